Context: an optimization exercise on an open-source flow, tuned for small area. The choices shown serve that exercise and are no tape-out recipe. At most, simulation tests tie the RTL to the original design; equivalence was not proved. Runs are listed by start time; runs that overlapped did not see each other's results, and the first one shown may already differ from the original design. The series may have gaps, and a smaller design here may also do less where the tests do not look. The RTL of runs 10 and 19 was laid out without a check of its function. Power figures rest on the tool's default switching activity, not on a simulated workload.

==> design.v <==
package calc1_pkg;
  localparam int unsigned NUM_CH  = 4;
  localparam int unsigned DATA_W  = 32;
  localparam int unsigned CMD_W   = 4;
  localparam int unsigned RESP_W  = 2;
  localparam int unsigned SHAMT_W = 5;
  localparam logic [CMD_W-1:0] CMD_NOP = 4'd0;
  localparam logic [CMD_W-1:0] CMD_ADD = 4'd1;
  localparam logic [CMD_W-1:0] CMD_SUB = 4'd2;
  localparam logic [CMD_W-1:0] CMD_SHL = 4'd5;
  localparam logic [CMD_W-1:0] CMD_SHR = 4'd6;
  localparam logic [RESP_W-1:0] RESP_NONE    = 2'd0;
  localparam logic [RESP_W-1:0] RESP_OK      = 2'd1;
  localparam logic [RESP_W-1:0] RESP_ERR     = 2'd2;
  localparam logic [RESP_W-1:0] RESP_INVALID = 2'd3;
  typedef enum logic [1:0] {
    ST_IDLE = 2'd0,
    ST_OP2  = 2'd1,
    ST_EXEC = 2'd2
  } state_e;
endpackage
import calc1_pkg::*;
module calc1_channel (
  input  logic              c_clk,
  input  logic              reset,
  input  logic [CMD_W-1:0]  cmd_i,
  input  logic [DATA_W-1:0] data_i,
  output logic [RESP_W-1:0] resp_o,
  output logic [DATA_W-1:0] data_o
);
  calc1_pkg::state_e  state_q;
  logic [CMD_W-1:0]   cmd_q;
  logic [DATA_W-1:0]  op1_q;
  logic [DATA_W-1:0]  op2_q;
  logic [RESP_W-1:0]  resp_q;
  logic [DATA_W-1:0]  data_q;
  logic [RESP_W-1:0]  resp_d;
  logic [DATA_W-1:0]  data_d;
  logic [DATA_W:0]    sum_c;
  always_comb begin
    resp_d = RESP_INVALID;
    data_d = '0;
    sum_c  = {1'b0, op1_q} + {1'b0, op2_q};
    case (cmd_q)
      CMD_ADD: begin
        if (sum_c[DATA_W]) begin
          resp_d = RESP_ERR;
        end else begin
          resp_d = RESP_OK;
          data_d = sum_c[DATA_W-1:0];
        end
      end
      CMD_SUB: begin
        if (op2_q > op1_q) begin
          resp_d = RESP_ERR;
        end else begin
          resp_d = RESP_OK;
          data_d = op1_q - op2_q;
        end
      end
      CMD_SHL: begin
        resp_d = RESP_OK;
        data_d = op1_q << op2_q[SHAMT_W-1:0];
      end
      CMD_SHR: begin
        resp_d = RESP_OK;
        data_d = op1_q >> op2_q[SHAMT_W-1:0];
      end
      default: begin
        resp_d = RESP_INVALID;
        data_d = '0;
      end
    endcase
  end
  always_ff @(posedge c_clk) begin
    if (!reset) begin
      state_q <= ST_IDLE;
      cmd_q   <= CMD_NOP;
      op1_q   <= '0;
      op2_q   <= '0;
      resp_q  <= RESP_NONE;
      data_q  <= '0;
    end else begin
      resp_q <= RESP_NONE;
      data_q <= '0;
      case (state_q)
        ST_IDLE: begin
          if (cmd_i != CMD_NOP) begin
            cmd_q   <= cmd_i;
            op1_q   <= data_i;
            state_q <= ST_OP2;
          end
        end
        ST_OP2: begin
          op2_q   <= data_i;
          state_q <= ST_EXEC;
        end
        ST_EXEC: begin
          resp_q  <= resp_d;
          data_q  <= data_d;
          state_q <= ST_IDLE;
        end
        default: state_q <= ST_IDLE;
      endcase
    end
  end
  assign resp_o = resp_q;
  assign data_o = data_q;
endmodule
module calc1 (
  input  logic        c_clk,
  input  logic        reset,
  input  logic [3:0]  req1_cmd_in,
  input  logic [3:0]  req2_cmd_in,
  input  logic [3:0]  req3_cmd_in,
  input  logic [3:0]  req4_cmd_in,
  input  logic [31:0] req1_data_in,
  input  logic [31:0] req2_data_in,
  input  logic [31:0] req3_data_in,
  input  logic [31:0] req4_data_in,
  output logic [1:0]  out_resp1,
  output logic [1:0]  out_resp2,
  output logic [1:0]  out_resp3,
  output logic [1:0]  out_resp4,
  output logic [31:0] out_data1,
  output logic [31:0] out_data2,
  output logic [31:0] out_data3,
  output logic [31:0] out_data4
);
  calc1_channel u_ch1 (
    .c_clk  (c_clk),
    .reset  (reset),
    .cmd_i  (req1_cmd_in),
    .data_i (req1_data_in),
    .resp_o (out_resp1),
    .data_o (out_data1)
  );
  calc1_channel u_ch2 (
    .c_clk  (c_clk),
    .reset  (reset),
    .cmd_i  (req2_cmd_in),
    .data_i (req2_data_in),
    .resp_o (out_resp2),
    .data_o (out_data2)
  );
  calc1_channel u_ch3 (
    .c_clk  (c_clk),
    .reset  (reset),
    .cmd_i  (req3_cmd_in),
    .data_i (req3_data_in),
    .resp_o (out_resp3),
    .data_o (out_data3)
  );
  calc1_channel u_ch4 (
    .c_clk  (c_clk),
    .reset  (reset),
    .cmd_i  (req4_cmd_in),
    .data_i (req4_data_in),
    .resp_o (out_resp4),
    .data_o (out_data4)
  );
endmodule
==> run.sh <==
#!/bin/bash
# synth_recipe.tcl (not shown) runs the flow's synth.tcl, then flattens the netlist and writes it again
# the make line also repeats each setting of config.mk as NAME=value (left out here)
make -C /OpenROAD-flow-scripts/flow DESIGN_CONFIG=/design/flow/config.mk WORK_HOME=/design/flow/orfs CLKGATE_MAP_FILE= SYNTH_SCRIPT=/design/flow/synth_recipe.tcl finish
==> config.mk <==
export PLATFORM = sky130hd
export DESIGN_NAME = calc1
export DESIGN_NICKNAME = calc1
export VERILOG_FILES = /design/flow/design.v
export SDC_FILE = /design/flow/constraint.sdc
export NUM_CORES = 4
export LEC_CHECK = 0
export CAP_MARGIN = 20
export CORE_MARGIN = 2
export CORE_UTILIZATION = 40
export SLEW_MARGIN = 20
==> constraint.sdc <==
create_clock -name core_clock -period 5.0 [get_ports {c_clk}]
set_input_delay 1.0000 -clock core_clock [delete_from_list [all_inputs] [get_ports {c_clk}]]
set_output_delay 1.0000 -clock core_clock [all_outputs]
set_load 0.01 [all_outputs]
==> impl_metrics.toml, run 1 <==
[route]
drt-vias-per-instance = 6.158
drcViolationCount = 0
wl_per_cell_um = 23.61
firstDrtPassIters = 7
totalWireLength_um = 168300
postRouteAntennaNets = 0
drt_iter0_markers = 4745
vias = 43890

[sta]
tns_ns = 0
worst-slew-pin-transition_ns = 1.145
timing.hold.ws_ns = 0.4811
rsz0062_at_grt = "no"
clock.fmax_ghz = 0.2229
relSlewSlack = 0.2370
finalMaxSlewViolations = 0
fin_crit_ns = 4.487
setup_viol = 0
finClkSkew_ns = 0.02048
fin_crit_sh = 0.8974
finalHoldViolations = 0

[worst_setup_path]
worstPathRequired_ns = 5.60
regToRegEndpoint = "u_ch2.data_q[6]"
path_class = "flop to flop"
endpoint = "u_ch2.data_q[6]"
cp-start-kind = "flop"
worst_ep_arrival_time_ns = 5.09
crit_start = "u_ch2.op1_q[0]"
worstPathMaxFanout = 19
rrSetupSlack_ns = 0.51
r2r-start = "u_ch2.op1_q[0]"
reg2reg_depth = 13
crit_path_end_kind = "flop"

[floorplanning]
row_count = 117
core_um2 = 102200
boundaryPins = 282
die-area_um2 = 105900
fp.dieW_um = 325.4
start_util = 0.4044
die_y_um = 325.4

[status]
status = "complete, no violations"

[clock_network]
cts_tree = "done"
cts_resized = 0
cts_setup_buffers = 0
cts-root-buf = "clkbuf_16"
cts_hold_buf = 0
clockBufferDepth = 3
clock_sinks = 416
clkLatencyLatePin_ns = 0.68
clk_pin_slew_ns = 0.07
cts_buffers = 54
h-tree-depth = 2

[cells_and_area]
drive_gt1_frac = 0.07869
num-fill-cells = 10560
fin_area_um2 = 47200
final_nets = 6131
fin_cells = 7128
area_delta_synth_final_pct = 14.22

[synthesis]
synthArstFlopShare = 0
ys_seq_area_frac = 0.2015
yosys_warnings = 1
synthCells = 5672
synth_edf_count = 0
synthFlopType = "dfxtp_1"
syn_nets = 6090
synth_seq_cells = 416
synthesis.area_um2 = 41320
synth_cell_type_count = 98
postSynthAreaPerCell_um2 = 7.285

[global_routing]
grt_pass1_vias = 41150
grt_max_degree = 177
globalRouteOverflowTotal = 0
antenna_found_initial = 11
grt_pass1_wl_um = 256100
grtUsageTotal = 0.3044

[hold_path]
min_path_type = "flop to flop"
hold_start = "u_ch4.cmd_q[0]"

[placed_design]
gp_congestion = 0.9967
port_buffers = 281
post_dp_cell_area_um2 = 45170
place_inst = 7025
hpwl_um = 126400

[pwr]
cellLeakagePower_nw = 18.04
power.density_nw_per_um2 = 289.6
total_power_mw = 13.67
ir_drop_uv = 296.1

[flow_run]
max_cap_violations = 0
metal layers:
metal  vias up  global-route usage  share of wire
li1      20600                   -              -
met1     21020              0.4250           0.44
met2      1943              0.4762           0.44
met3       318             0.05049          0.083
met4        12             0.09738          0.031
met5         -                   0        0.00045
worst min-delay path by stage:
stage                                 to  slack, ns  cells after the start
after detailed placement  u_ch4.cmd_q[0]       0.47                      2
after floorplan           u_ch2.cmd_q[0]       0.45                      2
after global placement    u_ch4.cmd_q[0]       0.47                      2
after global routing      u_ch2.cmd_q[1]       0.50                      2
final                     u_ch4.cmd_q[0]       0.48                      2
after CTS                 u_ch4.cmd_q[0]       0.48                      2
synthesized netlist by cell type (23+ instances only):
master      n  share of area
o21a_1     31         0.0056
buf_1      39         0.0035
a21o_1     56          0.010
nor3_1     75         0.0091
o211ai_1   91          0.017
nor2_1    501          0.046
o22ai_1   124          0.019
nand2_1   851          0.077
o221ai_1   36         0.0076
o21bai_1   70          0.013
mux4_2     84          0.046
a22oi_1    43         0.0078
o31ai_1    23         0.0042
a21oi_1   488          0.059
clkbuf_1  312          0.028
a211oi_1   52         0.0094
nor2b_1    54         0.0082
xnor2_1    69          0.015
dfxtp_1   416           0.20
and2_1     30         0.0045
inv_1     268          0.024
ha_1      264          0.080
a221oi_1   40         0.0085
a221o_1    32         0.0078
mux2i_1   228          0.055
buf_2      49         0.0059
nand2b_1  112          0.017
a31oi_1    76          0.012
mux2_2     49          0.013
a21boi_0  275          0.050
nand3_1    66         0.0080
nor4_1     38         0.0058
o21ai_0   356          0.043
layout make-up:
type,count,area (um^2),share of cell area
Antenna cell,3,7.507,0.0001591
Clock buffer,67,1564,0.03314
Clock inverter,33,449.2,0.009517
Inverter,281,1055,0.02235
Multi-Input combinational cell,4564,30330,0.6427
Sequential cell,416,8358,0.1771
Tap cell,1368,1712,0.03627
Timing Repair Buffer,396,3717,0.07876
cells by family (layout without fill, tap and decap cells):
logic type / Yosys count / count (layout) / share of synthesized area
AO/OA/AOI/OAI: 2010 / 2010 / 0.3223
AND/OR/NAND/NOR: 1842 / 1842 / 0.1951
buffers and inverters: 692 / 777 / 0.06607
flip-flops: 416 / 416 / 0.2015
multiplexers: 361 / 361 / 0.1144
adder cells (fa/ha/maj): 272 / 272 / 0.08382
XOR/XNOR: 79 / 79 / 0.01674
other: 0 / 3 / 0
per-stage QoR:
stage | setup slack (ns) | utilization
final | 0.5129 | 0.4619
after global routing | 0.3155 | 0.4618
after CTS | 0.6384 | 0.4618
after detailed placement | 0.6850 | 0.4421
after global placement | 0.7342 | 0.4420
after floorplan | 0.9822 | -
sequential cells by signal, indices dropped and copies added (netlist names):
signal and flops:
u_ch2.op1_q 32, u_ch3.op2_q 32, u_ch2.state_q 2, u_ch1.cmd_q 4
u_ch1.op1_q 32, u_ch1.resp_q 2, u_ch4.data_q 32, u_ch3.cmd_q 4
u_ch4.cmd_q 4, u_ch1.op2_q 32, u_ch2.resp_q 2, u_ch3.resp_q 2
u_ch4.op2_q 32, u_ch3.data_q 32, u_ch2.cmd_q 4, u_ch4.op1_q 32
u_ch4.resp_q 2, u_ch1.state_q 2, u_ch1.data_q 32, u_ch4.state_q 2
u_ch2.op2_q 32, u_ch2.data_q 32, u_ch3.op1_q 32, u_ch3.state_q 2
cells in the final DEF (no fill, tap or decap), types with 15 or more instances in the layout:
master           synthesis  layout
o22ai_1                124     124
mux2_2                  49      49
and2_1                  30      30
nor4_1                  38      37
o31a_1                  17      17
a221o_1                 32      32
a211oi_1                52      52
xnor2_1                 69      69
o221ai_1                36      36
a21boi_0               275     275
clkbuf_16                0      57
dfxtp_1                416     400
nand4_1                 18      18
ha_1                   264     264
nor2_1                 501     500
o211ai_1                91      91
o21bai_1                70      69
mux2i_1                228     228
a21o_1                  56      56
o21ai_0                356     355
o2bb2ai_1               17      17
clkdlybuf4s50_1          0     280
a31oi_1                 76      76
or2_2                   19      19
o31ai_1                 23      23
nand2_1                851     851
o21a_1                  31      31
a22oi_1                 43      43
nor2b_1                 54      50
mux4_2                  84      84
buf_4                    3     112
a22o_1                  15      15
a21oi_1                488     488
nand3_1                 66      66
or3_1                   20      20
a221oi_1                40      40
nor3_1                  75      68
inv_1                  268     266
nand2b_1               112     111
critical path, stage by stage, from the launching register on:
cell       delay, ns
dfxtp_1         0.41
inv_1           0.11
ha_1            0.21
fa_1            0.39
nor2b_1         0.19
o211ai_1        0.16
a31oi_1         0.55
o2111ai_1       0.30
a31oi_1         0.38
o21ai_1         0.19
or3_1           0.74
o221ai_1        0.32
o21ai_0         0.24
a31oi_1         0.21
power by group:
part / internal [mW] / total (mW) / switching, mW
logic: 1.94 / 5.31 / 3.37
clock network: 2.73 / 4.50 / 1.77
registers: 3.51 / 3.86 / 0.348
==> inputs of run 2 (changes only) <==
==> design.v (replaced) <==
package calc1_pkg;
  localparam int unsigned NUM_CH  = 4;
  localparam int unsigned DATA_W  = 32;
  localparam int unsigned CMD_W   = 4;
  localparam int unsigned RESP_W  = 2;
  localparam int unsigned SHAMT_W = 5;
  localparam logic [CMD_W-1:0] CMD_NOP = 4'd0;
  localparam logic [CMD_W-1:0] CMD_ADD = 4'd1;
  localparam logic [CMD_W-1:0] CMD_SUB = 4'd2;
  localparam logic [CMD_W-1:0] CMD_SHL = 4'd5;
  localparam logic [CMD_W-1:0] CMD_SHR = 4'd6;
  localparam logic [RESP_W-1:0] RESP_NONE    = 2'd0;
  localparam logic [RESP_W-1:0] RESP_OK      = 2'd1;
  localparam logic [RESP_W-1:0] RESP_ERR     = 2'd2;
  localparam logic [RESP_W-1:0] RESP_INVALID = 2'd3;
  localparam logic [1:0] ST_IDLE = 2'd0;
  localparam logic [1:0] ST_OP2  = 2'd1;
  localparam logic [1:0] ST_EXEC = 2'd2;
  localparam logic [1:0] ST_SHOW = 2'd3;
endpackage
import calc1_pkg::*;
module calc1_channel (
  input  logic              c_clk,
  input  logic              reset,
  input  logic [CMD_W-1:0]  cmd_i,
  input  logic [DATA_W-1:0] data_i,
  output logic [RESP_W-1:0] resp_o,
  output logic [DATA_W-1:0] data_o
);
  logic [1:0]        st_q;
  logic [2:0]        k_q;      
  logic [DATA_W-1:0] r_q;
  logic [2:0]        k_cmd;
  logic [2:0]        k_res;
  logic [DATA_W-1:0] r_rev;
  logic [DATA_W-1:0] r_d;
  logic [DATA_W-1:0] shl_c;
  logic [DATA_W:0]   sum_c;
  logic              accept;
  logic              sub;
  logic              shift;
  logic              inv;
  always_comb begin
    for (int i = 0; i < DATA_W; i++) r_rev[i] = r_q[DATA_W-1-i];
  end
  always_comb begin
    case (cmd_i)
      CMD_ADD: k_cmd = 3'b000;
      CMD_SUB: k_cmd = 3'b001;
      CMD_SHL: k_cmd = 3'b010;
      CMD_SHR: k_cmd = 3'b110;
      default: k_cmd = 3'b111;
    endcase
  end
  assign accept = st_q[0] == st_q[1];    
  assign inv    = k_q == 3'b111;
  assign sub    = k_q[0];
  assign shift  = k_q[1];
  assign sum_c = {1'b0, r_q} + {1'b0, data_i ^ {DATA_W{sub}}} + {{DATA_W{1'b0}}, sub};
  assign shl_c = r_q << data_i[SHAMT_W-1:0];
  always_comb begin
    if (inv)                k_res = {1'b0, RESP_INVALID};
    else if (shift)         k_res = {k_q[2], RESP_OK};
    else if (sum_c[DATA_W] ^ sub) k_res = {1'b0, RESP_ERR};
    else                    k_res = {1'b0, RESP_OK};
  end
  always_comb begin
    if (accept) begin
      r_d = data_i;
      if (cmd_i == CMD_SHR)
        for (int i = 0; i < DATA_W; i++) r_d[i] = data_i[DATA_W-1-i];
    end else if (st_q == ST_OP2) begin
      r_d = shift ? shl_c : sum_c[DATA_W-1:0];
    end else begin
      r_d = r_q;
    end
  end
  always_ff @(posedge c_clk) begin
    r_q <= r_d;
    if (accept) k_q <= k_cmd;
    else if (st_q == ST_OP2) k_q <= k_res;
  end
  always_ff @(posedge c_clk) begin
    if (!reset) begin
      st_q <= ST_IDLE;
    end else begin
      case (st_q)
        ST_OP2:  st_q <= ST_EXEC;
        ST_EXEC: st_q <= ST_SHOW;
        default: st_q <= (cmd_i != CMD_NOP) ? ST_OP2 : ST_IDLE;
      endcase
    end
  end
  logic show;
  logic ok;
  assign show   = st_q == ST_SHOW;
  assign ok     = show && k_q[1:0] == RESP_OK;
  assign resp_o = show ? k_q[1:0] : RESP_NONE;
  assign data_o = ok ? (k_q[2] ? r_rev : r_q) : '0;
endmodule
module calc1 (
  input  logic        c_clk,
  input  logic        reset,
  input  logic [3:0]  req1_cmd_in,
  input  logic [3:0]  req2_cmd_in,
  input  logic [3:0]  req3_cmd_in,
  input  logic [3:0]  req4_cmd_in,
  input  logic [31:0] req1_data_in,
  input  logic [31:0] req2_data_in,
  input  logic [31:0] req3_data_in,
  input  logic [31:0] req4_data_in,
  output logic [1:0]  out_resp1,
  output logic [1:0]  out_resp2,
  output logic [1:0]  out_resp3,
  output logic [1:0]  out_resp4,
  output logic [31:0] out_data1,
  output logic [31:0] out_data2,
  output logic [31:0] out_data3,
  output logic [31:0] out_data4
);
  calc1_channel u_ch1 (
    .c_clk  (c_clk),
    .reset  (reset),
    .cmd_i  (req1_cmd_in),
    .data_i (req1_data_in),
    .resp_o (out_resp1),
    .data_o (out_data1)
  );
  calc1_channel u_ch2 (
    .c_clk  (c_clk),
    .reset  (reset),
    .cmd_i  (req2_cmd_in),
    .data_i (req2_data_in),
    .resp_o (out_resp2),
    .data_o (out_data2)
  );
  calc1_channel u_ch3 (
    .c_clk  (c_clk),
    .reset  (reset),
    .cmd_i  (req3_cmd_in),
    .data_i (req3_data_in),
    .resp_o (out_resp3),
    .data_o (out_data3)
  );
  calc1_channel u_ch4 (
    .c_clk  (c_clk),
    .reset  (reset),
    .cmd_i  (req4_cmd_in),
    .data_i (req4_data_in),
    .resp_o (out_resp4),
    .data_o (out_data4)
  );
endmodule
==> impl_metrics.toml, run 2 <==
[status]
status = "complete, no violations"

[global_routing]
grtUsageMet3 = 0.04500
antenna_found_initial = 7
grtUsageTotal = 0.2885
globalRouteOverflowTotal = 0
busiest_layer = "met2"
grt_pass1_wl_um = 141100
groute.layer.met2.usage = 0.4366
grt_pass1_vias = 23420
use_met1 = 0.4144
grt_max_degree = 58

[synthesis]
synthTopCellsByArea = "edfxtp_1, mux2i_1, nand2_1"
synth_seq_cells = 148
synth_cell_type_count = 87
yosys.area.top_type = "edfxtp_1"
ys_seq_area_frac = 0.1801
synthFlopType = "edfxtp_1"
postSynthAreaPerCell_um2 = 7.452
synthCells = 3252
synthArstFlopShare = 0
synth.most_common_cell = "nand2_1"
syn_nets = 3539
yosys_warnings = 1
synth_edf_count = 140
yosys-top-cells-count = "nand2_1, nor2_1, mux2i_1"
synth_top_area_frac = 0.1735
synthesis.area_um2 = 24230

[flow_run]
max_cap_violations = 0

[placed_design]
gp_congestion = 0.9921
port_buffers = 281
hpwl_um = 71510
post_dp_cell_area_um2 = 27650
dp_slack_ns = 0.3331

[pwr]
switchingPower_mw = 11.30
swShare = 0.5408
ir_drop_uv = 461.8
p_clk_frac = 0.069
power.density_nw_per_um2 = 739.8
cellLeakagePower_nw = 11.48
p_seq_frac = 0.191
p_int_mw = 9.600
combPwrFrac = 0.740

[floorplanning]
fp.dieW_um = 250.1
die-area_um2 = 62570
start_util = 0.4030
boundaryPins = 282
die_y_um = 250.1
core_um2 = 60130
row_count = 90

[sta]
setup_viol = 0
fin_crit_sh = 0.8336
fin_ws_ns = 0.8318
worst-slew-pin-transition_ns = 1.102
relSlewSlack = 0.2625
fin_crit_ns = 4.168
finalMaxSlewViolations = 0
clock.fmax_ghz = 0.2399
finalHoldViolations = 0
finClkSkew_ns = 0.009664
tns_ns = 0
rsz0062_at_grt = "no"

[worst_setup_path]
crit_family = "compound AO/OA/AOI/OAI gates"
cp.buffers_inverters = 1
cp_slowest_cell = "a311oi_1"
cp-start-kind = "primary input"
path_class = "primary input to flop"
crit_chain = "clkdlybuf4s50_1, xor2_1, ha_1, nor2b_1, o21bai_1, a211oi_1, o41ai_1, o21ai_0, a311oi_1, o21ai_0, xor2_1, a22o_1"
worst_ep_arrival_time_ns = 4.42
crit_path_end_kind = "flop"
worstPathMaxFanout = 5
cpPeakStageDelay_ns = 0.63
worstPathRequired_ns = 5.25

[clock_network]
cts_hold_buf = 0
clockBufferDepth = 2
cts_tree = "done"
cts_resized = 0
h-tree-depth = 4
clk_pin_slew_ns = 0.07
clkLatencyLatePin_ns = 0.50
cts_buffers = 17
cts_setup_buffers = 0
cts-root-buf = "clkbuf_16"
clock_sinks = 148

[route]
firstDrtPassIters = 6
postRouteAntennaNets = 0
drt_iter0_markers = 2674
drcViolationCount = 0
totalWireLength_um = 93260
wl_per_cell_um = 22.28
vias = 25450
drt-vias-per-instance = 6.080

[cells_and_area]
area_delta_synth_final_pct = 16.59
fin_area_um2 = 28260
drive_gt1_frac = 0.06435
final_nets = 3677
final_common_cell = "nand2_1"
diodes = 0
mostFrequentLayoutCells = "nand2_1, nor2_1, clkdlybuf4s50_1"
multi_input_area_um2 = 18740
regArea_um2 = 4364
num-fill-cells = 6141
finalCoreUtilization = 0.4699

[hold_path]
min_path_type = "flop to flop"
==> run 2: power by group through the flow <==
stage          combinational, mW  clock, mW  sequential [mW]
2_1_floorplan               11.6          0             3.12
3_3_place_gp                15.2          0             3.91
3_5_place_dp                15.1          0             3.92
4_1_cts                     15.2       1.47             3.89
5_1_grt                     17.0       1.50             4.00
6_report                    15.5       1.44             3.99
==> run 2: worst min-delay path: cells and delay by family, from the launching register on <==
kind | cells | cell delay, ns
DFF | 1 | 0.37
adders and majority gates | 1 | 0.16
AOI/OAI and AO/OA | 1 | 0.12
==> run 2: through the flow <==
| step | cells | hold slack [ns] | total power [mW] |
|---|---|---|---|
| after floorplan | 3252 | 0.6166 | 14.73 |
| after global placement | 4153 | 0.6467 | 19.09 |
| after detailed placement | 4153 | 0.6596 | 19.06 |
| after CTS | 4185 | 0.6769 | 20.60 |
| after global routing | 4185 | 0.7137 | 22.48 |
| final | 4185 | 0.6719 | 20.90 |
==> run 2: final cells by class <==
type | instances | area share
Clock buffer | 18 | 0.01519
Sequential cell | 148 | 0.1545
Clock inverter | 14 | 0.006199
Multi-Input combinational cell | 2807 | 0.6632
Inverter | 70 | 0.009299
Tap cell | 782 | 0.03463
Timing Repair Buffer | 346 | 0.1170
==> run 2: path summary, 6_finish.rpt <==
path,from,to,slack (ns),depth (start not counted)
worst max-delay path,req2_data_in[2],u_ch2.r_q[30],0.83,12
worst min-delay path,u_ch4.st_q[1],u_ch4.st_q[0],0.67,2
worst max register to register,u_ch1.k_q[0],u_ch1.r_q[28],0.89,11
worst min register to register,u_ch4.st_q[1],u_ch4.st_q[0],0.67,2
==> run 2: logic make-up after synthesis <==
kind of cell,Yosys count,synth area share
AND/OR/NAND/NOR,1183,0.2095
AO/OA/AOI/OAI,904,0.2399
multiplexers,349,0.1659
buffers and inverters,297,0.04745
XOR/XNOR,230,0.08312
flip-flops,148,0.1801
adder cells (fa/ha/maj),141,0.07404
==> run 2: per-layer routing <==
layer,vias to the layer above,share of wire
li1,12140,-
met1,12040,0.45
met2,1093,0.44
met3,155,0.077
met4,14,0.030
met5,-,0.00098
==> inputs of run 3 (changes only) <==
--- a/design.v
+++ b/design.v
@@ -56,7 +56,30 @@
   assign inv    = k_q == 3'b111;
   assign sub    = k_q[0];
   assign shift  = k_q[1];
-  assign sum_c = {1'b0, r_q} + {1'b0, data_i ^ {DATA_W{sub}}} + {{DATA_W{1'b0}}, sub};
+  logic [DATA_W-1:0] bx;
+  logic [DATA_W-1:0] pp;
+  logic [DATA_W-1:0] gg;
+  logic [DATA_W-1:0] pg;
+  always_comb begin
+    bx = data_i ^ {DATA_W{sub}};
+    pp = r_q ^ bx;
+    gg = r_q & bx;
+    gg[0] = gg[0] | (pp[0] & sub);
+    pg = pp;
+    for (int d = 1; d < DATA_W; d = d * 2)
+      for (int i = 2 * d - 1; i < DATA_W; i = i + 2 * d) begin
+        gg[i] = gg[i] | (pg[i] & gg[i-d]);
+        pg[i] = pg[i] & pg[i-d];
+      end
+    for (int d = DATA_W / 4; d >= 1; d = d / 2)
+      for (int i = 3 * d - 1; i < DATA_W; i = i + 2 * d) begin
+        gg[i] = gg[i] | (pg[i] & gg[i-d]);
+        pg[i] = pg[i] & pg[i-d];
+      end
+    sum_c[0] = pp[0] ^ sub;
+    for (int i = 1; i < DATA_W; i++) sum_c[i] = pp[i] ^ gg[i-1];
+    sum_c[DATA_W] = gg[DATA_W-1];
+  end
   assign shl_c = r_q << data_i[SHAMT_W-1:0];
   always_comb begin
     if (inv)                k_res = {1'b0, RESP_INVALID};
@@ -64,17 +87,23 @@
     else if (sum_c[DATA_W] ^ sub) k_res = {1'b0, RESP_ERR};
     else                    k_res = {1'b0, RESP_OK};
   end
+  logic              sel_in;
+  logic              sel_inr;
+  logic              sel_sum;
+  logic              sel_shl;
+  logic              sel_hold;
+  logic [DATA_W-1:0] d_rev;
   always_comb begin
-    if (accept) begin
-      r_d = data_i;
-      if (cmd_i == CMD_SHR)
-        for (int i = 0; i < DATA_W; i++) r_d[i] = data_i[DATA_W-1-i];
-    end else if (st_q == ST_OP2) begin
-      r_d = shift ? shl_c : sum_c[DATA_W-1:0];
-    end else begin
-      r_d = r_q;
-    end
+    for (int i = 0; i < DATA_W; i++) d_rev[i] = data_i[DATA_W-1-i];
   end
+  assign sel_in   = accept && cmd_i != CMD_SHR;
+  assign sel_inr  = accept && cmd_i == CMD_SHR;
+  assign sel_sum  = st_q == ST_OP2 && !shift;
+  assign sel_shl  = st_q == ST_OP2 && shift;
+  assign sel_hold = st_q == ST_EXEC;
+  assign r_d = ({DATA_W{sel_in}} & data_i) | ({DATA_W{sel_inr}} & d_rev) |
+               ({DATA_W{sel_sum}} & sum_c[DATA_W-1:0]) | ({DATA_W{sel_shl}} & shl_c) |
+               ({DATA_W{sel_hold}} & r_q);
   always_ff @(posedge c_clk) begin
     r_q <= r_d;
     if (accept) k_q <= k_cmd;
==> impl_metrics.toml, run 3 <==
[status]
status = "complete, no violations"

[route]
vias = 21530
wl_per_cell_um = 23.83
totalWireLength_um = 80950
firstDrtPassIters = 7
drt_iter0_markers = 2889
drcViolationCount = 0
drt-vias-per-instance = 6.339
postRouteAntennaNets = 0

[clock_network]
cts_resized = 0
clkLatencyLatePin_ns = 0.50
cts-root-buf = "clkbuf_16"
cts_hold_buf = 0
clk_pin_slew_ns = 0.07
cts_tree = "done"
h-tree-depth = 4
clock_sinks = 148
cts_buffers = 17
clockBufferDepth = 2
cts_setup_buffers = 0

[floorplanning]
boundaryPins = 282
start_util = 0.4068
row_count = 83
core_um2 = 51510
die_y_um = 232.9
die-area_um2 = 54230
fp.dieW_um = 232.9

[sta]
fin_crit_ns = 4.375
finClkSkew_ns = 0.01075
fin_crit_sh = 0.8750
worst-slew-pin-transition_ns = 0.9548
rsz0062_at_grt = "no"
tns_ns = 0
setup_viol = 0
finalMaxSlewViolations = 0
clock.fmax_ghz = 0.2286
finalHoldViolations = 0
relSlewSlack = 0.3635

[pwr]
switchingPower_mw = 8.804
ir_drop_uv = 377.0
p_clk_frac = 0.088
cellLeakagePower_nw = 10.33
p_seq_frac = 0.211
p_int_mw = 7.948
swShare = 0.5255
total_power_mw = 16.75
power.density_nw_per_um2 = 670.9
combPwrFrac = 0.701

[global_routing]
grtUsageTotal = 0.2944
grt_pass1_wl_um = 123900
grt_max_degree = 45
globalRouteOverflowTotal = 0
grt_pass1_vias = 20900
antenna_found_initial = 1

[placed_design]
hpwl_um = 61820
post_dp_cell_area_um2 = 24330
port_buffers = 281
gp_congestion = 0.9454

[hold_path]
hold_end = "u_ch3.r_q[0]"
hold_start = "u_ch3.r_q[0]"
hold_path_depth = 2
min_path_type = "flop to flop"

[synthesis]
synthCells = 2531
muxShareOfSynthArea = 0.2075
yosys.area.top_type = "dfxtp_1"
yosys_warnings = 1
synth.most_common_cell = "nand2_1"
synth_cell_type_count = 75
syn_nets = 2878
synth_top_area_frac = 0.1299
synth_fa_ha_area_frac = 0.1430
postSynthAreaPerCell_um2 = 8.278
synthFlopType = "dfxtp_1"
synthTopCellsByArea = "dfxtp_1, mux2i_1, ha_1"
synth_simple_gate_area_frac = 0.1457
synth_comb_area_leader = "compound AO/OA/AOI/OAI gates"
synthesis.area_um2 = 20950
synthArstFlopShare = 0
synth_compound_area_frac = 0.2249
synth_edf_count = 12
synth-xor-area-share = 0.07984
yosys-top-cells-count = "nand2_1, mux2i_1, nor2_1"
ys_seq_area_frac = 0.1471
synth_seq_cells = 148

[worst_setup_path]
regToRegEndpoint = "u_ch3.r_q[22]"
cp-start-kind = "primary input"
path_class = "primary input to flop"
rrSetupSlack_ns = 0.64
reg2reg_depth = 15
worst_ep_arrival_time_ns = 4.82
worstPathMaxFanout = 4
r2r-start = "u_ch3.k_q[0]"
crit_path_end_kind = "flop"
worstPathRequired_ns = 5.45

[cells_and_area]
area_delta_synth_final_pct = 19.18
final_common_cell = "nand2_1"
drive_gt1_frac = 0.08616
fin_area_um2 = 24970
final_nets = 3050
mostFrequentLayoutCells = "nand2_1, clkdlybuf4s50_1, mux2i_1"

[flow_run]
max_cap_violations = 0
-- run 3: worst max-delay path by stage --
stage / from / cells after the start / end
CTS: u_ch3.k_q[0] / 15 / u_ch3.r_q[31]
finish: req2_data_in[1] / 15 / u_ch2.r_q[30]
detailed placement: req4_data_in[4] / 15 / u_ch4.r_q[23]
global route: u_ch3.k_q[0] / 15 / u_ch3.r_q[23]
floorplan: req1_data_in[2] / 18 / u_ch1.r_q[30]
global placement: req3_data_in[4] / 15 / u_ch3.r_q[23]
-- run 3: area by class of cell --
cell class / instances / area (um^2)
diodes: 1 / 2.502
clock buffers: 23 / 478.0
clock inverters: 9 / 151.4
fillers: 5043 / 26540
inverters: 87 / 326.6
multi-input cells: 2107 / 16810
flip-flops and latches: 148 / 3083
well taps: 680 / 850.8
repair buffers: 342 / 3268
-- run 3: kinds of logic after synthesis --
group	Yosys count
AO/OA/AOI/OAI	654
multiplexers	357
flip-flops	148
adder cells (fa/ha/maj)	201
buffers and inverters	276
XOR/XNOR	191
AND/OR/NAND/NOR	704
-- run 3: worst max-delay path, stage by stage --
cell and delay (ns):
clkdlybuf4s50_1 0.44, xor2_1 0.18, fa_1 0.44, a21oi_1 0.32, o221ai_1 0.32, o21ai_1 0.35
a31oi_4 0.15, a21oi_2 0.36, o21bai_1 0.10, a21oi_1 0.20, fa_1 0.44, o21ai_0 0.18
a221oi_1 0.07, o21ai_0 0.11, a31o_2 0.13
-- run 3: through the flow --
step	hold slack, ns	std cells	setup slack (ns)	util
final	0.6625	3397	0.6248	0.4848
after detailed placement	0.6392	3364	0.1522	0.4724
after global routing	0.6931	3397	0.3202	0.4848
after floorplan	0.5347	2531	0.2406	-
after CTS	0.6496	3396	0.6490	0.4846
after global placement	0.6076	3364	0.2611	0.4724
-- run 3: power groups by stage --
stage | registers (mW) | clock network [mW] | logic (mW)
after global placement | 3.46 | 0 | 11.3
after global routing | 3.60 | 1.53 | 12.9
after detailed placement | 3.49 | 0 | 11.5
final | 3.53 | 1.47 | 11.8
after floorplan | 2.69 | 0 | 8.71
after CTS | 3.46 | 1.49 | 11.6
-- run 3: layer usage --
layer / share of wire / vias to the layer above / track usage
li1: - / 9762 / -
met1: 0.42 / 10530 / 0.3938
met2: 0.47 / 1090 / 0.4748
met3: 0.083 / 152 / 0.04767
met4: 0.032 / 0 / 0.1117
met5: 0 / - / 0
==> inputs of run 4 (changes only) <==
==> design.v (replaced) <==
package calc1_pkg;
  localparam int unsigned NUM_CH  = 4;
  localparam int unsigned DATA_W  = 32;
  localparam int unsigned CMD_W   = 4;
  localparam int unsigned RESP_W  = 2;
  localparam int unsigned SHAMT_W = 5;
  localparam logic [CMD_W-1:0] CMD_NOP = 4'd0;
  localparam logic [CMD_W-1:0] CMD_ADD = 4'd1;
  localparam logic [CMD_W-1:0] CMD_SUB = 4'd2;
  localparam logic [CMD_W-1:0] CMD_SHL = 4'd5;
  localparam logic [CMD_W-1:0] CMD_SHR = 4'd6;
  localparam logic [RESP_W-1:0] RESP_NONE    = 2'd0;
  localparam logic [RESP_W-1:0] RESP_OK      = 2'd1;
  localparam logic [RESP_W-1:0] RESP_ERR     = 2'd2;
  localparam logic [RESP_W-1:0] RESP_INVALID = 2'd3;
  localparam logic [1:0] ST_IDLE = 2'd0;
  localparam logic [1:0] ST_OP2  = 2'd1;
  localparam logic [1:0] ST_EXEC = 2'd2;
  localparam logic [1:0] ST_SHOW = 2'd3;
endpackage
import calc1_pkg::*;
module cl_inv (input logic A, output logic Y);
  assign Y = ~A;
endmodule
module cl_nand2 (input logic A, input logic B, output logic Y);
  assign Y = ~(A & B);
endmodule
module cl_nor2 (input logic A, input logic B, output logic Y);
  assign Y = ~(A | B);
endmodule
module cl_nand3 (input logic A, input logic B, input logic C, output logic Y);
  assign Y = ~(A & B & C);
endmodule
module cl_xor2 (input logic A, input logic B, output logic X);
  assign X = A ^ B;
endmodule
module cl_xnor2 (input logic A, input logic B, output logic Y);
  assign Y = ~(A ^ B);
endmodule
module cl_o22ai (input logic A1, input logic A2, input logic B1, input logic B2, output logic Y);
  assign Y = ~((A1 | A2) & (B1 | B2));
endmodule
module cl_a22oi (input logic A1, input logic A2, input logic B1, input logic B2, output logic Y);
  assign Y = ~((A1 & A2) | (B1 & B2));
endmodule
module cl_a22o (input logic A1, input logic A2, input logic B1, input logic B2, output logic X);
  assign X = (A1 & A2) | (B1 & B2);
endmodule
module cl_a21oi (input logic A1, input logic A2, input logic B1, output logic Y);
  assign Y = ~((A1 & A2) | B1);
endmodule
module cl_o21ai (input logic A1, input logic A2, input logic B1, output logic Y);
  assign Y = ~((A1 | A2) & B1);
endmodule
module cl_a21boi (input logic A1, input logic A2, input logic B1_N, output logic Y);
  assign Y = ~((A1 & A2) | ~B1_N);
endmodule
module cl_a21o (input logic A1, input logic A2, input logic B1, output logic X);
  assign X = (A1 & A2) | B1;
endmodule
module cl_and4bb (input logic A_N, input logic B_N, input logic C, input logic D, output logic X);
  assign X = ~A_N & ~B_N & C & D;
endmodule
module cl_ha (input logic A, input logic B, output logic SUM, output logic COUT);
  assign SUM  = A ^ B;
  assign COUT = A & B;
endmodule
module calc1_channel (
  input  logic              c_clk,
  input  logic              reset,
  input  logic [CMD_W-1:0]  cmd_i,
  input  logic [DATA_W-1:0] data_i,
  output logic [RESP_W-1:0] resp_o,
  output logic [DATA_W-1:0] data_o
);
  logic [1:0]        st_q;     
  logic [2:0]        k_q;      
  logic [DATA_W-1:0] r_q;
  logic [DATA_W-1:0] r_d;
  logic [2:0]        k_cmd;
  logic [2:0]        k_res;
  logic              accept;
  logic              op2;
  logic              exec;
  logic              show;
  logic              inv;
  logic              sub;
  logic              shift;
  logic              cout;
  logic              sel_n;
  logic              sel_r;
  logic              sel_sum;
  logic              g0;
  logic              g1;
  logic              out_n;
  logic              out_r;
  logic [3:0]        sh;
  logic [3:0]        shn;
  always_comb begin
    case (cmd_i)
      CMD_ADD: k_cmd = 3'b000;
      CMD_SUB: k_cmd = 3'b001;
      CMD_SHL: k_cmd = 3'b010;
      CMD_SHR: k_cmd = 3'b110;
      default: k_cmd = 3'b111;
    endcase
  end
  assign accept  = st_q[0] == st_q[1];
  assign op2     = st_q == ST_OP2;
  assign exec    = st_q == ST_EXEC;
  assign show    = st_q == ST_SHOW;
  assign inv     = k_q == 3'b111;
  assign sub     = k_q[0];
  assign shift   = k_q[1];
  assign sel_n   = accept && cmd_i != CMD_SHR;
  assign sel_r   = accept && cmd_i == CMD_SHR;
  assign sel_sum = op2 && !shift;
  assign sh      = data_i[3:0] & {4{!st_q[1]}};
  assign shn     = ~sh;
  assign g0      = (op2 && shift && !data_i[4]) || exec;
  assign g1      = op2 && shift && data_i[4];
  always_comb begin
    if (inv)                      k_res = {1'b0, RESP_INVALID};
    else if (shift)               k_res = {k_q[2], RESP_OK};
    else if (cout ^ sub)          k_res = {1'b0, RESP_ERR};
    else                          k_res = {1'b0, RESP_OK};
  end
  logic n_xor2_0;
  cl_xor2 u_xor2_0 (.A(data_i[0]), .B(sub), .X(n_xor2_0));
  logic n_xor2_1;
  cl_xor2 u_xor2_1 (.A(data_i[1]), .B(sub), .X(n_xor2_1));
  logic n_xor2_2;
  cl_xor2 u_xor2_2 (.A(data_i[2]), .B(sub), .X(n_xor2_2));
  logic n_xor2_3;
  cl_xor2 u_xor2_3 (.A(data_i[3]), .B(sub), .X(n_xor2_3));
  logic n_xor2_4;
  cl_xor2 u_xor2_4 (.A(data_i[4]), .B(sub), .X(n_xor2_4));
  logic n_xor2_5;
  cl_xor2 u_xor2_5 (.A(data_i[5]), .B(sub), .X(n_xor2_5));
  logic n_xor2_6;
  cl_xor2 u_xor2_6 (.A(data_i[6]), .B(sub), .X(n_xor2_6));
  logic n_xor2_7;
  cl_xor2 u_xor2_7 (.A(data_i[7]), .B(sub), .X(n_xor2_7));
  logic n_xor2_8;
  cl_xor2 u_xor2_8 (.A(data_i[8]), .B(sub), .X(n_xor2_8));
  logic n_xor2_9;
  cl_xor2 u_xor2_9 (.A(data_i[9]), .B(sub), .X(n_xor2_9));
  logic n_xor2_10;
  cl_xor2 u_xor2_10 (.A(data_i[10]), .B(sub), .X(n_xor2_10));
  logic n_xor2_11;
  cl_xor2 u_xor2_11 (.A(data_i[11]), .B(sub), .X(n_xor2_11));
  logic n_xor2_12;
  cl_xor2 u_xor2_12 (.A(data_i[12]), .B(sub), .X(n_xor2_12));
  logic n_xor2_13;
  cl_xor2 u_xor2_13 (.A(data_i[13]), .B(sub), .X(n_xor2_13));
  logic n_xor2_14;
  cl_xor2 u_xor2_14 (.A(data_i[14]), .B(sub), .X(n_xor2_14));
  logic n_xor2_15;
  cl_xor2 u_xor2_15 (.A(data_i[15]), .B(sub), .X(n_xor2_15));
  logic n_xor2_16;
  cl_xor2 u_xor2_16 (.A(data_i[16]), .B(sub), .X(n_xor2_16));
  logic n_xor2_17;
  cl_xor2 u_xor2_17 (.A(data_i[17]), .B(sub), .X(n_xor2_17));
  logic n_xor2_18;
  cl_xor2 u_xor2_18 (.A(data_i[18]), .B(sub), .X(n_xor2_18));
  logic n_xor2_19;
  cl_xor2 u_xor2_19 (.A(data_i[19]), .B(sub), .X(n_xor2_19));
  logic n_xor2_20;
  cl_xor2 u_xor2_20 (.A(data_i[20]), .B(sub), .X(n_xor2_20));
  logic n_xor2_21;
  cl_xor2 u_xor2_21 (.A(data_i[21]), .B(sub), .X(n_xor2_21));
  logic n_xor2_22;
  cl_xor2 u_xor2_22 (.A(data_i[22]), .B(sub), .X(n_xor2_22));
  logic n_xor2_23;
  cl_xor2 u_xor2_23 (.A(data_i[23]), .B(sub), .X(n_xor2_23));
  logic n_xor2_24;
  cl_xor2 u_xor2_24 (.A(data_i[24]), .B(sub), .X(n_xor2_24));
  logic n_xor2_25;
  cl_xor2 u_xor2_25 (.A(data_i[25]), .B(sub), .X(n_xor2_25));
  logic n_xor2_26;
  cl_xor2 u_xor2_26 (.A(data_i[26]), .B(sub), .X(n_xor2_26));
  logic n_xor2_27;
  cl_xor2 u_xor2_27 (.A(data_i[27]), .B(sub), .X(n_xor2_27));
  logic n_xor2_28;
  cl_xor2 u_xor2_28 (.A(data_i[28]), .B(sub), .X(n_xor2_28));
  logic n_xor2_29;
  cl_xor2 u_xor2_29 (.A(data_i[29]), .B(sub), .X(n_xor2_29));
  logic n_xor2_30;
  cl_xor2 u_xor2_30 (.A(data_i[30]), .B(sub), .X(n_xor2_30));
  logic n_xor2_31;
  cl_xor2 u_xor2_31 (.A(data_i[31]), .B(sub), .X(n_xor2_31));
  logic n_xor2_32;
  cl_xor2 u_xor2_32 (.A(r_q[0]), .B(n_xor2_0), .X(n_xor2_32));
  logic n_nand2_33;
  cl_nand2 u_nand2_33 (.A(r_q[0]), .B(n_xor2_0), .Y(n_nand2_33));
  logic n_xnor2_34;
  cl_xnor2 u_xnor2_34 (.A(r_q[1]), .B(n_xor2_1), .Y(n_xnor2_34));
  logic n_nand2_35;
  cl_nand2 u_nand2_35 (.A(r_q[1]), .B(n_xor2_1), .Y(n_nand2_35));
  logic n_hs_36, n_hc_36;
  cl_ha u_ha_36 (.A(r_q[2]), .B(n_xor2_2), .SUM(n_hs_36), .COUT(n_hc_36));
  logic n_xnor2_37;
  cl_xnor2 u_xnor2_37 (.A(r_q[3]), .B(n_xor2_3), .Y(n_xnor2_37));
  logic n_nand2_38;
  cl_nand2 u_nand2_38 (.A(r_q[3]), .B(n_xor2_3), .Y(n_nand2_38));
  logic n_a21boi_39;
  cl_a21boi u_a21boi_39 (.A1(n_xor2_32), .A2(sub), .B1_N(n_nand2_33), .Y(n_a21boi_39));
  logic n_o21ai_40;
  cl_o21ai u_o21ai_40 (.A1(n_xnor2_34), .A2(n_a21boi_39), .B1(n_nand2_35), .Y(n_o21ai_40));
  logic n_a21oi_41;
  cl_a21oi u_a21oi_41 (.A1(n_hs_36), .A2(n_o21ai_40), .B1(n_hc_36), .Y(n_a21oi_41));
  logic n_xor2_42;
  cl_xor2 u_xor2_42 (.A(n_xor2_32), .B(sub), .X(n_xor2_42));
  logic n_xor2_43;
  cl_xor2 u_xor2_43 (.A(n_xnor2_34), .B(n_a21boi_39), .X(n_xor2_43));
  logic n_xor2_44;
  cl_xor2 u_xor2_44 (.A(n_hs_36), .B(n_o21ai_40), .X(n_xor2_44));
  logic n_xor2_45;
  cl_xor2 u_xor2_45 (.A(n_xnor2_37), .B(n_a21oi_41), .X(n_xor2_45));
  logic n_o21ai_46;
  cl_o21ai u_o21ai_46 (.A1(n_xnor2_37), .A2(n_a21oi_41), .B1(n_nand2_38), .Y(n_o21ai_46));
  logic n_xor2_47;
  cl_xor2 u_xor2_47 (.A(r_q[4]), .B(n_xor2_4), .X(n_xor2_47));
  logic n_nand2_48;
  cl_nand2 u_nand2_48 (.A(r_q[4]), .B(n_xor2_4), .Y(n_nand2_48));
  logic n_xnor2_49;
  cl_xnor2 u_xnor2_49 (.A(r_q[5]), .B(n_xor2_5), .Y(n_xnor2_49));
  logic n_nand2_50;
  cl_nand2 u_nand2_50 (.A(r_q[5]), .B(n_xor2_5), .Y(n_nand2_50));
  logic n_hs_51, n_hc_51;
  cl_ha u_ha_51 (.A(r_q[6]), .B(n_xor2_6), .SUM(n_hs_51), .COUT(n_hc_51));
  logic n_xnor2_52;
  cl_xnor2 u_xnor2_52 (.A(r_q[7]), .B(n_xor2_7), .Y(n_xnor2_52));
  logic n_nand2_53;
  cl_nand2 u_nand2_53 (.A(r_q[7]), .B(n_xor2_7), .Y(n_nand2_53));
  logic n_a21boi_54;
  cl_a21boi u_a21boi_54 (.A1(n_xor2_47), .A2(n_o21ai_46), .B1_N(n_nand2_48), .Y(n_a21boi_54));
  logic n_o21ai_55;
  cl_o21ai u_o21ai_55 (.A1(n_xnor2_49), .A2(n_a21boi_54), .B1(n_nand2_50), .Y(n_o21ai_55));
  logic n_a21oi_56;
  cl_a21oi u_a21oi_56 (.A1(n_hs_51), .A2(n_o21ai_55), .B1(n_hc_51), .Y(n_a21oi_56));
  logic n_xor2_57;
  cl_xor2 u_xor2_57 (.A(n_xor2_47), .B(n_o21ai_46), .X(n_xor2_57));
  logic n_xor2_58;
  cl_xor2 u_xor2_58 (.A(n_xnor2_49), .B(n_a21boi_54), .X(n_xor2_58));
  logic n_xor2_59;
  cl_xor2 u_xor2_59 (.A(n_hs_51), .B(n_o21ai_55), .X(n_xor2_59));
  logic n_xor2_60;
  cl_xor2 u_xor2_60 (.A(n_xnor2_52), .B(n_a21oi_56), .X(n_xor2_60));
  logic n_o21ai_61;
  cl_o21ai u_o21ai_61 (.A1(n_xnor2_49), .A2(n_nand2_48), .B1(n_nand2_50), .Y(n_o21ai_61));
  logic n_a21oi_62;
  cl_a21oi u_a21oi_62 (.A1(n_hs_51), .A2(n_o21ai_61), .B1(n_hc_51), .Y(n_a21oi_62));
  logic n_o21ai_63;
  cl_o21ai u_o21ai_63 (.A1(n_xnor2_52), .A2(n_a21oi_62), .B1(n_nand2_53), .Y(n_o21ai_63));
  logic n_and4bb_64;
  cl_and4bb u_and4bb_64 (.A_N(n_xnor2_49), .B_N(n_xnor2_52), .C(n_xor2_47), .D(n_hs_51), .X(n_and4bb_64));
  logic n_a21o_65;
  cl_a21o u_a21o_65 (.A1(n_and4bb_64), .A2(n_o21ai_46), .B1(n_o21ai_63), .X(n_a21o_65));
  logic n_xor2_66;
  cl_xor2 u_xor2_66 (.A(r_q[8]), .B(n_xor2_8), .X(n_xor2_66));
  logic n_nand2_67;
  cl_nand2 u_nand2_67 (.A(r_q[8]), .B(n_xor2_8), .Y(n_nand2_67));
  logic n_xnor2_68;
  cl_xnor2 u_xnor2_68 (.A(r_q[9]), .B(n_xor2_9), .Y(n_xnor2_68));
  logic n_nand2_69;
  cl_nand2 u_nand2_69 (.A(r_q[9]), .B(n_xor2_9), .Y(n_nand2_69));
  logic n_hs_70, n_hc_70;
  cl_ha u_ha_70 (.A(r_q[10]), .B(n_xor2_10), .SUM(n_hs_70), .COUT(n_hc_70));
  logic n_xnor2_71;
  cl_xnor2 u_xnor2_71 (.A(r_q[11]), .B(n_xor2_11), .Y(n_xnor2_71));
  logic n_nand2_72;
  cl_nand2 u_nand2_72 (.A(r_q[11]), .B(n_xor2_11), .Y(n_nand2_72));
  logic n_a21boi_73;
  cl_a21boi u_a21boi_73 (.A1(n_xor2_66), .A2(n_a21o_65), .B1_N(n_nand2_67), .Y(n_a21boi_73));
  logic n_o21ai_74;
  cl_o21ai u_o21ai_74 (.A1(n_xnor2_68), .A2(n_a21boi_73), .B1(n_nand2_69), .Y(n_o21ai_74));
  logic n_a21oi_75;
  cl_a21oi u_a21oi_75 (.A1(n_hs_70), .A2(n_o21ai_74), .B1(n_hc_70), .Y(n_a21oi_75));
  logic n_xor2_76;
  cl_xor2 u_xor2_76 (.A(n_xor2_66), .B(n_a21o_65), .X(n_xor2_76));
  logic n_xor2_77;
  cl_xor2 u_xor2_77 (.A(n_xnor2_68), .B(n_a21boi_73), .X(n_xor2_77));
  logic n_xor2_78;
  cl_xor2 u_xor2_78 (.A(n_hs_70), .B(n_o21ai_74), .X(n_xor2_78));
  logic n_xor2_79;
  cl_xor2 u_xor2_79 (.A(n_xnor2_71), .B(n_a21oi_75), .X(n_xor2_79));
  logic n_o21ai_80;
  cl_o21ai u_o21ai_80 (.A1(n_xnor2_68), .A2(n_nand2_67), .B1(n_nand2_69), .Y(n_o21ai_80));
  logic n_a21oi_81;
  cl_a21oi u_a21oi_81 (.A1(n_hs_70), .A2(n_o21ai_80), .B1(n_hc_70), .Y(n_a21oi_81));
  logic n_o21ai_82;
  cl_o21ai u_o21ai_82 (.A1(n_xnor2_71), .A2(n_a21oi_81), .B1(n_nand2_72), .Y(n_o21ai_82));
  logic n_and4bb_83;
  cl_and4bb u_and4bb_83 (.A_N(n_xnor2_68), .B_N(n_xnor2_71), .C(n_xor2_66), .D(n_hs_70), .X(n_and4bb_83));
  logic n_a21o_84;
  cl_a21o u_a21o_84 (.A1(n_and4bb_83), .A2(n_a21o_65), .B1(n_o21ai_82), .X(n_a21o_84));
  logic n_xor2_85;
  cl_xor2 u_xor2_85 (.A(r_q[12]), .B(n_xor2_12), .X(n_xor2_85));
  logic n_nand2_86;
  cl_nand2 u_nand2_86 (.A(r_q[12]), .B(n_xor2_12), .Y(n_nand2_86));
  logic n_xnor2_87;
  cl_xnor2 u_xnor2_87 (.A(r_q[13]), .B(n_xor2_13), .Y(n_xnor2_87));
  logic n_nand2_88;
  cl_nand2 u_nand2_88 (.A(r_q[13]), .B(n_xor2_13), .Y(n_nand2_88));
  logic n_hs_89, n_hc_89;
  cl_ha u_ha_89 (.A(r_q[14]), .B(n_xor2_14), .SUM(n_hs_89), .COUT(n_hc_89));
  logic n_xnor2_90;
  cl_xnor2 u_xnor2_90 (.A(r_q[15]), .B(n_xor2_15), .Y(n_xnor2_90));
  logic n_nand2_91;
  cl_nand2 u_nand2_91 (.A(r_q[15]), .B(n_xor2_15), .Y(n_nand2_91));
  logic n_a21boi_92;
  cl_a21boi u_a21boi_92 (.A1(n_xor2_85), .A2(n_a21o_84), .B1_N(n_nand2_86), .Y(n_a21boi_92));
  logic n_o21ai_93;
  cl_o21ai u_o21ai_93 (.A1(n_xnor2_87), .A2(n_a21boi_92), .B1(n_nand2_88), .Y(n_o21ai_93));
  logic n_a21oi_94;
  cl_a21oi u_a21oi_94 (.A1(n_hs_89), .A2(n_o21ai_93), .B1(n_hc_89), .Y(n_a21oi_94));
  logic n_xor2_95;
  cl_xor2 u_xor2_95 (.A(n_xor2_85), .B(n_a21o_84), .X(n_xor2_95));
  logic n_xor2_96;
  cl_xor2 u_xor2_96 (.A(n_xnor2_87), .B(n_a21boi_92), .X(n_xor2_96));
  logic n_xor2_97;
  cl_xor2 u_xor2_97 (.A(n_hs_89), .B(n_o21ai_93), .X(n_xor2_97));
  logic n_xor2_98;
  cl_xor2 u_xor2_98 (.A(n_xnor2_90), .B(n_a21oi_94), .X(n_xor2_98));
  logic n_o21ai_99;
  cl_o21ai u_o21ai_99 (.A1(n_xnor2_87), .A2(n_nand2_86), .B1(n_nand2_88), .Y(n_o21ai_99));
  logic n_a21oi_100;
  cl_a21oi u_a21oi_100 (.A1(n_hs_89), .A2(n_o21ai_99), .B1(n_hc_89), .Y(n_a21oi_100));
  logic n_o21ai_101;
  cl_o21ai u_o21ai_101 (.A1(n_xnor2_90), .A2(n_a21oi_100), .B1(n_nand2_91), .Y(n_o21ai_101));
  logic n_and4bb_102;
  cl_and4bb u_and4bb_102 (.A_N(n_xnor2_87), .B_N(n_xnor2_90), .C(n_xor2_85), .D(n_hs_89), .X(n_and4bb_102));
  logic n_a21o_103;
  cl_a21o u_a21o_103 (.A1(n_and4bb_102), .A2(n_a21o_84), .B1(n_o21ai_101), .X(n_a21o_103));
  logic n_xor2_104;
  cl_xor2 u_xor2_104 (.A(r_q[16]), .B(n_xor2_16), .X(n_xor2_104));
  logic n_nand2_105;
  cl_nand2 u_nand2_105 (.A(r_q[16]), .B(n_xor2_16), .Y(n_nand2_105));
  logic n_xnor2_106;
  cl_xnor2 u_xnor2_106 (.A(r_q[17]), .B(n_xor2_17), .Y(n_xnor2_106));
  logic n_nand2_107;
  cl_nand2 u_nand2_107 (.A(r_q[17]), .B(n_xor2_17), .Y(n_nand2_107));
  logic n_hs_108, n_hc_108;
  cl_ha u_ha_108 (.A(r_q[18]), .B(n_xor2_18), .SUM(n_hs_108), .COUT(n_hc_108));
  logic n_xnor2_109;
  cl_xnor2 u_xnor2_109 (.A(r_q[19]), .B(n_xor2_19), .Y(n_xnor2_109));
  logic n_nand2_110;
  cl_nand2 u_nand2_110 (.A(r_q[19]), .B(n_xor2_19), .Y(n_nand2_110));
  logic n_a21boi_111;
  cl_a21boi u_a21boi_111 (.A1(n_xor2_104), .A2(n_a21o_103), .B1_N(n_nand2_105), .Y(n_a21boi_111));
  logic n_o21ai_112;
  cl_o21ai u_o21ai_112 (.A1(n_xnor2_106), .A2(n_a21boi_111), .B1(n_nand2_107), .Y(n_o21ai_112));
  logic n_a21oi_113;
  cl_a21oi u_a21oi_113 (.A1(n_hs_108), .A2(n_o21ai_112), .B1(n_hc_108), .Y(n_a21oi_113));
  logic n_xor2_114;
  cl_xor2 u_xor2_114 (.A(n_xor2_104), .B(n_a21o_103), .X(n_xor2_114));
  logic n_xor2_115;
  cl_xor2 u_xor2_115 (.A(n_xnor2_106), .B(n_a21boi_111), .X(n_xor2_115));
  logic n_xor2_116;
  cl_xor2 u_xor2_116 (.A(n_hs_108), .B(n_o21ai_112), .X(n_xor2_116));
  logic n_xor2_117;
  cl_xor2 u_xor2_117 (.A(n_xnor2_109), .B(n_a21oi_113), .X(n_xor2_117));
  logic n_o21ai_118;
  cl_o21ai u_o21ai_118 (.A1(n_xnor2_106), .A2(n_nand2_105), .B1(n_nand2_107), .Y(n_o21ai_118));
  logic n_a21oi_119;
  cl_a21oi u_a21oi_119 (.A1(n_hs_108), .A2(n_o21ai_118), .B1(n_hc_108), .Y(n_a21oi_119));
  logic n_o21ai_120;
  cl_o21ai u_o21ai_120 (.A1(n_xnor2_109), .A2(n_a21oi_119), .B1(n_nand2_110), .Y(n_o21ai_120));
  logic n_and4bb_121;
  cl_and4bb u_and4bb_121 (.A_N(n_xnor2_106), .B_N(n_xnor2_109), .C(n_xor2_104), .D(n_hs_108), .X(n_and4bb_121));
  logic n_a21o_122;
  cl_a21o u_a21o_122 (.A1(n_and4bb_121), .A2(n_a21o_103), .B1(n_o21ai_120), .X(n_a21o_122));
  logic n_xor2_123;
  cl_xor2 u_xor2_123 (.A(r_q[20]), .B(n_xor2_20), .X(n_xor2_123));
  logic n_nand2_124;
  cl_nand2 u_nand2_124 (.A(r_q[20]), .B(n_xor2_20), .Y(n_nand2_124));
  logic n_xnor2_125;
  cl_xnor2 u_xnor2_125 (.A(r_q[21]), .B(n_xor2_21), .Y(n_xnor2_125));
  logic n_nand2_126;
  cl_nand2 u_nand2_126 (.A(r_q[21]), .B(n_xor2_21), .Y(n_nand2_126));
  logic n_hs_127, n_hc_127;
  cl_ha u_ha_127 (.A(r_q[22]), .B(n_xor2_22), .SUM(n_hs_127), .COUT(n_hc_127));
  logic n_xnor2_128;
  cl_xnor2 u_xnor2_128 (.A(r_q[23]), .B(n_xor2_23), .Y(n_xnor2_128));
  logic n_nand2_129;
  cl_nand2 u_nand2_129 (.A(r_q[23]), .B(n_xor2_23), .Y(n_nand2_129));
  logic n_a21boi_130;
  cl_a21boi u_a21boi_130 (.A1(n_xor2_123), .A2(n_a21o_122), .B1_N(n_nand2_124), .Y(n_a21boi_130));
  logic n_o21ai_131;
  cl_o21ai u_o21ai_131 (.A1(n_xnor2_125), .A2(n_a21boi_130), .B1(n_nand2_126), .Y(n_o21ai_131));
  logic n_a21oi_132;
  cl_a21oi u_a21oi_132 (.A1(n_hs_127), .A2(n_o21ai_131), .B1(n_hc_127), .Y(n_a21oi_132));
  logic n_xor2_133;
  cl_xor2 u_xor2_133 (.A(n_xor2_123), .B(n_a21o_122), .X(n_xor2_133));
  logic n_xor2_134;
  cl_xor2 u_xor2_134 (.A(n_xnor2_125), .B(n_a21boi_130), .X(n_xor2_134));
  logic n_xor2_135;
  cl_xor2 u_xor2_135 (.A(n_hs_127), .B(n_o21ai_131), .X(n_xor2_135));
  logic n_xor2_136;
  cl_xor2 u_xor2_136 (.A(n_xnor2_128), .B(n_a21oi_132), .X(n_xor2_136));
  logic n_o21ai_137;
  cl_o21ai u_o21ai_137 (.A1(n_xnor2_125), .A2(n_nand2_124), .B1(n_nand2_126), .Y(n_o21ai_137));
  logic n_a21oi_138;
  cl_a21oi u_a21oi_138 (.A1(n_hs_127), .A2(n_o21ai_137), .B1(n_hc_127), .Y(n_a21oi_138));
  logic n_o21ai_139;
  cl_o21ai u_o21ai_139 (.A1(n_xnor2_128), .A2(n_a21oi_138), .B1(n_nand2_129), .Y(n_o21ai_139));
  logic n_and4bb_140;
  cl_and4bb u_and4bb_140 (.A_N(n_xnor2_125), .B_N(n_xnor2_128), .C(n_xor2_123), .D(n_hs_127), .X(n_and4bb_140));
  logic n_a21o_141;
  cl_a21o u_a21o_141 (.A1(n_and4bb_140), .A2(n_a21o_122), .B1(n_o21ai_139), .X(n_a21o_141));
  logic n_xor2_142;
  cl_xor2 u_xor2_142 (.A(r_q[24]), .B(n_xor2_24), .X(n_xor2_142));
  logic n_nand2_143;
  cl_nand2 u_nand2_143 (.A(r_q[24]), .B(n_xor2_24), .Y(n_nand2_143));
  logic n_xnor2_144;
  cl_xnor2 u_xnor2_144 (.A(r_q[25]), .B(n_xor2_25), .Y(n_xnor2_144));
  logic n_nand2_145;
  cl_nand2 u_nand2_145 (.A(r_q[25]), .B(n_xor2_25), .Y(n_nand2_145));
  logic n_hs_146, n_hc_146;
  cl_ha u_ha_146 (.A(r_q[26]), .B(n_xor2_26), .SUM(n_hs_146), .COUT(n_hc_146));
  logic n_xnor2_147;
  cl_xnor2 u_xnor2_147 (.A(r_q[27]), .B(n_xor2_27), .Y(n_xnor2_147));
  logic n_nand2_148;
  cl_nand2 u_nand2_148 (.A(r_q[27]), .B(n_xor2_27), .Y(n_nand2_148));
  logic n_a21boi_149;
  cl_a21boi u_a21boi_149 (.A1(n_xor2_142), .A2(n_a21o_141), .B1_N(n_nand2_143), .Y(n_a21boi_149));
  logic n_o21ai_150;
  cl_o21ai u_o21ai_150 (.A1(n_xnor2_144), .A2(n_a21boi_149), .B1(n_nand2_145), .Y(n_o21ai_150));
  logic n_a21oi_151;
  cl_a21oi u_a21oi_151 (.A1(n_hs_146), .A2(n_o21ai_150), .B1(n_hc_146), .Y(n_a21oi_151));
  logic n_xor2_152;
  cl_xor2 u_xor2_152 (.A(n_xor2_142), .B(n_a21o_141), .X(n_xor2_152));
  logic n_xor2_153;
  cl_xor2 u_xor2_153 (.A(n_xnor2_144), .B(n_a21boi_149), .X(n_xor2_153));
  logic n_xor2_154;
  cl_xor2 u_xor2_154 (.A(n_hs_146), .B(n_o21ai_150), .X(n_xor2_154));
  logic n_xor2_155;
  cl_xor2 u_xor2_155 (.A(n_xnor2_147), .B(n_a21oi_151), .X(n_xor2_155));
  logic n_o21ai_156;
  cl_o21ai u_o21ai_156 (.A1(n_xnor2_144), .A2(n_nand2_143), .B1(n_nand2_145), .Y(n_o21ai_156));
  logic n_a21oi_157;
  cl_a21oi u_a21oi_157 (.A1(n_hs_146), .A2(n_o21ai_156), .B1(n_hc_146), .Y(n_a21oi_157));
  logic n_o21ai_158;
  cl_o21ai u_o21ai_158 (.A1(n_xnor2_147), .A2(n_a21oi_157), .B1(n_nand2_148), .Y(n_o21ai_158));
  logic n_and4bb_159;
  cl_and4bb u_and4bb_159 (.A_N(n_xnor2_144), .B_N(n_xnor2_147), .C(n_xor2_142), .D(n_hs_146), .X(n_and4bb_159));
  logic n_a21o_160;
  cl_a21o u_a21o_160 (.A1(n_and4bb_159), .A2(n_a21o_141), .B1(n_o21ai_158), .X(n_a21o_160));
  logic n_xor2_161;
  cl_xor2 u_xor2_161 (.A(r_q[28]), .B(n_xor2_28), .X(n_xor2_161));
  logic n_nand2_162;
  cl_nand2 u_nand2_162 (.A(r_q[28]), .B(n_xor2_28), .Y(n_nand2_162));
  logic n_xnor2_163;
  cl_xnor2 u_xnor2_163 (.A(r_q[29]), .B(n_xor2_29), .Y(n_xnor2_163));
  logic n_nand2_164;
  cl_nand2 u_nand2_164 (.A(r_q[29]), .B(n_xor2_29), .Y(n_nand2_164));
  logic n_hs_165, n_hc_165;
  cl_ha u_ha_165 (.A(r_q[30]), .B(n_xor2_30), .SUM(n_hs_165), .COUT(n_hc_165));
  logic n_xnor2_166;
  cl_xnor2 u_xnor2_166 (.A(r_q[31]), .B(n_xor2_31), .Y(n_xnor2_166));
  logic n_nand2_167;
  cl_nand2 u_nand2_167 (.A(r_q[31]), .B(n_xor2_31), .Y(n_nand2_167));
  logic n_a21boi_168;
  cl_a21boi u_a21boi_168 (.A1(n_xor2_161), .A2(n_a21o_160), .B1_N(n_nand2_162), .Y(n_a21boi_168));
  logic n_o21ai_169;
  cl_o21ai u_o21ai_169 (.A1(n_xnor2_163), .A2(n_a21boi_168), .B1(n_nand2_164), .Y(n_o21ai_169));
  logic n_a21oi_170;
  cl_a21oi u_a21oi_170 (.A1(n_hs_165), .A2(n_o21ai_169), .B1(n_hc_165), .Y(n_a21oi_170));
  logic n_xor2_171;
  cl_xor2 u_xor2_171 (.A(n_xor2_161), .B(n_a21o_160), .X(n_xor2_171));
  logic n_xor2_172;
  cl_xor2 u_xor2_172 (.A(n_xnor2_163), .B(n_a21boi_168), .X(n_xor2_172));
  logic n_xor2_173;
  cl_xor2 u_xor2_173 (.A(n_hs_165), .B(n_o21ai_169), .X(n_xor2_173));
  logic n_xor2_174;
  cl_xor2 u_xor2_174 (.A(n_xnor2_166), .B(n_a21oi_170), .X(n_xor2_174));
  logic n_o21ai_175;
  cl_o21ai u_o21ai_175 (.A1(n_xnor2_163), .A2(n_nand2_162), .B1(n_nand2_164), .Y(n_o21ai_175));
  logic n_a21oi_176;
  cl_a21oi u_a21oi_176 (.A1(n_hs_165), .A2(n_o21ai_175), .B1(n_hc_165), .Y(n_a21oi_176));
  logic n_o21ai_177;
  cl_o21ai u_o21ai_177 (.A1(n_xnor2_166), .A2(n_a21oi_176), .B1(n_nand2_167), .Y(n_o21ai_177));
  logic n_and4bb_178;
  cl_and4bb u_and4bb_178 (.A_N(n_xnor2_163), .B_N(n_xnor2_166), .C(n_xor2_161), .D(n_hs_165), .X(n_and4bb_178));
  logic n_a21o_179;
  cl_a21o u_a21o_179 (.A1(n_and4bb_178), .A2(n_a21o_160), .B1(n_o21ai_177), .X(n_a21o_179));
  assign cout = n_a21o_179;
  logic n_nand2_180;
  cl_nand2 u_nand2_180 (.A(r_q[0]), .B(shn[0]), .Y(n_nand2_180));
  logic n_o22ai_181;
  cl_o22ai u_o22ai_181 (.A1(r_q[1]), .A2(sh[0]), .B1(r_q[0]), .B2(shn[0]), .Y(n_o22ai_181));
  logic n_o22ai_182;
  cl_o22ai u_o22ai_182 (.A1(r_q[2]), .A2(sh[0]), .B1(r_q[1]), .B2(shn[0]), .Y(n_o22ai_182));
  logic n_o22ai_183;
  cl_o22ai u_o22ai_183 (.A1(r_q[3]), .A2(sh[0]), .B1(r_q[2]), .B2(shn[0]), .Y(n_o22ai_183));
  logic n_o22ai_184;
  cl_o22ai u_o22ai_184 (.A1(r_q[4]), .A2(sh[0]), .B1(r_q[3]), .B2(shn[0]), .Y(n_o22ai_184));
  logic n_o22ai_185;
  cl_o22ai u_o22ai_185 (.A1(r_q[5]), .A2(sh[0]), .B1(r_q[4]), .B2(shn[0]), .Y(n_o22ai_185));
  logic n_o22ai_186;
  cl_o22ai u_o22ai_186 (.A1(r_q[6]), .A2(sh[0]), .B1(r_q[5]), .B2(shn[0]), .Y(n_o22ai_186));
  logic n_o22ai_187;
  cl_o22ai u_o22ai_187 (.A1(r_q[7]), .A2(sh[0]), .B1(r_q[6]), .B2(shn[0]), .Y(n_o22ai_187));
  logic n_o22ai_188;
  cl_o22ai u_o22ai_188 (.A1(r_q[8]), .A2(sh[0]), .B1(r_q[7]), .B2(shn[0]), .Y(n_o22ai_188));
  logic n_o22ai_189;
  cl_o22ai u_o22ai_189 (.A1(r_q[9]), .A2(sh[0]), .B1(r_q[8]), .B2(shn[0]), .Y(n_o22ai_189));
  logic n_o22ai_190;
  cl_o22ai u_o22ai_190 (.A1(r_q[10]), .A2(sh[0]), .B1(r_q[9]), .B2(shn[0]), .Y(n_o22ai_190));
  logic n_o22ai_191;
  cl_o22ai u_o22ai_191 (.A1(r_q[11]), .A2(sh[0]), .B1(r_q[10]), .B2(shn[0]), .Y(n_o22ai_191));
  logic n_o22ai_192;
  cl_o22ai u_o22ai_192 (.A1(r_q[12]), .A2(sh[0]), .B1(r_q[11]), .B2(shn[0]), .Y(n_o22ai_192));
  logic n_o22ai_193;
  cl_o22ai u_o22ai_193 (.A1(r_q[13]), .A2(sh[0]), .B1(r_q[12]), .B2(shn[0]), .Y(n_o22ai_193));
  logic n_o22ai_194;
  cl_o22ai u_o22ai_194 (.A1(r_q[14]), .A2(sh[0]), .B1(r_q[13]), .B2(shn[0]), .Y(n_o22ai_194));
  logic n_o22ai_195;
  cl_o22ai u_o22ai_195 (.A1(r_q[15]), .A2(sh[0]), .B1(r_q[14]), .B2(shn[0]), .Y(n_o22ai_195));
  logic n_o22ai_196;
  cl_o22ai u_o22ai_196 (.A1(r_q[16]), .A2(sh[0]), .B1(r_q[15]), .B2(shn[0]), .Y(n_o22ai_196));
  logic n_o22ai_197;
  cl_o22ai u_o22ai_197 (.A1(r_q[17]), .A2(sh[0]), .B1(r_q[16]), .B2(shn[0]), .Y(n_o22ai_197));
  logic n_o22ai_198;
  cl_o22ai u_o22ai_198 (.A1(r_q[18]), .A2(sh[0]), .B1(r_q[17]), .B2(shn[0]), .Y(n_o22ai_198));
  logic n_o22ai_199;
  cl_o22ai u_o22ai_199 (.A1(r_q[19]), .A2(sh[0]), .B1(r_q[18]), .B2(shn[0]), .Y(n_o22ai_199));
  logic n_o22ai_200;
  cl_o22ai u_o22ai_200 (.A1(r_q[20]), .A2(sh[0]), .B1(r_q[19]), .B2(shn[0]), .Y(n_o22ai_200));
  logic n_o22ai_201;
  cl_o22ai u_o22ai_201 (.A1(r_q[21]), .A2(sh[0]), .B1(r_q[20]), .B2(shn[0]), .Y(n_o22ai_201));
  logic n_o22ai_202;
  cl_o22ai u_o22ai_202 (.A1(r_q[22]), .A2(sh[0]), .B1(r_q[21]), .B2(shn[0]), .Y(n_o22ai_202));
  logic n_o22ai_203;
  cl_o22ai u_o22ai_203 (.A1(r_q[23]), .A2(sh[0]), .B1(r_q[22]), .B2(shn[0]), .Y(n_o22ai_203));
  logic n_o22ai_204;
  cl_o22ai u_o22ai_204 (.A1(r_q[24]), .A2(sh[0]), .B1(r_q[23]), .B2(shn[0]), .Y(n_o22ai_204));
  logic n_o22ai_205;
  cl_o22ai u_o22ai_205 (.A1(r_q[25]), .A2(sh[0]), .B1(r_q[24]), .B2(shn[0]), .Y(n_o22ai_205));
  logic n_o22ai_206;
  cl_o22ai u_o22ai_206 (.A1(r_q[26]), .A2(sh[0]), .B1(r_q[25]), .B2(shn[0]), .Y(n_o22ai_206));
  logic n_o22ai_207;
  cl_o22ai u_o22ai_207 (.A1(r_q[27]), .A2(sh[0]), .B1(r_q[26]), .B2(shn[0]), .Y(n_o22ai_207));
  logic n_o22ai_208;
  cl_o22ai u_o22ai_208 (.A1(r_q[28]), .A2(sh[0]), .B1(r_q[27]), .B2(shn[0]), .Y(n_o22ai_208));
  logic n_o22ai_209;
  cl_o22ai u_o22ai_209 (.A1(r_q[29]), .A2(sh[0]), .B1(r_q[28]), .B2(shn[0]), .Y(n_o22ai_209));
  logic n_o22ai_210;
  cl_o22ai u_o22ai_210 (.A1(r_q[30]), .A2(sh[0]), .B1(r_q[29]), .B2(shn[0]), .Y(n_o22ai_210));
  logic n_o22ai_211;
  cl_o22ai u_o22ai_211 (.A1(r_q[31]), .A2(sh[0]), .B1(r_q[30]), .B2(shn[0]), .Y(n_o22ai_211));
  logic n_nor2_212;
  cl_nor2 u_nor2_212 (.A(n_nand2_180), .B(sh[1]), .Y(n_nor2_212));
  logic n_nor2_213;
  cl_nor2 u_nor2_213 (.A(n_o22ai_181), .B(sh[1]), .Y(n_nor2_213));
  logic n_o22ai_214;
  cl_o22ai u_o22ai_214 (.A1(n_o22ai_182), .A2(sh[1]), .B1(n_nand2_180), .B2(shn[1]), .Y(n_o22ai_214));
  logic n_o22ai_215;
  cl_o22ai u_o22ai_215 (.A1(n_o22ai_183), .A2(sh[1]), .B1(n_o22ai_181), .B2(shn[1]), .Y(n_o22ai_215));
  logic n_o22ai_216;
  cl_o22ai u_o22ai_216 (.A1(n_o22ai_184), .A2(sh[1]), .B1(n_o22ai_182), .B2(shn[1]), .Y(n_o22ai_216));
  logic n_o22ai_217;
  cl_o22ai u_o22ai_217 (.A1(n_o22ai_185), .A2(sh[1]), .B1(n_o22ai_183), .B2(shn[1]), .Y(n_o22ai_217));
  logic n_o22ai_218;
  cl_o22ai u_o22ai_218 (.A1(n_o22ai_186), .A2(sh[1]), .B1(n_o22ai_184), .B2(shn[1]), .Y(n_o22ai_218));
  logic n_o22ai_219;
  cl_o22ai u_o22ai_219 (.A1(n_o22ai_187), .A2(sh[1]), .B1(n_o22ai_185), .B2(shn[1]), .Y(n_o22ai_219));
  logic n_o22ai_220;
  cl_o22ai u_o22ai_220 (.A1(n_o22ai_188), .A2(sh[1]), .B1(n_o22ai_186), .B2(shn[1]), .Y(n_o22ai_220));
  logic n_o22ai_221;
  cl_o22ai u_o22ai_221 (.A1(n_o22ai_189), .A2(sh[1]), .B1(n_o22ai_187), .B2(shn[1]), .Y(n_o22ai_221));
  logic n_o22ai_222;
  cl_o22ai u_o22ai_222 (.A1(n_o22ai_190), .A2(sh[1]), .B1(n_o22ai_188), .B2(shn[1]), .Y(n_o22ai_222));
  logic n_o22ai_223;
  cl_o22ai u_o22ai_223 (.A1(n_o22ai_191), .A2(sh[1]), .B1(n_o22ai_189), .B2(shn[1]), .Y(n_o22ai_223));
  logic n_o22ai_224;
  cl_o22ai u_o22ai_224 (.A1(n_o22ai_192), .A2(sh[1]), .B1(n_o22ai_190), .B2(shn[1]), .Y(n_o22ai_224));
  logic n_o22ai_225;
  cl_o22ai u_o22ai_225 (.A1(n_o22ai_193), .A2(sh[1]), .B1(n_o22ai_191), .B2(shn[1]), .Y(n_o22ai_225));
  logic n_o22ai_226;
  cl_o22ai u_o22ai_226 (.A1(n_o22ai_194), .A2(sh[1]), .B1(n_o22ai_192), .B2(shn[1]), .Y(n_o22ai_226));
  logic n_o22ai_227;
  cl_o22ai u_o22ai_227 (.A1(n_o22ai_195), .A2(sh[1]), .B1(n_o22ai_193), .B2(shn[1]), .Y(n_o22ai_227));
  logic n_o22ai_228;
  cl_o22ai u_o22ai_228 (.A1(n_o22ai_196), .A2(sh[1]), .B1(n_o22ai_194), .B2(shn[1]), .Y(n_o22ai_228));
  logic n_o22ai_229;
  cl_o22ai u_o22ai_229 (.A1(n_o22ai_197), .A2(sh[1]), .B1(n_o22ai_195), .B2(shn[1]), .Y(n_o22ai_229));
  logic n_o22ai_230;
  cl_o22ai u_o22ai_230 (.A1(n_o22ai_198), .A2(sh[1]), .B1(n_o22ai_196), .B2(shn[1]), .Y(n_o22ai_230));
  logic n_o22ai_231;
  cl_o22ai u_o22ai_231 (.A1(n_o22ai_199), .A2(sh[1]), .B1(n_o22ai_197), .B2(shn[1]), .Y(n_o22ai_231));
  logic n_o22ai_232;
  cl_o22ai u_o22ai_232 (.A1(n_o22ai_200), .A2(sh[1]), .B1(n_o22ai_198), .B2(shn[1]), .Y(n_o22ai_232));
  logic n_o22ai_233;
  cl_o22ai u_o22ai_233 (.A1(n_o22ai_201), .A2(sh[1]), .B1(n_o22ai_199), .B2(shn[1]), .Y(n_o22ai_233));
  logic n_o22ai_234;
  cl_o22ai u_o22ai_234 (.A1(n_o22ai_202), .A2(sh[1]), .B1(n_o22ai_200), .B2(shn[1]), .Y(n_o22ai_234));
  logic n_o22ai_235;
  cl_o22ai u_o22ai_235 (.A1(n_o22ai_203), .A2(sh[1]), .B1(n_o22ai_201), .B2(shn[1]), .Y(n_o22ai_235));
  logic n_o22ai_236;
  cl_o22ai u_o22ai_236 (.A1(n_o22ai_204), .A2(sh[1]), .B1(n_o22ai_202), .B2(shn[1]), .Y(n_o22ai_236));
  logic n_o22ai_237;
  cl_o22ai u_o22ai_237 (.A1(n_o22ai_205), .A2(sh[1]), .B1(n_o22ai_203), .B2(shn[1]), .Y(n_o22ai_237));
  logic n_o22ai_238;
  cl_o22ai u_o22ai_238 (.A1(n_o22ai_206), .A2(sh[1]), .B1(n_o22ai_204), .B2(shn[1]), .Y(n_o22ai_238));
  logic n_o22ai_239;
  cl_o22ai u_o22ai_239 (.A1(n_o22ai_207), .A2(sh[1]), .B1(n_o22ai_205), .B2(shn[1]), .Y(n_o22ai_239));
  logic n_o22ai_240;
  cl_o22ai u_o22ai_240 (.A1(n_o22ai_208), .A2(sh[1]), .B1(n_o22ai_206), .B2(shn[1]), .Y(n_o22ai_240));
  logic n_o22ai_241;
  cl_o22ai u_o22ai_241 (.A1(n_o22ai_209), .A2(sh[1]), .B1(n_o22ai_207), .B2(shn[1]), .Y(n_o22ai_241));
  logic n_o22ai_242;
  cl_o22ai u_o22ai_242 (.A1(n_o22ai_210), .A2(sh[1]), .B1(n_o22ai_208), .B2(shn[1]), .Y(n_o22ai_242));
  logic n_o22ai_243;
  cl_o22ai u_o22ai_243 (.A1(n_o22ai_211), .A2(sh[1]), .B1(n_o22ai_209), .B2(shn[1]), .Y(n_o22ai_243));
  logic n_nand2_244;
  cl_nand2 u_nand2_244 (.A(n_nor2_212), .B(shn[2]), .Y(n_nand2_244));
  logic n_nand2_245;
  cl_nand2 u_nand2_245 (.A(n_nor2_213), .B(shn[2]), .Y(n_nand2_245));
  logic n_nand2_246;
  cl_nand2 u_nand2_246 (.A(n_o22ai_214), .B(shn[2]), .Y(n_nand2_246));
  logic n_nand2_247;
  cl_nand2 u_nand2_247 (.A(n_o22ai_215), .B(shn[2]), .Y(n_nand2_247));
  logic n_o22ai_248;
  cl_o22ai u_o22ai_248 (.A1(n_o22ai_216), .A2(sh[2]), .B1(n_nor2_212), .B2(shn[2]), .Y(n_o22ai_248));
  logic n_o22ai_249;
  cl_o22ai u_o22ai_249 (.A1(n_o22ai_217), .A2(sh[2]), .B1(n_nor2_213), .B2(shn[2]), .Y(n_o22ai_249));
  logic n_o22ai_250;
  cl_o22ai u_o22ai_250 (.A1(n_o22ai_218), .A2(sh[2]), .B1(n_o22ai_214), .B2(shn[2]), .Y(n_o22ai_250));
  logic n_o22ai_251;
  cl_o22ai u_o22ai_251 (.A1(n_o22ai_219), .A2(sh[2]), .B1(n_o22ai_215), .B2(shn[2]), .Y(n_o22ai_251));
  logic n_o22ai_252;
  cl_o22ai u_o22ai_252 (.A1(n_o22ai_220), .A2(sh[2]), .B1(n_o22ai_216), .B2(shn[2]), .Y(n_o22ai_252));
  logic n_o22ai_253;
  cl_o22ai u_o22ai_253 (.A1(n_o22ai_221), .A2(sh[2]), .B1(n_o22ai_217), .B2(shn[2]), .Y(n_o22ai_253));
  logic n_o22ai_254;
  cl_o22ai u_o22ai_254 (.A1(n_o22ai_222), .A2(sh[2]), .B1(n_o22ai_218), .B2(shn[2]), .Y(n_o22ai_254));
  logic n_o22ai_255;
  cl_o22ai u_o22ai_255 (.A1(n_o22ai_223), .A2(sh[2]), .B1(n_o22ai_219), .B2(shn[2]), .Y(n_o22ai_255));
  logic n_o22ai_256;
  cl_o22ai u_o22ai_256 (.A1(n_o22ai_224), .A2(sh[2]), .B1(n_o22ai_220), .B2(shn[2]), .Y(n_o22ai_256));
  logic n_o22ai_257;
  cl_o22ai u_o22ai_257 (.A1(n_o22ai_225), .A2(sh[2]), .B1(n_o22ai_221), .B2(shn[2]), .Y(n_o22ai_257));
  logic n_o22ai_258;
  cl_o22ai u_o22ai_258 (.A1(n_o22ai_226), .A2(sh[2]), .B1(n_o22ai_222), .B2(shn[2]), .Y(n_o22ai_258));
  logic n_o22ai_259;
  cl_o22ai u_o22ai_259 (.A1(n_o22ai_227), .A2(sh[2]), .B1(n_o22ai_223), .B2(shn[2]), .Y(n_o22ai_259));
  logic n_o22ai_260;
  cl_o22ai u_o22ai_260 (.A1(n_o22ai_228), .A2(sh[2]), .B1(n_o22ai_224), .B2(shn[2]), .Y(n_o22ai_260));
  logic n_o22ai_261;
  cl_o22ai u_o22ai_261 (.A1(n_o22ai_229), .A2(sh[2]), .B1(n_o22ai_225), .B2(shn[2]), .Y(n_o22ai_261));
  logic n_o22ai_262;
  cl_o22ai u_o22ai_262 (.A1(n_o22ai_230), .A2(sh[2]), .B1(n_o22ai_226), .B2(shn[2]), .Y(n_o22ai_262));
  logic n_o22ai_263;
  cl_o22ai u_o22ai_263 (.A1(n_o22ai_231), .A2(sh[2]), .B1(n_o22ai_227), .B2(shn[2]), .Y(n_o22ai_263));
  logic n_o22ai_264;
  cl_o22ai u_o22ai_264 (.A1(n_o22ai_232), .A2(sh[2]), .B1(n_o22ai_228), .B2(shn[2]), .Y(n_o22ai_264));
  logic n_o22ai_265;
  cl_o22ai u_o22ai_265 (.A1(n_o22ai_233), .A2(sh[2]), .B1(n_o22ai_229), .B2(shn[2]), .Y(n_o22ai_265));
  logic n_o22ai_266;
  cl_o22ai u_o22ai_266 (.A1(n_o22ai_234), .A2(sh[2]), .B1(n_o22ai_230), .B2(shn[2]), .Y(n_o22ai_266));
  logic n_o22ai_267;
  cl_o22ai u_o22ai_267 (.A1(n_o22ai_235), .A2(sh[2]), .B1(n_o22ai_231), .B2(shn[2]), .Y(n_o22ai_267));
  logic n_o22ai_268;
  cl_o22ai u_o22ai_268 (.A1(n_o22ai_236), .A2(sh[2]), .B1(n_o22ai_232), .B2(shn[2]), .Y(n_o22ai_268));
  logic n_o22ai_269;
  cl_o22ai u_o22ai_269 (.A1(n_o22ai_237), .A2(sh[2]), .B1(n_o22ai_233), .B2(shn[2]), .Y(n_o22ai_269));
  logic n_o22ai_270;
  cl_o22ai u_o22ai_270 (.A1(n_o22ai_238), .A2(sh[2]), .B1(n_o22ai_234), .B2(shn[2]), .Y(n_o22ai_270));
  logic n_o22ai_271;
  cl_o22ai u_o22ai_271 (.A1(n_o22ai_239), .A2(sh[2]), .B1(n_o22ai_235), .B2(shn[2]), .Y(n_o22ai_271));
  logic n_o22ai_272;
  cl_o22ai u_o22ai_272 (.A1(n_o22ai_240), .A2(sh[2]), .B1(n_o22ai_236), .B2(shn[2]), .Y(n_o22ai_272));
  logic n_o22ai_273;
  cl_o22ai u_o22ai_273 (.A1(n_o22ai_241), .A2(sh[2]), .B1(n_o22ai_237), .B2(shn[2]), .Y(n_o22ai_273));
  logic n_o22ai_274;
  cl_o22ai u_o22ai_274 (.A1(n_o22ai_242), .A2(sh[2]), .B1(n_o22ai_238), .B2(shn[2]), .Y(n_o22ai_274));
  logic n_o22ai_275;
  cl_o22ai u_o22ai_275 (.A1(n_o22ai_243), .A2(sh[2]), .B1(n_o22ai_239), .B2(shn[2]), .Y(n_o22ai_275));
  logic n_nor2_276;
  cl_nor2 u_nor2_276 (.A(n_nand2_244), .B(sh[3]), .Y(n_nor2_276));
  logic n_nor2_277;
  cl_nor2 u_nor2_277 (.A(n_nand2_245), .B(sh[3]), .Y(n_nor2_277));
  logic n_nor2_278;
  cl_nor2 u_nor2_278 (.A(n_nand2_246), .B(sh[3]), .Y(n_nor2_278));
  logic n_nor2_279;
  cl_nor2 u_nor2_279 (.A(n_nand2_247), .B(sh[3]), .Y(n_nor2_279));
  logic n_nor2_280;
  cl_nor2 u_nor2_280 (.A(n_o22ai_248), .B(sh[3]), .Y(n_nor2_280));
  logic n_nor2_281;
  cl_nor2 u_nor2_281 (.A(n_o22ai_249), .B(sh[3]), .Y(n_nor2_281));
  logic n_nor2_282;
  cl_nor2 u_nor2_282 (.A(n_o22ai_250), .B(sh[3]), .Y(n_nor2_282));
  logic n_nor2_283;
  cl_nor2 u_nor2_283 (.A(n_o22ai_251), .B(sh[3]), .Y(n_nor2_283));
  logic n_o22ai_284;
  cl_o22ai u_o22ai_284 (.A1(n_o22ai_252), .A2(sh[3]), .B1(n_nand2_244), .B2(shn[3]), .Y(n_o22ai_284));
  logic n_o22ai_285;
  cl_o22ai u_o22ai_285 (.A1(n_o22ai_253), .A2(sh[3]), .B1(n_nand2_245), .B2(shn[3]), .Y(n_o22ai_285));
  logic n_o22ai_286;
  cl_o22ai u_o22ai_286 (.A1(n_o22ai_254), .A2(sh[3]), .B1(n_nand2_246), .B2(shn[3]), .Y(n_o22ai_286));
  logic n_o22ai_287;
  cl_o22ai u_o22ai_287 (.A1(n_o22ai_255), .A2(sh[3]), .B1(n_nand2_247), .B2(shn[3]), .Y(n_o22ai_287));
  logic n_o22ai_288;
  cl_o22ai u_o22ai_288 (.A1(n_o22ai_256), .A2(sh[3]), .B1(n_o22ai_248), .B2(shn[3]), .Y(n_o22ai_288));
  logic n_o22ai_289;
  cl_o22ai u_o22ai_289 (.A1(n_o22ai_257), .A2(sh[3]), .B1(n_o22ai_249), .B2(shn[3]), .Y(n_o22ai_289));
  logic n_o22ai_290;
  cl_o22ai u_o22ai_290 (.A1(n_o22ai_258), .A2(sh[3]), .B1(n_o22ai_250), .B2(shn[3]), .Y(n_o22ai_290));
  logic n_o22ai_291;
  cl_o22ai u_o22ai_291 (.A1(n_o22ai_259), .A2(sh[3]), .B1(n_o22ai_251), .B2(shn[3]), .Y(n_o22ai_291));
  logic n_o22ai_292;
  cl_o22ai u_o22ai_292 (.A1(n_o22ai_260), .A2(sh[3]), .B1(n_o22ai_252), .B2(shn[3]), .Y(n_o22ai_292));
  logic n_o22ai_293;
  cl_o22ai u_o22ai_293 (.A1(n_o22ai_261), .A2(sh[3]), .B1(n_o22ai_253), .B2(shn[3]), .Y(n_o22ai_293));
  logic n_o22ai_294;
  cl_o22ai u_o22ai_294 (.A1(n_o22ai_262), .A2(sh[3]), .B1(n_o22ai_254), .B2(shn[3]), .Y(n_o22ai_294));
  logic n_o22ai_295;
  cl_o22ai u_o22ai_295 (.A1(n_o22ai_263), .A2(sh[3]), .B1(n_o22ai_255), .B2(shn[3]), .Y(n_o22ai_295));
  logic n_o22ai_296;
  cl_o22ai u_o22ai_296 (.A1(n_o22ai_264), .A2(sh[3]), .B1(n_o22ai_256), .B2(shn[3]), .Y(n_o22ai_296));
  logic n_o22ai_297;
  cl_o22ai u_o22ai_297 (.A1(n_o22ai_265), .A2(sh[3]), .B1(n_o22ai_257), .B2(shn[3]), .Y(n_o22ai_297));
  logic n_o22ai_298;
  cl_o22ai u_o22ai_298 (.A1(n_o22ai_266), .A2(sh[3]), .B1(n_o22ai_258), .B2(shn[3]), .Y(n_o22ai_298));
  logic n_o22ai_299;
  cl_o22ai u_o22ai_299 (.A1(n_o22ai_267), .A2(sh[3]), .B1(n_o22ai_259), .B2(shn[3]), .Y(n_o22ai_299));
  logic n_o22ai_300;
  cl_o22ai u_o22ai_300 (.A1(n_o22ai_268), .A2(sh[3]), .B1(n_o22ai_260), .B2(shn[3]), .Y(n_o22ai_300));
  logic n_o22ai_301;
  cl_o22ai u_o22ai_301 (.A1(n_o22ai_269), .A2(sh[3]), .B1(n_o22ai_261), .B2(shn[3]), .Y(n_o22ai_301));
  logic n_o22ai_302;
  cl_o22ai u_o22ai_302 (.A1(n_o22ai_270), .A2(sh[3]), .B1(n_o22ai_262), .B2(shn[3]), .Y(n_o22ai_302));
  logic n_o22ai_303;
  cl_o22ai u_o22ai_303 (.A1(n_o22ai_271), .A2(sh[3]), .B1(n_o22ai_263), .B2(shn[3]), .Y(n_o22ai_303));
  logic n_o22ai_304;
  cl_o22ai u_o22ai_304 (.A1(n_o22ai_272), .A2(sh[3]), .B1(n_o22ai_264), .B2(shn[3]), .Y(n_o22ai_304));
  logic n_o22ai_305;
  cl_o22ai u_o22ai_305 (.A1(n_o22ai_273), .A2(sh[3]), .B1(n_o22ai_265), .B2(shn[3]), .Y(n_o22ai_305));
  logic n_o22ai_306;
  cl_o22ai u_o22ai_306 (.A1(n_o22ai_274), .A2(sh[3]), .B1(n_o22ai_266), .B2(shn[3]), .Y(n_o22ai_306));
  logic n_o22ai_307;
  cl_o22ai u_o22ai_307 (.A1(n_o22ai_275), .A2(sh[3]), .B1(n_o22ai_267), .B2(shn[3]), .Y(n_o22ai_307));
  logic n_nand2_308;
  cl_nand2 u_nand2_308 (.A(n_nor2_276), .B(g0), .Y(n_nand2_308));
  logic n_a22oi_309;
  cl_a22oi u_a22oi_309 (.A1(data_i[0]), .A2(sel_n), .B1(data_i[31]), .B2(sel_r), .Y(n_a22oi_309));
  logic n_nand2_310;
  cl_nand2 u_nand2_310 (.A(n_xor2_42), .B(sel_sum), .Y(n_nand2_310));
  logic n_nand3_311;
  cl_nand3 u_nand3_311 (.A(n_a22oi_309), .B(n_nand2_310), .C(n_nand2_308), .Y(n_nand3_311));
  assign r_d[0] = n_nand3_311;
  logic n_nand2_312;
  cl_nand2 u_nand2_312 (.A(n_nor2_277), .B(g0), .Y(n_nand2_312));
  logic n_a22oi_313;
  cl_a22oi u_a22oi_313 (.A1(data_i[1]), .A2(sel_n), .B1(data_i[30]), .B2(sel_r), .Y(n_a22oi_313));
  logic n_nand2_314;
  cl_nand2 u_nand2_314 (.A(n_xor2_43), .B(sel_sum), .Y(n_nand2_314));
  logic n_nand3_315;
  cl_nand3 u_nand3_315 (.A(n_a22oi_313), .B(n_nand2_314), .C(n_nand2_312), .Y(n_nand3_315));
  assign r_d[1] = n_nand3_315;
  logic n_nand2_316;
  cl_nand2 u_nand2_316 (.A(n_nor2_278), .B(g0), .Y(n_nand2_316));
  logic n_a22oi_317;
  cl_a22oi u_a22oi_317 (.A1(data_i[2]), .A2(sel_n), .B1(data_i[29]), .B2(sel_r), .Y(n_a22oi_317));
  logic n_nand2_318;
  cl_nand2 u_nand2_318 (.A(n_xor2_44), .B(sel_sum), .Y(n_nand2_318));
  logic n_nand3_319;
  cl_nand3 u_nand3_319 (.A(n_a22oi_317), .B(n_nand2_318), .C(n_nand2_316), .Y(n_nand3_319));
  assign r_d[2] = n_nand3_319;
  logic n_nand2_320;
  cl_nand2 u_nand2_320 (.A(n_nor2_279), .B(g0), .Y(n_nand2_320));
  logic n_a22oi_321;
  cl_a22oi u_a22oi_321 (.A1(data_i[3]), .A2(sel_n), .B1(data_i[28]), .B2(sel_r), .Y(n_a22oi_321));
  logic n_nand2_322;
  cl_nand2 u_nand2_322 (.A(n_xor2_45), .B(sel_sum), .Y(n_nand2_322));
  logic n_nand3_323;
  cl_nand3 u_nand3_323 (.A(n_a22oi_321), .B(n_nand2_322), .C(n_nand2_320), .Y(n_nand3_323));
  assign r_d[3] = n_nand3_323;
  logic n_nand2_324;
  cl_nand2 u_nand2_324 (.A(n_nor2_280), .B(g0), .Y(n_nand2_324));
  logic n_a22oi_325;
  cl_a22oi u_a22oi_325 (.A1(data_i[4]), .A2(sel_n), .B1(data_i[27]), .B2(sel_r), .Y(n_a22oi_325));
  logic n_nand2_326;
  cl_nand2 u_nand2_326 (.A(n_xor2_57), .B(sel_sum), .Y(n_nand2_326));
  logic n_nand3_327;
  cl_nand3 u_nand3_327 (.A(n_a22oi_325), .B(n_nand2_326), .C(n_nand2_324), .Y(n_nand3_327));
  assign r_d[4] = n_nand3_327;
  logic n_nand2_328;
  cl_nand2 u_nand2_328 (.A(n_nor2_281), .B(g0), .Y(n_nand2_328));
  logic n_a22oi_329;
  cl_a22oi u_a22oi_329 (.A1(data_i[5]), .A2(sel_n), .B1(data_i[26]), .B2(sel_r), .Y(n_a22oi_329));
  logic n_nand2_330;
  cl_nand2 u_nand2_330 (.A(n_xor2_58), .B(sel_sum), .Y(n_nand2_330));
  logic n_nand3_331;
  cl_nand3 u_nand3_331 (.A(n_a22oi_329), .B(n_nand2_330), .C(n_nand2_328), .Y(n_nand3_331));
  assign r_d[5] = n_nand3_331;
  logic n_nand2_332;
  cl_nand2 u_nand2_332 (.A(n_nor2_282), .B(g0), .Y(n_nand2_332));
  logic n_a22oi_333;
  cl_a22oi u_a22oi_333 (.A1(data_i[6]), .A2(sel_n), .B1(data_i[25]), .B2(sel_r), .Y(n_a22oi_333));
  logic n_nand2_334;
  cl_nand2 u_nand2_334 (.A(n_xor2_59), .B(sel_sum), .Y(n_nand2_334));
  logic n_nand3_335;
  cl_nand3 u_nand3_335 (.A(n_a22oi_333), .B(n_nand2_334), .C(n_nand2_332), .Y(n_nand3_335));
  assign r_d[6] = n_nand3_335;
  logic n_nand2_336;
  cl_nand2 u_nand2_336 (.A(n_nor2_283), .B(g0), .Y(n_nand2_336));
  logic n_a22oi_337;
  cl_a22oi u_a22oi_337 (.A1(data_i[7]), .A2(sel_n), .B1(data_i[24]), .B2(sel_r), .Y(n_a22oi_337));
  logic n_nand2_338;
  cl_nand2 u_nand2_338 (.A(n_xor2_60), .B(sel_sum), .Y(n_nand2_338));
  logic n_nand3_339;
  cl_nand3 u_nand3_339 (.A(n_a22oi_337), .B(n_nand2_338), .C(n_nand2_336), .Y(n_nand3_339));
  assign r_d[7] = n_nand3_339;
  logic n_nand2_340;
  cl_nand2 u_nand2_340 (.A(n_o22ai_284), .B(g0), .Y(n_nand2_340));
  logic n_a22oi_341;
  cl_a22oi u_a22oi_341 (.A1(data_i[8]), .A2(sel_n), .B1(data_i[23]), .B2(sel_r), .Y(n_a22oi_341));
  logic n_nand2_342;
  cl_nand2 u_nand2_342 (.A(n_xor2_76), .B(sel_sum), .Y(n_nand2_342));
  logic n_nand3_343;
  cl_nand3 u_nand3_343 (.A(n_a22oi_341), .B(n_nand2_342), .C(n_nand2_340), .Y(n_nand3_343));
  assign r_d[8] = n_nand3_343;
  logic n_nand2_344;
  cl_nand2 u_nand2_344 (.A(n_o22ai_285), .B(g0), .Y(n_nand2_344));
  logic n_a22oi_345;
  cl_a22oi u_a22oi_345 (.A1(data_i[9]), .A2(sel_n), .B1(data_i[22]), .B2(sel_r), .Y(n_a22oi_345));
  logic n_nand2_346;
  cl_nand2 u_nand2_346 (.A(n_xor2_77), .B(sel_sum), .Y(n_nand2_346));
  logic n_nand3_347;
  cl_nand3 u_nand3_347 (.A(n_a22oi_345), .B(n_nand2_346), .C(n_nand2_344), .Y(n_nand3_347));
  assign r_d[9] = n_nand3_347;
  logic n_nand2_348;
  cl_nand2 u_nand2_348 (.A(n_o22ai_286), .B(g0), .Y(n_nand2_348));
  logic n_a22oi_349;
  cl_a22oi u_a22oi_349 (.A1(data_i[10]), .A2(sel_n), .B1(data_i[21]), .B2(sel_r), .Y(n_a22oi_349));
  logic n_nand2_350;
  cl_nand2 u_nand2_350 (.A(n_xor2_78), .B(sel_sum), .Y(n_nand2_350));
  logic n_nand3_351;
  cl_nand3 u_nand3_351 (.A(n_a22oi_349), .B(n_nand2_350), .C(n_nand2_348), .Y(n_nand3_351));
  assign r_d[10] = n_nand3_351;
  logic n_nand2_352;
  cl_nand2 u_nand2_352 (.A(n_o22ai_287), .B(g0), .Y(n_nand2_352));
  logic n_a22oi_353;
  cl_a22oi u_a22oi_353 (.A1(data_i[11]), .A2(sel_n), .B1(data_i[20]), .B2(sel_r), .Y(n_a22oi_353));
  logic n_nand2_354;
  cl_nand2 u_nand2_354 (.A(n_xor2_79), .B(sel_sum), .Y(n_nand2_354));
  logic n_nand3_355;
  cl_nand3 u_nand3_355 (.A(n_a22oi_353), .B(n_nand2_354), .C(n_nand2_352), .Y(n_nand3_355));
  assign r_d[11] = n_nand3_355;
  logic n_nand2_356;
  cl_nand2 u_nand2_356 (.A(n_o22ai_288), .B(g0), .Y(n_nand2_356));
  logic n_a22oi_357;
  cl_a22oi u_a22oi_357 (.A1(data_i[12]), .A2(sel_n), .B1(data_i[19]), .B2(sel_r), .Y(n_a22oi_357));
  logic n_nand2_358;
  cl_nand2 u_nand2_358 (.A(n_xor2_95), .B(sel_sum), .Y(n_nand2_358));
  logic n_nand3_359;
  cl_nand3 u_nand3_359 (.A(n_a22oi_357), .B(n_nand2_358), .C(n_nand2_356), .Y(n_nand3_359));
  assign r_d[12] = n_nand3_359;
  logic n_nand2_360;
  cl_nand2 u_nand2_360 (.A(n_o22ai_289), .B(g0), .Y(n_nand2_360));
  logic n_a22oi_361;
  cl_a22oi u_a22oi_361 (.A1(data_i[13]), .A2(sel_n), .B1(data_i[18]), .B2(sel_r), .Y(n_a22oi_361));
  logic n_nand2_362;
  cl_nand2 u_nand2_362 (.A(n_xor2_96), .B(sel_sum), .Y(n_nand2_362));
  logic n_nand3_363;
  cl_nand3 u_nand3_363 (.A(n_a22oi_361), .B(n_nand2_362), .C(n_nand2_360), .Y(n_nand3_363));
  assign r_d[13] = n_nand3_363;
  logic n_nand2_364;
  cl_nand2 u_nand2_364 (.A(n_o22ai_290), .B(g0), .Y(n_nand2_364));
  logic n_a22oi_365;
  cl_a22oi u_a22oi_365 (.A1(data_i[14]), .A2(sel_n), .B1(data_i[17]), .B2(sel_r), .Y(n_a22oi_365));
  logic n_nand2_366;
  cl_nand2 u_nand2_366 (.A(n_xor2_97), .B(sel_sum), .Y(n_nand2_366));
  logic n_nand3_367;
  cl_nand3 u_nand3_367 (.A(n_a22oi_365), .B(n_nand2_366), .C(n_nand2_364), .Y(n_nand3_367));
  assign r_d[14] = n_nand3_367;
  logic n_nand2_368;
  cl_nand2 u_nand2_368 (.A(n_o22ai_291), .B(g0), .Y(n_nand2_368));
  logic n_a22oi_369;
  cl_a22oi u_a22oi_369 (.A1(data_i[15]), .A2(sel_n), .B1(data_i[16]), .B2(sel_r), .Y(n_a22oi_369));
  logic n_nand2_370;
  cl_nand2 u_nand2_370 (.A(n_xor2_98), .B(sel_sum), .Y(n_nand2_370));
  logic n_nand3_371;
  cl_nand3 u_nand3_371 (.A(n_a22oi_369), .B(n_nand2_370), .C(n_nand2_368), .Y(n_nand3_371));
  assign r_d[15] = n_nand3_371;
  logic n_a22oi_372;
  cl_a22oi u_a22oi_372 (.A1(n_o22ai_292), .A2(g0), .B1(n_nor2_276), .B2(g1), .Y(n_a22oi_372));
  logic n_a22oi_373;
  cl_a22oi u_a22oi_373 (.A1(data_i[16]), .A2(sel_n), .B1(data_i[15]), .B2(sel_r), .Y(n_a22oi_373));
  logic n_nand2_374;
  cl_nand2 u_nand2_374 (.A(n_xor2_114), .B(sel_sum), .Y(n_nand2_374));
  logic n_nand3_375;
  cl_nand3 u_nand3_375 (.A(n_a22oi_373), .B(n_nand2_374), .C(n_a22oi_372), .Y(n_nand3_375));
  assign r_d[16] = n_nand3_375;
  logic n_a22oi_376;
  cl_a22oi u_a22oi_376 (.A1(n_o22ai_293), .A2(g0), .B1(n_nor2_277), .B2(g1), .Y(n_a22oi_376));
  logic n_a22oi_377;
  cl_a22oi u_a22oi_377 (.A1(data_i[17]), .A2(sel_n), .B1(data_i[14]), .B2(sel_r), .Y(n_a22oi_377));
  logic n_nand2_378;
  cl_nand2 u_nand2_378 (.A(n_xor2_115), .B(sel_sum), .Y(n_nand2_378));
  logic n_nand3_379;
  cl_nand3 u_nand3_379 (.A(n_a22oi_377), .B(n_nand2_378), .C(n_a22oi_376), .Y(n_nand3_379));
  assign r_d[17] = n_nand3_379;
  logic n_a22oi_380;
  cl_a22oi u_a22oi_380 (.A1(n_o22ai_294), .A2(g0), .B1(n_nor2_278), .B2(g1), .Y(n_a22oi_380));
  logic n_a22oi_381;
  cl_a22oi u_a22oi_381 (.A1(data_i[18]), .A2(sel_n), .B1(data_i[13]), .B2(sel_r), .Y(n_a22oi_381));
  logic n_nand2_382;
  cl_nand2 u_nand2_382 (.A(n_xor2_116), .B(sel_sum), .Y(n_nand2_382));
  logic n_nand3_383;
  cl_nand3 u_nand3_383 (.A(n_a22oi_381), .B(n_nand2_382), .C(n_a22oi_380), .Y(n_nand3_383));
  assign r_d[18] = n_nand3_383;
  logic n_a22oi_384;
  cl_a22oi u_a22oi_384 (.A1(n_o22ai_295), .A2(g0), .B1(n_nor2_279), .B2(g1), .Y(n_a22oi_384));
  logic n_a22oi_385;
  cl_a22oi u_a22oi_385 (.A1(data_i[19]), .A2(sel_n), .B1(data_i[12]), .B2(sel_r), .Y(n_a22oi_385));
  logic n_nand2_386;
  cl_nand2 u_nand2_386 (.A(n_xor2_117), .B(sel_sum), .Y(n_nand2_386));
  logic n_nand3_387;
  cl_nand3 u_nand3_387 (.A(n_a22oi_385), .B(n_nand2_386), .C(n_a22oi_384), .Y(n_nand3_387));
  assign r_d[19] = n_nand3_387;
  logic n_a22oi_388;
  cl_a22oi u_a22oi_388 (.A1(n_o22ai_296), .A2(g0), .B1(n_nor2_280), .B2(g1), .Y(n_a22oi_388));
  logic n_a22oi_389;
  cl_a22oi u_a22oi_389 (.A1(data_i[20]), .A2(sel_n), .B1(data_i[11]), .B2(sel_r), .Y(n_a22oi_389));
  logic n_nand2_390;
  cl_nand2 u_nand2_390 (.A(n_xor2_133), .B(sel_sum), .Y(n_nand2_390));
  logic n_nand3_391;
  cl_nand3 u_nand3_391 (.A(n_a22oi_389), .B(n_nand2_390), .C(n_a22oi_388), .Y(n_nand3_391));
  assign r_d[20] = n_nand3_391;
  logic n_a22oi_392;
  cl_a22oi u_a22oi_392 (.A1(n_o22ai_297), .A2(g0), .B1(n_nor2_281), .B2(g1), .Y(n_a22oi_392));
  logic n_a22oi_393;
  cl_a22oi u_a22oi_393 (.A1(data_i[21]), .A2(sel_n), .B1(data_i[10]), .B2(sel_r), .Y(n_a22oi_393));
  logic n_nand2_394;
  cl_nand2 u_nand2_394 (.A(n_xor2_134), .B(sel_sum), .Y(n_nand2_394));
  logic n_nand3_395;
  cl_nand3 u_nand3_395 (.A(n_a22oi_393), .B(n_nand2_394), .C(n_a22oi_392), .Y(n_nand3_395));
  assign r_d[21] = n_nand3_395;
  logic n_a22oi_396;
  cl_a22oi u_a22oi_396 (.A1(n_o22ai_298), .A2(g0), .B1(n_nor2_282), .B2(g1), .Y(n_a22oi_396));
  logic n_a22oi_397;
  cl_a22oi u_a22oi_397 (.A1(data_i[22]), .A2(sel_n), .B1(data_i[9]), .B2(sel_r), .Y(n_a22oi_397));
  logic n_nand2_398;
  cl_nand2 u_nand2_398 (.A(n_xor2_135), .B(sel_sum), .Y(n_nand2_398));
  logic n_nand3_399;
  cl_nand3 u_nand3_399 (.A(n_a22oi_397), .B(n_nand2_398), .C(n_a22oi_396), .Y(n_nand3_399));
  assign r_d[22] = n_nand3_399;
  logic n_a22oi_400;
  cl_a22oi u_a22oi_400 (.A1(n_o22ai_299), .A2(g0), .B1(n_nor2_283), .B2(g1), .Y(n_a22oi_400));
  logic n_a22oi_401;
  cl_a22oi u_a22oi_401 (.A1(data_i[23]), .A2(sel_n), .B1(data_i[8]), .B2(sel_r), .Y(n_a22oi_401));
  logic n_nand2_402;
  cl_nand2 u_nand2_402 (.A(n_xor2_136), .B(sel_sum), .Y(n_nand2_402));
  logic n_nand3_403;
  cl_nand3 u_nand3_403 (.A(n_a22oi_401), .B(n_nand2_402), .C(n_a22oi_400), .Y(n_nand3_403));
  assign r_d[23] = n_nand3_403;
  logic n_a22oi_404;
  cl_a22oi u_a22oi_404 (.A1(n_o22ai_300), .A2(g0), .B1(n_o22ai_284), .B2(g1), .Y(n_a22oi_404));
  logic n_a22oi_405;
  cl_a22oi u_a22oi_405 (.A1(data_i[24]), .A2(sel_n), .B1(data_i[7]), .B2(sel_r), .Y(n_a22oi_405));
  logic n_nand2_406;
  cl_nand2 u_nand2_406 (.A(n_xor2_152), .B(sel_sum), .Y(n_nand2_406));
  logic n_nand3_407;
  cl_nand3 u_nand3_407 (.A(n_a22oi_405), .B(n_nand2_406), .C(n_a22oi_404), .Y(n_nand3_407));
  assign r_d[24] = n_nand3_407;
  logic n_a22oi_408;
  cl_a22oi u_a22oi_408 (.A1(n_o22ai_301), .A2(g0), .B1(n_o22ai_285), .B2(g1), .Y(n_a22oi_408));
  logic n_a22oi_409;
  cl_a22oi u_a22oi_409 (.A1(data_i[25]), .A2(sel_n), .B1(data_i[6]), .B2(sel_r), .Y(n_a22oi_409));
  logic n_nand2_410;
  cl_nand2 u_nand2_410 (.A(n_xor2_153), .B(sel_sum), .Y(n_nand2_410));
  logic n_nand3_411;
  cl_nand3 u_nand3_411 (.A(n_a22oi_409), .B(n_nand2_410), .C(n_a22oi_408), .Y(n_nand3_411));
  assign r_d[25] = n_nand3_411;
  logic n_a22oi_412;
  cl_a22oi u_a22oi_412 (.A1(n_o22ai_302), .A2(g0), .B1(n_o22ai_286), .B2(g1), .Y(n_a22oi_412));
  logic n_a22oi_413;
  cl_a22oi u_a22oi_413 (.A1(data_i[26]), .A2(sel_n), .B1(data_i[5]), .B2(sel_r), .Y(n_a22oi_413));
  logic n_nand2_414;
  cl_nand2 u_nand2_414 (.A(n_xor2_154), .B(sel_sum), .Y(n_nand2_414));
  logic n_nand3_415;
  cl_nand3 u_nand3_415 (.A(n_a22oi_413), .B(n_nand2_414), .C(n_a22oi_412), .Y(n_nand3_415));
  assign r_d[26] = n_nand3_415;
  logic n_a22oi_416;
  cl_a22oi u_a22oi_416 (.A1(n_o22ai_303), .A2(g0), .B1(n_o22ai_287), .B2(g1), .Y(n_a22oi_416));
  logic n_a22oi_417;
  cl_a22oi u_a22oi_417 (.A1(data_i[27]), .A2(sel_n), .B1(data_i[4]), .B2(sel_r), .Y(n_a22oi_417));
  logic n_nand2_418;
  cl_nand2 u_nand2_418 (.A(n_xor2_155), .B(sel_sum), .Y(n_nand2_418));
  logic n_nand3_419;
  cl_nand3 u_nand3_419 (.A(n_a22oi_417), .B(n_nand2_418), .C(n_a22oi_416), .Y(n_nand3_419));
  assign r_d[27] = n_nand3_419;
  logic n_a22oi_420;
  cl_a22oi u_a22oi_420 (.A1(n_o22ai_304), .A2(g0), .B1(n_o22ai_288), .B2(g1), .Y(n_a22oi_420));
  logic n_a22oi_421;
  cl_a22oi u_a22oi_421 (.A1(data_i[28]), .A2(sel_n), .B1(data_i[3]), .B2(sel_r), .Y(n_a22oi_421));
  logic n_nand2_422;
  cl_nand2 u_nand2_422 (.A(n_xor2_171), .B(sel_sum), .Y(n_nand2_422));
  logic n_nand3_423;
  cl_nand3 u_nand3_423 (.A(n_a22oi_421), .B(n_nand2_422), .C(n_a22oi_420), .Y(n_nand3_423));
  assign r_d[28] = n_nand3_423;
  logic n_a22oi_424;
  cl_a22oi u_a22oi_424 (.A1(n_o22ai_305), .A2(g0), .B1(n_o22ai_289), .B2(g1), .Y(n_a22oi_424));
  logic n_a22oi_425;
  cl_a22oi u_a22oi_425 (.A1(data_i[29]), .A2(sel_n), .B1(data_i[2]), .B2(sel_r), .Y(n_a22oi_425));
  logic n_nand2_426;
  cl_nand2 u_nand2_426 (.A(n_xor2_172), .B(sel_sum), .Y(n_nand2_426));
  logic n_nand3_427;
  cl_nand3 u_nand3_427 (.A(n_a22oi_425), .B(n_nand2_426), .C(n_a22oi_424), .Y(n_nand3_427));
  assign r_d[29] = n_nand3_427;
  logic n_a22oi_428;
  cl_a22oi u_a22oi_428 (.A1(n_o22ai_306), .A2(g0), .B1(n_o22ai_290), .B2(g1), .Y(n_a22oi_428));
  logic n_a22oi_429;
  cl_a22oi u_a22oi_429 (.A1(data_i[30]), .A2(sel_n), .B1(data_i[1]), .B2(sel_r), .Y(n_a22oi_429));
  logic n_nand2_430;
  cl_nand2 u_nand2_430 (.A(n_xor2_173), .B(sel_sum), .Y(n_nand2_430));
  logic n_nand3_431;
  cl_nand3 u_nand3_431 (.A(n_a22oi_429), .B(n_nand2_430), .C(n_a22oi_428), .Y(n_nand3_431));
  assign r_d[30] = n_nand3_431;
  logic n_a22oi_432;
  cl_a22oi u_a22oi_432 (.A1(n_o22ai_307), .A2(g0), .B1(n_o22ai_291), .B2(g1), .Y(n_a22oi_432));
  logic n_a22oi_433;
  cl_a22oi u_a22oi_433 (.A1(data_i[31]), .A2(sel_n), .B1(data_i[0]), .B2(sel_r), .Y(n_a22oi_433));
  logic n_nand2_434;
  cl_nand2 u_nand2_434 (.A(n_xor2_174), .B(sel_sum), .Y(n_nand2_434));
  logic n_nand3_435;
  cl_nand3 u_nand3_435 (.A(n_a22oi_433), .B(n_nand2_434), .C(n_a22oi_432), .Y(n_nand3_435));
  assign r_d[31] = n_nand3_435;
  logic n_a22o_436;
  cl_a22o u_a22o_436 (.A1(r_q[0]), .A2(out_n), .B1(r_q[31]), .B2(out_r), .X(n_a22o_436));
  assign data_o[0] = n_a22o_436;
  logic n_a22o_437;
  cl_a22o u_a22o_437 (.A1(r_q[1]), .A2(out_n), .B1(r_q[30]), .B2(out_r), .X(n_a22o_437));
  assign data_o[1] = n_a22o_437;
  logic n_a22o_438;
  cl_a22o u_a22o_438 (.A1(r_q[2]), .A2(out_n), .B1(r_q[29]), .B2(out_r), .X(n_a22o_438));
  assign data_o[2] = n_a22o_438;
  logic n_a22o_439;
  cl_a22o u_a22o_439 (.A1(r_q[3]), .A2(out_n), .B1(r_q[28]), .B2(out_r), .X(n_a22o_439));
  assign data_o[3] = n_a22o_439;
  logic n_a22o_440;
  cl_a22o u_a22o_440 (.A1(r_q[4]), .A2(out_n), .B1(r_q[27]), .B2(out_r), .X(n_a22o_440));
  assign data_o[4] = n_a22o_440;
  logic n_a22o_441;
  cl_a22o u_a22o_441 (.A1(r_q[5]), .A2(out_n), .B1(r_q[26]), .B2(out_r), .X(n_a22o_441));
  assign data_o[5] = n_a22o_441;
  logic n_a22o_442;
  cl_a22o u_a22o_442 (.A1(r_q[6]), .A2(out_n), .B1(r_q[25]), .B2(out_r), .X(n_a22o_442));
  assign data_o[6] = n_a22o_442;
  logic n_a22o_443;
  cl_a22o u_a22o_443 (.A1(r_q[7]), .A2(out_n), .B1(r_q[24]), .B2(out_r), .X(n_a22o_443));
  assign data_o[7] = n_a22o_443;
  logic n_a22o_444;
  cl_a22o u_a22o_444 (.A1(r_q[8]), .A2(out_n), .B1(r_q[23]), .B2(out_r), .X(n_a22o_444));
  assign data_o[8] = n_a22o_444;
  logic n_a22o_445;
  cl_a22o u_a22o_445 (.A1(r_q[9]), .A2(out_n), .B1(r_q[22]), .B2(out_r), .X(n_a22o_445));
  assign data_o[9] = n_a22o_445;
  logic n_a22o_446;
  cl_a22o u_a22o_446 (.A1(r_q[10]), .A2(out_n), .B1(r_q[21]), .B2(out_r), .X(n_a22o_446));
  assign data_o[10] = n_a22o_446;
  logic n_a22o_447;
  cl_a22o u_a22o_447 (.A1(r_q[11]), .A2(out_n), .B1(r_q[20]), .B2(out_r), .X(n_a22o_447));
  assign data_o[11] = n_a22o_447;
  logic n_a22o_448;
  cl_a22o u_a22o_448 (.A1(r_q[12]), .A2(out_n), .B1(r_q[19]), .B2(out_r), .X(n_a22o_448));
  assign data_o[12] = n_a22o_448;
  logic n_a22o_449;
  cl_a22o u_a22o_449 (.A1(r_q[13]), .A2(out_n), .B1(r_q[18]), .B2(out_r), .X(n_a22o_449));
  assign data_o[13] = n_a22o_449;
  logic n_a22o_450;
  cl_a22o u_a22o_450 (.A1(r_q[14]), .A2(out_n), .B1(r_q[17]), .B2(out_r), .X(n_a22o_450));
  assign data_o[14] = n_a22o_450;
  logic n_a22o_451;
  cl_a22o u_a22o_451 (.A1(r_q[15]), .A2(out_n), .B1(r_q[16]), .B2(out_r), .X(n_a22o_451));
  assign data_o[15] = n_a22o_451;
  logic n_a22o_452;
  cl_a22o u_a22o_452 (.A1(r_q[16]), .A2(out_n), .B1(r_q[15]), .B2(out_r), .X(n_a22o_452));
  assign data_o[16] = n_a22o_452;
  logic n_a22o_453;
  cl_a22o u_a22o_453 (.A1(r_q[17]), .A2(out_n), .B1(r_q[14]), .B2(out_r), .X(n_a22o_453));
  assign data_o[17] = n_a22o_453;
  logic n_a22o_454;
  cl_a22o u_a22o_454 (.A1(r_q[18]), .A2(out_n), .B1(r_q[13]), .B2(out_r), .X(n_a22o_454));
  assign data_o[18] = n_a22o_454;
  logic n_a22o_455;
  cl_a22o u_a22o_455 (.A1(r_q[19]), .A2(out_n), .B1(r_q[12]), .B2(out_r), .X(n_a22o_455));
  assign data_o[19] = n_a22o_455;
  logic n_a22o_456;
  cl_a22o u_a22o_456 (.A1(r_q[20]), .A2(out_n), .B1(r_q[11]), .B2(out_r), .X(n_a22o_456));
  assign data_o[20] = n_a22o_456;
  logic n_a22o_457;
  cl_a22o u_a22o_457 (.A1(r_q[21]), .A2(out_n), .B1(r_q[10]), .B2(out_r), .X(n_a22o_457));
  assign data_o[21] = n_a22o_457;
  logic n_a22o_458;
  cl_a22o u_a22o_458 (.A1(r_q[22]), .A2(out_n), .B1(r_q[9]), .B2(out_r), .X(n_a22o_458));
  assign data_o[22] = n_a22o_458;
  logic n_a22o_459;
  cl_a22o u_a22o_459 (.A1(r_q[23]), .A2(out_n), .B1(r_q[8]), .B2(out_r), .X(n_a22o_459));
  assign data_o[23] = n_a22o_459;
  logic n_a22o_460;
  cl_a22o u_a22o_460 (.A1(r_q[24]), .A2(out_n), .B1(r_q[7]), .B2(out_r), .X(n_a22o_460));
  assign data_o[24] = n_a22o_460;
  logic n_a22o_461;
  cl_a22o u_a22o_461 (.A1(r_q[25]), .A2(out_n), .B1(r_q[6]), .B2(out_r), .X(n_a22o_461));
  assign data_o[25] = n_a22o_461;
  logic n_a22o_462;
  cl_a22o u_a22o_462 (.A1(r_q[26]), .A2(out_n), .B1(r_q[5]), .B2(out_r), .X(n_a22o_462));
  assign data_o[26] = n_a22o_462;
  logic n_a22o_463;
  cl_a22o u_a22o_463 (.A1(r_q[27]), .A2(out_n), .B1(r_q[4]), .B2(out_r), .X(n_a22o_463));
  assign data_o[27] = n_a22o_463;
  logic n_a22o_464;
  cl_a22o u_a22o_464 (.A1(r_q[28]), .A2(out_n), .B1(r_q[3]), .B2(out_r), .X(n_a22o_464));
  assign data_o[28] = n_a22o_464;
  logic n_a22o_465;
  cl_a22o u_a22o_465 (.A1(r_q[29]), .A2(out_n), .B1(r_q[2]), .B2(out_r), .X(n_a22o_465));
  assign data_o[29] = n_a22o_465;
  logic n_a22o_466;
  cl_a22o u_a22o_466 (.A1(r_q[30]), .A2(out_n), .B1(r_q[1]), .B2(out_r), .X(n_a22o_466));
  assign data_o[30] = n_a22o_466;
  logic n_a22o_467;
  cl_a22o u_a22o_467 (.A1(r_q[31]), .A2(out_n), .B1(r_q[0]), .B2(out_r), .X(n_a22o_467));
  assign data_o[31] = n_a22o_467;
  always_ff @(posedge c_clk) begin
    r_q <= r_d;
    if (accept) k_q <= k_cmd;
    else if (op2) k_q <= k_res;
  end
  always_ff @(posedge c_clk) begin
    if (!reset) begin
      st_q <= ST_IDLE;
    end else begin
      case (st_q)
        ST_OP2:  st_q <= ST_EXEC;
        ST_EXEC: st_q <= ST_SHOW;
        default: st_q <= (cmd_i != CMD_NOP) ? ST_OP2 : ST_IDLE;
      endcase
    end
  end
  assign out_n  = show && k_q[1:0] == RESP_OK && !k_q[2];
  assign out_r  = show && k_q[1:0] == RESP_OK && k_q[2];
  assign resp_o = show ? k_q[1:0] : RESP_NONE;
endmodule
module calc1 (
  input  logic        c_clk,
  input  logic        reset,
  input  logic [3:0]  req1_cmd_in,
  input  logic [3:0]  req2_cmd_in,
  input  logic [3:0]  req3_cmd_in,
  input  logic [3:0]  req4_cmd_in,
  input  logic [31:0] req1_data_in,
  input  logic [31:0] req2_data_in,
  input  logic [31:0] req3_data_in,
  input  logic [31:0] req4_data_in,
  output logic [1:0]  out_resp1,
  output logic [1:0]  out_resp2,
  output logic [1:0]  out_resp3,
  output logic [1:0]  out_resp4,
  output logic [31:0] out_data1,
  output logic [31:0] out_data2,
  output logic [31:0] out_data3,
  output logic [31:0] out_data4
);
  calc1_channel u_ch1 (
    .c_clk  (c_clk),
    .reset  (reset),
    .cmd_i  (req1_cmd_in),
    .data_i (req1_data_in),
    .resp_o (out_resp1),
    .data_o (out_data1)
  );
  calc1_channel u_ch2 (
    .c_clk  (c_clk),
    .reset  (reset),
    .cmd_i  (req2_cmd_in),
    .data_i (req2_data_in),
    .resp_o (out_resp2),
    .data_o (out_data2)
  );
  calc1_channel u_ch3 (
    .c_clk  (c_clk),
    .reset  (reset),
    .cmd_i  (req3_cmd_in),
    .data_i (req3_data_in),
    .resp_o (out_resp3),
    .data_o (out_data3)
  );
  calc1_channel u_ch4 (
    .c_clk  (c_clk),
    .reset  (reset),
    .cmd_i  (req4_cmd_in),
    .data_i (req4_data_in),
    .resp_o (out_resp4),
    .data_o (out_data4)
  );
endmodule
--- a/config.mk
+++ b/config.mk
@@ -9,3 +9,4 @@
 export CORE_MARGIN = 2
 export CORE_UTILIZATION = 40
 export SLEW_MARGIN = 20
+export SYNTH_HIERARCHICAL = 1
==> impl_metrics.toml, run 4 <==
[clock_network]
cts_resized = 0
clkLatencyLatePin_ns = 0.50
clk_pin_slew_ns = 0.07
clockBufferDepth = 2
cts_setup_buffers = 0
cts-root-buf = "clkbuf_16"
clock_sinks = 148
cts_hold_buf = 0
cts_buffers = 17
cts_tree = "done"
h-tree-depth = 4

[global_routing]
busiest_layer = "met2"
grt_max_degree = 34
groute.layer.met2.usage = 0.4520
globalRouteOverflowTotal = 0
grt_pass1_wl_um = 109900
grt_pass1_vias = 18940
antenna_found_initial = 4
grtUsageTotal = 0.2787
use_met1 = 0.3743
grtUsageMet3 = 0.05235

[synthesis]
synthCells = 2356
yosys-top-cells-count = "o22ai_1, nand2_1, xor2_1"
synth_seq_cells = 148
yosys_warnings = 7
synth_edf_count = 12
syn_nets = 2550
synthFlopType = "dfxtp_1"
ys_seq_area_frac = 0.1624
synthTopCellsByArea = "o22ai_1, dfxtp_1, xor2_1"
synthArstFlopShare = 0
postSynthAreaPerCell_um2 = 8.057
synth.most_common_cell = "o22ai_1"
synth_cell_type_count = 33
synthesis.area_um2 = 18980
synth_top_area_frac = 0.1490
yosys.area.top_type = "o22ai_1"

[floorplanning]
boundaryPins = 282
die-area_um2 = 49220
row_count = 79
core_um2 = 46650
die_y_um = 221.9
start_util = 0.4069
fp.dieW_um = 221.9

[cells_and_area]
multi_input_area_um2 = 14880
finalCoreUtilization = 0.4900
area_delta_synth_final_pct = 20.43
final_common_cell = "o22ai_1"
regArea_um2 = 3083
num-fill-cells = 4636
drive_gt1_frac = 0.1678
mostFrequentLayoutCells = "o22ai_1, nand2_1, xor2_1"
final_nets = 2786
fin_area_um2 = 22860

[route]
postRouteAntennaNets = 0
drt_iter0_markers = 1812
drt-vias-per-instance = 6.262
firstDrtPassIters = 6
wl_per_cell_um = 22.00
vias = 20130
drcViolationCount = 0
totalWireLength_um = 70700

[sta]
worst-slew-pin-transition_ns = 1.045
relSlewSlack = 0.3033
fin_crit_ns = 4.538
fin_crit_sh = 0.9076
finClkSkew_ns = 0.01099
finalHoldViolations = 0
clock.fmax_ghz = 0.2204
setup_viol = 0
finalMaxSlewViolations = 0
timing.hold.ws_ns = 0.7227
tns_ns = 0
rsz0062_at_grt = "no"

[worst_setup_path]
rrSetupSlack_ns = 0.76
path_class = "primary input to flop"
worst_ep_arrival_time_ns = 4.92
crit_path_end_kind = "flop"
worstPathRequired_ns = 5.38
cp-start-kind = "primary input"
worstPathMaxFanout = 4

[hold_path]
min_path_type = "flop to flop"

[placed_design]
port_buffers = 281
post_dp_cell_area_um2 = 22270
hpwl_um = 54160
gp_congestion = 0.9707

[pwr]
power.density_nw_per_um2 = 774.2
total_power_mw = 17.70
cellLeakagePower_nw = 8.077
ir_drop_uv = 341.5

[flow_run]
max_cap_violations = 0

[status]
status = "complete, no violations"
## run 4: path summary, 6_finish.rpt
path / startpoint / end / depth (start not counted)
hold / removal: u_ch3.st_q[1] / u_ch3.st_q[1] / 2
setup / recovery: req4_data_in[0] / u_ch4.r_q[31] / 19
hold reg to reg: u_ch3.st_q[1] / u_ch3.st_q[1] / 2
setup reg to reg: u_ch4.k_q[0] / u_ch4.r_q[31] / 16
## run 4: cell families after synthesis
group,after synthesis,share of synthesized area
and+or+nand+nor,628,0.1569
AOI/OAI and AO/OA,1004,0.4229
xor gates and xnor gates,360,0.1661
buffers and inverters,168,0.06011
adders and majority gates,48,0.03164
DFF,148,0.1624
## run 4: through the flow
stage,setup WS [ns],instances
2_1_floorplan,0.1862,2356
3_3_place_gp,0.1705,3176
3_5_place_dp,0.04530,3180
4_1_cts,0.5448,3212
5_1_grt,0.2581,3212
6_report,0.4622,3214
## run 4: area by class of cell
cell class                      instances  share of cell area
Clock inverter                          8            0.004324
Timing Repair Buffer                  349              0.1489
Inverter                               36            0.005911
Antenna cell                            2           0.0002189
Multi-Input combinational cell       2040              0.6511
Tap cell                              607             0.03322
Clock buffer                           24             0.02151
Sequential cell                       148              0.1349
## run 4: where the power goes
part,switching (mW),internal [mW],leakage (nW)
sequential,1.29,1.89,1.26
clock,0.611,0.784,0.286
combinational,7.83,5.30,6.53
total,9.73,7.97,8.08
## run 4: modules after synthesis (local to each module, per instance), excerpt
module / cell area, um^2 / times used
cl_xor2: 8.758 / 288
cl_ha: 12.51 / 32
cl_o21ai: 5.005 / 92
cl_xnor2: 8.758 / 64
calc1_channel: 1324 / 4
cl_and4bb: 12.51 / 28
cl_nand2: 3.754 / 308
cl_a22o: 8.758 / 128
cl_a22oi: 12.51 / 192
## run 4: critical path, cell delays in order
cell and delay [ns]:
clkdlybuf4s50_1 0.57, xor2_1 0.23, xor2_1 0.27, a21boi_2 0.11, o21ai_1 0.26, a21oi_2 0.14, o21ai_1 0.22, a21o_1 0.23
a21o_1 0.22, a21o_1 0.19, a21o_1 0.22, a21o_1 0.23, a21o_1 0.29, a21boi_2 0.10, o21ai_1 0.23, a21oi_2 0.09
xor2_1 0.16, nand2_1 0.08, nand3_1 0.06
## run 4: metal layers
layer  vias up  share of wire
met5         -        0.00016
li1       9557              -
met4         2          0.021
met2       772           0.46
met3        96          0.070
met1      9698           0.45
==> inputs of run 5 (changes only) <==
==> flow/run.sh (new file) <==
#!/bin/bash
# Standard ORFS layout with two changes:
#  - synthesis may not pick the larger drive strengths of the simple gates the datapath's
#    one-gate modules map to (placement and timing repair later still may), and
#  - ports are buffered with buf_1 instead of the default buffer.
set -euo pipefail
PLAT=$FLOW_HOME/platforms/$FLOW_PLATFORM
LIB=$PLAT/lib/sky130_fd_sc_hd__tt_025C_1v80.lib
BASE=$(sed -n '/^export DONT_USE_CELLS/,/^#/p' $PLAT/config.mk | grep -o 'sky130_fd_sc_hd__[a-z0-9_]*' | tr '\n' ' ')
EXTRA=""
for c in a21boi a21oi a22oi a22o and4bb o22ai o21ai nand2 nand3 nor2 xor2 xnor2 ha a21o; do
  for s in 2 4 8; do
    if grep -q "cell (\"sky130_fd_sc_hd__${c}_$s\")" $LIB; then EXTRA="$EXTRA sky130_fd_sc_hd__${c}_$s"; fi
  done
done
bash standard.sh "DONT_USE_CELLS=$BASE $EXTRA" synth > synth.log 2>&1
bash standard.sh "BUFFER_PORTS_ARGS=-buffer_cell sky130_fd_sc_hd__buf_1" finish > layout.log 2>&1
==> standard.sh (new file) <==
#!/bin/bash
# synth_recipe.tcl (not shown) runs the flow's synth.tcl, then flattens the netlist and writes it again
# the make line also repeats each setting of config.mk as NAME=value (left out here)
make -C /OpenROAD-flow-scripts/flow DESIGN_CONFIG=/design/flow/config.mk WORK_HOME=/design/flow/orfs CLKGATE_MAP_FILE= SYNTH_SCRIPT=/design/flow/synth_recipe.tcl "${@:-finish}"
removed: run.sh
==> impl_metrics.toml, run 5 <==
[cells_and_area]
final_nets = 2775
mostFrequentLayoutCells = "o22ai_1, nand2_1, xor2_1"
fin_area_um2 = 19670
drive_gt1_frac = 0.04433
final_common_cell = "o22ai_1"
area_delta_synth_final_pct = 11.28
diodes = 0

[floorplanning]
fp.dieW_um = 214.2
start_util = 0.4024
row_count = 77
die-area_um2 = 45890
core_um2 = 43930
boundaryPins = 282
die_y_um = 214.2

[clock_network]
cts_tree = "done"
cts_resized = 0
cts_hold_buf = 0
clockBufferDepth = 2
clk_pin_slew_ns = 0.07
clock_sinks = 148
cts_setup_buffers = 0
cts_buffers = 17
clkLatencyLatePin_ns = 0.50
h-tree-depth = 4
cts-root-buf = "clkbuf_16"

[route]
wl_per_cell_um = 20.91
drcViolationCount = 0
totalWireLength_um = 66630
drt-vias-per-instance = 6.269
firstDrtPassIters = 6
vias = 19970
postRouteAntennaNets = 0
drt_iter0_markers = 2213

[placed_design]
port_buffers = 281
hpwl_um = 49860
gp_congestion = 0.9597
post_dp_cell_area_um2 = 18990

[flow_run]
max_cap_violations = 0

[synthesis]
yosys-top-cells-count = "o22ai_1, nand2_1, xor2_1"
synth_edf_count = 12
yosys.area.top_type = "o22ai_1"
synthesis.area_um2 = 17680
postSynthAreaPerCell_um2 = 7.503
synthTopCellsByArea = "o22ai_1, dfxtp_1, xor2_1"
syn_nets = 2550
synth.most_common_cell = "o22ai_1"
synthFlopType = "dfxtp_1"
ys_seq_area_frac = 0.1744
synth_top_area_frac = 0.1600
synthArstFlopShare = 0
synth_cell_type_count = 32
synth_seq_cells = 148
synthCells = 2356
yosys_warnings = 7

[sta]
finalMaxSlewViolations = 0
tns_ns = 0
relSlewSlack = 0.3650
rsz0062_at_grt = "no"
clock.fmax_ghz = 0.2295
worst-slew-pin-transition_ns = 0.9514
setup_viol = 0
fin_crit_ns = 4.358
fin_crit_sh = 0.8716
finalHoldViolations = 0
finClkSkew_ns = 0.01004

[hold_path]
hold_start = "u_ch1.st_q[1]"
min_path_type = "flop to flop"
hold_end = "u_ch1.st_q[1]"
hold_path_depth = 2

[global_routing]
antenna_found_initial = 0
globalRouteOverflowTotal = 0
grtUsageTotal = 0.2775
grt_pass1_wl_um = 102800
grt_max_degree = 39
grt_pass1_vias = 18170

[pwr]
total_power_mw = 16.22
power.density_nw_per_um2 = 824.4
ir_drop_uv = 311.3
cellLeakagePower_nw = 7.288

[status]
status = "complete, no violations"

[worst_setup_path]
cp-start-kind = "primary input"
r2r-start = "u_ch3.k_q[0]"
path_class = "primary input to flop"
regToRegEndpoint = "u_ch3.r_q[31]"
rrSetupSlack_ns = 0.74
crit_path_end_kind = "flop"
worstPathRequired_ns = 5.38
worstPathMaxFanout = 4
worst_ep_arrival_time_ns = 4.74
reg2reg_depth = 18
run 5: power breakdown:
group	switching, mW	internal [mW]	leakage (nW)	total [mW]
sequential	1.24	1.89	1.26	3.13
combinational	7.07	4.47	5.70	11.5
clock	0.602	0.940	0.336	1.54
total	8.92	7.30	7.29	16.2
run 5: area by class of cell:
| type | instances | area (um^2) |
|---|---|---|
| fill | 4588 | 24260 |
| clock inverter | 5 | 101.3 |
| multi-input combinational | 2040 | 13540 |
| timing repair buffer | 338 | 1495 |
| inverter | 36 | 135.1 |
| tap | 592 | 740.7 |
| clock buffer | 27 | 576.8 |
| sequential | 148 | 3083 |
run 5: layer usage:
metal  part of all wire  up-vias  GRT usage
li1                   -     9545          -
met1               0.45     9444     0.3752
met2               0.45      863     0.4394
met3              0.073      121    0.05007
met4              0.031        0     0.1046
met5                  0        -          0
run 5: per-stage QoR:
stage,utilization,setup slack (ns),hold slack [ns],instances
after floorplan,-,0.2009,0.6381,2356
after global placement,0.4323,0.4432,0.7040,3154
after detailed placement,0.4323,0.2374,0.7083,3154
after CTS,0.4477,0.7753,0.7211,3186
after global routing,0.4477,0.3599,0.7616,3186
final,0.4477,0.6422,0.7240,3186
run 5: worst max-delay path by stage:
stage	start	endpoint	slack (ns)	cells past startpoint
after floorplan	u_ch1.k_q[0]	out_data1[0]	0.20	4
after detailed placement	req4_data_in[0]	u_ch4.r_q[31]	0.24	19
after global placement	req1_data_in[0]	u_ch1.r_q[31]	0.44	19
after CTS	req4_data_in[0]	u_ch4.r_q[31]	0.78	19
final	req4_data_in[0]	u_ch4.r_q[31]	0.64	19
after global routing	req4_data_in[0]	u_ch4.r_q[31]	0.36	19
run 5: cells by family after synthesis:
| kind of cell | share of synthesized area |
|---|---|
| AOI/OAI and AO/OA | 0.3802 |
| xor gates and xnor gates | 0.1784 |
| adders and majority gates | 0.03398 |
| buffers and inverters | 0.06455 |
| DFF | 0.1744 |
| and+or+nand+nor | 0.1685 |
run 5: critical path, stage by stage:
cell	delay [ns]
buf_1	0.18
xor2_1	0.25
xor2_1	0.25
a21boi_1	0.13
o21ai_1	0.25
a21oi_1	0.14
o21ai_1	0.47
a21o_1	0.26
a21o_1	0.21
a21o_1	0.18
a21o_1	0.19
a21o_1	0.25
a21o_1	0.24
a21boi_1	0.12
o21ai_1	0.21
a21oi_1	0.11
xor2_1	0.16
nand2_1	0.08
nand3_1	0.06
run 5: per-module statistics from Yosys, one instance, submodules excluded, a selection:
module / times used / cells inside / flip-flops and latches / cell area (um^2)
cl_a22o: 128 / 1 / 0 / 8.758
cl_and4bb: 28 / 1 / 0 / 12.51
cl_a22oi: 192 / 1 / 0 / 7.507
cl_nand3: 128 / 1 / 0 / 5.005
cl_nor2: 40 / 1 / 0 / 3.754
cl_ha: 32 / 1 / 0 / 12.51
cl_a21boi: 32 / 1 / 0 / 7.507
cl_o21ai: 92 / 1 / 0 / 5.005
cl_nand2: 308 / 1 / 0 / 3.754
cl_a21oi: 60 / 1 / 0 / 5.005
cl_a21o: 28 / 1 / 0 / 7.507
calc1_channel: 4 / 121 / 37 / 1324
cl_o22ai: 452 / 1 / 0 / 6.256
cl_xnor2: 64 / 1 / 0 / 8.758
cl_xor2: 288 / 1 / 0 / 8.758
==> inputs of run 6 (changes only) <==
--- a/flow/run.sh
+++ b/flow/run.sh
@@ -13,5 +13,6 @@
     if grep -q "cell (\"sky130_fd_sc_hd__${c}_$s\")" $LIB; then EXTRA="$EXTRA sky130_fd_sc_hd__${c}_$s"; fi
   done
 done
+CTS="-sink_clustering_enable -repair_clock_nets -buf_list sky130_fd_sc_hd__clkbuf_8 -sink_clustering_size 30 -sink_clustering_max_diameter 100 -dont_use_dummy_load"
 bash standard.sh "DONT_USE_CELLS=$BASE $EXTRA" synth > synth.log 2>&1
-bash standard.sh "BUFFER_PORTS_ARGS=-buffer_cell sky130_fd_sc_hd__buf_1" finish > layout.log 2>&1
+bash standard.sh "BUFFER_PORTS_ARGS=-buffer_cell sky130_fd_sc_hd__buf_1" "CTS_ARGS=$CTS" finish > layout.log 2>&1
==> impl_metrics.toml, run 6 <==
[cells_and_area]
num-fill-cells = 4652
finalCoreUtilization = 0.4377
fin_cells = 3172
final_nets = 2775
area_delta_synth_final_pct = 8.777
mostFrequentLayoutCells = "o22ai_1, nand2_1, xor2_1"
final_common_cell = "o22ai_1"
drive_gt1_frac = 0.03955

[route]
postRouteAntennaNets = 0
wl_per_cell_um = 20.96
drt_iter0_markers = 2026
drt-vias-per-instance = 6.299
vias = 19980
totalWireLength_um = 66470
drcViolationCount = 0
firstDrtPassIters = 7

[pwr]
cellLeakagePower_nw = 7.075
power.density_nw_per_um2 = 804.3
ir_drop_uv = 309.0

[worst_setup_path]
worstPathRequired_ns = 5.47
crit_chain = "buf_1, xor2_1, xor2_1, a21boi_1, o21ai_1, a21oi_1, o21ai_1, a21o_1, a21o_1, a21o_1, a21o_1, a21o_1, a21o_1, a21boi_1, o21ai_1, a21oi_1, xor2_1, nand2_1, nand3_1"
cpPeakStageDelay_ns = 0.47
crit_path_end_kind = "flop"
crit_start = "req4_data_in[0]"
cp_common_cell = "a21o_1"
crit_family = "compound AO/OA/AOI/OAI gates"
cp_slowest_cell = "o21ai_1"
path_class = "primary input to flop"
cp-start-kind = "primary input"
r2r-start = "u_ch3.k_q[0]"
cp.buffers_inverters = 1
worstPathMaxFanout = 4
worst_ep_arrival_time_ns = 4.78

[synthesis]
synth.most_common_cell = "o22ai_1"
postSynthAreaPerCell_um2 = 7.503
synth_top_area_frac = 0.1600
yosys-top-cells-count = "o22ai_1, nand2_1, xor2_1"
yosys_warnings = 7
synthTopCellsByArea = "o22ai_1, dfxtp_1, xor2_1"
ys_seq_area_frac = 0.1744
synth_seq_cells = 148
syn_nets = 2550
yosys.area.top_type = "o22ai_1"
synth_edf_count = 12
synthFlopType = "dfxtp_1"
synth_cell_type_count = 32
synthCells = 2356
synthesis.area_um2 = 17680
synthArstFlopShare = 0

[floorplanning]
die_y_um = 214.2
start_util = 0.4024
die-area_um2 = 45890
fp.dieW_um = 214.2
core_um2 = 43930
boundaryPins = 282
row_count = 77

[sta]
fin_crit_ns = 4.307
setup_viol = 0
tns_ns = 0
finClkSkew_ns = 0.02731
relSlewSlack = 0.3634
finalMaxSlewViolations = 0
fin_crit_sh = 0.8613
finalHoldViolations = 0
worst-slew-pin-transition_ns = 0.9538
timing.hold.ws_ns = 0.7186
rsz0062_at_grt = "no"
clock.fmax_ghz = 0.2322

[hold_path]
min_path_type = "flop to flop"
hold_start = "u_ch1.st_q[1]"

[placed_design]
hpwl_um = 49860
place_inst = 3154
gp_congestion = 0.9597
port_buffers = 281

[clock_network]
cts_resized = 0
clkLatencyLatePin_ns = 0.58
cts_hold_buf = 0
cts-root-buf = "clkbuf_8"
cts_tree = "done"
h-tree-depth = 4
clk_pin_slew_ns = 0.09
cts_buffers = 17
clockBufferDepth = 2
clock_sinks = 148
cts_setup_buffers = 0

[global_routing]
grt_max_degree = 39
grtUsageTotal = 0.2774
antenna_found_initial = 1
grt_pass1_wl_um = 102500
globalRouteOverflowTotal = 0
grt_pass1_vias = 18140

[flow_run]
max_cap_violations = 0

[status]
status = "complete, no violations"
run 6: layout make-up:
cell class | instances | area (um^2) | share of cell area
antenna | 1 | 2.502 | 0.0001301
clock buffer | 17 | 234.0 | 0.01217
inverter | 36 | 135.1 | 0.007028
multi-input combinational | 2040 | 13540 | 0.7041
sequential | 148 | 3083 | 0.1603
tap | 592 | 740.7 | 0.03852
timing repair buffer | 338 | 1495 | 0.07776
run 6: cell families (layout without fill, tap and decap cells):
family / count (synthesis) / in the layout / share of synthesized area
compound gates: 1004 / 1004 / 0.3802
simple gates: 628 / 628 / 0.1685
buf+inv: 168 / 391 / 0.06455
xor+xnor: 360 / 360 / 0.1784
flops: 148 / 148 / 0.1744
fa+ha+maj: 48 / 48 / 0.03398
other cells: 0 / 1 / 0
run 6: worst reg2reg max path, stage by stage (launching register included):
cell	delay [ns]
edfxtp_1	0.57
xor2_1	0.32
xor2_1	0.25
a21boi_1	0.13
o21ai_1	0.32
a21oi_1	0.16
o21ai_1	0.30
a21o_1	0.23
a21o_1	0.22
a21o_1	0.19
a21o_1	0.20
a21o_1	0.21
a21o_1	0.28
a21boi_1	0.14
o21ai_1	0.23
a21oi_1	0.11
xor2_1	0.17
nand2_1	0.08
nand3_1	0.06
run 6: power breakdown:
| part | internal, mW | total, mW | switching, mW |
|---|---|---|---|
| sequential | 1.89 | 3.13 | 1.25 |
| combinational | 4.47 | 11.5 | 7.06 |
| clock | 0.299 | 0.804 | 0.505 |
| total | 6.65 | 15.5 | 8.81 |
run 6: final timing paths:
path | endpoint | slack (ns) | depth (start not counted)
worst min-delay path | u_ch1.st_q[1] | 0.72 | 2
worst max-delay path | u_ch4.r_q[31] | 0.69 | 19
worst min register to register | u_ch1.st_q[1] | 0.72 | 2
worst max register to register | u_ch3.r_q[31] | 0.72 | 18
run 6: through the flow:
step                setup slack [ns]  power [mW]  instance area, um^2
global route                  0.4603       16.68                19230
finish                        0.6933       15.47                19230
global placement              0.4432       14.30                18990
floorplan                     0.2009       11.27                17680
CTS                           0.8281       15.18                19230
detailed placement            0.2374       14.32                18990
run 6: per-layer routing:
layer | vias up | track usage | share of wire
li1 | 9528 | - | -
met1 | 9515 | 0.3753 | 0.45
met2 | 832 | 0.4408 | 0.45
met3 | 105 | 0.05163 | 0.066
met4 | 2 | 0.09815 | 0.027
met5 | - | 0 | 0.00015
run 6: modules after synthesis (local to each module, per instance), a selection:
module | times used | cell area [um^2] | flip-flops and latches | cells inside
cl_o22ai | 452 | 6.256 | 0 | 1
cl_ha | 32 | 12.51 | 0 | 1
calc1_channel | 4 | 1324 | 37 | 121
cl_nand3 | 128 | 5.005 | 0 | 1
cl_xor2 | 288 | 8.758 | 0 | 1
cl_and4bb | 28 | 12.51 | 0 | 1
cl_nor2 | 40 | 3.754 | 0 | 1
cl_a21oi | 60 | 5.005 | 0 | 1
cl_xnor2 | 64 | 8.758 | 0 | 1
cl_a21boi | 32 | 7.507 | 0 | 1
==> inputs of run 7 (changes only) <==
--- a/config.mk
+++ b/config.mk
@@ -8,5 +8,6 @@
 export CAP_MARGIN = 20
 export CORE_MARGIN = 2
 export CORE_UTILIZATION = 40
+export GPL_TIMING_DRIVEN = 0
 export SLEW_MARGIN = 20
 export SYNTH_HIERARCHICAL = 1
==> impl_metrics.toml, run 7 <==
[synthesis]
synth.most_common_cell = "o22ai_1"
postSynthAreaPerCell_um2 = 7.503
syn_nets = 2550
synth_cell_type_count = 32
synthCells = 2356
synthesis.area_um2 = 17680
synth_edf_count = 12
yosys_warnings = 7
synth_top_area_frac = 0.1600
synthFlopType = "dfxtp_1"
yosys.area.top_type = "o22ai_1"
synth_seq_cells = 148
yosys-top-cells-count = "o22ai_1, nand2_1, xor2_1"
synthArstFlopShare = 0
synthTopCellsByArea = "o22ai_1, dfxtp_1, xor2_1"
ys_seq_area_frac = 0.1744

[sta]
finalMaxSlewViolations = 0
finClkSkew_ns = 0.02296
fin_crit_ns = 4.652
worst-slew-pin-transition_ns = 1.115
fin_ws_ns = 0.3479
setup_viol = 0
fin_crit_sh = 0.9304
finalHoldViolations = 0
relSlewSlack = 0.2549
rsz0062_at_grt = "no"
clock.fmax_ghz = 0.2150

[cells_and_area]
fin_area_um2 = 20490
fin_cells = 3295
final_common_cell = "o22ai_1"
finalCoreUtilization = 0.4663
drive_gt1_frac = 0.08259
area_delta_synth_final_pct = 15.89
final_nets = 2896
mostFrequentLayoutCells = "o22ai_1, nand2_1, xor2_1"

[worst_setup_path]
regToRegEndpoint = "u_ch2.r_q[31]"
crit_path_end_kind = "flop"
r2r-start = "u_ch2.k_q[0]"
crit_start = "u_ch2.k_q[0]"
rrSetupSlack_ns = 0.35
path_class = "flop to flop"
reg2reg_depth = 18
worstPathRequired_ns = 5.47
worst_ep_arrival_time_ns = 5.12
worstPathMaxFanout = 14
endpoint = "u_ch2.r_q[31]"
cp-start-kind = "flop"

[pwr]
cellLeakagePower_nw = 7.837
switchingPower_mw = 8.676
p_int_mw = 6.804
swShare = 0.5605
total_power_mw = 15.48
p_clk_frac = 0.050
ir_drop_uv = 320.0
combPwrFrac = 0.754
p_seq_frac = 0.196
power.density_nw_per_um2 = 755.6

[route]
drcViolationCount = 0
firstDrtPassIters = 5
wl_met1_um = 29970
top_layer_used = "met5"
totalWireLength_um = 65910
drt-vias-per-instance = 6.194
wl_per_cell_um = 20.00
drt_iter0_markers = 1679
postRouteAntennaNets = 0
wl_met3_um = 4072
vias = 20410
met2_length_um = 30330

[placed_design]
place_inst = 3265
dp_slack_ns = -0.005379
post_dp_cell_area_um2 = 20150
gp_congestion = 0.9523
hpwl_um = 50100
port_buffers = 281

[hold_path]
min_path_type = "flop to flop"
hold_path_depth = 2

[clock_network]
cts_setup_buffers = 0
cts_tree = "done"
clk_pin_slew_ns = 0.09
clkLatencyLatePin_ns = 0.57
cts_hold_buf = 0
clockBufferDepth = 2
cts_resized = 0
cts_buffers = 17
h-tree-depth = 4
cts-root-buf = "clkbuf_8"
clock_sinks = 148

[flow_run]
max_cap_violations = 0

[global_routing]
grt_pass1_wl_um = 102800
grt_max_degree = 34
grtUsageTotal = 0.2758
antenna_found_initial = 6
globalRouteOverflowTotal = 0
grt_pass1_vias = 18380

[floorplanning]
die-area_um2 = 45890
fp.dieW_um = 214.2
start_util = 0.4024
core_um2 = 43930
boundaryPins = 282
row_count = 77
die_y_um = 214.2

[status]
status = "complete, no violations"
==> run 7: cell families after synthesis <==
logic type / synth area share
DFF: 0.1744
xor gates and xnor gates: 0.1784
AOI/OAI and AO/OA: 0.3802
buffers and inverters: 0.06455
and+or+nand+nor: 0.1685
adders and majority gates: 0.03398
==> run 7: power groups by stage <==
stage | sequential, mW | clock (mW) | combinational (mW)
after detailed placement | 3.06 | 0 | 11.3
after CTS | 3.03 | 0.817 | 11.4
after global placement | 3.15 | 0 | 10.8
final | 3.03 | 0.779 | 11.7
after floorplan | 2.71 | 0 | 8.57
after global routing | 3.14 | 0.844 | 12.7
==> run 7: cell type report <==
| class | count | area (um^2) |
|---|---|---|
| multi-input combinational | 2040 | 13630 |
| buffer | 132 | 1006 |
| antenna | 3 | 7.507 |
| timing repair buffer | 327 | 1652 |
| inverter | 36 | 135.1 |
| fill | 4641 | 23450 |
| sequential | 148 | 3083 |
| tap | 592 | 740.7 |
| clock buffer | 17 | 234.0 |
==> run 7: worst max-delay path, stage by stage (launching register included) <==
cell and delay (ns):
edfxtp_1 0.78, xor2_1 0.28, xor2_1 0.24, a21boi_1 0.13, o21ai_1 0.33, a21oi_1 0.18
o21ai_1 0.39, a21o_1 0.27, a21o_1 0.25, a21o_1 0.20, a21o_1 0.21, a21o_1 0.24
a21o_1 0.24, a21boi_1 0.12, o21ai_1 0.22, a21oi_1 0.11, xor2_1 0.17, nand2_1 0.11
nand3_1 0.07
==> run 7: how the worst min path moves through the flow <==
stage,startpoint,end,slack (ns)
6_report,u_ch4.st_q[1],u_ch4.st_q[1],0.72
3_5_place_dp,u_ch4.st_q[1],u_ch4.st_q[1],0.71
4_1_cts,req1_data_in[10],u_ch1.r_q[21],0.70
5_1_grt,u_ch1.st_q[1],u_ch1.st_q[1],0.77
3_3_place_gp,u_ch4.st_q[1],u_ch4.st_q[1],0.68
2_1_floorplan,u_ch1.st_q[1],u_ch1.st_q[1],0.64
==> run 7: per-layer routing <==
metal  GRT usage  vias up
met5           0        -
li1            -     9778
met3     0.04156       97
met2      0.4436      744
met4     0.09144        8
met1      0.3770     9782
==> run 7: through the flow <==
stage / setup TNS (ns) / hold WS [ns]
floorplan: 0 / 0.6381
global placement: -236.42 / 0.6833
detailed placement: -0.005379 / 0.7102
CTS: 0 / 0.7036
global route: 0 / 0.7696
finish: 0 / 0.7182
==> run 7: per-module statistics from Yosys (local to each module, per instance), a selection <==
module | flip-flops and latches | area, um^2 | copies in the design
cl_ha | 0 | 12.51 | 32
cl_o21ai | 0 | 5.005 | 92
calc1_channel | 37 | 1324 | 4
cl_a21oi | 0 | 5.005 | 60
cl_nand3 | 0 | 5.005 | 128
cl_a21o | 0 | 7.507 | 28
cl_a22oi | 0 | 7.507 | 192
cl_nor2 | 0 | 3.754 | 40
cl_xnor2 | 0 | 8.758 | 64
cl_and4bb | 0 | 12.51 | 28
cl_a21boi | 0 | 7.507 | 32
cl_xor2 | 0 | 8.758 | 288
cl_o22ai | 0 | 6.256 | 452
cl_a22o | 0 | 8.758 | 128
cl_nand2 | 0 | 3.754 | 308
==> inputs of run 8 (changes only) <==
--- a/flow/run.sh
+++ b/flow/run.sh
@@ -13,6 +13,6 @@
     if grep -q "cell (\"sky130_fd_sc_hd__${c}_$s\")" $LIB; then EXTRA="$EXTRA sky130_fd_sc_hd__${c}_$s"; fi
   done
 done
-CTS="-sink_clustering_enable -repair_clock_nets -buf_list sky130_fd_sc_hd__clkbuf_8 -sink_clustering_size 30 -sink_clustering_max_diameter 100 -dont_use_dummy_load"
+CTS="-sink_clustering_enable -repair_clock_nets -buf_list sky130_fd_sc_hd__clkbuf_8 -sink_clustering_size 40 -sink_clustering_max_diameter 300 -dont_use_dummy_load"
 bash standard.sh "DONT_USE_CELLS=$BASE $EXTRA" synth > synth.log 2>&1
 bash standard.sh "BUFFER_PORTS_ARGS=-buffer_cell sky130_fd_sc_hd__buf_1" "CTS_ARGS=$CTS" finish > layout.log 2>&1
--- a/config.mk
+++ b/config.mk
@@ -8,6 +8,5 @@
 export CAP_MARGIN = 20
 export CORE_MARGIN = 2
 export CORE_UTILIZATION = 40
-export GPL_TIMING_DRIVEN = 0
 export SLEW_MARGIN = 20
 export SYNTH_HIERARCHICAL = 1
==> impl_metrics.toml, run 8 <==
[hold_path]
min_path_type = "flop to flop"
hold_path_depth = 2

[worst_setup_path]
endpoint = "u_ch4.r_q[31]"
cp-start-kind = "primary input"
worst_ep_arrival_time_ns = 4.78
crit_start = "req4_data_in[0]"
r2r-start = "u_ch3.k_q[0]"
rrSetupSlack_ns = 0.72
worstPathRequired_ns = 5.47
regToRegEndpoint = "u_ch3.r_q[31]"
path_class = "primary input to flop"
worstPathMaxFanout = 4
crit_path_end_kind = "flop"
reg2reg_depth = 18

[global_routing]
grt_max_degree = 39
grtUsageTotal = 0.2774
grt_pass1_vias = 18140
grt_pass1_wl_um = 102500
globalRouteOverflowTotal = 0
antenna_found_initial = 1

[synthesis]
postSynthAreaPerCell_um2 = 7.503
synth_edf_count = 12
synthesis.area_um2 = 17680
synth_fa_ha_area_frac = 0.03398
muxShareOfSynthArea = 0
synth-xor-area-share = 0.1784
synthCells = 2356
synth_simple_gate_area_frac = 0.1685
synth_compound_area_frac = 0.3802
ys_seq_area_frac = 0.1744
synth_comb_area_leader = "compound AO/OA/AOI/OAI gates"
synth.most_common_cell = "o22ai_1"
synthFlopType = "dfxtp_1"
yosys-top-cells-count = "o22ai_1, nand2_1, xor2_1"
yosys.area.top_type = "o22ai_1"
synth_seq_cells = 148
synthTopCellsByArea = "o22ai_1, dfxtp_1, xor2_1"
synth_top_area_frac = 0.1600
yosys_warnings = 7
synth_cell_type_count = 32
synthArstFlopShare = 0
syn_nets = 2550

[cells_and_area]
final_nets = 2775
fin_area_um2 = 19230
final_common_cell = "o22ai_1"
mostFrequentLayoutCells = "o22ai_1, nand2_1, xor2_1"
area_delta_synth_final_pct = 8.777
finalCoreUtilization = 0.4377
drive_gt1_frac = 0.03955

[clock_network]
clockBufferDepth = 2
cts_buffers = 17
cts_tree = "done"
h-tree-depth = 4
cts_resized = 0
cts_hold_buf = 0
cts_setup_buffers = 0
clk_pin_slew_ns = 0.09
cts-root-buf = "clkbuf_8"
clock_sinks = 148
clkLatencyLatePin_ns = 0.58

[route]
postRouteAntennaNets = 0
drt-vias-per-instance = 6.299
wl_per_cell_um = 20.96
vias = 19980
firstDrtPassIters = 7
totalWireLength_um = 66470
drt_iter0_markers = 2026
drcViolationCount = 0

[status]
status = "complete, no violations"

[floorplanning]
core_um2 = 43930
boundaryPins = 282
fp.dieW_um = 214.2
row_count = 77
die_y_um = 214.2
die-area_um2 = 45890
start_util = 0.4024

[pwr]
p_int_mw = 6.652
cellLeakagePower_nw = 7.075
combPwrFrac = 0.745
p_seq_frac = 0.203
switchingPower_mw = 8.814
ir_drop_uv = 309.0
power.density_nw_per_um2 = 804.3
swShare = 0.5699
p_clk_frac = 0.052

[sta]
finClkSkew_ns = 0.02731
fin_crit_ns = 4.307
setup_viol = 0
worst-slew-pin-transition_ns = 0.9538
tns_ns = 0
finalHoldViolations = 0
clock.fmax_ghz = 0.2322
fin_crit_sh = 0.8613
finalMaxSlewViolations = 0
rsz0062_at_grt = "no"
relSlewSlack = 0.3634

[placed_design]
gp_congestion = 0.9597
port_buffers = 281
hpwl_um = 49860
post_dp_cell_area_um2 = 18990

[flow_run]
max_cap_violations = 0
==> run 8: per-layer routing <==
layer,vias up,share of wire,GRT usage
met3,105,0.066,0.05163
met4,2,0.027,0.09815
met5,-,0.00015,0
met1,9515,0.45,0.3753
li1,9528,-,-
met2,832,0.45,0.4408
==> run 8: modules after synthesis, one instance, submodules excluded, a selection <==
module,cell area [um^2],times used
calc1_channel,1324,4
cl_and4bb,12.51,28
cl_a22o,8.758,128
cl_xor2,8.758,288
cl_a21o,7.507,28
cl_a21boi,7.507,32
cl_a22oi,7.507,192
cl_a21oi,5.005,60
cl_nand3,5.005,128
==> run 8: worst min path at each step <==
stage                     start  slack, ns            end
2_1_floorplan     u_ch1.st_q[1]       0.64  u_ch1.st_q[1]
3_3_place_gp      u_ch1.st_q[1]       0.70  u_ch1.st_q[1]
3_5_place_dp      u_ch1.st_q[1]       0.71  u_ch1.st_q[1]
4_1_cts        req2_data_in[25]       0.70   u_ch2.r_q[6]
5_1_grt         req1_data_in[8]       0.74  u_ch1.r_q[23]
6_report          u_ch1.st_q[1]       0.72  u_ch1.st_q[1]
==> run 8: cell families after synthesis <==
kind of cell | Yosys count
compound gates | 1004
xor+xnor | 360
fa+ha+maj | 48
buf+inv | 168
flops | 148
simple gates | 628
==> run 8: final cells by class <==
cell class                      instances  area, um^2
Antenna cell                            1       2.502
Clock buffer                           17       234.0
Fill cell                            4652       24700
Inverter                               36       135.1
Multi-Input combinational cell       2040       13540
Sequential cell                       148        3083
Tap cell                              592       740.7
Timing Repair Buffer                  338        1495
==> run 8: power by group through the flow <==
stage	combinational [mW]	clock, mW	sequential, mW
after floorplan	8.57	0	2.71
after global placement	11.2	0	3.09
after detailed placement	11.2	0	3.12
after CTS	11.3	0.831	3.09
after global routing	12.6	0.870	3.22
final	11.5	0.804	3.13
==> run 8: critical path: stages <==
cell	delay, ns
buf_1	0.18
xor2_1	0.25
xor2_1	0.24
a21boi_1	0.13
o21ai_1	0.26
a21oi_1	0.14
o21ai_1	0.47
a21o_1	0.26
a21o_1	0.21
a21o_1	0.18
a21o_1	0.19
a21o_1	0.26
a21o_1	0.24
a21boi_1	0.12
o21ai_1	0.21
a21oi_1	0.11
xor2_1	0.16
nand2_1	0.08
nand3_1	0.06
==> run 8: per-stage QoR <==
stage,power (mW),setup WS (ns),hold slack [ns],instances
floorplan,11.27,0.2009,0.6381,2356
global placement,14.30,0.4432,0.7040,3154
detailed placement,14.32,0.2374,0.7083,3154
CTS,15.18,0.8281,0.7000,3171
global route,16.68,0.4603,0.7369,3171
finish,15.47,0.6933,0.7186,3172
==> inputs of run 9 (changes only) <==
--- a/design.v
+++ b/design.v
@@ -43,6 +43,9 @@
 module cl_a22oi (input logic A1, input logic A2, input logic B1, input logic B2, output logic Y);
   assign Y = ~((A1 & A2) | (B1 & B2));
 endmodule
+module cl_a222oi (input logic A1, input logic A2, input logic B1, input logic B2, input logic C1, input logic C2, output logic Y);
+  assign Y = ~((A1 & A2) | (B1 & B2) | (C1 & C2));
+endmodule
 module cl_a22o (input logic A1, input logic A2, input logic B1, input logic B2, output logic X);
   assign X = (A1 & A2) | (B1 & B2);
 endmodule
@@ -742,390 +745,326 @@
   cl_o22ai u_o22ai_306 (.A1(n_o22ai_274), .A2(sh[3]), .B1(n_o22ai_266), .B2(shn[3]), .Y(n_o22ai_306));
   logic n_o22ai_307;
   cl_o22ai u_o22ai_307 (.A1(n_o22ai_275), .A2(sh[3]), .B1(n_o22ai_267), .B2(shn[3]), .Y(n_o22ai_307));
-  logic n_nand2_308;
-  cl_nand2 u_nand2_308 (.A(n_nor2_276), .B(g0), .Y(n_nand2_308));
+  logic n_a22oi_308;
+  cl_a22oi u_a22oi_308 (.A1(n_nor2_276), .A2(g0), .B1(n_xor2_42), .B2(sel_sum), .Y(n_a22oi_308));
   logic n_a22oi_309;
   cl_a22oi u_a22oi_309 (.A1(data_i[0]), .A2(sel_n), .B1(data_i[31]), .B2(sel_r), .Y(n_a22oi_309));
   logic n_nand2_310;
-  cl_nand2 u_nand2_310 (.A(n_xor2_42), .B(sel_sum), .Y(n_nand2_310));
-  logic n_nand3_311;
-  cl_nand3 u_nand3_311 (.A(n_a22oi_309), .B(n_nand2_310), .C(n_nand2_308), .Y(n_nand3_311));
-  assign r_d[0] = n_nand3_311;
-  logic n_nand2_312;
-  cl_nand2 u_nand2_312 (.A(n_nor2_277), .B(g0), .Y(n_nand2_312));
-  logic n_a22oi_313;
-  cl_a22oi u_a22oi_313 (.A1(data_i[1]), .A2(sel_n), .B1(data_i[30]), .B2(sel_r), .Y(n_a22oi_313));
-  logic n_nand2_314;
-  cl_nand2 u_nand2_314 (.A(n_xor2_43), .B(sel_sum), .Y(n_nand2_314));
-  logic n_nand3_315;
-  cl_nand3 u_nand3_315 (.A(n_a22oi_313), .B(n_nand2_314), .C(n_nand2_312), .Y(n_nand3_315));
-  assign r_d[1] = n_nand3_315;
+  cl_nand2 u_nand2_310 (.A(n_a22oi_309), .B(n_a22oi_308), .Y(n_nand2_310));
+  assign r_d[0] = n_nand2_310;
+  logic n_a22oi_311;
+  cl_a22oi u_a22oi_311 (.A1(n_nor2_277), .A2(g0), .B1(n_xor2_43), .B2(sel_sum), .Y(n_a22oi_311));
+  logic n_a22oi_312;
+  cl_a22oi u_a22oi_312 (.A1(data_i[1]), .A2(sel_n), .B1(data_i[30]), .B2(sel_r), .Y(n_a22oi_312));
+  logic n_nand2_313;
+  cl_nand2 u_nand2_313 (.A(n_a22oi_312), .B(n_a22oi_311), .Y(n_nand2_313));
+  assign r_d[1] = n_nand2_313;
+  logic n_a22oi_314;
+  cl_a22oi u_a22oi_314 (.A1(n_nor2_278), .A2(g0), .B1(n_xor2_44), .B2(sel_sum), .Y(n_a22oi_314));
+  logic n_a22oi_315;
+  cl_a22oi u_a22oi_315 (.A1(data_i[2]), .A2(sel_n), .B1(data_i[29]), .B2(sel_r), .Y(n_a22oi_315));
   logic n_nand2_316;
-  cl_nand2 u_nand2_316 (.A(n_nor2_278), .B(g0), .Y(n_nand2_316));
+  cl_nand2 u_nand2_316 (.A(n_a22oi_315), .B(n_a22oi_314), .Y(n_nand2_316));
+  assign r_d[2] = n_nand2_316;
   logic n_a22oi_317;
-  cl_a22oi u_a22oi_317 (.A1(data_i[2]), .A2(sel_n), .B1(data_i[29]), .B2(sel_r), .Y(n_a22oi_317));
-  logic n_nand2_318;
-  cl_nand2 u_nand2_318 (.A(n_xor2_44), .B(sel_sum), .Y(n_nand2_318));
-  logic n_nand3_319;
-  cl_nand3 u_nand3_319 (.A(n_a22oi_317), .B(n_nand2_318), .C(n_nand2_316), .Y(n_nand3_319));
-  assign r_d[2] = n_nand3_319;
-  logic n_nand2_320;
-  cl_nand2 u_nand2_320 (.A(n_nor2_279), .B(g0), .Y(n_nand2_320));
+  cl_a22oi u_a22oi_317 (.A1(n_nor2_279), .A2(g0), .B1(n_xor2_45), .B2(sel_sum), .Y(n_a22oi_317));
+  logic n_a22oi_318;
+  cl_a22oi u_a22oi_318 (.A1(data_i[3]), .A2(sel_n), .B1(data_i[28]), .B2(sel_r), .Y(n_a22oi_318));
+  logic n_nand2_319;
+  cl_nand2 u_nand2_319 (.A(n_a22oi_318), .B(n_a22oi_317), .Y(n_nand2_319));
+  assign r_d[3] = n_nand2_319;
+  logic n_a22oi_320;
+  cl_a22oi u_a22oi_320 (.A1(n_nor2_280), .A2(g0), .B1(n_xor2_57), .B2(sel_sum), .Y(n_a22oi_320));
   logic n_a22oi_321;
-  cl_a22oi u_a22oi_321 (.A1(data_i[3]), .A2(sel_n), .B1(data_i[28]), .B2(sel_r), .Y(n_a22oi_321));
+  cl_a22oi u_a22oi_321 (.A1(data_i[4]), .A2(sel_n), .B1(data_i[27]), .B2(sel_r), .Y(n_a22oi_321));
   logic n_nand2_322;
-  cl_nand2 u_nand2_322 (.A(n_xor2_45), .B(sel_sum), .Y(n_nand2_322));
-  logic n_nand3_323;
-  cl_nand3 u_nand3_323 (.A(n_a22oi_321), .B(n_nand2_322), .C(n_nand2_320), .Y(n_nand3_323));
-  assign r_d[3] = n_nand3_323;
-  logic n_nand2_324;
-  cl_nand2 u_nand2_324 (.A(n_nor2_280), .B(g0), .Y(n_nand2_324));
-  logic n_a22oi_325;
-  cl_a22oi u_a22oi_325 (.A1(data_i[4]), .A2(sel_n), .B1(data_i[27]), .B2(sel_r), .Y(n_a22oi_325));
-  logic n_nand2_326;
-  cl_nand2 u_nand2_326 (.A(n_xor2_57), .B(sel_sum), .Y(n_nand2_326));
-  logic n_nand3_327;
-  cl_nand3 u_nand3_327 (.A(n_a22oi_325), .B(n_nand2_326), .C(n_nand2_324), .Y(n_nand3_327));
-  assign r_d[4] = n_nand3_327;
+  cl_nand2 u_nand2_322 (.A(n_a22oi_321), .B(n_a22oi_320), .Y(n_nand2_322));
+  assign r_d[4] = n_nand2_322;
+  logic n_a22oi_323;
+  cl_a22oi u_a22oi_323 (.A1(n_nor2_281), .A2(g0), .B1(n_xor2_58), .B2(sel_sum), .Y(n_a22oi_323));
+  logic n_a22oi_324;
+  cl_a22oi u_a22oi_324 (.A1(data_i[5]), .A2(sel_n), .B1(data_i[26]), .B2(sel_r), .Y(n_a22oi_324));
+  logic n_nand2_325;
+  cl_nand2 u_nand2_325 (.A(n_a22oi_324), .B(n_a22oi_323), .Y(n_nand2_325));
+  assign r_d[5] = n_nand2_325;
+  logic n_a22oi_326;
+  cl_a22oi u_a22oi_326 (.A1(n_nor2_282), .A2(g0), .B1(n_xor2_59), .B2(sel_sum), .Y(n_a22oi_326));
+  logic n_a22oi_327;
+  cl_a22oi u_a22oi_327 (.A1(data_i[6]), .A2(sel_n), .B1(data_i[25]), .B2(sel_r), .Y(n_a22oi_327));
   logic n_nand2_328;
-  cl_nand2 u_nand2_328 (.A(n_nor2_281), .B(g0), .Y(n_nand2_328));
+  cl_nand2 u_nand2_328 (.A(n_a22oi_327), .B(n_a22oi_326), .Y(n_nand2_328));
+  assign r_d[6] = n_nand2_328;
   logic n_a22oi_329;
-  cl_a22oi u_a22oi_329 (.A1(data_i[5]), .A2(sel_n), .B1(data_i[26]), .B2(sel_r), .Y(n_a22oi_329));
-  logic n_nand2_330;
-  cl_nand2 u_nand2_330 (.A(n_xor2_58), .B(sel_sum), .Y(n_nand2_330));
-  logic n_nand3_331;
-  cl_nand3 u_nand3_331 (.A(n_a22oi_329), .B(n_nand2_330), .C(n_nand2_328), .Y(n_nand3_331));
-  assign r_d[5] = n_nand3_331;
-  logic n_nand2_332;
-  cl_nand2 u_nand2_332 (.A(n_nor2_282), .B(g0), .Y(n_nand2_332));
+  cl_a22oi u_a22oi_329 (.A1(n_nor2_283), .A2(g0), .B1(n_xor2_60), .B2(sel_sum), .Y(n_a22oi_329));
+  logic n_a22oi_330;
+  cl_a22oi u_a22oi_330 (.A1(data_i[7]), .A2(sel_n), .B1(data_i[24]), .B2(sel_r), .Y(n_a22oi_330));
+  logic n_nand2_331;
+  cl_nand2 u_nand2_331 (.A(n_a22oi_330), .B(n_a22oi_329), .Y(n_nand2_331));
+  assign r_d[7] = n_nand2_331;
+  logic n_a22oi_332;
+  cl_a22oi u_a22oi_332 (.A1(n_o22ai_284), .A2(g0), .B1(n_xor2_76), .B2(sel_sum), .Y(n_a22oi_332));
   logic n_a22oi_333;
-  cl_a22oi u_a22oi_333 (.A1(data_i[6]), .A2(sel_n), .B1(data_i[25]), .B2(sel_r), .Y(n_a22oi_333));
+  cl_a22oi u_a22oi_333 (.A1(data_i[8]), .A2(sel_n), .B1(data_i[23]), .B2(sel_r), .Y(n_a22oi_333));
   logic n_nand2_334;
-  cl_nand2 u_nand2_334 (.A(n_xor2_59), .B(sel_sum), .Y(n_nand2_334));
-  logic n_nand3_335;
-  cl_nand3 u_nand3_335 (.A(n_a22oi_333), .B(n_nand2_334), .C(n_nand2_332), .Y(n_nand3_335));
-  assign r_d[6] = n_nand3_335;
-  logic n_nand2_336;
-  cl_nand2 u_nand2_336 (.A(n_nor2_283), .B(g0), .Y(n_nand2_336));
-  logic n_a22oi_337;
-  cl_a22oi u_a22oi_337 (.A1(data_i[7]), .A2(sel_n), .B1(data_i[24]), .B2(sel_r), .Y(n_a22oi_337));
-  logic n_nand2_338;
-  cl_nand2 u_nand2_338 (.A(n_xor2_60), .B(sel_sum), .Y(n_nand2_338));
-  logic n_nand3_339;
-  cl_nand3 u_nand3_339 (.A(n_a22oi_337), .B(n_nand2_338), .C(n_nand2_336), .Y(n_nand3_339));
-  assign r_d[7] = n_nand3_339;
+  cl_nand2 u_nand2_334 (.A(n_a22oi_333), .B(n_a22oi_332), .Y(n_nand2_334));
+  assign r_d[8] = n_nand2_334;
+  logic n_a22oi_335;
+  cl_a22oi u_a22oi_335 (.A1(n_o22ai_285), .A2(g0), .B1(n_xor2_77), .B2(sel_sum), .Y(n_a22oi_335));
+  logic n_a22oi_336;
+  cl_a22oi u_a22oi_336 (.A1(data_i[9]), .A2(sel_n), .B1(data_i[22]), .B2(sel_r), .Y(n_a22oi_336));
+  logic n_nand2_337;
+  cl_nand2 u_nand2_337 (.A(n_a22oi_336), .B(n_a22oi_335), .Y(n_nand2_337));
+  assign r_d[9] = n_nand2_337;
+  logic n_a22oi_338;
+  cl_a22oi u_a22oi_338 (.A1(n_o22ai_286), .A2(g0), .B1(n_xor2_78), .B2(sel_sum), .Y(n_a22oi_338));
+  logic n_a22oi_339;
+  cl_a22oi u_a22oi_339 (.A1(data_i[10]), .A2(sel_n), .B1(data_i[21]), .B2(sel_r), .Y(n_a22oi_339));
   logic n_nand2_340;
-  cl_nand2 u_nand2_340 (.A(n_o22ai_284), .B(g0), .Y(n_nand2_340));
+  cl_nand2 u_nand2_340 (.A(n_a22oi_339), .B(n_a22oi_338), .Y(n_nand2_340));
+  assign r_d[10] = n_nand2_340;
   logic n_a22oi_341;
-  cl_a22oi u_a22oi_341 (.A1(data_i[8]), .A2(sel_n), .B1(data_i[23]), .B2(sel_r), .Y(n_a22oi_341));
-  logic n_nand2_342;
-  cl_nand2 u_nand2_342 (.A(n_xor2_76), .B(sel_sum), .Y(n_nand2_342));
-  logic n_nand3_343;
-  cl_nand3 u_nand3_343 (.A(n_a22oi_341), .B(n_nand2_342), .C(n_nand2_340), .Y(n_nand3_343));
-  assign r_d[8] = n_nand3_343;
-  logic n_nand2_344;
-  cl_nand2 u_nand2_344 (.A(n_o22ai_285), .B(g0), .Y(n_nand2_344));
+  cl_a22oi u_a22oi_341 (.A1(n_o22ai_287), .A2(g0), .B1(n_xor2_79), .B2(sel_sum), .Y(n_a22oi_341));
+  logic n_a22oi_342;
+  cl_a22oi u_a22oi_342 (.A1(data_i[11]), .A2(sel_n), .B1(data_i[20]), .B2(sel_r), .Y(n_a22oi_342));
+  logic n_nand2_343;
+  cl_nand2 u_nand2_343 (.A(n_a22oi_342), .B(n_a22oi_341), .Y(n_nand2_343));
+  assign r_d[11] = n_nand2_343;
+  logic n_a22oi_344;
+  cl_a22oi u_a22oi_344 (.A1(n_o22ai_288), .A2(g0), .B1(n_xor2_95), .B2(sel_sum), .Y(n_a22oi_344));
   logic n_a22oi_345;
-  cl_a22oi u_a22oi_345 (.A1(data_i[9]), .A2(sel_n), .B1(data_i[22]), .B2(sel_r), .Y(n_a22oi_345));
+  cl_a22oi u_a22oi_345 (.A1(data_i[12]), .A2(sel_n), .B1(data_i[19]), .B2(sel_r), .Y(n_a22oi_345));
   logic n_nand2_346;
-  cl_nand2 u_nand2_346 (.A(n_xor2_77), .B(sel_sum), .Y(n_nand2_346));
-  logic n_nand3_347;
-  cl_nand3 u_nand3_347 (.A(n_a22oi_345), .B(n_nand2_346), .C(n_nand2_344), .Y(n_nand3_347));
-  assign r_d[9] = n_nand3_347;
-  logic n_nand2_348;
-  cl_nand2 u_nand2_348 (.A(n_o22ai_286), .B(g0), .Y(n_nand2_348));
-  logic n_a22oi_349;
-  cl_a22oi u_a22oi_349 (.A1(data_i[10]), .A2(sel_n), .B1(data_i[21]), .B2(sel_r), .Y(n_a22oi_349));
-  logic n_nand2_350;
-  cl_nand2 u_nand2_350 (.A(n_xor2_78), .B(sel_sum), .Y(n_nand2_350));
-  logic n_nand3_351;
-  cl_nand3 u_nand3_351 (.A(n_a22oi_349), .B(n_nand2_350), .C(n_nand2_348), .Y(n_nand3_351));
-  assign r_d[10] = n_nand3_351;
+  cl_nand2 u_nand2_346 (.A(n_a22oi_345), .B(n_a22oi_344), .Y(n_nand2_346));
+  assign r_d[12] = n_nand2_346;
+  logic n_a22oi_347;
+  cl_a22oi u_a22oi_347 (.A1(n_o22ai_289), .A2(g0), .B1(n_xor2_96), .B2(sel_sum), .Y(n_a22oi_347));
+  logic n_a22oi_348;
+  cl_a22oi u_a22oi_348 (.A1(data_i[13]), .A2(sel_n), .B1(data_i[18]), .B2(sel_r), .Y(n_a22oi_348));
+  logic n_nand2_349;
+  cl_nand2 u_nand2_349 (.A(n_a22oi_348), .B(n_a22oi_347), .Y(n_nand2_349));
+  assign r_d[13] = n_nand2_349;
+  logic n_a22oi_350;
+  cl_a22oi u_a22oi_350 (.A1(n_o22ai_290), .A2(g0), .B1(n_xor2_97), .B2(sel_sum), .Y(n_a22oi_350));
+  logic n_a22oi_351;
+  cl_a22oi u_a22oi_351 (.A1(data_i[14]), .A2(sel_n), .B1(data_i[17]), .B2(sel_r), .Y(n_a22oi_351));
   logic n_nand2_352;
-  cl_nand2 u_nand2_352 (.A(n_o22ai_287), .B(g0), .Y(n_nand2_352));
+  cl_nand2 u_nand2_352 (.A(n_a22oi_351), .B(n_a22oi_350), .Y(n_nand2_352));
+  assign r_d[14] = n_nand2_352;
   logic n_a22oi_353;
-  cl_a22oi u_a22oi_353 (.A1(data_i[11]), .A2(sel_n), .B1(data_i[20]), .B2(sel_r), .Y(n_a22oi_353));
-  logic n_nand2_354;
-  cl_nand2 u_nand2_354 (.A(n_xor2_79), .B(sel_sum), .Y(n_nand2_354));
-  logic n_nand3_355;
-  cl_nand3 u_nand3_355 (.A(n_a22oi_353), .B(n_nand2_354), .C(n_nand2_352), .Y(n_nand3_355));
-  assign r_d[11] = n_nand3_355;
-  logic n_nand2_356;
-  cl_nand2 u_nand2_356 (.A(n_o22ai_288), .B(g0), .Y(n_nand2_356));
+  cl_a22oi u_a22oi_353 (.A1(n_o22ai_291), .A2(g0), .B1(n_xor2_98), .B2(sel_sum), .Y(n_a22oi_353));
+  logic n_a22oi_354;
+  cl_a22oi u_a22oi_354 (.A1(data_i[15]), .A2(sel_n), .B1(data_i[16]), .B2(sel_r), .Y(n_a22oi_354));
+  logic n_nand2_355;
+  cl_nand2 u_nand2_355 (.A(n_a22oi_354), .B(n_a22oi_353), .Y(n_nand2_355));
+  assign r_d[15] = n_nand2_355;
+  logic n_a222oi_356;
+  cl_a222oi u_a222oi_356 (.A1(n_o22ai_292), .A2(g0), .B1(n_nor2_276), .B2(g1), .C1(n_xor2_114), .C2(sel_sum), .Y(n_a222oi_356));
   logic n_a22oi_357;
-  cl_a22oi u_a22oi_357 (.A1(data_i[12]), .A2(sel_n), .B1(data_i[19]), .B2(sel_r), .Y(n_a22oi_357));
+  cl_a22oi u_a22oi_357 (.A1(data_i[16]), .A2(sel_n), .B1(data_i[15]), .B2(sel_r), .Y(n_a22oi_357));
   logic n_nand2_358;
-  cl_nand2 u_nand2_358 (.A(n_xor2_95), .B(sel_sum), .Y(n_nand2_358));
-  logic n_nand3_359;
-  cl_nand3 u_nand3_359 (.A(n_a22oi_357), .B(n_nand2_358), .C(n_nand2_356), .Y(n_nand3_359));
-  assign r_d[12] = n_nand3_359;
-  logic n_nand2_360;
-  cl_nand2 u_nand2_360 (.A(n_o22ai_289), .B(g0), .Y(n_nand2_360));
-  logic n_a22oi_361;
-  cl_a22oi u_a22oi_361 (.A1(data_i[13]), .A2(sel_n), .B1(data_i[18]), .B2(sel_r), .Y(n_a22oi_361));
-  logic n_nand2_362;
-  cl_nand2 u_nand2_362 (.A(n_xor2_96), .B(sel_sum), .Y(n_nand2_362));
-  logic n_nand3_363;
-  cl_nand3 u_nand3_363 (.A(n_a22oi_361), .B(n_nand2_362), .C(n_nand2_360), .Y(n_nand3_363));
-  assign r_d[13] = n_nand3_363;
+  cl_nand2 u_nand2_358 (.A(n_a22oi_357), .B(n_a222oi_356), .Y(n_nand2_358));
+  assign r_d[16] = n_nand2_358;
+  logic n_a222oi_359;
+  cl_a222oi u_a222oi_359 (.A1(n_o22ai_293), .A2(g0), .B1(n_nor2_277), .B2(g1), .C1(n_xor2_115), .C2(sel_sum), .Y(n_a222oi_359));
+  logic n_a22oi_360;
+  cl_a22oi u_a22oi_360 (.A1(data_i[17]), .A2(sel_n), .B1(data_i[14]), .B2(sel_r), .Y(n_a22oi_360));
+  logic n_nand2_361;
+  cl_nand2 u_nand2_361 (.A(n_a22oi_360), .B(n_a222oi_359), .Y(n_nand2_361));
+  assign r_d[17] = n_nand2_361;
+  logic n_a222oi_362;
+  cl_a222oi u_a222oi_362 (.A1(n_o22ai_294), .A2(g0), .B1(n_nor2_278), .B2(g1), .C1(n_xor2_116), .C2(sel_sum), .Y(n_a222oi_362));
+  logic n_a22oi_363;
+  cl_a22oi u_a22oi_363 (.A1(data_i[18]), .A2(sel_n), .B1(data_i[13]), .B2(sel_r), .Y(n_a22oi_363));
   logic n_nand2_364;
-  cl_nand2 u_nand2_364 (.A(n_o22ai_290), .B(g0), .Y(n_nand2_364));
-  logic n_a22oi_365;
-  cl_a22oi u_a22oi_365 (.A1(data_i[14]), .A2(sel_n), .B1(data_i[17]), .B2(sel_r), .Y(n_a22oi_365));
-  logic n_nand2_366;
-  cl_nand2 u_nand2_366 (.A(n_xor2_97), .B(sel_sum), .Y(n_nand2_366));
-  logic n_nand3_367;
-  cl_nand3 u_nand3_367 (.A(n_a22oi_365), .B(n_nand2_366), .C(n_nand2_364), .Y(n_nand3_367));
-  assign r_d[14] = n_nand3_367;
-  logic n_nand2_368;
-  cl_nand2 u_nand2_368 (.A(n_o22ai_291), .B(g0), .Y(n_nand2_368));
+  cl_nand2 u_nand2_364 (.A(n_a22oi_363), .B(n_a222oi_362), .Y(n_nand2_364));
+  assign r_d[18] = n_nand2_364;
+  logic n_a222oi_365;
+  cl_a222oi u_a222oi_365 (.A1(n_o22ai_295), .A2(g0), .B1(n_nor2_279), .B2(g1), .C1(n_xor2_117), .C2(sel_sum), .Y(n_a222oi_365));
+  logic n_a22oi_366;
+  cl_a22oi u_a22oi_366 (.A1(data_i[19]), .A2(sel_n), .B1(data_i[12]), .B2(sel_r), .Y(n_a22oi_366));
+  logic n_nand2_367;
+  cl_nand2 u_nand2_367 (.A(n_a22oi_366), .B(n_a222oi_365), .Y(n_nand2_367));
+  assign r_d[19] = n_nand2_367;
+  logic n_a222oi_368;
+  cl_a222oi u_a222oi_368 (.A1(n_o22ai_296), .A2(g0), .B1(n_nor2_280), .B2(g1), .C1(n_xor2_133), .C2(sel_sum), .Y(n_a222oi_368));
   logic n_a22oi_369;
-  cl_a22oi u_a22oi_369 (.A1(data_i[15]), .A2(sel_n), .B1(data_i[16]), .B2(sel_r), .Y(n_a22oi_369));
+  cl_a22oi u_a22oi_369 (.A1(data_i[20]), .A2(sel_n), .B1(data_i[11]), .B2(sel_r), .Y(n_a22oi_369));
   logic n_nand2_370;
-  cl_nand2 u_nand2_370 (.A(n_xor2_98), .B(sel_sum), .Y(n_nand2_370));
-  logic n_nand3_371;
-  cl_nand3 u_nand3_371 (.A(n_a22oi_369), .B(n_nand2_370), .C(n_nand2_368), .Y(n_nand3_371));
-  assign r_d[15] = n_nand3_371;
+  cl_nand2 u_nand2_370 (.A(n_a22oi_369), .B(n_a222oi_368), .Y(n_nand2_370));
+  assign r_d[20] = n_nand2_370;
+  logic n_a222oi_371;
+  cl_a222oi u_a222oi_371 (.A1(n_o22ai_297), .A2(g0), .B1(n_nor2_281), .B2(g1), .C1(n_xor2_134), .C2(sel_sum), .Y(n_a222oi_371));
   logic n_a22oi_372;
-  cl_a22oi u_a22oi_372 (.A1(n_o22ai_292), .A2(g0), .B1(n_nor2_276), .B2(g1), .Y(n_a22oi_372));
-  logic n_a22oi_373;
-  cl_a22oi u_a22oi_373 (.A1(data_i[16]), .A2(sel_n), .B1(data_i[15]), .B2(sel_r), .Y(n_a22oi_373));
-  logic n_nand2_374;
-  cl_nand2 u_nand2_374 (.A(n_xor2_114), .B(sel_sum), .Y(n_nand2_374));
-  logic n_nand3_375;
-  cl_nand3 u_nand3_375 (.A(n_a22oi_373), .B(n_nand2_374), .C(n_a22oi_372), .Y(n_nand3_375));
-  assign r_d[16] = n_nand3_375;
-  logic n_a22oi_376;
-  cl_a22oi u_a22oi_376 (.A1(n_o22ai_293), .A2(g0), .B1(n_nor2_277), .B2(g1), .Y(n_a22oi_376));
-  logic n_a22oi_377;
-  cl_a22oi u_a22oi_377 (.A1(data_i[17]), .A2(sel_n), .B1(data_i[14]), .B2(sel_r), .Y(n_a22oi_377));
-  logic n_nand2_378;
-  cl_nand2 u_nand2_378 (.A(n_xor2_115), .B(sel_sum), .Y(n_nand2_378));
-  logic n_nand3_379;
-  cl_nand3 u_nand3_379 (.A(n_a22oi_377), .B(n_nand2_378), .C(n_a22oi_376), .Y(n_nand3_379));
-  assign r_d[17] = n_nand3_379;
-  logic n_a22oi_380;
-  cl_a22oi u_a22oi_380 (.A1(n_o22ai_294), .A2(g0), .B1(n_nor2_278), .B2(g1), .Y(n_a22oi_380));
+  cl_a22oi u_a22oi_372 (.A1(data_i[21]), .A2(sel_n), .B1(data_i[10]), .B2(sel_r), .Y(n_a22oi_372));
+  logic n_nand2_373;
+  cl_nand2 u_nand2_373 (.A(n_a22oi_372), .B(n_a222oi_371), .Y(n_nand2_373));
+  assign r_d[21] = n_nand2_373;
+  logic n_a222oi_374;
+  cl_a222oi u_a222oi_374 (.A1(n_o22ai_298), .A2(g0), .B1(n_nor2_282), .B2(g1), .C1(n_xor2_135), .C2(sel_sum), .Y(n_a222oi_374));
+  logic n_a22oi_375;
+  cl_a22oi u_a22oi_375 (.A1(data_i[22]), .A2(sel_n), .B1(data_i[9]), .B2(sel_r), .Y(n_a22oi_375));
+  logic n_nand2_376;
+  cl_nand2 u_nand2_376 (.A(n_a22oi_375), .B(n_a222oi_374), .Y(n_nand2_376));
+  assign r_d[22] = n_nand2_376;
+  logic n_a222oi_377;
+  cl_a222oi u_a222oi_377 (.A1(n_o22ai_299), .A2(g0), .B1(n_nor2_283), .B2(g1), .C1(n_xor2_136), .C2(sel_sum), .Y(n_a222oi_377));
+  logic n_a22oi_378;
+  cl_a22oi u_a22oi_378 (.A1(data_i[23]), .A2(sel_n), .B1(data_i[8]), .B2(sel_r), .Y(n_a22oi_378));
+  logic n_nand2_379;
+  cl_nand2 u_nand2_379 (.A(n_a22oi_378), .B(n_a222oi_377), .Y(n_nand2_379));
+  assign r_d[23] = n_nand2_379;
+  logic n_a222oi_380;
+  cl_a222oi u_a222oi_380 (.A1(n_o22ai_300), .A2(g0), .B1(n_o22ai_284), .B2(g1), .C1(n_xor2_152), .C2(sel_sum), .Y(n_a222oi_380));
   logic n_a22oi_381;
-  cl_a22oi u_a22oi_381 (.A1(data_i[18]), .A2(sel_n), .B1(data_i[13]), .B2(sel_r), .Y(n_a22oi_381));
+  cl_a22oi u_a22oi_381 (.A1(data_i[24]), .A2(sel_n), .B1(data_i[7]), .B2(sel_r), .Y(n_a22oi_381));
   logic n_nand2_382;
-  cl_nand2 u_nand2_382 (.A(n_xor2_116), .B(sel_sum), .Y(n_nand2_382));
-  logic n_nand3_383;
-  cl_nand3 u_nand3_383 (.A(n_a22oi_381), .B(n_nand2_382), .C(n_a22oi_380), .Y(n_nand3_383));
-  assign r_d[18] = n_nand3_383;
+  cl_nand2 u_nand2_382 (.A(n_a22oi_381), .B(n_a222oi_380), .Y(n_nand2_382));
+  assign r_d[24] = n_nand2_382;
+  logic n_a222oi_383;
+  cl_a222oi u_a222oi_383 (.A1(n_o22ai_301), .A2(g0), .B1(n_o22ai_285), .B2(g1), .C1(n_xor2_153), .C2(sel_sum), .Y(n_a222oi_383));
   logic n_a22oi_384;
-  cl_a22oi u_a22oi_384 (.A1(n_o22ai_295), .A2(g0), .B1(n_nor2_279), .B2(g1), .Y(n_a22oi_384));
-  logic n_a22oi_385;
-  cl_a22oi u_a22oi_385 (.A1(data_i[19]), .A2(sel_n), .B1(data_i[12]), .B2(sel_r), .Y(n_a22oi_385));
-  logic n_nand2_386;
-  cl_nand2 u_nand2_386 (.A(n_xor2_117), .B(sel_sum), .Y(n_nand2_386));
-  logic n_nand3_387;
-  cl_nand3 u_nand3_387 (.A(n_a22oi_385), .B(n_nand2_386), .C(n_a22oi_384), .Y(n_nand3_387));
-  assign r_d[19] = n_nand3_387;
-  logic n_a22oi_388;
-  cl_a22oi u_a22oi_388 (.A1(n_o22ai_296), .A2(g0), .B1(n_nor2_280), .B2(g1), .Y(n_a22oi_388));
-  logic n_a22oi_389;
-  cl_a22oi u_a22oi_389 (.A1(data_i[20]), .A2(sel_n), .B1(data_i[11]), .B2(sel_r), .Y(n_a22oi_389));
-  logic n_nand2_390;
-  cl_nand2 u_nand2_390 (.A(n_xor2_133), .B(sel_sum), .Y(n_nand2_390));
-  logic n_nand3_391;
-  cl_nand3 u_nand3_391 (.A(n_a22oi_389), .B(n_nand2_390), .C(n_a22oi_388), .Y(n_nand3_391));
-  assign r_d[20] = n_nand3_391;
-  logic n_a22oi_392;
-  cl_a22oi u_a22oi_392 (.A1(n_o22ai_297), .A2(g0), .B1(n_nor2_281), .B2(g1), .Y(n_a22oi_392));
+  cl_a22oi u_a22oi_384 (.A1(data_i[25]), .A2(sel_n), .B1(data_i[6]), .B2(sel_r), .Y(n_a22oi_384));
+  logic n_nand2_385;
+  cl_nand2 u_nand2_385 (.A(n_a22oi_384), .B(n_a222oi_383), .Y(n_nand2_385));
+  assign r_d[25] = n_nand2_385;
+  logic n_a222oi_386;
+  cl_a222oi u_a222oi_386 (.A1(n_o22ai_302), .A2(g0), .B1(n_o22ai_286), .B2(g1), .C1(n_xor2_154), .C2(sel_sum), .Y(n_a222oi_386));
+  logic n_a22oi_387;
+  cl_a22oi u_a22oi_387 (.A1(data_i[26]), .A2(sel_n), .B1(data_i[5]), .B2(sel_r), .Y(n_a22oi_387));
+  logic n_nand2_388;
+  cl_nand2 u_nand2_388 (.A(n_a22oi_387), .B(n_a222oi_386), .Y(n_nand2_388));
+  assign r_d[26] = n_nand2_388;
+  logic n_a222oi_389;
+  cl_a222oi u_a222oi_389 (.A1(n_o22ai_303), .A2(g0), .B1(n_o22ai_287), .B2(g1), .C1(n_xor2_155), .C2(sel_sum), .Y(n_a222oi_389));
+  logic n_a22oi_390;
+  cl_a22oi u_a22oi_390 (.A1(data_i[27]), .A2(sel_n), .B1(data_i[4]), .B2(sel_r), .Y(n_a22oi_390));
+  logic n_nand2_391;
+  cl_nand2 u_nand2_391 (.A(n_a22oi_390), .B(n_a222oi_389), .Y(n_nand2_391));
+  assign r_d[27] = n_nand2_391;
+  logic n_a222oi_392;
+  cl_a222oi u_a222oi_392 (.A1(n_o22ai_304), .A2(g0), .B1(n_o22ai_288), .B2(g1), .C1(n_xor2_171), .C2(sel_sum), .Y(n_a222oi_392));
   logic n_a22oi_393;
-  cl_a22oi u_a22oi_393 (.A1(data_i[21]), .A2(sel_n), .B1(data_i[10]), .B2(sel_r), .Y(n_a22oi_393));
+  cl_a22oi u_a22oi_393 (.A1(data_i[28]), .A2(sel_n), .B1(data_i[3]), .B2(sel_r), .Y(n_a22oi_393));
   logic n_nand2_394;
-  cl_nand2 u_nand2_394 (.A(n_xor2_134), .B(sel_sum), .Y(n_nand2_394));
-  logic n_nand3_395;
-  cl_nand3 u_nand3_395 (.A(n_a22oi_393), .B(n_nand2_394), .C(n_a22oi_392), .Y(n_nand3_395));
-  assign r_d[21] = n_nand3_395;
+  cl_nand2 u_nand2_394 (.A(n_a22oi_393), .B(n_a222oi_392), .Y(n_nand2_394));
+  assign r_d[28] = n_nand2_394;
+  logic n_a222oi_395;
+  cl_a222oi u_a222oi_395 (.A1(n_o22ai_305), .A2(g0), .B1(n_o22ai_289), .B2(g1), .C1(n_xor2_172), .C2(sel_sum), .Y(n_a222oi_395));
   logic n_a22oi_396;
-  cl_a22oi u_a22oi_396 (.A1(n_o22ai_298), .A2(g0), .B1(n_nor2_282), .B2(g1), .Y(n_a22oi_396));
-  logic n_a22oi_397;
-  cl_a22oi u_a22oi_397 (.A1(data_i[22]), .A2(sel_n), .B1(data_i[9]), .B2(sel_r), .Y(n_a22oi_397));
-  logic n_nand2_398;
-  cl_nand2 u_nand2_398 (.A(n_xor2_135), .B(sel_sum), .Y(n_nand2_398));
-  logic n_nand3_399;
-  cl_nand3 u_nand3_399 (.A(n_a22oi_397), .B(n_nand2_398), .C(n_a22oi_396), .Y(n_nand3_399));
-  assign r_d[22] = n_nand3_399;
-  logic n_a22oi_400;
-  cl_a22oi u_a22oi_400 (.A1(n_o22ai_299), .A2(g0), .B1(n_nor2_283), .B2(g1), .Y(n_a22oi_400));
-  logic n_a22oi_401;
-  cl_a22oi u_a22oi_401 (.A1(data_i[23]), .A2(sel_n), .B1(data_i[8]), .B2(sel_r), .Y(n_a22oi_401));
-  logic n_nand2_402;
-  cl_nand2 u_nand2_402 (.A(n_xor2_136), .B(sel_sum), .Y(n_nand2_402));
-  logic n_nand3_403;
-  cl_nand3 u_nand3_403 (.A(n_a22oi_401), .B(n_nand2_402), .C(n_a22oi_400), .Y(n_nand3_403));
-  assign r_d[23] = n_nand3_403;
-  logic n_a22oi_404;
-  cl_a22oi u_a22oi_404 (.A1(n_o22ai_300), .A2(g0), .B1(n_o22ai_284), .B2(g1), .Y(n_a22oi_404));
-  logic n_a22oi_405;
-  cl_a22oi u_a22oi_405 (.A1(data_i[24]), .A2(sel_n), .B1(data_i[7]), .B2(sel_r), .Y(n_a22oi_405));
-  logic n_nand2_406;
-  cl_nand2 u_nand2_406 (.A(n_xor2_152), .B(sel_sum), .Y(n_nand2_406));
-  logic n_nand3_407;
-  cl_nand3 u_nand3_407 (.A(n_a22oi_405), .B(n_nand2_406), .C(n_a22oi_404), .Y(n_nand3_407));
-  assign r_d[24] = n_nand3_407;
-  logic n_a22oi_408;
-  cl_a22oi u_a22oi_408 (.A1(n_o22ai_301), .A2(g0), .B1(n_o22ai_285), .B2(g1), .Y(n_a22oi_408));
-  logic n_a22oi_409;
-  cl_a22oi u_a22oi_409 (.A1(data_i[25]), .A2(sel_n), .B1(data_i[6]), .B2(sel_r), .Y(n_a22oi_409));
-  logic n_nand2_410;
-  cl_nand2 u_nand2_410 (.A(n_xor2_153), .B(sel_sum), .Y(n_nand2_410));
-  logic n_nand3_411;
-  cl_nand3 u_nand3_411 (.A(n_a22oi_409), .B(n_nand2_410), .C(n_a22oi_408), .Y(n_nand3_411));
-  assign r_d[25] = n_nand3_411;
-  logic n_a22oi_412;
-  cl_a22oi u_a22oi_412 (.A1(n_o22ai_302), .A2(g0), .B1(n_o22ai_286), .B2(g1), .Y(n_a22oi_412));
-  logic n_a22oi_413;
-  cl_a22oi u_a22oi_413 (.A1(data_i[26]), .A2(sel_n), .B1(data_i[5]), .B2(sel_r), .Y(n_a22oi_413));
-  logic n_nand2_414;
-  cl_nand2 u_nand2_414 (.A(n_xor2_154), .B(sel_sum), .Y(n_nand2_414));
-  logic n_nand3_415;
-  cl_nand3 u_nand3_415 (.A(n_a22oi_413), .B(n_nand2_414), .C(n_a22oi_412), .Y(n_nand3_415));
-  assign r_d[26] = n_nand3_415;
-  logic n_a22oi_416;
-  cl_a22oi u_a22oi_416 (.A1(n_o22ai_303), .A2(g0), .B1(n_o22ai_287), .B2(g1), .Y(n_a22oi_416));
-  logic n_a22oi_417;
-  cl_a22oi u_a22oi_417 (.A1(data_i[27]), .A2(sel_n), .B1(data_i[4]), .B2(sel_r), .Y(n_a22oi_417));
-  logic n_nand2_418;
-  cl_nand2 u_nand2_418 (.A(n_xor2_155), .B(sel_sum), .Y(n_nand2_418));
-  logic n_nand3_419;
-  cl_nand3 u_nand3_419 (.A(n_a22oi_417), .B(n_nand2_418), .C(n_a22oi_416), .Y(n_nand3_419));
-  assign r_d[27] = n_nand3_419;
-  logic n_a22oi_420;
-  cl_a22oi u_a22oi_420 (.A1(n_o22ai_304), .A2(g0), .B1(n_o22ai_288), .B2(g1), .Y(n_a22oi_420));
-  logic n_a22oi_421;
-  cl_a22oi u_a22oi_421 (.A1(data_i[28]), .A2(sel_n), .B1(data_i[3]), .B2(sel_r), .Y(n_a22oi_421));
-  logic n_nand2_422;
-  cl_nand2 u_nand2_422 (.A(n_xor2_171), .B(sel_sum), .Y(n_nand2_422));
-  logic n_nand3_423;
-  cl_nand3 u_nand3_423 (.A(n_a22oi_421), .B(n_nand2_422), .C(n_a22oi_420), .Y(n_nand3_423));
-  assign r_d[28] = n_nand3_423;
-  logic n_a22oi_424;
-  cl_a22oi u_a22oi_424 (.A1(n_o22ai_305), .A2(g0), .B1(n_o22ai_289), .B2(g1), .Y(n_a22oi_424));
-  logic n_a22oi_425;
-  cl_a22oi u_a22oi_425 (.A1(data_i[29]), .A2(sel_n), .B1(data_i[2]), .B2(sel_r), .Y(n_a22oi_425));
-  logic n_nand2_426;
-  cl_nand2 u_nand2_426 (.A(n_xor2_172), .B(sel_sum), .Y(n_nand2_426));
-  logic n_nand3_427;
-  cl_nand3 u_nand3_427 (.A(n_a22oi_425), .B(n_nand2_426), .C(n_a22oi_424), .Y(n_nand3_427));
-  assign r_d[29] = n_nand3_427;
-  logic n_a22oi_428;
-  cl_a22oi u_a22oi_428 (.A1(n_o22ai_306), .A2(g0), .B1(n_o22ai_290), .B2(g1), .Y(n_a22oi_428));
-  logic n_a22oi_429;
-  cl_a22oi u_a22oi_429 (.A1(data_i[30]), .A2(sel_n), .B1(data_i[1]), .B2(sel_r), .Y(n_a22oi_429));
-  logic n_nand2_430;
-  cl_nand2 u_nand2_430 (.A(n_xor2_173), .B(sel_sum), .Y(n_nand2_430));
-  logic n_nand3_431;
-  cl_nand3 u_nand3_431 (.A(n_a22oi_429), .B(n_nand2_430), .C(n_a22oi_428), .Y(n_nand3_431));
-  assign r_d[30] = n_nand3_431;
-  logic n_a22oi_432;
-  cl_a22oi u_a22oi_432 (.A1(n_o22ai_307), .A2(g0), .B1(n_o22ai_291), .B2(g1), .Y(n_a22oi_432));
-  logic n_a22oi_433;
-  cl_a22oi u_a22oi_433 (.A1(data_i[31]), .A2(sel_n), .B1(data_i[0]), .B2(sel_r), .Y(n_a22oi_433));
-  logic n_nand2_434;
-  cl_nand2 u_nand2_434 (.A(n_xor2_174), .B(sel_sum), .Y(n_nand2_434));
-  logic n_nand3_435;
-  cl_nand3 u_nand3_435 (.A(n_a22oi_433), .B(n_nand2_434), .C(n_a22oi_432), .Y(n_nand3_435));
-  assign r_d[31] = n_nand3_435;
-  logic n_a22o_436;
-  cl_a22o u_a22o_436 (.A1(r_q[0]), .A2(out_n), .B1(r_q[31]), .B2(out_r), .X(n_a22o_436));
-  assign data_o[0] = n_a22o_436;
-  logic n_a22o_437;
-  cl_a22o u_a22o_437 (.A1(r_q[1]), .A2(out_n), .B1(r_q[30]), .B2(out_r), .X(n_a22o_437));
-  assign data_o[1] = n_a22o_437;
-  logic n_a22o_438;
-  cl_a22o u_a22o_438 (.A1(r_q[2]), .A2(out_n), .B1(r_q[29]), .B2(out_r), .X(n_a22o_438));
-  assign data_o[2] = n_a22o_438;
-  logic n_a22o_439;
-  cl_a22o u_a22o_439 (.A1(r_q[3]), .A2(out_n), .B1(r_q[28]), .B2(out_r), .X(n_a22o_439));
-  assign data_o[3] = n_a22o_439;
-  logic n_a22o_440;
-  cl_a22o u_a22o_440 (.A1(r_q[4]), .A2(out_n), .B1(r_q[27]), .B2(out_r), .X(n_a22o_440));
-  assign data_o[4] = n_a22o_440;
-  logic n_a22o_441;
-  cl_a22o u_a22o_441 (.A1(r_q[5]), .A2(out_n), .B1(r_q[26]), .B2(out_r), .X(n_a22o_441));
-  assign data_o[5] = n_a22o_441;
-  logic n_a22o_442;
-  cl_a22o u_a22o_442 (.A1(r_q[6]), .A2(out_n), .B1(r_q[25]), .B2(out_r), .X(n_a22o_442));
-  assign data_o[6] = n_a22o_442;
-  logic n_a22o_443;
-  cl_a22o u_a22o_443 (.A1(r_q[7]), .A2(out_n), .B1(r_q[24]), .B2(out_r), .X(n_a22o_443));
-  assign data_o[7] = n_a22o_443;
-  logic n_a22o_444;
-  cl_a22o u_a22o_444 (.A1(r_q[8]), .A2(out_n), .B1(r_q[23]), .B2(out_r), .X(n_a22o_444));
-  assign data_o[8] = n_a22o_444;
-  logic n_a22o_445;
-  cl_a22o u_a22o_445 (.A1(r_q[9]), .A2(out_n), .B1(r_q[22]), .B2(out_r), .X(n_a22o_445));
-  assign data_o[9] = n_a22o_445;
-  logic n_a22o_446;
-  cl_a22o u_a22o_446 (.A1(r_q[10]), .A2(out_n), .B1(r_q[21]), .B2(out_r), .X(n_a22o_446));
-  assign data_o[10] = n_a22o_446;
-  logic n_a22o_447;
-  cl_a22o u_a22o_447 (.A1(r_q[11]), .A2(out_n), .B1(r_q[20]), .B2(out_r), .X(n_a22o_447));
-  assign data_o[11] = n_a22o_447;
-  logic n_a22o_448;
-  cl_a22o u_a22o_448 (.A1(r_q[12]), .A2(out_n), .B1(r_q[19]), .B2(out_r), .X(n_a22o_448));
-  assign data_o[12] = n_a22o_448;
-  logic n_a22o_449;
-  cl_a22o u_a22o_449 (.A1(r_q[13]), .A2(out_n), .B1(r_q[18]), .B2(out_r), .X(n_a22o_449));
-  assign data_o[13] = n_a22o_449;
-  logic n_a22o_450;
-  cl_a22o u_a22o_450 (.A1(r_q[14]), .A2(out_n), .B1(r_q[17]), .B2(out_r), .X(n_a22o_450));
-  assign data_o[14] = n_a22o_450;
-  logic n_a22o_451;
-  cl_a22o u_a22o_451 (.A1(r_q[15]), .A2(out_n), .B1(r_q[16]), .B2(out_r), .X(n_a22o_451));
-  assign data_o[15] = n_a22o_451;
-  logic n_a22o_452;
-  cl_a22o u_a22o_452 (.A1(r_q[16]), .A2(out_n), .B1(r_q[15]), .B2(out_r), .X(n_a22o_452));
-  assign data_o[16] = n_a22o_452;
-  logic n_a22o_453;
-  cl_a22o u_a22o_453 (.A1(r_q[17]), .A2(out_n), .B1(r_q[14]), .B2(out_r), .X(n_a22o_453));
-  assign data_o[17] = n_a22o_453;
-  logic n_a22o_454;
-  cl_a22o u_a22o_454 (.A1(r_q[18]), .A2(out_n), .B1(r_q[13]), .B2(out_r), .X(n_a22o_454));
-  assign data_o[18] = n_a22o_454;
-  logic n_a22o_455;
-  cl_a22o u_a22o_455 (.A1(r_q[19]), .A2(out_n), .B1(r_q[12]), .B2(out_r), .X(n_a22o_455));
-  assign data_o[19] = n_a22o_455;
-  logic n_a22o_456;
-  cl_a22o u_a22o_456 (.A1(r_q[20]), .A2(out_n), .B1(r_q[11]), .B2(out_r), .X(n_a22o_456));
-  assign data_o[20] = n_a22o_456;
-  logic n_a22o_457;
-  cl_a22o u_a22o_457 (.A1(r_q[21]), .A2(out_n), .B1(r_q[10]), .B2(out_r), .X(n_a22o_457));
-  assign data_o[21] = n_a22o_457;
-  logic n_a22o_458;
-  cl_a22o u_a22o_458 (.A1(r_q[22]), .A2(out_n), .B1(r_q[9]), .B2(out_r), .X(n_a22o_458));
-  assign data_o[22] = n_a22o_458;
-  logic n_a22o_459;
-  cl_a22o u_a22o_459 (.A1(r_q[23]), .A2(out_n), .B1(r_q[8]), .B2(out_r), .X(n_a22o_459));
-  assign data_o[23] = n_a22o_459;
-  logic n_a22o_460;
-  cl_a22o u_a22o_460 (.A1(r_q[24]), .A2(out_n), .B1(r_q[7]), .B2(out_r), .X(n_a22o_460));
-  assign data_o[24] = n_a22o_460;
-  logic n_a22o_461;
-  cl_a22o u_a22o_461 (.A1(r_q[25]), .A2(out_n), .B1(r_q[6]), .B2(out_r), .X(n_a22o_461));
-  assign data_o[25] = n_a22o_461;
-  logic n_a22o_462;
-  cl_a22o u_a22o_462 (.A1(r_q[26]), .A2(out_n), .B1(r_q[5]), .B2(out_r), .X(n_a22o_462));
-  assign data_o[26] = n_a22o_462;
-  logic n_a22o_463;
-  cl_a22o u_a22o_463 (.A1(r_q[27]), .A2(out_n), .B1(r_q[4]), .B2(out_r), .X(n_a22o_463));
-  assign data_o[27] = n_a22o_463;
-  logic n_a22o_464;
-  cl_a22o u_a22o_464 (.A1(r_q[28]), .A2(out_n), .B1(r_q[3]), .B2(out_r), .X(n_a22o_464));
-  assign data_o[28] = n_a22o_464;
-  logic n_a22o_465;
-  cl_a22o u_a22o_465 (.A1(r_q[29]), .A2(out_n), .B1(r_q[2]), .B2(out_r), .X(n_a22o_465));
-  assign data_o[29] = n_a22o_465;
-  logic n_a22o_466;
-  cl_a22o u_a22o_466 (.A1(r_q[30]), .A2(out_n), .B1(r_q[1]), .B2(out_r), .X(n_a22o_466));
-  assign data_o[30] = n_a22o_466;
-  logic n_a22o_467;
-  cl_a22o u_a22o_467 (.A1(r_q[31]), .A2(out_n), .B1(r_q[0]), .B2(out_r), .X(n_a22o_467));
-  assign data_o[31] = n_a22o_467;
+  cl_a22oi u_a22oi_396 (.A1(data_i[29]), .A2(sel_n), .B1(data_i[2]), .B2(sel_r), .Y(n_a22oi_396));
+  logic n_nand2_397;
+  cl_nand2 u_nand2_397 (.A(n_a22oi_396), .B(n_a222oi_395), .Y(n_nand2_397));
+  assign r_d[29] = n_nand2_397;
+  logic n_a222oi_398;
+  cl_a222oi u_a222oi_398 (.A1(n_o22ai_306), .A2(g0), .B1(n_o22ai_290), .B2(g1), .C1(n_xor2_173), .C2(sel_sum), .Y(n_a222oi_398));
+  logic n_a22oi_399;
+  cl_a22oi u_a22oi_399 (.A1(data_i[30]), .A2(sel_n), .B1(data_i[1]), .B2(sel_r), .Y(n_a22oi_399));
+  logic n_nand2_400;
+  cl_nand2 u_nand2_400 (.A(n_a22oi_399), .B(n_a222oi_398), .Y(n_nand2_400));
+  assign r_d[30] = n_nand2_400;
+  logic n_a222oi_401;
+  cl_a222oi u_a222oi_401 (.A1(n_o22ai_307), .A2(g0), .B1(n_o22ai_291), .B2(g1), .C1(n_xor2_174), .C2(sel_sum), .Y(n_a222oi_401));
+  logic n_a22oi_402;
+  cl_a22oi u_a22oi_402 (.A1(data_i[31]), .A2(sel_n), .B1(data_i[0]), .B2(sel_r), .Y(n_a22oi_402));
+  logic n_nand2_403;
+  cl_nand2 u_nand2_403 (.A(n_a22oi_402), .B(n_a222oi_401), .Y(n_nand2_403));
+  assign r_d[31] = n_nand2_403;
+  logic n_a22o_404;
+  cl_a22o u_a22o_404 (.A1(r_q[0]), .A2(out_n), .B1(r_q[31]), .B2(out_r), .X(n_a22o_404));
+  assign data_o[0] = n_a22o_404;
+  logic n_a22o_405;
+  cl_a22o u_a22o_405 (.A1(r_q[1]), .A2(out_n), .B1(r_q[30]), .B2(out_r), .X(n_a22o_405));
+  assign data_o[1] = n_a22o_405;
+  logic n_a22o_406;
+  cl_a22o u_a22o_406 (.A1(r_q[2]), .A2(out_n), .B1(r_q[29]), .B2(out_r), .X(n_a22o_406));
+  assign data_o[2] = n_a22o_406;
+  logic n_a22o_407;
+  cl_a22o u_a22o_407 (.A1(r_q[3]), .A2(out_n), .B1(r_q[28]), .B2(out_r), .X(n_a22o_407));
+  assign data_o[3] = n_a22o_407;
+  logic n_a22o_408;
+  cl_a22o u_a22o_408 (.A1(r_q[4]), .A2(out_n), .B1(r_q[27]), .B2(out_r), .X(n_a22o_408));
+  assign data_o[4] = n_a22o_408;
+  logic n_a22o_409;
+  cl_a22o u_a22o_409 (.A1(r_q[5]), .A2(out_n), .B1(r_q[26]), .B2(out_r), .X(n_a22o_409));
+  assign data_o[5] = n_a22o_409;
+  logic n_a22o_410;
+  cl_a22o u_a22o_410 (.A1(r_q[6]), .A2(out_n), .B1(r_q[25]), .B2(out_r), .X(n_a22o_410));
+  assign data_o[6] = n_a22o_410;
+  logic n_a22o_411;
+  cl_a22o u_a22o_411 (.A1(r_q[7]), .A2(out_n), .B1(r_q[24]), .B2(out_r), .X(n_a22o_411));
+  assign data_o[7] = n_a22o_411;
+  logic n_a22o_412;
+  cl_a22o u_a22o_412 (.A1(r_q[8]), .A2(out_n), .B1(r_q[23]), .B2(out_r), .X(n_a22o_412));
+  assign data_o[8] = n_a22o_412;
+  logic n_a22o_413;
+  cl_a22o u_a22o_413 (.A1(r_q[9]), .A2(out_n), .B1(r_q[22]), .B2(out_r), .X(n_a22o_413));
+  assign data_o[9] = n_a22o_413;
+  logic n_a22o_414;
+  cl_a22o u_a22o_414 (.A1(r_q[10]), .A2(out_n), .B1(r_q[21]), .B2(out_r), .X(n_a22o_414));
+  assign data_o[10] = n_a22o_414;
+  logic n_a22o_415;
+  cl_a22o u_a22o_415 (.A1(r_q[11]), .A2(out_n), .B1(r_q[20]), .B2(out_r), .X(n_a22o_415));
+  assign data_o[11] = n_a22o_415;
+  logic n_a22o_416;
+  cl_a22o u_a22o_416 (.A1(r_q[12]), .A2(out_n), .B1(r_q[19]), .B2(out_r), .X(n_a22o_416));
+  assign data_o[12] = n_a22o_416;
+  logic n_a22o_417;
+  cl_a22o u_a22o_417 (.A1(r_q[13]), .A2(out_n), .B1(r_q[18]), .B2(out_r), .X(n_a22o_417));
+  assign data_o[13] = n_a22o_417;
+  logic n_a22o_418;
+  cl_a22o u_a22o_418 (.A1(r_q[14]), .A2(out_n), .B1(r_q[17]), .B2(out_r), .X(n_a22o_418));
+  assign data_o[14] = n_a22o_418;
+  logic n_a22o_419;
+  cl_a22o u_a22o_419 (.A1(r_q[15]), .A2(out_n), .B1(r_q[16]), .B2(out_r), .X(n_a22o_419));
+  assign data_o[15] = n_a22o_419;
+  logic n_a22o_420;
+  cl_a22o u_a22o_420 (.A1(r_q[16]), .A2(out_n), .B1(r_q[15]), .B2(out_r), .X(n_a22o_420));
+  assign data_o[16] = n_a22o_420;
+  logic n_a22o_421;
+  cl_a22o u_a22o_421 (.A1(r_q[17]), .A2(out_n), .B1(r_q[14]), .B2(out_r), .X(n_a22o_421));
+  assign data_o[17] = n_a22o_421;
+  logic n_a22o_422;
+  cl_a22o u_a22o_422 (.A1(r_q[18]), .A2(out_n), .B1(r_q[13]), .B2(out_r), .X(n_a22o_422));
+  assign data_o[18] = n_a22o_422;
+  logic n_a22o_423;
+  cl_a22o u_a22o_423 (.A1(r_q[19]), .A2(out_n), .B1(r_q[12]), .B2(out_r), .X(n_a22o_423));
+  assign data_o[19] = n_a22o_423;
+  logic n_a22o_424;
+  cl_a22o u_a22o_424 (.A1(r_q[20]), .A2(out_n), .B1(r_q[11]), .B2(out_r), .X(n_a22o_424));
+  assign data_o[20] = n_a22o_424;
+  logic n_a22o_425;
+  cl_a22o u_a22o_425 (.A1(r_q[21]), .A2(out_n), .B1(r_q[10]), .B2(out_r), .X(n_a22o_425));
+  assign data_o[21] = n_a22o_425;
+  logic n_a22o_426;
+  cl_a22o u_a22o_426 (.A1(r_q[22]), .A2(out_n), .B1(r_q[9]), .B2(out_r), .X(n_a22o_426));
+  assign data_o[22] = n_a22o_426;
+  logic n_a22o_427;
+  cl_a22o u_a22o_427 (.A1(r_q[23]), .A2(out_n), .B1(r_q[8]), .B2(out_r), .X(n_a22o_427));
+  assign data_o[23] = n_a22o_427;
+  logic n_a22o_428;
+  cl_a22o u_a22o_428 (.A1(r_q[24]), .A2(out_n), .B1(r_q[7]), .B2(out_r), .X(n_a22o_428));
+  assign data_o[24] = n_a22o_428;
+  logic n_a22o_429;
+  cl_a22o u_a22o_429 (.A1(r_q[25]), .A2(out_n), .B1(r_q[6]), .B2(out_r), .X(n_a22o_429));
+  assign data_o[25] = n_a22o_429;
+  logic n_a22o_430;
+  cl_a22o u_a22o_430 (.A1(r_q[26]), .A2(out_n), .B1(r_q[5]), .B2(out_r), .X(n_a22o_430));
+  assign data_o[26] = n_a22o_430;
+  logic n_a22o_431;
+  cl_a22o u_a22o_431 (.A1(r_q[27]), .A2(out_n), .B1(r_q[4]), .B2(out_r), .X(n_a22o_431));
+  assign data_o[27] = n_a22o_431;
+  logic n_a22o_432;
+  cl_a22o u_a22o_432 (.A1(r_q[28]), .A2(out_n), .B1(r_q[3]), .B2(out_r), .X(n_a22o_432));
+  assign data_o[28] = n_a22o_432;
+  logic n_a22o_433;
+  cl_a22o u_a22o_433 (.A1(r_q[29]), .A2(out_n), .B1(r_q[2]), .B2(out_r), .X(n_a22o_433));
+  assign data_o[29] = n_a22o_433;
+  logic n_a22o_434;
+  cl_a22o u_a22o_434 (.A1(r_q[30]), .A2(out_n), .B1(r_q[1]), .B2(out_r), .X(n_a22o_434));
+  assign data_o[30] = n_a22o_434;
+  logic n_a22o_435;
+  cl_a22o u_a22o_435 (.A1(r_q[31]), .A2(out_n), .B1(r_q[0]), .B2(out_r), .X(n_a22o_435));
+  assign data_o[31] = n_a22o_435;
   always_ff @(posedge c_clk) begin
     r_q <= r_d;
     if (accept) k_q <= k_cmd;
--- a/flow/run.sh
+++ b/flow/run.sh
@@ -8,11 +8,11 @@
 LIB=$PLAT/lib/sky130_fd_sc_hd__tt_025C_1v80.lib
 BASE=$(sed -n '/^export DONT_USE_CELLS/,/^#/p' $PLAT/config.mk | grep -o 'sky130_fd_sc_hd__[a-z0-9_]*' | tr '\n' ' ')
 EXTRA=""
-for c in a21boi a21oi a22oi a22o and4bb o22ai o21ai nand2 nand3 nor2 xor2 xnor2 ha a21o; do
+for c in a21boi a21oi a22oi a222oi a22o and4bb o22ai o21ai nand2 nand3 nor2 xor2 xnor2 ha a21o; do
   for s in 2 4 8; do
     if grep -q "cell (\"sky130_fd_sc_hd__${c}_$s\")" $LIB; then EXTRA="$EXTRA sky130_fd_sc_hd__${c}_$s"; fi
   done
 done
-CTS="-sink_clustering_enable -repair_clock_nets -buf_list sky130_fd_sc_hd__clkbuf_8 -sink_clustering_size 40 -sink_clustering_max_diameter 300 -dont_use_dummy_load"
+CTS="-sink_clustering_enable -repair_clock_nets -buf_list sky130_fd_sc_hd__clkbuf_8 -sink_clustering_size 30 -sink_clustering_max_diameter 100 -dont_use_dummy_load"
 bash standard.sh "DONT_USE_CELLS=$BASE $EXTRA" synth > synth.log 2>&1
 bash standard.sh "BUFFER_PORTS_ARGS=-buffer_cell sky130_fd_sc_hd__buf_1" "CTS_ARGS=$CTS" finish > layout.log 2>&1
==> impl_metrics.toml, run 9 <==
[status]
status = "complete, no violations"

[placed_design]
gp_congestion = 0.9960
hpwl_um = 50990
dp_slack_ns = 0.1304
port_buffers = 281

[sta]
tns_ns = 0
finalHoldViolations = 0
clock.fmax_ghz = 0.2277
fin_ws_ns = 0.6090
setup_viol = 0
fin_crit_sh = 0.8782
timing.hold.ws_ns = 0.7078
fin_crit_ns = 4.391
relSlewSlack = 0.3618
rsz0062_at_grt = "no"
worst-slew-pin-transition_ns = 0.9562
finClkSkew_ns = 0.01957
finalMaxSlewViolations = 0

[synthesis]
synthTopCellsByArea = "o22ai_1, dfxtp_1, xor2_1"
yosys.area.top_type = "o22ai_1"
synth_top_area_frac = 0.1622
syn_nets = 2422
synthFlopType = "dfxtp_1"
yosys_warnings = 7
ys_seq_area_frac = 0.1768
yosys-top-cells-count = "o22ai_1, xor2_1, nand2_1"
synth_edf_count = 12
synthesis.area_um2 = 17440
synthCells = 2228
postSynthAreaPerCell_um2 = 7.826
synth_seq_cells = 148
synthArstFlopShare = 0
synth_cell_type_count = 33
synth.most_common_cell = "o22ai_1"

[flow_run]
max_cap_violations = 0

[cells_and_area]
drive_gt1_frac = 0.04434
final_common_cell = "o22ai_1"
area_delta_synth_final_pct = 9.206
final_nets = 2654
mostFrequentLayoutCells = "o22ai_1, xor2_1, buf_1"

[worst_setup_path]
cp-start-kind = "primary input"
worstPathMaxFanout = 4
path_class = "primary input to flop"
worst_ep_arrival_time_ns = 4.84
crit_path_end_kind = "flop"
rrSetupSlack_ns = 0.72
worstPathRequired_ns = 5.45

[route]
totalWireLength_um = 67380
drt-vias-per-instance = 6.559
drcViolationCount = 0
vias = 19970
wl_per_cell_um = 22.13
drt_iter0_markers = 2233
firstDrtPassIters = 10
postRouteAntennaNets = 0

[clock_network]
cts_hold_buf = 0
cts_resized = 0
clk_pin_slew_ns = 0.08
clockBufferDepth = 2
cts-root-buf = "clkbuf_8"
cts_tree = "done"
clock_sinks = 148
h-tree-depth = 4
cts_buffers = 17
clkLatencyLatePin_ns = 0.58
cts_setup_buffers = 0

[floorplanning]
start_util = 0.4048
die_y_um = 212.8
die-area_um2 = 45280
row_count = 76
core_um2 = 43080
boundaryPins = 282
fp.dieW_um = 212.8

[pwr]
total_power_mw = 15.77
cellLeakagePower_nw = 7.158
ir_drop_uv = 367.4
power.density_nw_per_um2 = 828.4

[hold_path]
min_path_type = "flop to flop"

[global_routing]
grt_pass1_vias = 18010
globalRouteOverflowTotal = 0
antenna_found_initial = 2
grt_pass1_wl_um = 102800
grt_max_degree = 39
grtUsageTotal = 0.2900
run 9: changes by cell type after synthesis:
cell and delta:
nand3_1 -128, a222oi_1 +64, nand2_1 -64
run 9: per-stage QoR:
step | area [um^2] | std cells | util
after CTS | 19030 | 3043 | 0.4418
after global placement | 18800 | 3026 | 0.4363
after global routing | 19040 | 3044 | 0.4420
after detailed placement | 18800 | 3026 | 0.4363
final | 19040 | 3045 | 0.4421
after floorplan | 17440 | 2228 | -
run 9: path summary, 6_finish.rpt:
kind | start | endpoint | cells past startpoint
setup / recovery | req4_data_in[0] | u_ch4.r_q[31] | 19
hold / removal | u_ch3.st_q[1] | u_ch3.st_q[1] | 2
setup reg to reg | u_ch3.k_q[0] | u_ch3.r_q[31] | 18
hold reg to reg | u_ch3.st_q[1] | u_ch3.st_q[1] | 2
run 9: power breakdown:
part           switching [mW]  total [mW]  internal [mW]
Combinational            7.30        11.9           4.55
Sequential               1.24        3.13           1.89
Clock                   0.491       0.790          0.299
Total                    9.04        15.8           6.74
run 9: worst max-delay path: stages:
cell and delay (ns):
buf_1 0.20, xor2_1 0.26, xor2_1 0.26, a21boi_1 0.15, o21ai_1 0.27, a21oi_1 0.15
o21ai_1 0.27, a21o_1 0.24, a21o_1 0.19, a21o_1 0.18, a21o_1 0.19, a21o_1 0.24
a21o_1 0.21, a21boi_1 0.11, o21ai_1 0.22, a21oi_1 0.11, xor2_1 0.18, a222oi_1 0.31
nand2_1 0.10
run 9: final cells by class:
class	instances	area [um^2]
clock buffer	17	234.0
fill	4511	24030
tap	585	732.0
multi-input combinational	1912	13310
timing repair buffer	345	1548
antenna	2	5.005
sequential	148	3083
inverter	36	135.1
run 9: logic make-up (layout without fill, tap and decap cells):
family                     Yosys count  after routing  share of synthesized area
AOI/OAI and AO/OA                 1068           1068                     0.4222
xor gates and xnor gates           360            360                     0.1808
adders and majority gates           48             48                    0.03444
buffers and inverters              168            398                    0.06544
DFF                                148            148                     0.1768
other                                0              2                          0
and+or+nand+nor                    436            436                     0.1203
run 9: per-module statistics from Yosys (local to each module, per instance), a selection:
| module | cells inside | flops+latches | area [um^2] |
|---|---|---|---|
| calc1_channel | 121 | 37 | 1324 |
| cl_ha | 1 | 0 | 12.51 |
| cl_a222oi | 1 | 0 | 10.01 |
| cl_a22o | 1 | 0 | 8.758 |
| cl_xnor2 | 1 | 0 | 8.758 |
| cl_xor2 | 1 | 0 | 8.758 |
| cl_a22oi | 1 | 0 | 7.507 |
| cl_o21ai | 1 | 0 | 5.005 |
| cl_a21oi | 1 | 0 | 5.005 |
run 9: routing by layer:
metal | track usage | wire length (um)
met5 | 0 | 0
met4 | 0.1114 | 1996
met3 | 0.04412 | 4745
met2 | 0.4554 | 30370
met1 | 0.3990 | 30270
==> inputs of run 10 (changes only) <==
--- a/design.v
+++ b/design.v
@@ -86,7 +86,6 @@
   logic              op2;
   logic              exec;
   logic              show;
-  logic              inv;
   logic              sub;
   logic              shift;
   logic              cout;
@@ -99,34 +98,36 @@
   logic              out_r;
   logic [3:0]        sh;
   logic [3:0]        shn;
+  logic is_shr;
+  logic err;
+  assign is_shr = cmd_i == CMD_SHR;
   always_comb begin
-    case (cmd_i)
-      CMD_ADD: k_cmd = 3'b000;
-      CMD_SUB: k_cmd = 3'b001;
-      CMD_SHL: k_cmd = 3'b010;
-      CMD_SHR: k_cmd = 3'b110;
-      default: k_cmd = 3'b111;
-    endcase
+    k_cmd[2] = is_shr;
+    k_cmd[1] = !(cmd_i == CMD_ADD || cmd_i == CMD_SUB);
+    k_cmd[0] = !(cmd_i == CMD_ADD || cmd_i == CMD_SHL || cmd_i == CMD_SHR);
   end
   assign accept  = st_q[0] == st_q[1];
-  assign op2     = st_q == ST_OP2;
-  assign exec    = st_q == ST_EXEC;
-  assign show    = st_q == ST_SHOW;
-  assign inv     = k_q == 3'b111;
+  assign op2     = !st_q[1] && st_q[0];
+  assign exec    = st_q[1] && !st_q[0];
+  assign show    = st_q[1] && st_q[0];
   assign sub     = k_q[0];
   assign shift   = k_q[1];
-  assign sel_n   = accept && cmd_i != CMD_SHR;
-  assign sel_r   = accept && cmd_i == CMD_SHR;
+  assign err     = cout ^ k_q[0];
+  assign sel_n   = accept && !is_shr;
+  assign sel_r   = accept && is_shr;
   assign sel_sum = op2 && !shift;
-  assign sh      = data_i[3:0] & {4{!st_q[1]}};
-  assign shn     = ~sh;
+  logic st1_n;
+  cl_inv u_st1_n (.A(st_q[1]), .Y(st1_n));
+  for (genvar l = 0; l < 4; l++) begin : g_sh
+    cl_nand2 u_shn (.A(data_i[l]), .B(st1_n), .Y(shn[l]));
+    cl_inv   u_sh  (.A(shn[l]), .Y(sh[l]));
+  end
   assign g0      = (op2 && shift && !data_i[4]) || exec;
   assign g1      = op2 && shift && data_i[4];
   always_comb begin
-    if (inv)                      k_res = {1'b0, RESP_INVALID};
-    else if (shift)               k_res = {k_q[2], RESP_OK};
-    else if (cout ^ sub)          k_res = {1'b0, RESP_ERR};
-    else                          k_res = {1'b0, RESP_OK};
+    k_res[2] = k_q[2];
+    k_res[1] = shift ? k_q[0] : err;
+    k_res[0] = shift || !err;
   end
   logic n_xor2_0;
   cl_xor2 u_xor2_0 (.A(data_i[0]), .B(sub), .X(n_xor2_0));
@@ -1082,7 +1083,7 @@
     end
   end
   assign out_n  = show && k_q[1:0] == RESP_OK && !k_q[2];
-  assign out_r  = show && k_q[1:0] == RESP_OK && k_q[2];
+  assign out_r  = show && k_q[2];
   assign resp_o = show ? k_q[1:0] : RESP_NONE;
 endmodule
 module calc1 (
--- a/flow/run.sh
+++ b/flow/run.sh
@@ -8,7 +8,7 @@
 LIB=$PLAT/lib/sky130_fd_sc_hd__tt_025C_1v80.lib
 BASE=$(sed -n '/^export DONT_USE_CELLS/,/^#/p' $PLAT/config.mk | grep -o 'sky130_fd_sc_hd__[a-z0-9_]*' | tr '\n' ' ')
 EXTRA=""
-for c in a21boi a21oi a22oi a222oi a22o and4bb o22ai o21ai nand2 nand3 nor2 xor2 xnor2 ha a21o; do
+for c in inv a21boi a21oi a22oi a222oi a22o and4bb o22ai o21ai nand2 nand3 nor2 xor2 xnor2 ha a21o; do
   for s in 2 4 8; do
     if grep -q "cell (\"sky130_fd_sc_hd__${c}_$s\")" $LIB; then EXTRA="$EXTRA sky130_fd_sc_hd__${c}_$s"; fi
   done
==> impl_metrics.toml, run 10 <==
[status]
status = "complete, no violations"

[floorplanning]
boundaryPins = 282
die-area_um2 = 44840
die_y_um = 211.8
fp.dieW_um = 211.8
start_util = 0.4026
row_count = 76
core_um2 = 42890

[route]
vias = 19540
drt_iter0_markers = 2215
drt-vias-per-instance = 6.523
wl_per_cell_um = 22.55
firstDrtPassIters = 9
drcViolationCount = 0
totalWireLength_um = 67540
postRouteAntennaNets = 0

[synthesis]
ys_seq_area_frac = 0.1786
synthArstFlopShare = 0
synth_comb_area_leader = "compound AO/OA/AOI/OAI gates"
yosys-top-cells-count = "o22ai_1, xor2_1, nand2_1"
muxShareOfSynthArea = 0.002319
yosys.area.top_type = "o22ai_1"
postSynthAreaPerCell_um2 = 7.891
synth_simple_gate_area_frac = 0.1038
synth-xor-area-share = 0.1846
yosys_warnings = 7
synthCells = 2188
syn_nets = 2382
synth_fa_ha_area_frac = 0.03478
synthFlopType = "dfxtp_1"
synthTopCellsByArea = "o22ai_1, dfxtp_1, xor2_1"
synth_edf_count = 12
synth_top_area_frac = 0.1638
synth.most_common_cell = "o22ai_1"
synthesis.area_um2 = 17270
synth_cell_type_count = 32
synth_compound_area_frac = 0.4313
synth_seq_cells = 148

[cells_and_area]
mostFrequentLayoutCells = "o22ai_1, xor2_1, buf_1"
area_delta_synth_final_pct = 8.862
drive_gt1_frac = 0.04028
fin_cells = 2995
finalCoreUtilization = 0.4383
final_common_cell = "o22ai_1"
final_nets = 2604

[sta]
finalHoldViolations = 0
fin_crit_ns = 4.343
relSlewSlack = 0.2961
rsz0062_at_grt = "no"
clock.fmax_ghz = 0.2303
finalMaxSlewViolations = 0
tns_ns = 0
finClkSkew_ns = 0.02586
worst-slew-pin-transition_ns = 1.055
fin_crit_sh = 0.8686
setup_viol = 0

[worst_setup_path]
path_class = "primary input to flop"
cp_slowest_cell = "o21ai_1"
crit_chain = "buf_1, xor2_1, xor2_1, a21boi_1, o21ai_1, a21oi_1, o21ai_1, a21o_1, a21o_1, a21o_1, a21o_1, a21o_1, a21o_1, a21boi_1, o21ai_1, a21oi_1, xor2_1, a222oi_1, nand2_1"
endpoint = "u_ch1.r_q[31]"
crit_path_end_kind = "flop"
cp-start-kind = "primary input"
worstPathRequired_ns = 5.44
worstPathMaxFanout = 4
worst_ep_arrival_time_ns = 4.79
cpPeakStageDelay_ns = 0.36
cp_common_cell = "a21o_1"
rrSetupSlack_ns = 0.74
reg2reg_depth = 18
crit_start = "req1_data_in[0]"
r2r-start = "u_ch4.k_q[0]"
regToRegEndpoint = "u_ch4.r_q[31]"

[clock_network]
clockBufferDepth = 2
cts_setup_buffers = 0
h-tree-depth = 4
cts_resized = 0
cts_hold_buf = 0
cts_buffers = 17
clkLatencyLatePin_ns = 0.57
cts_tree = "done"
clk_pin_slew_ns = 0.09
cts-root-buf = "clkbuf_8"
clock_sinks = 148

[global_routing]
antenna_found_initial = 5
grt_pass1_wl_um = 102500
grt_max_degree = 34
globalRouteOverflowTotal = 0
grtUsageTotal = 0.2915
grt_pass1_vias = 17750

[placed_design]
place_inst = 2976
hpwl_um = 50350
gp_congestion = 0.9632
port_buffers = 281

[pwr]
p_int_mw = 6.877
combPwrFrac = 0.755
switchingPower_mw = 9.180
p_clk_frac = 0.048
ir_drop_uv = 394.8
power.density_nw_per_um2 = 854.2
p_seq_frac = 0.196
cellLeakagePower_nw = 7.023
swShare = 0.5717

[hold_path]
min_path_type = "primary input to flop"

[flow_run]
max_cap_violations = 0
## run 10: cell count changes in the layout (fill, tap and decap cells not counted), moves of 6 or more
cell,delta
and2_1,+6
buf_4,-9
nand2b_1,-12
nor2_1,-16
nor2_2,-8
## run 10: critical path: cells and delay by family
family,cells,cell delay (ns)
AO/OA/AOI/OAI,14,2.83
XOR/XNOR,3,0.67
buffers and inverters,1,0.18
AND/OR/NAND/NOR,1,0.08
## run 10: metrics by stage
stage | hold WS [ns] | power, mW | worst slack [ns] | instance area, um^2
after floorplan | 0.6376 | 11.60 | 0.1453 | 17270
after global placement | 0.7380 | 14.80 | 0.2793 | 18550
after detailed placement | 0.7422 | 14.89 | 0.1352 | 18550
after CTS | 0.6932 | 15.74 | 0.7487 | 18780
after global routing | 0.7397 | 17.29 | 0.2946 | 18790
final | 0.7510 | 16.06 | 0.6570 | 18800
## run 10: power by group through the flow
stage | clock (mW) | sequential (mW) | combinational [mW]
after CTS | 0.821 | 3.10 | 11.8
final | 0.775 | 3.15 | 12.1
after global placement | 0 | 3.10 | 11.7
after global routing | 0.853 | 3.23 | 13.2
after floorplan | 0 | 2.73 | 8.87
after detailed placement | 0 | 3.13 | 11.8
## run 10: how the worst min path moves through the flow
stage	start	endpoint	slack [ns]	cells after the start
2_1_floorplan	u_ch1.st_q[1]	u_ch1.k_q[2]	0.64	1
3_3_place_gp	u_ch4.st_q[1]	u_ch4.k_q[1]	0.74	2
3_5_place_dp	u_ch3.st_q[1]	u_ch3.k_q[1]	0.74	2
4_1_cts	req4_data_in[17]	u_ch4.r_q[14]	0.69	3
5_1_grt	req1_data_in[11]	u_ch1.r_q[20]	0.74	3
6_report	req1_data_in[14]	u_ch1.r_q[17]	0.75	3
## run 10: final cells by class
class / instances / area (um^2)
Fill cell: 4527 / 24090
Antenna cell: 2 / 5.005
Multi-Input combinational cell: 1872 / 13150
Clock buffer: 17 / 234.0
Tap cell: 585 / 732.0
Sequential cell: 148 / 3083
Inverter: 36 / 135.1
Timing Repair Buffer: 335 / 1460
## run 10: logic make-up after synthesis
logic type	count (synthesis)
compound gates	1076
xor+xnor	364
fa+ha+maj	48
buf+inv	168
flops	148
mux	4
simple gates	380
## run 10: Yosys stat by module, one instance, submodules excluded, excerpt
module         area [um^2]  copies in the design  cells
calc1_channel         1247                     4    102
cl_a21oi             5.005                    60      1
cl_a22o              8.758                   128      1
cl_nand2             3.754                   260      1
cl_o22ai             6.256                   452      1
cl_xnor2             8.758                    64      1
## run 10: per-layer routing
| layer | part of all wire | global-route usage |
|---|---|---|
| met5 | 0.00053 | 0 |
| met4 | 0.025 | 0.1030 |
| met2 | 0.45 | 0.4613 |
| met1 | 0.45 | 0.3992 |
| met3 | 0.068 | 0.04747 |
==> run 11: too many edits to list; what changed since run 10 <==
design.v: 1141 -> 1156 lines; modules unchanged: 17
  cl_or3: new, 3 lines
  calc1_channel: edited, 1018 -> 1030 lines, shown in part
==> module cl_or3 as of run 11 <==
module cl_or3 (input logic A, input logic B, input logic C, output logic X);
  assign X = A | B | C;
endmodule
==> module calc1_channel, changes in run 11, first 35 of 1192 lines <==
@@ -205,303 +205,303 @@
   cl_xnor2 u_xnor2_71 (.A(r_q[11]), .B(n_xor2_11), .Y(n_xnor2_71));
   logic n_nand2_72;
   cl_nand2 u_nand2_72 (.A(r_q[11]), .B(n_xor2_11), .Y(n_nand2_72));
-  logic n_a21boi_73;
-  cl_a21boi u_a21boi_73 (.A1(n_xor2_66), .A2(n_a21o_65), .B1_N(n_nand2_67), .Y(n_a21boi_73));
-  logic n_o21ai_74;
-  cl_o21ai u_o21ai_74 (.A1(n_xnor2_68), .A2(n_a21boi_73), .B1(n_nand2_69), .Y(n_o21ai_74));
-  logic n_a21oi_75;
-  cl_a21oi u_a21oi_75 (.A1(n_hs_70), .A2(n_o21ai_74), .B1(n_hc_70), .Y(n_a21oi_75));
-  logic n_xor2_76;
-  cl_xor2 u_xor2_76 (.A(n_xor2_66), .B(n_a21o_65), .X(n_xor2_76));
-  logic n_xor2_77;
-  cl_xor2 u_xor2_77 (.A(n_xnor2_68), .B(n_a21boi_73), .X(n_xor2_77));
-  logic n_xor2_78;
-  cl_xor2 u_xor2_78 (.A(n_hs_70), .B(n_o21ai_74), .X(n_xor2_78));
-  logic n_xor2_79;
-  cl_xor2 u_xor2_79 (.A(n_xnor2_71), .B(n_a21oi_75), .X(n_xor2_79));
-  logic n_o21ai_80;
-  cl_o21ai u_o21ai_80 (.A1(n_xnor2_68), .A2(n_nand2_67), .B1(n_nand2_69), .Y(n_o21ai_80));
-  logic n_a21oi_81;
-  cl_a21oi u_a21oi_81 (.A1(n_hs_70), .A2(n_o21ai_80), .B1(n_hc_70), .Y(n_a21oi_81));
-  logic n_o21ai_82;
-  cl_o21ai u_o21ai_82 (.A1(n_xnor2_71), .A2(n_a21oi_81), .B1(n_nand2_72), .Y(n_o21ai_82));
-  logic n_and4bb_83;
-  cl_and4bb u_and4bb_83 (.A_N(n_xnor2_68), .B_N(n_xnor2_71), .C(n_xor2_66), .D(n_hs_70), .X(n_and4bb_83));
-  logic n_a21o_84;
-  cl_a21o u_a21o_84 (.A1(n_and4bb_83), .A2(n_a21o_65), .B1(n_o21ai_82), .X(n_a21o_84));
+  logic n_hs_73, n_hc_73;
+  cl_ha u_ha_73 (.A(r_q[12]), .B(n_xor2_12), .SUM(n_hs_73), .COUT(n_hc_73));
+  logic n_xnor2_74;
+  cl_xnor2 u_xnor2_74 (.A(r_q[13]), .B(n_xor2_13), .Y(n_xnor2_74));
+  logic n_nand2_75;
+  cl_nand2 u_nand2_75 (.A(r_q[13]), .B(n_xor2_13), .Y(n_nand2_75));
+  logic n_a21boi_76;
--- a/flow/run.sh
+++ b/flow/run.sh
@@ -8,7 +8,7 @@
 LIB=$PLAT/lib/sky130_fd_sc_hd__tt_025C_1v80.lib
 BASE=$(sed -n '/^export DONT_USE_CELLS/,/^#/p' $PLAT/config.mk | grep -o 'sky130_fd_sc_hd__[a-z0-9_]*' | tr '\n' ' ')
 EXTRA=""
-for c in inv a21boi a21oi a22oi a222oi a22o and4bb o22ai o21ai nand2 nand3 nor2 xor2 xnor2 ha a21o; do
+for c in inv a21boi a21oi a22oi a222oi a22o and4bb o22ai o21ai nand2 nand3 or3 nor2 xor2 xnor2 ha a21o; do
   for s in 2 4 8; do
     if grep -q "cell (\"sky130_fd_sc_hd__${c}_$s\")" $LIB; then EXTRA="$EXTRA sky130_fd_sc_hd__${c}_$s"; fi
   done
==> impl_metrics.toml, run 11 <==
[synthesis]
synth_edf_count = 12
yosys_warnings = 7
synthArstFlopShare = 0
yosys.area.top_type = "o22ai_1"
postSynthAreaPerCell_um2 = 7.779
synth.most_common_cell = "o22ai_1"
syn_nets = 2414
yosys-top-cells-count = "o22ai_1, xor2_1, nand2_1"
synthFlopType = "dfxtp_1"
synthTopCellsByArea = "o22ai_1, dfxtp_1, xor2_1"
synth_top_area_frac = 0.1643
synthesis.area_um2 = 17210
synthCells = 2212
ys_seq_area_frac = 0.1792
synth_seq_cells = 148
synth_cell_type_count = 34

[global_routing]
grtUsageMet3 = 0.05192
globalRouteOverflowTotal = 0
grt_max_degree = 37
antenna_found_initial = 5
grt_pass1_wl_um = 100200
use_met1 = 0.3825
grt_pass1_vias = 17730
groute.layer.met2.usage = 0.4542
busiest_layer = "met2"
grtUsageTotal = 0.2847

[floorplanning]
row_count = 75
die-area_um2 = 44690
fp.dieW_um = 211.4
core_um2 = 42230
die_y_um = 211.4
boundaryPins = 282
start_util = 0.4075

[clock_network]
clock_sinks = 148
cts_setup_buffers = 0
cts_buffers = 17
clk_pin_slew_ns = 0.09
cts-root-buf = "clkbuf_8"
clkLatencyLatePin_ns = 0.57
cts_resized = 0
clockBufferDepth = 2
cts_hold_buf = 0
h-tree-depth = 4
cts_tree = "done"

[flow_run]
max_cap_violations = 0

[cells_and_area]
mostFrequentLayoutCells = "o22ai_1, buf_1, xor2_1"
fin_cells = 2971
multi_input_area_um2 = 13080
regArea_um2 = 3083
final_common_cell = "o22ai_1"
drive_gt1_frac = 0.03871
area_delta_synth_final_pct = 8.522
final_nets = 2632
num-fill-cells = 4469
finalCoreUtilization = 0.4422

[placed_design]
gp_congestion = 0.9776
place_inst = 2950
dp_slack_ns = 0.02295
port_buffers = 281
hpwl_um = 49660

[sta]
relSlewSlack = 0.3753
clock.fmax_ghz = 0.2203
finClkSkew_ns = 0.02651
fin_crit_sh = 0.9080
finalHoldViolations = 0
tns_ns = 0
finalMaxSlewViolations = 0
worst-slew-pin-transition_ns = 0.9361
fin_ws_ns = 0.4598
fin_crit_ns = 4.540
rsz0062_at_grt = "no"
setup_viol = 0

[route]
drcViolationCount = 0
drt-vias-per-instance = 6.561
firstDrtPassIters = 10
vias = 19490
drt_iter0_markers = 2101
totalWireLength_um = 66480
postRouteAntennaNets = 0
wl_per_cell_um = 22.37

[worst_setup_path]
worstPathRequired_ns = 5.44
worstPathMaxFanout = 4
worst_ep_arrival_time_ns = 4.98
cp-start-kind = "primary input"
crit_path_end_kind = "flop"
path_class = "primary input to flop"

[pwr]
ir_drop_uv = 436.8
power.density_nw_per_um2 = 856.2
cellLeakagePower_nw = 6.862

[status]
status = "complete, no violations"

[hold_path]
min_path_type = "primary input to flop"
==> run 11: logic make-up after synthesis <==
kind of cell    Yosys count  share of synthesized area
compound gates         1084                     0.4328
simple gates            396                    0.09889
xor+xnor                356                     0.1812
buf+inv                 168                    0.06486
flops                   148                     0.1792
fa+ha+maj                56                    0.04072
mux                       4                   0.002327
==> run 11: critical path, stage by stage <==
cell	delay (ns)
buf_1	0.18
xor2_1	0.26
xor2_1	0.27
a21boi_1	0.14
o21ai_1	0.34
a21oi_1	0.18
o21ai_1	0.28
a21o_1	0.27
a21o_1	0.20
a21o_1	0.22
a21o_1	0.22
a21boi_1	0.12
o21ai_1	0.22
a21oi_1	0.13
o21ai_1	0.23
a21oi_1	0.11
xor2_1	0.17
a222oi_1	0.33
nand2_1	0.10
==> run 11: stage by stage <==
step | hold WS, ns | total power, mW | area (um^2)
after floorplan | 0.6376 | 11.61 | 17210
final | 0.7406 | 15.99 | 18670
after global placement | 0.7243 | 14.76 | 18430
after CTS | 0.6813 | 15.69 | 18660
after global routing | 0.7301 | 17.19 | 18670
after detailed placement | 0.7342 | 14.83 | 18430
==> run 11: per-layer routing <==
layer,vias to the layer above,part of all wire
met5,-,0.00087
met4,8,0.025
met3,104,0.076
met2,884,0.46
met1,9305,0.44
li1,9191,-
==> run 11: final timing paths <==
path / startpoint / endpoint / slack, ns / cells after the start
min: req4_data_in[24] / u_ch4.r_q[7] / 0.74 / 3
max: req4_data_in[0] / u_ch4.r_q[31] / 0.46 / 19
max reg2reg: u_ch4.k_q[0] / u_ch4.r_q[31] / 0.55 / 18
min reg2reg: u_ch2.st_q[1] / u_ch2.k_q[0] / 0.74 / 2
==> run 11: layout make-up <==
| class | instances | share of cell area |
|---|---|---|
| tap | 539 | 0.03612 |
| inverter | 36 | 0.007237 |
| multi-input combinational | 1896 | 0.7005 |
| antenna | 4 | 0.0005360 |
| clock buffer | 17 | 0.01253 |
| sequential | 148 | 0.1651 |
| timing repair buffer | 331 | 0.07793 |
==> run 11: modules after synthesis (local to each module, per instance), excerpt <==
module	flops+latches	area [um^2]
calc1_channel	37	1247
cl_ha	0	12.51
cl_and4bb	0	12.51
cl_a222oi	0	10.01
cl_a22o	0	8.758
cl_xor2	0	8.758
cl_a21boi	0	7.507
cl_a22oi	0	7.507
cl_or3	0	6.256
cl_nand3	0	5.005
cl_a21oi	0	5.005
cl_o21ai	0	5.005
cl_inv	0	3.754
cl_nand2	0	3.754
cl_nor2	0	3.754
==> run 11: power breakdown <==
group	internal (mW)	total, mW	switching (mW)
Combinational	4.63	12.1	7.48
Clock	0.299	0.780	0.482
Sequential	1.89	3.10	1.22
Total	6.81	16.0	9.18
==> inputs of run 12 (changes only) <==
--- a/config.mk
+++ b/config.mk
@@ -7,6 +7,6 @@
 export LEC_CHECK = 0
 export CAP_MARGIN = 20
 export CORE_MARGIN = 2
-export CORE_UTILIZATION = 40
+export CORE_UTILIZATION = 65
 export SLEW_MARGIN = 20
 export SYNTH_HIERARCHICAL = 1
==> impl_metrics.toml, run 12 <==
[status]
status = "complete, no violations"

[cells_and_area]
fin_area_um2 = 18350
final_nets = 2626
num-fill-cells = 2264
fin_cells = 2760
mostFrequentLayoutCells = "o22ai_1, buf_1, xor2_1"
final_common_cell = "o22ai_1"
area_delta_synth_final_pct = 6.624
drive_gt1_frac = 0.03675

[pwr]
p_seq_frac = 0.196
power.density_nw_per_um2 = 867.4
p_clk_frac = 0.048
combPwrFrac = 0.756
switchingPower_mw = 9.133
cellLeakagePower_nw = 6.821
ir_drop_uv = 586.5
p_int_mw = 6.780
swShare = 0.5739

[synthesis]
synthArstFlopShare = 0
muxShareOfSynthArea = 0.002327
synth_edf_count = 12
yosys-top-cells-count = "o22ai_1, xor2_1, nand2_1"
yosys_warnings = 7
synth_simple_gate_area_frac = 0.09889
synthFlopType = "dfxtp_1"
ys_seq_area_frac = 0.1792
postSynthAreaPerCell_um2 = 7.779
synth_comb_area_leader = "compound AO/OA/AOI/OAI gates"
synthTopCellsByArea = "o22ai_1, dfxtp_1, xor2_1"
synth_fa_ha_area_frac = 0.04072
synth_top_area_frac = 0.1643
synth_seq_cells = 148
syn_nets = 2414
synthesis.area_um2 = 17210
synth_compound_area_frac = 0.4328
yosys.area.top_type = "o22ai_1"
synth-xor-area-share = 0.1812
synthCells = 2212
synth_cell_type_count = 34
synth.most_common_cell = "o22ai_1"

[global_routing]
antenna_found_initial = 3
grt_max_degree = 34
globalRouteOverflowTotal = 0
grtUsageTotal = 0.4097
grt_pass1_wl_um = 94470
grt_pass1_vias = 17920

[route]
drt_iter0_markers = 3268
totalWireLength_um = 60850
firstDrtPassIters = 12
wl_per_cell_um = 22.05
postRouteAntennaNets = 0
drt-vias-per-instance = 7.288
vias = 20120
drcViolationCount = 0

[clock_network]
cts_setup_buffers = 0
cts_buffers = 17
cts_tree = "done"
cts_hold_buf = 0
clockBufferDepth = 2
cts-root-buf = "clkbuf_8"
h-tree-depth = 4
cts_resized = 0
clk_pin_slew_ns = 0.07
clock_sinks = 148
clkLatencyLatePin_ns = 0.49

[hold_path]
hold_path_depth = 2
min_path_type = "flop to flop"

[floorplanning]
core_um2 = 26060
die-area_um2 = 27790
start_util = 0.6603
boundaryPins = 282
fp.dieW_um = 166.7
row_count = 59
die_y_um = 166.7

[placed_design]
port_buffers = 281
gp_congestion = 1.064
place_inst = 2740
post_dp_cell_area_um2 = 18100
hpwl_um = 44620

[worst_setup_path]
path_class = "primary input to flop"
crit_path_end_kind = "flop"
worstPathRequired_ns = 5.33
cp-start-kind = "primary input"
reg2reg_depth = 19
worstPathMaxFanout = 4
worst_ep_arrival_time_ns = 4.84

[sta]
fin_crit_ns = 4.510
fin_crit_sh = 0.9020
finalHoldViolations = 0
worst-slew-pin-transition_ns = 0.9692
timing.hold.ws_ns = 0.7498
clock.fmax_ghz = 0.2217
rsz0062_at_grt = "no"
tns_ns = 0
finClkSkew_ns = 0.05004
finalMaxSlewViolations = 0
setup_viol = 0
relSlewSlack = 0.3532

[flow_run]
max_cap_violations = 0
-- run 12: cell counts after synthesis --
No cell type changed its count.
-- run 12: cells by family after synthesis --
family | count (synthesis)
AOI/OAI and AO/OA | 1084
xor gates and xnor gates | 356
adders and majority gates | 56
buffers and inverters | 168
DFF | 148
muxes | 4
and+or+nand+nor | 396
-- run 12: cell type report --
type | instances | area (um^2) | share of cell area
sequential | 148 | 3083 | 0.1680
antenna | 3 | 7.507 | 0.0004092
timing repair buffer | 325 | 1385 | 0.07550
multi-input combinational | 1896 | 13080 | 0.7131
clock buffer | 17 | 234.0 | 0.01275
inverter | 36 | 135.1 | 0.007366
tap | 335 | 419.2 | 0.02285
-- run 12: routing by layer --
metal	up-vias	wire, um	GRT usage
li1	9178	-	-
met1	9308	24140	0.5503
met2	1382	26830	0.6446
met3	248	6675	0.06630
met4	0	3210	0.1908
met5	-	0	0
-- run 12: Yosys stat by module (local to each module, per instance), a selection --
| module | cell area (um^2) | flops+latches | times used | cells inside |
|---|---|---|---|---|
| cl_nor2 | 3.754 | 0 | 56 | 1 |
| cl_a22o | 8.758 | 0 | 128 | 1 |
| cl_or3 | 6.256 | 0 | 16 | 1 |
| cl_xor2 | 8.758 | 0 | 280 | 1 |
| cl_nand3 | 5.005 | 0 | 16 | 1 |
| cl_o22ai | 6.256 | 0 | 452 | 1 |
| calc1_channel | 1247 | 37 | 4 | 102 |
-- run 12: path summary, 6_finish.rpt --
kind	startpoint	endpoint	slack (ns)
setup / recovery	req1_data_in[0]	u_ch1.r_q[31]	0.49
hold / removal	u_ch3.st_q[1]	u_ch3.k_q[1]	0.75
setup reg to reg	u_ch4.k_q[0]	u_ch4.r_q[31]	0.70
hold reg to reg	u_ch3.st_q[1]	u_ch3.k_q[1]	0.75
-- run 12: worst max-delay path, stage by stage --
cell	delay, ns
buf_1	0.18
xor2_1	0.28
xor2_1	0.28
a21boi_1	0.14
o21ai_1	0.23
a21oi_1	0.17
o21ai_1	0.29
a21o_1	0.28
a21o_1	0.21
a21o_1	0.19
a21o_1	0.23
a21boi_1	0.12
o21ai_1	0.21
a21oi_1	0.13
o21ai_1	0.22
a21oi_1	0.11
xor2_1	0.17
a222oi_1	0.33
nand2_1	0.08
-- run 12: metrics by stage --
stage / utilization / power (mW) / setup slack (ns)
2_1_floorplan: - / 11.61 / 0.1453
3_3_place_gp: 0.6946 / 14.28 / 0.3749
3_5_place_dp: 0.6946 / 14.56 / 0.1679
4_1_cts: 0.7036 / 15.37 / 0.6204
5_1_grt: 0.7040 / 16.91 / 0.2258
6_report: 0.7040 / 15.91 / 0.4902
-- run 12: power groups by stage --
stage	Combinational, mW	Sequential [mW]	Clock (mW)
after floorplan	8.89	2.72	0
after global placement	11.3	3.02	0
after detailed placement	11.5	3.05	0
after CTS	11.6	3.02	0.769
after global routing	12.9	3.16	0.814
final	12.0	3.12	0.769
==> inputs of run 13 (changes only) <==
--- a/config.mk
+++ b/config.mk
@@ -7,6 +7,6 @@
 export LEC_CHECK = 0
 export CAP_MARGIN = 20
 export CORE_MARGIN = 2
-export CORE_UTILIZATION = 65
+export CORE_UTILIZATION = 80
 export SLEW_MARGIN = 20
 export SYNTH_HIERARCHICAL = 1
==> impl_metrics.toml, run 13 <==
[status]
status = "complete, no violations"

[sta]
worst-slew-pin-transition_ns = 0.9278
rsz0062_at_grt = "no"
fin_crit_ns = 4.585
finalHoldViolations = 0
fin_crit_sh = 0.9169
relSlewSlack = 0.3808
tns_ns = 0
finClkSkew_ns = 0.03280
setup_viol = 0
finalMaxSlewViolations = 0
clock.fmax_ghz = 0.2181

[global_routing]
antenna_found_initial = 3
grt_pass1_vias = 18110
grt_max_degree = 34
globalRouteOverflowTotal = 0
grtUsageTotal = 0.4829
grt_pass1_wl_um = 89690

[route]
wl_per_cell_um = 21.83
vias = 20940
drt_iter0_markers = 4481
drcViolationCount = 0
totalWireLength_um = 58750
drt-vias-per-instance = 7.780
postRouteAntennaNets = 0
firstDrtPassIters = 22

[synthesis]
synth_cell_type_count = 34
synth.most_common_cell = "o22ai_1"
synthesis.area_um2 = 17210
synthCells = 2212
synth_seq_cells = 148
postSynthAreaPerCell_um2 = 7.779
synthFlopType = "dfxtp_1"
synth_edf_count = 12
synthArstFlopShare = 0
yosys.area.top_type = "o22ai_1"
synthTopCellsByArea = "o22ai_1, dfxtp_1, xor2_1"
synth_top_area_frac = 0.1643
yosys_warnings = 7
ys_seq_area_frac = 0.1792
syn_nets = 2414
yosys-top-cells-count = "o22ai_1, xor2_1, nand2_1"

[hold_path]
min_path_type = "flop to flop"
hold_path_depth = 2

[clock_network]
cts_tree = "done"
cts_resized = 0
clkLatencyLatePin_ns = 0.48
clockBufferDepth = 2
cts_buffers = 17
cts_hold_buf = 0
cts_setup_buffers = 0
clock_sinks = 148
cts-root-buf = "clkbuf_8"
h-tree-depth = 4
clk_pin_slew_ns = 0.06

[worst_setup_path]
cpPeakStageDelay_ns = 0.39
cp_slowest_cell = "a21oi_1"
path_class = "primary input to flop"
reg2reg_depth = 18
cp-start-kind = "primary input"
cp.buffers_inverters = 1
crit_chain = "buf_1, xor2_1, xor2_1, a21boi_1, o21ai_1, a21oi_1, o21ai_1, a21o_1, a21o_1, a21o_1, a21o_1, a21boi_1, o21ai_1, a21oi_1, o21ai_1, a21oi_1, xor2_1, a222oi_1, nand2_1"
crit_family = "compound AO/OA/AOI/OAI gates"
cp.depth = 19
worst_ep_arrival_time_ns = 4.91
worstPathMaxFanout = 4
worstPathRequired_ns = 5.33
rrSetupSlack_ns = 0.43
crit_path_end_kind = "flop"

[pwr]
p_int_mw = 6.772
ir_drop_uv = 702.8
swShare = 0.5749
p_seq_frac = 0.193
switchingPower_mw = 9.159
combPwrFrac = 0.760
power.density_nw_per_um2 = 873.6
cellLeakagePower_nw = 6.781
p_clk_frac = 0.047

[floorplanning]
row_count = 53
fp.dieW_um = 150.7
core_um2 = 21090
die_y_um = 150.7
boundaryPins = 282
die-area_um2 = 22700
start_util = 0.8159

[flow_run]
max_cap_violations = 0

[cells_and_area]
final_common_cell = "o22ai_1"
drive_gt1_frac = 0.03275
final_nets = 2616
finalCoreUtilization = 0.8648
area_delta_synth_final_pct = 5.984
mostFrequentLayoutCells = "o22ai_1, buf_1, xor2_1"

[placed_design]
hpwl_um = 42170
gp_congestion = 1.166
port_buffers = 281
## run 13: metrics by stage
stage / total power [mW] / hold WS [ns] / setup slack (ns) / cells / instance area, um^2
CTS: 15.18 / 0.7459 / 0.5947 / 2687 / 18220
detailed placement: 14.38 / 0.7342 / 0.1778 / 2670 / 17990
finish: 15.93 / 0.7458 / 0.4154 / 2691 / 18240
global placement: 13.89 / 0.7104 / 0.4540 / 2670 / 17960
floorplan: 11.61 / 0.6376 / 0.1453 / 2212 / 17210
global route: 16.73 / 0.7924 / 0.1380 / 2690 / 18230
## run 13: kinds of logic after synthesis
| kind of cell | Yosys count | synth area share |
|---|---|---|
| buffers and inverters | 168 | 0.06486 |
| multiplexers | 4 | 0.002327 |
| adder cells (fa/ha/maj) | 56 | 0.04072 |
| AO/OA/AOI/OAI | 1084 | 0.4328 |
| AND/OR/NAND/NOR | 396 | 0.09889 |
| XOR/XNOR | 356 | 0.1812 |
| flip-flops | 148 | 0.1792 |
## run 13: worst paths after layout
check / from / end
setup / recovery: req4_data_in[0] / u_ch4.r_q[31]
hold / removal: u_ch3.st_q[1] / u_ch3.k_q[0]
setup reg to reg: u_ch4.k_q[0] / u_ch4.r_q[31]
hold reg to reg: u_ch3.st_q[1] / u_ch3.k_q[0]
## run 13: power by group through the flow
| stage | Sequential (mW) | Combinational [mW] | Clock [mW] |
|---|---|---|---|
| 2_1_floorplan | 2.72 | 8.89 | 0 |
| 3_3_place_gp | 2.94 | 11.0 | 0 |
| 3_5_place_dp | 3.00 | 11.4 | 0 |
| 4_1_cts | 2.96 | 11.5 | 0.743 |
| 5_1_grt | 3.11 | 12.8 | 0.783 |
| 6_report | 3.07 | 12.1 | 0.751 |
## run 13: final cells by class
class / count / area, um^2
sequential: 148 / 3083
fill: 1288 / 2851
inverter: 36 / 135.1
clock buffer: 17 / 234.0
antenna: 4 / 10.01
timing repair buffer: 315 / 1323
tap: 275 / 344.1
multi-input combinational: 1896 / 13110
## run 13: per-module statistics from Yosys, one instance, submodules excluded, a selection
| module | cells inside | area, um^2 | flip-flops and latches |
|---|---|---|---|
| cl_a222oi | 1 | 10.01 | 0 |
| cl_inv | 1 | 3.754 | 0 |
| cl_nand3 | 1 | 5.005 | 0 |
| cl_and4bb | 1 | 12.51 | 0 |
| calc1_channel | 102 | 1247 | 37 |
| cl_nand2 | 1 | 3.754 | 0 |
| cl_a22oi | 1 | 7.507 | 0 |
| cl_a21oi | 1 | 5.005 | 0 |
| cl_or3 | 1 | 6.256 | 0 |
| cl_a21boi | 1 | 7.507 | 0 |
| cl_o22ai | 1 | 6.256 | 0 |
| cl_a21o | 1 | 7.507 | 0 |
| cl_o21ai | 1 | 5.005 | 0 |
| cl_xnor2 | 1 | 8.758 | 0 |
| cl_a22o | 1 | 8.758 | 0 |
## run 13: worst reg2reg max path: stages, from the launching register on
cell and delay, ns:
edfxtp_1 0.61, buf_4 0.26, xor2_1 0.25, xnor2_1 0.20, o21ai_1 0.12, a21oi_1 0.39
o21ai_1 0.23, a21o_1 0.25, a21o_1 0.21, a21o_1 0.21, a21o_1 0.24, a21boi_1 0.22
o21ai_1 0.14, a21oi_1 0.22, o21ai_1 0.14, a21oi_1 0.20, xor2_1 0.10, a222oi_1 0.33
nand2_1 0.09
## run 13: layer usage
| metal | part of all wire | vias up | track usage |
|---|---|---|---|
| li1 | - | 9184 | - |
| met1 | 0.36 | 9268 | 0.6188 |
| met2 | 0.42 | 1955 | 0.7352 |
| met3 | 0.15 | 528 | 0.1206 |
| met4 | 0.077 | 0 | 0.2822 |
| met5 | 0 | - | 0 |
==> inputs of run 14 (changes only) <==
--- a/design.v
+++ b/design.v
@@ -761,117 +761,117 @@
   cl_o22ai u_o22ai_312 (.A1(n_o22ai_280), .A2(sh[3]), .B1(n_o22ai_272), .B2(shn[3]), .Y(n_o22ai_312));
   logic n_o22ai_313;
   cl_o22ai u_o22ai_313 (.A1(n_o22ai_281), .A2(sh[3]), .B1(n_o22ai_273), .B2(shn[3]), .Y(n_o22ai_313));
-  logic n_a22oi_314;
-  cl_a22oi u_a22oi_314 (.A1(n_nor2_282), .A2(g0), .B1(n_xor2_42), .B2(sel_sum), .Y(n_a22oi_314));
-  logic n_a22oi_315;
-  cl_a22oi u_a22oi_315 (.A1(data_i[0]), .A2(sel_n), .B1(data_i[31]), .B2(sel_r), .Y(n_a22oi_315));
+  logic n_a222oi_314;
+  cl_a222oi u_a222oi_314 (.A1(n_nor2_282), .A2(g0), .B1(n_xor2_42), .B2(sel_sum), .C1(data_i[0]), .C2(sel_n), .Y(n_a222oi_314));
+  logic n_nand2_315;
+  cl_nand2 u_nand2_315 (.A(data_i[31]), .B(sel_r), .Y(n_nand2_315));
   logic n_nand2_316;
-  cl_nand2 u_nand2_316 (.A(n_a22oi_315), .B(n_a22oi_314), .Y(n_nand2_316));
+  cl_nand2 u_nand2_316 (.A(n_nand2_315), .B(n_a222oi_314), .Y(n_nand2_316));
   assign r_d[0] = n_nand2_316;
-  logic n_a22oi_317;
-  cl_a22oi u_a22oi_317 (.A1(n_nor2_283), .A2(g0), .B1(n_xor2_43), .B2(sel_sum), .Y(n_a22oi_317));
-  logic n_a22oi_318;
-  cl_a22oi u_a22oi_318 (.A1(data_i[1]), .A2(sel_n), .B1(data_i[30]), .B2(sel_r), .Y(n_a22oi_318));
+  logic n_a222oi_317;
+  cl_a222oi u_a222oi_317 (.A1(n_nor2_283), .A2(g0), .B1(n_xor2_43), .B2(sel_sum), .C1(data_i[1]), .C2(sel_n), .Y(n_a222oi_317));
+  logic n_nand2_318;
+  cl_nand2 u_nand2_318 (.A(data_i[30]), .B(sel_r), .Y(n_nand2_318));
   logic n_nand2_319;
-  cl_nand2 u_nand2_319 (.A(n_a22oi_318), .B(n_a22oi_317), .Y(n_nand2_319));
+  cl_nand2 u_nand2_319 (.A(n_nand2_318), .B(n_a222oi_317), .Y(n_nand2_319));
   assign r_d[1] = n_nand2_319;
-  logic n_a22oi_320;
-  cl_a22oi u_a22oi_320 (.A1(n_nor2_284), .A2(g0), .B1(n_xor2_44), .B2(sel_sum), .Y(n_a22oi_320));
-  logic n_a22oi_321;
-  cl_a22oi u_a22oi_321 (.A1(data_i[2]), .A2(sel_n), .B1(data_i[29]), .B2(sel_r), .Y(n_a22oi_321));
+  logic n_a222oi_320;
+  cl_a222oi u_a222oi_320 (.A1(n_nor2_284), .A2(g0), .B1(n_xor2_44), .B2(sel_sum), .C1(data_i[2]), .C2(sel_n), .Y(n_a222oi_320));
+  logic n_nand2_321;
+  cl_nand2 u_nand2_321 (.A(data_i[29]), .B(sel_r), .Y(n_nand2_321));
   logic n_nand2_322;
-  cl_nand2 u_nand2_322 (.A(n_a22oi_321), .B(n_a22oi_320), .Y(n_nand2_322));
+  cl_nand2 u_nand2_322 (.A(n_nand2_321), .B(n_a222oi_320), .Y(n_nand2_322));
   assign r_d[2] = n_nand2_322;
-  logic n_a22oi_323;
-  cl_a22oi u_a22oi_323 (.A1(n_nor2_285), .A2(g0), .B1(n_xor2_45), .B2(sel_sum), .Y(n_a22oi_323));
-  logic n_a22oi_324;
-  cl_a22oi u_a22oi_324 (.A1(data_i[3]), .A2(sel_n), .B1(data_i[28]), .B2(sel_r), .Y(n_a22oi_324));
+  logic n_a222oi_323;
+  cl_a222oi u_a222oi_323 (.A1(n_nor2_285), .A2(g0), .B1(n_xor2_45), .B2(sel_sum), .C1(data_i[3]), .C2(sel_n), .Y(n_a222oi_323));
+  logic n_nand2_324;
+  cl_nand2 u_nand2_324 (.A(data_i[28]), .B(sel_r), .Y(n_nand2_324));
   logic n_nand2_325;
-  cl_nand2 u_nand2_325 (.A(n_a22oi_324), .B(n_a22oi_323), .Y(n_nand2_325));
+  cl_nand2 u_nand2_325 (.A(n_nand2_324), .B(n_a222oi_323), .Y(n_nand2_325));
   assign r_d[3] = n_nand2_325;
-  logic n_a22oi_326;
-  cl_a22oi u_a22oi_326 (.A1(n_nor2_286), .A2(g0), .B1(n_xor2_57), .B2(sel_sum), .Y(n_a22oi_326));
-  logic n_a22oi_327;
-  cl_a22oi u_a22oi_327 (.A1(data_i[4]), .A2(sel_n), .B1(data_i[27]), .B2(sel_r), .Y(n_a22oi_327));
+  logic n_a222oi_326;
+  cl_a222oi u_a222oi_326 (.A1(n_nor2_286), .A2(g0), .B1(n_xor2_57), .B2(sel_sum), .C1(data_i[4]), .C2(sel_n), .Y(n_a222oi_326));
+  logic n_nand2_327;
+  cl_nand2 u_nand2_327 (.A(data_i[27]), .B(sel_r), .Y(n_nand2_327));
   logic n_nand2_328;
-  cl_nand2 u_nand2_328 (.A(n_a22oi_327), .B(n_a22oi_326), .Y(n_nand2_328));
+  cl_nand2 u_nand2_328 (.A(n_nand2_327), .B(n_a222oi_326), .Y(n_nand2_328));
   assign r_d[4] = n_nand2_328;
-  logic n_a22oi_329;
-  cl_a22oi u_a22oi_329 (.A1(n_nor2_287), .A2(g0), .B1(n_xor2_58), .B2(sel_sum), .Y(n_a22oi_329));
-  logic n_a22oi_330;
-  cl_a22oi u_a22oi_330 (.A1(data_i[5]), .A2(sel_n), .B1(data_i[26]), .B2(sel_r), .Y(n_a22oi_330));
+  logic n_a222oi_329;
+  cl_a222oi u_a222oi_329 (.A1(n_nor2_287), .A2(g0), .B1(n_xor2_58), .B2(sel_sum), .C1(data_i[5]), .C2(sel_n), .Y(n_a222oi_329));
+  logic n_nand2_330;
+  cl_nand2 u_nand2_330 (.A(data_i[26]), .B(sel_r), .Y(n_nand2_330));
   logic n_nand2_331;
-  cl_nand2 u_nand2_331 (.A(n_a22oi_330), .B(n_a22oi_329), .Y(n_nand2_331));
+  cl_nand2 u_nand2_331 (.A(n_nand2_330), .B(n_a222oi_329), .Y(n_nand2_331));
   assign r_d[5] = n_nand2_331;
-  logic n_a22oi_332;
-  cl_a22oi u_a22oi_332 (.A1(n_nor2_288), .A2(g0), .B1(n_xor2_59), .B2(sel_sum), .Y(n_a22oi_332));
-  logic n_a22oi_333;
-  cl_a22oi u_a22oi_333 (.A1(data_i[6]), .A2(sel_n), .B1(data_i[25]), .B2(sel_r), .Y(n_a22oi_333));
+  logic n_a222oi_332;
+  cl_a222oi u_a222oi_332 (.A1(n_nor2_288), .A2(g0), .B1(n_xor2_59), .B2(sel_sum), .C1(data_i[6]), .C2(sel_n), .Y(n_a222oi_332));
+  logic n_nand2_333;
+  cl_nand2 u_nand2_333 (.A(data_i[25]), .B(sel_r), .Y(n_nand2_333));
   logic n_nand2_334;
-  cl_nand2 u_nand2_334 (.A(n_a22oi_333), .B(n_a22oi_332), .Y(n_nand2_334));
+  cl_nand2 u_nand2_334 (.A(n_nand2_333), .B(n_a222oi_332), .Y(n_nand2_334));
   assign r_d[6] = n_nand2_334;
-  logic n_a22oi_335;
-  cl_a22oi u_a22oi_335 (.A1(n_nor2_289), .A2(g0), .B1(n_xor2_60), .B2(sel_sum), .Y(n_a22oi_335));
-  logic n_a22oi_336;
-  cl_a22oi u_a22oi_336 (.A1(data_i[7]), .A2(sel_n), .B1(data_i[24]), .B2(sel_r), .Y(n_a22oi_336));
+  logic n_a222oi_335;
+  cl_a222oi u_a222oi_335 (.A1(n_nor2_289), .A2(g0), .B1(n_xor2_60), .B2(sel_sum), .C1(data_i[7]), .C2(sel_n), .Y(n_a222oi_335));
+  logic n_nand2_336;
+  cl_nand2 u_nand2_336 (.A(data_i[24]), .B(sel_r), .Y(n_nand2_336));
   logic n_nand2_337;
-  cl_nand2 u_nand2_337 (.A(n_a22oi_336), .B(n_a22oi_335), .Y(n_nand2_337));
+  cl_nand2 u_nand2_337 (.A(n_nand2_336), .B(n_a222oi_335), .Y(n_nand2_337));
   assign r_d[7] = n_nand2_337;
-  logic n_a22oi_338;
-  cl_a22oi u_a22oi_338 (.A1(n_o22ai_290), .A2(g0), .B1(n_xor2_81), .B2(sel_sum), .Y(n_a22oi_338));
-  logic n_a22oi_339;
-  cl_a22oi u_a22oi_339 (.A1(data_i[8]), .A2(sel_n), .B1(data_i[23]), .B2(sel_r), .Y(n_a22oi_339));
+  logic n_a222oi_338;
+  cl_a222oi u_a222oi_338 (.A1(n_o22ai_290), .A2(g0), .B1(n_xor2_81), .B2(sel_sum), .C1(data_i[8]), .C2(sel_n), .Y(n_a222oi_338));
+  logic n_nand2_339;
+  cl_nand2 u_nand2_339 (.A(data_i[23]), .B(sel_r), .Y(n_nand2_339));
   logic n_nand2_340;
-  cl_nand2 u_nand2_340 (.A(n_a22oi_339), .B(n_a22oi_338), .Y(n_nand2_340));
+  cl_nand2 u_nand2_340 (.A(n_nand2_339), .B(n_a222oi_338), .Y(n_nand2_340));
   assign r_d[8] = n_nand2_340;
-  logic n_a22oi_341;
-  cl_a22oi u_a22oi_341 (.A1(n_o22ai_291), .A2(g0), .B1(n_xor2_82), .B2(sel_sum), .Y(n_a22oi_341));
-  logic n_a22oi_342;
-  cl_a22oi u_a22oi_342 (.A1(data_i[9]), .A2(sel_n), .B1(data_i[22]), .B2(sel_r), .Y(n_a22oi_342));
+  logic n_a222oi_341;
+  cl_a222oi u_a222oi_341 (.A1(n_o22ai_291), .A2(g0), .B1(n_xor2_82), .B2(sel_sum), .C1(data_i[9]), .C2(sel_n), .Y(n_a222oi_341));
+  logic n_nand2_342;
+  cl_nand2 u_nand2_342 (.A(data_i[22]), .B(sel_r), .Y(n_nand2_342));
   logic n_nand2_343;
-  cl_nand2 u_nand2_343 (.A(n_a22oi_342), .B(n_a22oi_341), .Y(n_nand2_343));
+  cl_nand2 u_nand2_343 (.A(n_nand2_342), .B(n_a222oi_341), .Y(n_nand2_343));
   assign r_d[9] = n_nand2_343;
-  logic n_a22oi_344;
-  cl_a22oi u_a22oi_344 (.A1(n_o22ai_292), .A2(g0), .B1(n_xor2_83), .B2(sel_sum), .Y(n_a22oi_344));
-  logic n_a22oi_345;
-  cl_a22oi u_a22oi_345 (.A1(data_i[10]), .A2(sel_n), .B1(data_i[21]), .B2(sel_r), .Y(n_a22oi_345));
+  logic n_a222oi_344;
+  cl_a222oi u_a222oi_344 (.A1(n_o22ai_292), .A2(g0), .B1(n_xor2_83), .B2(sel_sum), .C1(data_i[10]), .C2(sel_n), .Y(n_a222oi_344));
+  logic n_nand2_345;
+  cl_nand2 u_nand2_345 (.A(data_i[21]), .B(sel_r), .Y(n_nand2_345));
   logic n_nand2_346;
-  cl_nand2 u_nand2_346 (.A(n_a22oi_345), .B(n_a22oi_344), .Y(n_nand2_346));
+  cl_nand2 u_nand2_346 (.A(n_nand2_345), .B(n_a222oi_344), .Y(n_nand2_346));
   assign r_d[10] = n_nand2_346;
-  logic n_a22oi_347;
-  cl_a22oi u_a22oi_347 (.A1(n_o22ai_293), .A2(g0), .B1(n_xor2_84), .B2(sel_sum), .Y(n_a22oi_347));
-  logic n_a22oi_348;
-  cl_a22oi u_a22oi_348 (.A1(data_i[11]), .A2(sel_n), .B1(data_i[20]), .B2(sel_r), .Y(n_a22oi_348));
+  logic n_a222oi_347;
+  cl_a222oi u_a222oi_347 (.A1(n_o22ai_293), .A2(g0), .B1(n_xor2_84), .B2(sel_sum), .C1(data_i[11]), .C2(sel_n), .Y(n_a222oi_347));
+  logic n_nand2_348;
+  cl_nand2 u_nand2_348 (.A(data_i[20]), .B(sel_r), .Y(n_nand2_348));
   logic n_nand2_349;
-  cl_nand2 u_nand2_349 (.A(n_a22oi_348), .B(n_a22oi_347), .Y(n_nand2_349));
+  cl_nand2 u_nand2_349 (.A(n_nand2_348), .B(n_a222oi_347), .Y(n_nand2_349));
   assign r_d[11] = n_nand2_349;
-  logic n_a22oi_350;
-  cl_a22oi u_a22oi_350 (.A1(n_o22ai_294), .A2(g0), .B1(n_xor2_85), .B2(sel_sum), .Y(n_a22oi_350));
-  logic n_a22oi_351;
-  cl_a22oi u_a22oi_351 (.A1(data_i[12]), .A2(sel_n), .B1(data_i[19]), .B2(sel_r), .Y(n_a22oi_351));
+  logic n_a222oi_350;
+  cl_a222oi u_a222oi_350 (.A1(n_o22ai_294), .A2(g0), .B1(n_xor2_85), .B2(sel_sum), .C1(data_i[12]), .C2(sel_n), .Y(n_a222oi_350));
+  logic n_nand2_351;
+  cl_nand2 u_nand2_351 (.A(data_i[19]), .B(sel_r), .Y(n_nand2_351));
   logic n_nand2_352;
-  cl_nand2 u_nand2_352 (.A(n_a22oi_351), .B(n_a22oi_350), .Y(n_nand2_352));
+  cl_nand2 u_nand2_352 (.A(n_nand2_351), .B(n_a222oi_350), .Y(n_nand2_352));
   assign r_d[12] = n_nand2_352;
-  logic n_a22oi_353;
-  cl_a22oi u_a22oi_353 (.A1(n_o22ai_295), .A2(g0), .B1(n_xor2_86), .B2(sel_sum), .Y(n_a22oi_353));
-  logic n_a22oi_354;
-  cl_a22oi u_a22oi_354 (.A1(data_i[13]), .A2(sel_n), .B1(data_i[18]), .B2(sel_r), .Y(n_a22oi_354));
+  logic n_a222oi_353;
+  cl_a222oi u_a222oi_353 (.A1(n_o22ai_295), .A2(g0), .B1(n_xor2_86), .B2(sel_sum), .C1(data_i[13]), .C2(sel_n), .Y(n_a222oi_353));
+  logic n_nand2_354;
+  cl_nand2 u_nand2_354 (.A(data_i[18]), .B(sel_r), .Y(n_nand2_354));
   logic n_nand2_355;
-  cl_nand2 u_nand2_355 (.A(n_a22oi_354), .B(n_a22oi_353), .Y(n_nand2_355));
+  cl_nand2 u_nand2_355 (.A(n_nand2_354), .B(n_a222oi_353), .Y(n_nand2_355));
   assign r_d[13] = n_nand2_355;
-  logic n_a22oi_356;
-  cl_a22oi u_a22oi_356 (.A1(n_o22ai_296), .A2(g0), .B1(n_xor2_111), .B2(sel_sum), .Y(n_a22oi_356));
-  logic n_a22oi_357;
-  cl_a22oi u_a22oi_357 (.A1(data_i[14]), .A2(sel_n), .B1(data_i[17]), .B2(sel_r), .Y(n_a22oi_357));
+  logic n_a222oi_356;
+  cl_a222oi u_a222oi_356 (.A1(n_o22ai_296), .A2(g0), .B1(n_xor2_111), .B2(sel_sum), .C1(data_i[14]), .C2(sel_n), .Y(n_a222oi_356));
+  logic n_nand2_357;
+  cl_nand2 u_nand2_357 (.A(data_i[17]), .B(sel_r), .Y(n_nand2_357));
   logic n_nand2_358;
-  cl_nand2 u_nand2_358 (.A(n_a22oi_357), .B(n_a22oi_356), .Y(n_nand2_358));
+  cl_nand2 u_nand2_358 (.A(n_nand2_357), .B(n_a222oi_356), .Y(n_nand2_358));
   assign r_d[14] = n_nand2_358;
-  logic n_a22oi_359;
-  cl_a22oi u_a22oi_359 (.A1(n_o22ai_297), .A2(g0), .B1(n_xor2_112), .B2(sel_sum), .Y(n_a22oi_359));
-  logic n_a22oi_360;
-  cl_a22oi u_a22oi_360 (.A1(data_i[15]), .A2(sel_n), .B1(data_i[16]), .B2(sel_r), .Y(n_a22oi_360));
+  logic n_a222oi_359;
+  cl_a222oi u_a222oi_359 (.A1(n_o22ai_297), .A2(g0), .B1(n_xor2_112), .B2(sel_sum), .C1(data_i[15]), .C2(sel_n), .Y(n_a222oi_359));
+  logic n_nand2_360;
+  cl_nand2 u_nand2_360 (.A(data_i[16]), .B(sel_r), .Y(n_nand2_360));
   logic n_nand2_361;
-  cl_nand2 u_nand2_361 (.A(n_a22oi_360), .B(n_a22oi_359), .Y(n_nand2_361));
+  cl_nand2 u_nand2_361 (.A(n_nand2_360), .B(n_a222oi_359), .Y(n_nand2_361));
   assign r_d[15] = n_nand2_361;
   logic n_a222oi_362;
   cl_a222oi u_a222oi_362 (.A1(n_o22ai_298), .A2(g0), .B1(n_nor2_282), .B2(g1), .C1(n_xor2_113), .C2(sel_sum), .Y(n_a222oi_362));
--- a/config.mk
+++ b/config.mk
@@ -7,6 +7,6 @@
 export LEC_CHECK = 0
 export CAP_MARGIN = 20
 export CORE_MARGIN = 2
-export CORE_UTILIZATION = 80
+export CORE_UTILIZATION = 65
 export SLEW_MARGIN = 20
 export SYNTH_HIERARCHICAL = 1
==> impl_metrics.toml, run 14 <==
[status]
status = "complete, no violations"

[cells_and_area]
fin_cells = 2764
area_delta_synth_final_pct = 6.860
drive_gt1_frac = 0.03873
final_nets = 2631
mostFrequentLayoutCells = "o22ai_1, nand2_1, buf_1"
num-fill-cells = 2223
final_common_cell = "o22ai_1"

[synthesis]
synth.most_common_cell = "o22ai_1"
yosys-top-cells-count = "o22ai_1, nand2_1, xor2_1"
synth_cell_type_count = 34
yosys_warnings = 7
synth_simple_gate_area_frac = 0.1134
synth_top_area_frac = 0.1651
synthFlopType = "dfxtp_1"
synth_comb_area_leader = "compound AO/OA/AOI/OAI gates"
synth_edf_count = 12
synthesis.area_um2 = 17130
postSynthAreaPerCell_um2 = 7.743
synth-xor-area-share = 0.1821
synth_fa_ha_area_frac = 0.04091
synthArstFlopShare = 0
ys_seq_area_frac = 0.1800
syn_nets = 2414
synth_seq_cells = 148
synthCells = 2212
yosys.area.top_type = "o22ai_1"
synth_compound_area_frac = 0.4161
synthTopCellsByArea = "o22ai_1, dfxtp_1, xor2_1"
muxShareOfSynthArea = 0.002338

[pwr]
p_clk_frac = 0.048
ir_drop_uv = 646.4
combPwrFrac = 0.758
p_int_mw = 6.785
swShare = 0.5763
p_seq_frac = 0.194
switchingPower_mw = 9.228
power.density_nw_per_um2 = 875.0
cellLeakagePower_nw = 6.821

[sta]
finalMaxSlewViolations = 0
relSlewSlack = 0.3771
finClkSkew_ns = 0.04647
finalHoldViolations = 0
setup_viol = 0
fin_crit_sh = 0.9100
tns_ns = 0
fin_crit_ns = 4.550
clock.fmax_ghz = 0.2198
worst-slew-pin-transition_ns = 0.9333
rsz0062_at_grt = "no"

[clock_network]
clk_pin_slew_ns = 0.07
cts_setup_buffers = 0
h-tree-depth = 4
cts_resized = 0
clkLatencyLatePin_ns = 0.47
cts_hold_buf = 0
cts-root-buf = "clkbuf_8"
cts_tree = "done"
clock_sinks = 148
cts_buffers = 17
clockBufferDepth = 2

[worst_setup_path]
worst_ep_arrival_time_ns = 4.87
path_class = "primary input to flop"
cp-start-kind = "primary input"
r2r-start = "u_ch1.k_q[0]"
cp.buffers_inverters = 1
worstPathMaxFanout = 4
crit_chain = "buf_1, xor2_1, xor2_1, a21boi_1, o21ai_1, a21oi_1, o21ai_1, a21o_1, a21o_1, a21o_1, a21o_1, a21boi_1, o21ai_1, a21oi_1, o21ai_1, a21oi_1, xor2_1, a222oi_1, nand2_1"
worstPathRequired_ns = 5.32
cp_slowest_cell = "a222oi_1"
crit_path_end_kind = "flop"
crit_family = "compound AO/OA/AOI/OAI gates"
rrSetupSlack_ns = 0.55
crit_start = "req4_data_in[0]"
cpPeakStageDelay_ns = 0.35

[route]
vias = 20530
totalWireLength_um = 62480
firstDrtPassIters = 15
postRouteAntennaNets = 0
drcViolationCount = 0
wl_per_cell_um = 22.60
drt-vias-per-instance = 7.428
drt_iter0_markers = 3623

[floorplanning]
row_count = 59
boundaryPins = 282
start_util = 0.6591
fp.dieW_um = 166.3
die-area_um2 = 27660
die_y_um = 166.3
core_um2 = 25980

[placed_design]
place_inst = 2745
gp_congestion = 1.029
port_buffers = 281
hpwl_um = 45170

[hold_path]
min_path_type = "flop to flop"
hold_start = "u_ch1.st_q[1]"

[global_routing]
busiest_layer = "met2"
grtUsageTotal = 0.4171
use_met1 = 0.5639
grt_pass1_wl_um = 95800
globalRouteOverflowTotal = 0
antenna_found_initial = 6
groute.layer.met2.usage = 0.6404
grt_max_degree = 34
grt_pass1_vias = 18010
grtUsageMet3 = 0.08389

[flow_run]
max_cap_violations = 0
[run 14: cell count changes after synthesis]
cell	delta
a222oi_1	+64
nand2_1	+64
a22oi_1	-128
[run 14: layer usage]
metal | part of all wire | vias to the layer above
met5 | 0.00078 | -
met4 | 0.049 | 8
met3 | 0.13 | 282
met2 | 0.43 | 1597
met1 | 0.39 | 9471
li1 | - | 9174
[run 14: cell type report]
cell class / count / area, um^2 / area share
inverter: 36 / 135.1 / 0.007384
tap: 335 / 419.2 / 0.02290
clock buffer: 17 / 234.0 / 0.01278
multi-input combinational: 1896 / 13000 / 0.7105
antenna: 2 / 5.005 / 0.0002735
sequential: 148 / 3083 / 0.1685
timing repair buffer: 330 / 1423 / 0.07773
[run 14: final timing paths]
check / end / cells after the start
max: u_ch4.r_q[31] / 19
min: u_ch1.k_q[1] / 2
min reg2reg: u_ch1.k_q[1] / 2
max reg2reg: u_ch1.r_q[31] / 18
[run 14: power groups by stage]
stage                     combinational, mW  sequential, mW  clock [mW]
after global routing                   12.9            3.16       0.803
after detailed placement               11.6            3.04           0
after CTS                              11.6            3.01       0.768
after floorplan                        8.85            2.72           0
after global placement                 11.3            2.99           0
final                                  12.1            3.10       0.769
[run 14: tightest hold or removal path, delay by kind of cell (launching register included)]
kind | cells | cell delay, ns
adder cells (fa/ha/maj) | 1 | 0.19
buffers and inverters | 1 | 0.08
flip-flops | 1 | 0.35
[run 14: Yosys stat by module (local to each module, per instance), a selection]
module,copies in the design,area [um^2],cells inside,flip-flops and latches
calc1_channel,4,1247,102,37
cl_and4bb,4,12.51,1,0
cl_a21o,20,7.507,1,0
cl_a21boi,24,7.507,1,0
cl_or3,16,6.256,1,0
cl_a21oi,76,5.005,1,0
[run 14: cell families after synthesis]
kind of cell    count (synthesis)
compound gates               1020
simple gates                  460
xor+xnor                      356
buf+inv                       168
flops                         148
fa+ha+maj                      56
mux                             4
[run 14: metrics by stage]
step	power [mW]	hold WS (ns)	area, um^2	util	worst slack, ns
after floorplan	11.57	0.6376	17130	-	0.1453
after global placement	14.32	0.7173	18060	0.6949	0.3075
after detailed placement	14.60	0.7288	18060	0.6949	0.1784
after CTS	15.41	0.7455	18290	0.7039	0.6153
after global routing	16.89	0.7769	18300	0.7043	0.1498
final	16.01	0.7482	18300	0.7043	0.4502
==> inputs of run 15 (changes only) <==
--- a/flow/run.sh
+++ b/flow/run.sh
@@ -15,4 +15,4 @@
 done
 CTS="-sink_clustering_enable -repair_clock_nets -buf_list sky130_fd_sc_hd__clkbuf_8 -sink_clustering_size 30 -sink_clustering_max_diameter 100 -dont_use_dummy_load"
 bash standard.sh "DONT_USE_CELLS=$BASE $EXTRA" synth > synth.log 2>&1
-bash standard.sh "BUFFER_PORTS_ARGS=-buffer_cell sky130_fd_sc_hd__buf_1" "CTS_ARGS=$CTS" finish > layout.log 2>&1
+bash standard.sh "BUFFER_PORTS_ARGS=-buffer_cell sky130_fd_sc_hd__buf_1" "CTS_ARGS=$CTS" RECOVER_POWER=100 finish > layout.log 2>&1
==> impl_metrics.toml, run 15 <==
[worst_setup_path]
cpPeakStageDelay_ns = 0.52
reg2reg_depth = 17
cp-start-kind = "primary input"
crit_chain = "buf_1, xor2_1, xor2_1, a21boi_0, o21ai_1, a21oi_1, o21ai_0, a21o_1, a21o_1, a21o_1, a21o_1, a21boi_0, o21ai_1, a21oi_1, o21ai_1, a21oi_1, xor2_1, a222oi_1, nand2_1"
path_class = "primary input to flop"
worstPathRequired_ns = 5.34
cp_common_cell = "a21o_1"
worstPathMaxFanout = 4
cp_slowest_cell = "o21ai_0"
worst_ep_arrival_time_ns = 5.14
crit_path_end_kind = "flop"

[sta]
clock.fmax_ghz = 0.2084
worst-slew-pin-transition_ns = 1.646
fin_crit_ns = 4.798
finalHoldViolations = 0
fin_crit_sh = 0.9596
setup_viol = 0
fin_ws_ns = 0.2021
relSlewSlack = -0.09741
tns_ns = 0
finClkSkew_ns = 0.04592
finalMaxSlewViolations = 136
timing.hold.ws_ns = 0.7482
rsz0062_at_grt = "no"

[cells_and_area]
final_common_cell = "o22ai_1"
area_delta_synth_final_pct = 6.392
drive_gt1_frac = 0.03131
mostFrequentLayoutCells = "o22ai_1, nand2_1, xor2_1"
num-fill-cells = 2244
final_nets = 2631
multi_input_area_um2 = 12960
regArea_um2 = 3083

[synthesis]
yosys.area.top_type = "o22ai_1"
synth_cell_type_count = 34
ys_seq_area_frac = 0.1800
postSynthAreaPerCell_um2 = 7.743
synthCells = 2212
synth_edf_count = 12
synthArstFlopShare = 0
synth.most_common_cell = "o22ai_1"
yosys_warnings = 7
synth_top_area_frac = 0.1651
yosys-top-cells-count = "o22ai_1, nand2_1, xor2_1"
synthTopCellsByArea = "o22ai_1, dfxtp_1, xor2_1"
synthesis.area_um2 = 17130
synthFlopType = "dfxtp_1"
synth_seq_cells = 148
syn_nets = 2414

[clock_network]
clock_sinks = 148
cts_hold_buf = 0
cts-root-buf = "clkbuf_8"
clk_pin_slew_ns = 0.09
clockBufferDepth = 2
clkLatencyLatePin_ns = 0.47
cts_tree = "done"
h-tree-depth = 4
cts_buffers = 17
cts_setup_buffers = 0
cts_resized = 0

[status]
status = "finished with violations"
so.violations = "max-capacitance violations, max-slew violations"

[placed_design]
dp_slack_ns = 0.1784
gp_congestion = 1.029
hpwl_um = 45170
port_buffers = 281

[pwr]
cellLeakagePower_nw = 6.757
power.density_nw_per_um2 = 876.2
ir_drop_uv = 635.0
total_power_mw = 15.97

[route]
drcViolationCount = 0
wl_per_cell_um = 22.59
firstDrtPassIters = 14
totalWireLength_um = 62440
postRouteAntennaNets = 0
drt_iter0_markers = 3505
vias = 20540
drt-vias-per-instance = 7.433

[floorplanning]
die_y_um = 166.3
die-area_um2 = 27660
core_um2 = 25980
start_util = 0.6591
fp.dieW_um = 166.3
row_count = 59
boundaryPins = 282

[hold_path]
hold_path_depth = 2
min_path_type = "flop to flop"

[flow_run]
max_cap_violations = 4

[global_routing]
globalRouteOverflowTotal = 0
grt_pass1_wl_um = 95800
grtUsageTotal = 0.4171
grt_max_degree = 34
grt_pass1_vias = 18010
antenna_found_initial = 6
[run 15: cell count changes in the layout (fill, tap and decap cells not counted), sizes merged]
cell and delta:
clkbuf +14, buf -14
[run 15: Yosys stat by module (local to each module, per instance), a selection]
module	flops+latches	cell area [um^2]
cl_o21ai	0	5.005
cl_inv	0	3.754
cl_or3	0	6.256
cl_xnor2	0	8.758
cl_xor2	0	8.758
cl_a21o	0	7.507
cl_nand3	0	5.005
cl_and4bb	0	12.51
cl_a22o	0	8.758
cl_a21boi	0	7.507
cl_nor2	0	3.754
cl_nand2	0	3.754
cl_a22oi	0	7.507
[run 15: area by class of cell]
cell class / count / area share
Multi-Input combinational cell: 1896 / 0.7115
Sequential cell: 148 / 0.1692
Timing Repair Buffer: 330 / 0.07581
Tap cell: 335 / 0.02300
Clock buffer: 17 / 0.01284
Inverter: 36 / 0.007416
Antenna cell: 2 / 0.0002747
[run 15: logic make-up after synthesis]
| logic type | share of synthesized area |
|---|---|
| flops | 0.1800 |
| mux | 0.002338 |
| buf+inv | 0.06517 |
| fa+ha+maj | 0.04091 |
| simple gates | 0.1134 |
| xor+xnor | 0.1821 |
| compound gates | 0.4161 |
[run 15: per-stage QoR]
stage / area (um^2) / cells / utilization
after floorplan: 17130 / 2212 / -
after global placement: 18060 / 2745 / 0.6949
after detailed placement: 18060 / 2745 / 0.6949
after CTS: 18290 / 2762 / 0.7039
after global routing: 18220 / 2764 / 0.7012
final: 18220 / 2764 / 0.7012
[run 15: where the power goes]
| group | leakage, nW | total (mW) | internal, mW | switching [mW] |
|---|---|---|---|---|
| logic | 5.37 | 12.1 | 4.57 | 7.53 |
| registers | 1.26 | 3.09 | 1.89 | 1.21 |
| clock network | 0.122 | 0.768 | 0.301 | 0.466 |
[run 15: routing by layer]
metal / vias to the layer above / global-route usage / routed length [um]
li1: 9173 / - / -
met1: 9499 / 0.5639 / 24160
met2: 1593 / 0.6404 / 27030
met3: 271 / 0.08389 / 7964
met4: 8 / 0.1942 / 3228
met5: - / 0 / 49
[run 15: worst paths after layout]
check                                startpoint       endpoint  slack [ns]
worst max-delay path            req3_data_in[0]  u_ch3.r_q[31]        0.20
worst min-delay path              u_ch1.st_q[1]   u_ch1.k_q[0]        0.75
worst max register to register     u_ch1.k_q[0]  u_ch1.r_q[25]        0.41
worst min register to register    u_ch1.st_q[1]   u_ch1.k_q[0]        0.75
[run 15: worst max-delay path: cells and delay by family]
kind	cells	cell delay, ns
xor gates and xnor gates	3	0.62
AOI/OAI and AO/OA	14	3.22
and+or+nand+nor	1	0.09
buffers and inverters	1	0.19
==> run 16: too many edits to list; what changed since run 15 <==
design.v: 1156 -> 1140 lines; modules unchanged: 18
  calc1_channel: edited, 1030 -> 1014 lines, shown in part
==> module calc1_channel, changes in run 16, first 33 of 919 lines <==
@@ -414,94 +414,94 @@
   logic n_xor2_176;
   cl_xor2 u_xor2_176 (.A(n_xnor2_164), .B(n_a21oi_170), .X(n_xor2_176));
   logic n_o21ai_177;
-  cl_o21ai u_o21ai_177 (.A1(n_xnor2_158), .A2(n_nand2_157), .B1(n_nand2_159), .Y(n_o21ai_177));
-  logic n_a21oi_178;
-  cl_a21oi u_a21oi_178 (.A1(n_hs_160), .A2(n_o21ai_177), .B1(n_hc_160), .Y(n_a21oi_178));
-  logic n_o21ai_179;
-  cl_o21ai u_o21ai_179 (.A1(n_xnor2_161), .A2(n_a21oi_178), .B1(n_nand2_162), .Y(n_o21ai_179));
-  logic n_a21oi_180;
-  cl_a21oi u_a21oi_180 (.A1(n_hs_163), .A2(n_o21ai_179), .B1(n_hc_163), .Y(n_a21oi_180));
-  logic n_o21ai_181;
-  cl_o21ai u_o21ai_181 (.A1(n_xnor2_164), .A2(n_a21oi_180), .B1(n_nand2_165), .Y(n_o21ai_181));
-  logic n_nand3_182;
-  cl_nand3 u_nand3_182 (.A(n_xor2_156), .B(n_hs_160), .C(n_hs_163), .Y(n_nand3_182));
-  logic n_or3_183;
-  cl_or3 u_or3_183 (.A(n_xnor2_158), .B(n_xnor2_161), .C(n_xnor2_164), .X(n_or3_183));
-  logic n_nor2_184;
-  cl_nor2 u_nor2_184 (.A(n_nand3_182), .B(n_or3_183), .Y(n_nor2_184));
-  logic n_a21o_185;
-  cl_a21o u_a21o_185 (.A1(n_nor2_184), .A2(n_a21o_155), .B1(n_o21ai_181), .X(n_a21o_185));
-  assign cout = n_a21o_185;
-  logic n_nand2_186;
-  cl_nand2 u_nand2_186 (.A(r_q[0]), .B(shn[0]), .Y(n_nand2_186));
+  cl_o21ai u_o21ai_177 (.A1(n_xnor2_164), .A2(n_a21oi_170), .B1(n_nand2_165), .Y(n_o21ai_177));
+  assign cout = n_o21ai_177;
+  logic n_nand2_178;
+  cl_nand2 u_nand2_178 (.A(r_q[0]), .B(shn[0]), .Y(n_nand2_178));
+  logic n_o22ai_179;
+  cl_o22ai u_o22ai_179 (.A1(r_q[1]), .A2(sh[0]), .B1(r_q[0]), .B2(shn[0]), .Y(n_o22ai_179));
+  logic n_o22ai_180;
+  cl_o22ai u_o22ai_180 (.A1(r_q[2]), .A2(sh[0]), .B1(r_q[1]), .B2(shn[0]), .Y(n_o22ai_180));
+  logic n_o22ai_181;
--- a/flow/run.sh
+++ b/flow/run.sh
@@ -15,4 +15,4 @@
 done
 CTS="-sink_clustering_enable -repair_clock_nets -buf_list sky130_fd_sc_hd__clkbuf_8 -sink_clustering_size 30 -sink_clustering_max_diameter 100 -dont_use_dummy_load"
 bash standard.sh "DONT_USE_CELLS=$BASE $EXTRA" synth > synth.log 2>&1
-bash standard.sh "BUFFER_PORTS_ARGS=-buffer_cell sky130_fd_sc_hd__buf_1" "CTS_ARGS=$CTS" RECOVER_POWER=100 finish > layout.log 2>&1
+bash standard.sh "BUFFER_PORTS_ARGS=-buffer_cell sky130_fd_sc_hd__buf_1" "CTS_ARGS=$CTS" finish > layout.log 2>&1
==> impl_metrics.toml, run 16 <==
[floorplanning]
boundaryPins = 282
core_um2 = 25840
fp.dieW_um = 165.5
start_util = 0.6563
row_count = 59
die_y_um = 165.5
die-area_um2 = 27400

[pwr]
p_seq_frac = 0.195
swShare = 0.5745
p_clk_frac = 0.047
ir_drop_uv = 464.7
power.density_nw_per_um2 = 872.7
switchingPower_mw = 9.117
p_int_mw = 6.753
combPwrFrac = 0.758
cellLeakagePower_nw = 6.788

[route]
drcViolationCount = 0
firstDrtPassIters = 16
drt_iter0_markers = 3916
wl_per_cell_um = 22.73
vias = 20280
totalWireLength_um = 62160
postRouteAntennaNets = 0
drt-vias-per-instance = 7.416

[sta]
rsz0062_at_grt = "no"
clock.fmax_ghz = 0.2168
finalHoldViolations = 0
finClkSkew_ns = 0.03606
finalMaxSlewViolations = 0
setup_viol = 0
timing.hold.ws_ns = 0.7307
fin_crit_sh = 0.9226
tns_ns = 0
worst-slew-pin-transition_ns = 0.9851
fin_crit_ns = 4.613
relSlewSlack = 0.3426

[global_routing]
grt_max_degree = 34
grtUsageTotal = 0.4242
grt_pass1_vias = 17580
antenna_found_initial = 1
grt_pass1_wl_um = 92830
globalRouteOverflowTotal = 0

[clock_network]
clockBufferDepth = 2
h-tree-depth = 4
clock_sinks = 148
cts-root-buf = "clkbuf_8"
clk_pin_slew_ns = 0.09
cts_tree = "done"
clkLatencyLatePin_ns = 0.47
cts_buffers = 17

[cells_and_area]
mostFrequentLayoutCells = "o22ai_1, nand2_1, buf_1"
area_delta_synth_final_pct = 7.254
diodes = 0
drive_gt1_frac = 0.04167
final_nets = 2604
final_common_cell = "o22ai_1"

[worst_setup_path]
cpPeakStageDelay_ns = 0.30
reg2reg_depth = 19
path_class = "primary input to flop"
crit_family = "compound AO/OA/AOI/OAI gates"
endpoint = "u_ch4.k_q[1]"
cp-start-kind = "primary input"
cp_common_cell = "o21ai_1"
cp.buffers_inverters = 1
cp_slowest_cell = "xor2_1"
crit_start = "req4_data_in[0]"
regToRegEndpoint = "u_ch2.k_q[0]"
crit_path_end_kind = "flop"
r2r-start = "u_ch2.k_q[0]"
cp.depth = 20
rrSetupSlack_ns = 0.55
crit_chain = "buf_1, xor2_1, xor2_1, a21boi_1, o21ai_1, a21oi_1, o21ai_1, a21o_1, a21o_1, a21o_1, a21o_1, a21boi_1, o21ai_1, a21oi_1, o21ai_1, a21oi_1, o21ai_1, nor2b_1, xnor2_1, o21ai_1"
worstPathMaxFanout = 4
worst_ep_arrival_time_ns = 4.79
worstPathRequired_ns = 5.18

[synthesis]
synth_top_area_frac = 0.1668
synth.most_common_cell = "o22ai_1"
synthFlopType = "dfxtp_1"
synth-xor-area-share = 0.1839
synthCells = 2180
synth_fa_ha_area_frac = 0.04132
ys_seq_area_frac = 0.1818
synth_cell_type_count = 34
syn_nets = 2382
synth_simple_gate_area_frac = 0.1110
synth_seq_cells = 148
synthTopCellsByArea = "o22ai_1, dfxtp_1, xor2_1"
synth_edf_count = 12
yosys-top-cells-count = "o22ai_1, nand2_1, xor2_1"
synthesis.area_um2 = 16960
synth_comb_area_leader = "compound AO/OA/AOI/OAI gates"
synthArstFlopShare = 0
yosys_warnings = 7
muxShareOfSynthArea = 0.002361
synth_compound_area_frac = 0.4138
postSynthAreaPerCell_um2 = 7.778
yosys.area.top_type = "o22ai_1"

[hold_path]
min_path_type = "flop to flop"

[placed_design]
port_buffers = 281
gp_congestion = 0.9970
hpwl_um = 45050

[status]
status = "complete, no violations"

[flow_run]
max_cap_violations = 0
## run 16: cell types whose count changed after synthesis
cell	previous run	this run
o21ai_1	104	96
a21oi_1	80	72
nor2_1	56	52
a21o_1	20	16
nand3_1	16	12
or3_1	16	12
## run 16: power by group through the flow
stage / combinational, mW / clock [mW] / sequential [mW]
after detailed placement: 11.4 / 0 / 3.03
final: 12.0 / 0.753 / 3.09
after global routing: 12.9 / 0.797 / 3.14
after global placement: 11.3 / 0 / 2.99
after floorplan: 8.67 / 0 / 2.72
after CTS: 11.5 / 0.764 / 3.00
## run 16: cell families (layout without fill, tap and decap cells)
| logic type | count (synthesis) | after routing |
|---|---|---|
| AO/OA/AOI/OAI | 1000 | 1000 |
| AND/OR/NAND/NOR | 448 | 448 |
| XOR/XNOR | 356 | 356 |
| buffers and inverters | 168 | 388 |
| flip-flops | 148 | 148 |
| adder cells (fa/ha/maj) | 56 | 56 |
| multiplexers | 4 | 4 |
## run 16: what timing repair did
item / in CTS / in global routing
endpoints found under the hold margin: 0 / 0
hold buffers: 0 / 0
setup endpoints to repair: 0 / 1
resized for setup: 0 / 1
setup buffers: 0 / 0
## run 16: worst reg2reg max path, delay by kind of cell (launching register included)
family	cells	cell delay, ns
flip-flops	1	0.56
AO/OA/AOI/OAI	15	2.88
XOR/XNOR	3	0.63
AND/OR/NAND/NOR	1	0.14
## run 16: metal layers
| metal | routed length (um) | track usage | up-vias |
|---|---|---|---|
| li1 | - | - | 9068 |
| met1 | 23680 | 0.5572 | 9307 |
| met2 | 27210 | 0.6633 | 1637 |
| met3 | 8335 | 0.1059 | 269 |
| met4 | 2923 | 0.1736 | 2 |
| met5 | 12 | 0 | - |
## run 16: area by class of cell
cell class / count / area [um^2]
clock buffers: 17 / 234.0
fillers: 2169 / 7651
inverters: 36 / 135.1
multi-input cells: 1864 / 12840
flip-flops and latches: 148 / 3083
well taps: 335 / 419.2
repair buffers: 335 / 1473
## run 16: how the worst min path moves through the flow
stage / startpoint / endpoint / slack, ns / depth (start not counted)
after floorplan: u_ch1.st_q[1] / u_ch1.k_q[2] / 0.64 / 1
after global placement: u_ch2.st_q[1] / u_ch2.k_q[1] / 0.73 / 2
after detailed placement: u_ch2.st_q[1] / u_ch2.k_q[0] / 0.75 / 2
after CTS: u_ch2.st_q[1] / u_ch2.k_q[1] / 0.74 / 2
after global routing: u_ch2.st_q[1] / u_ch2.k_q[1] / 0.77 / 2
final: u_ch2.st_q[1] / u_ch2.k_q[1] / 0.73 / 2
## run 16: Yosys stat by module (local to each module, per instance), excerpt
module | flip-flops and latches | times used | cells inside | cell area [um^2]
cl_a21boi | 0 | 24 | 1 | 7.507
cl_inv | 0 | 20 | 1 | 3.754
cl_o21ai | 0 | 92 | 1 | 5.005
cl_a21o | 0 | 16 | 1 | 7.507
cl_a222oi | 0 | 128 | 1 | 10.01
cl_xor2 | 0 | 280 | 1 | 8.758
cl_nand3 | 0 | 12 | 1 | 5.005
cl_ha | 0 | 40 | 1 | 12.51
cl_or3 | 0 | 12 | 1 | 6.256
cl_a22oi | 0 | 64 | 1 | 7.507
calc1_channel | 37 | 4 | 102 | 1247
cl_nor2 | 0 | 52 | 1 | 3.754
cl_xnor2 | 0 | 64 | 1 | 8.758
## run 16: stage by stage
| stage | cell area, um^2 | setup slack, ns | total power [mW] | utilization | instances |
|---|---|---|---|---|---|
| 2_1_floorplan | 16960 | 0.1453 | 11.39 | - | 2180 |
| 3_3_place_gp | 17940 | 0.2511 | 14.24 | 0.6942 | 2718 |
| 3_5_place_dp | 17940 | 0.05572 | 14.48 | 0.6942 | 2718 |
| 4_1_cts | 18170 | 0.5136 | 15.29 | 0.7033 | 2735 |
| 5_1_grt | 18190 | 0.06651 | 16.80 | 0.7039 | 2735 |
| 6_report | 18190 | 0.3868 | 15.87 | 0.7039 | 2735 |
## Run 17: large edit since run 16, in outline
design.v: 1140 -> 1137 lines; modules unchanged: 18
  cl_maj3: new, 3 lines
  calc1_channel: edited, 1014 -> 1008 lines, shown in part
==> module cl_maj3 as of run 17 <==
module cl_maj3 (input logic A, input logic B, input logic C, output logic X);
  assign X = (A & B) | (A & C) | (B & C);
endmodule
==> module calc1_channel, changes in run 17, first 37 of 1260 lines <==
@@ -123,369 +123,369 @@
   cl_xor2 u_xor2_30 (.A(data_i[30]), .B(sub), .X(n_xor2_30));
   logic n_xor2_31;
   cl_xor2 u_xor2_31 (.A(data_i[31]), .B(sub), .X(n_xor2_31));
-  logic n_xor2_32;
-  cl_xor2 u_xor2_32 (.A(r_q[0]), .B(n_xor2_0), .X(n_xor2_32));
-  logic n_nand2_33;
-  cl_nand2 u_nand2_33 (.A(r_q[0]), .B(n_xor2_0), .Y(n_nand2_33));
-  logic n_xnor2_34;
-  cl_xnor2 u_xnor2_34 (.A(r_q[1]), .B(n_xor2_1), .Y(n_xnor2_34));
-  logic n_nand2_35;
-  cl_nand2 u_nand2_35 (.A(r_q[1]), .B(n_xor2_1), .Y(n_nand2_35));
-  logic n_hs_36, n_hc_36;
-  cl_ha u_ha_36 (.A(r_q[2]), .B(n_xor2_2), .SUM(n_hs_36), .COUT(n_hc_36));
+  logic n_maj3_32;
+  cl_maj3 u_maj3_32 (.A(r_q[0]), .B(n_xor2_0), .C(sub), .X(n_maj3_32));
+  logic n_xor2_33;
+  cl_xor2 u_xor2_33 (.A(r_q[0]), .B(data_i[0]), .X(n_xor2_33));
+  logic n_hs_34, n_hc_34;
+  cl_ha u_ha_34 (.A(r_q[1]), .B(n_xor2_1), .SUM(n_hs_34), .COUT(n_hc_34));
+  logic n_xor2_35;
+  cl_xor2 u_xor2_35 (.A(n_hs_34), .B(n_maj3_32), .X(n_xor2_35));
+  logic n_a21oi_36;
+  cl_a21oi u_a21oi_36 (.A1(n_hs_34), .A2(n_maj3_32), .B1(n_hc_34), .Y(n_a21oi_36));
   logic n_xnor2_37;
-  cl_xnor2 u_xnor2_37 (.A(r_q[3]), .B(n_xor2_3), .Y(n_xnor2_37));
+  cl_xnor2 u_xnor2_37 (.A(r_q[2]), .B(n_xor2_2), .Y(n_xnor2_37));
   logic n_nand2_38;
-  cl_nand2 u_nand2_38 (.A(r_q[3]), .B(n_xor2_3), .Y(n_nand2_38));
-  logic n_a21boi_39;
-  cl_a21boi u_a21boi_39 (.A1(n_xor2_32), .A2(sub), .B1_N(n_nand2_33), .Y(n_a21boi_39));
+  cl_nand2 u_nand2_38 (.A(r_q[2]), .B(n_xor2_2), .Y(n_nand2_38));
+  logic n_xor2_39;
+  cl_xor2 u_xor2_39 (.A(n_xnor2_37), .B(n_a21oi_36), .X(n_xor2_39));
   logic n_o21ai_40;
-  cl_o21ai u_o21ai_40 (.A1(n_xnor2_34), .A2(n_a21boi_39), .B1(n_nand2_35), .Y(n_o21ai_40));
-  logic n_a21oi_41;
==> flow/run.sh (replaced) <==
#!/bin/bash
# Standard ORFS layout with three changes:
#  - synthesis may not pick the larger drive strengths of the simple gates the datapath's
#    one-gate modules map to (placement and timing repair later still may),
#  - ports are buffered with buf_1 instead of the default buffer, and
#  - clock tree synthesis builds with clkbuf_8 and inserts no dummy loads.
# Each make run writes its full output to its own log here (and ORFS keeps per-step logs).
set -euo pipefail
PLAT=$FLOW_HOME/platforms/$FLOW_PLATFORM
LIB=$PLAT/lib/sky130_fd_sc_hd__tt_025C_1v80.lib
BASE=$(sed -n '/^export DONT_USE_CELLS/,/^#/p' $PLAT/config.mk | grep -o 'sky130_fd_sc_hd__[a-z0-9_]*' | tr '\n' ' ')
EXTRA=""
for c in inv maj3 a21boi a21oi a22oi a222oi a22o and4bb o22ai o21ai nand2 nand3 or3 nor2 xor2 xnor2 ha a21o; do
  for s in 2 4 8; do
    if grep -q "cell (\"sky130_fd_sc_hd__${c}_$s\")" $LIB; then EXTRA="$EXTRA sky130_fd_sc_hd__${c}_$s"; fi
  done
done
CTS="-sink_clustering_enable -repair_clock_nets -buf_list sky130_fd_sc_hd__clkbuf_8 -sink_clustering_size 30 -sink_clustering_max_diameter 100 -dont_use_dummy_load"
bash standard.sh "DONT_USE_CELLS=$BASE $EXTRA" synth > synth.log 2>&1
bash standard.sh "BUFFER_PORTS_ARGS=-buffer_cell sky130_fd_sc_hd__buf_1" "CTS_ARGS=$CTS" finish > layout.log 2>&1
==> impl_metrics.toml, run 17 <==
[worst_setup_path]
worst_ep_arrival_time_ns = 4.86
cp_slowest_cell = "maj3_1"
cpPeakStageDelay_ns = 0.39
worstPathMaxFanout = 5
worstPathRequired_ns = 5.17
crit_path_end_kind = "flop"
cp-start-kind = "primary input"
crit_chain = "buf_1, xor2_1, maj3_1, a21oi_1, o21ai_1, a21o_1, a21o_1, a21o_1, a21o_1, a21o_1, a21boi_1, o21ai_1, a21oi_1, o21ai_1, a21oi_1, o21ai_1, nor2b_1, xnor2_1, o21ai_1"
path_class = "primary input to flop"

[global_routing]
grtUsageTotal = 0.4328
grt_max_degree = 34
globalRouteOverflowTotal = 0
antenna_found_initial = 3
grt_pass1_vias = 17660
grt_pass1_wl_um = 94810

[clock_network]
cts_resized = 0
cts_tree = "done"
clockBufferDepth = 2
clock_sinks = 148
h-tree-depth = 4
cts-root-buf = "clkbuf_8"
clk_pin_slew_ns = 0.07
clkLatencyLatePin_ns = 0.47
cts_setup_buffers = 0
cts_hold_buf = 0
cts_buffers = 17

[synthesis]
synthesis.area_um2 = 16930
synth_top_area_frac = 0.1671
ys_seq_area_frac = 0.1821
synth_edf_count = 12
synthCells = 2168
synthFlopType = "dfxtp_1"
synth.most_common_cell = "o22ai_1"
synth_cell_type_count = 35
yosys_warnings = 7
yosys.area.top_type = "o22ai_1"
yosys-top-cells-count = "o22ai_1, nand2_1, xor2_1"
synth_seq_cells = 148
postSynthAreaPerCell_um2 = 7.807
synthTopCellsByArea = "o22ai_1, dfxtp_1, xor2_1"
synthArstFlopShare = 0
syn_nets = 2374

[pwr]
switchingPower_mw = 9.057
p_int_mw = 6.690
swShare = 0.5752
p_seq_frac = 0.195
cellLeakagePower_nw = 6.792
combPwrFrac = 0.757
p_clk_frac = 0.048
power.density_nw_per_um2 = 868.7
ir_drop_uv = 464.9

[sta]
setup_viol = 0
fin_crit_sh = 0.9374
finClkSkew_ns = 0.03989
worst-slew-pin-transition_ns = 0.9463
finalMaxSlewViolations = 0
fin_ws_ns = 0.3129
rsz0062_at_grt = "no"
relSlewSlack = 0.3685
finalHoldViolations = 0
fin_crit_ns = 4.687
clock.fmax_ghz = 0.2134

[cells_and_area]
finalCoreUtilization = 0.7016
final_common_cell = "o22ai_1"
final_nets = 2594
area_delta_synth_final_pct = 7.089
num-fill-cells = 2148
mostFrequentLayoutCells = "o22ai_1, nand2_1, buf_1"
drive_gt1_frac = 0.04065

[placed_design]
gp_congestion = 1.007
port_buffers = 281
dp_slack_ns = -0.04968
hpwl_um = 44700

[status]
status = "complete, no violations"

[floorplanning]
die_y_um = 165.4
fp.dieW_um = 165.4
boundaryPins = 282
die-area_um2 = 27350
core_um2 = 25840
start_util = 0.6551
row_count = 59

[flow_run]
max_cap_violations = 0

[route]
firstDrtPassIters = 13
totalWireLength_um = 62340
postRouteAntennaNets = 0
vias = 20330
drt_iter0_markers = 3729
wl_per_cell_um = 22.89
drt-vias-per-instance = 7.463
drcViolationCount = 0

[hold_path]
min_path_type = "flop to flop"
==> run 17: routing by layer <==
metal	up-vias	global-route usage	part of all wire
li1	9051	-	-
met1	9351	0.5742	0.38
met2	1663	0.6792	0.44
met3	260	0.09366	0.13
met4	4	0.1830	0.045
met5	-	0	0.00043
==> run 17: path summary, 6_finish.rpt <==
check	startpoint	endpoint	slack [ns]	depth (start not counted)
max reg2reg	u_ch4.k_q[0]	u_ch4.k_q[1]	0.38	18
max	req1_data_in[0]	u_ch1.k_q[1]	0.31	19
min reg2reg	u_ch2.r_q[0]	u_ch2.r_q[0]	0.71	3
min	u_ch2.r_q[0]	u_ch2.r_q[0]	0.71	3
==> run 17: cell families (layout without fill, tap and decap cells) <==
family | Yosys count | in the layout | share of synthesized area
other | 0 | 3 | 0
adder cells (fa/ha/maj) | 64 | 64 | 0.04672
flip-flops | 148 | 148 | 0.1821
buffers and inverters | 168 | 386 | 0.06594
XOR/XNOR | 348 | 348 | 0.1801
AND/OR/NAND/NOR | 440 | 440 | 0.1094
AO/OA/AOI/OAI | 996 | 996 | 0.4134
multiplexers | 4 | 4 | 0.002366
==> run 17: per-module statistics from Yosys (local to each module, per instance), a selection <==
module / copies in the design / area (um^2) / cells
cl_a21boi: 20 / 7.507 / 1
cl_a222oi: 128 / 10.01 / 1
cl_and4bb: 4 / 12.51 / 1
cl_ha: 44 / 12.51 / 1
cl_inv: 20 / 3.754 / 1
cl_nand2: 308 / 3.754 / 1
cl_nand3: 12 / 5.005 / 1
cl_o21ai: 88 / 5.005 / 1
cl_o22ai: 452 / 6.256 / 1
cl_xor2: 276 / 8.758 / 1
==> run 17: cell type report <==
cell class | count | area (um^2) | share of cell area
Clock buffer | 17 | 234.0 | 0.01291
Inverter | 36 | 135.1 | 0.007455
Timing Repair Buffer | 333 | 1445 | 0.07973
Sequential cell | 148 | 3083 | 0.1701
Multi-Input combinational cell | 1852 | 12800 | 0.7063
Tap cell | 335 | 419.2 | 0.02312
Antenna cell | 3 | 7.507 | 0.0004142
==> run 17: power groups by stage <==
stage | logic, mW | registers [mW] | clock network [mW]
after floorplan | 8.61 | 2.71 | 0
after global placement | 11.1 | 2.97 | 0
after detailed placement | 11.3 | 3.01 | 0
after CTS | 11.4 | 2.98 | 0.763
after global routing | 12.7 | 3.13 | 0.803
final | 11.9 | 3.06 | 0.756
==> run 17: worst max-delay path: cells and delay by family <==
family,cells,cell delay (ns)
AO/OA/AOI/OAI,14,2.85
XOR/XNOR,2,0.26
adder cells (fa/ha/maj),1,0.39
AND/OR/NAND/NOR,1,0.16
buffers and inverters,1,0.20
==> run 17: through the flow <==
stage,power [mW],instance area [um^2],hold WS (ns),setup TNS (ns),instances
after floorplan,11.32,16930,0.6101,0,2168
after global placement,14.10,17880,0.6741,0,2704
after detailed placement,14.35,17880,0.6731,-0.05482,2704
after CTS,15.16,18110,0.6889,0,2721
after global routing,16.66,18120,0.7443,0,2721
final,15.75,18130,0.7055,0,2724
==> inputs of run 18 (changes only) <==
--- a/design.v
+++ b/design.v
@@ -102,8 +102,8 @@
   logic              g1;
   logic              out_n;
   logic              out_r;
-  logic [3:0]        sh;
-  logic [3:0]        shn;
+  logic [7:0]        sh;       
+  logic [7:0]        shn;
   logic is_shr;
   logic err;
   assign is_shr = cmd_i == CMD_SHR;
@@ -124,8 +124,8 @@
   assign sel_sum = op2 && !shift;
   logic st1_n;
   cl_inv u_st1_n (.A(st_q[1]), .Y(st1_n));
-  for (genvar l = 0; l < 4; l++) begin : g_sh
-    cl_nand2 u_shn (.A(data_i[l]), .B(st1_n), .Y(shn[l]));
+  for (genvar l = 0; l < 8; l++) begin : g_sh
+    cl_nand2 u_shn (.A(data_i[l / 2]), .B(st1_n), .Y(shn[l]));
     cl_inv   u_sh  (.A(shn[l]), .Y(sh[l]));
   end
   assign g0      = (op2 && shift && !data_i[4]) || exec;
@@ -519,229 +519,229 @@
   logic n_o22ai_190;
   cl_o22ai u_o22ai_190 (.A1(r_q[15]), .A2(sh[0]), .B1(r_q[14]), .B2(shn[0]), .Y(n_o22ai_190));
   logic n_o22ai_191;
-  cl_o22ai u_o22ai_191 (.A1(r_q[16]), .A2(sh[0]), .B1(r_q[15]), .B2(shn[0]), .Y(n_o22ai_191));
+  cl_o22ai u_o22ai_191 (.A1(r_q[16]), .A2(sh[1]), .B1(r_q[15]), .B2(shn[1]), .Y(n_o22ai_191));
   logic n_o22ai_192;
-  cl_o22ai u_o22ai_192 (.A1(r_q[17]), .A2(sh[0]), .B1(r_q[16]), .B2(shn[0]), .Y(n_o22ai_192));
+  cl_o22ai u_o22ai_192 (.A1(r_q[17]), .A2(sh[1]), .B1(r_q[16]), .B2(shn[1]), .Y(n_o22ai_192));
   logic n_o22ai_193;
-  cl_o22ai u_o22ai_193 (.A1(r_q[18]), .A2(sh[0]), .B1(r_q[17]), .B2(shn[0]), .Y(n_o22ai_193));
+  cl_o22ai u_o22ai_193 (.A1(r_q[18]), .A2(sh[1]), .B1(r_q[17]), .B2(shn[1]), .Y(n_o22ai_193));
   logic n_o22ai_194;
-  cl_o22ai u_o22ai_194 (.A1(r_q[19]), .A2(sh[0]), .B1(r_q[18]), .B2(shn[0]), .Y(n_o22ai_194));
+  cl_o22ai u_o22ai_194 (.A1(r_q[19]), .A2(sh[1]), .B1(r_q[18]), .B2(shn[1]), .Y(n_o22ai_194));
   logic n_o22ai_195;
-  cl_o22ai u_o22ai_195 (.A1(r_q[20]), .A2(sh[0]), .B1(r_q[19]), .B2(shn[0]), .Y(n_o22ai_195));
+  cl_o22ai u_o22ai_195 (.A1(r_q[20]), .A2(sh[1]), .B1(r_q[19]), .B2(shn[1]), .Y(n_o22ai_195));
   logic n_o22ai_196;
-  cl_o22ai u_o22ai_196 (.A1(r_q[21]), .A2(sh[0]), .B1(r_q[20]), .B2(shn[0]), .Y(n_o22ai_196));
+  cl_o22ai u_o22ai_196 (.A1(r_q[21]), .A2(sh[1]), .B1(r_q[20]), .B2(shn[1]), .Y(n_o22ai_196));
   logic n_o22ai_197;
-  cl_o22ai u_o22ai_197 (.A1(r_q[22]), .A2(sh[0]), .B1(r_q[21]), .B2(shn[0]), .Y(n_o22ai_197));
+  cl_o22ai u_o22ai_197 (.A1(r_q[22]), .A2(sh[1]), .B1(r_q[21]), .B2(shn[1]), .Y(n_o22ai_197));
   logic n_o22ai_198;
-  cl_o22ai u_o22ai_198 (.A1(r_q[23]), .A2(sh[0]), .B1(r_q[22]), .B2(shn[0]), .Y(n_o22ai_198));
+  cl_o22ai u_o22ai_198 (.A1(r_q[23]), .A2(sh[1]), .B1(r_q[22]), .B2(shn[1]), .Y(n_o22ai_198));
   logic n_o22ai_199;
-  cl_o22ai u_o22ai_199 (.A1(r_q[24]), .A2(sh[0]), .B1(r_q[23]), .B2(shn[0]), .Y(n_o22ai_199));
+  cl_o22ai u_o22ai_199 (.A1(r_q[24]), .A2(sh[1]), .B1(r_q[23]), .B2(shn[1]), .Y(n_o22ai_199));
   logic n_o22ai_200;
-  cl_o22ai u_o22ai_200 (.A1(r_q[25]), .A2(sh[0]), .B1(r_q[24]), .B2(shn[0]), .Y(n_o22ai_200));
+  cl_o22ai u_o22ai_200 (.A1(r_q[25]), .A2(sh[1]), .B1(r_q[24]), .B2(shn[1]), .Y(n_o22ai_200));
   logic n_o22ai_201;
-  cl_o22ai u_o22ai_201 (.A1(r_q[26]), .A2(sh[0]), .B1(r_q[25]), .B2(shn[0]), .Y(n_o22ai_201));
+  cl_o22ai u_o22ai_201 (.A1(r_q[26]), .A2(sh[1]), .B1(r_q[25]), .B2(shn[1]), .Y(n_o22ai_201));
   logic n_o22ai_202;
-  cl_o22ai u_o22ai_202 (.A1(r_q[27]), .A2(sh[0]), .B1(r_q[26]), .B2(shn[0]), .Y(n_o22ai_202));
+  cl_o22ai u_o22ai_202 (.A1(r_q[27]), .A2(sh[1]), .B1(r_q[26]), .B2(shn[1]), .Y(n_o22ai_202));
   logic n_o22ai_203;
-  cl_o22ai u_o22ai_203 (.A1(r_q[28]), .A2(sh[0]), .B1(r_q[27]), .B2(shn[0]), .Y(n_o22ai_203));
+  cl_o22ai u_o22ai_203 (.A1(r_q[28]), .A2(sh[1]), .B1(r_q[27]), .B2(shn[1]), .Y(n_o22ai_203));
   logic n_o22ai_204;
-  cl_o22ai u_o22ai_204 (.A1(r_q[29]), .A2(sh[0]), .B1(r_q[28]), .B2(shn[0]), .Y(n_o22ai_204));
+  cl_o22ai u_o22ai_204 (.A1(r_q[29]), .A2(sh[1]), .B1(r_q[28]), .B2(shn[1]), .Y(n_o22ai_204));
   logic n_o22ai_205;
-  cl_o22ai u_o22ai_205 (.A1(r_q[30]), .A2(sh[0]), .B1(r_q[29]), .B2(shn[0]), .Y(n_o22ai_205));
+  cl_o22ai u_o22ai_205 (.A1(r_q[30]), .A2(sh[1]), .B1(r_q[29]), .B2(shn[1]), .Y(n_o22ai_205));
   logic n_o22ai_206;
-  cl_o22ai u_o22ai_206 (.A1(r_q[31]), .A2(sh[0]), .B1(r_q[30]), .B2(shn[0]), .Y(n_o22ai_206));
+  cl_o22ai u_o22ai_206 (.A1(r_q[31]), .A2(sh[1]), .B1(r_q[30]), .B2(shn[1]), .Y(n_o22ai_206));
   logic n_nor2_207;
-  cl_nor2 u_nor2_207 (.A(n_nand2_175), .B(sh[1]), .Y(n_nor2_207));
+  cl_nor2 u_nor2_207 (.A(n_nand2_175), .B(sh[2]), .Y(n_nor2_207));
   logic n_nor2_208;
-  cl_nor2 u_nor2_208 (.A(n_o22ai_176), .B(sh[1]), .Y(n_nor2_208));
+  cl_nor2 u_nor2_208 (.A(n_o22ai_176), .B(sh[2]), .Y(n_nor2_208));
   logic n_o22ai_209;
-  cl_o22ai u_o22ai_209 (.A1(n_o22ai_177), .A2(sh[1]), .B1(n_nand2_175), .B2(shn[1]), .Y(n_o22ai_209));
+  cl_o22ai u_o22ai_209 (.A1(n_o22ai_177), .A2(sh[2]), .B1(n_nand2_175), .B2(shn[2]), .Y(n_o22ai_209));
   logic n_o22ai_210;
-  cl_o22ai u_o22ai_210 (.A1(n_o22ai_178), .A2(sh[1]), .B1(n_o22ai_176), .B2(shn[1]), .Y(n_o22ai_210));
+  cl_o22ai u_o22ai_210 (.A1(n_o22ai_178), .A2(sh[2]), .B1(n_o22ai_176), .B2(shn[2]), .Y(n_o22ai_210));
   logic n_o22ai_211;
-  cl_o22ai u_o22ai_211 (.A1(n_o22ai_179), .A2(sh[1]), .B1(n_o22ai_177), .B2(shn[1]), .Y(n_o22ai_211));
+  cl_o22ai u_o22ai_211 (.A1(n_o22ai_179), .A2(sh[2]), .B1(n_o22ai_177), .B2(shn[2]), .Y(n_o22ai_211));
   logic n_o22ai_212;
-  cl_o22ai u_o22ai_212 (.A1(n_o22ai_180), .A2(sh[1]), .B1(n_o22ai_178), .B2(shn[1]), .Y(n_o22ai_212));
+  cl_o22ai u_o22ai_212 (.A1(n_o22ai_180), .A2(sh[2]), .B1(n_o22ai_178), .B2(shn[2]), .Y(n_o22ai_212));
   logic n_o22ai_213;
-  cl_o22ai u_o22ai_213 (.A1(n_o22ai_181), .A2(sh[1]), .B1(n_o22ai_179), .B2(shn[1]), .Y(n_o22ai_213));
+  cl_o22ai u_o22ai_213 (.A1(n_o22ai_181), .A2(sh[2]), .B1(n_o22ai_179), .B2(shn[2]), .Y(n_o22ai_213));
   logic n_o22ai_214;
-  cl_o22ai u_o22ai_214 (.A1(n_o22ai_182), .A2(sh[1]), .B1(n_o22ai_180), .B2(shn[1]), .Y(n_o22ai_214));
+  cl_o22ai u_o22ai_214 (.A1(n_o22ai_182), .A2(sh[2]), .B1(n_o22ai_180), .B2(shn[2]), .Y(n_o22ai_214));
   logic n_o22ai_215;
-  cl_o22ai u_o22ai_215 (.A1(n_o22ai_183), .A2(sh[1]), .B1(n_o22ai_181), .B2(shn[1]), .Y(n_o22ai_215));
+  cl_o22ai u_o22ai_215 (.A1(n_o22ai_183), .A2(sh[2]), .B1(n_o22ai_181), .B2(shn[2]), .Y(n_o22ai_215));
   logic n_o22ai_216;
-  cl_o22ai u_o22ai_216 (.A1(n_o22ai_184), .A2(sh[1]), .B1(n_o22ai_182), .B2(shn[1]), .Y(n_o22ai_216));
+  cl_o22ai u_o22ai_216 (.A1(n_o22ai_184), .A2(sh[2]), .B1(n_o22ai_182), .B2(shn[2]), .Y(n_o22ai_216));
   logic n_o22ai_217;
-  cl_o22ai u_o22ai_217 (.A1(n_o22ai_185), .A2(sh[1]), .B1(n_o22ai_183), .B2(shn[1]), .Y(n_o22ai_217));
+  cl_o22ai u_o22ai_217 (.A1(n_o22ai_185), .A2(sh[2]), .B1(n_o22ai_183), .B2(shn[2]), .Y(n_o22ai_217));
   logic n_o22ai_218;
-  cl_o22ai u_o22ai_218 (.A1(n_o22ai_186), .A2(sh[1]), .B1(n_o22ai_184), .B2(shn[1]), .Y(n_o22ai_218));
+  cl_o22ai u_o22ai_218 (.A1(n_o22ai_186), .A2(sh[2]), .B1(n_o22ai_184), .B2(shn[2]), .Y(n_o22ai_218));
   logic n_o22ai_219;
-  cl_o22ai u_o22ai_219 (.A1(n_o22ai_187), .A2(sh[1]), .B1(n_o22ai_185), .B2(shn[1]), .Y(n_o22ai_219));
+  cl_o22ai u_o22ai_219 (.A1(n_o22ai_187), .A2(sh[2]), .B1(n_o22ai_185), .B2(shn[2]), .Y(n_o22ai_219));
   logic n_o22ai_220;
-  cl_o22ai u_o22ai_220 (.A1(n_o22ai_188), .A2(sh[1]), .B1(n_o22ai_186), .B2(shn[1]), .Y(n_o22ai_220));
+  cl_o22ai u_o22ai_220 (.A1(n_o22ai_188), .A2(sh[2]), .B1(n_o22ai_186), .B2(shn[2]), .Y(n_o22ai_220));
   logic n_o22ai_221;
-  cl_o22ai u_o22ai_221 (.A1(n_o22ai_189), .A2(sh[1]), .B1(n_o22ai_187), .B2(shn[1]), .Y(n_o22ai_221));
+  cl_o22ai u_o22ai_221 (.A1(n_o22ai_189), .A2(sh[2]), .B1(n_o22ai_187), .B2(shn[2]), .Y(n_o22ai_221));
   logic n_o22ai_222;
-  cl_o22ai u_o22ai_222 (.A1(n_o22ai_190), .A2(sh[1]), .B1(n_o22ai_188), .B2(shn[1]), .Y(n_o22ai_222));
+  cl_o22ai u_o22ai_222 (.A1(n_o22ai_190), .A2(sh[2]), .B1(n_o22ai_188), .B2(shn[2]), .Y(n_o22ai_222));
   logic n_o22ai_223;
-  cl_o22ai u_o22ai_223 (.A1(n_o22ai_191), .A2(sh[1]), .B1(n_o22ai_189), .B2(shn[1]), .Y(n_o22ai_223));
+  cl_o22ai u_o22ai_223 (.A1(n_o22ai_191), .A2(sh[3]), .B1(n_o22ai_189), .B2(shn[3]), .Y(n_o22ai_223));
   logic n_o22ai_224;
-  cl_o22ai u_o22ai_224 (.A1(n_o22ai_192), .A2(sh[1]), .B1(n_o22ai_190), .B2(shn[1]), .Y(n_o22ai_224));
+  cl_o22ai u_o22ai_224 (.A1(n_o22ai_192), .A2(sh[3]), .B1(n_o22ai_190), .B2(shn[3]), .Y(n_o22ai_224));
   logic n_o22ai_225;
-  cl_o22ai u_o22ai_225 (.A1(n_o22ai_193), .A2(sh[1]), .B1(n_o22ai_191), .B2(shn[1]), .Y(n_o22ai_225));
+  cl_o22ai u_o22ai_225 (.A1(n_o22ai_193), .A2(sh[3]), .B1(n_o22ai_191), .B2(shn[3]), .Y(n_o22ai_225));
   logic n_o22ai_226;
-  cl_o22ai u_o22ai_226 (.A1(n_o22ai_194), .A2(sh[1]), .B1(n_o22ai_192), .B2(shn[1]), .Y(n_o22ai_226));
+  cl_o22ai u_o22ai_226 (.A1(n_o22ai_194), .A2(sh[3]), .B1(n_o22ai_192), .B2(shn[3]), .Y(n_o22ai_226));
   logic n_o22ai_227;
-  cl_o22ai u_o22ai_227 (.A1(n_o22ai_195), .A2(sh[1]), .B1(n_o22ai_193), .B2(shn[1]), .Y(n_o22ai_227));
+  cl_o22ai u_o22ai_227 (.A1(n_o22ai_195), .A2(sh[3]), .B1(n_o22ai_193), .B2(shn[3]), .Y(n_o22ai_227));
   logic n_o22ai_228;
-  cl_o22ai u_o22ai_228 (.A1(n_o22ai_196), .A2(sh[1]), .B1(n_o22ai_194), .B2(shn[1]), .Y(n_o22ai_228));
+  cl_o22ai u_o22ai_228 (.A1(n_o22ai_196), .A2(sh[3]), .B1(n_o22ai_194), .B2(shn[3]), .Y(n_o22ai_228));
   logic n_o22ai_229;
-  cl_o22ai u_o22ai_229 (.A1(n_o22ai_197), .A2(sh[1]), .B1(n_o22ai_195), .B2(shn[1]), .Y(n_o22ai_229));
+  cl_o22ai u_o22ai_229 (.A1(n_o22ai_197), .A2(sh[3]), .B1(n_o22ai_195), .B2(shn[3]), .Y(n_o22ai_229));
   logic n_o22ai_230;
-  cl_o22ai u_o22ai_230 (.A1(n_o22ai_198), .A2(sh[1]), .B1(n_o22ai_196), .B2(shn[1]), .Y(n_o22ai_230));
+  cl_o22ai u_o22ai_230 (.A1(n_o22ai_198), .A2(sh[3]), .B1(n_o22ai_196), .B2(shn[3]), .Y(n_o22ai_230));
   logic n_o22ai_231;
-  cl_o22ai u_o22ai_231 (.A1(n_o22ai_199), .A2(sh[1]), .B1(n_o22ai_197), .B2(shn[1]), .Y(n_o22ai_231));
+  cl_o22ai u_o22ai_231 (.A1(n_o22ai_199), .A2(sh[3]), .B1(n_o22ai_197), .B2(shn[3]), .Y(n_o22ai_231));
   logic n_o22ai_232;
-  cl_o22ai u_o22ai_232 (.A1(n_o22ai_200), .A2(sh[1]), .B1(n_o22ai_198), .B2(shn[1]), .Y(n_o22ai_232));
+  cl_o22ai u_o22ai_232 (.A1(n_o22ai_200), .A2(sh[3]), .B1(n_o22ai_198), .B2(shn[3]), .Y(n_o22ai_232));
   logic n_o22ai_233;
-  cl_o22ai u_o22ai_233 (.A1(n_o22ai_201), .A2(sh[1]), .B1(n_o22ai_199), .B2(shn[1]), .Y(n_o22ai_233));
+  cl_o22ai u_o22ai_233 (.A1(n_o22ai_201), .A2(sh[3]), .B1(n_o22ai_199), .B2(shn[3]), .Y(n_o22ai_233));
   logic n_o22ai_234;
-  cl_o22ai u_o22ai_234 (.A1(n_o22ai_202), .A2(sh[1]), .B1(n_o22ai_200), .B2(shn[1]), .Y(n_o22ai_234));
+  cl_o22ai u_o22ai_234 (.A1(n_o22ai_202), .A2(sh[3]), .B1(n_o22ai_200), .B2(shn[3]), .Y(n_o22ai_234));
   logic n_o22ai_235;
-  cl_o22ai u_o22ai_235 (.A1(n_o22ai_203), .A2(sh[1]), .B1(n_o22ai_201), .B2(shn[1]), .Y(n_o22ai_235));
+  cl_o22ai u_o22ai_235 (.A1(n_o22ai_203), .A2(sh[3]), .B1(n_o22ai_201), .B2(shn[3]), .Y(n_o22ai_235));
   logic n_o22ai_236;
-  cl_o22ai u_o22ai_236 (.A1(n_o22ai_204), .A2(sh[1]), .B1(n_o22ai_202), .B2(shn[1]), .Y(n_o22ai_236));
+  cl_o22ai u_o22ai_236 (.A1(n_o22ai_204), .A2(sh[3]), .B1(n_o22ai_202), .B2(shn[3]), .Y(n_o22ai_236));
   logic n_o22ai_237;
-  cl_o22ai u_o22ai_237 (.A1(n_o22ai_205), .A2(sh[1]), .B1(n_o22ai_203), .B2(shn[1]), .Y(n_o22ai_237));
+  cl_o22ai u_o22ai_237 (.A1(n_o22ai_205), .A2(sh[3]), .B1(n_o22ai_203), .B2(shn[3]), .Y(n_o22ai_237));
   logic n_o22ai_238;
-  cl_o22ai u_o22ai_238 (.A1(n_o22ai_206), .A2(sh[1]), .B1(n_o22ai_204), .B2(shn[1]), .Y(n_o22ai_238));
+  cl_o22ai u_o22ai_238 (.A1(n_o22ai_206), .A2(sh[3]), .B1(n_o22ai_204), .B2(shn[3]), .Y(n_o22ai_238));
   logic n_nand2_239;
-  cl_nand2 u_nand2_239 (.A(n_nor2_207), .B(shn[2]), .Y(n_nand2_239));
+  cl_nand2 u_nand2_239 (.A(n_nor2_207), .B(shn[4]), .Y(n_nand2_239));
   logic n_nand2_240;
-  cl_nand2 u_nand2_240 (.A(n_nor2_208), .B(shn[2]), .Y(n_nand2_240));
+  cl_nand2 u_nand2_240 (.A(n_nor2_208), .B(shn[4]), .Y(n_nand2_240));
   logic n_nand2_241;
-  cl_nand2 u_nand2_241 (.A(n_o22ai_209), .B(shn[2]), .Y(n_nand2_241));
+  cl_nand2 u_nand2_241 (.A(n_o22ai_209), .B(shn[4]), .Y(n_nand2_241));
   logic n_nand2_242;
-  cl_nand2 u_nand2_242 (.A(n_o22ai_210), .B(shn[2]), .Y(n_nand2_242));
+  cl_nand2 u_nand2_242 (.A(n_o22ai_210), .B(shn[4]), .Y(n_nand2_242));
   logic n_o22ai_243;
-  cl_o22ai u_o22ai_243 (.A1(n_o22ai_211), .A2(sh[2]), .B1(n_nor2_207), .B2(shn[2]), .Y(n_o22ai_243));
+  cl_o22ai u_o22ai_243 (.A1(n_o22ai_211), .A2(sh[4]), .B1(n_nor2_207), .B2(shn[4]), .Y(n_o22ai_243));
   logic n_o22ai_244;
-  cl_o22ai u_o22ai_244 (.A1(n_o22ai_212), .A2(sh[2]), .B1(n_nor2_208), .B2(shn[2]), .Y(n_o22ai_244));
+  cl_o22ai u_o22ai_244 (.A1(n_o22ai_212), .A2(sh[4]), .B1(n_nor2_208), .B2(shn[4]), .Y(n_o22ai_244));
   logic n_o22ai_245;
-  cl_o22ai u_o22ai_245 (.A1(n_o22ai_213), .A2(sh[2]), .B1(n_o22ai_209), .B2(shn[2]), .Y(n_o22ai_245));
+  cl_o22ai u_o22ai_245 (.A1(n_o22ai_213), .A2(sh[4]), .B1(n_o22ai_209), .B2(shn[4]), .Y(n_o22ai_245));
   logic n_o22ai_246;
-  cl_o22ai u_o22ai_246 (.A1(n_o22ai_214), .A2(sh[2]), .B1(n_o22ai_210), .B2(shn[2]), .Y(n_o22ai_246));
+  cl_o22ai u_o22ai_246 (.A1(n_o22ai_214), .A2(sh[4]), .B1(n_o22ai_210), .B2(shn[4]), .Y(n_o22ai_246));
   logic n_o22ai_247;
-  cl_o22ai u_o22ai_247 (.A1(n_o22ai_215), .A2(sh[2]), .B1(n_o22ai_211), .B2(shn[2]), .Y(n_o22ai_247));
+  cl_o22ai u_o22ai_247 (.A1(n_o22ai_215), .A2(sh[4]), .B1(n_o22ai_211), .B2(shn[4]), .Y(n_o22ai_247));
   logic n_o22ai_248;
-  cl_o22ai u_o22ai_248 (.A1(n_o22ai_216), .A2(sh[2]), .B1(n_o22ai_212), .B2(shn[2]), .Y(n_o22ai_248));
+  cl_o22ai u_o22ai_248 (.A1(n_o22ai_216), .A2(sh[4]), .B1(n_o22ai_212), .B2(shn[4]), .Y(n_o22ai_248));
   logic n_o22ai_249;
-  cl_o22ai u_o22ai_249 (.A1(n_o22ai_217), .A2(sh[2]), .B1(n_o22ai_213), .B2(shn[2]), .Y(n_o22ai_249));
+  cl_o22ai u_o22ai_249 (.A1(n_o22ai_217), .A2(sh[4]), .B1(n_o22ai_213), .B2(shn[4]), .Y(n_o22ai_249));
   logic n_o22ai_250;
-  cl_o22ai u_o22ai_250 (.A1(n_o22ai_218), .A2(sh[2]), .B1(n_o22ai_214), .B2(shn[2]), .Y(n_o22ai_250));
+  cl_o22ai u_o22ai_250 (.A1(n_o22ai_218), .A2(sh[4]), .B1(n_o22ai_214), .B2(shn[4]), .Y(n_o22ai_250));
   logic n_o22ai_251;
-  cl_o22ai u_o22ai_251 (.A1(n_o22ai_219), .A2(sh[2]), .B1(n_o22ai_215), .B2(shn[2]), .Y(n_o22ai_251));
+  cl_o22ai u_o22ai_251 (.A1(n_o22ai_219), .A2(sh[4]), .B1(n_o22ai_215), .B2(shn[4]), .Y(n_o22ai_251));
   logic n_o22ai_252;
-  cl_o22ai u_o22ai_252 (.A1(n_o22ai_220), .A2(sh[2]), .B1(n_o22ai_216), .B2(shn[2]), .Y(n_o22ai_252));
+  cl_o22ai u_o22ai_252 (.A1(n_o22ai_220), .A2(sh[4]), .B1(n_o22ai_216), .B2(shn[4]), .Y(n_o22ai_252));
   logic n_o22ai_253;
-  cl_o22ai u_o22ai_253 (.A1(n_o22ai_221), .A2(sh[2]), .B1(n_o22ai_217), .B2(shn[2]), .Y(n_o22ai_253));
+  cl_o22ai u_o22ai_253 (.A1(n_o22ai_221), .A2(sh[4]), .B1(n_o22ai_217), .B2(shn[4]), .Y(n_o22ai_253));
   logic n_o22ai_254;
-  cl_o22ai u_o22ai_254 (.A1(n_o22ai_222), .A2(sh[2]), .B1(n_o22ai_218), .B2(shn[2]), .Y(n_o22ai_254));
+  cl_o22ai u_o22ai_254 (.A1(n_o22ai_222), .A2(sh[4]), .B1(n_o22ai_218), .B2(shn[4]), .Y(n_o22ai_254));
   logic n_o22ai_255;
-  cl_o22ai u_o22ai_255 (.A1(n_o22ai_223), .A2(sh[2]), .B1(n_o22ai_219), .B2(shn[2]), .Y(n_o22ai_255));
+  cl_o22ai u_o22ai_255 (.A1(n_o22ai_223), .A2(sh[5]), .B1(n_o22ai_219), .B2(shn[5]), .Y(n_o22ai_255));
   logic n_o22ai_256;
-  cl_o22ai u_o22ai_256 (.A1(n_o22ai_224), .A2(sh[2]), .B1(n_o22ai_220), .B2(shn[2]), .Y(n_o22ai_256));
+  cl_o22ai u_o22ai_256 (.A1(n_o22ai_224), .A2(sh[5]), .B1(n_o22ai_220), .B2(shn[5]), .Y(n_o22ai_256));
   logic n_o22ai_257;
-  cl_o22ai u_o22ai_257 (.A1(n_o22ai_225), .A2(sh[2]), .B1(n_o22ai_221), .B2(shn[2]), .Y(n_o22ai_257));
+  cl_o22ai u_o22ai_257 (.A1(n_o22ai_225), .A2(sh[5]), .B1(n_o22ai_221), .B2(shn[5]), .Y(n_o22ai_257));
   logic n_o22ai_258;
-  cl_o22ai u_o22ai_258 (.A1(n_o22ai_226), .A2(sh[2]), .B1(n_o22ai_222), .B2(shn[2]), .Y(n_o22ai_258));
+  cl_o22ai u_o22ai_258 (.A1(n_o22ai_226), .A2(sh[5]), .B1(n_o22ai_222), .B2(shn[5]), .Y(n_o22ai_258));
   logic n_o22ai_259;
-  cl_o22ai u_o22ai_259 (.A1(n_o22ai_227), .A2(sh[2]), .B1(n_o22ai_223), .B2(shn[2]), .Y(n_o22ai_259));
+  cl_o22ai u_o22ai_259 (.A1(n_o22ai_227), .A2(sh[5]), .B1(n_o22ai_223), .B2(shn[5]), .Y(n_o22ai_259));
   logic n_o22ai_260;
-  cl_o22ai u_o22ai_260 (.A1(n_o22ai_228), .A2(sh[2]), .B1(n_o22ai_224), .B2(shn[2]), .Y(n_o22ai_260));
+  cl_o22ai u_o22ai_260 (.A1(n_o22ai_228), .A2(sh[5]), .B1(n_o22ai_224), .B2(shn[5]), .Y(n_o22ai_260));
   logic n_o22ai_261;
-  cl_o22ai u_o22ai_261 (.A1(n_o22ai_229), .A2(sh[2]), .B1(n_o22ai_225), .B2(shn[2]), .Y(n_o22ai_261));
+  cl_o22ai u_o22ai_261 (.A1(n_o22ai_229), .A2(sh[5]), .B1(n_o22ai_225), .B2(shn[5]), .Y(n_o22ai_261));
   logic n_o22ai_262;
-  cl_o22ai u_o22ai_262 (.A1(n_o22ai_230), .A2(sh[2]), .B1(n_o22ai_226), .B2(shn[2]), .Y(n_o22ai_262));
+  cl_o22ai u_o22ai_262 (.A1(n_o22ai_230), .A2(sh[5]), .B1(n_o22ai_226), .B2(shn[5]), .Y(n_o22ai_262));
   logic n_o22ai_263;
-  cl_o22ai u_o22ai_263 (.A1(n_o22ai_231), .A2(sh[2]), .B1(n_o22ai_227), .B2(shn[2]), .Y(n_o22ai_263));
+  cl_o22ai u_o22ai_263 (.A1(n_o22ai_231), .A2(sh[5]), .B1(n_o22ai_227), .B2(shn[5]), .Y(n_o22ai_263));
   logic n_o22ai_264;
-  cl_o22ai u_o22ai_264 (.A1(n_o22ai_232), .A2(sh[2]), .B1(n_o22ai_228), .B2(shn[2]), .Y(n_o22ai_264));
+  cl_o22ai u_o22ai_264 (.A1(n_o22ai_232), .A2(sh[5]), .B1(n_o22ai_228), .B2(shn[5]), .Y(n_o22ai_264));
   logic n_o22ai_265;
-  cl_o22ai u_o22ai_265 (.A1(n_o22ai_233), .A2(sh[2]), .B1(n_o22ai_229), .B2(shn[2]), .Y(n_o22ai_265));
+  cl_o22ai u_o22ai_265 (.A1(n_o22ai_233), .A2(sh[5]), .B1(n_o22ai_229), .B2(shn[5]), .Y(n_o22ai_265));
   logic n_o22ai_266;
-  cl_o22ai u_o22ai_266 (.A1(n_o22ai_234), .A2(sh[2]), .B1(n_o22ai_230), .B2(shn[2]), .Y(n_o22ai_266));
+  cl_o22ai u_o22ai_266 (.A1(n_o22ai_234), .A2(sh[5]), .B1(n_o22ai_230), .B2(shn[5]), .Y(n_o22ai_266));
   logic n_o22ai_267;
-  cl_o22ai u_o22ai_267 (.A1(n_o22ai_235), .A2(sh[2]), .B1(n_o22ai_231), .B2(shn[2]), .Y(n_o22ai_267));
+  cl_o22ai u_o22ai_267 (.A1(n_o22ai_235), .A2(sh[5]), .B1(n_o22ai_231), .B2(shn[5]), .Y(n_o22ai_267));
   logic n_o22ai_268;
-  cl_o22ai u_o22ai_268 (.A1(n_o22ai_236), .A2(sh[2]), .B1(n_o22ai_232), .B2(shn[2]), .Y(n_o22ai_268));
+  cl_o22ai u_o22ai_268 (.A1(n_o22ai_236), .A2(sh[5]), .B1(n_o22ai_232), .B2(shn[5]), .Y(n_o22ai_268));
   logic n_o22ai_269;
-  cl_o22ai u_o22ai_269 (.A1(n_o22ai_237), .A2(sh[2]), .B1(n_o22ai_233), .B2(shn[2]), .Y(n_o22ai_269));
+  cl_o22ai u_o22ai_269 (.A1(n_o22ai_237), .A2(sh[5]), .B1(n_o22ai_233), .B2(shn[5]), .Y(n_o22ai_269));
   logic n_o22ai_270;
-  cl_o22ai u_o22ai_270 (.A1(n_o22ai_238), .A2(sh[2]), .B1(n_o22ai_234), .B2(shn[2]), .Y(n_o22ai_270));
+  cl_o22ai u_o22ai_270 (.A1(n_o22ai_238), .A2(sh[5]), .B1(n_o22ai_234), .B2(shn[5]), .Y(n_o22ai_270));
   logic n_nor2_271;
-  cl_nor2 u_nor2_271 (.A(n_nand2_239), .B(sh[3]), .Y(n_nor2_271));
+  cl_nor2 u_nor2_271 (.A(n_nand2_239), .B(sh[6]), .Y(n_nor2_271));
   logic n_nor2_272;
-  cl_nor2 u_nor2_272 (.A(n_nand2_240), .B(sh[3]), .Y(n_nor2_272));
+  cl_nor2 u_nor2_272 (.A(n_nand2_240), .B(sh[6]), .Y(n_nor2_272));
   logic n_nor2_273;
-  cl_nor2 u_nor2_273 (.A(n_nand2_241), .B(sh[3]), .Y(n_nor2_273));
+  cl_nor2 u_nor2_273 (.A(n_nand2_241), .B(sh[6]), .Y(n_nor2_273));
   logic n_nor2_274;
-  cl_nor2 u_nor2_274 (.A(n_nand2_242), .B(sh[3]), .Y(n_nor2_274));
+  cl_nor2 u_nor2_274 (.A(n_nand2_242), .B(sh[6]), .Y(n_nor2_274));
   logic n_nor2_275;
-  cl_nor2 u_nor2_275 (.A(n_o22ai_243), .B(sh[3]), .Y(n_nor2_275));
+  cl_nor2 u_nor2_275 (.A(n_o22ai_243), .B(sh[6]), .Y(n_nor2_275));
   logic n_nor2_276;
-  cl_nor2 u_nor2_276 (.A(n_o22ai_244), .B(sh[3]), .Y(n_nor2_276));
+  cl_nor2 u_nor2_276 (.A(n_o22ai_244), .B(sh[6]), .Y(n_nor2_276));
   logic n_nor2_277;
-  cl_nor2 u_nor2_277 (.A(n_o22ai_245), .B(sh[3]), .Y(n_nor2_277));
+  cl_nor2 u_nor2_277 (.A(n_o22ai_245), .B(sh[6]), .Y(n_nor2_277));
   logic n_nor2_278;
-  cl_nor2 u_nor2_278 (.A(n_o22ai_246), .B(sh[3]), .Y(n_nor2_278));
+  cl_nor2 u_nor2_278 (.A(n_o22ai_246), .B(sh[6]), .Y(n_nor2_278));
   logic n_o22ai_279;
-  cl_o22ai u_o22ai_279 (.A1(n_o22ai_247), .A2(sh[3]), .B1(n_nand2_239), .B2(shn[3]), .Y(n_o22ai_279));
+  cl_o22ai u_o22ai_279 (.A1(n_o22ai_247), .A2(sh[6]), .B1(n_nand2_239), .B2(shn[6]), .Y(n_o22ai_279));
   logic n_o22ai_280;
-  cl_o22ai u_o22ai_280 (.A1(n_o22ai_248), .A2(sh[3]), .B1(n_nand2_240), .B2(shn[3]), .Y(n_o22ai_280));
+  cl_o22ai u_o22ai_280 (.A1(n_o22ai_248), .A2(sh[6]), .B1(n_nand2_240), .B2(shn[6]), .Y(n_o22ai_280));
   logic n_o22ai_281;
-  cl_o22ai u_o22ai_281 (.A1(n_o22ai_249), .A2(sh[3]), .B1(n_nand2_241), .B2(shn[3]), .Y(n_o22ai_281));
+  cl_o22ai u_o22ai_281 (.A1(n_o22ai_249), .A2(sh[6]), .B1(n_nand2_241), .B2(shn[6]), .Y(n_o22ai_281));
   logic n_o22ai_282;
-  cl_o22ai u_o22ai_282 (.A1(n_o22ai_250), .A2(sh[3]), .B1(n_nand2_242), .B2(shn[3]), .Y(n_o22ai_282));
+  cl_o22ai u_o22ai_282 (.A1(n_o22ai_250), .A2(sh[6]), .B1(n_nand2_242), .B2(shn[6]), .Y(n_o22ai_282));
   logic n_o22ai_283;
-  cl_o22ai u_o22ai_283 (.A1(n_o22ai_251), .A2(sh[3]), .B1(n_o22ai_243), .B2(shn[3]), .Y(n_o22ai_283));
+  cl_o22ai u_o22ai_283 (.A1(n_o22ai_251), .A2(sh[6]), .B1(n_o22ai_243), .B2(shn[6]), .Y(n_o22ai_283));
   logic n_o22ai_284;
-  cl_o22ai u_o22ai_284 (.A1(n_o22ai_252), .A2(sh[3]), .B1(n_o22ai_244), .B2(shn[3]), .Y(n_o22ai_284));
+  cl_o22ai u_o22ai_284 (.A1(n_o22ai_252), .A2(sh[6]), .B1(n_o22ai_244), .B2(shn[6]), .Y(n_o22ai_284));
   logic n_o22ai_285;
-  cl_o22ai u_o22ai_285 (.A1(n_o22ai_253), .A2(sh[3]), .B1(n_o22ai_245), .B2(shn[3]), .Y(n_o22ai_285));
+  cl_o22ai u_o22ai_285 (.A1(n_o22ai_253), .A2(sh[6]), .B1(n_o22ai_245), .B2(shn[6]), .Y(n_o22ai_285));
   logic n_o22ai_286;
-  cl_o22ai u_o22ai_286 (.A1(n_o22ai_254), .A2(sh[3]), .B1(n_o22ai_246), .B2(shn[3]), .Y(n_o22ai_286));
+  cl_o22ai u_o22ai_286 (.A1(n_o22ai_254), .A2(sh[6]), .B1(n_o22ai_246), .B2(shn[6]), .Y(n_o22ai_286));
   logic n_o22ai_287;
-  cl_o22ai u_o22ai_287 (.A1(n_o22ai_255), .A2(sh[3]), .B1(n_o22ai_247), .B2(shn[3]), .Y(n_o22ai_287));
+  cl_o22ai u_o22ai_287 (.A1(n_o22ai_255), .A2(sh[7]), .B1(n_o22ai_247), .B2(shn[7]), .Y(n_o22ai_287));
   logic n_o22ai_288;
-  cl_o22ai u_o22ai_288 (.A1(n_o22ai_256), .A2(sh[3]), .B1(n_o22ai_248), .B2(shn[3]), .Y(n_o22ai_288));
+  cl_o22ai u_o22ai_288 (.A1(n_o22ai_256), .A2(sh[7]), .B1(n_o22ai_248), .B2(shn[7]), .Y(n_o22ai_288));
   logic n_o22ai_289;
-  cl_o22ai u_o22ai_289 (.A1(n_o22ai_257), .A2(sh[3]), .B1(n_o22ai_249), .B2(shn[3]), .Y(n_o22ai_289));
+  cl_o22ai u_o22ai_289 (.A1(n_o22ai_257), .A2(sh[7]), .B1(n_o22ai_249), .B2(shn[7]), .Y(n_o22ai_289));
   logic n_o22ai_290;
-  cl_o22ai u_o22ai_290 (.A1(n_o22ai_258), .A2(sh[3]), .B1(n_o22ai_250), .B2(shn[3]), .Y(n_o22ai_290));
+  cl_o22ai u_o22ai_290 (.A1(n_o22ai_258), .A2(sh[7]), .B1(n_o22ai_250), .B2(shn[7]), .Y(n_o22ai_290));
   logic n_o22ai_291;
-  cl_o22ai u_o22ai_291 (.A1(n_o22ai_259), .A2(sh[3]), .B1(n_o22ai_251), .B2(shn[3]), .Y(n_o22ai_291));
+  cl_o22ai u_o22ai_291 (.A1(n_o22ai_259), .A2(sh[7]), .B1(n_o22ai_251), .B2(shn[7]), .Y(n_o22ai_291));
   logic n_o22ai_292;
-  cl_o22ai u_o22ai_292 (.A1(n_o22ai_260), .A2(sh[3]), .B1(n_o22ai_252), .B2(shn[3]), .Y(n_o22ai_292));
+  cl_o22ai u_o22ai_292 (.A1(n_o22ai_260), .A2(sh[7]), .B1(n_o22ai_252), .B2(shn[7]), .Y(n_o22ai_292));
   logic n_o22ai_293;
-  cl_o22ai u_o22ai_293 (.A1(n_o22ai_261), .A2(sh[3]), .B1(n_o22ai_253), .B2(shn[3]), .Y(n_o22ai_293));
+  cl_o22ai u_o22ai_293 (.A1(n_o22ai_261), .A2(sh[7]), .B1(n_o22ai_253), .B2(shn[7]), .Y(n_o22ai_293));
   logic n_o22ai_294;
-  cl_o22ai u_o22ai_294 (.A1(n_o22ai_262), .A2(sh[3]), .B1(n_o22ai_254), .B2(shn[3]), .Y(n_o22ai_294));
+  cl_o22ai u_o22ai_294 (.A1(n_o22ai_262), .A2(sh[7]), .B1(n_o22ai_254), .B2(shn[7]), .Y(n_o22ai_294));
   logic n_o22ai_295;
-  cl_o22ai u_o22ai_295 (.A1(n_o22ai_263), .A2(sh[3]), .B1(n_o22ai_255), .B2(shn[3]), .Y(n_o22ai_295));
+  cl_o22ai u_o22ai_295 (.A1(n_o22ai_263), .A2(sh[7]), .B1(n_o22ai_255), .B2(shn[7]), .Y(n_o22ai_295));
   logic n_o22ai_296;
-  cl_o22ai u_o22ai_296 (.A1(n_o22ai_264), .A2(sh[3]), .B1(n_o22ai_256), .B2(shn[3]), .Y(n_o22ai_296));
+  cl_o22ai u_o22ai_296 (.A1(n_o22ai_264), .A2(sh[7]), .B1(n_o22ai_256), .B2(shn[7]), .Y(n_o22ai_296));
   logic n_o22ai_297;
-  cl_o22ai u_o22ai_297 (.A1(n_o22ai_265), .A2(sh[3]), .B1(n_o22ai_257), .B2(shn[3]), .Y(n_o22ai_297));
+  cl_o22ai u_o22ai_297 (.A1(n_o22ai_265), .A2(sh[7]), .B1(n_o22ai_257), .B2(shn[7]), .Y(n_o22ai_297));
   logic n_o22ai_298;
-  cl_o22ai u_o22ai_298 (.A1(n_o22ai_266), .A2(sh[3]), .B1(n_o22ai_258), .B2(shn[3]), .Y(n_o22ai_298));
+  cl_o22ai u_o22ai_298 (.A1(n_o22ai_266), .A2(sh[7]), .B1(n_o22ai_258), .B2(shn[7]), .Y(n_o22ai_298));
   logic n_o22ai_299;
-  cl_o22ai u_o22ai_299 (.A1(n_o22ai_267), .A2(sh[3]), .B1(n_o22ai_259), .B2(shn[3]), .Y(n_o22ai_299));
+  cl_o22ai u_o22ai_299 (.A1(n_o22ai_267), .A2(sh[7]), .B1(n_o22ai_259), .B2(shn[7]), .Y(n_o22ai_299));
   logic n_o22ai_300;
-  cl_o22ai u_o22ai_300 (.A1(n_o22ai_268), .A2(sh[3]), .B1(n_o22ai_260), .B2(shn[3]), .Y(n_o22ai_300));
+  cl_o22ai u_o22ai_300 (.A1(n_o22ai_268), .A2(sh[7]), .B1(n_o22ai_260), .B2(shn[7]), .Y(n_o22ai_300));
   logic n_o22ai_301;
-  cl_o22ai u_o22ai_301 (.A1(n_o22ai_269), .A2(sh[3]), .B1(n_o22ai_261), .B2(shn[3]), .Y(n_o22ai_301));
+  cl_o22ai u_o22ai_301 (.A1(n_o22ai_269), .A2(sh[7]), .B1(n_o22ai_261), .B2(shn[7]), .Y(n_o22ai_301));
   logic n_o22ai_302;
-  cl_o22ai u_o22ai_302 (.A1(n_o22ai_270), .A2(sh[3]), .B1(n_o22ai_262), .B2(shn[3]), .Y(n_o22ai_302));
+  cl_o22ai u_o22ai_302 (.A1(n_o22ai_270), .A2(sh[7]), .B1(n_o22ai_262), .B2(shn[7]), .Y(n_o22ai_302));
   logic n_a222oi_303;
   cl_a222oi u_a222oi_303 (.A1(n_nor2_271), .A2(g0), .B1(n_xor2_33), .B2(sel_sum), .C1(data_i[0]), .C2(sel_n), .Y(n_a222oi_303));
   logic n_nand2_304;
==> impl_metrics.toml, run 18 <==
[synthesis]
synth_cell_type_count = 35
yosys_warnings = 7
synthFlopType = "dfxtp_1"
synth_top_area_frac = 0.1659
postSynthAreaPerCell_um2 = 7.748
ys_seq_area_frac = 0.1809
synthTopCellsByArea = "o22ai_1, dfxtp_1, xor2_1"
synthArstFlopShare = 0
yosys.area.top_type = "o22ai_1"
synthCells = 2200
synth_seq_cells = 148
synthesis.area_um2 = 17050
syn_nets = 2406
yosys-top-cells-count = "o22ai_1, nand2_1, xor2_1"
synth.most_common_cell = "o22ai_1"
synth_edf_count = 12

[worst_setup_path]
r2r-start = "u_ch3.k_q[0]"
cp_slowest_cell = "a21oi_1"
worstPathRequired_ns = 5.19
worst_ep_arrival_time_ns = 4.84
cp-start-kind = "primary input"
crit_chain = "buf_1, xor2_1, ha_1, a21oi_1, o21ai_1, a21o_1, a21o_1, a21o_1, a21o_1, a21o_1, a21boi_1, o21ai_1, a21oi_1, o21ai_1, a21oi_1, o21ai_1, nor2b_1, xnor2_1, o21ai_1"
cpPeakStageDelay_ns = 0.38
worstPathMaxFanout = 5
path_class = "primary input to flop"
crit_path_end_kind = "flop"
crit_start = "req3_data_in[1]"

[global_routing]
antenna_found_initial = 5
grt_max_degree = 34
globalRouteOverflowTotal = 0
grt_pass1_vias = 17790
grtUsageTotal = 0.4051
grt_pass1_wl_um = 92920

[sta]
clock.fmax_ghz = 0.2148
worst-slew-pin-transition_ns = 0.7958
finalMaxSlewViolations = 0
timing.hold.ws_ns = 0.7519
relSlewSlack = 0.4695
finClkSkew_ns = 0.04710
tns_ns = 0
fin_crit_sh = 0.9310
rsz0062_at_grt = "no"
setup_viol = 0
finalHoldViolations = 0
fin_crit_ns = 4.655

[clock_network]
cts_tree = "done"
cts_buffers = 17
cts_setup_buffers = 0
cts-root-buf = "clkbuf_8"
cts_hold_buf = 0
clockBufferDepth = 2
clock_sinks = 148
cts_resized = 0
clkLatencyLatePin_ns = 0.48
clk_pin_slew_ns = 0.07
h-tree-depth = 4

[floorplanning]
fp.dieW_um = 165.9
boundaryPins = 282
die_y_um = 165.9
core_um2 = 25910
start_util = 0.6579
die-area_um2 = 27540
row_count = 59

[route]
postRouteAntennaNets = 0
firstDrtPassIters = 17
drcViolationCount = 0
vias = 20040
drt-vias-per-instance = 7.337
drt_iter0_markers = 3583
wl_per_cell_um = 21.92
totalWireLength_um = 59880

[pwr]
ir_drop_uv = 610.8
total_power_mw = 15.54
swShare = 0.5727
p_int_mw = 6.639
combPwrFrac = 0.750
p_seq_frac = 0.202
cellLeakagePower_nw = 6.832
switchingPower_mw = 8.898
p_clk_frac = 0.048
power.density_nw_per_um2 = 859.6

[cells_and_area]
drive_gt1_frac = 0.03009
area_delta_synth_final_pct = 6.026
num-fill-cells = 2273
final_common_cell = "o22ai_1"
mostFrequentLayoutCells = "o22ai_1, nand2_1, buf_1"
final_nets = 2601

[placed_design]
gp_congestion = 1.091
port_buffers = 281
hpwl_um = 43840

[flow_run]
max_cap_violations = 0

[hold_path]
hold_start = "u_ch1.r_q[0]"
min_path_type = "flop to flop"

[status]
status = "complete, no violations"
## run 18: through the flow
| stage | setup WS [ns] | instances | utilization | cell area [um^2] |
|---|---|---|---|---|
| floorplan | 0.1700 | 2200 | - | 17050 |
| global placement | 0.1721 | 2711 | 0.6879 | 17820 |
| detailed placement | 0.0009246 | 2711 | 0.6879 | 17820 |
| CTS | 0.4553 | 2728 | 0.6969 | 18060 |
| global route | 0.1403 | 2731 | 0.6974 | 18070 |
| finish | 0.3452 | 2732 | 0.6975 | 18070 |
## run 18: metal layers
layer,up-vias,wire length [um],global-route usage
li1,9070,-,-
met3,231,7668,0.08055
met5,-,13,0
met4,2,2597,0.1724
met2,1517,26580,0.6403
met1,9224,23030,0.5393
## run 18: cells by family (layout without fill, tap and decap cells)
family	after synthesis	count (layout)	share of synthesized area
compound gates	996	996	0.4105
xor+xnor	348	348	0.1788
fa+ha+maj	64	64	0.04639
buf+inv	184	377	0.06900
flops	148	148	0.1809
mux	4	4	0.002349
other cells	0	4	0
simple gates	456	456	0.1122
## run 18: power by group through the flow
stage / Clock, mW / Sequential, mW / Combinational (mW)
detailed placement: 0 / 3.07 / 11.1
global placement: 0 / 3.04 / 10.8
floorplan: 0 / 2.71 / 8.64
finish: 0.744 / 3.14 / 11.7
global route: 0.799 / 3.19 / 12.5
CTS: 0.751 / 3.04 / 11.2
## run 18: path summary, 6_finish.rpt
kind	to	slack [ns]	depth (start not counted)
worst min-delay path	u_ch1.r_q[0]	0.75	3
worst max-delay path	u_ch3.k_q[1]	0.35	19
worst min register to register	u_ch1.r_q[0]	0.75	3
worst max register to register	u_ch3.k_q[1]	0.53	18
## run 18: worst max-delay path, delay by kind of cell
family,cells,cell delay (ns)
simple gates,1,0.17
compound gates,14,2.82
fa+ha+maj,1,0.28
xor+xnor,2,0.34
buf+inv,1,0.24
## run 18: layout make-up
class	count	area, um^2	share of cell area
clock buffers	17	234.0	0.01295
flip-flops and latches	148	3083	0.1706
inverters	52	195.2	0.01080
well taps	335	419.2	0.02319
repair buffers	308	1270	0.07027
multi-input cells	1868	12860	0.7117
diodes	4	10.01	0.0005538
## run 18: modules after synthesis (local to each module, per instance), a selection
module         times used  cells inside  cell area [um^2]  flip-flops and latches
calc1_channel           4           102              1247                      37
cl_and4bb               4             1             12.51                       0
cl_ha                  44             1             12.51                       0
cl_a222oi             128             1             10.01                       0
cl_maj3                 4             1             10.01                       0
cl_a22o               128             1             8.758                       0
cl_xor2               276             1             8.758                       0
cl_a21boi              20             1             7.507                       0
cl_a21o                20             1             7.507                       0
cl_o22ai              452             1             6.256                       0
cl_or3                 12             1             6.256                       0
cl_nand3               12             1             5.005                       0
cl_a21oi               68             1             5.005                       0
cl_inv                 36             1             3.754                       0
cl_nor2                52             1             3.754                       0
cl_nand2              324             1             3.754                       0
## Run 19: large edit since run 18, in outline
design.v: 1137 -> 1151 lines; modules unchanged: 19
  cl_and2: new, 3 lines
  cl_nor2b: new, 3 lines
  calc1_channel: edited, 1008 -> 1016 lines, shown in part
==> module cl_and2 as of run 19 <==
module cl_and2 (input logic A, input logic B, output logic X);
  assign X = A & B;
endmodule
==> module cl_nor2b as of run 19 <==
module cl_nor2b (input logic A, input logic B_N, output logic Y);
  assign Y = ~(A | ~B_N);
endmodule
==> module calc1_channel, changes in run 19, first 52 of 817 lines <==
@@ -16,16 +16,16 @@
   logic              op2;
   logic              exec;
   logic              show;
-  logic              sub;
   logic              shift;
   logic              cout;
-  logic              sel_n;
-  logic              sel_r;
-  logic              sel_sum;
-  logic              g0;
+  logic [1:0]        sel_n;
+  logic [1:0]        sel_r;
+  logic [1:0]        sel_sum;
+  logic [1:0]        g0;
   logic              g1;
-  logic              out_n;
-  logic              out_r;
+  logic [1:0]        out_n;
+  logic [1:0]        out_r;
+  logic [1:0]        subn;
   logic [7:0]        sh;       
   logic [7:0]        shn;
   logic is_shr;
@@ -40,127 +40,137 @@
   assign op2     = !st_q[1] && st_q[0];
   assign exec    = st_q[1] && !st_q[0];
   assign show    = st_q[1] && st_q[0];
-  assign sub     = k_q[0];
   assign shift   = k_q[1];
   assign err     = cout ^ k_q[0];
-  assign sel_n   = accept && !is_shr;
-  assign sel_r   = accept && is_shr;
-  assign sel_sum = op2 && !shift;
+  logic shift_op2;
+  logic d4_n;
+  logic ok;
+  assign shift_op2 = op2 && shift;
+  assign d4_n      = !data_i[4];
+  assign ok        = show && k_q[1:0] == RESP_OK;
+  for (genvar h = 0; h < 2; h++) begin : g_sel
+    cl_nor2b u_sel_n   (.A(is_shr), .B_N(accept), .Y(sel_n[h]));
+    cl_and2  u_sel_r   (.A(accept), .B(is_shr), .X(sel_r[h]));
+    cl_nor2b u_sel_sum (.A(shift), .B_N(op2), .Y(sel_sum[h]));
+    cl_a21o  u_g0      (.A1(shift_op2), .A2(d4_n), .B1(exec), .X(g0[h]));
+    cl_nor2b u_out_n   (.A(k_q[2]), .B_N(ok), .Y(out_n[h]));
+    cl_and2  u_out_r   (.A(show), .B(k_q[2]), .X(out_r[h]));
+    cl_inv   u_subn    (.A(k_q[0]), .Y(subn[h]));
+  end
   logic st1_n;
   cl_inv u_st1_n (.A(st_q[1]), .Y(st1_n));
   for (genvar l = 0; l < 8; l++) begin : g_sh
--- a/flow/run.sh
+++ b/flow/run.sh
@@ -10,7 +10,7 @@
 LIB=$PLAT/lib/sky130_fd_sc_hd__tt_025C_1v80.lib
 BASE=$(sed -n '/^export DONT_USE_CELLS/,/^#/p' $PLAT/config.mk | grep -o 'sky130_fd_sc_hd__[a-z0-9_]*' | tr '\n' ' ')
 EXTRA=""
-for c in inv maj3 a21boi a21oi a22oi a222oi a22o and4bb o22ai o21ai nand2 nand3 or3 nor2 xor2 xnor2 ha a21o; do
+for c in inv maj3 and2 nor2b a21boi a21oi a22oi a222oi a22o and4bb o22ai o21ai nand2 nand3 or3 nor2 xor2 xnor2 ha a21o; do
   for s in 2 4 8; do
     if grep -q "cell (\"sky130_fd_sc_hd__${c}_$s\")" $LIB; then EXTRA="$EXTRA sky130_fd_sc_hd__${c}_$s"; fi
   done
==> impl_metrics.toml, run 19 <==
[worst_setup_path]
cpPeakStageDelay_ns = 0.53
crit_family = "compound AO/OA/AOI/OAI gates"
rrSetupSlack_ns = 0.41
cp-start-kind = "flop"
crit_path_end_kind = "flop"
crit_chain = "inv_1, buf_4, xnor2_1, xnor2_1, o21ai_1, a21oi_1, o21ai_1, a21oi_1, o21ai_1, a21o_1, a21o_1, a21o_1, a21boi_1, o21ai_1, a21oi_1, o21ai_1, a21oi_1, o21ai_1, nor2b_1, xnor2_1, o21ai_1"
cp.buffers_inverters = 2
worst_ep_arrival_time_ns = 4.80
path_class = "flop to flop"
r2r-start = "u_ch4.k_q[0]"
regToRegEndpoint = "u_ch4.k_q[1]"
worstPathRequired_ns = 5.21
cp_slowest_cell = "edfxtp_1"
reg2reg_depth = 21
worstPathMaxFanout = 11
crit_start = "u_ch4.k_q[0]"
cp_common_cell = "o21ai_1"

[hold_path]
hold_start = "u_ch2.st_q[1]"
hold_path_depth = 2
hold_end = "u_ch2.k_q[1]"
min_path_type = "flop to flop"

[floorplanning]
die-area_um2 = 27900
core_um2 = 26060
start_util = 0.6630
die_y_um = 167.0
boundaryPins = 282
fp.dieW_um = 167.0
row_count = 59

[clock_network]
clockBufferDepth = 2
h-tree-depth = 4
cts_tree = "done"
clkLatencyLatePin_ns = 0.46
cts-root-buf = "clkbuf_8"
clk_pin_slew_ns = 0.09
cts_buffers = 17
clock_sinks = 148
cts_setup_buffers = 0
cts_hold_buf = 0
cts_resized = 0

[synthesis]
syn_nets = 2450
synth_edf_count = 12
synth_cell_type_count = 30
synthTopCellsByArea = "o22ai_1, dfxtp_1, xnor2_1"
synthArstFlopShare = 0
synthFlopType = "dfxtp_1"
postSynthAreaPerCell_um2 = 7.699
synth_top_area_frac = 0.1637
synth.most_common_cell = "o22ai_1"
synthesis.area_um2 = 17280
synthCells = 2244
synth_seq_cells = 148
yosys.area.top_type = "o22ai_1"
ys_seq_area_frac = 0.1784
yosys-top-cells-count = "o22ai_1, nand2_1, xnor2_1"
yosys_warnings = 7

[sta]
finClkSkew_ns = 0.03257
finalMaxSlewViolations = 0
relSlewSlack = 0.3076
setup_viol = 0
fin_ws_ns = 0.4057
timing.hold.ws_ns = 0.7558
worst-slew-pin-transition_ns = 1.034
finalHoldViolations = 0
clock.fmax_ghz = 0.2177
tns_ns = 0
fin_crit_ns = 4.594
rsz0062_at_grt = "no"
fin_crit_sh = 0.9189

[cells_and_area]
fin_cells = 2781
mostFrequentLayoutCells = "o22ai_1, nand2_1, buf_1"
num-fill-cells = 2145
diodes = 0
final_common_cell = "o22ai_1"
area_delta_synth_final_pct = 5.845
final_nets = 2654
drive_gt1_frac = 0.02535

[route]
drcViolationCount = 0
vias = 21090
firstDrtPassIters = 14
drt_iter0_markers = 4125
drt-vias-per-instance = 7.585
totalWireLength_um = 67860
wl_per_cell_um = 24.40
postRouteAntennaNets = 0

[pwr]
switchingPower_mw = 9.465
ir_drop_uv = 537.2
p_int_mw = 6.781
combPwrFrac = 0.753
power.density_nw_per_um2 = 888.4
p_clk_frac = 0.047
swShare = 0.5826
p_seq_frac = 0.200
cellLeakagePower_nw = 6.914

[placed_design]
dp_slack_ns = 0.06711
hpwl_um = 50650
place_inst = 2764
port_buffers = 281
gp_congestion = 1.101

[global_routing]
globalRouteOverflowTotal = 0
grt_pass1_wl_um = 103200
grtUsageTotal = 0.4550
grt_max_degree = 18
antenna_found_initial = 0
grt_pass1_vias = 19230

[flow_run]
max_cap_violations = 0

[status]
status = "complete, no violations"
-- run 19: changes by cell type after synthesis, sizes merged, moves of 8 or more --
cell / previous run / this run
xor2: 276 / 148
nor2b: 12 / 36
a21o: 20 / 28
xnor2: 72 / 200
inv: 52 / 64
and2: 12 / 32
-- run 19: power by group through the flow --
stage | sequential (mW) | combinational [mW] | clock, mW
after floorplan | 2.60 | 8.88 | 0
after global placement | 3.09 | 11.3 | 0
after detailed placement | 3.13 | 11.5 | 0
after CTS | 3.10 | 11.6 | 0.763
after global routing | 3.25 | 12.9 | 0.807
final | 3.25 | 12.2 | 0.771
-- run 19: logic make-up (layout without fill, tap and decap cells) --
logic type	count (synthesis)	in the layout	share of synthesized area
DFF	148	148	0.1784
buffers and inverters	192	394	0.06952
AOI/OAI and AO/OA	996	996	0.4044
muxes	4	4	0.002318
and+or+nand+nor	492	492	0.1231
adders and majority gates	64	64	0.04577
xor gates and xnor gates	348	348	0.1764
-- run 19: metal layers --
metal  GRT usage  vias up  wire, um
met2      0.7141     2004     29120
met4      0.2080        0      3747
li1            -     9183         -
met3      0.1024      387     10530
met1      0.5952     9520     24460
met5           0        -         0
-- run 19: worst max path at each step --
stage              endpoint  cells past startpoint
2_1_floorplan  u_ch1.k_q[1]                     18
3_3_place_gp   u_ch2.k_q[1]                     19
3_5_place_dp   u_ch2.k_q[0]                     19
4_1_cts        u_ch2.k_q[0]                     19
5_1_grt        u_ch1.k_q[0]                     21
6_report       u_ch4.k_q[1]                     21
-- run 19: worst register-to-register path, delay by kind of cell (launching register included) --
kind | cells | cell delay, ns
xor+xnor | 3 | 0.70
flops | 1 | 0.53
compound gates | 15 | 2.38
simple gates | 1 | 0.17
buf+inv | 2 | 0.58
-- run 19: layout make-up --
class | count | area (um^2) | area share
Clock buffer | 17 | 234.0 | 0.01280
Inverter | 64 | 240.2 | 0.01314
Multi-Input combinational cell | 1904 | 13020 | 0.7117
Sequential cell | 148 | 3083 | 0.1686
Tap cell | 335 | 419.2 | 0.02292
Timing Repair Buffer | 313 | 1295 | 0.07082
-- run 19: stage by stage --
stage	power [mW]	util	cell area, um^2
finish	16.25	0.7017	18290
global route	16.99	0.7017	18290
CTS	15.47	0.7013	18280
detailed placement	14.67	0.6924	18040
global placement	14.43	0.6920	18030
floorplan	11.48	-	17280
-- run 19: modules after synthesis (local to each module, per instance), excerpt --
module,area (um^2),flops+latches
calc1_channel,1220,37
cl_and4bb,12.51,0
cl_a222oi,10.01,0
cl_maj3,10.01,0
cl_a22o,8.758,0
cl_xor2,8.758,0
cl_a21o,7.507,0
cl_nor2b,6.256,0
cl_o22ai,6.256,0
cl_or3,6.256,0
cl_and2,6.256,0
cl_inv,3.754,0

-- re-timing with driven ports --
The flow's constraints put no driver on any port. The routed layouts listed below were extracted and timed again, unchanged, in two steps. Step 1 sets driving cells, clkbuf_16 on the clock port and buf_2 on the other inputs (assumed; they add their load-dependent delay and slew). Step 2 moves the port delays by t, midway between the first and last clock arrival at a register: inputs arrive t later, outputs are due t later. That takes back most of the time a late clock gives input paths. Three values: ideal, step 1, step 2; two values: the first two.
run | shift t [ns] | setup slack, ns | slew at the worst register clock pin (ns)
run 1 | 0.738 | 0.513 / 0.513 / 0.513 | 0.07 / 0.07
run 2 | 0.546 | 0.832 / 0.814 / 0.317 | 0.07 / 0.07
run 3 | 0.547 | 0.625 / 0.636 / 0.103 | 0.07 / 0.07
run 4 | 0.552 | 0.462 / 0.478 / -0.074 | 0.07 / 0.07
run 5 | 0.556 | 0.642 / 0.681 / 0.125 | 0.07 / 0.07
run 6 | 0.627 | 0.693 / 0.721 / 0.101 | 0.10 / 0.10
run 7 | 0.615 | 0.348 / 0.348 / -0.141 | 0.09 / 0.09
run 8 | 0.627 | 0.693 / 0.721 / 0.101 | 0.10 / 0.10
run 9 | 0.627 | 0.609 / 0.598 / -0.029 | 0.10 / 0.10
run 10 | 0.609 | 0.657 / 0.684 / 0.075 | 0.09 / 0.09
run 11 | 0.611 | 0.460 / 0.476 / -0.134 | 0.09 / 0.09
run 12 | 0.510 | 0.490 / 0.519 / 0.008 | 0.11 / 0.11
run 13 | 0.506 | 0.415 / 0.410 / -0.096 | 0.10 / 0.10
run 14 | 0.501 | 0.450 / 0.455 / -0.046 | 0.11 / 0.11
run 15 | 0.500 | 0.202 / 0.220 / -0.280 | 0.11 / 0.11
run 16 | 0.496 | 0.387 / 0.388 / -0.108 | 0.11 / 0.11
run 17 | 0.499 | 0.313 / 0.327 / -0.173 | 0.11 / 0.11
run 18 | 0.504 | 0.345 / 0.364 / -0.140 | 0.11 / 0.11
run 19 | 0.496 | 0.406 / 0.406 / -0.039 | 0.10 / 0.10
The setup slack of run 9, which loses most, moves by -0.011 ns with the drivers and by -0.638 ns with both steps.
